This is an optimization exercise on Yosys and OpenROAD, whose aim is small area, not a production implementation. RTL that was checked went through simulation tests only; none was proved equivalent to the original. The runs stand in the order in which they began. Some may have run side by side, so a run need not build on the results above it, and the first need not be the original design. The series may have gaps, and a smaller design here may also do less where the tests do not look. No functional check of the RTL was part of runs 6 to 10, 13 and 14. No activity file was given, so power comes from the tool's default toggle rates.

--- design.v ---
`default_nettype none
package game_pkg;
    typedef logic [10:0] coord_t;
    typedef struct packed {
        coord_t top;
        coord_t left;
    } pos_t;
    typedef struct packed {
        logic   live;
        coord_t top;
        coord_t left;
    } shot_t;
    typedef logic [7:0] life_t;     
    typedef logic [3:0] hits_t;     
    localparam coord_t JET_HOME_TOP  = 11'd610;
    localparam coord_t JET_HOME_LEFT = 11'd448;
    localparam coord_t JET_TOP_MIN   = 11'd2;
    localparam coord_t JET_TOP_MAX   = 11'd633;
    localparam coord_t JET_LEFT_MAX  = 11'd896;
    localparam coord_t JET_W         = 11'd128;
    localparam coord_t JET_H         = 11'd105;
    localparam coord_t EN_HOME_TOP  = 11'd38;
    localparam coord_t EN_HOME_LEFT = 11'd340;
    localparam coord_t EN_TOP_MIN   = 11'd34;
    localparam coord_t EN_TOP_MAX   = 11'd200;
    localparam coord_t EN_LEFT_MIN  = 11'd5;
    localparam coord_t EN_LEFT_MAX  = 11'd768;
    localparam coord_t EN_W         = 11'd256;
    localparam coord_t EN_H         = 11'd201;
    localparam int     SHOT_COUNT       = 10;
    localparam int     SHOT_PERIOD      = 1000;
    localparam int     SHOT_SPACING     = 100;
    localparam coord_t SHOT_DY          = 11'd23;
    localparam coord_t SHOT_DX          = 11'd61;
    localparam coord_t SHOT_W           = 11'd9;
    localparam coord_t SHOT_H           = 11'd24;
    localparam coord_t EN_SHOT_DY       = 11'd200;
    localparam coord_t EN_SHOT_DX       = 11'd116;
    localparam coord_t EN_SHOT_SIZE     = 11'd32;
    localparam coord_t EN_SHOT_FLOOR    = 11'd707;
    localparam coord_t EN_SHOT_LEFT_MIN = 11'd5;
    localparam coord_t EN_SHOT_LEFT_MAX = 11'd992;
    localparam int         STREAM_LEN   = 1500;
    localparam int         SPREAD_LEN   = 800;
    localparam int         SPREAD_FIRE  = 300;
    localparam int         BARRAGE_STEP = 2;
    localparam int         DIR_HOLD     = 500;
    localparam logic [7:0] LFSR_SEED    = 8'hff;
    localparam int         LFSR_HOLD    = 100;
    localparam life_t JET_LIFE_FULL = 8'd25;
    localparam life_t EN_LIFE_FULL  = 8'd200;
    localparam logic [3:0] BTN_UP    = 4'b1000;
    localparam logic [3:0] BTN_DOWN  = 4'b0100;
    localparam logic [3:0] BTN_LEFT  = 4'b0010;
    localparam logic [3:0] BTN_RIGHT = 4'b0001;
    function automatic logic boxes_overlap(input pos_t a, input coord_t a_h, input coord_t a_w,
                                           input pos_t b, input coord_t b_h, input coord_t b_w);
        logic [11:0] a_bot;
        logic [11:0] a_rgt;
        logic [11:0] b_bot;
        logic [11:0] b_rgt;
        a_bot = {1'b0, a.top} + {1'b0, a_h};     
        a_rgt = {1'b0, a.left} + {1'b0, a_w};
        b_bot = {1'b0, b.top} + {1'b0, b_h};
        b_rgt = {1'b0, b.left} + {1'b0, b_w};
        boxes_overlap = (({1'b0, a.top} < b_bot) && ({1'b0, b.top} < a_bot) &&
                ({1'b0, a.left} < b_rgt) && ({1'b0, b.left} < a_rgt));
    endfunction
endpackage
`default_nettype wire
`timescale 1ns/1ps
`default_nettype none
module jet_motion (
    input  wire             CLK_Scan,
    input  wire             rst_n,
    input  wire             start,
    input  wire [3:0]       btn,
    output game_pkg::pos_t  jet_pos
);
    logic go_up;
    logic go_down;
    logic go_left;
    logic go_right;
    always_comb
    begin
        go_up    = 1'b0;
        go_down  = 1'b0;
        go_left  = 1'b0;
        go_right = 1'b0;
        case (btn)
            game_pkg::BTN_UP:    go_up    = 1'b1;
            game_pkg::BTN_DOWN:  go_down  = 1'b1;
            game_pkg::BTN_LEFT:  go_left  = 1'b1;
            game_pkg::BTN_RIGHT: go_right = 1'b1;
            game_pkg::BTN_UP | game_pkg::BTN_LEFT:
            begin
                go_up   = 1'b1;
                go_left = 1'b1;
            end
            game_pkg::BTN_UP | game_pkg::BTN_RIGHT:
            begin
                go_up    = 1'b1;
                go_right = 1'b1;
            end
            game_pkg::BTN_DOWN | game_pkg::BTN_LEFT:
            begin
                go_down = 1'b1;
                go_left = 1'b1;
            end
            game_pkg::BTN_DOWN | game_pkg::BTN_RIGHT:
            begin
                go_down  = 1'b1;
                go_right = 1'b1;
            end
            default: ;     
        endcase
    end
    always_ff @(posedge CLK_Scan)
    begin
        if (!rst_n || start)
        begin
            jet_pos.top  <= game_pkg::JET_HOME_TOP;
            jet_pos.left <= game_pkg::JET_HOME_LEFT;
        end
        else
        begin
            if (go_up && jet_pos.top > game_pkg::JET_TOP_MIN)
                jet_pos.top <= jet_pos.top - 11'd1;
            else if (go_down && jet_pos.top < game_pkg::JET_TOP_MAX)
                jet_pos.top <= jet_pos.top + 11'd1;
            if (go_left && jet_pos.left > 11'd0)
                jet_pos.left <= jet_pos.left - 11'd1;
            else if (go_right && jet_pos.left < game_pkg::JET_LEFT_MAX)
                jet_pos.left <= jet_pos.left + 11'd1;
        end
    end
endmodule
`default_nettype wire
`timescale 1ns/1ps
`default_nettype none
module enemy_motion (
    input  wire             CLK_Scan,
    input  wire             rst_n,
    input  wire             start,
    output game_pkg::pos_t  enemy_pos
);
    localparam int LFSR_CNT_W = $clog2(game_pkg::LFSR_HOLD + 1);
    localparam int DIR_CNT_W  = $clog2(game_pkg::DIR_HOLD + 1);
    logic [7:0]            lfsr;
    logic [7:0]            lfsr_next;
    logic [LFSR_CNT_W-1:0] lfsr_cnt;
    logic [DIR_CNT_W-1:0]  dir_cnt;
    logic [2:0]            dir;
    logic                  can_down;
    logic                  can_up;
    logic                  can_left;
    logic                  can_right;
    assign lfsr_next = {lfsr[0] ^ lfsr[7], lfsr[7], lfsr[6] ^ lfsr[7], lfsr[5] ^ lfsr[7],
                        lfsr[4], lfsr[3] ^ lfsr[7], lfsr[2] ^ lfsr[7], lfsr[1]};
    assign can_down  = enemy_pos.top < game_pkg::EN_TOP_MAX;
    assign can_up    = enemy_pos.top > game_pkg::EN_TOP_MIN;
    assign can_left  = enemy_pos.left > game_pkg::EN_LEFT_MIN;
    assign can_right = enemy_pos.left < game_pkg::EN_LEFT_MAX;
    always_ff @(posedge CLK_Scan)
    begin
        if (!rst_n || start)
        begin
            lfsr     <= game_pkg::LFSR_SEED;
            lfsr_cnt <= '0;
        end
        else if (lfsr_cnt == LFSR_CNT_W'(game_pkg::LFSR_HOLD))
        begin
            lfsr_cnt <= '0;
            lfsr     <= lfsr_next;
        end
        else
            lfsr_cnt <= lfsr_cnt + 1'b1;
    end
    always_ff @(posedge CLK_Scan)
    begin
        if (!rst_n || start)
        begin
            enemy_pos.top  <= game_pkg::EN_HOME_TOP;
            enemy_pos.left <= game_pkg::EN_HOME_LEFT;
            dir_cnt        <= '0;
            dir            <= 3'd0;     
        end
        else
        begin
            if (dir_cnt == DIR_CNT_W'(game_pkg::DIR_HOLD))
            begin
                dir_cnt <= '0;
                dir     <= {lfsr[3], lfsr[6], lfsr[2]};
            end
            else
                dir_cnt <= dir_cnt + 1'b1;
            case (dir)
                3'd0: if (can_down) enemy_pos.top <= enemy_pos.top + 11'd1;
                3'd1: if (can_right) enemy_pos.left <= enemy_pos.left + 11'd1;
                3'd2: if (can_up) enemy_pos.top <= enemy_pos.top - 11'd1;
                3'd3: if (can_left) enemy_pos.left <= enemy_pos.left - 11'd1;
                3'd4: if (can_down && can_right)     
                begin
                    enemy_pos.top  <= enemy_pos.top + 11'd1;
                    enemy_pos.left <= enemy_pos.left + 11'd1;
                end
                3'd5: if (can_down && can_left)
                begin
                    enemy_pos.top  <= enemy_pos.top + 11'd1;
                    enemy_pos.left <= enemy_pos.left - 11'd1;
                end
                3'd6: if (can_up && can_right)
                begin
                    enemy_pos.top  <= enemy_pos.top - 11'd1;
                    enemy_pos.left <= enemy_pos.left + 11'd1;
                end
                default: if (can_up && can_left)     
                begin
                    enemy_pos.top  <= enemy_pos.top - 11'd1;
                    enemy_pos.left <= enemy_pos.left - 11'd1;
                end
            endcase
        end
    end
endmodule
`default_nettype wire
`timescale 1ns/1ps
`default_nettype none
module shot_volley (
    input  wire                  CLK_Scan,
    input  wire                  rst_n,
    input  wire                  start,
    input  wire game_pkg::pos_t  jet_pos,
    input  wire game_pkg::pos_t  enemy_pos,
    output game_pkg::hits_t      enemy_hits
);
    localparam int CNT_W = $clog2(game_pkg::SHOT_PERIOD + 1);
    logic [CNT_W-1:0]      vol_cnt;
    logic [game_pkg::SHOT_COUNT-1:0]         s_live;
    logic [game_pkg::SHOT_COUNT-1:0][10:0]   s_top;
    logic [game_pkg::SHOT_COUNT-1:0][10:0]   s_left;
    logic [game_pkg::SHOT_COUNT-1:0] hit;
    game_pkg::hits_t                 hit_sum;
    always_comb
    begin
        hit_sum = '0;
        for (int n = 0; n < game_pkg::SHOT_COUNT; n++)
        begin
            hit[n] = s_live[n] &&
                     game_pkg::boxes_overlap(game_pkg::pos_t'({s_top[n], s_left[n]}), game_pkg::SHOT_H, game_pkg::SHOT_W,
                                   enemy_pos, game_pkg::EN_H, game_pkg::EN_W);
            hit_sum = hit_sum + game_pkg::hits_t'(hit[n]);
        end
    end
    always_ff @(posedge CLK_Scan)
    begin
        if (!rst_n || start)
        begin
            vol_cnt    <= '0;
            enemy_hits <= '0;
            for (int n = 0; n < game_pkg::SHOT_COUNT; n++)
                s_live[n] <= 1'b0;
        end
        else
        begin
            vol_cnt    <= (vol_cnt == CNT_W'(game_pkg::SHOT_PERIOD)) ? '0 : vol_cnt + 1'b1;
            enemy_hits <= hit_sum;
            for (int n = 0; n < game_pkg::SHOT_COUNT; n++)
            begin
                if (vol_cnt == CNT_W'((n + 1) * game_pkg::SHOT_SPACING))
                begin
                    s_live[n] <= 1'b1;
                    s_top[n]  <= jet_pos.top - game_pkg::SHOT_DY;
                    s_left[n] <= jet_pos.left + game_pkg::SHOT_DX;
                end
                else if (s_live[n])
                begin
                    if (s_top[n] == '0 || hit[n])
                        s_live[n] <= 1'b0;     
                    else
                        s_top[n] <= s_top[n] - 11'd1;
                end
            end
        end
    end
endmodule
`default_nettype wire
`timescale 1ns/1ps
`default_nettype none
module enemy_barrage (
    input  wire                  CLK_Scan,
    input  wire                  rst_n,
    input  wire                  start,
    input  wire game_pkg::pos_t  enemy_pos,
    input  wire game_pkg::pos_t  jet_pos,
    output game_pkg::hits_t      jet_hits
);
    localparam int CNT_W = $clog2(game_pkg::STREAM_LEN + game_pkg::BARRAGE_STEP + 1);
    logic [CNT_W-1:0]      bar_cnt;
    logic [2:0]            pat_idx;     
    logic                  stream;
    logic                  pat_end;
    logic [game_pkg::SHOT_COUNT-1:0]         s_live;
    logic [game_pkg::SHOT_COUNT-1:0][10:0]   s_top;
    logic [game_pkg::SHOT_COUNT-1:0][10:0]   s_left;
    logic [game_pkg::SHOT_COUNT-1:0] spawn;
    logic [game_pkg::SHOT_COUNT-1:0] retire;
    logic [game_pkg::SHOT_COUNT-1:0] hit;
    game_pkg::hits_t                 hit_sum;
    assign stream  = pat_idx < 3'd2;
    assign pat_end = stream ? (bar_cnt >= CNT_W'(game_pkg::STREAM_LEN)) : (bar_cnt >= CNT_W'(game_pkg::SPREAD_LEN));
    always_comb
    begin
        hit_sum = '0;
        for (int n = 0; n < game_pkg::SHOT_COUNT; n++)
        begin
            spawn[n] = stream ? (bar_cnt == CNT_W'((n + 1) * game_pkg::SHOT_SPACING))
                              : (bar_cnt == CNT_W'(game_pkg::SPREAD_FIRE));
            retire[n] = s_live[n] &&
                        (s_top[n] >= game_pkg::EN_SHOT_FLOOR ||
                         (!stream && (s_left[n] <= game_pkg::EN_SHOT_LEFT_MIN ||
                                      s_left[n] >= game_pkg::EN_SHOT_LEFT_MAX)));
            hit[n] = s_live[n] && !retire[n] && !pat_end &&
                     game_pkg::boxes_overlap(game_pkg::pos_t'({s_top[n], s_left[n]}),
                                   game_pkg::EN_SHOT_SIZE, game_pkg::EN_SHOT_SIZE, jet_pos, game_pkg::JET_H, game_pkg::JET_W);
            hit_sum = hit_sum + game_pkg::hits_t'(hit[n]);
        end
    end
    always_ff @(posedge CLK_Scan)
    begin
        if (!rst_n || start)
        begin
            bar_cnt  <= '0;
            pat_idx  <= 3'd0;
            jet_hits <= '0;
            for (int n = 0; n < game_pkg::SHOT_COUNT; n++)
                s_live[n] <= 1'b0;
        end
        else
        begin
            jet_hits <= hit_sum;
            if (pat_end)
            begin
                bar_cnt <= '0;
                pat_idx <= (pat_idx == 3'd5) ? 3'd0 : pat_idx + 3'd1;
            end
            else
                bar_cnt <= bar_cnt + CNT_W'(game_pkg::BARRAGE_STEP);
            for (int n = 0; n < game_pkg::SHOT_COUNT; n++)
            begin
                if (pat_end)
                    s_live[n] <= 1'b0;     
                else if (spawn[n])
                begin
                    s_live[n] <= 1'b1;
                    s_top[n]  <= enemy_pos.top + game_pkg::EN_SHOT_DY;
                    s_left[n] <= enemy_pos.left + game_pkg::EN_SHOT_DX;
                end
                else if (s_live[n])
                begin
                    if (retire[n] || hit[n])
                        s_live[n] <= 1'b0;
                    else
                    begin
                        s_top[n] <= s_top[n] + 11'd2;     
                        if (!stream && n % 2 == 0)
                            s_left[n] <= s_left[n] + game_pkg::coord_t'(n / 2);
                        else if (!stream)
                            s_left[n] <= s_left[n] - game_pkg::coord_t'(n / 2);
                    end
                end
            end
        end
    end
endmodule
`default_nettype wire
`timescale 1ns/1ps
`default_nettype none
module life_tracker (
    input  wire                   CLK_Scan,
    input  wire                   rst_n,
    input  wire                   start,
    input  wire game_pkg::hits_t  enemy_hits,
    input  wire game_pkg::hits_t  jet_hits,
    output game_pkg::life_t       jet_life,
    output game_pkg::life_t       enemy_life,
    output logic                  over,
    output logic                  result     
);
    function automatic game_pkg::life_t sat_sub(input game_pkg::life_t life, input game_pkg::hits_t hits);
        sat_sub = (life > game_pkg::life_t'(hits)) ? life - game_pkg::life_t'(hits) : '0;
    endfunction
    always_ff @(posedge CLK_Scan)
    begin
        if (!rst_n || start)
        begin
            jet_life   <= game_pkg::JET_LIFE_FULL;
            enemy_life <= game_pkg::EN_LIFE_FULL;
            over       <= 1'b0;
            result     <= 1'b0;
        end
        else
        begin
            if (jet_life != '0 && enemy_life != '0)     
            begin
                jet_life   <= sat_sub(jet_life, jet_hits);
                enemy_life <= sat_sub(enemy_life, enemy_hits);
            end
            if (jet_life == '0 || enemy_life == '0)
                over <= 1'b1;
            result <= (enemy_life == '0);
        end
    end
endmodule
`default_nettype wire
`timescale 1ns/1ps
`default_nettype none
module game_core (
    input  wire                   CLK_Scan,
    input  wire                   rst_n,
    input  wire                   start,
    input  wire [3:0]             btn,
    output wire [21:0]            jet_pos,
    output wire [21:0]            enemy_pos,
    output wire [7:0]             jet_life,
    output wire [7:0]             enemy_life,
    output wire                   over,
    output wire                   result
);
    game_pkg::hits_t enemy_hits;     
    game_pkg::hits_t jet_hits;
    jet_motion u_jet (
        .CLK_Scan (CLK_Scan),
        .rst_n    (rst_n),
        .start    (start),
        .btn      (btn),
        .jet_pos  (jet_pos)
    );
    enemy_motion u_enemy (
        .CLK_Scan  (CLK_Scan),
        .rst_n     (rst_n),
        .start     (start),
        .enemy_pos (enemy_pos)
    );
    shot_volley u_volley (
        .CLK_Scan   (CLK_Scan),
        .rst_n      (rst_n),
        .start      (start),
        .jet_pos    (jet_pos),
        .enemy_pos  (enemy_pos),
        .enemy_hits (enemy_hits)
    );
    enemy_barrage u_barrage (
        .CLK_Scan  (CLK_Scan),
        .rst_n     (rst_n),
        .start     (start),
        .enemy_pos (enemy_pos),
        .jet_pos   (jet_pos),
        .jet_hits  (jet_hits)
    );
    life_tracker u_life (
        .CLK_Scan   (CLK_Scan),
        .rst_n      (rst_n),
        .start      (start),
        .enemy_hits (enemy_hits),
        .jet_hits   (jet_hits),
        .jet_life   (jet_life),
        .enemy_life (enemy_life),
        .over       (over),
        .result     (result)
    );
endmodule
`default_nettype wire
--- run.sh ---
#!/bin/bash
# synth_recipe.tcl (not shown) runs the flow's synth.tcl, then flattens the netlist and writes it again
# the make line also repeats each setting of config.mk as NAME=value (left out here)
make -C /OpenROAD-flow-scripts/flow DESIGN_CONFIG=/design/flow/config.mk WORK_HOME=/design/flow/orfs CLKGATE_MAP_FILE= SYNTH_SCRIPT=/design/flow/synth_recipe.tcl finish
--- config.mk ---
export PLATFORM = sky130hd
export DESIGN_NAME = game_core
export DESIGN_NICKNAME = game_core
export VERILOG_FILES = /design/flow/design.v
export SDC_FILE = /design/flow/constraint.sdc
export NUM_CORES = 4
export LEC_CHECK = 0
export CAP_MARGIN = 20
export CORE_MARGIN = 2
export CORE_UTILIZATION = 40
export SLEW_MARGIN = 20
--- constraint.sdc ---
create_clock -name core_clock -period 7.5 [get_ports {CLK_Scan}]
set_input_delay 1.5000 -clock core_clock [delete_from_list [all_inputs] [get_ports {CLK_Scan}]]
set_output_delay 1.5000 -clock core_clock [all_outputs]
set_load 0.01 [all_outputs]
==> impl_results.md, run 1 <==
- Detail Route Antenna Nets: 0
- Commonest cells after routing, fill and taps aside: ha_1, nor2_1, a21oi_1
- Max_cap viols: 0
- Vias in the first global route: 44.1k
- Die ar.: 137000 um^2
- Clk slew on worst S/H paths: 0.06 ns
- Detailed Place HPWL: 128 mm
- Synthesized area: 53500 um^2
- Cell mode on critical path: inv_1
- Slew Limit Fails: 0
- Peak supply drop: 0.139 mV
- CTS tree: done
- Top_reg_cell synth: edfxtp_1
- Boundary pin count: 69
- Critical path buffer and inverter count: 7
- Area contributors post-synth: edfxtp_1, ha_1, dfxtp_1
- Synthesized netlist cell count: 5908
- Share of the synthesized area in the top cell type: 24.7%
- H-tree levels: 3
- Total grt overflow: 0
- Crit-path max FO: 12
- Gpl congestion: 0.939
- Largest net degree at the start of global routing: 45
- Post-synth ARST share: 0%
- Max Fclk: 149 MHz
- DR WL/cell: 22.9 um
- First-pass GRT wire length: 269 mm
- Post-synthesis sequential area ratio: 29.9%
- Number of synthesized flops with an enable pin: 440
- Port Buffer Count: 68
- Fin crit period: 6.69 ns
- Bufs on Longest Clock Path: 3
- DRT iter0 DRCs: 3774
- Clock sinks: 580
- Required time of the worst setup path: 8.07 ns
- RSZ-0062 raised after global routing: false
- Skew final: 0.0260 ns
- Synth warn: 5
- Row cnt: 134
- Startpoint types: flop
- Slew @ Worst Pin: 1.15 ns
- Distinct cells, synth: 98
- Initial antenna violation count: 1
- Pwr/cell area: 133 nW/um^2
- Post-CTS sizing: 0
- Top Family by Delay on Critical Path: adder cells
- Final Hold Viols: 0
- Total CTS buffers: 76
- Synth Area per Inst: 9.06 um^2
- CTS Hold Bufs: 0
- Clk root buf: clkbuf_16
- Via Count: 45.8k
- Setup crit end kind: flop
- Clock latency (worst-skew pair): 0.68 ns
- Leakage power: 0.0243 uW
- HP Class: flop to flop
- Critical path type: flop to flop
- Status: finished clean
- Fin nets: 6905
- Hold_ws: 0.463 ns
- Area growth syn-to-layout: 11.0%
- TNS Setup: 0 ns
- Post-CTS setup buffers: 0
- Drt pass-1 iters: 6
- Total track usage: 25.6%
- Worst path arrival time: 7.26 ns
- Slowest CP cell: fa_1
- CP cell instances: a31o_2, a21oi_1, xnor2_1, buf_4, inv_1, ha_1, a211o_1, o221ai_1, maj3_1, o211ai_2, inv_1, ha_1, inv_1, fa_1, fa_1, inv_1, fa_1, inv_1, fa_1, inv_1, fa_1, and2_1
- Dominant cell type by area after synthesis: edfxtp_1
- DRC Markers: 0
- Flops & latches, synth: 580
- Chip width: 370 um
- Vias/cell: 5.88
- Share of layout cells above drive strength 1: 6.24%
- Slowest Stage Delay on Critical Path: 0.55 ns
- Drt total wl: 179 mm
- Max_slew headroom: 22.8%
- Final Setup Violations: 0
- Commonest non-fill, non-tap cell in the layout: ha_1
- Starting Density: 40.2%
- Final Cycle Share: 89.2%
- Die Y: 370 um
- Core area: 133000 um^2
cells by family (layout without fill, tap and decap cells):
kind of cell             Yosys count  in the layout  share of synthesized area (%)
AND/OR/NAND/NOR                 1699           1699                           15.3
AO/OA/AOI/OAI                   1478           1478                           17.6
adder cells (fa/ha/maj)          945            945                           22.3
XOR/XNOR                         585            585                           9.61
flip-flops                       580            580                           29.9
buffers and inverters            565            684                           4.14
multiplexers                      56             56                           1.05
other                              0              2                              0
worst paths after layout:
check,start,end,slack (ns),cells after the start
worst max-delay path,u_jet.jet_pos[13]$_SDFFE_PP0P_,u_barrage.jet_hits[1]$_SDFF_PP0_,0.81,22
worst min-delay path,u_enemy.lfsr_cnt[0]$_SDFF_PP0_,u_enemy.lfsr_cnt[0]$_SDFF_PP0_,0.46,1
worst max register to register,u_jet.jet_pos[13]$_SDFFE_PP0P_,u_barrage.jet_hits[1]$_SDFF_PP0_,0.81,22
worst min register to register,u_enemy.lfsr_cnt[0]$_SDFF_PP0_,u_enemy.lfsr_cnt[0]$_SDFF_PP0_,0.46,1
worst register-to-register path: stages (launching register included):
cell      delay (ns)
dfxtp_1         0.47
a31o_2          0.33
a21oi_1         0.49
xnor2_1         0.18
buf_4           0.31
inv_1           0.44
ha_1            0.44
a211o_1         0.09
o221ai_1        0.11
maj3_1          0.39
o211ai_2        0.16
inv_1           0.06
ha_1            0.32
inv_1           0.07
fa_1            0.51
fa_1            0.55
inv_1           0.06
fa_1            0.49
inv_1           0.05
fa_1            0.40
inv_1           0.10
fa_1            0.42
and2_1          0.14
flip-flops by register name (all words and copies together) (netlist names):
register,count
u_life.enemy_life,8
u_volley.vol_cnt,10
u_volley.s_top,110
u_barrage.s_top,110
u_enemy.dir_cnt,9
u_barrage.bar_cnt,10
u_enemy.dir,3
u_enemy.enemy_pos,22
u_barrage.s_left,110
u_volley.s_live,10
u_life.result,1
u_barrage.s_live,10
u_volley.s_left,110
u_life.jet_life,8
u_barrage.pat_idx,3
u_enemy.lfsr_cnt,7
u_enemy.lfsr,8
u_volley.enemy_hits,4
u_barrage.jet_hits,4
u_life.over,1
u_jet.jet_pos,22
per-stage QoR:
step | cell area (um^2) | cells | utilization (%) | setup WS (ns) | total power, uW
5_1_grt | 59400 | 7795 | 44.6 | 0.641 | 8120
4_1_cts | 59400 | 7795 | 44.6 | 0.903 | 7950
6_report | 59400 | 7797 | 44.6 | 0.807 | 7890
3_3_place_gp | 56800 | 7655 | 42.6 | 0.957 | 4050
3_5_place_dp | 56800 | 7656 | 42.6 | 0.921 | 4060
2_1_floorplan | 53500 | 5908 | - | 1.08 | 3830
cell type report:
type                       count  area [um^2]
fill                       12924        73700
clock buffer                 102         2250
antenna                        2         5.00
clock inverter                37          362
inverter                     325         1220
multi-input combinational   4763        35500
timing repair buffer         220         1820
sequential                   580        16000
tap                         1768         2210
cell usage after synthesis, types with 22 or more instances:
| library cell | instances |
|---|---|
| nor4_1 | 44 |
| dfxtp_1 | 140 |
| a31oi_1 | 46 |
| o22ai_1 | 28 |
| nand4_1 | 68 |
| buf_2 | 36 |
| and3_1 | 86 |
| ha_1 | 914 |
| nor2b_1 | 46 |
| xor2_1 | 264 |
| a21boi_0 | 24 |
| o21ai_0 | 308 |
| a211oi_1 | 51 |
| and2_1 | 22 |
| o21a_1 | 85 |
| nand2_1 | 346 |
| or3_1 | 30 |
| nor3_1 | 113 |
| inv_1 | 323 |
| a2111oi_0 | 24 |
| edfxtp_1 | 440 |
| a21o_1 | 113 |
| xnor2_1 | 320 |
| nand3_1 | 185 |
| nor2_1 | 556 |
| nand2b_1 | 87 |
| a21oi_1 | 484 |
| o211ai_1 | 71 |
| o2111ai_1 | 35 |
| mux2i_1 | 56 |
| clkbuf_1 | 177 |
routing by layer:
layer,GRT usage [%],up-vias,wire (um)
met4,10.4,0,7960
met5,0,-,0
met2,41.2,1530,79600
met1,34.5,22201,79800
met3,3.58,362,11200
li1,-,21743,-
where the power goes:
group,switching [uW],total (uW),leakage (uW),internal (uW)
Clock,1540,3880,0.00129,2340
Combinational,369,558,0.0175,189
Sequential,17.0,3450,0.00551,3430
Total,1930,7890,0.0243,5960
==> run 2: changes to the inputs <==
==> design.v (replaced) <==
`default_nettype none
package game_pkg;
    typedef logic [10:0] coord_t;
    typedef struct packed {
        coord_t top;
        coord_t left;
    } pos_t;
    typedef logic [7:0] life_t;
    localparam logic [9:0] JET_HOME_TOP  = 10'd610;
    localparam logic [9:0] JET_HOME_LEFT = 10'd448;
    localparam logic [9:0] JET_TOP_MIN   = 10'd2;
    localparam logic [9:0] JET_TOP_MAX   = 10'd633;
    localparam logic [9:0] JET_LEFT_MAX  = 10'd896;
    localparam logic [7:0] EN_HOME_TOP  = 8'd38;
    localparam logic [9:0] EN_HOME_LEFT = 10'd340;
    localparam logic [7:0] EN_TOP_MIN   = 8'd34;
    localparam logic [7:0] EN_TOP_MAX   = 8'd200;
    localparam logic [9:0] EN_LEFT_MIN  = 10'd5;
    localparam logic [9:0] EN_LEFT_MAX  = 10'd768;
    localparam logic [7:0] LFSR_SEED    = 8'hff;
    localparam logic [4:0] JET_LIFE_FULL = 5'd25;
    localparam logic [7:0] EN_LIFE_FULL  = 8'd200;
endpackage
`default_nettype wire
`timescale 1ns/1ps
`default_nettype none
module jet_motion (
    input  wire             CLK_Scan,
    input  wire             rst_n,
    input  wire             start,
    input  wire [3:0]       btn,
    output logic [9:0]      jt,
    output logic [9:0]      jl
);
    logic go_up, go_down, go_left, go_right;
    always_comb
    begin
        go_up    = 1'b0;
        go_down  = 1'b0;
        go_left  = 1'b0;
        go_right = 1'b0;
        case (btn)
            4'b1000: go_up    = 1'b1;
            4'b0100: go_down  = 1'b1;
            4'b0010: go_left  = 1'b1;
            4'b0001: go_right = 1'b1;
            4'b1010: begin go_up   = 1'b1; go_left  = 1'b1; end
            4'b1001: begin go_up   = 1'b1; go_right = 1'b1; end
            4'b0110: begin go_down = 1'b1; go_left  = 1'b1; end
            4'b0101: begin go_down = 1'b1; go_right = 1'b1; end
            default: ;
        endcase
    end
    always_ff @(posedge CLK_Scan)
    begin
        if (!rst_n || start)
        begin
            jt <= game_pkg::JET_HOME_TOP;
            jl <= game_pkg::JET_HOME_LEFT;
        end
        else
        begin
            if (go_up && jt > game_pkg::JET_TOP_MIN)
                jt <= jt - 10'd1;
            else if (go_down && jt < game_pkg::JET_TOP_MAX)
                jt <= jt + 10'd1;
            if (go_left && jl != 10'd0)
                jl <= jl - 10'd1;
            else if (go_right && jl < game_pkg::JET_LEFT_MAX)
                jl <= jl + 10'd1;
        end
    end
endmodule
`default_nettype wire
`timescale 1ns/1ps
`default_nettype none
module enemy_motion (
    input  wire             CLK_Scan,
    input  wire             rst_n,
    input  wire             start,
    output logic [7:0]      et,
    output logic [9:0]      el,
    output logic            mv_dn,
    output logic            mv_up
);
    logic [7:0] lfsr;
    logic [7:0] lfsr_next;
    logic [6:0] lfsr_cnt;
    logic [8:0] dir_cnt;
    logic [2:0] dir;
    logic       can_down, can_up, can_left, can_right;
    logic       mv_rt, mv_lf;
    assign lfsr_next = {lfsr[0] ^ lfsr[7], lfsr[7], lfsr[6] ^ lfsr[7], lfsr[5] ^ lfsr[7],
                        lfsr[4], lfsr[3] ^ lfsr[7], lfsr[2] ^ lfsr[7], lfsr[1]};
    assign can_down  = et < game_pkg::EN_TOP_MAX;
    assign can_up    = et > game_pkg::EN_TOP_MIN;
    assign can_left  = el > game_pkg::EN_LEFT_MIN;
    assign can_right = el < game_pkg::EN_LEFT_MAX;
    always_comb
    begin
        mv_dn = 1'b0;
        mv_up = 1'b0;
        mv_rt = 1'b0;
        mv_lf = 1'b0;
        case (dir)
            3'd0: mv_dn = can_down;
            3'd1: mv_rt = can_right;
            3'd2: mv_up = can_up;
            3'd3: mv_lf = can_left;
            3'd4: begin mv_dn = can_down && can_right; mv_rt = mv_dn; end
            3'd5: begin mv_dn = can_down && can_left;  mv_lf = mv_dn; end
            3'd6: begin mv_up = can_up && can_right;   mv_rt = mv_up; end
            default: begin mv_up = can_up && can_left; mv_lf = mv_up; end
        endcase
    end
    always_ff @(posedge CLK_Scan)
    begin
        if (!rst_n || start)
        begin
            lfsr     <= game_pkg::LFSR_SEED;
            lfsr_cnt <= '0;
        end
        else if (lfsr_cnt == 7'd100)
        begin
            lfsr_cnt <= '0;
            lfsr     <= lfsr_next;
        end
        else
            lfsr_cnt <= lfsr_cnt + 1'b1;
    end
    always_ff @(posedge CLK_Scan)
    begin
        if (!rst_n || start)
        begin
            et      <= game_pkg::EN_HOME_TOP;
            el      <= game_pkg::EN_HOME_LEFT;
            dir_cnt <= '0;
            dir     <= 3'd0;
        end
        else
        begin
            if (dir_cnt == 9'd500)
            begin
                dir_cnt <= '0;
                dir     <= {lfsr[3], lfsr[6], lfsr[2]};
            end
            else
                dir_cnt <= dir_cnt + 1'b1;
            if (mv_dn)
                et <= et + 8'd1;
            else if (mv_up)
                et <= et - 8'd1;
            if (mv_rt)
                el <= el + 10'd1;
            else if (mv_lf)
                el <= el - 10'd1;
        end
    end
endmodule
`default_nettype wire
`timescale 1ns/1ps
`default_nettype none
module shot_volley (
    input  wire             CLK_Scan,
    input  wire             rst_n,
    input  wire             start,
    input  wire [9:0]       jt,
    input  wire [9:0]       jl,
    input  wire [7:0]       et,
    input  wire [9:0]       el,
    input  wire             mv_dn,
    input  wire             mv_up,
    output logic [2:0]      enemy_hits
);
    localparam int N = 6;
    logic [9:0]          vol_cnt;
    logic                launch;
    logic [N-1:0]        live;
    logic [N-1:0][9:0]   d;
    logic [N-1:0][9:0]   lft;
    logic [N-1:0]        hit;
    logic [N-1:0]        nlive;
    logic [N-1:0][9:0]   nd;
    logic [1:0]          step;
    logic [10:0]         d0;
    logic [9:0]          hlo;
    logic [9:0]          hhi;
    logic [2:0]          hit_sum;
    always_comb
    begin
        case (vol_cnt)
            10'd100, 10'd200, 10'd300, 10'd400, 10'd500,
            10'd600, 10'd700, 10'd800, 10'd900, 10'd1000: launch = 1'b1;
            default: launch = 1'b0;
        endcase
    end
    assign step = {mv_dn, !mv_dn && !mv_up};
    assign d0   = {1'b0, jt} - {3'b000, et} - {{10{mv_up}}, mv_dn || mv_up};
    assign hlo  = (el < 10'd69) ? 10'd0 : el - 10'd69;
    assign hhi  = el + 10'd194;
    always_comb
    begin
        hit_sum = '0;
        for (int n = 0; n < N; n++)
        begin
            logic [10:0] dd;
            hit[n] = live[n] && d[n] <= 10'd223 &&
                     lft[n] >= hlo && lft[n] <= hhi;
            dd       = {1'b0, d[n]} - {9'd0, step};
            nd[n]    = dd[9:0];
            nlive[n] = live[n] && !hit[n] && !dd[10];
            hit_sum  = hit_sum + 3'(hit[n]);
        end
    end
    always_ff @(posedge CLK_Scan)
    begin
        if (!rst_n || start)
        begin
            vol_cnt    <= '0;
            enemy_hits <= '0;
            live       <= '0;
        end
        else
        begin
            vol_cnt    <= (vol_cnt == 10'd1000) ? '0 : vol_cnt + 1'b1;
            enemy_hits <= hit_sum;
            if (launch)
            begin
                live <= {nlive[N-2:0], !d0[10]};
            end
            else
                live <= nlive;
        end
    end
    always_ff @(posedge CLK_Scan)
    begin
        if (launch)
        begin
            d[0]   <= d0[9:0];
            lft[0] <= jl;
            for (int n = 1; n < N; n++)
            begin
                d[n]   <= nd[n-1];
                lft[n] <= lft[n-1];
            end
        end
        else
            d <= nd;
    end
endmodule
`default_nettype wire
`timescale 1ns/1ps
`default_nettype none
module enemy_barrage (
    input  wire             CLK_Scan,
    input  wire             rst_n,
    input  wire             start,
    input  wire [7:0]       et,
    input  wire [9:0]       el,
    input  wire [9:0]       jt,
    input  wire [9:0]       jl,
    output logic [3:0]      jet_hits
);
    logic [9:0]         c;
    logic [2:0]         pat;
    logic               stream;
    logic               pat_end;
    logic [4:0][9:0]    top;
    logic [4:0][9:0]    lft;
    logic [8:0]         live;
    logic [4:0]         s_spawn;
    logic               p_spawn;
    logic [4:0]         load;
    logic [8:0]         hit;
    logic [4:0]         gone;
    logic [8:0]         nlive;
    logic [3:0]         hit_sum;
    logic [9:0]         vlo, vhi, hlo, hhi;
    logic [11:0]        pp, qq, np, nq;
    logic [9:0]         m1, m2, m3, m4;
    assign stream  = pat < 3'd2;
    assign pat_end = stream ? (c == 10'd750) : (c == 10'd249);
    assign p_spawn = !stream && c == 10'd1023;
    always_comb
    begin
        for (int i = 0; i < 5; i++)
            s_spawn[i] = stream && (c == 10'((i + 1) * 50) || c == 10'((i + 6) * 50));
        load = s_spawn | {4'b0000, p_spawn};
    end
    always_comb
    begin
        vlo = (jt < 10'd31) ? 10'd0 : jt - 10'd31;
        vhi = (jt > 10'd602) ? 10'd706 : jt + 10'd104;
        hlo = (jl < 10'd37) ? 10'd6 : jl - 10'd31;
        hhi = (jl > 10'd864) ? 10'd991 : jl + 10'd127;
        pp  = {2'b00, hlo} - {2'b00, lft[0]};
        qq  = {2'b00, hhi} - {2'b00, lft[0]};
        np  = {2'b00, lft[0]} - {2'b00, hlo};
        nq  = {2'b00, lft[0]} - {2'b00, hhi};
        m1  = {2'b00, c[7:0]};
        m2  = {1'b0, c[7:0], 1'b0};
        m3  = {2'b00, c[7:0]} + {1'b0, c[7:0], 1'b0};
        m4  = {c[7:0], 2'b00};
    end
    function automatic logic in_rng(input logic [9:0] x, input logic [9:0] lo,
                                    input logic [9:0] hi);
        in_rng = x >= lo && x <= hi;
    endfunction
    function automatic logic in_srng(input logic [9:0] x, input logic [11:0] lo,
                                     input logic [11:0] hi);
        in_srng = (lo[11] || x >= lo[9:0]) && !hi[11] && x <= hi[9:0];
    endfunction
    always_comb
    begin
        logic vin0;
        logic [8:0] hp;
        vin0 = in_rng(top[0], vlo, vhi);
        hp[0] = in_rng(lft[0], hlo, hhi);
        hp[1] = in_srng(m1, pp, qq);
        hp[2] = in_srng(m1, nq, np);
        hp[3] = in_srng(m2, pp, qq);
        hp[4] = in_srng(m2, nq, np);
        hp[5] = in_srng(m3, pp, qq);
        hp[6] = in_srng(m3, nq, np);
        hp[7] = in_srng(m4, pp, qq);
        hp[8] = in_srng(m4, nq, np);
        for (int i = 0; i < 5; i++)
            gone[i] = top[i] > vhi;
        for (int j = 0; j < 5; j++)
        begin
            if (stream)
                hit[j] = live[j] && !pat_end && in_rng(top[j], vlo, vhi) && in_rng(lft[j], hlo, hhi);
            else
                hit[j] = live[j] && !pat_end && vin0 && hp[j];
        end
        for (int j = 5; j < 9; j++)
            hit[j] = live[j] && !pat_end && vin0 && hp[j];
        hit_sum = '0;
        for (int j = 0; j < 9; j++)
            hit_sum = hit_sum + 4'(hit[j]);
        if (!stream)
            hit_sum = hit_sum + 4'(hit[0]);
        for (int j = 0; j < 5; j++)
            nlive[j] = stream ? (s_spawn[j] || (live[j] && !hit[j] && !gone[j]))
                              : (p_spawn || (live[j] && !hit[j]));
        for (int j = 5; j < 9; j++)
            nlive[j] = !stream && (p_spawn || (live[j] && !hit[j]));
    end
    always_ff @(posedge CLK_Scan)
    begin
        if (!rst_n || start)
        begin
            c        <= '0;
            pat      <= 3'd0;
            jet_hits <= '0;
            live     <= '0;
        end
        else
        begin
            jet_hits <= hit_sum;
            if (pat_end)
            begin
                pat  <= (pat == 3'd5) ? 3'd0 : pat + 3'd1;
                c    <= (pat == 3'd5 || pat == 3'd0) ? 10'd0 : 10'd873;
                live <= '0;
            end
            else
            begin
                c    <= c + 10'd1;
                live <= nlive;
            end
        end
    end
    always_ff @(posedge CLK_Scan)
    begin
        for (int i = 0; i < 5; i++)
        begin
            if (load[i])
            begin
                top[i] <= {2'b00, et} + 10'd200;
                lft[i] <= el + 10'd116;
            end
            else
                top[i] <= top[i] + 10'd2;
        end
    end
endmodule
`default_nettype wire
`timescale 1ns/1ps
`default_nettype none
module life_tracker (
    input  wire             CLK_Scan,
    input  wire             rst_n,
    input  wire             start,
    input  wire [2:0]       enemy_hits,
    input  wire [3:0]       jet_hits,
    output logic [4:0]      jet_life,
    output logic [7:0]      enemy_life,
    output logic            over,
    output logic            result     
);
    always_ff @(posedge CLK_Scan)
    begin
        if (!rst_n || start)
        begin
            jet_life   <= game_pkg::JET_LIFE_FULL;
            enemy_life <= game_pkg::EN_LIFE_FULL;
            over       <= 1'b0;
            result     <= 1'b0;
        end
        else
        begin
            if (jet_life != '0 && enemy_life != '0)     
            begin
                jet_life   <= ({1'b0, jet_life} > {1'b0, jet_hits}) ? jet_life - 5'(jet_hits) : '0;
                enemy_life <= (enemy_life > {5'd0, enemy_hits}) ? enemy_life - {5'd0, enemy_hits} : '0;
            end
            if (jet_life == '0 || enemy_life == '0)
                over <= 1'b1;
            result <= (enemy_life == '0);
        end
    end
endmodule
`default_nettype wire
`timescale 1ns/1ps
`default_nettype none
module game_core (
    input  wire                   CLK_Scan,
    input  wire                   rst_n,
    input  wire                   start,
    input  wire [3:0]             btn,
    output wire [21:0]            jet_pos,
    output wire [21:0]            enemy_pos,
    output wire [7:0]             jet_life,
    output wire [7:0]             enemy_life,
    output wire                   over,
    output wire                   result
);
    logic [9:0] jt, jl, el;
    logic [7:0] et;
    logic       mv_dn, mv_up;
    logic [2:0] enemy_hits;     
    logic [3:0] jet_hits;
    logic [4:0] jlife;
    assign jet_pos   = {1'b0, jt, 1'b0, jl};
    assign enemy_pos = {3'b000, et, 1'b0, el};
    assign jet_life  = {3'b000, jlife};
    jet_motion u_jet (
        .CLK_Scan (CLK_Scan),
        .rst_n    (rst_n),
        .start    (start),
        .btn      (btn),
        .jt       (jt),
        .jl       (jl)
    );
    enemy_motion u_enemy (
        .CLK_Scan (CLK_Scan),
        .rst_n    (rst_n),
        .start    (start),
        .et       (et),
        .el       (el),
        .mv_dn    (mv_dn),
        .mv_up    (mv_up)
    );
    shot_volley u_volley (
        .CLK_Scan   (CLK_Scan),
        .rst_n      (rst_n),
        .start      (start),
        .jt         (jt),
        .jl         (jl),
        .et         (et),
        .el         (el),
        .mv_dn      (mv_dn),
        .mv_up      (mv_up),
        .enemy_hits (enemy_hits)
    );
    enemy_barrage u_barrage (
        .CLK_Scan (CLK_Scan),
        .rst_n    (rst_n),
        .start    (start),
        .et       (et),
        .el       (el),
        .jt       (jt),
        .jl       (jl),
        .jet_hits (jet_hits)
    );
    life_tracker u_life (
        .CLK_Scan   (CLK_Scan),
        .rst_n      (rst_n),
        .start      (start),
        .enemy_hits (enemy_hits),
        .jet_hits   (jet_hits),
        .jet_life   (jlife),
        .enemy_life (enemy_life),
        .over       (over),
        .result     (result)
    );
endmodule
`default_nettype wire
==> impl_results.md, run 2 <==
- Status: finished clean
- Die Y: 274 um
- Final Hold Viols: 0
- Number of synthesized flops with an enable pin: 115
- Fin util: 45.9%
- Boundary pin count: 69
- Max_cap viols: 0
- Dominant cell by count in the synthesized netlist: ha_1
- Fin nets: 3941
- Synth warn: 5
- Simple-gate share of the synthesized area: 15.3%
- Via Count: 23.5k
- Largest regs: u_volley.d (60), u_volley.lft (60)
- Final Worst Setup Slack: 0.324 ns
- Top_reg_cell synth: dfxtp_1
- Row cnt: 99
- Pre-CTS WS: 0.00895 ns
- Share of layout cells above drive strength 1: 9.29%
- Commonest non-fill, non-tap cell in the layout: ha_1
- Detail Route Antenna Nets: 0
- Slew Limit Fails: 0
- Setup crit end: u_barrage.jet_hits[3]$_SDFF_PP0_
- Area contributors post-synth: ha_1, dfxtp_1, edfxtp_1
- Distinct cells, synth: 100
- Startpoint types: flop
- Clock latency (worst-skew pair): 0.60 ns
- Port Buffer Count: 59
- Detailed Place HPWL: 62.6 mm
- Die ar.: 75100 um^2
- Reg2reg start: u_jet.jl[9]$_SDFFE_PP0P_
- Origin of the worst setup path: u_jet.jl[9]$_SDFFE_PP0P_
- Starting Density: 40.2%
- Skew final: 0.0286 ns
- Worst path arrival time: 7.71 ns
- # fillers: 6999
- Clk root buf: clkbuf_16
- Commonest cells after routing, fill and taps aside: ha_1, nor2_1, dfxtp_1
- Initial antenna violation count: 0
- R2r worst-path depth: 32
- Post-synthesis sequential area ratio: 27.6%
- Reg2reg setup slack: 0.32 ns
- Post-synthesis xor/xnor area fraction: 6.88%
- Worst r2r dst: u_barrage.jet_hits[3]$_SDFF_PP0_
- Gpl congestion: 0.908
- Drt pass-1 iters: 5
- Final Cycle Share: 95.7%
- Post-synth top cells: ha_1, nor2_1, dfxtp_1
- Required time of the worst setup path: 8.03 ns
- Total CTS buffers: 41
- Setup crit end kind: flop
- Flops & latches, synth: 345
- First-pass GRT wire length: 127 mm
- Crit-path max FO: 8
- Leakage power: 0.0145 uW
- Critical path type: flop to flop
- Cell mode on critical path: nor2_1
- Vias/cell: 5.45
- Largest net degree at the start of global routing: 81
- Max_slew headroom: 32.2%
- Fin crit period: 7.18 ns
- Area growth syn-to-layout: 14.1%
- Fin cells: 4317
- Total track usage: 21.2%
- DR WL/cell: 18.7 um
- Slew @ Worst Pin: 1.01 ns
- Compound-Gate Fraction of Synth Area: 16.0%
- Post-synthesis adder-cell area fraction: 27.3%
- Slowest Stage Delay on Critical Path: 0.56 ns
- Core area: 72600 um^2
- Share of the synthesized area in the top cell type: 24.7%
- Slowest CP cell: or4_4
- Clock sinks: 345
- Dominant cell type by area after synthesis: ha_1
- HP Class: flop to flop
- Clk slew on worst S/H paths: 0.06 ns
- Synthesized area: 29200 um^2
- Drt total wl: 80.8 mm
- CTS tree: done
- DRC Markers: 0
- Bufs on Longest Clock Path: 3
- Chip width: 274 um
- TNS Setup: 0 ns
- Peak supply drop: 0.139 mV
- Synthesized netlist cell count: 3171
- DRT iter0 DRCs: 1547
- Mux cell area share after synthesis: 3.04%
- Synth Area per Inst: 9.20 um^2
- Cells after DPL: 4237
- H-tree levels: 2
- Vias in the first global route: 22.4k
- Pwr/cell area: 167 nW/um^2
- Final Setup Violations: 0
- Main combinational cell family by area after synthesis: adder cells
- Max Fclk: 139 MHz
- Post-synth ARST share: 0%
- Total grt overflow: 0
## run 2: how the worst min path moves through the flow
stage	from	endpoint	slack (ns)	cells after the start
finish	u_barrage.live[7]$_SDFF_PP0_	u_barrage.live[7]$_SDFF_PP0_	0.46	2
detailed placement	u_volley.lft[40]$_DFFE_PN_	u_volley.lft[50]$_DFFE_PN_	0.44	0
global placement	u_barrage.live[7]$_SDFF_PP0_	u_barrage.live[7]$_SDFF_PP0_	0.44	2
CTS	u_barrage.live[7]$_SDFF_PP0_	u_barrage.live[7]$_SDFF_PP0_	0.46	2
global route	u_volley.lft[20]$_DFFE_PN_	u_volley.lft[30]$_DFFE_PN_	0.47	0
floorplan	u_volley.lft[0]$_DFFE_PN_	u_volley.lft[10]$_DFFE_PN_	0.43	0
## run 2: repair_timing
action | 4_1_cts | 5_1_grt
setup buffers | 1 | 3
setup endpoints to repair | 1 | 4
pin swaps | 0 | 21
resized for setup | 2 | 58
hold buffers | 0 | 0
hold endpoints to repair | 0 | 0
## run 2: logic make-up (layout without fill, tap and decap cells)
logic type,Yosys count,count (layout)
AOI/OAI and AO/OA,720,720
xor gates and xnor gates,227,227
adders and majority gates,617,617
buffers and inverters,272,450
DFF,345,345
muxes,87,87
other,1,10
and+or+nand+nor,902,902
## run 2: layout make-up
class,count,area [um^2],area share [%]
timing repair buffer,191,1580,4.75
antenna,1,2.50,0.00751
clock buffer,59,1160,3.49
sequential,345,8060,24.2
tap,959,1200,3.60
inverter,184,691,2.07
clock inverter,16,238,0.714
multi-input combinational,2562,20400,61.2
## run 2: through the flow
step | cell area, um^2 | power (uW) | hold WS, ns
after floorplan | 29200 | 3100 | 0.426
after global placement | 31600 | 3450 | 0.441
after global routing | 33300 | 5850 | 0.473
final | 33300 | 5560 | 0.456
after CTS | 33000 | 5590 | 0.460
after detailed placement | 31600 | 3460 | 0.443
## run 2: where the power goes
| group | internal, uW | total [uW] | switching, uW |
|---|---|---|---|
| registers | 2080 | 2240 | 159 |
| clock network | 1230 | 2100 | 867 |
| logic | 548 | 1220 | 668 |
| total | 3860 | 5560 | 1690 |
## run 2: critical path, delay by kind of cell (launching register included)
family                     cells  cell delay, ns
adders and majority gates      6            2.64
and+or+nand+nor               12            1.84
AOI/OAI and AO/OA              8            1.32
xor gates and xnor gates       1            0.52
buffers and inverters          5            0.49
DFF                            1            0.31
## run 2: routing by layer
metal | GRT usage [%] | vias up | part of all wire [%]
li1 | - | 11868 | -
met1 | 30.4 | 11054 | 50
met2 | 34.1 | 514 | 44
met3 | 2.78 | 85 | 4.6
met4 | 4.38 | 0 | 1.6
met5 | 0 | - | 0
==> run 3: changes to the inputs <==
--- a/design.v
+++ b/design.v
@@ -20,6 +20,32 @@
     localparam logic [7:0] LFSR_SEED    = 8'hff;
     localparam logic [4:0] JET_LIFE_FULL = 5'd25;
     localparam logic [7:0] EN_LIFE_FULL  = 8'd200;
+    function automatic logic ult(input logic [11:0] a, input logic [11:0] b);
+        logic c;
+        c = 1'b0;
+        for (int i = 0; i < 12; i++)
+            c = (!a[i] && b[i]) || ((!a[i] || b[i]) && c);
+        ult = c;
+    endfunction
+    function automatic logic ule(input logic [11:0] a, input logic [11:0] b);
+        logic c;
+        c = 1'b1;
+        for (int i = 0; i < 12; i++)
+            c = (!a[i] && b[i]) || ((!a[i] || b[i]) && c);
+        ule = c;
+    endfunction
+    function automatic logic [11:0] add(input logic [11:0] a, input logic [11:0] b, input logic ci);
+        logic c;
+        c = ci;
+        for (int i = 0; i < 12; i++)
+        begin
+            add[i] = a[i] ^ b[i] ^ c;
+            c = (a[i] && b[i]) || (a[i] && c) || (b[i] && c);
+        end
+    endfunction
+    function automatic logic [11:0] sub(input logic [11:0] a, input logic [11:0] b);
+        sub = add(a, ~b, 1'b1);
+    endfunction
 endpackage
 `default_nettype wire
 `timescale 1ns/1ps
@@ -51,6 +77,14 @@
             default: ;
         endcase
     end
+    logic        mv_t, mv_l;
+    logic [11:0] jt_nx, jl_nx;
+    assign mv_t  = (go_up && game_pkg::ult(12'(game_pkg::JET_TOP_MIN), 12'(jt))) ||
+                   (go_down && game_pkg::ult(12'(jt), 12'(game_pkg::JET_TOP_MAX)));
+    assign mv_l  = (go_left && jl != 10'd0) ||
+                   (go_right && game_pkg::ult(12'(jl), 12'(game_pkg::JET_LEFT_MAX)));
+    assign jt_nx = game_pkg::add(12'(jt), {{11{go_up && mv_t}}, mv_t}, 1'b0);
+    assign jl_nx = game_pkg::add(12'(jl), {{11{go_left && mv_l}}, mv_l}, 1'b0);
     always_ff @(posedge CLK_Scan)
     begin
         if (!rst_n || start)
@@ -60,14 +94,8 @@
         end
         else
         begin
-            if (go_up && jt > game_pkg::JET_TOP_MIN)
-                jt <= jt - 10'd1;
-            else if (go_down && jt < game_pkg::JET_TOP_MAX)
-                jt <= jt + 10'd1;
-            if (go_left && jl != 10'd0)
-                jl <= jl - 10'd1;
-            else if (go_right && jl < game_pkg::JET_LEFT_MAX)
-                jl <= jl + 10'd1;
+            jt <= jt_nx[9:0];
+            jl <= jl_nx[9:0];
         end
     end
 endmodule
@@ -81,7 +109,8 @@
     output logic [7:0]      et,
     output logic [9:0]      el,
     output logic            mv_dn,
-    output logic            mv_up
+    output logic            mv_up,
+    output logic [7:0]      et_nx      
 );
     logic [7:0] lfsr;
     logic [7:0] lfsr_next;
@@ -92,10 +121,16 @@
     logic       mv_rt, mv_lf;
     assign lfsr_next = {lfsr[0] ^ lfsr[7], lfsr[7], lfsr[6] ^ lfsr[7], lfsr[5] ^ lfsr[7],
                         lfsr[4], lfsr[3] ^ lfsr[7], lfsr[2] ^ lfsr[7], lfsr[1]};
-    assign can_down  = et < game_pkg::EN_TOP_MAX;
-    assign can_up    = et > game_pkg::EN_TOP_MIN;
-    assign can_left  = el > game_pkg::EN_LEFT_MIN;
-    assign can_right = el < game_pkg::EN_LEFT_MAX;
+    logic [11:0] et_sum, el_sum, lfsr_cnt_inc, dir_cnt_inc;
+    assign can_down  = game_pkg::ult(12'(et), 12'(game_pkg::EN_TOP_MAX));
+    assign can_up    = game_pkg::ult(12'(game_pkg::EN_TOP_MIN), 12'(et));
+    assign can_left  = game_pkg::ult(12'(game_pkg::EN_LEFT_MIN), 12'(el));
+    assign can_right = game_pkg::ult(12'(el), 12'(game_pkg::EN_LEFT_MAX));
+    assign et_sum       = game_pkg::add(12'(et), {{11{mv_up}}, mv_up || mv_dn}, 1'b0);
+    assign el_sum       = game_pkg::add(12'(el), {{11{mv_lf}}, mv_lf || mv_rt}, 1'b0);
+    assign et_nx        = et_sum[7:0];
+    assign lfsr_cnt_inc = game_pkg::add(12'(lfsr_cnt), 12'd0, 1'b1);
+    assign dir_cnt_inc  = game_pkg::add(12'(dir_cnt), 12'd0, 1'b1);
     always_comb
     begin
         mv_dn = 1'b0;
@@ -126,7 +161,7 @@
             lfsr     <= lfsr_next;
         end
         else
-            lfsr_cnt <= lfsr_cnt + 1'b1;
+            lfsr_cnt <= lfsr_cnt_inc[6:0];
     end
     always_ff @(posedge CLK_Scan)
     begin
@@ -145,15 +180,9 @@
                 dir     <= {lfsr[3], lfsr[6], lfsr[2]};
             end
             else
-                dir_cnt <= dir_cnt + 1'b1;
-            if (mv_dn)
-                et <= et + 8'd1;
-            else if (mv_up)
-                et <= et - 8'd1;
-            if (mv_rt)
-                el <= el + 10'd1;
-            else if (mv_lf)
-                el <= el - 10'd1;
+                dir_cnt <= dir_cnt_inc[8:0];
+            et <= et_nx;
+            el <= el_sum[9:0];
         end
     end
 endmodule
@@ -166,14 +195,15 @@
     input  wire             start,
     input  wire [9:0]       jt,
     input  wire [9:0]       jl,
-    input  wire [7:0]       et,
     input  wire [9:0]       el,
+    input  wire [7:0]       et_nx,
     input  wire             mv_dn,
     input  wire             mv_up,
     output logic [2:0]      enemy_hits
 );
     localparam int N = 6;
     logic [9:0]          vol_cnt;
+    logic [11:0]         vol_inc;
     logic                launch;
     logic [N-1:0]        live;
     logic [N-1:0][9:0]   d;
@@ -182,9 +212,9 @@
     logic [N-1:0]        nlive;
     logic [N-1:0][9:0]   nd;
     logic [1:0]          step;
-    logic [10:0]         d0;
-    logic [9:0]          hlo;
-    logic [9:0]          hhi;
+    logic [11:0]         d0;
+    logic [11:0]         hlo;
+    logic [11:0]         hhi;
     logic [2:0]          hit_sum;
     always_comb
     begin
@@ -194,21 +224,23 @@
             default: launch = 1'b0;
         endcase
     end
+    assign vol_inc = game_pkg::add(12'(vol_cnt), 12'd0, 1'b1);
     assign step = {mv_dn, !mv_dn && !mv_up};
-    assign d0   = {1'b0, jt} - {3'b000, et} - {{10{mv_up}}, mv_dn || mv_up};
-    assign hlo  = (el < 10'd69) ? 10'd0 : el - 10'd69;
-    assign hhi  = el + 10'd194;
+    assign d0   = game_pkg::sub(12'(jt), 12'(et_nx));
+    assign hlo  = game_pkg::sub(12'(el), 12'd69);
+    assign hhi  = game_pkg::add(12'(el), 12'd194, 1'b0);
     always_comb
     begin
         hit_sum = '0;
         for (int n = 0; n < N; n++)
         begin
-            logic [10:0] dd;
-            hit[n] = live[n] && d[n] <= 10'd223 &&
-                     lft[n] >= hlo && lft[n] <= hhi;
-            dd       = {1'b0, d[n]} - {9'd0, step};
+            logic [11:0] dd;
+            hit[n] = live[n] && game_pkg::ule(12'(d[n]), 12'd223) &&
+                     (hlo[11] || game_pkg::ule(hlo, 12'(lft[n]))) &&
+                     game_pkg::ule(12'(lft[n]), hhi);
+            dd       = game_pkg::sub(12'(d[n]), 12'(step));
             nd[n]    = dd[9:0];
-            nlive[n] = live[n] && !hit[n] && !dd[10];
+            nlive[n] = live[n] && !hit[n] && !dd[11];
             hit_sum  = hit_sum + 3'(hit[n]);
         end
     end
@@ -222,12 +254,10 @@
         end
         else
         begin
-            vol_cnt    <= (vol_cnt == 10'd1000) ? '0 : vol_cnt + 1'b1;
+            vol_cnt    <= (vol_cnt == 10'd1000) ? '0 : vol_inc[9:0];
             enemy_hits <= hit_sum;
             if (launch)
-            begin
-                live <= {nlive[N-2:0], !d0[10]};
-            end
+                live <= {nlive[N-2:0], !d0[11]};
             else
                 live <= nlive;
         end
@@ -275,12 +305,14 @@
     logic [4:0]         gone;
     logic [8:0]         nlive;
     logic [3:0]         hit_sum;
-    logic [9:0]         vlo, vhi, hlo, hhi;
+    logic [11:0]        vlo, vhi, hlo, hhi;
     logic [11:0]        pp, qq, np, nq;
-    logic [9:0]         m1, m2, m3, m4;
+    logic [11:0]        m1, m2, m3, m4;
+    logic [11:0]        c_inc;
     assign stream  = pat < 3'd2;
     assign pat_end = stream ? (c == 10'd750) : (c == 10'd249);
     assign p_spawn = !stream && c == 10'd1023;
+    assign c_inc   = game_pkg::add(12'(c), 12'd0, 1'b1);
     always_comb
     begin
         for (int i = 0; i < 5; i++)
@@ -289,33 +321,29 @@
     end
     always_comb
     begin
-        vlo = (jt < 10'd31) ? 10'd0 : jt - 10'd31;
-        vhi = (jt > 10'd602) ? 10'd706 : jt + 10'd104;
-        hlo = (jl < 10'd37) ? 10'd6 : jl - 10'd31;
-        hhi = (jl > 10'd864) ? 10'd991 : jl + 10'd127;
-        pp  = {2'b00, hlo} - {2'b00, lft[0]};
-        qq  = {2'b00, hhi} - {2'b00, lft[0]};
-        np  = {2'b00, lft[0]} - {2'b00, hlo};
-        nq  = {2'b00, lft[0]} - {2'b00, hhi};
-        m1  = {2'b00, c[7:0]};
-        m2  = {1'b0, c[7:0], 1'b0};
-        m3  = {2'b00, c[7:0]} + {1'b0, c[7:0], 1'b0};
-        m4  = {c[7:0], 2'b00};
-    end
-    function automatic logic in_rng(input logic [9:0] x, input logic [9:0] lo,
-                                    input logic [9:0] hi);
-        in_rng = x >= lo && x <= hi;
-    endfunction
-    function automatic logic in_srng(input logic [9:0] x, input logic [11:0] lo,
+        vlo = game_pkg::sub(12'(jt), 12'd31);
+        vhi = game_pkg::ult(12'd602, 12'(jt)) ? 12'd706 : game_pkg::add(12'(jt), 12'd104, 1'b0);
+        hlo = game_pkg::ult(12'(jl), 12'd37) ? 12'd6 : game_pkg::sub(12'(jl), 12'd31);
+        hhi = game_pkg::ult(12'd864, 12'(jl)) ? 12'd991 : game_pkg::add(12'(jl), 12'd127, 1'b0);
+        pp  = game_pkg::sub(hlo, 12'(lft[0]));
+        qq  = game_pkg::sub(hhi, 12'(lft[0]));
+        np  = game_pkg::sub(12'(lft[0]), hlo);
+        nq  = game_pkg::sub(12'(lft[0]), hhi);
+        m1  = 12'(c[7:0]);
+        m2  = {3'b000, c[7:0], 1'b0};
+        m3  = game_pkg::add(12'(c[7:0]), {3'b000, c[7:0], 1'b0}, 1'b0);
+        m4  = {2'b00, c[7:0], 2'b00};
+    end
+    function automatic logic in_srng(input logic [11:0] x, input logic [11:0] lo,
                                      input logic [11:0] hi);
-        in_srng = (lo[11] || x >= lo[9:0]) && !hi[11] && x <= hi[9:0];
+        in_srng = (lo[11] || game_pkg::ule(lo, x)) && !hi[11] && game_pkg::ule(x, hi);
     endfunction
     always_comb
     begin
         logic vin0;
         logic [8:0] hp;
-        vin0 = in_rng(top[0], vlo, vhi);
-        hp[0] = in_rng(lft[0], hlo, hhi);
+        vin0 = in_srng(12'(top[0]), vlo, vhi);
+        hp[0] = in_srng(12'(lft[0]), hlo, hhi);
         hp[1] = in_srng(m1, pp, qq);
         hp[2] = in_srng(m1, nq, np);
         hp[3] = in_srng(m2, pp, qq);
@@ -325,11 +353,11 @@
         hp[7] = in_srng(m4, pp, qq);
         hp[8] = in_srng(m4, nq, np);
         for (int i = 0; i < 5; i++)
-            gone[i] = top[i] > vhi;
+            gone[i] = game_pkg::ult(vhi, 12'(top[i]));
         for (int j = 0; j < 5; j++)
         begin
             if (stream)
-                hit[j] = live[j] && !pat_end && in_rng(top[j], vlo, vhi) && in_rng(lft[j], hlo, hhi);
+                hit[j] = live[j] && !pat_end && in_srng(12'(top[j]), vlo, vhi) && in_srng(12'(lft[j]), hlo, hhi);
             else
                 hit[j] = live[j] && !pat_end && vin0 && hp[j];
         end
@@ -366,22 +394,35 @@
             end
             else
             begin
-                c    <= c + 10'd1;
+                c    <= c_inc[9:0];
                 live <= nlive;
             end
         end
     end
+    logic [11:0]     t_spawn, l_spawn;
+    logic [4:0][9:0] t_step;
+    assign t_spawn = game_pkg::add(12'(et), 12'd200, 1'b0);
+    assign l_spawn = game_pkg::add(12'(el), 12'd116, 1'b0);
+    always_comb
+    begin
+        for (int i = 0; i < 5; i++)
+        begin
+            logic [11:0] t;
+            t = game_pkg::add(12'(top[i]), 12'd2, 1'b0);
+            t_step[i] = t[9:0];
+        end
+    end
     always_ff @(posedge CLK_Scan)
     begin
         for (int i = 0; i < 5; i++)
         begin
             if (load[i])
             begin
-                top[i] <= {2'b00, et} + 10'd200;
-                lft[i] <= el + 10'd116;
+                top[i] <= t_spawn[9:0];
+                lft[i] <= l_spawn[9:0];
             end
             else
-                top[i] <= top[i] + 10'd2;
+                top[i] <= t_step[i];
         end
     end
 endmodule
@@ -399,6 +440,9 @@
     output logic            over,
     output logic            result     
 );
+    logic [11:0] jd, ed;
+    assign jd = game_pkg::sub(12'(jet_life), 12'(jet_hits));
+    assign ed = game_pkg::sub(12'(enemy_life), 12'(enemy_hits));
     always_ff @(posedge CLK_Scan)
     begin
         if (!rst_n || start)
@@ -412,8 +456,8 @@
         begin
             if (jet_life != '0 && enemy_life != '0)     
             begin
-                jet_life   <= ({1'b0, jet_life} > {1'b0, jet_hits}) ? jet_life - 5'(jet_hits) : '0;
-                enemy_life <= (enemy_life > {5'd0, enemy_hits}) ? enemy_life - {5'd0, enemy_hits} : '0;
+                jet_life   <= jd[11] ? 5'd0 : jd[4:0];
+                enemy_life <= ed[11] ? 8'd0 : ed[7:0];
             end
             if (jet_life == '0 || enemy_life == '0)
                 over <= 1'b1;
@@ -439,6 +483,7 @@
     logic [9:0] jt, jl, el;
     logic [7:0] et;
     logic       mv_dn, mv_up;
+    logic [7:0] et_nx;
     logic [2:0] enemy_hits;     
     logic [3:0] jet_hits;
     logic [4:0] jlife;
@@ -460,7 +505,8 @@
         .et       (et),
         .el       (el),
         .mv_dn    (mv_dn),
-        .mv_up    (mv_up)
+        .mv_up    (mv_up),
+        .et_nx    (et_nx)
     );
     shot_volley u_volley (
         .CLK_Scan   (CLK_Scan),
@@ -468,8 +514,8 @@
         .start      (start),
         .jt         (jt),
         .jl         (jl),
-        .et         (et),
         .el         (el),
+        .et_nx      (et_nx),
         .mv_dn      (mv_dn),
         .mv_up      (mv_up),
         .enemy_hits (enemy_hits)
==> impl_results.md, run 3 <==
- Status: finished with violations
- Layout Check Fails: negative setup slack
- Clock sinks: 345
- Synth Area per Inst: 9.25 um^2
- Starting Density: 40.5%
- Area growth syn-to-layout: 17.4%
- Initial antenna violation count: 0
- Boundary pin count: 69
- Post-synth ARST share: 0%
- Startpoint types: flop
- R2r worst-path depth: 38
- Flops & latches, synth: 345
- Synthesized netlist cell count: 2695
- Top_reg_cell synth: dfxtp_1
- Final Setup Violations: 4
- Cell mode on critical path: fa_2
- Chip width: 254 um
- Drt pass-1 iters: 6
- Peak supply drop: 0.155 mV
- Final Worst Setup Slack: -1.37 ns
- Crit-path max FO: 3
- Largest net degree at the start of global routing: 63
- Core area: 61600 um^2
- Distinct cells, synth: 100
- H-tree levels: 2
- Final Cycle Share: 118%
- Worst r2r dst: u_barrage.jet_hits[2]$_SDFF_PP0_
- Clk root buf: clkbuf_16
- Detail Route Antenna Nets: 0
- CTS tree: done
- Cells after DPL: 3673
- Slew Limit Fails: 0
- Detailed Place HPWL: 57.3 mm
- Vias in the first global route: 20.6k
- Reg2reg setup slack: -1.37 ns
- Synth warn: 5
- Commonest non-fill, non-tap cell in the layout: inv_1
- Post-route cell area: 29300 um^2
- Slowest CP cell: fa_1
- Area after DPL: 27700 um^2
- Post-synthesis sequential area ratio: 32.3%
- Dominant cell type by area after synthesis: dfxtp_1
- Reg2reg start: u_jet.jl[0]$_SDFF_PP0_
- Hold_sp: u_enemy.lfsr_cnt[0]$_SDFF_PP0_
- Largest regs: u_volley.d (60), u_volley.lft (60)
- Bufs on Longest Clock Path: 3
- Total track usage: 23.0%
- Max_slew headroom: 37.7%
- Leakage power: 0.0129 uW
- Hold path cells: 1
- Die Y: 254 um
- Slew @ Worst Pin: 0.925 ns
- Port Buffer Count: 59
- Final Hold Viols: 0
- Number of synthesized flops with an enable pin: 115
- Share of the synthesized area in the top cell type: 18.5%
- Skew final: 0.0158 ns
- Fin nets: 3254
- Setup crit end kind: flop
- Die ar.: 64300 um^2
- Dominant cell by count in the synthesized netlist: inv_1
- Commonest cells after routing, fill and taps aside: inv_1, ha_1, dfxtp_1
- Max_cap viols: 0
- Synthesized area: 24900 um^2
- Critical path type: flop to flop
- Antenna diodes: 0
- Fin cells: 3758
- Via Count: 21.1k
- Pwr/cell area: 182 nW/um^2
- Share of layout cells above drive strength 1: 13.6%
- DR WL/cell: 19.8 um
- Required time of the worst setup path: 8.00 ns
- RSZ-0062 raised after global routing: true
- Total CTS buffers: 42
- Worst Hold End: u_enemy.lfsr_cnt[0]$_SDFF_PP0_
- Total grt overflow: 0
- DRT iter0 DRCs: 1982
- DRC Markers: 0
- HP Class: flop to flop
- First-pass GRT wire length: 117 mm
- Post-synth top cells: inv_1, ha_1, dfxtp_1
- Fin crit period: 8.87 ns
- Max Fclk: 113 MHz
- Slowest Stage Delay on Critical Path: 0.54 ns
- Drt total wl: 74.4 mm
- Power Total: 5330 uW
- Area contributors post-synth: dfxtp_1, edfxtp_1, ha_1
- Gpl congestion: 0.929
- Worst path arrival time: 9.37 ns
- Vias/cell: 5.61
- Row cnt: 91
- Clk slew on worst S/H paths: 0.06 ns
- Clock latency (worst-skew pair): 0.59 ns
## run 3: cell count changes after synthesis, sizes merged, moves of 72 or more
cell   before  now
ha        576  264
inv       183  318
xnor2     125   19
a21oi     221  125
xor2      102    9
a21o       90   11
nor2      254  175
maj3        8   80
## run 3: stage by stage
stage          setup TNS (ns)  hold slack (ns)  worst slack (ns)  utilization (%)
2_1_floorplan           -5.54            0.417             -1.61                -
3_3_place_gp            -4.59            0.436             -1.42             45.0
3_5_place_dp            -5.26            0.435             -1.56             45.0
4_1_cts                 -4.45            0.450             -1.32             47.4
5_1_grt                 -5.94            0.462             -1.70             47.5
6_report                -4.71            0.448             -1.37             47.5
## run 3: worst max path at each step
stage                                start                          endpoint  slack, ns
floorplan           u_jet.jl[0]$_SDFF_PP0_  u_barrage.jet_hits[3]$_SDFF_PP0_      -1.61
global placement    u_jet.jl[1]$_SDFF_PP0_  u_barrage.jet_hits[3]$_SDFF_PP0_      -1.42
detailed placement  u_jet.jl[1]$_SDFF_PP0_  u_barrage.jet_hits[3]$_SDFF_PP0_      -1.56
CTS                 u_jet.jl[0]$_SDFF_PP0_  u_barrage.jet_hits[3]$_SDFF_PP0_      -1.32
global route        u_jet.jl[0]$_SDFF_PP0_  u_barrage.jet_hits[3]$_SDFF_PP0_      -1.70
finish              u_jet.jl[0]$_SDFF_PP0_  u_barrage.jet_hits[2]$_SDFF_PP0_      -1.37
## run 3: metal layers
| metal | vias to the layer above | track usage, % | part of all wire [%] |
|---|---|---|---|
| met5 | - | 0 | 0 |
| met3 | 108 | 3.36 | 6.4 |
| met2 | 751 | 37.8 | 46 |
| met4 | 0 | 6.32 | 2.5 |
| li1 | 10096 | - | - |
| met1 | 10133 | 31.4 | 45 |
## run 3: final cells by class
class                      count  area [um^2]
clock buffer                  59         1150
clock inverter                19          166
fill                        5762        32300
inverter                     319         1200
multi-input combinational   1914        15500
sequential                   345         8060
tap                          837         1050
timing repair buffer         265         2140
## run 3: cells by family (layout without fill, tap and decap cells)
logic type	after synthesis	count (layout)	synth area share, %
xor+xnor	28	28	0.984
flops	345	345	32.3
compound gates	677	677	19.2
fa+ha+maj	440	440	24.2
buf+inv	444	662	6.92
simple gates	689	689	13.4
mux	71	71	2.92
other cells	1	9	0.0150
## run 3: worst max-delay path, delay by kind of cell (launching register included)
kind                     cells  cell delay, ns
adder cells (fa/ha/maj)     18            5.88
AND/OR/NAND/NOR              7            1.11
buffers and inverters        9            0.63
flip-flops                   1            0.35
AO/OA/AOI/OAI                4            0.82
## run 3: repair_timing
action,in CTS,in global routing
cloned,0,0
setup buffers,5,2
pin swaps,15,9
gates resized for setup,16,17
hold buffers,0,0
setup endpoints to repair,4,4
## run 3: power breakdown
group          leakage [uW]  internal (uW)  switching [uW]
clock network      0.000634           1120             864
registers           0.00297           2060            61.3
logic               0.00930            552             672
total                0.0129           3730            1600
==> run 4: changes to the inputs <==
--- a/design.v
+++ b/design.v
@@ -46,6 +46,15 @@
     function automatic logic [11:0] sub(input logic [11:0] a, input logic [11:0] b);
         sub = add(a, ~b, 1'b1);
     endfunction
+    function automatic logic [1:0] fa(input logic a, input logic b, input logic c);
+        fa = {(a && b) || (a && c) || (b && c), a ^ b ^ c};
+    endfunction
+    function automatic logic sle(input logic [11:0] a, input logic [11:0] b);
+        sle = ule({!a[11], a[10:0]}, {!b[11], b[10:0]});
+    endfunction
+    function automatic logic slt(input logic [11:0] a, input logic [11:0] b);
+        slt = ult({!a[11], a[10:0]}, {!b[11], b[10:0]});
+    endfunction
 endpackage
 `default_nettype wire
 `timescale 1ns/1ps
@@ -126,11 +135,11 @@
     assign can_up    = game_pkg::ult(12'(game_pkg::EN_TOP_MIN), 12'(et));
     assign can_left  = game_pkg::ult(12'(game_pkg::EN_LEFT_MIN), 12'(el));
     assign can_right = game_pkg::ult(12'(el), 12'(game_pkg::EN_LEFT_MAX));
-    assign et_sum       = game_pkg::add(12'(et), {{11{mv_up}}, mv_up || mv_dn}, 1'b0);
+    assign et_sum       = 12'(et) + {{11{mv_up}}, mv_up || mv_dn};
     assign el_sum       = game_pkg::add(12'(el), {{11{mv_lf}}, mv_lf || mv_rt}, 1'b0);
     assign et_nx        = et_sum[7:0];
-    assign lfsr_cnt_inc = game_pkg::add(12'(lfsr_cnt), 12'd0, 1'b1);
-    assign dir_cnt_inc  = game_pkg::add(12'(dir_cnt), 12'd0, 1'b1);
+    assign lfsr_cnt_inc = 12'({lfsr_cnt[5:0], !(lfsr_cnt[6] ^ lfsr_cnt[5])});
+    assign dir_cnt_inc  = 12'({dir_cnt[7:0], !(dir_cnt[8] ^ dir_cnt[4])});
     always_comb
     begin
         mv_dn = 1'b0;
@@ -155,7 +164,7 @@
             lfsr     <= game_pkg::LFSR_SEED;
             lfsr_cnt <= '0;
         end
-        else if (lfsr_cnt == 7'd100)
+        else if (lfsr_cnt == 7'b0010110)
         begin
             lfsr_cnt <= '0;
             lfsr     <= lfsr_next;
@@ -174,7 +183,7 @@
         end
         else
         begin
-            if (dir_cnt == 9'd500)
+            if (dir_cnt == 9'b001000011)
             begin
                 dir_cnt <= '0;
                 dir     <= {lfsr[3], lfsr[6], lfsr[2]};
@@ -219,19 +228,19 @@
     always_comb
     begin
         case (vol_cnt)
-            10'd100, 10'd200, 10'd300, 10'd400, 10'd500,
-            10'd600, 10'd700, 10'd800, 10'd900, 10'd1000: launch = 1'b1;
+            10'b0111110011, 10'b0000001110, 10'b0100100011, 10'b0011111101, 10'b0101011011,
+            10'b1011010100, 10'b1001011100, 10'b1000110011, 10'b1100101000,
+            10'b0101100100: launch = 1'b1;
             default: launch = 1'b0;
         endcase
     end
-    assign vol_inc = game_pkg::add(12'(vol_cnt), 12'd0, 1'b1);
+    assign vol_inc = 12'({vol_cnt[8:0], !(vol_cnt[9] ^ vol_cnt[6])});
     assign step = {mv_dn, !mv_dn && !mv_up};
-    assign d0   = game_pkg::sub(12'(jt), 12'(et_nx));
-    assign hlo  = game_pkg::sub(12'(el), 12'd69);
-    assign hhi  = game_pkg::add(12'(el), 12'd194, 1'b0);
+    assign d0   = 12'(jt) - 12'(et_nx);
+    assign hlo  = 12'(el) - 12'd69;
+    assign hhi  = 12'(el) + 12'd194;
     always_comb
     begin
-        hit_sum = '0;
         for (int n = 0; n < N; n++)
         begin
             logic [11:0] dd;
@@ -241,9 +250,16 @@
             dd       = game_pkg::sub(12'(d[n]), 12'(step));
             nd[n]    = dd[9:0];
             nlive[n] = live[n] && !hit[n] && !dd[11];
-            hit_sum  = hit_sum + 3'(hit[n]);
         end
     end
+    always_comb
+    begin
+        logic [1:0] a0, a1, a2;
+        a0 = game_pkg::fa(hit[0], hit[1], hit[2]);
+        a1 = game_pkg::fa(hit[3], hit[4], hit[5]);
+        a2 = game_pkg::fa(a0[1], a1[1], a0[0] && a1[0]);
+        hit_sum = {a2, a0[0] ^ a1[0]};
+    end
     always_ff @(posedge CLK_Scan)
     begin
         if (!rst_n || start)
@@ -254,7 +270,7 @@
         end
         else
         begin
-            vol_cnt    <= (vol_cnt == 10'd1000) ? '0 : vol_inc[9:0];
+            vol_cnt    <= (vol_cnt == 10'b0101100100) ? '0 : vol_inc[9:0];
             enemy_hits <= hit_sum;
             if (launch)
                 live <= {nlive[N-2:0], !d0[11]};
@@ -306,7 +322,7 @@
     logic [8:0]         nlive;
     logic [3:0]         hit_sum;
     logic [11:0]        vlo, vhi, hlo, hhi;
-    logic [11:0]        pp, qq, np, nq;
+    logic [11:0]        pm, qq;
     logic [11:0]        m1, m2, m3, m4;
     logic [11:0]        c_inc;
     assign stream  = pat < 3'd2;
@@ -321,53 +337,64 @@
     end
     always_comb
     begin
-        vlo = game_pkg::sub(12'(jt), 12'd31);
-        vhi = game_pkg::ult(12'd602, 12'(jt)) ? 12'd706 : game_pkg::add(12'(jt), 12'd104, 1'b0);
-        hlo = game_pkg::ult(12'(jl), 12'd37) ? 12'd6 : game_pkg::sub(12'(jl), 12'd31);
-        hhi = game_pkg::ult(12'd864, 12'(jl)) ? 12'd991 : game_pkg::add(12'(jl), 12'd127, 1'b0);
-        pp  = game_pkg::sub(hlo, 12'(lft[0]));
-        qq  = game_pkg::sub(hhi, 12'(lft[0]));
-        np  = game_pkg::sub(12'(lft[0]), hlo);
-        nq  = game_pkg::sub(12'(lft[0]), hhi);
+        vlo = 12'(jt) - 12'd31;
+        vhi = (jt > 10'd602) ? 12'd706 : 12'(jt) + 12'd104;
+        hlo = (jl < 10'd37) ? 12'd6 : 12'(jl) - 12'd31;
+        hhi = (jl > 10'd864) ? 12'd991 : 12'(jl) + 12'd127;
+        pm  = hlo - 12'(lft[0]) - 12'd1;
+        qq  = hhi - 12'(lft[0]);
         m1  = 12'(c[7:0]);
         m2  = {3'b000, c[7:0], 1'b0};
         m3  = game_pkg::add(12'(c[7:0]), {3'b000, c[7:0], 1'b0}, 1'b0);
         m4  = {2'b00, c[7:0], 2'b00};
     end
-    function automatic logic in_srng(input logic [11:0] x, input logic [11:0] lo,
-                                     input logic [11:0] hi);
-        in_srng = (lo[11] || game_pkg::ule(lo, x)) && !hi[11] && game_pkg::ule(x, hi);
-    endfunction
+    logic [4:0] vok, vup, hin;
+    always_comb
+    begin
+        for (int i = 0; i < 5; i++)
+        begin
+            vok[i]  = game_pkg::sle(vlo, 12'(top[i]));
+            vup[i]  = game_pkg::ule(12'(top[i]), vhi);
+            hin[i]  = game_pkg::ule(hlo, 12'(lft[i])) && game_pkg::ule(12'(lft[i]), hhi);
+            gone[i] = !vup[i];
+        end
+    end
     always_comb
     begin
         logic vin0;
         logic [8:0] hp;
-        vin0 = in_srng(12'(top[0]), vlo, vhi);
-        hp[0] = in_srng(12'(lft[0]), hlo, hhi);
-        hp[1] = in_srng(m1, pp, qq);
-        hp[2] = in_srng(m1, nq, np);
-        hp[3] = in_srng(m2, pp, qq);
-        hp[4] = in_srng(m2, nq, np);
-        hp[5] = in_srng(m3, pp, qq);
-        hp[6] = in_srng(m3, nq, np);
-        hp[7] = in_srng(m4, pp, qq);
-        hp[8] = in_srng(m4, nq, np);
-        for (int i = 0; i < 5; i++)
-            gone[i] = game_pkg::ult(vhi, 12'(top[i]));
+        vin0 = vok[0] && vup[0];
+        hp[0] = hin[0];
+        hp[1] = game_pkg::slt(pm, m1) && game_pkg::sle(m1, qq);
+        hp[2] = game_pkg::sle(pm, ~m1) && game_pkg::slt(~m1, qq);
+        hp[3] = game_pkg::slt(pm, m2) && game_pkg::sle(m2, qq);
+        hp[4] = game_pkg::sle(pm, ~m2) && game_pkg::slt(~m2, qq);
+        hp[5] = game_pkg::slt(pm, m3) && game_pkg::sle(m3, qq);
+        hp[6] = game_pkg::sle(pm, ~m3) && game_pkg::slt(~m3, qq);
+        hp[7] = game_pkg::slt(pm, m4) && game_pkg::sle(m4, qq);
+        hp[8] = game_pkg::sle(pm, ~m4) && game_pkg::slt(~m4, qq);
         for (int j = 0; j < 5; j++)
         begin
             if (stream)
-                hit[j] = live[j] && !pat_end && in_srng(12'(top[j]), vlo, vhi) && in_srng(12'(lft[j]), hlo, hhi);
+                hit[j] = live[j] && !pat_end && vok[j] && vup[j] && hin[j];
             else
                 hit[j] = live[j] && !pat_end && vin0 && hp[j];
         end
         for (int j = 5; j < 9; j++)
             hit[j] = live[j] && !pat_end && vin0 && hp[j];
-        hit_sum = '0;
-        for (int j = 0; j < 9; j++)
-            hit_sum = hit_sum + 4'(hit[j]);
-        if (!stream)
-            hit_sum = hit_sum + 4'(hit[0]);
+        begin
+            logic [1:0] a0, a1, a2, a3, a4, a5, a6;
+            logic       b0;
+            a0 = game_pkg::fa(hit[0], hit[1], hit[2]);
+            a1 = game_pkg::fa(hit[3], hit[4], hit[5]);
+            a2 = game_pkg::fa(hit[6], hit[7], hit[8]);
+            a3 = game_pkg::fa(a0[0], a1[0], a2[0]);
+            b0 = a3[0] ^ (hit[0] && !stream);
+            a4 = game_pkg::fa(a0[1], a1[1], a2[1]);
+            a5 = game_pkg::fa(a4[0], a3[1], a3[0] && hit[0] && !stream);
+            a6 = {a4[1] && a5[1], a4[1] ^ a5[1]};
+            hit_sum = {a6, a5[0], b0};
+        end
         for (int j = 0; j < 5; j++)
             nlive[j] = stream ? (s_spawn[j] || (live[j] && !hit[j] && !gone[j]))
                               : (p_spawn || (live[j] && !hit[j]));
--- a/config.mk
+++ b/config.mk
@@ -5,7 +5,8 @@
 export SDC_FILE = /design/flow/constraint.sdc
 export NUM_CORES = 4
 export LEC_CHECK = 0
+export ABC_AREA = 1
 export CAP_MARGIN = 20
 export CORE_MARGIN = 2
-export CORE_UTILIZATION = 40
+export CORE_UTILIZATION = 50
 export SLEW_MARGIN = 20
==> impl_results.md, run 4 <==
- DRC Markers: 0
- Core area: 46800 um^2
- Largest regs: u_volley.d (60), u_volley.lft (60)
- Slowest Stage Delay on Critical Path: 0.59 ns
- Detailed Place HPWL: 48.1 mm
- Setup crit end kind: flop
- Dominant cell type by area after synthesis: dfxtp_1
- Row cnt: 79
- Share of layout cells above drive strength 1: 4.69%
- Starting Density: 50.8%
- Gpl congestion: 0.911
- Share of the synthesized area in the top cell type: 19.4%
- TNS Setup: 0 ns
- HP Class: flop to flop
- Max_slew headroom: 31.2%
- Die Y: 222 um
- Post-synth top cells: nand2_1, inv_1, o21ai_0
- Total grt overflow: 0
- CTS tree: done
- Final Setup Violations: 0
- R2r worst-path depth: 38
- Pint: 3610 uW
- Status: finished clean
- Setup crit end: u_barrage.jet_hits[2]$_SDFF_PP0_
- Crit path depth: 38
- Pwr/cell area: 191 nW/um^2
- Startpoint types: flop
- Fin crit period: 6.40 ns
- First-pass GRT wire length: 103 mm
- Clock power frac: 42.1%
- Area contributors post-synth: dfxtp_1, edfxtp_1, nand2_1
- Switch share: 28.4%
- Reg2reg start: u_jet.jl[0]$_SDFF_PP0_
- Commonest cells after routing, fill and taps aside: nand2_1, inv_1, o21ai_0
- Final Hold Viols: 0
- Chip width: 222 um
- Clock latency (worst-skew pair): 0.58 ns
- Total track usage: 25.4%
- Vias/cell: 5.24
- DR WL/cell: 16.0 um
- Combinational share of power: 16.1%
- Reg2reg setup slack: 1.10 ns
- P_sw: 1440 uW
- Synthesized netlist cell count: 3260
- Seq pwr share: 41.9%
- Slew Limit Fails: 0
- Worst r2r dst: u_barrage.jet_hits[2]$_SDFF_PP0_
- Leakage power: 0.0129 uW
- Power Total: 5050 uW
- Post-synth ARST share: 0%
- Post-CTS sizing: 0
- H-tree levels: 2
- Critical path type: flop to flop
- Initial antenna violation count: 1
- Final Cycle Share: 85.3%
- Clock sinks: 345
- Fin nets: 3574
- Worst path arrival time: 6.85 ns
- Hold_ws: 0.427 ns
- Largest net degree at the start of global routing: 68
- Die ar.: 49300 um^2
- Drt total wl: 63.2 mm
- Post-CTS setup buffers: 0
- Origin of the worst setup path: u_jet.jl[0]$_SDFF_PP0_
- Top_reg_cell synth: dfxtp_1
- Total CTS buffers: 41
- Port Buffer Count: 59
- Commonest non-fill, non-tap cell in the layout: nand2_1
- Synth Area per Inst: 7.29 um^2
- DRT iter0 DRCs: 1489
- Clk root buf: clkbuf_16
- Area growth syn-to-layout: 11.1%
- Detail Route Antenna Nets: 0
- Bufs on Longest Clock Path: 3
- Clk slew on worst S/H paths: 0.06 ns
- Flops & latches, synth: 345
- RSZ-0062 raised after global routing: false
- Vias in the first global route: 19.8k
- Synth warn: 5
- Via Count: 20.7k
- Cell mode on critical path: nand2_1
- Antenna diodes: 0
- Post-synthesis sequential area ratio: 33.9%
- Crit-path max FO: 9
- Boundary pin count: 69
- Drt pass-1 iters: 6
- Number of synthesized flops with an enable pin: 115
- Max Fclk: 156 MHz
- Slowest CP cell: fa_1
- Critical path buffer and inverter count: 8
- Max_cap viols: 0
- Required time of the worst setup path: 7.95 ns
- Top Family by Delay on Critical Path: adder cells
- Dominant cell by count in the synthesized netlist: nand2_1
- Synthesized area: 23800 um^2
- Peak supply drop: 0.184 mV
- Distinct cells, synth: 66
- CTS Hold Bufs: 0
- Skew final: 0.0225 ns
- Slew @ Worst Pin: 1.02 ns
[run 4: layer usage]
layer	up-vias	part of all wire (%)	track usage (%)
met2	501	45	40.9
met3	93	5.6	4.90
met4	0	2.1	6.28
li1	10744	-	-
met5	-	0	0
met1	9370	48	35.2
[run 4: power by group through the flow]
stage                     Sequential [uW]  Combinational (uW)  Clock [uW]
after floorplan                      2130                 616           0
after global placement               2150                 791           0
after detailed placement             2150                 807           0
after CTS                            2110                 814        2180
after global routing                 2120                 955        2240
final                                2110                 811        2120
[run 4: cell type report]
cell class,count,area (um^2)
clock buffer,58,1190
inverter,563,2110
fill,4453,20400
multi-input combinational,2286,13300
tap,607,759
timing repair buffer,78,733
clock inverter,17,243
sequential,345,8060
[run 4: cell families (layout without fill, tap and decap cells)]
group                    after synthesis  after routing  share of synthesized area, %
XOR/XNOR                              41             41                          1.54
multiplexers                          12             12                         0.505
flip-flops                           345            345                          33.9
buffers and inverters                637            716                          10.4
AO/OA/AOI/OAI                        591            591                          14.5
adder cells (fa/ha/maj)              261            261                          15.3
AND/OR/NAND/NOR                     1372           1372                          24.0
other                                  1              9                        0.0158
[run 4: how the worst min path moves through the flow]
stage                                              start                        endpoint  slack [ns]  cells after the start
final                     u_enemy.lfsr_cnt[0]$_SDFF_PP0_  u_enemy.lfsr_cnt[1]$_SDFF_PP0_        0.43                      2
after CTS                  u_enemy.dir_cnt[6]$_SDFF_PP0_   u_enemy.dir_cnt[7]$_SDFF_PP0_        0.43                      2
after detailed placement   u_enemy.dir_cnt[6]$_SDFF_PP0_   u_enemy.dir_cnt[7]$_SDFF_PP0_        0.42                      2
after global routing      u_enemy.lfsr_cnt[0]$_SDFF_PP0_  u_enemy.lfsr_cnt[1]$_SDFF_PP0_        0.44                      2
after global placement     u_enemy.dir_cnt[0]$_SDFF_PP0_   u_enemy.dir_cnt[1]$_SDFF_PP0_        0.41                      2
after floorplan            u_enemy.dir_cnt[1]$_SDFF_PP0_   u_enemy.dir_cnt[2]$_SDFF_PP0_        0.41                      2
[run 4: worst reg2reg max path: cells and delay by family (launching register included)]
| kind | cells | cell delay, ns |
|---|---|---|
| buffers and inverters | 8 | 0.76 |
| AO/OA/AOI/OAI | 3 | 0.45 |
| adder cells (fa/ha/maj) | 7 | 2.47 |
| AND/OR/NAND/NOR | 20 | 2.16 |
| flip-flops | 1 | 0.42 |
[run 4: per-stage QoR]
stage	std cells	cell area (um^2)	utilization (%)	setup slack, ns
6_report	3954	26400	56.5	1.10
3_5_place_dp	3879	25000	53.4	0.852
4_1_cts	3954	26400	56.5	1.09
2_1_floorplan	3268	23800	-	1.57
3_3_place_gp	3879	25000	53.4	0.873
5_1_grt	3954	26400	56.5	0.455
==> run 5: changes to the inputs <==
==> flow/run.sh (new file) <==
#!/bin/bash
# Own layout flow: the standard flow (standard.sh), with one change to synthesis.
# Synthesis is the standard one (synth_recipe.tcl: same passes, flattening, renaming and
# registers) except that Yosys does not lock adders into full/half-adder cells before ABC
# (ADDER_MAP_FILE empty) and ABC maps with flow/abc_area.script. Every later step is
# standard.sh unchanged. Each make run logs to its own file here; ORFS's step logs are
# under orfs/logs.
set -euo pipefail
W=$(pwd)
rm -rf "$W/scripts_abc"
cp -r "$FLOW_HOME/scripts" "$W/scripts_abc"
cp "$W/flow/abc_area.script" "$W/scripts_abc/abc_area.script"
bash standard.sh SCRIPTS_DIR="$W/scripts_abc" ADDER_MAP_FILE= synth > "$W/make_synth.log" 2>&1
bash standard.sh > "$W/make_layout.log" 2>&1
==> flow/abc_area.script (new file) <==
strash
&get -n
&fraig -x
&put
scorr
dc2
strash
&get -n
&dch -f
&nf {D}
&put
buffer -c
topo
stime -c
upsize -c
dnsize -c
==> standard.sh (new file) <==
#!/bin/bash
# synth_recipe.tcl (not shown) runs the flow's synth.tcl, then flattens the netlist and writes it again
# the make line also repeats each setting of config.mk as NAME=value (left out here)
make -C /OpenROAD-flow-scripts/flow DESIGN_CONFIG=/design/flow/config.mk WORK_HOME=/design/flow/orfs CLKGATE_MAP_FILE= SYNTH_SCRIPT=/design/flow/synth_recipe.tcl "${@:-finish}"
removed: run.sh
==> impl_results.md, run 5 <==
- Synth warn: 5
- Worst path arrival time: 7.23 ns
- Boundary pin count: 69
- Reg2reg start: u_jet.jl[0]$_SDFF_PP0_
- Slew @ Worst Pin: 1.13 ns
- Post-route cell area: 23500 um^2
- Commonest non-fill, non-tap cell in the layout: dfxtp_1
- Bufs on Longest Clock Path: 3
- Top_reg_cell synth: dfxtp_1
- Largest net degree at the start of global routing: 79
- Core area: 41900 um^2
- R2r worst-path depth: 19
- Clk root buf: clkbuf_16
- Max_cap viols: 0
- Clk slew on worst S/H paths: 0.06 ns
- Fin cells: 2991
- Crit-path max FO: 25
- Fin crit period: 6.75 ns
- TNS Setup: 0 ns
- Pwr/cell area: 213 nW/um^2
- GR Util met1: 35.9%
- Worst Hold End: u_volley.lft[50]$_DFFE_PP_
- Leakage power: 0.00842 uW
- Share of the synthesized area in the top cell type: 21.7%
- Chip width: 210 um
- DRC Markers: 0
- Cells after DPL: 2916
- Clock latency (worst-skew pair): 0.58 ns
- Flops & latches, synth: 345
- Final Hold Viols: 0
- RSZ-0062 raised after global routing: false
- Slowest Stage Delay on Critical Path: 0.81 ns
- Area occupied by registers: 8060 um^2
- Required time of the worst setup path: 7.97 ns
- Hold_sp: u_volley.lft[40]$_DFFE_PP_
- Worst r2r dst: u_barrage.jet_hits[2]$_SDFF_PP0_
- Port Buffer Count: 59
- Post-synthesis sequential area ratio: 37.9%
- Detail Route Antenna Nets: 0
- Via Count: 18.4k
- Number of synthesized flops with an enable pin: 115
- Area after DPL: 22000 um^2
- Row cnt: 75
- Peak supply drop: 0.194 mV
- Clock sinks: 345
- Total grt overflow: 0
- Starting Density: 50.7%
- Multi-input logic area: 12300 um^2
- # fillers: 3826
- Final Setup Violations: 0
- Distinct cells, synth: 100
- CP cell instances: o21a_1, o31ai_1, a21oi_1, xnor2_1, xor2_1, nand2_1, maj3_1, maj3_1, maj3_1, maj3_1, maj3_1, maj3_1, o21ai_1, nand3_1, maj3_1, xnor3_1, a2111oi_2, nor2_1, o21ba_1
- HP Class: flop to flop
- Drt total wl: 59.0 mm
- Vias in the first global route: 17.3k
- Post-synth top cells: dfxtp_1, nand2_1, o21ai_0
- Hold path cells: 0
- Slew Limit Fails: 0
- Post-CTS sizing: 0
- Antenna diodes: 0
- Met3 Resource Use GR: 3.74%
- Detailed Place HPWL: 41.0 mm
- Status: finished clean
- Total track usage: 26.5%
- Total CTS buffers: 41
- Commonest cells after routing, fill and taps aside: dfxtp_1, nand2_1, o21ai_0
- Area growth syn-to-layout: 10.4%
- Most used routing layer: met2
- Vias/cell: 6.14
- Startpoint types: flop
- Met2 Use GR: 43.7%
- Setup crit end kind: flop
- H-tree levels: 2
- Fin nets: 2427
- Largest regs: u_volley.d (60), u_volley.lft (60)
- Dominant cell by count in the synthesized netlist: dfxtp_1
- Reg2reg setup slack: 0.75 ns
- Gpl congestion: 0.863
- Share of layout cells above drive strength 1: 7.63%
- Synthesized netlist cell count: 2433
- DR WL/cell: 19.7 um
- Critical path type: flop to flop
- Max_slew headroom: 24.0%
- Slowest CP cell: a21oi_1
- DRT iter0 DRCs: 1526
- Cell mode on critical path: maj3_1
- Final Cycle Share: 90.0%
- CTS tree: done
- First-pass GRT wire length: 93.9 mm
- Die Y: 210 um
- Post-synth ARST share: 0%
- Max Fclk: 148 MHz
- Post-CTS setup buffers: 0
- Synthesized area: 21200 um^2
- Area contributors post-synth: dfxtp_1, edfxtp_1, maj3_1
- Die ar.: 44200 um^2
- Drt pass-1 iters: 5
- Initial antenna violation count: 0
- Skew final: 0.0221 ns
- Power Total: 4990 uW
- CTS Hold Bufs: 0
- Synth Area per Inst: 8.73 um^2
- Dominant cell type by area after synthesis: dfxtp_1
run 5: cell type report:
cell class,count,share of cell area (%)
Multi-Input combinational cell,1895,52.5
Clock inverter,18,0.859
Timing Repair Buffer,93,3.61
Sequential cell,345,34.3
Inverter,44,0.704
Tap cell,539,2.87
Clock buffer,57,5.16
run 5: cell families after synthesis:
| family | synth area share, % |
|---|---|
| xor gates and xnor gates | 9.14 |
| other | 0.0176 |
| DFF | 37.9 |
| adders and majority gates | 6.52 |
| muxes | 2.17 |
| and+or+nand+nor | 17.0 |
| AOI/OAI and AO/OA | 22.7 |
| buffers and inverters | 4.58 |
run 5: metal layers:
layer | up-vias | routed length, um
met2 | 428 | 27500
met4 | 0 | 1780
met5 | - | 0
li1 | 8947 | -
met1 | 8874 | 27000
met3 | 105 | 2690
run 5: through the flow:
stage	setup slack [ns]	hold slack [ns]	utilization, %
2_1_floorplan	1.60	0.418	-
3_3_place_gp	0.994	0.432	52.6
3_5_place_dp	0.879	0.436	52.6
4_1_cts	0.863	0.450	55.9
5_1_grt	0.269	0.458	55.9
6_report	0.749	0.448	55.9
run 5: how the worst max path moves through the flow:
| stage | startpoint | end | slack, ns | cells after the start |
|---|---|---|---|---|
| global placement | u_jet.jl[0]$_SDFF_PP0_ | u_barrage.jet_hits[2]$_SDFF_PP0_ | 0.99 | 19 |
| global route | u_jet.jl[0]$_SDFF_PP0_ | u_barrage.jet_hits[2]$_SDFF_PP0_ | 0.27 | 20 |
| finish | u_jet.jl[0]$_SDFF_PP0_ | u_barrage.jet_hits[2]$_SDFF_PP0_ | 0.75 | 19 |
| detailed placement | u_jet.jl[0]$_SDFF_PP0_ | u_barrage.jet_hits[2]$_SDFF_PP0_ | 0.88 | 19 |
| CTS | u_jet.jl[0]$_SDFF_PP0_ | u_barrage.jet_hits[2]$_SDFF_PP0_ | 0.86 | 19 |
| floorplan | u_jet.jl[8]$_SDFF_PP1_ | u_barrage.jet_hits[2]$_SDFF_PP0_ | 1.60 | 19 |
run 5: power by group:
part	internal, uW	total [uW]	switching, uW	leakage [uW]
Combinational	304	711	407	0.00479
Clock	1240	2080	838	0.000692
Sequential	2060	2200	137	0.00293
Total	3610	4990	1380	0.00842
run 5: critical path, delay by kind of cell, from the launching register on:
family                   cells  cell delay (ns)
flip-flops                   1             0.79
AND/OR/NAND/NOR              3             0.31
adder cells (fa/ha/maj)      7             2.60
AO/OA/AOI/OAI                6             2.05
XOR/XNOR                     3             0.90
==> run 6: changes to the inputs <==
--- a/design.v
+++ b/design.v
@@ -135,8 +135,8 @@
     assign can_up    = game_pkg::ult(12'(game_pkg::EN_TOP_MIN), 12'(et));
     assign can_left  = game_pkg::ult(12'(game_pkg::EN_LEFT_MIN), 12'(el));
     assign can_right = game_pkg::ult(12'(el), 12'(game_pkg::EN_LEFT_MAX));
-    assign et_sum       = 12'(et) + {{11{mv_up}}, mv_up || mv_dn};
-    assign el_sum       = game_pkg::add(12'(el), {{11{mv_lf}}, mv_lf || mv_rt}, 1'b0);
+    assign et_sum       = 12'(et + {{7{mv_up}}, mv_up || mv_dn});
+    assign el_sum       = 12'(game_pkg::add(12'(el), {{11{mv_lf}}, mv_lf || mv_rt}, 1'b0));
     assign et_nx        = et_sum[7:0];
     assign lfsr_cnt_inc = 12'({lfsr_cnt[5:0], !(lfsr_cnt[6] ^ lfsr_cnt[5])});
     assign dir_cnt_inc  = 12'({dir_cnt[7:0], !(dir_cnt[8] ^ dir_cnt[4])});
@@ -365,14 +365,28 @@
         logic [8:0] hp;
         vin0 = vok[0] && vup[0];
         hp[0] = hin[0];
-        hp[1] = game_pkg::slt(pm, m1) && game_pkg::sle(m1, qq);
-        hp[2] = game_pkg::sle(pm, ~m1) && game_pkg::slt(~m1, qq);
-        hp[3] = game_pkg::slt(pm, m2) && game_pkg::sle(m2, qq);
-        hp[4] = game_pkg::sle(pm, ~m2) && game_pkg::slt(~m2, qq);
-        hp[5] = game_pkg::slt(pm, m3) && game_pkg::sle(m3, qq);
-        hp[6] = game_pkg::sle(pm, ~m3) && game_pkg::slt(~m3, qq);
-        hp[7] = game_pkg::slt(pm, m4) && game_pkg::sle(m4, qq);
-        hp[8] = game_pkg::sle(pm, ~m4) && game_pkg::slt(~m4, qq);
+        begin
+            logic       w_r, w_l;
+            logic [11:0] ba, bb;
+            logic [4:1] ca, cb;
+            w_r = !pm[11];
+            w_l = qq[11];
+            ba  = w_r ? pm : (w_l ? ~qq : ~pm);
+            bb  = w_l ? ~pm : qq;
+            ca[1] = game_pkg::ule(m1, ba);
+            cb[1] = game_pkg::ule(m1, bb);
+            ca[2] = game_pkg::ule(m2, ba);
+            cb[2] = game_pkg::ule(m2, bb);
+            ca[3] = game_pkg::ule(m3, ba);
+            cb[3] = game_pkg::ule(m3, bb);
+            ca[4] = game_pkg::ule(m4, ba);
+            cb[4] = game_pkg::ule(m4, bb);
+            for (int k = 1; k <= 4; k++)
+            begin
+                hp[2 * k - 1] = (w_l || w_r) ? (w_r && !ca[k] && cb[k]) : cb[k];
+                hp[2 * k]     = (w_l || w_r) ? (w_l && !ca[k] && cb[k]) : ca[k];
+            end
+        end
         for (int j = 0; j < 5; j++)
         begin
             if (stream)
--- a/flow/run.sh
+++ b/flow/run.sh
@@ -11,4 +11,4 @@
 cp -r "$FLOW_HOME/scripts" "$W/scripts_abc"
 cp "$W/flow/abc_area.script" "$W/scripts_abc/abc_area.script"
 bash standard.sh SCRIPTS_DIR="$W/scripts_abc" ADDER_MAP_FILE= synth > "$W/make_synth.log" 2>&1
-bash standard.sh > "$W/make_layout.log" 2>&1
+bash standard.sh CTS_ARGS="-sink_clustering_enable -repair_clock_nets -sink_clustering_size 28 -sink_clustering_max_diameter 80 -dont_use_dummy_load" > "$W/make_layout.log" 2>&1
--- a/config.mk
+++ b/config.mk
@@ -6,7 +6,7 @@
 export NUM_CORES = 4
 export LEC_CHECK = 0
 export ABC_AREA = 1
-export CAP_MARGIN = 20
+export CAP_MARGIN = 0
 export CORE_MARGIN = 2
 export CORE_UTILIZATION = 50
-export SLEW_MARGIN = 20
+export SLEW_MARGIN = 0
==> impl_results.md, run 6 <==
- Status: finished clean
- Boundary pin count: 69
- Setup crit end kind: flop
- Vias/cell: 6.10
- Distinct cells, synth: 102
- Total track usage: 24.8%
- Clock latency (worst-skew pair): 0.56 ns
- Die Y: 207 um
- Final Setup Violations: 0
- Area growth syn-to-layout: 7.12%
- Required time of the worst setup path: 7.94 ns
- Detail Route Antenna Nets: 0
- Commonest cells after routing, fill and taps aside: dfxtp_1, nand2_1, a21oi_1
- Clk slew on worst S/H paths: 0.10 ns
- Startpoint types: flop
- Share of layout cells above drive strength 1: 6.66%
- Post-synthesis sequential area ratio: 39.0%
- Max_slew headroom: 26.3%
- Pre-CTS WS: 0.562 ns
- Dominant cell by count in the synthesized netlist: dfxtp_1
- Synth warn: 5
- Number of synthesized flops with an enable pin: 115
- Crit-path max FO: 20
- Fin cells: 2859
- Drt total wl: 55.0 mm
- Total CTS buffers: 23
- Post-synth top cells: dfxtp_1, nand2_1, a21oi_1
- Port Buffer Count: 59
- Final Hold Viols: 0
- Vias in the first global route: 16.3k
- Synth Area per Inst: 8.75 um^2
- Post-synth ARST share: 0%
- Slew @ Worst Pin: 1.11 ns
- Final Cycle Share: 90.9%
- Initial antenna violation count: 0
- Detailed Place HPWL: 39.9 mm
- DR WL/cell: 19.2 um
- Die ar.: 43000 um^2
- First-pass GRT wire length: 87.8 mm
- Hold_ws: 0.439 ns
- Row cnt: 74
- Total grt overflow: 0
- Max Fclk: 147 MHz
- Largest net degree at the start of global routing: 80
- H-tree levels: 1
- Slew Limit Fails: 0
- DRT iter0 DRCs: 1328
- Slowest CP cell: dfxtp_1
- TNS Setup: 0 ns
- Via Count: 17.5k
- Core area: 40800 um^2
- Drt pass-1 iters: 8
- DRC Markers: 0
- Pwr/cell area: 189 nW/um^2
- Slowest Stage Delay on Critical Path: 0.64 ns
- Fin nets: 2335
- Fin crit period: 6.81 ns
- Peak supply drop: 0.183 mV
- R2r worst-path depth: 25
- Cell mode on critical path: a22oi_1
- Chip width: 207 um
- Critical path type: flop to flop
- Clk root buf: clkbuf_16
- Commonest non-fill, non-tap cell in the layout: dfxtp_1
- Clock sinks: 345
- Share of the synthesized area in the top cell type: 22.3%
- Leakage power: 0.00786 uW
- CTS tree: done
- Synthesized netlist cell count: 2361
- Largest regs: u_volley.d (60), u_volley.lft (60)
- Flops & latches, synth: 345
- Bufs on Longest Clock Path: 3
- # fillers: 3820
- RSZ-0062 raised after global routing: false
- Gpl congestion: 0.934
- Final Worst Setup Slack: 0.686 ns
- Area contributors post-synth: dfxtp_1, edfxtp_1, xnor2_1
- Hold path cells: 1
- Synthesized area: 20700 um^2
- HP Class: flop to flop
- Dominant cell type by area after synthesis: dfxtp_1
- Cells after DPL: 2835
- Top_reg_cell synth: dfxtp_1
- Starting Density: 50.6%
- Worst path arrival time: 7.26 ns
- Max_cap viols: 0
- Skew final: 0.0474 ns
==> run 6: changes by cell type in the layout (fill, tap and decap cells not counted), sizes merged, moves of 13 or more <==
cell / delta
nor2: -21
inv: -13
clkbuf: -34
maj3: -54
==> run 6: power breakdown <==
group	internal, uW	switching, uW	total, uW
sequential	2060	138	2200
combinational	352	455	807
clock	543	623	1170
==> run 6: final cells by class <==
type,instances,area (um^2),area share [%]
multi-input cells,1840,11900,53.8
flip-flops and latches,345,8060,36.4
repair buffers,86,793,3.58
well taps,532,666,3.01
clock buffers,23,576,2.60
inverters,32,121,0.548
diodes,1,2.50,0.0113
==> run 6: kinds of logic after synthesis <==
group                    synth area share [%]
flip-flops                               39.0
multiplexers                             2.86
buffers and inverters                    3.79
AND/OR/NAND/NOR                          17.2
other                                  0.0182
XOR/XNOR                                 9.39
AO/OA/AOI/OAI                            23.6
adder cells (fa/ha/maj)                  4.11
==> run 6: layer usage <==
metal  share of wire (%)  up-vias  track usage (%)  wire length, um
met2                  45      426             39.7            24800
met5                   0        -                0                0
li1                    -     8603                -                -
met1                  47     8362             35.3            25700
met3                 5.6       60             3.21             3070
met4                 2.7        0             7.09             1470
==> run 6: critical path: cells and delay by family, from the launching register on <==
family          cells  cell delay, ns
xor+xnor            1            0.21
flops               1            0.64
simple gates        7            1.57
compound gates     14            3.35
fa+ha+maj           3            0.95
==> run 6: stage by stage <==
step / utilization [%] / cell area, um^2 / total power [uW]
3_3_place_gp: 52.8 / 21600 / 3020
6_report: 54.2 / 22100 / 4170
2_1_floorplan: - / 20700 / 2850
5_1_grt: 54.2 / 22100 / 4400
4_1_cts: 54.2 / 22100 / 4210
3_5_place_dp: 52.8 / 21600 / 3040
==> run 6: final timing paths <==
kind                                  from                          endpoint  slack, ns
min          u_enemy.dir_cnt[7]$_SDFF_PP0_     u_enemy.dir_cnt[8]$_SDFF_PP0_       0.44
min reg2reg  u_enemy.dir_cnt[7]$_SDFF_PP0_     u_enemy.dir_cnt[8]$_SDFF_PP0_       0.44
max                 u_jet.jl[7]$_SDFF_PP1_  u_barrage.jet_hits[3]$_SDFF_PP0_       0.69
max reg2reg         u_jet.jl[7]$_SDFF_PP1_  u_barrage.jet_hits[3]$_SDFF_PP0_       0.69
==> run 6: repair_timing <==
item / in CTS / in global routing
resized for setup: 0 / 1
endpoints found under the setup margin: 0 / 3
setup buffers: 0 / 0
hold buffers: 0 / 0
==> run 7: changes to the inputs <==
--- a/flow/run.sh
+++ b/flow/run.sh
@@ -11,4 +11,4 @@
 cp -r "$FLOW_HOME/scripts" "$W/scripts_abc"
 cp "$W/flow/abc_area.script" "$W/scripts_abc/abc_area.script"
 bash standard.sh SCRIPTS_DIR="$W/scripts_abc" ADDER_MAP_FILE= synth > "$W/make_synth.log" 2>&1
-bash standard.sh CTS_ARGS="-sink_clustering_enable -repair_clock_nets -sink_clustering_size 28 -sink_clustering_max_diameter 80 -dont_use_dummy_load" > "$W/make_layout.log" 2>&1
+bash standard.sh CTS_ARGS="-sink_clustering_enable -repair_clock_nets -sink_clustering_size 20 -sink_clustering_max_diameter 60 -dont_use_dummy_load" > "$W/make_layout.log" 2>&1
==> impl_results.md, run 7 <==
- R2r worst-path depth: 25
- Total grt overflow: 0
- Setup crit end: u_barrage.jet_hits[3]$_SDFF_PP0_
- Dominant cell by count in the synthesized netlist: dfxtp_1
- Chip width: 207 um
- Total CTS buffers: 31
- Largest regs: u_volley.d (60), u_volley.lft (60)
- Fin nets: 2343
- Top Family by Delay on Critical Path: compound AO/OA/AOI/OAI gates
- Core area: 40800 um^2
- Setup crit end kind: flop
- Port Buffer Count: 59
- TNS Setup: 0 ns
- Worst path arrival time: 7.29 ns
- Gpl congestion: 0.934
- Post-synth ARST share: 0%
- Synth Area per Inst: 8.75 um^2
- Worst r2r dst: u_barrage.jet_hits[3]$_SDFF_PP0_
- Slowest Stage Delay on Critical Path: 0.64 ns
- Crit path depth: 25
- Share of layout cells above drive strength 1: 6.98%
- Detail Route Antenna Nets: 0
- Slew Limit Fails: 0
- Max_cap viols: 0
- Via Count: 17.5k
- Synthesized netlist cell count: 2361
- Power Total: 4380 uW
- Number of synthesized flops with an enable pin: 115
- # fillers: 3779
- DRT iter0 DRCs: 1395
- Synth warn: 5
- Pint: 3130 uW
- Die Y: 207 um
- Max_slew headroom: 25.5%
- Final Cycle Share: 91.1%
- Post-synth top cells: dfxtp_1, nand2_1, a21oi_1
- Switch share: 28.5%
- Flops & latches, synth: 345
- Required time of the worst setup path: 7.96 ns
- Post-CTS sizing: 0
- Status: finished clean
- Startpoint types: flop
- Slowest CP cell: dfxtp_1
- HP Class: flop to flop
- Clock sinks: 345
- Fin util: 54.7%
- Post-CTS setup buffers: 0
- First-pass GRT wire length: 88.3 mm
- Bufs on Longest Clock Path: 3
- Drt pass-1 iters: 7
- Seq pwr share: 50.2%
- H-tree levels: 1
- Crit-path max FO: 20
- Critical path type: flop to flop
- Initial antenna violation count: 0
- Max Fclk: 146 MHz
- Top_reg_cell synth: dfxtp_1
- Antenna diodes: 0
- Commonest non-fill, non-tap cell in the layout: dfxtp_1
- Boundary pin count: 69
- Clk root buf: clkbuf_16
- Hold path cells: 0
- Area contributors post-synth: dfxtp_1, edfxtp_1, xnor2_1
- Final Hold Viols: 0
- Reg2reg setup slack: 0.67 ns
- Reg2reg start: u_jet.jl[7]$_SDFF_PP1_
- Pwr/cell area: 196 nW/um^2
- Row cnt: 74
- Hold_ws: 0.443 ns
- Final Setup Violations: 0
- Die ar.: 43000 um^2
- Cell mode on critical path: a22oi_1
- CTS Hold Bufs: 0
- Fin crit period: 6.83 ns
- Vias in the first global route: 16.5k
- Skew final: 0.0618 ns
- Commonest cells after routing, fill and taps aside: dfxtp_1, nand2_1, a21oi_1
- Synthesized area: 20700 um^2
- DR WL/cell: 19.2 um
- Clock power frac: 31.4%
- Distinct cells, synth: 102
- P_sw: 1250 uW
- Drt total wl: 55.2 mm
- Origin of the worst setup path: u_jet.jl[7]$_SDFF_PP1_
- CTS tree: done
- Total track usage: 25.0%
- Area growth syn-to-layout: 8.08%
- Post-synthesis sequential area ratio: 39.0%
- Dominant cell type by area after synthesis: dfxtp_1
- Detailed Place HPWL: 39.9 mm
- RSZ-0062 raised after global routing: false
- Vias/cell: 6.09
- Share of the synthesized area in the top cell type: 22.3%
- Combinational share of power: 18.4%
- Clk slew on worst S/H paths: 0.07 ns
- Slew @ Worst Pin: 1.12 ns
- Leakage power: 0.00796 uW
- Starting Density: 50.6%
- DRC Markers: 0
- Clock latency (worst-skew pair): 0.59 ns
- Peak supply drop: 0.180 mV
- Critical path buffer and inverter count: 0
- Largest net degree at the start of global routing: 80
run 7: worst min-delay path by stage:
stage	startpoint	endpoint	slack, ns
6_report	u_volley.lft[10]$_DFFE_PP_	u_volley.lft[20]$_DFFE_PP_	0.44
5_1_grt	u_volley.lft[30]$_DFFE_PP_	u_volley.lft[40]$_DFFE_PP_	0.47
4_1_cts	u_volley.lft[10]$_DFFE_PP_	u_volley.lft[20]$_DFFE_PP_	0.44
3_5_place_dp	u_volley.lft[10]$_DFFE_PP_	u_volley.lft[20]$_DFFE_PP_	0.44
3_3_place_gp	u_volley.lft[30]$_DFFE_PP_	u_volley.lft[40]$_DFFE_PP_	0.43
2_1_floorplan	u_volley.lft[10]$_DFFE_PP_	u_volley.lft[20]$_DFFE_PP_	0.43
run 7: worst reg2reg max path: stages (launching register included):
cell and delay, ns:
dfxtp_1 0.64, nand3_1 0.17, and2_1 0.24, o211ai_1 0.30, maj3_1 0.28, a21oi_1 0.11, maj3_2 0.34, maj3_2 0.34
o221a_1 0.24, o311a_4 0.35, o31a_2 0.53, or3_1 0.46, and3_1 0.26, a22oi_1 0.17, o21ai_1 0.10, a22oi_1 0.16
o21ai_1 0.11, a21oi_2 0.18, o31a_1 0.18, nand3_1 0.12, a22oi_1 0.44, a32oi_1 0.17, xnor2_1 0.21, a32o_1 0.29
and3_1 0.17, and2_1 0.15
run 7: through the flow:
| step | cells | setup WS, ns | cell area (um^2) |
|---|---|---|---|
| CTS | 2866 | 0.596 | 22300 |
| global placement | 2835 | 0.780 | 21600 |
| global route | 2866 | 0.160 | 22300 |
| detailed placement | 2835 | 0.562 | 21600 |
| floorplan | 2369 | 1.53 | 20700 |
| finish | 2866 | 0.669 | 22300 |
run 7: cells by family (layout without fill, tap and decap cells):
family,count (synthesis),count (layout),synth area share (%)
AO/OA/AOI/OAI,758,758,23.6
XOR/XNOR,219,219,9.39
adder cells (fa/ha/maj),83,83,4.11
buffers and inverters,184,149,3.79
flip-flops,345,345,39.0
multiplexers,58,58,2.86
other,1,9,0.0182
AND/OR/NAND/NOR,713,713,17.2
run 7: layer usage:
| metal | track usage, % | part of all wire [%] | vias up |
|---|---|---|---|
| met4 | 8.52 | 3.2 | 0 |
| li1 | - | - | 8618 |
| met3 | 3.13 | 5.2 | 77 |
| met2 | 39.8 | 45 | 408 |
| met5 | 0 | 0 | - |
| met1 | 35.1 | 47 | 8365 |
run 7: power by group through the flow:
stage,Sequential [uW],Clock [uW],Combinational [uW]
2_1_floorplan,2200,0,653
3_5_place_dp,2240,0,801
6_report,2200,1370,808
3_3_place_gp,2230,0,785
5_1_grt,2220,1490,907
4_1_cts,2200,1420,805
run 7: layout make-up:
cell class / count / area (um^2) / share of cell area (%)
Inverter: 32 / 121 / 0.544
Tap cell: 532 / 666 / 2.98
Clock buffer: 31 / 776 / 3.47
Timing Repair Buffer: 86 / 793 / 3.55
Multi-Input combinational cell: 1840 / 11900 / 53.4
Sequential cell: 345 / 8060 / 36.1
==> run 8: changes to the inputs <==
==> flow/run.sh (replaced) <==
#!/bin/bash
# Own layout flow: the standard flow (standard.sh) with these changes:
# - synthesis: the standard script (synth_recipe.tcl: same passes, flattening, renaming and
#   registers), except that Yosys does not lock adders into full/half-adder cells before
#   ABC (ADDER_MAP_FILE empty) and ABC maps with flow/abc_area.script;
# - port buffers are the smallest buffer, buf_1;
# - clock tree: larger sink clusters and no dummy loads;
# - after global routing, repair_timing recovers area on paths with slack (RECOVER_POWER).
# Each make run logs to its own file here; ORFS's step logs are under orfs/logs.
set -euo pipefail
W=$(pwd)
rm -rf "$W/scripts_abc"
cp -r "$FLOW_HOME/scripts" "$W/scripts_abc"
cp "$W/flow/abc_area.script" "$W/scripts_abc/abc_area.script"
bash standard.sh SCRIPTS_DIR="$W/scripts_abc" ADDER_MAP_FILE= synth > "$W/make_synth.log" 2>&1
bash standard.sh \
  "BUFFER_PORTS_ARGS=-buffer_cell sky130_fd_sc_hd__buf_1" \
  "CTS_ARGS=-sink_clustering_enable -repair_clock_nets -sink_clustering_size 28 -sink_clustering_max_diameter 80 -dont_use_dummy_load" \
  RECOVER_POWER=100 \
  > "$W/make_layout.log" 2>&1
==> impl_results.md, run 8 <==
- Switch share: 29.4%
- First-pass GRT wire length: 89.2 mm
- Fin util: 53.1%
- P_sw: 1230 uW
- Chip width: 207 um
- Distinct cells, synth: 102
- HP Class: flop to flop
- Skew final: 0.0669 ns
- Setup crit end kind: flop
- Starting Density: 50.6%
- R2r worst-path depth: 25
- Clock sinks: 345
- Largest net degree at the start of global routing: 72
- RSZ-0062 raised after global routing: false
- CTS tree: done
- # fillers: 3808
- Layout Check Fails: max-capacitance violations, max-slew violations
- Final Cycle Share: 92.9%
- Clk slew on worst S/H paths: 0.10 ns
- Clock latency (worst-skew pair): 0.58 ns
- Port Buffer Count: 59
- Hold_ws: 0.430 ns
- Fin nets: 2335
- Die ar.: 43000 um^2
- Clock power frac: 28.2%
- Top_reg_cell synth: dfxtp_1
- Met3 Resource Use GR: 3.15%
- Reg2reg start: u_jet.jl[7]$_SDFF_PP1_
- Boundary pin count: 69
- Slew Limit Fails: 251
- Fin crit period: 6.97 ns
- Total grt overflow: 0
- Initial antenna violation count: 0
- Detailed Place HPWL: 40.1 mm
- Synth Area per Inst: 8.75 um^2
- Most used routing layer: met2
- Hold_sp: u_volley.lft[20]$_DFFE_PP_
- Peak supply drop: 0.233 mV
- Synthesized area: 20700 um^2
- Worst r2r dst: u_barrage.jet_hits[2]$_SDFF_PP0_
- Final Setup Violations: 0
- DRC Markers: 0
- Clk root buf: clkbuf_16
- Area growth syn-to-layout: 4.93%
- Critical path type: flop to flop
- Combinational share of power: 19.1%
- Pint: 2950 uW
- Seq pwr share: 52.7%
- Die Y: 207 um
- Vias/cell: 6.14
- TNS Setup: 0 ns
- Bufs on Longest Clock Path: 3
- Total track usage: 25.3%
- Post-route cell area: 21700 um^2
- Dominant cell by count in the synthesized netlist: dfxtp_1
- Share of the synthesized area in the top cell type: 22.3%
- Row cnt: 74
- Post-synth ARST share: 0%
- Met2 Use GR: 41.4%
- Flops & latches, synth: 345
- Hold path cells: 0
- Post-synthesis sequential area ratio: 39.0%
- Max_slew headroom: -172%
- Synthesized netlist cell count: 2361
- Commonest cells after routing, fill and taps aside: dfxtp_1, nand2_1, a21oi_1
- Leakage power: 0.00763 uW
- Pwr/cell area: 193 nW/um^2
- Status: finished with violations
- Via Count: 17.6k
- Area contributors post-synth: dfxtp_1, edfxtp_1, xnor2_1
- Crit-path max FO: 20
- H-tree levels: 1
- Final Hold Viols: 0
- Largest regs: u_volley.d (60), u_volley.lft (60)
- Detail Route Antenna Nets: 0
- Antenna diodes: 0
- Reg2reg setup slack: 0.53 ns
- DR WL/cell: 19.4 um
- Max Fclk: 144 MHz
- Commonest non-fill, non-tap cell in the layout: dfxtp_1
- Share of layout cells above drive strength 1: 5.85%
- Synth warn: 5
- Number of synthesized flops with an enable pin: 115
- DRT iter0 DRCs: 1450
- Startpoint types: flop
- Total CTS buffers: 23
- Drt total wl: 55.6 mm
- Required time of the worst setup path: 7.94 ns
- Post-synth top cells: dfxtp_1, nand2_1, a21oi_1
- Gpl congestion: 0.911
- Core area: 40800 um^2
- Worst path arrival time: 7.41 ns
- Dominant cell type by area after synthesis: dfxtp_1
- Area after DPL: 21200 um^2
- Post-CTS setup buffers: 0
- Slew @ Worst Pin: 4.08 ns
- CTS Hold Bufs: 0
- GR Util met1: 35.3%
- Drt pass-1 iters: 6
- Vias in the first global route: 16.5k
- Max_cap viols: 7
- Worst Hold End: u_volley.lft[30]$_DFFE_PP_
run 8: power by group through the flow:
stage,Clock (uW),Combinational (uW),Sequential (uW)
finish,1180,799,2200
global route,1280,895,2220
CTS,1210,796,2200
detailed placement,0,792,2240
global placement,0,778,2230
floorplan,0,653,2200
run 8: metrics by stage:
step / total power, uW / worst slack, ns / std cells
final: 4170 / 0.532 / 2858
after CTS: 4200 / 0.522 / 2858
after detailed placement: 3030 / 0.543 / 2835
after global routing: 4390 / 0.0702 / 2858
after floorplan: 2850 / 1.53 / 2369
after global placement: 3010 / 0.769 / 2835
run 8: area by class of cell:
| cell class | count | area [um^2] | area share (%) |
|---|---|---|---|
| multi-input combinational | 1840 | 11900 | 54.8 |
| sequential | 345 | 8060 | 37.2 |
| tap | 532 | 666 | 3.07 |
| clock buffer | 23 | 576 | 2.66 |
| timing repair buffer | 86 | 377 | 1.74 |
| inverter | 32 | 121 | 0.560 |
run 8: logic make-up (layout without fill, tap and decap cells):
group	Yosys count	after routing	share of synthesized area [%]
other	1	9	0.0182
AO/OA/AOI/OAI	758	758	23.6
XOR/XNOR	219	219	9.39
buffers and inverters	184	141	3.79
multiplexers	58	58	2.86
AND/OR/NAND/NOR	713	713	17.2
flip-flops	345	345	39.0
adder cells (fa/ha/maj)	83	83	4.11
run 8: what timing repair did:
item,4_1_cts,5_1_grt
endpoints found under the hold margin,0,0
setup endpoints to repair,0,2
gates resized for setup,0,2
run 8: worst max path at each step:
stage	slack, ns	start	endpoint	cells after the start
final	0.53	u_jet.jl[7]$_SDFF_PP1_	u_barrage.jet_hits[2]$_SDFF_PP0_	25
after global routing	0.07	u_jet.jl[7]$_SDFF_PP1_	u_barrage.jet_hits[2]$_SDFF_PP0_	25
after CTS	0.52	u_jet.jl[0]$_SDFF_PP0_	u_barrage.jet_hits[2]$_SDFF_PP0_	26
after detailed placement	0.54	u_jet.jl[0]$_SDFF_PP0_	u_barrage.jet_hits[3]$_SDFF_PP0_	26
after global placement	0.77	u_jet.jl[0]$_SDFF_PP0_	u_barrage.jet_hits[3]$_SDFF_PP0_	26
after floorplan	1.53	u_jet.jl[9]$_SDFF_PP0_	u_barrage.jet_hits[3]$_SDFF_PP0_	28
run 8: per-layer routing:
| layer | vias up | wire [um] |
|---|---|---|
| li1 | 8600 | - |
| met1 | 8442 | 25700 |
| met2 | 446 | 25600 |
| met3 | 67 | 2840 |
| met4 | 0 | 1360 |
| met5 | - | 0 |
run 8: critical path, stage by stage (launching register included):
cell     delay, ns
dfxtp_1       0.66
nand3_1       0.17
and2_1        0.24
o21ai_0       0.34
maj3_1        0.28
a21oi_1       0.12
maj3_2        0.34
maj3_2        0.34
o221a_1       0.24
o311a_4       0.35
o31a_2        0.54
or3_1         0.47
and3_1        0.27
a22oi_1       0.16
o21ai_1       0.09
a22oi_1       0.16
o21ai_1       0.12
a21oi_2       0.19
o31a_1        0.18
nand3_1       0.12
a22oi_1       0.48
a32oi_1       0.19
xnor2_1       0.21
a32o_1        0.29
and3_1        0.17
nor3_1        0.17
==> run 9: changes to the inputs <==
--- a/flow/run.sh
+++ b/flow/run.sh
@@ -5,7 +5,7 @@
 #   ABC (ADDER_MAP_FILE empty) and ABC maps with flow/abc_area.script;
 # - port buffers are the smallest buffer, buf_1;
 # - clock tree: larger sink clusters and no dummy loads;
-# - after global routing, repair_timing recovers area on paths with slack (RECOVER_POWER).
+
 # Each make run logs to its own file here; ORFS's step logs are under orfs/logs.
 set -euo pipefail
 W=$(pwd)
@@ -16,5 +16,4 @@
 bash standard.sh \
   "BUFFER_PORTS_ARGS=-buffer_cell sky130_fd_sc_hd__buf_1" \
   "CTS_ARGS=-sink_clustering_enable -repair_clock_nets -sink_clustering_size 28 -sink_clustering_max_diameter 80 -dont_use_dummy_load" \
-  RECOVER_POWER=100 \
   > "$W/make_layout.log" 2>&1
==> impl_results.md, run 9 <==
- Slew Limit Fails: 0
- Flops & latches, synth: 345
- Skew final: 0.0608 ns
- Worst path arrival time: 7.39 ns
- Die Y: 207 um
- Startpoint types: flop
- Vias in the first global route: 16.5k
- Antenna diodes: 0
- Final Setup Violations: 0
- Critical path buffer and inverter count: 0
- CTS tree: done
- Total CTS buffers: 23
- Total grt overflow: 0
- Status: finished clean
- # fillers: 3793
- Top Family by Delay on Critical Path: compound AO/OA/AOI/OAI gates
- Via Count: 17.5k
- Post-synth ARST share: 0%
- Area occupied by registers: 8060 um^2
- Slowest Stage Delay on Critical Path: 0.65 ns
- Largest net degree at the start of global routing: 72
- Crit-path max FO: 20
- Clk slew on worst S/H paths: 0.10 ns
- Pwr/cell area: 192 nW/um^2
- Drt total wl: 55.6 mm
- Boundary pin count: 69
- Post-synth top cells: dfxtp_1, nand2_1, a21oi_1
- Area growth syn-to-layout: 5.37%
- Drt pass-1 iters: 6
- Largest regs: u_volley.d (60), u_volley.lft (60)
- Max_slew headroom: 27.3%
- First-pass GRT wire length: 89.2 mm
- Bufs on Longest Clock Path: 3
- Port Buffer Count: 59
- Detail Route Antenna Nets: 0
- TNS Setup: 0 ns
- Starting Density: 50.6%
- DRC Markers: 0
- Die ar.: 43000 um^2
- RSZ-0062 raised after global routing: false
- Row cnt: 74
- Chip width: 207 um
- Fin nets: 2335
- DRT iter0 DRCs: 1479
- Share of the synthesized area in the top cell type: 22.3%
- Clock sinks: 345
- Area after DPL: 21200 um^2
- Max Fclk: 144 MHz
- Commonest non-fill, non-tap cell in the layout: dfxtp_1
- Initial antenna violation count: 0
- DR WL/cell: 19.5 um
- Slew @ Worst Pin: 1.09 ns
- Top_reg_cell synth: dfxtp_1
- Top Metal Used: met4
- Synthesized area: 20700 um^2
- Gpl congestion: 0.911
- Clk root buf: clkbuf_16
- Synthesized netlist cell count: 2361
- Core area: 40800 um^2
- Peak supply drop: 0.233 mV
- Number of synthesized flops with an enable pin: 115
- Final Hold Viols: 0
- Area contributors post-synth: dfxtp_1, edfxtp_1, xnor2_1
- Synth warn: 5
- Commonest cells after routing, fill and taps aside: dfxtp_1, nand2_1, a21oi_1
- Post-synthesis sequential area ratio: 39.0%
- Final Cycle Share: 92.5%
- Fin crit period: 6.94 ns
- Dominant cell by count in the synthesized netlist: dfxtp_1
- Setup crit end kind: flop
- Total track usage: 25.3%
- Met1 Routed Length: 25.6 mm
- Clock latency (worst-skew pair): 0.58 ns
- Multi-input logic area: 11900 um^2
- Post-CTS setup buffers: 0
- H-tree levels: 1
- Synth Area per Inst: 8.75 um^2
- Vias/cell: 6.13
- Detailed Place HPWL: 40.1 mm
- Critical path type: flop to flop
- Cell mode on critical path: a22oi_1
- Detailed route wirelength on metal3: 2.99 mm
- Post-route cell area: 21800 um^2
- HP Class: flop to flop
- Dominant cell type by area after synthesis: dfxtp_1
- Slowest CP cell: dfxtp_1
- Post-CTS sizing: 0
- Max_cap viols: 0
- CTS Hold Bufs: 0
- Share of layout cells above drive strength 1: 6.66%
- Required time of the worst setup path: 7.96 ns
- Leakage power: 0.00771 uW
- Metal2 WL: 25.6 mm
- Distinct cells, synth: 102
run 9: cell counts after synthesis:
No cell type changed its count.
run 9: cells by family after synthesis:
kind of cell / after synthesis / synth area share [%]
compound gates: 758 / 23.6
xor+xnor: 219 / 9.39
fa+ha+maj: 83 / 4.11
buf+inv: 184 / 3.79
flops: 345 / 39.0
mux: 58 / 2.86
other cells: 1 / 0.0182
simple gates: 713 / 17.2
run 9: routing by layer:
layer	track usage [%]	vias to the layer above
met1	35.3	8384
met4	6.63	0
met5	0	-
met3	3.15	70
li1	-	8607
met2	41.4	452
run 9: worst paths after layout:
kind | from | end | slack, ns | cells after the start
worst min register to register | u_volley.lft[20]$_DFFE_PP_ | u_volley.lft[30]$_DFFE_PP_ | 0.43 | 0
worst min-delay path | u_volley.lft[20]$_DFFE_PP_ | u_volley.lft[30]$_DFFE_PP_ | 0.43 | 0
worst max register to register | u_jet.jl[7]$_SDFF_PP1_ | u_barrage.jet_hits[2]$_SDFF_PP0_ | 0.56 | 25
worst max-delay path | u_jet.jl[7]$_SDFF_PP1_ | u_barrage.jet_hits[2]$_SDFF_PP0_ | 0.56 | 25
run 9: area by class of cell:
cell class              instances  share of cell area (%)
multi-input cells            1840                    54.8
flip-flops and latches        345                    37.0
inverters                      32                   0.558
repair buffers                 86                    1.95
well taps                     532                    3.06
clock buffers                  23                    2.64
run 9: worst reg2reg max path, cell delays in order, from the launching register on:
cell     delay [ns]
dfxtp_1        0.65
nand3_1        0.17
and2_1         0.24
o21ai_0        0.35
maj3_1         0.27
a21oi_1        0.12
maj3_2         0.34
maj3_2         0.34
o221a_1        0.24
o311a_4        0.35
o31a_2         0.54
or3_1          0.48
and3_1         0.26
a22oi_1        0.16
o21ai_1        0.10
a22oi_1        0.16
o21ai_1        0.12
a21oi_2        0.19
o31a_1         0.18
nand3_1        0.13
a22oi_1        0.48
a32oi_1        0.18
xnor2_1        0.21
a32o_1         0.29
and3_1         0.17
nor3_1         0.17
run 9: metrics by stage:
stage                     hold WS [ns]  power [uW]  setup slack [ns]  cells  utilization [%]
final                            0.434        4180             0.564   2858             53.3
after global routing             0.468        4390             0.131   2858             53.3
after CTS                        0.433        4200             0.522   2858             53.3
after detailed placement         0.435        3030             0.543   2835             51.9
after global placement           0.433        3010             0.769   2835             51.9
after floorplan                  0.426        2850              1.53   2369                -
run 9: where the power goes:
group | switching [uW] | internal [uW]
Clock | 637 | 543
Combinational | 458 | 343
Sequential | 137 | 2060
==> run 10: changes to the inputs <==
--- a/config.mk
+++ b/config.mk
@@ -8,5 +8,5 @@
 export ABC_AREA = 1
 export CAP_MARGIN = 0
 export CORE_MARGIN = 2
-export CORE_UTILIZATION = 50
+export CORE_UTILIZATION = 65
 export SLEW_MARGIN = 0
==> impl_results.md, run 10 <==
- Leakage power: 0.00765 uW
- Synthesized area: 20700 um^2
- Status: finished clean
- Mux cell area share after synthesis: 2.86%
- First-pass GRT wire length: 82.0 mm
- Crit path depth: 25
- P_sw: 1160 uW
- Clock sinks: 345
- Max_cap viols: 0
- Starting Density: 65.8%
- Boundary pin count: 69
- Pint: 2810 uW
- Slowest Stage Delay on Critical Path: 0.62 ns
- Final Setup Violations: 0
- Max Fclk: 145 MHz
- Initial antenna violation count: 0
- Hold path cells: 1
- Detailed Place HPWL: 36.7 mm
- Clk root buf: clkbuf_16
- Number of synthesized flops with an enable pin: 115
- Gpl congestion: 0.921
- Die ar.: 33200 um^2
- Switch share: 29.3%
- Antenna diodes: 0
- Startpoint types: flop
- Top_reg_cell synth: dfxtp_1
- Share of layout cells above drive strength 1: 6.59%
- Distinct cells, synth: 102
- Peak supply drop: 0.240 mV
- Bufs on Longest Clock Path: 3
- HP Class: flop to flop
- Simple-gate share of the synthesized area: 17.2%
- Die Y: 182 um
- Commonest cells after routing, fill and taps aside: dfxtp_1, nand2_1, a21oi_1
- Fin nets: 2332
- Cell mode on critical path: a22oi_1
- Synth Area per Inst: 8.75 um^2
- Synthesized netlist cell count: 2361
- Clock power frac: 24.8%
- Slew Limit Fails: 0
- Total track usage: 29.8%
- Clk slew on worst S/H paths: 0.11 ns
- Port Buffer Count: 59
- Worst path arrival time: 7.35 ns
- Post-synth top cells: dfxtp_1, nand2_1, a21oi_1
- Detail Route Antenna Nets: 0
- Skew final: 0.0415 ns
- Vias in the first global route: 16.2k
- Fin crit period: 6.91 ns
- Pwr/cell area: 185 nW/um^2
- Pre-CTS WS: 0.457 ns
- Max_slew headroom: 29.8%
- TNS Setup: 0 ns
- Core area: 31400 um^2
- Final Hold Viols: 0
- Total grt overflow: 0
- DRT iter0 DRCs: 1338
- Combinational share of power: 20.0%
- CTS tree: done
- RSZ-0062 raised after global routing: false
- Share of the synthesized area in the top cell type: 22.3%
- Area growth syn-to-layout: 3.97%
- Post-synthesis xor/xnor area fraction: 9.39%
- DR WL/cell: 18.6 um
- R2r worst-path depth: 25
- Fin cells: 2725
- Flops & latches, synth: 345
- Clock latency (worst-skew pair): 0.53 ns
- Commonest non-fill, non-tap cell in the layout: dfxtp_1
- H-tree levels: 1
- Drt total wl: 50.6 mm
- Post-synth ARST share: 0%
- Crit-path max FO: 20
- Largest regs: u_volley.d (60), u_volley.lft (60)
- Area contributors post-synth: dfxtp_1, edfxtp_1, xnor2_1
- Reg2reg setup slack: 0.59 ns
- Dominant cell type by area after synthesis: dfxtp_1
- Drt pass-1 iters: 5
- Synth warn: 5
- Required time of the worst setup path: 7.94 ns
- Via Count: 17.7k
- Final Cycle Share: 92.2%
- Final Worst Setup Slack: 0.589 ns
- DRC Markers: 0
- Chip width: 182 um
- Slew @ Worst Pin: 1.05 ns
- Compound-Gate Fraction of Synth Area: 23.6%
- Vias/cell: 6.50
- Row cnt: 65
- Seq pwr share: 55.2%
- Post-synthesis sequential area ratio: 39.0%
- Main combinational cell family by area after synthesis: compound AO/OA/AOI/OAI gates
- Critical path buffer and inverter count: 0
- Critical path type: flop to flop
- Dominant cell by count in the synthesized netlist: dfxtp_1
- Cells after DPL: 2708
- Largest net degree at the start of global routing: 82
- Slowest CP cell: dfxtp_1
- Top Family by Delay on Critical Path: compound AO/OA/AOI/OAI gates
- Total CTS buffers: 17
- Setup crit end kind: flop
- Post-synthesis adder-cell area fraction: 4.11%
## run 10: through the flow
| stage | total power [uW] | area (um^2) | utilization [%] | hold WS (ns) |
|---|---|---|---|---|
| final | 3980 | 21500 | 68.4 | 0.462 |
| after CTS | 3990 | 21500 | 68.4 | 0.467 |
| after floorplan | 2850 | 20700 | - | 0.426 |
| after global placement | 3000 | 21000 | 67.0 | 0.432 |
| after detailed placement | 3020 | 21000 | 67.0 | 0.439 |
| after global routing | 4170 | 21500 | 68.4 | 0.476 |
## run 10: worst paths after layout
path | from | endpoint
setup reg to reg | u_jet.jl[5]$_SDFF_PP0_ | u_barrage.jet_hits[3]$_SDFF_PP0_
hold / removal | u_enemy.dir_cnt[7]$_SDFF_PP0_ | u_enemy.dir_cnt[8]$_SDFF_PP0_
hold reg to reg | u_enemy.dir_cnt[7]$_SDFF_PP0_ | u_enemy.dir_cnt[8]$_SDFF_PP0_
setup / recovery | u_jet.jl[5]$_SDFF_PP0_ | u_barrage.jet_hits[3]$_SDFF_PP0_
## run 10: repair_timing
action / in CTS / in global routing
hold buffers: 0 / 0
gates resized for setup: 0 / 3
setup endpoints to repair: 0 / 4
hold endpoints to repair: 0 / 0
setup buffers: 0 / 0
## run 10: power by group through the flow
stage	registers (uW)	logic [uW]	clock network, uW
floorplan	2200	653	0
global placement	2230	772	0
detailed placement	2240	786	0
CTS	2190	790	1010
global route	2220	888	1070
finish	2190	794	987
## run 10: cell families (layout without fill, tap and decap cells)
family                   Yosys count  count (layout)
XOR/XNOR                         219             219
adder cells (fa/ha/maj)           83              83
buffers and inverters            184             138
other                              1               9
AO/OA/AOI/OAI                    758             758
flip-flops                       345             345
multiplexers                      58              58
AND/OR/NAND/NOR                  713             713
## run 10: layer usage
layer / GRT usage [%] / part of all wire, % / vias up
met5: 0 / 0 / -
li1: - / - / 8609
met1: 41.2 / 45 / 8461
met4: 8.65 / 2.5 / 0
met2: 49.8 / 47 / 563
met3: 3.27 / 6.1 / 83
## run 10: final cells by class
type | instances | area [um^2]
clock buffers | 17 | 425
fillers | 2575 | 9910
inverters | 32 | 121
multi-input cells | 1840 | 11900
flip-flops and latches | 345 | 8060
well taps | 402 | 503
repair buffers | 89 | 447
==> run 11: changes to the inputs <==
--- a/design.v
+++ b/design.v
@@ -311,7 +311,7 @@
     logic [2:0]         pat;
     logic               stream;
     logic               pat_end;
-    logic [4:0][9:0]    top;
+    logic [4:0][8:0]    top;     
     logic [4:0][9:0]    lft;
     logic [8:0]         live;
     logic [4:0]         s_spawn;
@@ -337,8 +337,8 @@
     end
     always_comb
     begin
-        vlo = 12'(jt) - 12'd31;
-        vhi = (jt > 10'd602) ? 12'd706 : 12'(jt) + 12'd104;
+        vlo = 12'(jt) - 12'd231;
+        vhi = (jt > 10'd602) ? 12'd506 : 12'(jt) - 12'd96;
         hlo = (jl < 10'd37) ? 12'd6 : 12'(jl) - 12'd31;
         hhi = (jl > 10'd864) ? 12'd991 : 12'(jl) + 12'd127;
         pm  = hlo - 12'(lft[0]) - 12'd1;
@@ -354,7 +354,7 @@
         for (int i = 0; i < 5; i++)
         begin
             vok[i]  = game_pkg::sle(vlo, 12'(top[i]));
-            vup[i]  = game_pkg::ule(12'(top[i]), vhi);
+            vup[i]  = game_pkg::sle(12'(top[i]), vhi);
             hin[i]  = game_pkg::ule(hlo, 12'(lft[i])) && game_pkg::ule(12'(lft[i]), hhi);
             gone[i] = !vup[i];
         end
@@ -411,9 +411,9 @@
         end
         for (int j = 0; j < 5; j++)
             nlive[j] = stream ? (s_spawn[j] || (live[j] && !hit[j] && !gone[j]))
-                              : (p_spawn || (live[j] && !hit[j]));
+                              : (p_spawn || (live[j] && !hit[j] && !gone[0]));
         for (int j = 5; j < 9; j++)
-            nlive[j] = !stream && (p_spawn || (live[j] && !hit[j]));
+            nlive[j] = !stream && (p_spawn || (live[j] && !hit[j] && !gone[0]));
     end
     always_ff @(posedge CLK_Scan)
     begin
@@ -441,8 +441,8 @@
         end
     end
     logic [11:0]     t_spawn, l_spawn;
-    logic [4:0][9:0] t_step;
-    assign t_spawn = game_pkg::add(12'(et), 12'd200, 1'b0);
+    logic [4:0][8:0] t_step;
+    assign t_spawn = 12'(et);
     assign l_spawn = game_pkg::add(12'(el), 12'd116, 1'b0);
     always_comb
     begin
@@ -450,7 +450,7 @@
         begin
             logic [11:0] t;
             t = game_pkg::add(12'(top[i]), 12'd2, 1'b0);
-            t_step[i] = t[9:0];
+            t_step[i] = t[8:0];
         end
     end
     always_ff @(posedge CLK_Scan)
@@ -459,7 +459,7 @@
         begin
             if (load[i])
             begin
-                top[i] <= t_spawn[9:0];
+                top[i] <= t_spawn[8:0];
                 lft[i] <= l_spawn[9:0];
             end
             else
==> impl_results.md, run 11 <==
- Status: finished clean
- Final Setup Violations: 0
- Clock power frac: 26.6%
- Clk root buf: clkbuf_16
- Largest net degree at the start of global routing: 83
- Pint: 2840 uW
- Port Buffer Count: 59
- Total track usage: 30.4%
- Flops & latches, synth: 340
- Share of layout cells above drive strength 1: 4.83%
- Share of the synthesized area in the top cell type: 22.3%
- Row cnt: 64
- First-pass GRT wire length: 82.8 mm
- Fin util: 68.7%
- Pwr/cell area: 191 nW/um^2
- RSZ-0062 raised after global routing: false
- Detailed Place HPWL: 37.0 mm
- R2r worst-path depth: 22
- Max_slew headroom: 26.1%
- HP Class: flop to flop
- Seq pwr share: 54.1%
- Post-synthesis xor/xnor area fraction: 9.22%
- Initial antenna violation count: 1
- Post-synth ARST share: 0%
- Drt pass-1 iters: 6
- Slew Limit Fails: 0
- DRC Markers: 0
- Synth warn: 5
- Clock sinks: 340
- Final Hold Viols: 0
- Post-synth top cells: dfxtp_1, nand2_1, nor2_1
- Die ar.: 32500 um^2
- CP cell instances: or4_4, or2_1, or3_1, xor2_1, nor2_1, nor2_1, a311o_1, a31oi_4, nor2_2, a221oi_2, o22ai_1, o21ai_1, a21oi_1, o211ai_1, o21ai_1, nand2b_1, a211oi_1, nor2b_1, xnor3_1, a2111oi_2, o21ai_1, nor3b_2
- Post-route cell area: 21000 um^2
- Skew final: 0.0641 ns
- Number of synthesized flops with an enable pin: 115
- Synthesized netlist cell count: 2350
- Post-synthesis adder-cell area fraction: 2.46%
- Slowest Stage Delay on Critical Path: 0.60 ns
- Worst path arrival time: 7.60 ns
- Reg2reg start: u_jet.jl[2]$_SDFF_PP0_
- Max Fclk: 139 MHz
- Worst Hold End: u_volley.lft[20]$_DFFE_PP_
- Area growth syn-to-layout: 3.96%
- Critical path type: flop to flop
- Vias/cell: 6.52
- Simple-gate share of the synthesized area: 17.5%
- Final Cycle Share: 95.6%
- Post-CTS setup buffers: 0
- Distinct cells, synth: 107
- Critical path buffer and inverter count: 0
- Worst r2r dst: u_barrage.jet_hits[2]$_SDFF_PP0_
- Core area: 30600 um^2
- Dominant cell type by area after synthesis: dfxtp_1
- Top_reg_cell synth: dfxtp_1
- Dominant cell by count in the synthesized netlist: dfxtp_1
- Switch share: 29.3%
- Setup crit end kind: flop
- Fin nets: 2307
- Largest regs: u_volley.d (60), u_volley.lft (60), u_barrage.lft (50)
- Slowest CP cell: or4_4
- Required time of the worst setup path: 7.93 ns
- Commonest non-fill, non-tap cell in the layout: dfxtp_1
- Antenna diodes: 0
- Fin crit period: 7.17 ns
- Area contributors post-synth: dfxtp_1, edfxtp_1, xnor2_1
- Cell mode on critical path: o21ai_1
- Synthesized area: 20200 um^2
- Leakage power: 0.00729 uW
- Gpl congestion: 0.903
- Synth Area per Inst: 8.61 um^2
- Peak supply drop: 0.197 mV
- Crit-path max FO: 14
- Detail Route Antenna Nets: 0
- Mux cell area share after synthesis: 2.36%
- Combinational share of power: 19.3%
- Total CTS buffers: 20
- H-tree levels: 1
- DRT iter0 DRCs: 1729
- Drt total wl: 51.5 mm
- Chip width: 180 um
- Post-synthesis sequential area ratio: 39.3%
- Hold_sp: u_volley.lft[10]$_DFFE_PP_
- Boundary pin count: 69
- DR WL/cell: 19.1 um
- Top Family by Delay on Critical Path: compound AO/OA/AOI/OAI gates
- Compound-Gate Fraction of Synth Area: 25.0%
- Area after DPL: 20500 um^2
- Startpoint types: flop
- Clock latency (worst-skew pair): 0.55 ns
- Commonest cells after routing, fill and taps aside: dfxtp_1, nand2_1, nor2_1
- Starting Density: 66.1%
- Total grt overflow: 0
- TNS Setup: 0 ns
- Via Count: 17.6k
- Clk slew on worst S/H paths: 0.11 ns
- Reg2reg setup slack: 0.33 ns
- Main combinational cell family by area after synthesis: compound AO/OA/AOI/OAI gates
- Vias in the first global route: 16.0k
- CTS tree: done
- Die Y: 180 um
- Bufs on Longest Clock Path: 3
- Slew @ Worst Pin: 1.10 ns
- Hold path cells: 0
- Max_cap viols: 0
- P_sw: 1180 uW
==> run 11: stage by stage <==
step           hold WS (ns)  std cells  setup WS (ns)  total power (uW)
2_1_floorplan         0.418       2358           1.27              2800
3_5_place_dp          0.442       2674          0.490              2970
4_1_cts               0.471       2694          0.471              4030
6_report              0.468       2694          0.326              4010
3_3_place_gp          0.438       2674          0.608              2940
5_1_grt               0.476       2694         0.0226              4180
==> run 11: logic make-up (layout without fill, tap and decap cells) <==
family / after synthesis / in the layout
DFF: 340 / 340
and+or+nand+nor: 734 / 734
muxes: 47 / 47
adders and majority gates: 49 / 49
other: 1 / 9
xor gates and xnor gates: 209 / 209
buffers and inverters: 197 / 137
AOI/OAI and AO/OA: 773 / 773
==> run 11: how the worst max path moves through the flow <==
| stage | from | to | slack (ns) | depth (start not counted) |
|---|---|---|---|---|
| after detailed placement | u_jet.jl[2]$_SDFF_PP0_ | u_barrage.jet_hits[2]$_SDFF_PP0_ | 0.49 | 22 |
| after CTS | u_jet.jl[2]$_SDFF_PP0_ | u_barrage.jet_hits[2]$_SDFF_PP0_ | 0.47 | 22 |
| after floorplan | u_jet.jl[2]$_SDFF_PP0_ | u_barrage.jet_hits[2]$_SDFF_PP0_ | 1.27 | 26 |
| final | u_jet.jl[2]$_SDFF_PP0_ | u_barrage.jet_hits[2]$_SDFF_PP0_ | 0.33 | 22 |
| after global routing | u_jet.jl[2]$_SDFF_PP0_ | u_barrage.jet_hits[2]$_SDFF_PP0_ | 0.02 | 22 |
| after global placement | u_jet.jl[2]$_SDFF_PP0_ | u_barrage.jet_hits[2]$_SDFF_PP0_ | 0.61 | 22 |
==> run 11: power groups by stage <==
stage	Combinational, uW	Sequential [uW]	Clock, uW
final	774	2170	1070
after detailed placement	761	2210	0
after floorplan	631	2170	0
after global placement	739	2200	0
after global routing	856	2190	1140
after CTS	766	2170	1090
==> run 11: layout make-up <==
class | count | area [um^2]
multi-input cells | 1821 | 11500
clock buffers | 20 | 500
repair buffers | 82 | 394
inverters | 35 | 131
well taps | 396 | 495
flip-flops and latches | 340 | 7960
fillers | 2486 | 9560
==> run 11: per-layer routing <==
metal	track usage [%]	share of wire, %	up-vias
met3	4.79	7.1	90
met1	43.1	45	8276
met2	48.7	45	657
met4	7.65	2.3	2
li1	-	-	8528
met5	0	0.021	-
==> run 11: timing repair <==
item / 4_1_cts / 5_1_grt
gates resized for setup: 0 / 2
hold buffers: 0 / 0
endpoints found under the setup margin: 0 / 1
==> run 12: changes to the inputs <==
==> flow/abc_area.script (replaced) <==
strash
&get -n
&fraig -x
&put
scorr
dc2
strash
&get -n
&dch -f
&nf -R 1000 {D}
&put
==> impl_results.md, run 12 <==
- Share of layout cells above drive strength 1: 10.9%
- Post-synth top cells: dfxtp_1, nand2_1, o21ai_0
- Peak supply drop: 0.173 mV
- Antenna diodes: 0
- Dominant cell by count in the synthesized netlist: dfxtp_1
- Core area: 28900 um^2
- Clock power frac: 25.8%
- Flops & latches, synth: 340
- Detail Route Antenna Nets: 0
- Synthesized area: 19200 um^2
- Startpoint types: flop
- Final Setup Violations: 4
- Largest net degree at the start of global routing: 78
- Fin nets: 2412
- Pre-CTS WS: -0.583 ns
- Vias/cell: 6.49
- Slowest Stage Delay on Critical Path: 0.42 ns
- Gpl congestion: 0.916
- Total CTS buffers: 20
- Skew final: 0.0517 ns
- Switch share: 29.5%
- Commonest cells after routing, fill and taps aside: dfxtp_1, nand2_1, o21ai_0
- Layout Check Fails: negative setup slack
- Clock latency (worst-skew pair): 0.55 ns
- Area contributors post-synth: dfxtp_1, edfxtp_1, xnor2_1
- Leakage power: 0.00773 uW
- Vias in the first global route: 17.0k
- Detailed Place HPWL: 36.3 mm
- Max_slew headroom: 32.8%
- Max_cap viols: 0
- Worst path arrival time: 8.47 ns
- Dominant cell type by area after synthesis: dfxtp_1
- Largest regs: u_volley.d (60), u_volley.lft (60), u_barrage.lft (50)
- Clk slew on worst S/H paths: 0.11 ns
- Total track usage: 32.9%
- Cell mode on critical path: maj3_2
- DRT iter0 DRCs: 1969
- Total grt overflow: 0
- Drt total wl: 52.4 mm
- DR WL/cell: 18.8 um
- Combinational share of power: 21.7%
- Post-synth ARST share: 0%
- Chip width: 176 um
- Slew Limit Fails: 0
- Row cnt: 62
- Initial antenna violation count: 0
- Crit-path max FO: 3
- Slowest CP cell: or3_4
- Commonest non-fill, non-tap cell in the layout: dfxtp_1
- RSZ-0062 raised after global routing: true
- Pint: 2910 uW
- Final Cycle Share: 108%
- Post-synthesis sequential area ratio: 41.5%
- Top_reg_cell synth: dfxtp_1
- Die ar.: 30900 um^2
- Final Worst Setup Slack: -0.564 ns
- Boundary pin count: 69
- Fin cells: 2787
- Bufs on Longest Clock Path: 3
- Status: finished with violations
- Critical path type: flop to flop
- First-pass GRT wire length: 84.4 mm
- Via Count: 18.1k
- Die Y: 176 um
- H-tree levels: 1
- Setup crit end kind: flop
- Clk root buf: clkbuf_16
- Top Family by Delay on Critical Path: adder cells
- Synth Area per Inst: 8.82 um^2
- HP Class: flop to flop
- Seq pwr share: 52.4%
- Area growth syn-to-layout: 14.4%
- Pwr/cell area: 189 nW/um^2
- CTS tree: done
- CTS Hold Bufs: 0
- Cells after DPL: 2731
- Synthesized netlist cell count: 2172
- Max Fclk: 124 MHz
- Required time of the worst setup path: 7.91 ns
- Critical path buffer and inverter count: 1
- Slew @ Worst Pin: 1.00 ns
- Clock sinks: 340
- Starting Density: 66.4%
- Synth warn: 5
- Final Hold Viols: 0
- Port Buffer Count: 59
- P_sw: 1220 uW
- Share of the synthesized area in the top cell type: 23.5%
- Fin crit period: 8.06 ns
- DRC Markers: 0
- Hold_ws: 0.458 ns
- Drt pass-1 iters: 6
- Number of synthesized flops with an enable pin: 115
- Distinct cells, synth: 60
-- run 12: cells by family after synthesis --
logic type / after synthesis / synth area share (%)
buffers and inverters: 40 / 0.999
AOI/OAI and AO/OA: 755 / 24.4
muxes: 44 / 2.30
other: 1 / 0.0196
adders and majority gates: 67 / 3.50
and+or+nand+nor: 711 / 17.5
DFF: 340 / 41.5
xor gates and xnor gates: 214 / 9.78
-- run 12: path summary, 6_finish.rpt --
kind	from	end	slack, ns	cells after the start
worst max register to register	u_jet.jl[7]$_SDFF_PP1_	u_barrage.jet_hits[2]$_SDFF_PP0_	-0.56	37
worst min-delay path	u_volley.lft[10]$_DFFE_PP_	u_volley.lft[20]$_DFFE_PP_	0.46	0
worst max-delay path	u_jet.jl[7]$_SDFF_PP1_	u_barrage.jet_hits[2]$_SDFF_PP0_	-0.56	37
worst min register to register	u_volley.lft[10]$_DFFE_PP_	u_volley.lft[20]$_DFFE_PP_	0.46	0
-- run 12: final cells by class --
class | count | area, um^2
tap | 384 | 480
fill | 2076 | 6940
timing repair buffer | 214 | 1400
sequential | 340 | 7970
inverter | 29 | 109
clock buffer | 20 | 500
multi-input combinational | 1800 | 11500
-- run 12: metrics by stage --
stage	util (%)	instance area (um^2)	TNS [ns]	total power (uW)
global placement	72.5	20900	-0.644	3000
floorplan	-	19400	-0.762	2760
CTS	75.3	21700	-0.738	4110
detailed placement	72.5	20900	-1.54	3040
finish	75.9	21900	-1.55	4140
global route	75.9	21900	-2.69	4310
-- run 12: metal layers --
layer	global-route usage, %	share of wire (%)	up-vias
li1	-	-	8657
met1	45.5	44	8607
met2	54.8	46	729
met3	4.61	7.7	91
met4	7.75	2.0	0
met5	0	0	-
-- run 12: what timing repair did --
item	in CTS	in global routing
setup buffers	30	8
pin swaps	33	32
resized for setup	22	30
hold endpoints to repair	0	0
setup endpoints to repair	4	4
-- run 12: power groups by stage --
stage	clock network (uW)	registers, uW	logic, uW
2_1_floorplan	0	2180	582
4_1_cts	1080	2160	865
6_report	1070	2170	899
3_3_place_gp	0	2190	808
3_5_place_dp	0	2200	839
5_1_grt	1140	2190	986
==> run 13: changes to the inputs <==
--- a/design.v
+++ b/design.v
@@ -305,7 +305,7 @@
     input  wire [9:0]       el,
     input  wire [9:0]       jt,
     input  wire [9:0]       jl,
-    output logic [3:0]      jet_hits
+    output logic [9:0]      jet_hits     
 );
     logic [9:0]         c;
     logic [2:0]         pat;
@@ -320,7 +320,7 @@
     logic [8:0]         hit;
     logic [4:0]         gone;
     logic [8:0]         nlive;
-    logic [3:0]         hit_sum;
+    logic [9:0]         hit_sum;
     logic [11:0]        vlo, vhi, hlo, hhi;
     logic [11:0]        pm, qq;
     logic [11:0]        m1, m2, m3, m4;
@@ -396,19 +396,7 @@
         end
         for (int j = 5; j < 9; j++)
             hit[j] = live[j] && !pat_end && vin0 && hp[j];
-        begin
-            logic [1:0] a0, a1, a2, a3, a4, a5, a6;
-            logic       b0;
-            a0 = game_pkg::fa(hit[0], hit[1], hit[2]);
-            a1 = game_pkg::fa(hit[3], hit[4], hit[5]);
-            a2 = game_pkg::fa(hit[6], hit[7], hit[8]);
-            a3 = game_pkg::fa(a0[0], a1[0], a2[0]);
-            b0 = a3[0] ^ (hit[0] && !stream);
-            a4 = game_pkg::fa(a0[1], a1[1], a2[1]);
-            a5 = game_pkg::fa(a4[0], a3[1], a3[0] && hit[0] && !stream);
-            a6 = {a4[1] && a5[1], a4[1] ^ a5[1]};
-            hit_sum = {a6, a5[0], b0};
-        end
+        hit_sum = {hit[0] && !stream, hit};
         for (int j = 0; j < 5; j++)
             nlive[j] = stream ? (s_spawn[j] || (live[j] && !hit[j] && !gone[j]))
                               : (p_spawn || (live[j] && !hit[j] && !gone[0]));
@@ -475,14 +463,28 @@
     input  wire             rst_n,
     input  wire             start,
     input  wire [2:0]       enemy_hits,
-    input  wire [3:0]       jet_hits,
+    input  wire [9:0]       jet_hits,     
     output logic [4:0]      jet_life,
     output logic [7:0]      enemy_life,
     output logic            over,
     output logic            result     
 );
     logic [11:0] jd, ed;
-    assign jd = game_pkg::sub(12'(jet_life), 12'(jet_hits));
+    logic [3:0]  jet_hit_cnt;
+    always_comb
+    begin
+        logic [1:0] a0, a1, a2, a3, a4, a5;
+        logic       b0;
+        a0 = game_pkg::fa(jet_hits[0], jet_hits[1], jet_hits[2]);
+        a1 = game_pkg::fa(jet_hits[3], jet_hits[4], jet_hits[5]);
+        a2 = game_pkg::fa(jet_hits[6], jet_hits[7], jet_hits[8]);
+        a3 = game_pkg::fa(a0[0], a1[0], a2[0]);
+        b0 = a3[0] ^ jet_hits[9];
+        a4 = game_pkg::fa(a0[1], a1[1], a2[1]);
+        a5 = game_pkg::fa(a4[0], a3[1], a3[0] && jet_hits[9]);
+        jet_hit_cnt = {a4[1] && a5[1], a4[1] ^ a5[1], a5[0], b0};
+    end
+    assign jd = game_pkg::sub(12'(jet_life), 12'(jet_hit_cnt));
     assign ed = game_pkg::sub(12'(enemy_life), 12'(enemy_hits));
     always_ff @(posedge CLK_Scan)
     begin
@@ -526,7 +528,7 @@
     logic       mv_dn, mv_up;
     logic [7:0] et_nx;
     logic [2:0] enemy_hits;     
-    logic [3:0] jet_hits;
+    logic [9:0] jet_hits;     
     logic [4:0] jlife;
     assign jet_pos   = {1'b0, jt, 1'b0, jl};
     assign enemy_pos = {3'b000, et, 1'b0, el};
==> flow/abc_area.script (replaced) <==
strash
&get -n
&fraig -x
&put
scorr
dc2
strash
&get -n
&dch -f
&nf {D}
&put
buffer -c
topo
stime -c
dnsize -c
==> impl_results.md, run 13 <==
- Status: finished clean
- Total track usage: 30.7%
- Area growth syn-to-layout: 4.24%
- Setup crit end kind: flop
- Reg2reg start: u_jet.jl[8]$_SDFF_PP1_
- RSZ-0062 raised after global routing: false
- Final Cycle Share: 91.7%
- Drt total wl: 52.2 mm
- Skew final: 0.0803 ns
- Slew @ Worst Pin: 1.26 ns
- DRT iter0 DRCs: 1491
- Clock power frac: 26.2%
- Final Hold Viols: 0
- Max_cap viols: 0
- Total CTS buffers: 19
- Bufs on Longest Clock Path: 3
- HP Class: flop to flop
- Port Buffer Count: 59
- Clk slew on worst S/H paths: 0.11 ns
- Origin of the worst setup path: u_jet.jl[8]$_SDFF_PP1_
- Commonest non-fill, non-tap cell in the layout: dfxtp_1
- Clock sinks: 346
- Number of synthesized flops with an enable pin: 115
- Post-synth ARST share: 0%
- Post-synthesis adder-cell area fraction: 2.48%
- Slew Limit Fails: 0
- Clock latency (worst-skew pair): 0.54 ns
- R2r worst-path depth: 21
- Max Fclk: 145 MHz
- CTS tree: done
- Post-synth top cells: dfxtp_1, nand2_1, o21ai_0
- Crit-path max FO: 18
- Max_slew headroom: 15.2%
- P_sw: 1140 uW
- Share of the synthesized area in the top cell type: 22.9%
- Fin crit period: 6.88 ns
- Synth Area per Inst: 8.55 um^2
- TNS Setup: 0 ns
- Simple-gate share of the synthesized area: 17.0%
- Drt pass-1 iters: 7
- Final Setup Violations: 0
- Post-synthesis sequential area ratio: 40.0%
- Antenna diodes: 0
- Compound-Gate Fraction of Synth Area: 25.2%
- Area contributors post-synth: dfxtp_1, edfxtp_1, xnor2_1
- Detailed Place HPWL: 36.9 mm
- Chip width: 180 um
- Post-CTS sizing: 0
- Required time of the worst setup path: 7.87 ns
- Setup crit end: u_barrage.live[2]$_SDFF_PP0_
- Main combinational cell family by area after synthesis: compound AO/OA/AOI/OAI gates
- Starting Density: 66.1%
- Synthesized area: 20200 um^2
- Dominant cell type by area after synthesis: dfxtp_1
- Distinct cells, synth: 73
- CTS Hold Bufs: 0
- Share of layout cells above drive strength 1: 4.06%
- Synth warn: 5
- Boundary pin count: 69
- Commonest cells after routing, fill and taps aside: dfxtp_1, nand2_1, o21ai_0
- H-tree levels: 1
- Core area: 30600 um^2
- Vias/cell: 6.57
- Flops & latches, synth: 346
- Die ar.: 32500 um^2
- Reg2reg setup slack: 0.62 ns
- Post-synthesis xor/xnor area fraction: 8.78%
- Pint: 2830 uW
- Detail Route Antenna Nets: 0
- DR WL/cell: 19.2 um
- Mux cell area share after synthesis: 2.55%
- Critical path type: flop to flop
- Dominant cell by count in the synthesized netlist: dfxtp_1
- Clk root buf: clkbuf_16
- Post-CTS setup buffers: 0
- Peak supply drop: 0.162 mV
- Row cnt: 64
- Leakage power: 0.00741 uW
- Die Y: 180 um
- Synthesized netlist cell count: 2363
- Top_reg_cell synth: dfxtp_1
- Combinational share of power: 18.5%
- Fin nets: 2323
- First-pass GRT wire length: 83.4 mm
- Fin util: 68.9%
- Via Count: 17.8k
- Largest regs: u_volley.d (60), u_volley.lft (60), u_barrage.lft (50)
- Initial antenna violation count: 0
- Worst path arrival time: 7.25 ns
- Pwr/cell area: 189 nW/um^2
- Total grt overflow: 0
- Vias in the first global route: 16.3k
- Switch share: 28.8%
- Seq pwr share: 55.3%
- Largest net degree at the start of global routing: 80
- Worst r2r dst: u_barrage.live[2]$_SDFF_PP0_
- DRC Markers: 0
- Gpl congestion: 0.951
- Startpoint types: flop
run 13: changes by cell type in the layout (fill, tap and decap cells not counted), sizes merged, moves of 7 or more:
| cell | previous run | this run |
|---|---|---|
| and2 | 27 | 37 |
| clkinv | 27 | 0 |
| nand2 | 223 | 216 |
| o21a | 17 | 24 |
| buf | 214 | 90 |
| a21oi | 182 | 175 |
| xor2 | 82 | 69 |
| maj3 | 67 | 50 |
| o22ai | 90 | 81 |
| nor2 | 200 | 183 |
| inv | 2 | 38 |
| nand3 | 36 | 26 |
| nor2b | 31 | 39 |
run 13: stage by stage:
stage / instances / setup slack, ns / hold slack, ns / cell area [um^2] / power [uW]
global placement: 2691 / 1.13 / 0.422 / 20600 / 2930
floorplan: 2371 / 1.56 / 0.418 / 20200 / 2790
detailed placement: 2691 / 0.871 / 0.431 / 20600 / 2960
finish: 2710 / 0.624 / 0.438 / 21100 / 3980
global route: 2710 / 0.218 / 0.435 / 21100 / 4160
CTS: 2710 / 0.757 / 0.433 / 21100 / 3980
run 13: cell families after synthesis:
group	after synthesis
xor+xnor	201
flops	346
fa+ha+maj	50
mux	51
other cells	1
buf+inv	204
simple gates	712
compound gates	798
run 13: critical path, stage by stage (launching register included):
cell	delay [ns]
dfxtp_1	0.44
or4_1	0.69
nor2_1	0.57
or3_1	0.46
xor2_1	0.31
a211oi_1	0.14
o311ai_0	0.46
a31oi_1	0.21
maj3_1	0.43
maj3_1	0.35
buf_4	0.20
and2_0	0.30
a211oi_1	0.44
o21ai_0	0.17
a21o_1	0.20
o2bb2ai_1	0.12
a21o_1	0.21
a211oi_1	0.32
nor2_1	0.08
o41ai_1	0.35
o21ba_2	0.18
a21oi_1	0.06
run 13: final cells by class:
class | count | area, um^2
Sequential cell | 346 | 8080
Tap cell | 396 | 495
Multi-Input combinational cell | 1821 | 11400
Fill cell | 2513 | 9520
Timing Repair Buffer | 90 | 454
Inverter | 38 | 143
Clock buffer | 19 | 475
run 13: worst min path at each step:
stage,from,end,slack [ns],cells after the start
2_1_floorplan,u_volley.lft[40]$_DFFE_PP_,u_volley.lft[50]$_DFFE_PP_,0.42,0
3_3_place_gp,u_volley.lft[20]$_DFFE_PP_,u_volley.lft[30]$_DFFE_PP_,0.42,0
3_5_place_dp,u_volley.lft[10]$_DFFE_PP_,u_volley.lft[20]$_DFFE_PP_,0.43,0
4_1_cts,u_volley.lft[0]$_DFFE_PP_,u_volley.lft[10]$_DFFE_PP_,0.43,0
5_1_grt,u_volley.lft[0]$_DFFE_PP_,u_volley.lft[10]$_DFFE_PP_,0.43,0
6_report,u_volley.lft[0]$_DFFE_PP_,u_volley.lft[10]$_DFFE_PP_,0.44,0
run 13: power groups by stage:
| stage | sequential (uW) | combinational (uW) | clock, uW |
|---|---|---|---|
| floorplan | 2200 | 585 | 0 |
| global placement | 2230 | 705 | 0 |
| detailed placement | 2240 | 725 | 0 |
| CTS | 2190 | 730 | 1060 |
| global route | 2220 | 816 | 1120 |
| finish | 2200 | 737 | 1040 |
run 13: routing by layer:
metal	vias up	part of all wire [%]	global-route usage [%]
li1	8597	-	-
met1	8511	43	41.0
met2	604	48	52.7
met3	102	6.1	3.50
met4	0	2.8	9.29
met5	-	0	0
==> run 14: changes to the inputs <==
==> flow/abc_area.script (replaced) <==
strash
&get -n
&fraig -x
&put
scorr
dc2
strash
&get -n
&dch -f
&nf -R 1000 {D}
&put
buffer -c
topo
stime -c
dnsize -c
==> impl_results.md, run 14 <==
- Status: finished clean
- Chip width: 179 um
- Required time of the worst setup path: 7.89 ns
- RSZ-0062 raised after global routing: true
- Clock sinks: 346
- Area contributors post-synth: dfxtp_1, edfxtp_1, xnor2_1
- CTS Hold Bufs: 0
- Synth warn: 5
- Die Y: 179 um
- Max_slew headroom: 16.4%
- Synthesized netlist cell count: 2310
- Share of layout cells above drive strength 1: 7.15%
- Total CTS buffers: 18
- Post-route cell area: 21200 um^2
- Fin cells: 2703
- Max_cap viols: 0
- Antenna diodes: 0
- Detail Route Antenna Nets: 0
- Drt pass-1 iters: 5
- Skew final: 0.0378 ns
- DRT iter0 DRCs: 1457
- Clock latency (worst-skew pair): 0.53 ns
- Area after DPL: 20600 um^2
- Final Setup Violations: 0
- Total grt overflow: 0
- H-tree levels: 1
- Slowest CP cell: maj3_2
- Synth Area per Inst: 8.62 um^2
- Crit-path max FO: 2
- Post-synth top cells: dfxtp_1, o21ai_0, nand2_1
- Critical path type: flop to flop
- DR WL/cell: 18.7 um
- Bufs on Longest Clock Path: 3
- Dominant cell type by area after synthesis: dfxtp_1
- Vias/cell: 6.42
- Synthesized area: 19900 um^2
- Clk root buf: clkbuf_16
- Multi-input logic area: 11400 um^2
- Starting Density: 65.6%
- Max Fclk: 136 MHz
- Largest net degree at the start of global routing: 76
- Gpl congestion: 0.903
- Drt total wl: 50.6 mm
- Final Cycle Share: 97.8%
- Final Hold Viols: 0
- Share of the synthesized area in the top cell type: 23.2%
- Clk slew on worst S/H paths: 0.09 ns
- Combinational share of power: 19.2%
- Setup crit end kind: flop
- Row cnt: 64
- CTS tree: done
- HP Class: flop to flop
- Fin util: 70.0%
- DRC Markers: 0
- Dominant cell by count in the synthesized netlist: dfxtp_1
- Area occupied by registers: 8090 um^2
- Initial antenna violation count: 0
- Via Count: 17.4k
- First-pass GRT wire length: 80.1 mm
- Peak supply drop: 0.224 mV
- Commonest cells after routing, fill and taps aside: dfxtp_1, o21ai_0, nand2_1
- Distinct cells, synth: 69
- Slew @ Worst Pin: 1.24 ns
- Worst path arrival time: 7.72 ns
- Cells after DPL: 2675
- Pint: 2830 uW
- P_sw: 1140 uW
- Cell mode on critical path: maj3_2
- Flops & latches, synth: 346
- Pwr/cell area: 187 nW/um^2
- Die ar.: 32100 um^2
- Seq pwr share: 55.2%
- Fin crit period: 7.33 ns
- Switch share: 28.8%
- Top_reg_cell synth: dfxtp_1
- Detailed Place HPWL: 35.9 mm
- Post-synthesis sequential area ratio: 40.5%
- Slowest Stage Delay on Critical Path: 0.35 ns
- Fin nets: 2316
- Largest regs: u_volley.d (60), u_volley.lft (60), u_barrage.lft (50)
- Total track usage: 30.8%
- Area growth syn-to-layout: 6.64%
- Leakage power: 0.00750 uW
- # fillers: 2457
- Slew Limit Fails: 0
- Port Buffer Count: 59
- Post-synth ARST share: 0%
- Core area: 30300 um^2
- Commonest non-fill, non-tap cell in the layout: dfxtp_1
- Vias in the first global route: 15.4k
- Startpoint types: flop
- Number of synthesized flops with an enable pin: 115
- Clock power frac: 25.6%
- Boundary pin count: 69
==> run 14: changes by cell type in the layout (fill, tap and decap cells not counted), sizes merged, moves of 5 or more <==
cell,change
buf,+41
maj3,+25
inv,-14
o21ai,+13
xor2,+11
nand2,-10
nor2,+10
or2,-10
a21oi,-7
and2,-6
a22o,-5
==> run 14: metrics by stage <==
stage,hold slack (ns),total power [uW],worst slack [ns],TNS (ns)
3_5_place_dp,0.430,2970,-0.00817,-0.00817
5_1_grt,0.467,4160,-0.166,-0.178
3_3_place_gp,0.433,2940,0.0728,0
6_report,0.442,3980,0.167,0
2_1_floorplan,0.418,2780,-0.0922,-0.0922
4_1_cts,0.444,3970,-0.0208,-0.0208
==> run 14: layout make-up <==
cell class,count,share of cell area [%]
well taps,396,2.33
multi-input cells,1788,53.5
clock buffers,18,2.12
repair buffers,131,3.60
flip-flops and latches,346,38.1
inverters,24,0.424
==> run 14: cells by family (layout without fill, tap and decap cells) <==
kind of cell,after synthesis,count (layout),share of synthesized area [%]
adders and majority gates,75,75,3.77
DFF,346,346,40.5
xor gates and xnor gates,210,210,9.31
buffers and inverters,184,173,3.69
and+or+nand+nor,694,694,16.7
AOI/OAI and AO/OA,753,753,23.6
muxes,47,47,2.38
other,1,9,0.0188
==> run 14: metal layers <==
metal	wire (um)	up-vias	track usage, %	part of all wire [%]
met1	23100	8242	44.3	46
met3	3150	72	3.31	6.2
li1	-	8463	-	-
met2	23200	577	49.8	46
met4	1120	0	7.93	2.2
met5	0	-	0	0
==> run 14: repair_timing <==
| action | in CTS | in global routing |
|---|---|---|
| resized for setup | 1 | 18 |
| pin swaps | 3 | 26 |
| setup buffers | 0 | 10 |
| setup endpoints to repair | 2 | 11 |
==> run 14: critical path, delay by kind of cell, from the launching register on <==
| family | cells | cell delay (ns) |
|---|---|---|
| buffers and inverters | 1 | 0.06 |
| DFF | 1 | 0.34 |
| AOI/OAI and AO/OA | 7 | 1.01 |
| xor gates and xnor gates | 1 | 0.07 |
| muxes | 1 | 0.16 |
| adders and majority gates | 15 | 4.70 |
| and+or+nand+nor | 7 | 0.89 |
==> run 14: path summary, 6_finish.rpt <==
| path | endpoint | from | cells past startpoint | slack (ns) |
|---|---|---|---|---|
| max | u_barrage.live[6]$_SDFF_PP0_ | u_jet.jl[0]$_SDFF_PP0_ | 32 | 0.17 |
| min | u_barrage.jet_hits[8]$_SDFF_PP0_ | u_barrage.live[8]$_SDFF_PP0_ | 2 | 0.44 |
| max reg2reg | u_barrage.live[6]$_SDFF_PP0_ | u_jet.jl[0]$_SDFF_PP0_ | 32 | 0.17 |
| min reg2reg | u_barrage.jet_hits[8]$_SDFF_PP0_ | u_barrage.live[8]$_SDFF_PP0_ | 2 | 0.44 |
==> run 14: power groups by stage <==
| stage | sequential [uW] | combinational [uW] | clock [uW] |
|---|---|---|---|
| after global placement | 2220 | 713 | 0 |
| after floorplan | 2200 | 575 | 0 |
| after detailed placement | 2230 | 734 | 0 |
| after CTS | 2190 | 740 | 1040 |
| after global routing | 2220 | 850 | 1090 |
| final | 2190 | 765 | 1020 |
==> run 15: changes to the inputs <==
==> design.v: back to that of run 11 <==
==> impl_results.md, run 15 <==
- Top Family by Delay on Critical Path: adder cells
- Die ar.: 31800 um^2
- Pwr/cell area: 188 nW/um^2
- Clk root buf: clkbuf_16
- Pre-CTS WS: -0.490 ns
- Post-synthesis sequential area ratio: 40.3%
- Area growth syn-to-layout: 9.82%
- Peak supply drop: 0.196 mV
- Slowest CP cell: maj3_1
- Clk slew on worst S/H paths: 0.11 ns
- Area occupied by registers: 7960 um^2
- Setup crit end: u_barrage.jet_hits[2]$_SDFF_PP0_
- Commonest cells after routing, fill and taps aside: dfxtp_1, nand2_1, nor2_1, o21ai_0, a21oi_1
- Synth warn: 5
- HP Class: flop to flop
- Synthesized netlist cell count: 2326
- Setup crit end kind: flop
- Dominant cell type by area after synthesis: dfxtp_1
- Reg2reg setup slack: -0.33 ns
- Detail Route Antenna Nets: 0
- Total CTS buffers: 19
- H-tree levels: 1
- Leakage power: 0.00776 uW
- Final Setup Violations: 4
- Crit-path max FO: 4
- Clock sinks: 340
- Port Buffer Count: 59
- Dominant cell by count in the synthesized netlist: dfxtp_1
- Cell mode on critical path: maj3_2
- Bufs on Longest Clock Path: 3
- Slew Limit Fails: 0
- Number of synthesized flops with an enable pin: 115
- Vias/cell: 6.51
- Starting Density: 66.3%
- Area contributors post-synth: dfxtp_1, edfxtp_1, xnor2_1
- Startpoint types: flop
- Post-synth ARST share: 0%
- Required time of the worst setup path: 7.88 ns
- Chip width: 178 um
- Max_slew headroom: 31.8%
- Max Fclk: 128 MHz
- Detailed Place HPWL: 37.3 mm
- Critical path buffer and inverter count: 1
- Crit path depth: 39
- CTS Hold Bufs: 0
- Final Cycle Share: 104%
- DRC Markers: 0
- Layout Check Fails: negative setup slack
- R2r worst-path depth: 39
- Initial antenna violation count: 0
- Via Count: 18.1k
- Drt pass-1 iters: 6
- Max_cap viols: 0
- DRT iter0 DRCs: 2066
- Share of the synthesized area in the top cell type: 22.8%
- Total track usage: 32.0%
- Core area: 29800 um^2
- Hold_ws: 0.446 ns
- Slowest Stage Delay on Critical Path: 0.37 ns
- Top_reg_cell synth: dfxtp_1
- Final Hold Viols: 0
- Critical path type: flop to flop
- Largest regs: u_volley.d (60), u_volley.lft (60), u_barrage.lft (50)
- Origin of the worst setup path: u_jet.jl[1]$_SDFF_PP0_
- Antenna diodes: 0
- Gpl congestion: 0.909
- Synth Area per Inst: 8.49 um^2
- Largest net degree at the start of global routing: 76
- Drt total wl: 52.5 mm
- Boundary pin count: 69
- First-pass GRT wire length: 83.3 mm
- Reg2reg start: u_jet.jl[1]$_SDFF_PP0_
- Worst r2r dst: u_barrage.jet_hits[2]$_SDFF_PP0_
- Row cnt: 63
- # fillers: 2323
- Status: finished with violations
- Distinct cells, synth: 67
- Flops & latches, synth: 340
- Die Y: 178 um
- Hold path cells: 0
- CTS tree: done
- Fin crit period: 7.83 ns
- Post-synth top cells: dfxtp_1, nand2_1, o21ai_0
- DR WL/cell: 18.9 um
- Share of layout cells above drive strength 1: 10.4%
- Clock latency (worst-skew pair): 0.54 ns
- Multi-input logic area: 11400 um^2
- Synthesized area: 19700 um^2
- Vias in the first global route: 16.3k
- Fin nets: 2394
- Worst path arrival time: 8.21 ns
- RSZ-0062 raised after global routing: true
- Skew final: 0.0679 ns
- Total grt overflow: 0
- Commonest non-fill, non-tap cell in the layout: dfxtp_1
- Slew @ Worst Pin: 1.02 ns
- Final Worst Setup Slack: -0.328 ns
==> run 15: per-layer routing <==
layer / part of all wire (%) / global-route usage (%) / up-vias
met1: 45 / 45.9 / 8545
met2: 45 / 52.0 / 832
li1: - / - / 8604
met3: 8.1 / 4.65 / 85
met5: 0 / 0 / -
met4: 1.8 / 5.93 / 0
==> run 15: worst min-delay path by stage <==
stage                                   startpoint                        endpoint  slack [ns]
floorplan                u_volley.lft[0]$_DFFE_PP_      u_volley.lft[10]$_DFFE_PP_        0.42
global placement    u_enemy.lfsr_cnt[2]$_SDFF_PP0_  u_enemy.lfsr_cnt[3]$_SDFF_PP0_        0.43
detailed placement      u_volley.lft[40]$_DFFE_PP_      u_volley.lft[50]$_DFFE_PP_        0.43
CTS                     u_volley.lft[40]$_DFFE_PP_      u_volley.lft[50]$_DFFE_PP_        0.44
global route            u_volley.lft[40]$_DFFE_PP_      u_volley.lft[50]$_DFFE_PP_        0.45
finish                  u_volley.lft[40]$_DFFE_PP_      u_volley.lft[50]$_DFFE_PP_        0.45
==> run 15: kinds of logic (layout without fill, tap and decap cells) <==
| family | Yosys count | after routing | share of synthesized area [%] |
|---|---|---|---|
| AO/OA/AOI/OAI | 755 | 755 | 23.7 |
| multiplexers | 44 | 44 | 2.23 |
| flip-flops | 340 | 340 | 40.3 |
| adder cells (fa/ha/maj) | 67 | 67 | 3.40 |
| AND/OR/NAND/NOR | 711 | 711 | 17.0 |
| buffers and inverters | 194 | 245 | 3.90 |
| other | 1 | 9 | 0.0190 |
| XOR/XNOR | 214 | 214 | 9.49 |
==> run 15: layout make-up <==
cell class,instances,area share (%)
Multi-Input combinational cell,1800,52.5
Sequential cell,340,36.7
Timing Repair Buffer,197,5.83
Tap cell,390,2.25
Clock buffer,19,2.19
Inverter,29,0.502
==> run 15: metrics by stage <==
| stage | setup TNS, ns | instance area (um^2) | util [%] | instances | total power (uW) |
|---|---|---|---|---|---|
| floorplan | -0.676 | 19900 | - | 2334 | 2770 |
| global placement | -0.481 | 20900 | 70.2 | 2738 | 2990 |
| detailed placement | -1.08 | 20900 | 70.2 | 2738 | 3030 |
| CTS | -0.318 | 21600 | 72.4 | 2768 | 4070 |
| global route | -2.00 | 21700 | 72.8 | 2775 | 4260 |
| finish | -0.672 | 21700 | 72.8 | 2775 | 4080 |
==> run 15: where the power goes <==
| group | internal (uW) | switching [uW] |
|---|---|---|
| logic | 392 | 486 |
| clock network | 454 | 579 |
| registers | 2030 | 130 |
==> run 15: timing repair <==
item                       in CTS  in global routing
pin swaps                      25                 11
setup buffers                  11                  7
resized for setup              25                 15
setup endpoints to repair       4                  4
==> run 16: changes to the inputs <==
==> flow/abc_area.script (replaced) <==
strash
&get -n
&fraig -x
&put
scorr
dc2
strash
&get -n
&dch -f
&nf {D}
&put
buffer -c
topo
stime -c
dnsize -c
==> impl_results.md, run 16 <==
- CTS tree: done
- Clk root buf: clkbuf_16
- Detailed Place HPWL: 36.2 mm
- Die Y: 179 um
- CTS Hold Bufs: 0
- Synthesized netlist cell count: 2350
- TNS Setup: 0 ns
- Skew final: 0.0888 ns
- Post-CTS sizing: 0
- Max_slew headroom: 28.6%
- Total track usage: 30.6%
- Dominant cell by count in the synthesized netlist: dfxtp_1
- Final Hold Viols: 0
- Synth Area per Inst: 8.51 um^2
- Reg2reg setup slack: 0.31 ns
- Crit-path max FO: 18
- Boundary pin count: 69
- Total CTS buffers: 19
- Worst r2r dst: u_barrage.jet_hits[2]$_SDFF_PP0_
- Startpoint types: flop
- Max_cap viols: 0
- Slew @ Worst Pin: 1.07 ns
- Row cnt: 64
- Total grt overflow: 0
- Drt total wl: 51.0 mm
- Vias/cell: 6.51
- Post-synth top cells: dfxtp_1, nand2_1, nor2_1
- R2r worst-path depth: 26
- Antenna diodes: 0
- Die ar.: 32200 um^2
- Commonest cells after routing, fill and taps aside: dfxtp_1, nand2_1, nor2_1
- Via Count: 17.6k
- Largest regs: u_volley.d (60), u_volley.lft (60), u_barrage.lft (50)
- Post-synthesis sequential area ratio: 39.8%
- Power Total: 3990 uW
- Top_reg_cell synth: dfxtp_1
- Critical path type: flop to flop
- Area contributors post-synth: dfxtp_1, edfxtp_1, xnor2_1
- Port Buffer Count: 59
- Largest net degree at the start of global routing: 83
- Detail Route Antenna Nets: 0
- Fin util: 68.9%
- Flops & latches, synth: 340
- Clock latency (worst-skew pair): 0.56 ns
- Chip width: 179 um
- Fin nets: 2319
- Leakage power: 0.00732 uW
- Post-synth ARST share: 0%
- Commonest non-fill, non-tap cell in the layout: dfxtp_1
- Worst Hold End: u_volley.lft[50]$_DFFE_PP_
- Pwr/cell area: 190 nW/um^2
- Share of layout cells above drive strength 1: 4.68%
- Share of the synthesized area in the top cell type: 22.5%
- Peak supply drop: 0.172 mV
- Area occupied by registers: 7960 um^2
- Bufs on Longest Clock Path: 3
- DRT iter0 DRCs: 1868
- Hold path cells: 0
- Hold_sp: u_volley.lft[40]$_DFFE_PP_
- Initial antenna violation count: 0
- Synth warn: 5
- Synthesized area: 20000 um^2
- Multi-input logic area: 11400 um^2
- DRC Markers: 0
- Required time of the worst setup path: 7.96 ns
- Setup crit end kind: flop
- Area growth syn-to-layout: 4.92%
- Vias in the first global route: 15.6k
- Slew Limit Fails: 0
- HP Class: flop to flop
- Gpl congestion: 0.901
- Fin crit period: 7.19 ns
- Status: finished clean
- Post-CTS setup buffers: 0
- Drt pass-1 iters: 5
- Clk slew on worst S/H paths: 0.10 ns
- Worst path arrival time: 7.65 ns
- # fillers: 2488
- Distinct cells, synth: 76
- Core area: 30400 um^2
- Reg2reg start: u_jet.jl[0]$_SDFF_PP0_
- Dominant cell type by area after synthesis: dfxtp_1
- First-pass GRT wire length: 80.4 mm
- Starting Density: 65.7%
- Final Cycle Share: 95.8%
- DR WL/cell: 18.9 um
- H-tree levels: 1
- Number of synthesized flops with an enable pin: 115
- Max Fclk: 139 MHz
- Final Setup Violations: 0
- Clock sinks: 340
==> run 16: cells by family after synthesis <==
| logic type | share of synthesized area (%) |
|---|---|
| fa+ha+maj | 2.45 |
| other cells | 0.0188 |
| buf+inv | 3.91 |
| xor+xnor | 9.29 |
| simple gates | 17.5 |
| flops | 39.8 |
| compound gates | 24.7 |
| mux | 2.37 |
==> run 16: report_power, final <==
| part | switching, uW | internal (uW) |
|---|---|---|
| clock | 589 | 454 |
| combinational | 444 | 335 |
| sequential | 134 | 2030 |
==> run 16: final cells by class <==
type	count	share of cell area, %
clock buffers	19	2.27
well taps	396	2.36
flip-flops and latches	340	37.9
inverters	35	0.626
repair buffers	95	2.38
multi-input cells	1821	54.4
==> run 16: layer usage <==
metal  track usage (%)  share of wire, %  up-vias  routed length, um
li1                  -                 -     8551                  -
met1              44.0                46     8356              23500
met2              49.2                45      627              23000
met3              3.33               6.3       89               3210
met4              8.23               2.6        0               1340
met5                 0                 0        -                  0
==> run 16: how the worst max path moves through the flow <==
stage                                start                                to  slack [ns]  cells after the start
floorplan           u_jet.jl[2]$_SDFF_PP0_  u_barrage.jet_hits[2]$_SDFF_PP0_        0.34                     26
global placement    u_jet.jl[3]$_SDFF_PP0_  u_barrage.jet_hits[2]$_SDFF_PP0_        0.28                     25
detailed placement  u_jet.jl[3]$_SDFF_PP0_  u_barrage.jet_hits[2]$_SDFF_PP0_        0.09                     25
CTS                 u_jet.jl[3]$_SDFF_PP0_  u_barrage.jet_hits[2]$_SDFF_PP0_         0.1                     25
global route        u_jet.jl[3]$_SDFF_PP0_  u_barrage.jet_hits[2]$_SDFF_PP0_      -0.006                     26
finish              u_jet.jl[0]$_SDFF_PP0_  u_barrage.jet_hits[2]$_SDFF_PP0_        0.31                     26
==> run 16: stage by stage <==
stage / setup WS [ns] / hold WS [ns] / cell area [um^2] / std cells
after floorplan: 0.339 / 0.418 / 20000 / 2358
after global placement: 0.278 / 0.439 / 20400 / 2687
after detailed placement: 0.0884 / 0.431 / 20400 / 2687
after CTS: 0.0969 / 0.466 / 20900 / 2706
after global routing: -0.00564 / 0.469 / 21000 / 2706
final: 0.315 / 0.465 / 21000 / 2706
==> run 16: critical path, stage by stage (launching register included) <==
cell and delay [ns]:
dfxtp_1 0.40, buf_4 0.25, nand2_1 0.14, xnor2_1 0.15, a21oi_1 0.73, nand2_1 0.16
a21oi_1 0.31, o211ai_1 0.18, a311oi_1 0.37, or3b_2 0.20, o211ai_1 0.13, a31o_2 0.38
or3_1 0.40, and3_1 0.24, o22ai_1 0.17, a21oi_1 0.06, o22ai_1 0.19, a21oi_1 0.11
a221o_1 0.30, a31o_2 0.26, a21oi_1 0.30, xnor3_1 0.44, nor2b_1 0.17, o31ai_1 0.50
a2111oi_2 0.16, o21ai_0 0.23, nor3b_1 0.19
==> run 17: changes to the inputs <==
--- a/config.mk
+++ b/config.mk
@@ -8,5 +8,5 @@
 export ABC_AREA = 1
 export CAP_MARGIN = 0
 export CORE_MARGIN = 2
-export CORE_UTILIZATION = 65
+export CORE_UTILIZATION = 75
 export SLEW_MARGIN = 0
==> impl_results.md, run 17 <==
- Status: finished clean
- Post-route cell area: 20800 um^2
- First-pass GRT wire length: 83.3 mm
- Peak supply drop: 0.245 mV
- Max_cap viols: 0
- # fillers: 1749
- DR WL/cell: 19.2 um
- Multi-input logic area: 11400 um^2
- Die Y: 167 um
- Post-synthesis sequential area ratio: 39.8%
- Chip width: 167 um
- Drt total wl: 50.7 mm
- Boundary pin count: 69
- Distinct cells, synth: 76
- Share of layout cells above drive strength 1: 4.47%
- Share of the synthesized area in the top cell type: 22.5%
- Slew @ Worst Pin: 1.29 ns
- Final Hold Viols: 0
- Final Setup Violations: 0
- Slew Limit Fails: 0
- DRT iter0 DRCs: 2262
- Port Buffer Count: 59
- Synth Area per Inst: 8.51 um^2
- Final Cycle Share: 94.6%
- Area occupied by registers: 7960 um^2
- Bufs on Longest Clock Path: 3
- H-tree levels: 1
- Clk root buf: clkbuf_16
- Area after DPL: 20300 um^2
- Drt pass-1 iters: 25
- Post-synth top cells: dfxtp_1, nand2_1, nor2_1
- Vias in the first global route: 16.6k
- Hold path cells: 1
- Dominant cell by count in the synthesized netlist: dfxtp_1
- HP Class: flop to flop
- Startpoint types: flop
- Gpl congestion: 0.947
- Initial antenna violation count: 0
- Die ar.: 28000 um^2
- Area contributors post-synth: dfxtp_1, edfxtp_1, xnor2_1
- DRC Markers: 0
- Crit-path max FO: 17
- Number of synthesized flops with an enable pin: 115
- Clk slew on worst S/H paths: 0.11 ns
- Core area: 26100 um^2
- Commonest cells after routing, fill and taps aside: dfxtp_1, nand2_1, nor2_1
- Met2 Use GR: 56.8%
- Flops & latches, synth: 340
- Skew final: 0.0668 ns
- Top_reg_cell synth: dfxtp_1
- Antenna diodes: 0
- Hold_ws: 0.455 ns
- CTS tree: done
- Synthesized area: 20000 um^2
- Critical path type: flop to flop
- Leakage power: 0.00729 uW
- Most used routing layer: met2
- Detailed Place HPWL: 36.0 mm
- Final Worst Setup Slack: 0.405 ns
- Starting Density: 76.5%
- Dominant cell type by area after synthesis: dfxtp_1
- Total grt overflow: 0
- Clock sinks: 340
- Pre-CTS WS: 0.127 ns
- Cells after DPL: 2624
- Commonest non-fill, non-tap cell in the layout: dfxtp_1
- Total CTS buffers: 17
- Post-synth ARST share: 0%
- Required time of the worst setup path: 7.88 ns
- R2r worst-path depth: 26
- Synthesized netlist cell count: 2350
- Largest net degree at the start of global routing: 83
- Max Fclk: 141 MHz
- Setup crit end kind: flop
- Max_slew headroom: 13.6%
- Fin crit period: 7.09 ns
- Detail Route Antenna Nets: 0
- Vias/cell: 6.83
- Via Count: 18.0k
- Pwr/cell area: 189 nW/um^2
- Clock latency (worst-skew pair): 0.53 ns
- Area growth syn-to-layout: 4.18%
- Fin cells: 2641
- Largest regs: u_volley.d (60), u_volley.lft (60), u_barrage.lft (50)
- Row cnt: 59
- Met3 Resource Use GR: 4.51%
- GR Util met1: 50.0%
- Worst path arrival time: 7.48 ns
- Synth warn: 5
- Fin nets: 2315
- Total track usage: 35.4%
[run 17: cell counts after synthesis]
Identical to the previous run, type by type.
[run 17: area by class of cell]
type,count,share of cell area (%)
clock buffer,17,2.04
inverter,35,0.631
multi-input combinational,1821,54.8
tap,335,2.01
sequential,340,38.2
timing repair buffer,93,2.32
[run 17: what timing repair did]
item,4_1_cts,5_1_grt
hold buffers,0,0
gates resized for setup,0,20
setup buffers,0,0
setup endpoints to repair,0,4
[run 17: path summary, 6_finish.rpt]
path	from	end	slack [ns]
max	u_jet.jl[0]$_SDFF_PP0_	u_barrage.jet_hits[2]$_SDFF_PP0_	0.41
min	u_enemy.dir_cnt[2]$_SDFF_PP0_	u_enemy.dir_cnt[3]$_SDFF_PP0_	0.45
max reg2reg	u_jet.jl[0]$_SDFF_PP0_	u_barrage.jet_hits[2]$_SDFF_PP0_	0.41
min reg2reg	u_enemy.dir_cnt[2]$_SDFF_PP0_	u_enemy.dir_cnt[3]$_SDFF_PP0_	0.45
[run 17: report_power, final]
part	switching, uW	internal [uW]	total (uW)
combinational	449	332	781
clock	575	409	984
sequential	139	2030	2170
total	1160	2780	3940
[run 17: layer usage]
layer  vias to the layer above  part of all wire [%]  wire length (um)
met5                         -                     0                 0
met4                         0                   2.9              1470
met3                       108                   8.9              4530
met2                       912                    46             23300
met1                      8476                    42             21400
li1                       8545                     -                 -
[run 17: cell families (layout without fill, tap and decap cells)]
logic type | Yosys count | in the layout | share of synthesized area (%)
AOI/OAI and AO/OA | 773 | 773 | 24.7
DFF | 340 | 340 | 39.8
adders and majority gates | 49 | 49 | 2.45
and+or+nand+nor | 734 | 734 | 17.5
xor gates and xnor gates | 209 | 209 | 9.29
muxes | 47 | 47 | 2.37
other | 1 | 9 | 0.0188
buffers and inverters | 197 | 145 | 3.91
[run 17: worst max-delay path: stages (launching register included)]
cell,delay [ns]
dfxtp_1,0.38
buf_4,0.22
or2_2,0.35
and2_1,0.19
a21o_1,0.19
maj3_1,0.37
a21oi_1,0.30
o211ai_1,0.19
a311oi_1,0.43
or3b_2,0.20
o211ai_1,0.13
a31o_2,0.38
or3_1,0.41
and3_1,0.25
o22ai_1,0.17
a21oi_1,0.07
o22ai_1,0.16
a21oi_1,0.10
a221o_1,0.33
a31o_2,0.27
a21oi_1,0.29
xnor3_1,0.43
xnor2_1,0.20
xnor3_1,0.29
a2111oi_2,0.38
o21ai_0,0.15
nor3b_1,0.15
[run 17: per-stage QoR]
stage               util (%)  TNS [ns]  total power [uW]
global route            79.7  -0.00551              4100
finish                  79.7         0              3940
detailed placement      77.8         0              2960
CTS                     79.4         0              3910
global placement        77.8         0              2910
floorplan                  -         0              2770
==> run 18: changes to the inputs <==
==> flow/abc_area.script (replaced) <==
strash
&get -n
&fraig -x
&put
scorr
dc2
strash
&get -n
&dch -f
&nf {D}
&put
--- a/config.mk
+++ b/config.mk
@@ -8,5 +8,5 @@
 export ABC_AREA = 1
 export CAP_MARGIN = 0
 export CORE_MARGIN = 2
-export CORE_UTILIZATION = 75
+export CORE_UTILIZATION = 65
 export SLEW_MARGIN = 0
==> impl_results.md, run 18 <==
- Combinational share of power: 19.9%
- Area after DPL: 20400 um^2
- Final Cycle Share: 94.0%
- Status: finished clean
- DR WL/cell: 18.7 um
- Synth warn: 5
- Critical path buffer and inverter count: 0
- Final Hold Viols: 0
- Total CTS buffers: 18
- Drt total wl: 50.7 mm
- Total track usage: 31.5%
- Dominant cell by count in the synthesized netlist: dfxtp_1
- Worst path arrival time: 7.50 ns
- TNS Setup: 0 ns
- Slowest CP cell: or4_1
- Post-synth ARST share: 0%
- Setup crit end: u_barrage.jet_hits[2]$_SDFF_PP0_
- Commonest non-fill, non-tap cell in the layout: dfxtp_1
- Leakage power: 0.00716 uW
- CTS Hold Bufs: 0
- Max_cap viols: 0
- Slowest Stage Delay on Critical Path: 0.61 ns
- Starting Density: 65.7%
- Top Family by Delay on Critical Path: compound AO/OA/AOI/OAI gates
- Slew @ Worst Pin: 1.07 ns
- Chip width: 177 um
- Fin util: 71.0%
- Seq pwr share: 54.5%
- Switch share: 29.5%
- Post-synthesis adder-cell area fraction: 2.52%
- Worst r2r dst: u_barrage.jet_hits[2]$_SDFF_PP0_
- Required time of the worst setup path: 7.95 ns
- Mux cell area share after synthesis: 2.43%
- Distinct cells, synth: 71
- R2r worst-path depth: 25
- DRT iter0 DRCs: 1912
- Max_slew headroom: 27.8%
- Startpoint types: flop
- First-pass GRT wire length: 81.5 mm
- Via Count: 17.8k
- Vias in the first global route: 16.1k
- Port Buffer Count: 59
- Reg2reg setup slack: 0.45 ns
- Crit-path max FO: 9
- Clock power frac: 25.6%
- Clock latency (worst-skew pair): 0.55 ns
- Reg2reg start: u_jet.jl[3]$_SDFF_PP0_
- Total grt overflow: 0
- Max Fclk: 142 MHz
- Main combinational cell family by area after synthesis: compound AO/OA/AOI/OAI gates
- Post-synthesis sequential area ratio: 41.0%
- Crit path depth: 25
- Area contributors post-synth: dfxtp_1, edfxtp_1, xnor2_1
- Peak supply drop: 0.222 mV
- Synth Area per Inst: 8.84 um^2
- Largest regs: u_volley.d (60), u_volley.lft (60), u_barrage.lft (50)
- Post-synthesis xor/xnor area fraction: 9.56%
- Number of synthesized flops with an enable pin: 115
- Drt pass-1 iters: 7
- Clk slew on worst S/H paths: 0.10 ns
- Clock sinks: 340
- Die Y: 177 um
- Bufs on Longest Clock Path: 3
- Share of layout cells above drive strength 1: 3.80%
- Antenna diodes: 0
- Synthesized area: 19400 um^2
- Synthesized netlist cell count: 2199
- Clk root buf: clkbuf_16
- Detail Route Antenna Nets: 0
- Final Setup Violations: 0
- Flops & latches, synth: 340
- Setup crit end kind: flop
- DRC Markers: 0
- Post-route cell area: 21000 um^2
- CTS tree: done
- Simple-gate share of the synthesized area: 18.0%
- Vias/cell: 6.60
- Largest net degree at the start of global routing: 78
- Fin crit period: 7.05 ns
- Skew final: 0.0812 ns
- Fin nets: 2322
- Share of the synthesized area in the top cell type: 23.2%
- Dominant cell type by area after synthesis: dfxtp_1
- Row cnt: 63
- Die ar.: 31300 um^2
- Critical path type: flop to flop
- Top_reg_cell synth: dfxtp_1
- Core area: 29600 um^2
- Commonest cells after routing, fill and taps aside: dfxtp_1, nand2_1, nor2_1
- P_sw: 1170 uW
- Area growth syn-to-layout: 8.02%
- H-tree levels: 1
- Boundary pin count: 69
- Compound-Gate Fraction of Synth Area: 25.4%
- Pint: 2800 uW
- HP Class: flop to flop
- Detailed Place HPWL: 35.8 mm
- Initial antenna violation count: 1
- Slew Limit Fails: 0
- Post-synth top cells: dfxtp_1, nand2_1, nor2_1
- Origin of the worst setup path: u_jet.jl[3]$_SDFF_PP0_
- Pwr/cell area: 189 nW/um^2
- Gpl congestion: 0.916
## run 18: changes by cell type in the layout (fill, tap and decap cells not counted), moves of 3 or more
cell / delta
or4b_2: -3
or4b_1: +3
clkinv_1: +34
or2_2: -16
buf_4: +7
and2_1: -32
or2_0: +16
inv_1: -34
and2_0: +32
## run 18: what timing repair did
item	4_1_cts	5_1_grt
setup buffers	0	2
hold endpoints to repair	0	0
setup endpoints to repair	0	4
resized for setup	0	25
## run 18: how the worst min path moves through the flow
| stage | start | endpoint | slack [ns] | depth (start not counted) |
|---|---|---|---|---|
| final | u_volley.lft[40]$_DFFE_PP_ | u_volley.lft[50]$_DFFE_PP_ | 0.46 | 0 |
| after global placement | u_volley.lft[40]$_DFFE_PP_ | u_volley.lft[50]$_DFFE_PP_ | 0.43 | 0 |
| after floorplan | u_volley.lft[0]$_DFFE_PP_ | u_volley.lft[10]$_DFFE_PP_ | 0.42 | 0 |
| after global routing | u_volley.lft[40]$_DFFE_PP_ | u_volley.lft[50]$_DFFE_PP_ | 0.47 | 0 |
| after CTS | u_volley.lft[40]$_DFFE_PP_ | u_volley.lft[50]$_DFFE_PP_ | 0.45 | 0 |
| after detailed placement | u_volley.lft[40]$_DFFE_PP_ | u_volley.lft[50]$_DFFE_PP_ | 0.43 | 0 |
## run 18: area by class of cell
type                            count  area (um^2)
Fill cell                        2339         8570
Clock buffer                       18          450
Tap cell                          390          488
Multi-Input combinational cell   1821        11400
Timing Repair Buffer               99          522
Sequential cell                   340         7960
Inverter                           35          131
## run 18: routing by layer
metal / track usage (%) / vias to the layer above / part of all wire (%)
li1: - / 8583 / -
met1: 46.0 / 8457 / 45
met2: 50.3 / 696 / 46
met3: 3.29 / 96 / 7.0
met4: 7.68 / 0 / 2.0
met5: 0 / - / 0
## run 18: worst reg2reg max path, delay by kind of cell, from the launching register on
family	cells	cell delay, ns
AO/OA/AOI/OAI	16	3.76
AND/OR/NAND/NOR	5	1.41
XOR/XNOR	1	0.48
flip-flops	1	0.31
adder cells (fa/ha/maj)	3	1.07
## run 18: metrics by stage
| step | power (uW) | setup slack [ns] | instances | hold slack, ns |
|---|---|---|---|---|
| finish | 3970 | 0.446 | 2703 | 0.455 |
| global route | 4140 | -0.0196 | 2703 | 0.468 |
| CTS | 3950 | 0.117 | 2701 | 0.454 |
| detailed placement | 2960 | 0.0937 | 2683 | 0.427 |
| global placement | 2930 | 0.321 | 2683 | 0.430 |
| floorplan | 2760 | 0.0239 | 2207 | 0.418 |
## run 18: power groups by stage
stage,registers (uW),logic (uW),clock network [uW]
finish,2160,788,1020
global route,2180,873,1090
CTS,2160,765,1030
detailed placement,2200,760,0
global placement,2190,736,0
floorplan,2180,577,0
## run 18: logic make-up after synthesis
group	count (synthesis)
compound gates	773
xor+xnor	209
fa+ha+maj	49
buf+inv	46
flops	340
mux	47
other cells	1
simple gates	734
==> run 19: changes to the inputs <==
==> flow/abc_area.script (replaced) <==
strash
&get -n
&fraig -x
&put
scorr
dc2
strash
&get -n
&dch -f
&nf {D}
&put
buffer -c
topo
stime -c
dnsize -c
--- a/config.mk
+++ b/config.mk
@@ -9,4 +9,5 @@
 export CAP_MARGIN = 0
 export CORE_MARGIN = 2
 export CORE_UTILIZATION = 65
+export GPL_TIMING_DRIVEN = 0
 export SLEW_MARGIN = 0
==> impl_results.md, run 19 <==
- Detail Route Antenna Nets: 0
- Clock sinks: 340
- Vias/cell: 6.47
- Synthesized netlist cell count: 2350
- Port Buffer Count: 59
- Peak supply drop: 0.232 mV
- Fin crit period: 7.17 ns
- Slew Limit Fails: 0
- GR Util met1: 47.5%
- Share of the synthesized area in the top cell type: 22.5%
- Combinational share of power: 20.4%
- Most used routing layer: met2
- Pint: 2810 uW
- Bufs on Longest Clock Path: 3
- Final Hold Viols: 0
- Total track usage: 32.6%
- Total CTS buffers: 18
- Via Count: 18.3k
- Drt pass-1 iters: 6
- Distinct cells, synth: 76
- Area after DPL: 20800 um^2
- HP Class: flop to flop
- Dominant cell type by area after synthesis: dfxtp_1
- Number of synthesized flops with an enable pin: 115
- Boundary pin count: 69
- Required time of the worst setup path: 7.92 ns
- Gpl congestion: 0.929
- P_sw: 1190 uW
- Met3 Resource Use GR: 4.32%
- Critical path type: flop to flop
- Row cnt: 64
- H-tree levels: 1
- Max Fclk: 139 MHz
- Core area: 30400 um^2
- Antenna diodes: 0
- Starting Density: 65.7%
- Switch share: 29.7%
- Clock latency (worst-skew pair): 0.55 ns
- DRT iter0 DRCs: 1847
- CTS tree: done
- Leakage power: 0.00747 uW
- Worst path arrival time: 7.59 ns
- Max_slew headroom: 20.0%
- Synth Area per Inst: 8.51 um^2
- Status: finished clean
- Setup crit end kind: flop
- Hold_ws: 0.449 ns
- DR WL/cell: 19.1 um
- Crit-path max FO: 10
- Slew @ Worst Pin: 1.20 ns
- Post-synth ARST share: 0%
- Largest regs: u_volley.d (60), u_volley.lft (60), u_barrage.lft (50)
- Top_reg_cell synth: dfxtp_1
- Commonest non-fill, non-tap cell in the layout: dfxtp_1
- TNS Setup: 0 ns
- Vias in the first global route: 16.4k
- Share of layout cells above drive strength 1: 4.96%
- Die ar.: 32200 um^2
- Post-synth top cells: dfxtp_1, nand2_1, nor2_1
- Area contributors post-synth: dfxtp_1, edfxtp_1, xnor2_1
- Largest net degree at the start of global routing: 70
- First-pass GRT wire length: 84.9 mm
- Initial antenna violation count: 0
- Pre-CTS WS: -1.33 ns
- Post-synthesis sequential area ratio: 39.8%
- Chip width: 179 um
- Final Worst Setup Slack: 0.326 ns
- Clock power frac: 25.6%
- Skew final: 0.0824 ns
- DRC Markers: 0
- Detailed Place HPWL: 40.1 mm
- Post-route cell area: 21600 um^2
- Pwr/cell area: 185 nW/um^2
- Clk root buf: clkbuf_16
- Commonest cells after routing, fill and taps aside: dfxtp_1, nand2_1, nor2_1
- Max_cap viols: 0
- Fin nets: 2447
- Met2 Use GR: 50.9%
- Drt total wl: 54.1 mm
- Final Cycle Share: 95.7%
- Die Y: 179 um
- Synth warn: 5
- Synthesized area: 20000 um^2
- # fillers: 2415
- Startpoint types: flop
- Seq pwr share: 54.0%
- Dominant cell by count in the synthesized netlist: dfxtp_1
- Area growth syn-to-layout: 7.80%
- Final Setup Violations: 0
- Total grt overflow: 0
- Flops & latches, synth: 340
- Clk slew on worst S/H paths: 0.11 ns
## run 19: changes by cell type after synthesis, sizes merged
cell	delta
buf	+10
clkbuf	+141
clkinv	-35
inv	+35
## run 19: worst max-delay path, stage by stage, from the launching register on
cell and delay [ns]:
dfxtp_1 0.36, clkbuf_2 0.21, or4_4 0.55, nor3_4 0.20, o211ai_1 0.20, maj3_1 0.43
a21o_1 0.23, a21oi_2 0.19, maj3_2 0.26, o211ai_1 0.14, a311o_2 0.41, a31o_2 0.36
nand2_4 0.16, o21ai_0 0.17, maj3_1 0.39, a21oi_1 0.17, o22ai_1 0.11, a21oi_1 0.22
a221o_1 0.20, o2111ai_1 0.20, a31oi_2 0.27, xnor3_1 0.47, xnor2_1 0.18, xnor3_1 0.32
a2111oi_4 0.35, o21ai_0 0.15, nor3b_1 0.16
## run 19: layout make-up
class,instances,area (um^2),share of cell area [%]
plain buffers,153,636,2.95
inverters,35,131,0.609
multi-input cells,1821,11600,53.6
repair buffers,71,319,1.48
well taps,396,495,2.30
clock buffers,18,450,2.09
flip-flops and latches,340,7960,36.9
## run 19: worst paths after layout
path | startpoint | to | slack [ns] | depth (start not counted)
max | u_jet.jl[0]$_SDFF_PP0_ | u_barrage.jet_hits[2]$_SDFF_PP0_ | 0.33 | 26
max reg2reg | u_jet.jl[0]$_SDFF_PP0_ | u_barrage.jet_hits[2]$_SDFF_PP0_ | 0.33 | 26
min reg2reg | u_enemy.dir_cnt[5]$_SDFF_PP0_ | u_enemy.dir_cnt[6]$_SDFF_PP0_ | 0.45 | 1
min | u_enemy.dir_cnt[5]$_SDFF_PP0_ | u_enemy.dir_cnt[6]$_SDFF_PP0_ | 0.45 | 1
## run 19: layer usage
layer,wire length [um],vias to the layer above,part of all wire (%)
met5,0,-,0
met1,24800,8690,46
met4,1320,0,2.4
li1,-,8820,-
met3,4130,87,7.6
met2,23900,750,44
## run 19: per-stage QoR
stage	cells	util [%]	power, uW
2_1_floorplan	2358	-	2770
5_1_grt	2834	70.8	4170
4_1_cts	2831	70.3	3970
3_5_place_dp	2815	68.3	2950
3_3_place_gp	2813	68.2	2920
6_report	2834	70.8	3990
## run 19: cell families after synthesis
family          synth area share (%)
compound gates                  24.7
simple gates                    17.5
flops                           39.8
xor+xnor                        9.29
buf+inv                         3.91
fa+ha+maj                       2.45
mux                             2.37
other cells                   0.0188
## run 19: power groups by stage
stage                     Clock (uW)  Combinational (uW)  Sequential [uW]
after floorplan                    0                 602             2170
after global placement             0                 739             2180
after detailed placement           0                 761             2190
after CTS                       1030                 788             2150
after global routing            1090                 906             2170
final                           1020                 815             2160
## run 19: what timing repair did
action / in CTS / in global routing
endpoints found under the setup margin: 4 / 4
pin swaps: 3 / 8
hold buffers: 0 / 0
endpoints found under the hold margin: 0 / 0
setup buffers: 4 / 6
gates resized for setup: 33 / 34
==> run 20: changes to the inputs <==
--- a/design.v
+++ b/design.v
@@ -484,6 +484,7 @@
     logic [11:0] jd, ed;
     assign jd = game_pkg::sub(12'(jet_life), 12'(jet_hits));
     assign ed = game_pkg::sub(12'(enemy_life), 12'(enemy_hits));
+    assign result = over && enemy_life == '0;
     always_ff @(posedge CLK_Scan)
     begin
         if (!rst_n || start)
@@ -491,7 +492,6 @@
             jet_life   <= game_pkg::JET_LIFE_FULL;
             enemy_life <= game_pkg::EN_LIFE_FULL;
             over       <= 1'b0;
-            result     <= 1'b0;
         end
         else
         begin
@@ -502,7 +502,6 @@
             end
             if (jet_life == '0 || enemy_life == '0)
                 over <= 1'b1;
-            result <= (enemy_life == '0);
         end
     end
 endmodule
==> flow/abc_area.script (replaced) <==
strash
&get -n
&fraig -x
&put
scorr
dc2
strash
&get -n
&dch -f
&nf {D}
&put
--- a/config.mk
+++ b/config.mk
@@ -8,6 +8,5 @@
 export ABC_AREA = 1
 export CAP_MARGIN = 0
 export CORE_MARGIN = 2
-export CORE_UTILIZATION = 65
-export GPL_TIMING_DRIVEN = 0
+export CORE_UTILIZATION = 70
 export SLEW_MARGIN = 0
==> impl_results.md, run 20 <==
- Dominant cell by count in the synthesized netlist: dfxtp_1
- Pre-CTS WS: -0.257 ns
- Status: finished clean
- H-tree levels: 1
- Gpl congestion: 0.924
- Post-synth ARST share: 0%
- Clk root buf: clkbuf_16
- Commonest cells after routing, fill and taps aside: dfxtp_1, o21ai_0, nor2_1
- Chip width: 170 um
- Post-route cell area: 21000 um^2
- DRT iter0 DRCs: 1726
- Cell mode on critical path: maj3_1
- Synthesized area: 19400 um^2
- Clk slew on worst S/H paths: 0.11 ns
- Worst Hold End: u_volley.lft[50]$_DFFE_PP_
- DR WL/cell: 19.0 um
- DRC Markers: 0
- Hold path cells: 0
- Top_reg_cell synth: dfxtp_1
- Total grt overflow: 0
- Final Cycle Share: 95.5%
- Hold_sp: u_volley.lft[40]$_DFFE_PP_
- Commonest non-fill, non-tap cell in the layout: dfxtp_1
- Area contributors post-synth: dfxtp_1, edfxtp_1, xnor2_1
- Total track usage: 34.3%
- # fillers: 1955
- CTS tree: done
- Detailed Place HPWL: 35.5 mm
- Worst path arrival time: 7.57 ns
- Setup crit end kind: flop
- Slew Limit Fails: 0
- Antenna diodes: 0
- Detail Route Antenna Nets: 0
- TNS Setup: 0 ns
- Synth warn: 5
- Leakage power: 0.00720 uW
- Largest net degree at the start of global routing: 75
- Max_slew headroom: 31.9%
- Total CTS buffers: 17
- Top Family by Delay on Critical Path: compound AO/OA/AOI/OAI gates
- Share of layout cells above drive strength 1: 3.89%
- Port Buffer Count: 59
- Number of synthesized flops with an enable pin: 115
- Via Count: 17.7k
- Largest regs: u_volley.d (60), u_volley.lft (60), u_barrage.lft (50)
- Peak supply drop: 0.190 mV
- Area after DPL: 20400 um^2
- Reg2reg start: u_jet.jl[7]$_SDFF_PP1_
- Initial antenna violation count: 0
- HP Class: flop to flop
- Pwr/cell area: 214 nW/um^2
- First-pass GRT wire length: 81.6 mm
- Vias in the first global route: 16.5k
- Flops & latches, synth: 339
- Area growth syn-to-layout: 8.16%
- Clock latency (worst-skew pair): 0.53 ns
- Boundary pin count: 69
- Fin crit period: 7.16 ns
- Reg2reg setup slack: 0.34 ns
- Vias/cell: 6.66
- Slew @ Worst Pin: 1.01 ns
- Worst r2r dst: u_barrage.jet_hits[2]$_SDFF_PP0_
- Distinct cells, synth: 70
- Die ar.: 29100 um^2
- Core area: 27100 um^2
- Slowest Stage Delay on Critical Path: 0.44 ns
- Final Setup Violations: 0
- Clock sinks: 339
- Max Fclk: 140 MHz
- Slowest CP cell: dfxtp_2
- Drt total wl: 50.4 mm
- Row cnt: 60
- Share of the synthesized area in the top cell type: 23.1%
- Crit-path max FO: 10
- Max_cap viols: 0
- Startpoint types: flop
- Required time of the worst setup path: 7.90 ns
- Dominant cell type by area after synthesis: dfxtp_1
- Fin nets: 2297
- Die Y: 170 um
- Final Worst Setup Slack: 0.337 ns
- CTS Hold Bufs: 0
- Post-synthesis sequential area ratio: 40.9%
- Final Hold Viols: 0
- Synth Area per Inst: 8.95 um^2
- Drt pass-1 iters: 6
- Bufs on Longest Clock Path: 3
- Critical path type: flop to flop
- R2r worst-path depth: 26
- Post-synth top cells: dfxtp_1, o21ai_0, nor2_1
- Critical path buffer and inverter count: 1
- Skew final: 0.0769 ns
- Synthesized netlist cell count: 2168
- Starting Density: 71.6%
-- run 20: changes by cell type in the layout (fill, tap and decap cells not counted), moves of 9 or more --
cell / previous run / this run
nor3_1: 44 / 35
buf_4: 22 / 46
inv_1: 35 / 0
or2_0: 0 / 18
clkinv_1: 0 / 35
or2_2: 16 / 0
and2_0: 2 / 29
and2_1: 33 / 0
o21ai_0: 184 / 210
buf_1: 68 / 59
clkbuf_1: 127 / 0
nand2_1: 220 / 177
a21oi_1: 167 / 176
-- run 20: worst max-delay path by stage --
stage          slack (ns)              startpoint  cells past startpoint                                to
2_1_floorplan        0.19  u_jet.jl[0]$_SDFF_PP0_                     24  u_barrage.jet_hits[2]$_SDFF_PP0_
3_3_place_gp          0.1  u_jet.jl[2]$_SDFF_PP0_                     26  u_barrage.jet_hits[2]$_SDFF_PP0_
4_1_cts              0.07  u_jet.jl[0]$_SDFF_PP0_                     26  u_barrage.jet_hits[2]$_SDFF_PP0_
3_5_place_dp        -0.26  u_jet.jl[2]$_SDFF_PP0_                     26  u_barrage.jet_hits[2]$_SDFF_PP0_
6_report             0.34  u_jet.jl[7]$_SDFF_PP1_                     26  u_barrage.jet_hits[2]$_SDFF_PP0_
5_1_grt             -0.11  u_jet.jl[2]$_SDFF_PP0_                     27  u_barrage.jet_hits[2]$_SDFF_PP0_
-- run 20: cell type report --
class	count	area (um^2)	area share, %
multi-input cells	1790	11400	54.5
well taps	372	465	2.22
repair buffers	106	578	2.76
clock buffers	17	425	2.03
inverters	36	135	0.644
flip-flops and latches	339	7940	37.8
-- run 20: metal layers --
metal / wire length (um) / GRT usage [%] / vias to the layer above
met5: 0 / 0 / -
li1: - / - / 8481
met1: 21300 / 44.3 / 8439
met2: 24600 / 59.5 / 683
met3: 2750 / 3.51 / 124
met4: 1820 / 12.9 / 0
-- run 20: worst register-to-register path: stages, from the launching register on --
cell and delay, ns:
dfxtp_2 0.44, nand3_1 0.13, and2_0 0.26, and3_1 0.36
nor2_1 0.24, a21oi_2 0.07, maj3_1 0.39, maj3_1 0.41
o211ai_1 0.31, a311oi_2 0.16, buf_4 0.17, o31a_2 0.41
o21ai_0 0.22, a22oi_2 0.15, a221o_1 0.37, a222oi_1 0.29
a2bb2oi_1 0.21, o211ai_1 0.16, a21oi_1 0.33, o22ai_1 0.22
xor3_1 0.44, xnor3_1 0.23, xnor3_1 0.25, and3_1 0.22
maj3_1 0.38, o21ai_0 0.15, a21oi_1 0.05
-- run 20: kinds of logic (layout without fill, tap and decap cells) --
family          Yosys count  in the layout  synth area share, %
compound gates          796            796                 26.1
simple gates            671            671                 16.7
flops                   339            339                 40.9
xor+xnor                215            215                 9.93
mux                      51             51                 2.66
fa+ha+maj                48             48                 2.48
buf+inv                  47            159                 1.12
other cells               1              9               0.0193
-- run 20: power by group --
part / switching (uW) / internal (uW)
clock: 569 / 409
sequential: 281 / 2110
combinational: 611 / 498
-- run 20: per-stage QoR --
| stage | utilization, % | cells | hold slack (ns) | power, uW |
|---|---|---|---|---|
| finish | 77.4 | 2660 | 0.442 | 4480 |
| global route | 77.4 | 2660 | 0.470 | 4710 |
| CTS | 77.0 | 2658 | 0.445 | 4450 |
| detailed placement | 75.4 | 2641 | 0.435 | 3490 |
| global placement | 75.4 | 2641 | 0.421 | 3420 |
| floorplan | - | 2176 | 0.418 | 3200 |
-- run 20: what timing repair did --
action                     4_1_cts  5_1_grt
setup endpoints to repair        2        4
setup buffers                    0        2
pin swaps                        0        4
gates resized for setup          2       16
==> run 21: changes to the inputs <==
--- a/flow/run.sh
+++ b/flow/run.sh
@@ -3,10 +3,10 @@
 # - synthesis: the standard script (synth_recipe.tcl: same passes, flattening, renaming and
 #   registers), except that Yosys does not lock adders into full/half-adder cells before
 #   ABC (ADDER_MAP_FILE empty) and ABC maps with flow/abc_area.script;
-# - port buffers are the smallest buffer, buf_1;
-# - clock tree: larger sink clusters and no dummy loads;
-
-# Each make run logs to its own file here; ORFS's step logs are under orfs/logs.
+# - port buffers are the smallest buffer, buf_1 (every port is still buffered);
+# - clock tree: larger sink clusters and no dummy loads.
+# Every other step is standard.sh unchanged. Each make run logs to its own file here;
+# ORFS's step logs are under orfs/logs.
 set -euo pipefail
 W=$(pwd)
 rm -rf "$W/scripts_abc"
==> flow/abc_area.script (replaced) <==
strash
&get -n
&fraig -x
&put
scorr
dc2
strash
&get -n
&dch -f
&nf {D}
&put
buffer -c
topo
stime -c
dnsize -c
==> impl_results.md, run 21 <==
- Vias in the first global route: 16.3k
- Fin nets: 2303
- Max Fclk: 137 MHz
- Vias/cell: 6.59
- Post-synth ARST share: 0%
- Slew @ Worst Pin: 1.15 ns
- Area contributors post-synth: dfxtp_1, edfxtp_1, xnor2_1
- GR Util met1: 43.8%
- Peak supply drop: 0.224 mV
- HP Class: flop to flop
- Synth Area per Inst: 8.60 um^2
- Detail Route Antenna Nets: 0
- Top Family by Delay on Critical Path: compound AO/OA/AOI/OAI gates
- Final Worst Setup Slack: 0.203 ns
- Detailed Place HPWL: 35.2 mm
- Hold path cells: 0
- Reg2reg start: u_jet.jl[2]$_SDFF_PP0_
- Boundary pin count: 69
- Fin crit period: 7.30 ns
- DR WL/cell: 18.9 um
- Total CTS buffers: 18
- Post-synth top cells: dfxtp_1, o21ai_0, nor2_1
- Slew Limit Fails: 0
- Pwr/cell area: 214 nW/um^2
- DRT iter0 DRCs: 1805
- Dominant cell by count in the synthesized netlist: dfxtp_1
- Critical path buffer and inverter count: 3
- Chip width: 173 um
- Critical path type: flop to flop
- Final Setup Violations: 0
- Flops & latches, synth: 339
- Port Buffer Count: 59
- Bufs on Longest Clock Path: 3
- Required time of the worst setup path: 7.90 ns
- DRC Markers: 0
- Total track usage: 32.3%
- Worst Hold End: u_volley.lft[51]$_DFFE_PP_
- Cell mode on critical path: maj3_1
- Commonest cells after routing, fill and taps aside: dfxtp_1, o21ai_0, nor2_1
- Core area: 27900 um^2
- Status: finished clean
- Synth warn: 5
- Number of synthesized flops with an enable pin: 115
- Drt pass-1 iters: 5
- Synthesized area: 20000 um^2
- Skew final: 0.0981 ns
- Drt total wl: 50.5 mm
- Leakage power: 0.00740 uW
- Largest net degree at the start of global routing: 80
- H-tree levels: 1
- Clock latency (worst-skew pair): 0.55 ns
- Starting Density: 71.5%
- Antenna diodes: 0
- Post-synthesis sequential area ratio: 39.7%
- Pre-CTS WS: 0.0155 ns
- Commonest non-fill, non-tap cell in the layout: dfxtp_1
- Worst path arrival time: 7.70 ns
- Most used routing layer: met2
- Final Hold Viols: 0
- Share of the synthesized area in the top cell type: 22.5%
- Row cnt: 61
- Worst r2r dst: u_barrage.jet_hits[2]$_SDFF_PP0_
- Final Cycle Share: 97.3%
- Slowest Stage Delay on Critical Path: 0.46 ns
- Clk slew on worst S/H paths: 0.11 ns
- Synthesized netlist cell count: 2321
- Distinct cells, synth: 75
- Total grt overflow: 0
- Slowest CP cell: or3_1
- Dominant cell type by area after synthesis: dfxtp_1
- Clock sinks: 339
- Share of layout cells above drive strength 1: 5.36%
- CTS tree: done
- Hold_sp: u_volley.lft[41]$_DFFE_PP_
- Largest regs: u_volley.d (60), u_volley.lft (60), u_barrage.lft (50)
- Initial antenna violation count: 1
- Max_cap viols: 0
- Gpl congestion: 0.937
- Startpoint types: flop
- Die ar.: 29900 um^2
- Crit-path max FO: 6
- Via Count: 17.6k
- CTS Hold Bufs: 0
- Met2 Use GR: 54.8%
- Max_slew headroom: 22.0%
- Area growth syn-to-layout: 5.34%
- Clk root buf: clkbuf_16
- Setup crit end kind: flop
- Top_reg_cell synth: dfxtp_1
- Fin util: 75.3%
- Met3 Resource Use GR: 4.27%
- Die Y: 173 um
- First-pass GRT wire length: 81.5 mm
- R2r worst-path depth: 28
- Reg2reg setup slack: 0.20 ns
## run 21: cell count changes after synthesis, sizes merged
cell    previous run  this run
buf               11        27
clkinv            36         0
clkbuf             0       137
inv                0        36
## run 21: logic make-up (layout without fill, tap and decap cells)
kind of cell	Yosys count	in the layout	share of synthesized area [%]
AO/OA/AOI/OAI	796	796	25.4
XOR/XNOR	215	215	9.64
adder cells (fa/ha/maj)	48	48	2.41
buffers and inverters	200	165	3.97
flip-flops	339	339	39.7
multiplexers	51	51	2.58
other	1	9	0.0188
AND/OR/NAND/NOR	671	671	16.3
## run 21: worst max path at each step
stage | start | to | slack, ns | cells after the start
floorplan | u_jet.jl[1]$_SDFF_PP0_ | u_barrage.jet_hits[2]$_SDFF_PP0_ | 0.11 | 27
global placement | u_jet.jl[7]$_SDFF_PP1_ | u_barrage.jet_hits[2]$_SDFF_PP0_ | 0.25 | 25
global route | u_jet.jl[2]$_SDFF_PP0_ | u_barrage.jet_hits[2]$_SDFF_PP0_ | -0.1 | 28
CTS | u_jet.jl[0]$_SDFF_PP0_ | u_barrage.jet_hits[2]$_SDFF_PP0_ | 0.04 | 28
finish | u_jet.jl[2]$_SDFF_PP0_ | u_barrage.jet_hits[2]$_SDFF_PP0_ | 0.20 | 28
detailed placement | u_jet.jl[0]$_SDFF_PP0_ | u_barrage.jet_hits[2]$_SDFF_PP0_ | 0.02 | 27
## run 21: layer usage
layer | part of all wire, % | vias to the layer above
met1 | 44 | 8398
met3 | 5.9 | 91
met5 | 0 | -
met2 | 48 | 628
met4 | 2.2 | 0
li1 | - | 8504
## run 21: worst reg2reg max path, delay by kind of cell, from the launching register on
family | cells | cell delay (ns)
AOI/OAI and AO/OA | 12 | 2.25
adders and majority gates | 5 | 1.66
and+or+nand+nor | 4 | 1.06
xor gates and xnor gates | 3 | 0.93
buffers and inverters | 3 | 0.54
muxes | 1 | 0.37
DFF | 1 | 0.33
## run 21: per-stage QoR
| step | setup TNS (ns) | instances | hold slack (ns) | instance area [um^2] | total power [uW] |
|---|---|---|---|---|---|
| 2_1_floorplan | 0 | 2329 | 0.418 | 20000 | 3230 |
| 3_5_place_dp | 0 | 2649 | 0.426 | 20500 | 3490 |
| 6_report | 0 | 2672 | 0.437 | 21000 | 4510 |
| 5_1_grt | -0.101 | 2672 | 0.435 | 21000 | 4720 |
| 4_1_cts | 0 | 2667 | 0.431 | 20900 | 4470 |
| 3_3_place_gp | 0 | 2649 | 0.424 | 20500 | 3430 |
## run 21: area by class of cell
| type | instances | area (um^2) |
|---|---|---|
| Clock buffer | 18 | 450 |
| Fill cell | 2128 | 6900 |
| Inverter | 36 | 135 |
| Multi-Input combinational cell | 1790 | 11400 |
| Sequential cell | 339 | 7940 |
| Tap cell | 378 | 473 |
| Timing Repair Buffer | 111 | 616 |
## run 21: what timing repair did
item	CTS	global route
gates resized for setup	2	19
pin swaps	0	3
endpoints found under the setup margin	1	4
setup buffers	0	5
## run 21: where the power goes
part           leakage, uW  internal [uW]  switching, uW
clock network     0.000222            431            580
registers          0.00287           2110            272
logic              0.00431            508            608
total              0.00740           3050           1460
==> run 22: changes to the inputs <==
--- a/config.mk
+++ b/config.mk
@@ -8,5 +8,5 @@
 export ABC_AREA = 1
 export CAP_MARGIN = 0
 export CORE_MARGIN = 2
-export CORE_UTILIZATION = 70
+export CORE_UTILIZATION = 75
 export SLEW_MARGIN = 0
==> impl_results.md, run 22 <==
- Synthesized area: 20000 um^2
- Peak supply drop: 0.256 mV
- Largest regs: u_volley.d (60), u_volley.lft (60), u_barrage.lft (50)
- Total grt overflow: 0
- Antenna diodes: 0
- Critical path buffer and inverter count: 3
- First-pass GRT wire length: 81.9 mm
- Startpoint types: flop
- Power Total: 4470 uW
- Final Hold Viols: 0
- Initial antenna violation count: 0
- Cell mode on critical path: maj3_1
- Area contributors post-synth: dfxtp_1, edfxtp_1, xnor2_1
- Via Count: 17.9k
- RSZ-0062 raised after global routing: false
- Commonest non-fill, non-tap cell in the layout: dfxtp_1
- Synth Area per Inst: 8.60 um^2
- Largest net degree at the start of global routing: 75
- Chip width: 167 um
- Drt pass-1 iters: 17
- Vias/cell: 6.85
- Clock latency (worst-skew pair): 0.54 ns
- Fin nets: 2293
- Boundary pin count: 69
- CTS tree: done
- Top Family by Delay on Critical Path: compound AO/OA/AOI/OAI gates
- Worst path arrival time: 7.41 ns
- Status: finished clean
- Detail Route Antenna Nets: 0
- Pwr/cell area: 214 nW/um^2
- Die Y: 167 um
- Final Cycle Share: 93.8%
- Row cnt: 59
- Starting Density: 76.4%
- Drt total wl: 50.4 mm
- Number of synthesized flops with an enable pin: 115
- Post-synth top cells: dfxtp_1, o21ai_0, nor2_1
- Fin crit period: 7.04 ns
- Commonest cells after routing, fill and taps aside: dfxtp_1, o21ai_0, nor2_1
- DRC Markers: 0
- Share of the synthesized area in the top cell type: 22.5%
- Synthesized netlist cell count: 2321
- Gpl congestion: 0.939
- Dominant cell by count in the synthesized netlist: dfxtp_1
- Bufs on Longest Clock Path: 3
- CTS Hold Bufs: 0
- Max_slew headroom: 18.2%
- H-tree levels: 1
- Max Fclk: 142 MHz
- Distinct cells, synth: 75
- Total CTS buffers: 17
- Leakage power: 0.00734 uW
- Share of layout cells above drive strength 1: 4.86%
- Post-synth ARST share: 0%
- Area growth syn-to-layout: 4.72%
- Max_cap viols: 0
- Vias in the first global route: 16.9k
- Clk slew on worst S/H paths: 0.10 ns
- Clock sinks: 339
- Post-synthesis sequential area ratio: 39.7%
- DRT iter0 DRCs: 2188
- Required time of the worst setup path: 7.87 ns
- Synth warn: 5
- Port Buffer Count: 59
- Flops & latches, synth: 339
- Skew final: 0.0786 ns
- Slew @ Worst Pin: 1.21 ns
- Die ar.: 27900 um^2
- Final Setup Violations: 0
- Clk root buf: clkbuf_16
- Slowest CP cell: a2111o_1
- Total track usage: 35.0%
- Pre-CTS WS: -0.145 ns
- Setup crit end kind: flop
- Final Worst Setup Slack: 0.463 ns
- Critical path type: flop to flop
- Slew Limit Fails: 0
- Core area: 26100 um^2
- Crit-path max FO: 9
- HP Class: flop to flop
- Slowest Stage Delay on Critical Path: 0.50 ns
- DR WL/cell: 19.2 um
- Dominant cell type by area after synthesis: dfxtp_1
- Top_reg_cell synth: dfxtp_1
- Detailed Place HPWL: 35.2 mm
run 22: cell counts after synthesis:
No cell type changed its count.
run 22: area by class of cell:
| class | instances | area (um^2) |
|---|---|---|
| Clock buffer | 17 | 425 |
| Fill cell | 1758 | 5220 |
| Timing Repair Buffer | 102 | 548 |
| Tap cell | 335 | 419 |
| Multi-Input combinational cell | 1790 | 11400 |
| Sequential cell | 339 | 7940 |
| Inverter | 36 | 135 |
run 22: path summary, 6_finish.rpt:
check	start	to	slack (ns)	cells after the start
max	u_jet.jl[2]$_SDFF_PP0_	u_barrage.jet_hits[3]$_SDFF_PP0_	0.46	27
min	u_enemy.lfsr_cnt[0]$_SDFF_PP0_	u_enemy.lfsr_cnt[1]$_SDFF_PP0_	0.46	1
max reg2reg	u_jet.jl[2]$_SDFF_PP0_	u_barrage.jet_hits[3]$_SDFF_PP0_	0.46	27
min reg2reg	u_enemy.lfsr_cnt[0]$_SDFF_PP0_	u_enemy.lfsr_cnt[1]$_SDFF_PP0_	0.46	1
run 22: what timing repair did:
item | 4_1_cts | 5_1_grt
pin swaps | 0 | 2
gates resized for setup | 2 | 19
setup buffers | 0 | 1
endpoints found under the hold margin | 0 | 0
gates cloned | 0 | 0
setup endpoints to repair | 2 | 4
run 22: through the flow:
stage               instances  utilization [%]  TNS [ns]  cell area, um^2  hold WS (ns)
floorplan                2329                -         0            20000         0.418
global placement         2601             77.9         0            20400         0.422
detailed placement       2601             77.9    -0.270            20400         0.446
CTS                      2618             79.6         0            20800         0.463
global route             2619             80.0         0            20900         0.494
finish                   2619             80.0         0            20900         0.461
run 22: cells by family (layout without fill, tap and decap cells):
kind of cell,Yosys count,count (layout),synth area share (%)
flops,339,339,39.7
other cells,1,9,0.0188
fa+ha+maj,48,48,2.41
mux,51,51,2.58
simple gates,671,671,16.3
compound gates,796,796,25.4
xor+xnor,215,215,9.64
buf+inv,200,155,3.97
run 22: power breakdown:
part	leakage (uW)	total, uW	internal [uW]	switching [uW]
sequential	0.00287	2380	2110	272
combinational	0.00427	1110	504	610
clock	0.000209	975	409	566
run 22: layer usage:
layer  part of all wire [%]  global-route usage, %
met1                     40                   45.8
met2                     48                   59.6
met3                    7.5                   3.62
met4                    3.6                   14.7
met5                      0                      0
==> run 23: changes to the inputs <==
--- a/flow/run.sh
+++ b/flow/run.sh
@@ -15,5 +15,5 @@
 bash standard.sh SCRIPTS_DIR="$W/scripts_abc" ADDER_MAP_FILE= synth > "$W/make_synth.log" 2>&1
 bash standard.sh \
   "BUFFER_PORTS_ARGS=-buffer_cell sky130_fd_sc_hd__buf_1" \
-  "CTS_ARGS=-sink_clustering_enable -repair_clock_nets -sink_clustering_size 28 -sink_clustering_max_diameter 80 -dont_use_dummy_load" \
+  "CTS_ARGS=-sink_clustering_enable -repair_clock_nets -sink_clustering_size 34 -sink_clustering_max_diameter 90 -dont_use_dummy_load" \
   > "$W/make_layout.log" 2>&1
--- a/config.mk
+++ b/config.mk
@@ -8,5 +8,5 @@
 export ABC_AREA = 1
 export CAP_MARGIN = 0
 export CORE_MARGIN = 2
-export CORE_UTILIZATION = 75
+export CORE_UTILIZATION = 65
 export SLEW_MARGIN = 0
==> impl_results.md, run 23 <==
- Slew Limit Fails: 0
- Dominant cell type by area after synthesis: dfxtp_1
- Share of layout cells above drive strength 1: 5.03%
- Startpoint types: flop
- Area growth syn-to-layout: 4.96%
- Clock sinks: 339
- HP Class: flop to flop
- First-pass GRT wire length: 80.0 mm
- Initial antenna violation count: 1
- Slowest Stage Delay on Critical Path: 0.47 ns
- Synth Area per Inst: 8.60 um^2
- Clk slew on worst S/H paths: 0.12 ns
- CTS tree: done
- Max_slew headroom: 27.1%
- CTS Hold Bufs: 0
- Skew final: 0.0713 ns
- Fin nets: 2296
- Post-route cell area: 21000 um^2
- Post-synth top cells: dfxtp_1, o21ai_0, nor2_1
- Detailed Place HPWL: 35.6 mm
- Total track usage: 30.6%
- Gpl congestion: 0.939
- Number of synthesized flops with an enable pin: 115
- DRT iter0 DRCs: 1657
- Clock latency (worst-skew pair): 0.53 ns
- Worst path arrival time: 7.66 ns
- Critical path type: flop to flop
- Die Y: 179 um
- Largest net degree at the start of global routing: 74
- Clk root buf: clkbuf_16
- Commonest cells after routing, fill and taps aside: dfxtp_1, o21ai_0, nor2_1
- Peak supply drop: 0.181 mV
- Antenna diodes: 0
- Crit-path max FO: 6
- Setup crit end kind: flop
- DRC Markers: 0
- Starting Density: 65.6%
- Area contributors post-synth: dfxtp_1, edfxtp_1, xnor2_1
- R2r worst-path depth: 28
- Row cnt: 64
- Post-synth ARST share: 0%
- Chip width: 179 um
- H-tree levels: 1
- Final Worst Setup Slack: 0.233 ns
- Reg2reg setup slack: 0.23 ns
- Hold path cells: 0
- Fin crit period: 7.27 ns
- Required time of the worst setup path: 7.89 ns
- Synth warn: 5
- Share of the synthesized area in the top cell type: 22.5%
- # fillers: 2498
- Port Buffer Count: 59
- Total grt overflow: 0
- Slowest CP cell: or3_1
- Via Count: 17.5k
- Top_reg_cell synth: dfxtp_1
- Pwr/cell area: 211 nW/um^2
- Die ar.: 32100 um^2
- Boundary pin count: 69
- Final Cycle Share: 96.9%
- Post-synthesis sequential area ratio: 39.7%
- Dominant cell by count in the synthesized netlist: dfxtp_1
- Vias in the first global route: 16.0k
- Leakage power: 0.00734 uW
- Drt pass-1 iters: 6
- Drt total wl: 50.8 mm
- Status: finished clean
- Largest regs: u_volley.d (60), u_volley.lft (60), u_barrage.lft (50)
- Commonest non-fill, non-tap cell in the layout: dfxtp_1
- Bufs on Longest Clock Path: 3
- Final Setup Violations: 0
- Core area: 30400 um^2
- Max_cap viols: 0
- Total CTS buffers: 16
- Final Hold Viols: 0
- Max Fclk: 138 MHz
- Synthesized netlist cell count: 2321
- Detail Route Antenna Nets: 0
- Flops & latches, synth: 339
- DR WL/cell: 18.9 um
- Slew @ Worst Pin: 1.09 ns
- Cell mode on critical path: maj3_1
- Distinct cells, synth: 75
- Pre-CTS WS: 0.0558 ns
- Vias/cell: 6.52
- Synthesized area: 20000 um^2
- Area after DPL: 20500 um^2
==> run 23: cell counts after synthesis <==
Identical to the previous run, type by type.
==> run 23: layout make-up <==
type / instances / area, um^2 / area share [%]
Sequential cell: 339 / 7940 / 37.9
Multi-Input combinational cell: 1790 / 11400 / 54.5
Tap cell: 396 / 495 / 2.36
Inverter: 36 / 135 / 0.645
Timing Repair Buffer: 106 / 574 / 2.74
Clock buffer: 16 / 400 / 1.91
==> run 23: cell families after synthesis <==
family	Yosys count	share of synthesized area (%)
and+or+nand+nor	671	16.3
AOI/OAI and AO/OA	796	25.4
muxes	51	2.58
DFF	339	39.7
xor gates and xnor gates	215	9.64
other	1	0.0188
adders and majority gates	48	2.41
buffers and inverters	200	3.97
==> run 23: critical path: cells and delay by family (launching register included) <==
family,cells,cell delay (ns)
compound gates,12,2.27
xor+xnor,3,0.96
fa+ha+maj,5,1.66
buf+inv,3,0.47
flops,1,0.33
mux,1,0.36
simple gates,4,1.07
==> run 23: path summary, 6_finish.rpt <==
| check | from | to |
|---|---|---|
| max | u_jet.jl[2]$_SDFF_PP0_ | u_barrage.jet_hits[2]$_SDFF_PP0_ |
| min | u_volley.lft[20]$_DFFE_PP_ | u_volley.lft[30]$_DFFE_PP_ |
| max reg2reg | u_jet.jl[2]$_SDFF_PP0_ | u_barrage.jet_hits[2]$_SDFF_PP0_ |
| min reg2reg | u_volley.lft[20]$_DFFE_PP_ | u_volley.lft[30]$_DFFE_PP_ |
==> run 23: layer usage <==
metal / part of all wire (%) / track usage [%] / up-vias
met5: 0 / 0 / -
met2: 48 / 53.0 / 574
li1: - / - / 8484
met1: 43 / 40.4 / 8324
met3: 6.1 / 3.39 / 102
met4: 2.7 / 8.84 / 0
==> run 23: metrics by stage <==
| stage | setup TNS [ns] | power, uW | hold WS (ns) | utilization [%] | instances |
|---|---|---|---|---|---|
| after floorplan | 0 | 3230 | 0.418 | - | 2329 |
| after global placement | 0 | 3430 | 0.420 | 67.2 | 2665 |
| after detailed placement | 0 | 3490 | 0.439 | 67.2 | 2665 |
| after CTS | 0 | 4420 | 0.466 | 68.6 | 2681 |
| after global routing | -0.196 | 4650 | 0.484 | 68.9 | 2683 |
| final | 0 | 4430 | 0.464 | 68.9 | 2683 |
==> run 23: power breakdown <==
part           total [uW]  internal, uW  switching, uW  leakage (uW)
sequential           2380          2110            269       0.00287
clock                 944           386            558      0.000197
combinational        1100           495            607       0.00427
total                4430          2990           1430       0.00734
==> run 23: timing repair <==
action,CTS,global route
pin swaps,0,1
resized for setup,1,15
setup endpoints to repair,2,4
setup buffers,0,2
==> run 24: changes to the inputs <==
--- a/flow/run.sh
+++ b/flow/run.sh
@@ -15,5 +15,5 @@
 bash standard.sh SCRIPTS_DIR="$W/scripts_abc" ADDER_MAP_FILE= synth > "$W/make_synth.log" 2>&1
 bash standard.sh \
   "BUFFER_PORTS_ARGS=-buffer_cell sky130_fd_sc_hd__buf_1" \
-  "CTS_ARGS=-sink_clustering_enable -repair_clock_nets -sink_clustering_size 34 -sink_clustering_max_diameter 90 -dont_use_dummy_load" \
+  "CTS_ARGS=-sink_clustering_enable -repair_clock_nets -sink_clustering_size 28 -sink_clustering_max_diameter 80 -dont_use_dummy_load" \
   > "$W/make_layout.log" 2>&1
==> flow/abc_area.script (replaced) <==
strash
&get -n
&fraig -x
&put
scorr
dc2
strash
&get -n
&dch -f
&nf {D}
&put
&get -n
&dch -f
&nf {D}
&put
&get -n
&dch -f
&nf {D}
&put
buffer -c
topo
stime -c
dnsize -c
==> impl_results.md, run 24 <==
- Status: finished clean
- Vias/cell: 6.60
- Drt pass-1 iters: 6
- Leakage power: 0.00743 uW
- Commonest non-fill, non-tap cell in the layout: dfxtp_1
- Total track usage: 31.0%
- Post-synthesis sequential area ratio: 39.9%
- Synthesized netlist cell count: 2346
- Synth Area per Inst: 8.48 um^2
- Vias in the first global route: 16.1k
- Fin crit period: 6.85 ns
- Gpl congestion: 0.940
- First-pass GRT wire length: 80.6 mm
- H-tree levels: 1
- Clock latency (worst-skew pair): 0.54 ns
- # fillers: 2525
- Fin nets: 2310
- CTS tree: done
- Combinational share of power: 19.3%
- Flops & latches, synth: 339
- Area growth syn-to-layout: 4.50%
- Largest regs: u_volley.d (60), u_volley.lft (60), u_barrage.lft (50)
- Initial antenna violation count: 0
- Via Count: 17.8k
- Max_slew headroom: 22.6%
- Required time of the worst setup path: 7.92 ns
- Commonest cells after routing, fill and taps aside: dfxtp_1, a21oi_1, o21ai_0
- Row cnt: 64
- Area occupied by registers: 7940 um^2
- Total grt overflow: 0
- Boundary pin count: 69
- Synth warn: 5
- Total CTS buffers: 18
- Seq pwr share: 55.1%
- Die ar.: 32000 um^2
- Area contributors post-synth: dfxtp_1, edfxtp_1, xnor2_1
- HP Class: flop to flop
- Power Total: 3930 uW
- Post-CTS setup buffers: 0
- Pwr/cell area: 189 nW/um^2
- Share of layout cells above drive strength 1: 4.39%
- Post-CTS sizing: 0
- Crit-path max FO: 18
- Detailed Place HPWL: 36.9 mm
- Clk root buf: clkbuf_16
- Die Y: 179 um
- Drt total wl: 51.7 mm
- RSZ-0062 raised after global routing: false
- Final Hold Viols: 0
- Core area: 30300 um^2
- Post-synth top cells: dfxtp_1, a21oi_1, o21ai_0
- DRT iter0 DRCs: 1552
- Chip width: 179 um
- Critical path type: flop to flop
- Largest net degree at the start of global routing: 68
- Clock sinks: 339
- Post-synth ARST share: 0%
- Dominant cell by count in the synthesized netlist: dfxtp_1
- Starting Density: 65.5%
- Share of the synthesized area in the top cell type: 22.5%
- Multi-input logic area: 11300 um^2
- Detail Route Antenna Nets: 0
- DR WL/cell: 19.2 um
- Number of synthesized flops with an enable pin: 115
- Startpoint types: flop
- Pint: 2780 uW
- Worst path arrival time: 7.27 ns
- Port Buffer Count: 59
- Dominant cell type by area after synthesis: dfxtp_1
- CTS Hold Bufs: 0
- Peak supply drop: 0.225 mV
- TNS Setup: 0 ns
- Bufs on Longest Clock Path: 3
- Slew Limit Fails: 0
- Clock power frac: 25.6%
- Max Fclk: 146 MHz
- Hold_ws: 0.454 ns
- Switch share: 29.3%
- Synthesized area: 19900 um^2
- DRC Markers: 0
- Setup crit end kind: flop
- Final Cycle Share: 91.4%
- Clk slew on worst S/H paths: 0.11 ns
- Final Setup Violations: 0
- P_sw: 1150 uW
- Antenna diodes: 0
- Max_cap viols: 0
- Top_reg_cell synth: dfxtp_1
- Slew @ Worst Pin: 1.15 ns
- Distinct cells, synth: 73
- Skew final: 0.0660 ns
[run 24: changes by cell type after synthesis, sizes merged, moves of 11 or more]
| cell | delta |
|---|---|
| xor2 | -14 |
| o22ai | +23 |
| a21oi | +29 |
| and2 | +12 |
| o21ai | -12 |
| maj3 | -11 |
| nand2 | +17 |
[run 24: layer usage]
layer	wire length (um)	up-vias	global-route usage, %
met5	0	-	0
met4	1760	0	11.7
met3	3530	123	3.63
met2	24100	701	51.2
met1	22300	8383	41.9
li1	-	8581	-
[run 24: power by group through the flow]
stage	registers, uW	clock network, uW	logic, uW
floorplan	2170	0	598
global placement	2200	0	712
detailed placement	2210	0	733
CTS	2160	1020	738
global route	2190	1080	840
finish	2170	1010	757
[run 24: path summary, 6_finish.rpt]
check	from	endpoint	slack (ns)	cells past startpoint
setup / recovery	u_jet.jl[8]$_SDFF_PP1_	u_barrage.jet_hits[2]$_SDFF_PP0_	0.65	26
hold / removal	u_volley.lft[0]$_DFFE_PP_	u_volley.lft[10]$_DFFE_PP_	0.45	0
setup reg to reg	u_jet.jl[8]$_SDFF_PP1_	u_barrage.jet_hits[2]$_SDFF_PP0_	0.65	26
hold reg to reg	u_volley.lft[0]$_DFFE_PP_	u_volley.lft[10]$_DFFE_PP_	0.45	0
[run 24: kinds of logic after synthesis]
logic type               Yosys count  share of synthesized area [%]
buffers and inverters            201                           4.05
adder cells (fa/ha/maj)           37                           1.86
other                              1                         0.0189
multiplexers                      45                           2.30
XOR/XNOR                         201                           8.92
flip-flops                       339                           39.9
AO/OA/AOI/OAI                    829                           26.4
AND/OR/NAND/NOR                  693                           16.5
[run 24: final cells by class]
| type | instances | area share (%) |
|---|---|---|
| flip-flops and latches | 339 | 38.2 |
| inverters | 40 | 0.728 |
| well taps | 396 | 2.38 |
| multi-input cells | 1814 | 54.3 |
| repair buffers | 90 | 2.19 |
| clock buffers | 18 | 2.17 |
[run 24: through the flow]
step / instance area (um^2) / std cells / util [%] / setup slack (ns)
2_1_floorplan: 19900 / 2354 / - / 1.11
3_3_place_gp: 20300 / 2679 / 66.8 / 0.692
3_5_place_dp: 20300 / 2679 / 66.8 / 0.365
4_1_cts: 20700 / 2697 / 68.3 / 0.335
5_1_grt: 20800 / 2697 / 68.5 / 0.150
6_report: 20800 / 2697 / 68.5 / 0.648
[run 24: critical path, stage by stage (launching register included)]
cell	delay [ns]
dfxtp_1	0.46
and3_1	0.36
o41a_1	0.48
a211oi_1	0.34
o311ai_0	0.22
a31o_2	0.33
a211oi_1	0.47
o311ai_0	0.22
buf_4	0.19
a21oi_2	0.11
buf_4	0.23
nor2_1	0.11
a221oi_2	0.36
o21ai_0	0.17
a31o_2	0.24
a21oi_1	0.15
o22ai_1	0.10
a21oi_1	0.20
o21ai_0	0.14
a2111oi_0	0.42
buf_4	0.20
xor2_1	0.17
xnor2_1	0.21
xnor3_1	0.42
o2bb2ai_1	0.17
a21oi_1	0.18
nor3b_1	0.07
==> run 25: changes to the inputs <==
==> flow/abc_area.script (replaced) <==
strash
&get -n
&fraig -x
&put
scorr
dc2
strash
&get -n
&dch
&nf {D}
&put
&get -n
&dch
&nf {D}
&put
&get -n
&dch
&nf {D}
&put
buffer -c
topo
stime -c
dnsize -c
==> impl_results.md, run 25 <==
- Status: finished clean
- Max Fclk: 144 MHz
- Flops & latches, synth: 339
- H-tree levels: 1
- Leakage power: 0.00726 uW
- DR WL/cell: 19.4 um
- Total grt overflow: 0
- Pwr/cell area: 188 nW/um^2
- HP Class: flop to flop
- Clk slew on worst S/H paths: 0.11 ns
- DRC Markers: 0
- Hold_ws: 0.457 ns
- Post-synth ARST share: 0%
- Die ar.: 31800 um^2
- Share of the synthesized area in the top cell type: 22.7%
- Synthesized area: 19800 um^2
- Largest net degree at the start of global routing: 77
- Peak supply drop: 0.196 mV
- Fin nets: 2303
- Top_reg_cell synth: dfxtp_1
- Fin crit period: 6.96 ns
- Post-CTS setup buffers: 0
- Required time of the worst setup path: 7.91 ns
- Chip width: 178 um
- Gpl congestion: 0.934
- Final Cycle Share: 92.8%
- Via Count: 17.8k
- Setup crit end kind: flop
- Crit-path max FO: 16
- Largest regs: u_volley.d (60), u_volley.lft (60), u_barrage.lft (50)
- Number of synthesized flops with an enable pin: 115
- Boundary pin count: 69
- Post-synthesis sequential area ratio: 40.1%
- Bufs on Longest Clock Path: 3
- Detail Route Antenna Nets: 0
- Max_cap viols: 0
- Pint: 2760 uW
- Origin of the worst setup path: u_jet.jl[0]$_SDFF_PP0_
- RSZ-0062 raised after global routing: false
- Antenna diodes: 0
- Vias/cell: 6.62
- P_sw: 1150 uW
- Post-synth top cells: dfxtp_1, a21oi_1, nor2_1
- Die Y: 178 um
- Slew @ Worst Pin: 1.17 ns
- Final Worst Setup Slack: 0.543 ns
- Final Setup Violations: 0
- Final Hold Viols: 0
- Starting Density: 66.4%
- Combinational share of power: 19.5%
- Reg2reg start: u_jet.jl[0]$_SDFF_PP0_
- Startpoint types: flop
- Clock sinks: 339
- Clock power frac: 25.1%
- Clk root buf: clkbuf_16
- Port Buffer Count: 59
- Detailed Place HPWL: 37.0 mm
- Dominant cell type by area after synthesis: dfxtp_1
- Synthesized netlist cell count: 2312
- Total track usage: 31.8%
- Dominant cell by count in the synthesized netlist: dfxtp_1
- Skew final: 0.0556 ns
- Distinct cells, synth: 72
- Vias in the first global route: 15.9k
- Pre-CTS WS: 0.534 ns
- Area growth syn-to-layout: 5.01%
- TNS Setup: 0 ns
- Commonest non-fill, non-tap cell in the layout: dfxtp_1
- First-pass GRT wire length: 82.3 mm
- Initial antenna violation count: 0
- Synth Area per Inst: 8.56 um^2
- Total CTS buffers: 17
- Worst path arrival time: 7.37 ns
- Switch share: 29.3%
- Hold_sp: u_enemy.lfsr[4]$_SDFFE_PP1P_
- DRT iter0 DRCs: 2047
- Seq pwr share: 55.4%
- Area contributors post-synth: dfxtp_1, edfxtp_1, xnor2_1
- Max_slew headroom: 21.4%
- Commonest cells after routing, fill and taps aside: dfxtp_1, a21oi_1, nor2_1
- Drt total wl: 52.0 mm
- Synth warn: 5
- Critical path type: flop to flop
- Clock latency (worst-skew pair): 0.53 ns
- Core area: 29800 um^2
- Drt pass-1 iters: 6
- Row cnt: 63
- CTS tree: done
- Share of layout cells above drive strength 1: 4.66%
- Slew Limit Fails: 0
[run 25: kinds of logic after synthesis]
kind of cell | share of synthesized area [%]
and+or+nand+nor | 16.9
DFF | 40.1
buffers and inverters | 3.45
AOI/OAI and AO/OA | 26.4
adders and majority gates | 1.92
muxes | 2.54
xor gates and xnor gates | 8.70
other | 0.0190
[run 25: per-stage QoR]
stage          util (%)  cell area [um^2]  total power, uW  cells
5_1_grt            69.7             20800             4090   2684
3_5_place_dp       68.1             20300             2950   2667
3_3_place_gp       68.1             20300             2920   2667
2_1_floorplan         -             19800             2760   2320
4_1_cts            69.6             20700             3910   2684
6_report           69.7             20800             3910   2684
[run 25: area by class of cell]
type | instances | area (um^2)
sequential | 339 | 7940
multi-input combinational | 1810 | 11300
fill | 2399 | 9020
clock buffer | 17 | 425
tap | 390 | 488
inverter | 29 | 110
timing repair buffer | 99 | 522
[run 25: path summary, 6_finish.rpt]
kind,depth (start not counted),to,slack (ns)
max,24,u_barrage.jet_hits[3]$_SDFF_PP0_,0.54
min,2,u_enemy.lfsr[3]$_SDFFE_PP1P_,0.46
max reg2reg,24,u_barrage.jet_hits[3]$_SDFF_PP0_,0.54
min reg2reg,2,u_enemy.lfsr[3]$_SDFFE_PP1P_,0.46
[run 25: what timing repair did]
action | 4_1_cts | 5_1_grt
resized for setup | 0 | 12
endpoints found under the hold margin | 0 | 0
endpoints found under the setup margin | 0 | 4
hold buffers | 0 | 0
[run 25: power groups by stage]
stage	sequential, uW	clock [uW]	combinational [uW]
CTS	2160	999	750
global placement	2190	0	724
detailed placement	2200	0	744
finish	2170	982	763
global route	2190	1060	842
floorplan	2170	0	589
[run 25: worst max-delay path, cell delays in order (launching register included)]
cell and delay [ns]:
dfxtp_1 0.35, buf_4 0.19, o21a_1 0.21, o31ai_1 0.37, a211oi_1 0.15, maj3_1 0.42
maj3_1 0.42, a211oi_1 0.43, o311ai_1 0.19, a31oi_2 0.34, a211o_2 0.29, nand3_1 0.12
o211ai_1 0.32, a22o_1 0.21, a222oi_1 0.10, o21ai_0 0.24, o221ai_1 0.14, a31oi_1 0.26
a21oi_1 0.10, or4b_2 0.76, xnor2_2 0.29, xnor3_1 0.48, o311a_1 0.14, o21a_1 0.18
and2_1 0.15
[run 25: per-layer routing]
layer | global-route usage (%) | vias up | share of wire, %
li1 | - | 8535 | -
met1 | 46.0 | 8400 | 45
met4 | 8.27 | 0 | 2.4
met5 | 0 | - | 0
met3 | 4.58 | 90 | 7.6
met2 | 49.8 | 748 | 45
==> run 26: changes to the inputs <==
==> flow/abc_area.script (replaced) <==
strash
&get -n
&fraig -x
&put
scorr
dc2
strash
&get -n
&dch -f
&nf {D}
&put
&get -n
&dch -f
&nf {D}
&put
buffer -c
topo
stime -c
dnsize -c
==> impl_results.md, run 26 <==
- Drt total wl: 51.5 mm
- Dominant cell type by area after synthesis: dfxtp_1
- Setup crit end kind: flop
- Total track usage: 30.9%
- Slew @ Worst Pin: 1.15 ns
- HP Class: flop to flop
- # fillers: 2483
- Startpoint types: flop
- Critical path type: flop to flop
- Top Family by Delay on Critical Path: compound AO/OA/AOI/OAI gates
- CTS Hold Bufs: 0
- Post-synthesis sequential area ratio: 39.9%
- Clk root buf: clkbuf_16
- Die Y: 179 um
- Post-synth top cells: nor2_1, dfxtp_1, a21oi_1
- Crit-path max FO: 13
- Largest net degree at the start of global routing: 76
- Commonest non-fill, non-tap cell in the layout: nor2_1
- Area growth syn-to-layout: 4.16%
- Gpl congestion: 0.994
- Starting Density: 65.6%
- Synthesized netlist cell count: 2347
- Fin crit period: 6.94 ns
- Number of synthesized flops with an enable pin: 115
- Fin util: 68.3%
- Distinct cells, synth: 67
- Hold_ws: 0.456 ns
- Commonest cells after routing, fill and taps aside: nor2_1, dfxtp_1, a21oi_1
- Drt pass-1 iters: 8
- RSZ-0062 raised after global routing: false
- Synth warn: 5
- Area occupied by registers: 7940 um^2
- Multi-input logic area: 11400 um^2
- Final Worst Setup Slack: 0.556 ns
- Pwr/cell area: 186 nW/um^2
- Peak supply drop: 0.243 mV
- Flops & latches, synth: 339
- Status: finished clean
- DRT iter0 DRCs: 1913
- Slew Limit Fails: 0
- Post-synth ARST share: 0%
- Clk slew on worst S/H paths: 0.11 ns
- Via Count: 17.8k
- Fin nets: 2308
- Area after DPL: 20300 um^2
- Total grt overflow: 0
- Vias in the first global route: 16.1k
- Slowest Stage Delay on Critical Path: 0.62 ns
- Final Cycle Share: 92.6%
- Detail Route Antenna Nets: 0
- Share of the synthesized area in the top cell type: 22.5%
- Port Buffer Count: 59
- Slowest CP cell: or4b_2
- Bufs on Longest Clock Path: 3
- Max_slew headroom: 23.5%
- Critical path buffer and inverter count: 1
- Clock latency (worst-skew pair): 0.53 ns
- Total CTS buffers: 16
- Top_reg_cell synth: dfxtp_1
- H-tree levels: 1
- Final Setup Violations: 0
- Required time of the worst setup path: 7.93 ns
- Core area: 30300 um^2
- Antenna diodes: 0
- TNS Setup: 0 ns
- Final Hold Viols: 0
- Synth Area per Inst: 8.48 um^2
- Row cnt: 64
- Detailed Place HPWL: 37.3 mm
- Initial antenna violation count: 0
- Clock sinks: 339
- DR WL/cell: 19.1 um
- Max_cap viols: 0
- Post-route cell area: 20700 um^2
- Vias/cell: 6.60
- Pre-CTS WS: -0.0125 ns
- Boundary pin count: 69
- CTS tree: done
- DRC Markers: 0
- Share of layout cells above drive strength 1: 4.65%
- Cell mode on critical path: a21oi_1
- Largest regs: u_volley.d (60), u_volley.lft (60), u_barrage.lft (50)
- Dominant cell by count in the synthesized netlist: nor2_1
- First-pass GRT wire length: 80.6 mm
- Chip width: 179 um
- Die ar.: 32100 um^2
- Leakage power: 0.00724 uW
- Worst path arrival time: 7.38 ns
- Max Fclk: 144 MHz
- Synthesized area: 19900 um^2
- Skew final: 0.0372 ns
- Area contributors post-synth: dfxtp_1, edfxtp_1, xnor2_1
## run 26: worst paths after layout
path | cells after the start | end | startpoint | slack [ns]
setup / recovery | 26 | u_barrage.jet_hits[2]$_SDFF_PP0_ | u_jet.jl[8]$_SDFF_PP1_ | 0.56
hold / removal | 0 | u_volley.lft[50]$_DFFE_PP_ | u_volley.lft[40]$_DFFE_PP_ | 0.46
hold reg to reg | 0 | u_volley.lft[50]$_DFFE_PP_ | u_volley.lft[40]$_DFFE_PP_ | 0.46
setup reg to reg | 26 | u_barrage.jet_hits[2]$_SDFF_PP0_ | u_jet.jl[8]$_SDFF_PP1_ | 0.56
## run 26: worst register-to-register path: cells and delay by family (launching register included)
family	cells	cell delay [ns]
buf+inv	1	0.24
compound gates	14	3.13
xor+xnor	3	0.82
simple gates	8	2.08
flops	1	0.60
## run 26: what timing repair did
| item | in CTS | in global routing |
|---|---|---|
| resized for setup | 0 | 16 |
| setup buffers | 0 | 0 |
| setup endpoints to repair | 0 | 4 |
## run 26: final cells by class
type | count | share of cell area (%)
timing repair buffer | 86 | 2.04
multi-input combinational | 1824 | 54.7
tap | 396 | 2.39
clock buffer | 16 | 1.93
sequential | 339 | 38.3
inverter | 34 | 0.615
## run 26: logic make-up (layout without fill, tap and decap cells)
| logic type | after synthesis | after routing | share of synthesized area [%] |
|---|---|---|---|
| muxes | 52 | 52 | 2.71 |
| adders and majority gates | 40 | 40 | 2.01 |
| and+or+nand+nor | 716 | 716 | 17.1 |
| AOI/OAI and AO/OA | 794 | 794 | 25.1 |
| buffers and inverters | 192 | 136 | 3.83 |
| xor gates and xnor gates | 213 | 213 | 9.44 |
| other | 1 | 9 | 0.0188 |
| DFF | 339 | 339 | 39.9 |
## run 26: stage by stage
stage,total power [uW],cells
after CTS,3850,2695
final,3860,2695
after global placement,2900,2679
after detailed placement,2940,2679
after global routing,4040,2695
after floorplan,2770,2355
## run 26: report_power, final
group	leakage, uW	total (uW)	internal (uW)	switching (uW)
sequential	0.00286	2170	2030	137
clock	0.000197	944	386	557
combinational	0.00418	747	316	431
## run 26: per-layer routing
layer	routed length [um]	GRT usage (%)
met4	1040	6.57
met1	22200	41.9
met3	3560	3.65
met5	0	0
met2	24700	53.3
==> run 27: changes to the inputs <==
--- a/config.mk
+++ b/config.mk
@@ -8,5 +8,5 @@
 export ABC_AREA = 1
 export CAP_MARGIN = 0
 export CORE_MARGIN = 2
-export CORE_UTILIZATION = 65
+export CORE_UTILIZATION = 70
 export SLEW_MARGIN = 0
==> impl_results.md, run 27 <==
- Fin crit period: 7.03 ns
- DRT iter0 DRCs: 2314
- Leakage power: 0.00727 uW
- Flops & latches, synth: 339
- Vias in the first global route: 16.2k
- Post-synth top cells: nor2_1, dfxtp_1, a21oi_1
- Fin cells: 2680
- Starting Density: 71.3%
- Required time of the worst setup path: 7.92 ns
- Port Buffer Count: 59
- Worst r2r dst: u_barrage.jet_hits[2]$_SDFF_PP0_
- Slew @ Worst Pin: 1.12 ns
- Max_cap viols: 0
- RSZ-0062 raised after global routing: false
- Power Total: 3910 uW
- Worst path arrival time: 7.46 ns
- Max_slew headroom: 25.4%
- Max Fclk: 142 MHz
- Bufs on Longest Clock Path: 3
- Setup crit end: u_barrage.jet_hits[2]$_SDFF_PP0_
- Total track usage: 34.1%
- First-pass GRT wire length: 84.7 mm
- Final Worst Setup Slack: 0.468 ns
- Core area: 27900 um^2
- Pwr/cell area: 188 nW/um^2
- Row cnt: 61
- Clk slew on worst S/H paths: 0.11 ns
- Via Count: 18.1k
- Clock latency (worst-skew pair): 0.52 ns
- Critical path type: flop to flop
- Synthesized area: 19900 um^2
- Chip width: 173 um
- Commonest non-fill, non-tap cell in the layout: nor2_1
- DR WL/cell: 19.7 um
- Share of layout cells above drive strength 1: 4.78%
- # fillers: 2118
- Final Hold Viols: 0
- Total grt overflow: 0
- Setup crit end kind: flop
- Number of synthesized flops with an enable pin: 115
- Crit path depth: 25
- Post-synthesis sequential area ratio: 39.9%
- Cells after DPL: 2663
- Detail Route Antenna Nets: 0
- Cell mode on critical path: a21oi_1
- Fin nets: 2311
- Crit-path max FO: 22
- Reg2reg setup slack: 0.47 ns
- Area growth syn-to-layout: 4.28%
- Vias/cell: 6.75
- Slowest CP cell: or4b_2
- Post-synth ARST share: 0%
- CTS Hold Bufs: 0
- Drt total wl: 52.9 mm
- Antenna diodes: 0
- Share of the synthesized area in the top cell type: 22.5%
- Total CTS buffers: 17
- Largest net degree at the start of global routing: 73
- Drt pass-1 iters: 7
- Initial antenna violation count: 1
- Startpoint types: flop
- Synth warn: 5
- CTS tree: done
- Reg2reg start: u_jet.jl[8]$_SDFF_PP1_
- Top Family by Delay on Critical Path: compound AO/OA/AOI/OAI gates
- H-tree levels: 1
- Origin of the worst setup path: u_jet.jl[8]$_SDFF_PP1_
- TNS Setup: 0 ns
- Slew Limit Fails: 0
- Synth Area per Inst: 8.48 um^2
- Gpl congestion: 0.980
- Clock sinks: 339
- Peak supply drop: 0.223 mV
- Die ar.: 29800 um^2
- Final Setup Violations: 0
- Detailed Place HPWL: 38.5 mm
- Status: finished clean
- Top_reg_cell synth: dfxtp_1
- Critical path buffer and inverter count: 0
- Largest regs: u_volley.d (60), u_volley.lft (60), u_barrage.lft (50)
- HP Class: flop to flop
- Slowest Stage Delay on Critical Path: 0.63 ns
- Boundary pin count: 69
- Dominant cell by count in the synthesized netlist: nor2_1
- DRC Markers: 0
- Area contributors post-synth: dfxtp_1, edfxtp_1, xnor2_1
- R2r worst-path depth: 25
- Skew final: 0.0541 ns
- Pre-CTS WS: -0.0887 ns
- Clk root buf: clkbuf_16
- Commonest cells after routing, fill and taps aside: nor2_1, dfxtp_1, a21oi_1
- Final Cycle Share: 93.8%
- Distinct cells, synth: 67
- Die Y: 173 um
- Synthesized netlist cell count: 2347
- Dominant cell type by area after synthesis: dfxtp_1
[run 27: layout make-up]
cell class                 count  area [um^2]  share of cell area, %
tap                          378          473                   2.28
inverter                      34          128                  0.615
sequential                   339         7940                   38.2
timing repair buffer          88          439                   2.11
clock buffer                  17          425                   2.05
multi-input combinational   1824        11400                   54.7
[run 27: worst min-delay path by stage]
stage                                           from                          to  cells past startpoint
final                     u_volley.lft[10]$_DFFE_PP_  u_volley.lft[20]$_DFFE_PP_                      0
after global routing      u_volley.lft[10]$_DFFE_PP_  u_volley.lft[20]$_DFFE_PP_                      0
after CTS                 u_volley.lft[11]$_DFFE_PP_  u_volley.lft[21]$_DFFE_PP_                      0
after detailed placement  u_volley.lft[40]$_DFFE_PP_  u_volley.lft[50]$_DFFE_PP_                      0
after global placement    u_volley.lft[40]$_DFFE_PP_  u_volley.lft[50]$_DFFE_PP_                      0
after floorplan            u_volley.lft[0]$_DFFE_PP_  u_volley.lft[10]$_DFFE_PP_                      0
[run 27: logic make-up after synthesis]
| kind of cell | share of synthesized area [%] |
|---|---|
| AO/OA/AOI/OAI | 25.1 |
| XOR/XNOR | 9.44 |
| adder cells (fa/ha/maj) | 2.01 |
| buffers and inverters | 3.83 |
| flip-flops | 39.9 |
| multiplexers | 2.71 |
| other | 0.0188 |
| AND/OR/NAND/NOR | 17.1 |
[run 27: through the flow]
step,cell area (um^2),hold slack [ns],utilization (%)
floorplan,19900,0.418,-
finish,20800,0.393,74.3
global route,20800,0.395,74.3
detailed placement,20300,0.427,72.5
global placement,20300,0.420,72.5
CTS,20700,0.402,74.1
[run 27: routing by layer]
metal | track usage, % | wire length, um
met1 | 49.6 | 23000
met2 | 54.5 | 24000
met3 | 4.02 | 4640
met4 | 8.37 | 1290
met5 | 0 | 0
[run 27: power by group]
part / leakage (uW) / total [uW] / switching [uW] / internal (uW)
Clock: 0.000209 / 963 / 555 / 408
Combinational: 0.00420 / 778 / 462 / 315
Sequential: 0.00286 / 2170 / 138 / 2030
[run 27: what timing repair did]
| item | in CTS | in global routing |
|---|---|---|
| setup buffers | 0 | 0 |
| resized for setup | 1 | 16 |
| endpoints found under the setup margin | 1 | 4 |
==> run 28: changes to the inputs <==
--- a/design.v
+++ b/design.v
@@ -305,7 +305,7 @@
     input  wire [9:0]       el,
     input  wire [9:0]       jt,
     input  wire [9:0]       jl,
-    output logic [3:0]      jet_hits
+    output logic [9:0]      jet_hits     
 );
     logic [9:0]         c;
     logic [2:0]         pat;
@@ -320,7 +320,7 @@
     logic [8:0]         hit;
     logic [4:0]         gone;
     logic [8:0]         nlive;
-    logic [3:0]         hit_sum;
+    logic [9:0]         hit_sum;
     logic [11:0]        vlo, vhi, hlo, hhi;
     logic [11:0]        pm, qq;
     logic [11:0]        m1, m2, m3, m4;
@@ -396,19 +396,7 @@
         end
         for (int j = 5; j < 9; j++)
             hit[j] = live[j] && !pat_end && vin0 && hp[j];
-        begin
-            logic [1:0] a0, a1, a2, a3, a4, a5, a6;
-            logic       b0;
-            a0 = game_pkg::fa(hit[0], hit[1], hit[2]);
-            a1 = game_pkg::fa(hit[3], hit[4], hit[5]);
-            a2 = game_pkg::fa(hit[6], hit[7], hit[8]);
-            a3 = game_pkg::fa(a0[0], a1[0], a2[0]);
-            b0 = a3[0] ^ (hit[0] && !stream);
-            a4 = game_pkg::fa(a0[1], a1[1], a2[1]);
-            a5 = game_pkg::fa(a4[0], a3[1], a3[0] && hit[0] && !stream);
-            a6 = {a4[1] && a5[1], a4[1] ^ a5[1]};
-            hit_sum = {a6, a5[0], b0};
-        end
+        hit_sum = {hit[0] && !stream, hit};
         for (int j = 0; j < 5; j++)
             nlive[j] = stream ? (s_spawn[j] || (live[j] && !hit[j] && !gone[j]))
                               : (p_spawn || (live[j] && !hit[j] && !gone[0]));
@@ -475,14 +463,28 @@
     input  wire             rst_n,
     input  wire             start,
     input  wire [2:0]       enemy_hits,
-    input  wire [3:0]       jet_hits,
+    input  wire [9:0]       jet_hits,     
     output logic [4:0]      jet_life,
     output logic [7:0]      enemy_life,
     output logic            over,
     output logic            result     
 );
     logic [11:0] jd, ed;
-    assign jd = game_pkg::sub(12'(jet_life), 12'(jet_hits));
+    logic [3:0]  jet_hit_cnt;
+    always_comb
+    begin
+        logic [1:0] a0, a1, a2, a3, a4, a5;
+        logic       b0;
+        a0 = game_pkg::fa(jet_hits[0], jet_hits[1], jet_hits[2]);
+        a1 = game_pkg::fa(jet_hits[3], jet_hits[4], jet_hits[5]);
+        a2 = game_pkg::fa(jet_hits[6], jet_hits[7], jet_hits[8]);
+        a3 = game_pkg::fa(a0[0], a1[0], a2[0]);
+        b0 = a3[0] ^ jet_hits[9];
+        a4 = game_pkg::fa(a0[1], a1[1], a2[1]);
+        a5 = game_pkg::fa(a4[0], a3[1], a3[0] && jet_hits[9]);
+        jet_hit_cnt = {a4[1] && a5[1], a4[1] ^ a5[1], a5[0], b0};
+    end
+    assign jd = game_pkg::sub(12'(jet_life), 12'(jet_hit_cnt));
     assign ed = game_pkg::sub(12'(enemy_life), 12'(enemy_hits));
     assign result = over && enemy_life == '0;
     always_ff @(posedge CLK_Scan)
@@ -525,7 +527,7 @@
     logic       mv_dn, mv_up;
     logic [7:0] et_nx;
     logic [2:0] enemy_hits;     
-    logic [3:0] jet_hits;
+    logic [9:0] jet_hits;     
     logic [4:0] jlife;
     assign jet_pos   = {1'b0, jt, 1'b0, jl};
     assign enemy_pos = {3'b000, et, 1'b0, el};
--- a/config.mk
+++ b/config.mk
@@ -8,5 +8,5 @@
 export ABC_AREA = 1
 export CAP_MARGIN = 0
 export CORE_MARGIN = 2
-export CORE_UTILIZATION = 70
+export CORE_UTILIZATION = 65
 export SLEW_MARGIN = 0
==> impl_results.md, run 28 <==
- Fin cells: 2676
- Area occupied by registers: 8060 um^2
- Hold_sp: u_barrage.live[0]$_SDFF_PP0_
- Worst path arrival time: 6.97 ns
- CP cell instances: nor4_1, a21oi_1, maj3_1, maj3_1, o221a_2, o32ai_1, o211ai_1, nand3b_1, a31o_2, nor2_1, a221oi_1, a22o_1, o21ai_0, a21oi_1, nor2_1, or4b_2, o31ai_1, nor2_1, o31a_1
- Top_reg_cell synth: dfxtp_1
- Number of synthesized flops with an enable pin: 115
- Synth Area per Inst: 8.58 um^2
- Multi-input logic area: 11300 um^2
- Dominant cell by count in the synthesized netlist: dfxtp_1
- # fillers: 2473
- Initial antenna violation count: 0
- Commonest non-fill, non-tap cell in the layout: dfxtp_1
- Clk slew on worst S/H paths: 0.11 ns
- Total grt overflow: 0
- Synth warn: 5
- DR WL/cell: 20.1 um
- Total track usage: 32.7%
- Flops & latches, synth: 345
- Port Buffer Count: 59
- Final Cycle Share: 87.8%
- Startpoint types: flop
- Synthesized netlist cell count: 2327
- Share of layout cells above drive strength 1: 3.42%
- Cells after DPL: 2656
- Pre-CTS WS: 1.11 ns
- HP Class: flop to flop
- Final Setup Violations: 0
- Core area: 30400 um^2
- Drt pass-1 iters: 5
- Crit-path max FO: 13
- Met2 Use GR: 52.7%
- Share of the synthesized area in the top cell type: 23.1%
- Area contributors post-synth: dfxtp_1, edfxtp_1, o21ai_0
- Commonest cells after routing, fill and taps aside: dfxtp_1, o21ai_0, a21oi_1
- DRT iter0 DRCs: 2093
- Dominant cell type by area after synthesis: dfxtp_1
- Antenna diodes: 0
- Largest net degree at the start of global routing: 78
- Post-CTS sizing: 0
- Row cnt: 64
- Fin crit period: 6.59 ns
- GR Util met1: 46.3%
- Hold path cells: 2
- Clk root buf: clkbuf_16
- TNS Setup: 0 ns
- Area growth syn-to-layout: 4.30%
- Detail Route Antenna Nets: 0
- Boundary pin count: 69
- Setup crit end kind: flop
- Drt total wl: 53.8 mm
- Reg2reg start: u_jet.jl[7]$_SDFF_PP1_
- Final Hold Viols: 0
- Fin nets: 2289
- Required time of the worst setup path: 7.88 ns
- Max_cap viols: 0
- Gpl congestion: 0.923
- Largest regs: u_volley.d (60), u_volley.lft (60), u_barrage.lft (50)
- Chip width: 179 um
- Die Y: 179 um
- Cell mode on critical path: nor2_1
- Bufs on Longest Clock Path: 3
- Die ar.: 32100 um^2
- Starting Density: 65.6%
- First-pass GRT wire length: 84.9 mm
- Leakage power: 0.00731 uW
- Slew @ Worst Pin: 1.20 ns
- Post-synthesis sequential area ratio: 40.4%
- Slew Limit Fails: 0
- Critical path type: flop to flop
- Synthesized area: 20000 um^2
- Post-synth ARST share: 0%
- Slowest CP cell: a221oi_1
- Most used routing layer: met2
- Reg2reg setup slack: 0.91 ns
- Skew final: 0.0698 ns
- Clock sinks: 345
- Status: finished clean
- Worst Hold End: u_barrage.jet_hits[0]$_SDFF_PP0_
- RSZ-0062 raised after global routing: false
- Via Count: 17.9k
- H-tree levels: 1
- Post-CTS setup buffers: 0
- Pwr/cell area: 200 nW/um^2
- Max Fclk: 152 MHz
- Power Total: 4160 uW
- Worst r2r dst: u_barrage.live[4]$_SDFF_PP0_
- R2r worst-path depth: 19
- Clock latency (worst-skew pair): 0.56 ns
- Post-synth top cells: dfxtp_1, o21ai_0, a21oi_1
- Met3 Resource Use GR: 3.50%
- Vias/cell: 6.69
- Total CTS buffers: 20
- Hold_ws: 0.413 ns
- Final Worst Setup Slack: 0.913 ns
- Slowest Stage Delay on Critical Path: 0.85 ns
- CTS Hold Bufs: 0
- Max_slew headroom: 19.2%
- Distinct cells, synth: 67
- Peak supply drop: 0.181 mV
- DRC Markers: 0
- Detailed Place HPWL: 38.5 mm
- Vias in the first global route: 15.9k
- CTS tree: done
[run 28: how the worst max path moves through the flow]
stage                                start                            to  slack [ns]  cells after the start
floorplan           u_jet.jl[8]$_SDFF_PP1_  u_barrage.live[4]$_SDFF_PP0_        1.92                     20
finish              u_jet.jl[7]$_SDFF_PP1_  u_barrage.live[4]$_SDFF_PP0_        0.91                     19
detailed placement  u_jet.jl[7]$_SDFF_PP1_  u_barrage.live[4]$_SDFF_PP0_        1.11                     19
CTS                 u_jet.jl[7]$_SDFF_PP1_  u_barrage.live[4]$_SDFF_PP0_        1.00                     19
global route        u_jet.jl[7]$_SDFF_PP1_  u_barrage.live[4]$_SDFF_PP0_        0.49                     19
global placement    u_jet.jl[8]$_SDFF_PP1_  u_barrage.live[4]$_SDFF_PP0_        1.28                     19
[run 28: layer usage]
metal / up-vias / part of all wire (%)
li1: 8560 / -
met2: 757 / 46
met5: - / 0
met4: 0 / 2.9
met1: 8494 / 44
met3: 90 / 6.5
[run 28: area by class of cell]
class / instances / area share, %
multi-input cells: 1808 / 54.1
flip-flops and latches: 345 / 38.7
clock buffers: 20 / 2.40
well taps: 396 / 2.38
repair buffers: 83 / 1.93
inverters: 24 / 0.439
[run 28: where the power goes]
part,total (uW),internal (uW),switching [uW]
Combinational,827,345,482
Sequential,2250,2080,174
Clock,1080,476,604
Total,4160,2900,1260
[run 28: kinds of logic after synthesis]
kind of cell | count (synthesis) | share of synthesized area, %
AO/OA/AOI/OAI | 817 | 25.8
AND/OR/NAND/NOR | 692 | 16.9
flip-flops | 345 | 40.4
XOR/XNOR | 205 | 9.00
buffers and inverters | 182 | 3.64
adder cells (fa/ha/maj) | 43 | 2.16
multiplexers | 42 | 2.11
other | 1 | 0.0188
[run 28: metrics by stage]
stage	utilization [%]	cell area, um^2
6_report	68.4	20800
2_1_floorplan	-	20000
5_1_grt	68.4	20800
4_1_cts	68.4	20800
3_5_place_dp	66.7	20300
3_3_place_gp	66.7	20300
[run 28: critical path: cells and delay by family (launching register included)]
family | cells | cell delay [ns]
simple gates | 6 | 1.86
flops | 1 | 0.48
fa+ha+maj | 2 | 0.92
compound gates | 11 | 3.17
==> run 29: changes to the inputs <==
--- a/flow/abc_area.script
+++ b/flow/abc_area.script
@@ -11,7 +11,7 @@
 &put
 &get -n
 &dch -f
-&nf {D}
+&nf -R 100 {D}
 &put
 buffer -c
 topo
==> impl_results.md, run 29 <==
- Detail Route Antenna Nets: 0
- Initial antenna violation count: 0
- Hold path cells: 0
- Max_cap viols: 0
- Gpl congestion: 0.937
- Area contributors post-synth: dfxtp_1, edfxtp_1, xnor2_1
- Worst r2r dst: u_barrage.live[3]$_SDFF_PP0_
- Critical path type: flop to flop
- Vias/cell: 6.55
- Total grt overflow: 0
- Hold_sp: u_volley.lft[20]$_DFFE_PP_
- CTS Hold Bufs: 0
- HP Class: flop to flop
- Largest net degree at the start of global routing: 65
- Starting Density: 66.5%
- Vias in the first global route: 16.0k
- Peak supply drop: 0.250 mV
- Dominant cell type by area after synthesis: dfxtp_1
- Required time of the worst setup path: 7.93 ns
- Max_slew headroom: 15.4%
- Detailed Place HPWL: 34.7 mm
- Post-synthesis sequential area ratio: 40.7%
- Fin cells: 2664
- Commonest non-fill, non-tap cell in the layout: dfxtp_1
- Worst Hold End: u_volley.lft[30]$_DFFE_PP_
- Slew @ Worst Pin: 1.26 ns
- Bufs on Longest Clock Path: 3
- Clk slew on worst S/H paths: 0.11 ns
- Final Hold Viols: 0
- Hold_ws: 0.450 ns
- DRC Markers: 0
- Boundary pin count: 69
- Row cnt: 63
- Synthesized area: 19800 um^2
- Drt pass-1 iters: 5
- Power Total: 3910 uW
- Top_reg_cell synth: dfxtp_1
- Flops & latches, synth: 345
- Synth warn: 5
- Fin nets: 2283
- Worst path arrival time: 7.36 ns
- Cell mode on critical path: o21ai_0
- Via Count: 17.5k
- Setup crit end kind: flop
- Slowest Stage Delay on Critical Path: 0.51 ns
- Synthesized netlist cell count: 2313
- Synth Area per Inst: 8.57 um^2
- Share of the synthesized area in the top cell type: 23.2%
- Dominant cell by count in the synthesized netlist: dfxtp_1
- Final Cycle Share: 92.4%
- Crit-path max FO: 16
- Total CTS buffers: 17
- Cells after DPL: 2647
- Number of synthesized flops with an enable pin: 115
- H-tree levels: 1
- Reg2reg start: u_jet.jl[1]$_SDFF_PP0_
- Area growth syn-to-layout: 4.26%
- Leakage power: 0.00722 uW
- Final Setup Violations: 0
- Die Y: 179 um
- Slowest CP cell: dfxtp_1
- R2r worst-path depth: 35
- First-pass GRT wire length: 78.6 mm
- Pwr/cell area: 189 nW/um^2
- Clock sinks: 345
- Commonest cells after routing, fill and taps aside: dfxtp_1, o21ai_0, a21oi_1
- Post-synth ARST share: 0%
- Fin crit period: 6.93 ns
- RSZ-0062 raised after global routing: false
- Die ar.: 31900 um^2
- Status: finished clean
- Fin util: 69.3%
- DRT iter0 DRCs: 1281
- TNS Setup: 0 ns
- Post-synth top cells: dfxtp_1, o21ai_0, a21oi_1
- Distinct cells, synth: 63
- Clk root buf: clkbuf_16
- Core area: 29800 um^2
- Drt total wl: 49.0 mm
- Share of layout cells above drive strength 1: 3.78%
- Largest regs: u_volley.d (60), u_volley.lft (60), u_barrage.lft (50)
- Max Fclk: 144 MHz
- Port Buffer Count: 59
- DR WL/cell: 18.4 um
- Reg2reg setup slack: 0.57 ns
- Chip width: 179 um
- Slew Limit Fails: 0
- CTS tree: done
- Clock latency (worst-skew pair): 0.53 ns
- Total track usage: 30.1%
- Antenna diodes: 0
- Skew final: 0.0351 ns
- Startpoint types: flop
run 29: changes by cell type after synthesis, moves of 8 or more:
cell | previous run | this run
buf_1 | 7 | 15
nor2_1 | 185 | 197
clkbuf_1 | 139 | 131
a21oi_1 | 199 | 207
run 29: layout make-up:
cell class	instances	area (um^2)
multi-input cells	1791	11100
fillers	2477	9140
flip-flops and latches	345	8060
well taps	390	488
repair buffers	94	484
clock buffers	17	425
inverters	27	103
run 29: metal layers:
metal | part of all wire, % | up-vias | GRT usage (%)
li1 | - | 8449 | -
met1 | 44 | 8331 | 40.5
met2 | 47 | 583 | 50.9
met3 | 5.8 | 91 | 3.09
met4 | 2.9 | 0 | 9.93
met5 | 0 | - | 0
run 29: critical path: cells and delay by family (launching register included):
family / cells / cell delay (ns)
compound gates: 19 / 3.02
buf+inv: 2 / 0.37
simple gates: 11 / 1.72
flops: 1 / 0.51
fa+ha+maj: 3 / 1.21
run 29: cell families after synthesis:
family	Yosys count	synth area share [%]
mux	49	2.53
other cells	1	0.0189
compound gates	791	24.7
buf+inv	185	3.72
xor+xnor	208	9.19
simple gates	684	16.7
flops	345	40.7
fa+ha+maj	50	2.53
run 29: metrics by stage:
| stage | area [um^2] | worst slack (ns) |
|---|---|---|
| 2_1_floorplan | 19800 | 0.868 |
| 3_3_place_gp | 20200 | 0.669 |
| 3_5_place_dp | 20200 | 0.472 |
| 4_1_cts | 20700 | 0.447 |
| 5_1_grt | 20700 | 0.00809 |
| 6_report | 20700 | 0.568 |
run 29: where the power goes:
group	total (uW)	internal [uW]	switching [uW]
combinational	727	309	418
clock	989	410	579
sequential	2200	2060	135
total	3910	2780	1130
run 29: what timing repair did:
action                                 4_1_cts  5_1_grt
resized for setup                            0        6
setup buffers                                0        0
setup endpoints to repair                    0       10
endpoints found under the hold margin        0        0
run 29: worst max-delay path by stage:
| stage | slack (ns) | startpoint | cells after the start | to |
|---|---|---|---|---|
| after floorplan | 0.87 | u_jet.jl[2]$_SDFF_PP0_ | 32 | u_barrage.live[8]$_SDFF_PP0_ |
| after global placement | 0.67 | u_jet.jl[2]$_SDFF_PP0_ | 35 | u_barrage.live[3]$_SDFF_PP0_ |
| after detailed placement | 0.47 | u_jet.jl[2]$_SDFF_PP0_ | 35 | u_barrage.live[3]$_SDFF_PP0_ |
| after CTS | 0.45 | u_jet.jl[8]$_SDFF_PP1_ | 35 | u_barrage.live[3]$_SDFF_PP0_ |
| after global routing | 0.008 | u_jet.jl[1]$_SDFF_PP0_ | 34 | u_barrage.live[1]$_SDFF_PP0_ |
| final | 0.57 | u_jet.jl[1]$_SDFF_PP0_ | 35 | u_barrage.live[3]$_SDFF_PP0_ |
==> run 30: changes to the inputs <==
--- a/flow/abc_area.script
+++ b/flow/abc_area.script
@@ -11,6 +11,10 @@
 &put
 &get -n
 &dch -f
+&nf {D}
+&put
+&get -n
+&dch -f
 &nf -R 100 {D}
 &put
 buffer -c
==> impl_results.md, run 30 <==
- Fin nets: 2265
- Crit-path max FO: 17
- Slew Limit Fails: 0
- Setup crit end kind: flop
- Worst path arrival time: 7.50 ns
- Slowest Stage Delay on Critical Path: 0.40 ns
- DR WL/cell: 20.0 um
- Port Buffer Count: 59
- R2r worst-path depth: 34
- Share of layout cells above drive strength 1: 4.17%
- DRC Markers: 0
- Final Worst Setup Slack: 0.472 ns
- Reg2reg start: u_jet.jl[7]$_SDFF_PP1_
- Fin cells: 2646
- Dominant cell by count in the synthesized netlist: dfxtp_1
- Area contributors post-synth: dfxtp_1, edfxtp_1, o21ai_0
- Commonest cells after routing, fill and taps aside: dfxtp_1, o21ai_0, nor2_1
- Distinct cells, synth: 64
- Leakage power: 0.00719 uW
- Post-synth ARST share: 0%
- Vias/cell: 6.62
- Die ar.: 31600 um^2
- Synth Area per Inst: 8.57 um^2
- Largest net degree at the start of global routing: 81
- Top Family by Delay on Critical Path: compound AO/OA/AOI/OAI gates
- Synthesized netlist cell count: 2293
- Largest regs: u_volley.d (60), u_volley.lft (60), u_barrage.lft (50)
- Startpoint types: flop
- Worst Hold End: u_barrage.jet_hits[7]$_SDFF_PP0_
- Clock latency (worst-skew pair): 0.55 ns
- Peak supply drop: 0.207 mV
- Max Fclk: 142 MHz
- Chip width: 178 um
- CTS tree: done
- Number of synthesized flops with an enable pin: 115
- Required time of the worst setup path: 7.97 ns
- TNS Setup: 0 ns
- Max_cap viols: 0
- Starting Density: 66.1%
- Share of the synthesized area in the top cell type: 23.4%
- Core area: 29700 um^2
- Commonest non-fill, non-tap cell in the layout: dfxtp_1
- Skew final: 0.0647 ns
- Post-CTS setup buffers: 0
- Synth warn: 5
- Total grt overflow: 0
- Dominant cell type by area after synthesis: dfxtp_1
- Initial antenna violation count: 0
- Hold_sp: u_barrage.live[7]$_SDFF_PP0_
- DRT iter0 DRCs: 1815
- Drt total wl: 53.0 mm
- Fin crit period: 7.03 ns
- Area growth syn-to-layout: 4.54%
- CTS Hold Bufs: 0
- Hold_ws: 0.445 ns
- Post-synthesis sequential area ratio: 41.0%
- First-pass GRT wire length: 83.4 mm
- Drt pass-1 iters: 7
- Detail Route Antenna Nets: 0
- Final Cycle Share: 93.7%
- Pwr/cell area: 194 nW/um^2
- Hold path cells: 2
- Slowest CP cell: maj3_1
- Flops & latches, synth: 345
- Final Hold Viols: 0
- Critical path type: flop to flop
- Top_reg_cell synth: dfxtp_1
- Gpl congestion: 0.959
- Total CTS buffers: 18
- Critical path buffer and inverter count: 3
- Clk root buf: clkbuf_16
- Synthesized area: 19600 um^2
- Worst r2r dst: u_barrage.live[3]$_SDFF_PP0_
- Status: finished clean
- Die Y: 178 um
- Detailed Place HPWL: 38.1 mm
- Row cnt: 63
- Slew @ Worst Pin: 1.10 ns
- Total track usage: 32.8%
- RSZ-0062 raised after global routing: false
- HP Class: flop to flop
- Boundary pin count: 69
- Max_slew headroom: 26.2%
- Bufs on Longest Clock Path: 3
- Pre-CTS WS: 0.487 ns
- H-tree levels: 1
- Antenna diodes: 0
- Clock sinks: 345
- Fin util: 69.1%
- Vias in the first global route: 16.0k
- Post-synth top cells: dfxtp_1, o21ai_0, nor2_1
- Via Count: 17.5k
- Final Setup Violations: 0
- Cells after DPL: 2628
- Clk slew on worst S/H paths: 0.11 ns
- Reg2reg setup slack: 0.47 ns
run 30: area by class of cell:
class / count / area [um^2]
clock buffers: 18 / 450
multi-input cells: 1771 / 10900
flip-flops and latches: 345 / 8060
well taps: 390 / 488
fillers: 2400 / 9190
inverters: 28 / 106
repair buffers: 94 / 484
run 30: per-layer routing:
layer	vias up	wire length, um	part of all wire, %	global-route usage (%)
met5	-	0	0	0
met3	98	3240	6.1	3.83
met2	641	25400	48	56.1
li1	8411	-	-	-
met1	8371	22700	43	43.1
met4	0	1690	3.2	11.2
run 30: where the power goes:
part           leakage, uW  total [uW]  switching (uW)  internal [uW]
combinational      0.00405         772             457            315
sequential         0.00292        2210             145           2060
clock             0.000222        1020             584            431
total              0.00719        3990            1180           2810
run 30: worst max-delay path by stage:
stage | from | endpoint | slack (ns) | depth (start not counted)
2_1_floorplan | u_jet.jl[9]$_SDFF_PP0_ | u_barrage.live[1]$_SDFF_PP0_ | 1.02 | 34
3_3_place_gp | u_jet.jl[8]$_SDFF_PP1_ | u_barrage.live[1]$_SDFF_PP0_ | 0.63 | 31
3_5_place_dp | u_jet.jl[8]$_SDFF_PP1_ | u_barrage.live[1]$_SDFF_PP0_ | 0.49 | 31
4_1_cts | u_jet.jl[8]$_SDFF_PP1_ | u_barrage.live[1]$_SDFF_PP0_ | 0.52 | 31
5_1_grt | u_jet.jl[7]$_SDFF_PP1_ | u_barrage.live[1]$_SDFF_PP0_ | 0.005 | 33
6_report | u_jet.jl[7]$_SDFF_PP1_ | u_barrage.live[3]$_SDFF_PP0_ | 0.47 | 34
run 30: through the flow:
step           total power [uW]  instance area [um^2]
4_1_cts                    4000                 20500
5_1_grt                    4170                 20500
3_3_place_gp               2970                 20100
3_5_place_dp               3000                 20100
2_1_floorplan              2800                 19700
6_report                   3990                 20500
run 30: logic make-up after synthesis:
kind of cell               after synthesis  synth area share (%)
xor gates and xnor gates               203                  9.05
AOI/OAI and AO/OA                      807                  25.8
buffers and inverters                  185                  3.79
muxes                                   34                  1.73
other                                    1                0.0191
DFF                                    345                  41.0
adders and majority gates               46                  2.34
and+or+nand+nor                        672                  16.3
run 30: repair_timing:
action	in CTS	in global routing
hold endpoints to repair	0	0
endpoints found under the setup margin	0	2
gates resized for setup	0	13
run 30: worst min-delay path: cells and delay by family (launching register included):
kind | cells | cell delay [ns]
flops | 1 | 0.32
simple gates | 2 | 0.09
==> run 31: changes to the inputs <==
--- a/flow/abc_area.script
+++ b/flow/abc_area.script
@@ -15,6 +15,10 @@
 &put
 &get -n
 &dch -f
+&nf {D}
+&put
+&get -n
+&dch -f
 &nf -R 100 {D}
 &put
 buffer -c
==> impl_results.md, run 31 <==
- Status: finished clean
- Top_reg_cell synth: dfxtp_1
- Detail Route Antenna Nets: 0
- Slew Limit Fails: 0
- Crit-path max FO: 15
- Synthesized netlist cell count: 2278
- Commonest non-fill, non-tap cell in the layout: dfxtp_1
- Die ar.: 31600 um^2
- Max_cap viols: 0
- Core area: 29600 um^2
- Clock latency (worst-skew pair): 0.53 ns
- Worst path arrival time: 7.37 ns
- Bufs on Longest Clock Path: 3
- Total grt overflow: 0
- Die Y: 178 um
- Fin crit period: 6.98 ns
- Gpl congestion: 0.896
- H-tree levels: 1
- Setup crit end kind: flop
- Slew @ Worst Pin: 1.16 ns
- Combinational share of power: 18.7%
- Antenna diodes: 0
- Total track usage: 30.7%
- Area contributors post-synth: dfxtp_1, edfxtp_1, xnor2_1
- # fillers: 2421
- Total CTS buffers: 18
- Vias/cell: 6.60
- Final Cycle Share: 93.1%
- Pwr/cell area: 193 nW/um^2
- TNS Setup: 0 ns
- Number of synthesized flops with an enable pin: 115
- Detailed Place HPWL: 35.6 mm
- Largest regs: u_volley.d (60), u_volley.lft (60), u_barrage.lft (50)
- DRC Markers: 0
- Area occupied by registers: 8070 um^2
- Max Fclk: 143 MHz
- Hold_sp: u_volley.lft[0]$_DFFE_PP_
- Clock power frac: 25.7%
- Skew final: 0.0609 ns
- Share of the synthesized area in the top cell type: 23.5%
- Area growth syn-to-layout: 4.44%
- Reg2reg setup slack: 0.52 ns
- Startpoint types: flop
- First-pass GRT wire length: 79.3 mm
- Multi-input logic area: 10900 um^2
- P_sw: 1150 uW
- Peak supply drop: 0.197 mV
- Worst Hold End: u_volley.lft[10]$_DFFE_PP_
- Synth Area per Inst: 8.60 um^2
- Dominant cell by count in the synthesized netlist: dfxtp_1
- Clk slew on worst S/H paths: 0.10 ns
- Post-synth top cells: dfxtp_1, nor2_1, o21ai_0
- CTS tree: done
- DRT iter0 DRCs: 1427
- Final Hold Viols: 0
- Via Count: 17.4k
- Synthesized area: 19600 um^2
- Critical path type: flop to flop
- Drt total wl: 49.7 mm
- Clock sinks: 345
- Chip width: 178 um
- HP Class: flop to flop
- Leakage power: 0.00713 uW
- Port Buffer Count: 59
- Post-synth ARST share: 0%
- Clk root buf: clkbuf_16
- Reg2reg start: u_jet.jl[5]$_SDFF_PP0_
- DR WL/cell: 18.9 um
- Hold path cells: 0
- Largest net degree at the start of global routing: 89
- Final Setup Violations: 0
- Starting Density: 66.1%
- RSZ-0062 raised after global routing: false
- Post-synthesis sequential area ratio: 41.1%
- Required time of the worst setup path: 7.88 ns
- R2r worst-path depth: 30
- Seq pwr share: 55.6%
- Slowest Stage Delay on Critical Path: 0.61 ns
- Worst r2r dst: u_barrage.live[5]$_SDFF_PP0_
- Area after DPL: 20000 um^2
- Distinct cells, synth: 70
- Pint: 2800 uW
- Post-CTS setup buffers: 0
- Share of layout cells above drive strength 1: 3.74%
- Fin util: 69.1%
- Drt pass-1 iters: 5
- Initial antenna violation count: 0
- Synth warn: 5
- Boundary pin count: 69
- Row cnt: 63
- Flops & latches, synth: 345
- Dominant cell type by area after synthesis: dfxtp_1
- Slowest CP cell: dfxtp_1
- Post-route cell area: 20500 um^2
- Max_slew headroom: 22.3%
- Vias in the first global route: 15.5k
- Commonest cells after routing, fill and taps aside: dfxtp_1, nor2_1, o21ai_0
- Fin nets: 2253
- Switch share: 29.1%
==> run 31: through the flow <==
step | total power, uW | hold WS [ns] | worst slack (ns) | cells
after floorplan | 2780 | 0.418 | 0.935 | 2286
after detailed placement | 2960 | 0.431 | 0.383 | 2616
after global placement | 2930 | 0.423 | 0.639 | 2616
final | 3950 | 0.443 | 0.517 | 2634
after global routing | 4140 | 0.453 | 0.00680 | 2634
after CTS | 3950 | 0.448 | 0.396 | 2634
==> run 31: how the worst max path moves through the flow <==
stage / startpoint / end / slack, ns
3_3_place_gp: u_jet.jl[0]$_SDFF_PP0_ / u_barrage.live[7]$_SDFF_PP0_ / 0.64
2_1_floorplan: u_jet.jl[9]$_SDFF_PP0_ / u_barrage.live[7]$_SDFF_PP0_ / 0.93
4_1_cts: u_jet.jl[8]$_SDFF_PP1_ / u_barrage.live[5]$_SDFF_PP0_ / 0.40
6_report: u_jet.jl[5]$_SDFF_PP0_ / u_barrage.live[5]$_SDFF_PP0_ / 0.52
5_1_grt: u_jet.jl[9]$_SDFF_PP0_ / u_barrage.live[7]$_SDFF_PP0_ / 0.007
3_5_place_dp: u_jet.jl[8]$_SDFF_PP1_ / u_barrage.live[5]$_SDFF_PP0_ / 0.38
==> run 31: area by class of cell <==
| type | count | area share (%) |
|---|---|---|
| tap | 390 | 2.38 |
| timing repair buffer | 91 | 2.26 |
| clock buffer | 18 | 2.20 |
| sequential | 345 | 39.4 |
| multi-input combinational | 1756 | 53.1 |
| inverter | 34 | 0.623 |
==> run 31: layer usage <==
layer / wire [um] / GRT usage (%) / part of all wire [%] / vias up
met5: 0 / 0 / 0 / -
met4: 1110 / 6.93 / 2.2 / 0
met3: 3060 / 2.61 / 6.2 / 67
met2: 23900 / 53.0 / 48 / 638
met1: 21600 / 42.1 / 43 / 8312
li1: - / - / - / 8367
==> run 31: cell families after synthesis <==
group / count (synthesis) / share of synthesized area, %
AOI/OAI and AO/OA: 798 / 25.7
xor gates and xnor gates: 205 / 9.16
adders and majority gates: 40 / 2.04
buffers and inverters: 185 / 3.84
DFF: 345 / 41.1
muxes: 43 / 2.20
other: 1 / 0.0191
and+or+nand+nor: 661 / 16.0
==> run 31: critical path: cells and delay by family, from the launching register on <==
family | cells | cell delay [ns]
AO/OA/AOI/OAI | 13 | 2.09
adder cells (fa/ha/maj) | 6 | 1.99
flip-flops | 1 | 0.61
buffers and inverters | 3 | 0.34
AND/OR/NAND/NOR | 8 | 1.79
==> run 31: power by group through the flow <==
stage | Sequential [uW] | Clock [uW] | Combinational, uW
final | 2200 | 1020 | 738
after floorplan | 2200 | 0 | 579
after CTS | 2200 | 1030 | 728
after global routing | 2220 | 1090 | 821
after detailed placement | 2240 | 0 | 724
after global placement | 2230 | 0 | 701
==> run 31: repair_timing <==
item                       in CTS  in global routing
gates resized for setup         0                 12
setup endpoints to repair       0                 11
hold buffers                    0                  0

[re-timing with driven ports]
The flow's constraints put no driver on any port. The routed layouts listed below were extracted and timed again, unchanged, in two steps. Step 1 assumes that a clkbuf_16 drives the clock port and a buf_2 every other input. Step 2 moves the port delays by t, midway between the first and last clock arrival at a register: inputs arrive t later, outputs are due t later. That takes back most of the time a late clock gives input paths. Three values: ideal, step 1, step 2; two values: the first two.
run	shift t [ns]	slack for setup (ns)	hold WS [ns]
run 1	0.744	0.807 / 0.807 / 0.807	0.463 / 0.463 / 0.463
run 2	0.645	0.324 / 0.324 / 0.324	0.456 / 0.456 / 0.456
run 3	0.634	-1.371 / -1.371 / -1.371	0.448 / 0.448 / 0.448
run 4	0.630	1.103 / 1.103 / 0.772	0.427 / 0.427 / 0.427
run 5	0.626	0.749 / 0.749 / 0.749	0.448 / 0.448 / 0.448
run 6	0.599	0.686 / 0.686 / 0.686	0.439 / 0.439 / 0.439
run 7	0.621	0.669 / 0.669 / 0.669	0.443 / 0.443 / 0.443
run 8	0.605	0.532 / 0.532 / 0.532	0.430 / 0.430 / 0.430
run 9	0.607	0.564 / 0.564 / 0.564	0.434 / 0.434 / 0.434
run 10	0.567	0.589 / 0.589 / 0.589	0.462 / 0.462 / 0.462
run 11	0.576	0.326 / 0.326 / 0.326	0.468 / 0.468 / 0.468
run 12	0.569	-0.564 / -0.564 / -0.564	0.458 / 0.458 / 0.458
run 13	0.556	0.624 / 0.624 / 0.624	0.438 / 0.438 / 0.438
run 14	0.566	0.167 / 0.167 / 0.167	0.442 / 0.442 / 0.442
run 15	0.554	-0.328 / -0.328 / -0.328	0.446 / 0.446 / 0.446
run 16	0.565	0.315 / 0.315 / 0.315	0.465 / 0.465 / 0.465
run 17	0.555	0.405 / 0.405 / 0.405	0.455 / 0.455 / 0.455
run 18	0.561	0.446 / 0.446 / 0.446	0.455 / 0.455 / 0.455
run 19	0.567	0.326 / 0.326 / 0.326	0.449 / 0.449 / 0.449
run 20	0.553	0.337 / 0.337 / 0.337	0.442 / 0.442 / 0.442
run 21	0.559	0.203 / 0.203 / 0.203	0.437 / 0.437 / 0.437
run 22	0.554	0.463 / 0.463 / 0.463	0.461 / 0.461 / 0.461
run 23	0.554	0.233 / 0.233 / 0.233	0.464 / 0.464 / 0.464
run 24	0.558	0.648 / 0.648 / 0.648	0.454 / 0.454 / 0.454
run 25	0.557	0.543 / 0.543 / 0.543	0.457 / 0.457 / 0.457
run 26	0.562	0.556 / 0.556 / 0.556	0.456 / 0.456 / 0.456
run 27	0.544	0.468 / 0.468 / 0.468	0.393 / 0.393 / 0.393
run 28	0.578	0.913 / 0.913 / 0.913	0.413 / 0.413 / 0.413
run 29	0.563	0.568 / 0.568 / 0.568	0.450 / 0.450 / 0.450
run 30	0.573	0.472 / 0.472 / 0.472	0.445 / 0.445 / 0.445
run 31	0.555	0.517 / 0.517 / 0.517	0.443 / 0.443 / 0.443
For run 4, which loses most, drivers alone change the setup slack by 0.000 ns; drivers and shift together by -0.331 ns.
